From an optimization exercise on the open Yosys and OpenROAD flow, aimed at small area, a short achievable clock period and few clock cycles; shortcuts taken in it are not production practice.
Only simulation tests tie the RTL to the original design; equivalence was not proved.
Runs are listed by start time; runs that overlapped did not see each other's results, and the first one shown may already differ from the original design.
Not every run is shown, and edits may drop behaviour that the tests do not exercise.
Power and IR drop assume default switching activity.

$ cat flow/run.sh
#!/bin/bash
# synth_recipe.tcl (not shown) runs the flow's synth.tcl, then flattens the netlist and writes it again
# the make line also repeats each setting of config.mk as NAME=value (left out here)
make -C /OpenROAD-flow-scripts/flow DESIGN_CONFIG=/design/flow/config.mk WORK_HOME=/design/flow/orfs CLKGATE_MAP_FILE= SYNTH_SCRIPT=/design/flow/synth_recipe.tcl finish
$ cat flow/config.mk
export PLATFORM = sky130hd
export DESIGN_NAME = block_matmul
export DESIGN_NICKNAME = block_matmul
export VERILOG_FILES = /design/flow/design.v
export SDC_FILE = /design/flow/constraint.sdc
export NUM_CORES = 4
export LEC_CHECK = 0
export CAP_MARGIN = 20
export CORE_MARGIN = 2
export CORE_UTILIZATION = 40
export SLEW_MARGIN = 20
$ cat flow/constraint.sdc
create_clock -name core_clock -period 12.0 [get_ports {clk_i}]
set_input_delay 2.4000 -clock core_clock [delete_from_list [all_inputs] [get_ports {clk_i}]]
set_output_delay 2.4000 -clock core_clock [all_outputs]
set_load 0.01 [all_outputs]
$ cat flow/design.v
`timescale 1ns/1ps
package mesh_pkg;
    localparam int MS_N     = 4;
    localparam int MS_DEPTH = MS_N * MS_N;
    typedef logic [16-1:0] elem_t;
    typedef logic [40-1:0]  acc_t;
endpackage
`timescale 1ns/1ps
module matrix_store (
    input  logic                clk_i,
    input  logic                rstn_i,
    input  logic                clear_i,
    input  logic                wr_en_i,
    input  mesh_pkg::elem_t     wr_data_i,
    input  logic                snap_i,
    output logic [16*16-1:0]    snap_o,
    output logic                full_o
);
    mesh_pkg::elem_t mem_q  [mesh_pkg::MS_DEPTH];
    mesh_pkg::elem_t snap_q [mesh_pkg::MS_DEPTH];
    logic [3:0] fill_ptr_q;
    logic       full_q;
    logic       wr_accept;
    assign wr_accept = wr_en_i && !full_q && !clear_i;
    always_ff @(posedge clk_i or negedge rstn_i) begin
        if (!rstn_i) begin
            fill_ptr_q <= '0;
            full_q     <= 1'b0;
        end else if (clear_i) begin
            fill_ptr_q <= '0;
            full_q     <= 1'b0;
        end else if (wr_accept) begin
            fill_ptr_q <= fill_ptr_q + 1'b1;
            if (fill_ptr_q == 4'd15) begin
                full_q <= 1'b1;
            end
        end
    end
    always_ff @(posedge clk_i) begin
        if (wr_accept) begin
            for (int e = 0; e < mesh_pkg::MS_DEPTH - 1; e++) begin
                mem_q[e] <= mem_q[e+1];
            end
            mem_q[mesh_pkg::MS_DEPTH-1] <= wr_data_i;
        end
    end
    always_ff @(posedge clk_i) begin
        if (snap_i) begin
            for (int e = 0; e < mesh_pkg::MS_DEPTH; e++) begin
                snap_q[e] <= mem_q[e];
            end
        end
    end
    always_comb begin
        for (int e = 0; e < mesh_pkg::MS_DEPTH; e++) begin
            snap_o[e*16 +: 16] = snap_q[e];
        end
    end
    assign full_o = full_q;
endmodule
`timescale 1ns/1ps
module block_sequencer (
    input  logic clk_i,
    input  logic rstn_i,
    input  logic start_i,
    input  logic a_full_i,
    input  logic b_full_i,
    output logic start_ok_o,
    output logic busy_o,
    output logic done_o
);
    logic done_q;
    assign start_ok_o = start_i && a_full_i && b_full_i;
    always_ff @(posedge clk_i or negedge rstn_i) begin
        if (!rstn_i) begin
            done_q <= 1'b0;
        end else if (start_ok_o) begin
            done_q <= 1'b1;
        end
    end
    assign busy_o = 1'b0;
    assign done_o = done_q;
endmodule
`timescale 1ns/1ps
module tile_accumulator (
    input  logic        clk_i,
    input  logic [15:0] a0_i,
    input  logic [15:0] b0_i,
    input  logic [15:0] a1_i,
    input  logic [15:0] b1_i,
    input  logic [15:0] a2_i,
    input  logic [15:0] b2_i,
    input  logic [15:0] a3_i,
    input  logic [15:0] b3_i,
    output logic [33:0] y_o
);
    logic [127:0] cs_q;
    logic pp1;
    logic pp2;
    logic pp3;
    logic pp4;
    logic pp5;
    logic pp6;
    logic pp7;
    logic pp8;
    logic pp9;
    logic pp10;
    logic pp11;
    logic pp12;
    logic pp13;
    logic pp14;
    logic pp15;
    logic pp16;
    logic pp17;
    logic pp18;
    logic pp19;
    logic pp20;
    logic pp21;
    logic pp22;
    logic pp23;
    logic pp24;
    logic pp25;
    logic pp26;
    logic pp27;
    logic pp28;
    logic pp29;
    logic pp30;
    logic pp31;
    logic pp32;
    logic pp33;
    logic pp34;
    logic pp35;
    logic pp36;
    logic pp37;
    logic pp38;
    logic pp39;
    logic pp40;
    logic pp41;
    logic pp42;
    logic pp43;
    logic pp44;
    logic pp45;
    logic pp46;
    logic pp47;
    logic pp48;
    logic pp49;
    logic pp50;
    logic pp51;
    logic pp52;
    logic pp53;
    logic pp54;
    logic pp55;
    logic pp56;
    logic pp57;
    logic pp58;
    logic pp59;
    logic pp60;
    logic pp61;
    logic pp62;
    logic pp63;
    logic pp64;
    logic pp65;
    logic pp66;
    logic pp67;
    logic pp68;
    logic pp69;
    logic pp70;
    logic pp71;
    logic pp72;
    logic pp73;
    logic pp74;
    logic pp75;
    logic pp76;
    logic pp77;
    logic pp78;
    logic pp79;
    logic pp80;
    logic pp81;
    logic pp82;
    logic pp83;
    logic pp84;
    logic pp85;
    logic pp86;
    logic pp87;
    logic pp88;
    logic pp89;
    logic pp90;
    logic pp91;
    logic pp92;
    logic pp93;
    logic pp94;
    logic pp95;
    logic pp96;
    logic pp97;
    logic pp98;
    logic pp99;
    logic pp100;
    logic pp101;
    logic pp102;
    logic pp103;
    logic pp104;
    logic pp105;
    logic pp106;
    logic pp107;
    logic pp108;
    logic pp109;
    logic pp110;
    logic pp111;
    logic pp112;
    logic pp113;
    logic pp114;
    logic pp115;
    logic pp116;
    logic pp117;
    logic pp118;
    logic pp119;
    logic pp120;
    logic pp121;
    logic pp122;
    logic pp123;
    logic pp124;
    logic pp125;
    logic pp126;
    logic pp127;
    logic pp128;
    logic pp129;
    logic pp130;
    logic pp131;
    logic pp132;
    logic pp133;
    logic pp134;
    logic pp135;
    logic pp136;
    logic pp137;
    logic pp138;
    logic pp139;
    logic pp140;
    logic pp141;
    logic pp142;
    logic pp143;
    logic pp144;
    logic pp145;
    logic pp146;
    logic pp147;
    logic pp148;
    logic pp149;
    logic pp150;
    logic pp151;
    logic pp152;
    logic pp153;
    logic pp154;
    logic pp155;
    logic pp156;
    logic pp157;
    logic pp158;
    logic pp159;
    logic pp160;
    logic pp161;
    logic pp162;
    logic pp163;
    logic pp164;
    logic pp165;
    logic pp166;
    logic pp167;
    logic pp168;
    logic pp169;
    logic pp170;
    logic pp171;
    logic pp172;
    logic pp173;
    logic pp174;
    logic pp175;
    logic pp176;
    logic pp177;
    logic pp178;
    logic pp179;
    logic pp180;
    logic pp181;
    logic pp182;
    logic pp183;
    logic pp184;
    logic pp185;
    logic pp186;
    logic pp187;
    logic pp188;
    logic pp189;
    logic pp190;
    logic pp191;
    logic pp192;
    logic pp193;
    logic pp194;
    logic pp195;
    logic pp196;
    logic pp197;
    logic pp198;
    logic pp199;
    logic pp200;
    logic pp201;
    logic pp202;
    logic pp203;
    logic pp204;
    logic pp205;
    logic pp206;
    logic pp207;
    logic pp208;
    logic pp209;
    logic pp210;
    logic pp211;
    logic pp212;
    logic pp213;
    logic pp214;
    logic pp215;
    logic pp216;
    logic pp217;
    logic pp218;
    logic pp219;
    logic pp220;
    logic pp221;
    logic pp222;
    logic pp223;
    logic pp224;
    logic pp225;
    logic pp226;
    logic pp227;
    logic pp228;
    logic pp229;
    logic pp230;
    logic pp231;
    logic pp232;
    logic pp233;
    logic pp234;
    logic pp235;
    logic pp236;
    logic pp237;
    logic pp238;
    logic pp239;
    logic pp240;
    logic pp241;
    logic pp242;
    logic pp243;
    logic pp244;
    logic pp245;
    logic pp246;
    logic pp247;
    logic pp248;
    logic pp249;
    logic pp250;
    logic pp251;
    logic pp252;
    logic pp253;
    logic pp254;
    logic pp255;
    logic pp256;
    logic pp257;
    logic pp258;
    logic pp259;
    logic pp260;
    logic pp261;
    logic pp262;
    logic pp263;
    logic pp264;
    logic pp265;
    logic pp266;
    logic pp267;
    logic pp268;
    logic pp269;
    logic pp270;
    logic pp271;
    logic pp272;
    logic pp273;
    logic pp274;
    logic pp275;
    logic pp276;
    logic pp277;
    logic pp278;
    logic pp279;
    logic pp280;
    logic pp281;
    logic pp282;
    logic pp283;
    logic pp284;
    logic pp285;
    logic pp286;
    logic pp287;
    logic pp288;
    logic pp289;
    logic pp290;
    logic pp291;
    logic pp292;
    logic pp293;
    logic pp294;
    logic pp295;
    logic pp296;
    logic pp297;
    logic pp298;
    logic pp299;
    logic pp300;
    logic pp301;
    logic pp302;
    logic pp303;
    logic pp304;
    logic pp305;
    logic pp306;
    logic pp307;
    logic pp308;
    logic pp309;
    logic pp310;
    logic pp311;
    logic pp312;
    logic pp313;
    logic pp314;
    logic pp315;
    logic pp316;
    logic pp317;
    logic pp318;
    logic pp319;
    logic pp320;
    logic pp321;
    logic pp322;
    logic pp323;
    logic pp324;
    logic pp325;
    logic pp326;
    logic pp327;
    logic pp328;
    logic pp329;
    logic pp330;
    logic pp331;
    logic pp332;
    logic pp333;
    logic pp334;
    logic pp335;
    logic pp336;
    logic pp337;
    logic pp338;
    logic pp339;
    logic pp340;
    logic pp341;
    logic pp342;
    logic pp343;
    logic pp344;
    logic pp345;
    logic pp346;
    logic pp347;
    logic pp348;
    logic pp349;
    logic pp350;
    logic pp351;
    logic pp352;
    logic pp353;
    logic pp354;
    logic pp355;
    logic pp356;
    logic pp357;
    logic pp358;
    logic pp359;
    logic pp360;
    logic pp361;
    logic pp362;
    logic pp363;
    logic pp364;
    logic pp365;
    logic pp366;
    logic pp367;
    logic pp368;
    logic pp369;
    logic pp370;
    logic pp371;
    logic pp372;
    logic pp373;
    logic pp374;
    logic pp375;
    logic pp376;
    logic pp377;
    logic pp378;
    logic pp379;
    logic pp380;
    logic pp381;
    logic pp382;
    logic pp383;
    logic pp384;
    logic pp385;
    logic pp386;
    logic pp387;
    logic pp388;
    logic pp389;
    logic pp390;
    logic pp391;
    logic pp392;
    logic pp393;
    logic pp394;
    logic pp395;
    logic pp396;
    logic pp397;
    logic pp398;
    logic pp399;
    logic pp400;
    logic pp401;
    logic pp402;
    logic pp403;
    logic pp404;
    logic pp405;
    logic pp406;
    logic pp407;
    logic pp408;
    logic pp409;
    logic pp410;
    logic pp411;
    logic pp412;
    logic pp413;
    logic pp414;
    logic pp415;
    logic pp416;
    logic pp417;
    logic pp418;
    logic pp419;
    logic pp420;
    logic pp421;
    logic pp422;
    logic pp423;
    logic pp424;
    logic pp425;
    logic pp426;
    logic pp427;
    logic pp428;
    logic pp429;
    logic pp430;
    logic pp431;
    logic pp432;
    logic pp433;
    logic pp434;
    logic pp435;
    logic pp436;
    logic pp437;
    logic pp438;
    logic pp439;
    logic pp440;
    logic pp441;
    logic pp442;
    logic pp443;
    logic pp444;
    logic pp445;
    logic pp446;
    logic pp447;
    logic pp448;
    logic pp449;
    logic pp450;
    logic pp451;
    logic pp452;
    logic pp453;
    logic pp454;
    logic pp455;
    logic pp456;
    logic pp457;
    logic pp458;
    logic pp459;
    logic pp460;
    logic pp461;
    logic pp462;
    logic pp463;
    logic pp464;
    logic pp465;
    logic pp466;
    logic pp467;
    logic pp468;
    logic pp469;
    logic pp470;
    logic pp471;
    logic pp472;
    logic pp473;
    logic pp474;
    logic pp475;
    logic pp476;
    logic pp477;
    logic pp478;
    logic pp479;
    logic pp480;
    logic pp481;
    logic pp482;
    logic pp483;
    logic pp484;
    logic pp485;
    logic pp486;
    logic pp487;
    logic pp488;
    logic pp489;
    logic pp490;
    logic pp491;
    logic pp492;
    logic pp493;
    logic pp494;
    logic pp495;
    logic pp496;
    logic pp497;
    logic pp498;
    logic pp499;
    logic pp500;
    logic pp501;
    logic pp502;
    logic pp503;
    logic pp504;
    logic pp505;
    logic pp506;
    logic pp507;
    logic pp508;
    logic pp509;
    logic pp510;
    logic pp511;
    logic pp512;
    logic pp513;
    logic pp514;
    logic pp515;
    logic pp516;
    logic pp517;
    logic pp518;
    logic pp519;
    logic pp520;
    logic pp521;
    logic pp522;
    logic pp523;
    logic pp524;
    logic pp525;
    logic pp526;
    logic pp527;
    logic pp528;
    logic pp529;
    logic pp530;
    logic pp531;
    logic pp532;
    logic pp533;
    logic pp534;
    logic pp535;
    logic pp536;
    logic pp537;
    logic pp538;
    logic pp539;
    logic pp540;
    logic pp541;
    logic pp542;
    logic pp543;
    logic pp544;
    logic pp545;
    logic pp546;
    logic pp547;
    logic pp548;
    logic pp549;
    logic pp550;
    logic pp551;
    logic pp552;
    logic pp553;
    logic pp554;
    logic pp555;
    logic pp556;
    logic pp557;
    logic pp558;
    logic pp559;
    logic pp560;
    logic pp561;
    logic pp562;
    logic pp563;
    logic pp564;
    logic pp565;
    logic pp566;
    logic pp567;
    logic pp568;
    logic pp569;
    logic pp570;
    logic pp571;
    logic pp572;
    logic pp573;
    logic pp574;
    logic pp575;
    logic pp576;
    logic pp577;
    logic pp578;
    logic pp579;
    logic pp580;
    logic pp581;
    logic pp582;
    logic pp583;
    logic pp584;
    logic pp585;
    logic pp586;
    logic pp587;
    logic pp588;
    logic pp589;
    logic pp590;
    logic pp591;
    logic pp592;
    logic pp593;
    logic pp594;
    logic pp595;
    logic pp596;
    logic pp597;
    logic pp598;
    logic pp599;
    logic pp600;
    logic pp601;
    logic pp602;
    logic pp603;
    logic pp604;
    logic pp605;
    logic pp606;
    logic pp607;
    logic pp608;
    logic pp609;
    logic pp610;
    logic pp611;
    logic pp612;
    logic pp613;
    logic pp614;
    logic pp615;
    logic pp616;
    logic pp617;
    logic pp618;
    logic pp619;
    logic pp620;
    logic pp621;
    logic pp622;
    logic pp623;
    logic pp624;
    logic pp625;
    logic pp626;
    logic pp627;
    logic pp628;
    logic pp629;
    logic pp630;
    logic pp631;
    logic pp632;
    logic pp633;
    logic pp634;
    logic pp635;
    logic pp636;
    logic pp637;
    logic pp638;
    logic pp639;
    logic pp640;
    logic pp641;
    logic pp642;
    logic pp643;
    logic pp644;
    logic pp645;
    logic pp646;
    logic pp647;
    logic pp648;
    logic pp649;
    logic pp650;
    logic pp651;
    logic pp652;
    logic pp653;
    logic pp654;
    logic pp655;
    logic pp656;
    logic pp657;
    logic pp658;
    logic pp659;
    logic pp660;
    logic pp661;
    logic pp662;
    logic pp663;
    logic pp664;
    logic pp665;
    logic pp666;
    logic pp667;
    logic pp668;
    logic pp669;
    logic pp670;
    logic pp671;
    logic pp672;
    logic pp673;
    logic pp674;
    logic pp675;
    logic pp676;
    logic pp677;
    logic pp678;
    logic pp679;
    logic pp680;
    logic pp681;
    logic pp682;
    logic pp683;
    logic pp684;
    logic pp685;
    logic pp686;
    logic pp687;
    logic pp688;
    logic pp689;
    logic pp690;
    logic pp691;
    logic pp692;
    logic pp693;
    logic pp694;
    logic pp695;
    logic pp696;
    logic pp697;
    logic pp698;
    logic pp699;
    logic pp700;
    logic pp701;
    logic pp702;
    logic pp703;
    logic pp704;
    logic pp705;
    logic pp706;
    logic pp707;
    logic pp708;
    logic pp709;
    logic pp710;
    logic pp711;
    logic pp712;
    logic pp713;
    logic pp714;
    logic pp715;
    logic pp716;
    logic pp717;
    logic pp718;
    logic pp719;
    logic pp720;
    logic pp721;
    logic pp722;
    logic pp723;
    logic pp724;
    logic pp725;
    logic pp726;
    logic pp727;
    logic pp728;
    logic pp729;
    logic pp730;
    logic pp731;
    logic pp732;
    logic pp733;
    logic pp734;
    logic pp735;
    logic pp736;
    logic pp737;
    logic pp738;
    logic pp739;
    logic pp740;
    logic pp741;
    logic pp742;
    logic pp743;
    logic pp744;
    logic pp745;
    logic pp746;
    logic pp747;
    logic pp748;
    logic pp749;
    logic pp750;
    logic pp751;
    logic pp752;
    logic pp753;
    logic pp754;
    logic pp755;
    logic pp756;
    logic pp757;
    logic pp758;
    logic pp759;
    logic pp760;
    logic pp761;
    logic pp762;
    logic pp763;
    logic pp764;
    logic pp765;
    logic pp766;
    logic pp767;
    logic pp768;
    logic pp769;
    logic pp770;
    logic pp771;
    logic pp772;
    logic pp773;
    logic pp774;
    logic pp775;
    logic pp776;
    logic pp777;
    logic pp778;
    logic pp779;
    logic pp780;
    logic pp781;
    logic pp782;
    logic pp783;
    logic pp784;
    logic pp785;
    logic pp786;
    logic pp787;
    logic pp788;
    logic pp789;
    logic pp790;
    logic pp791;
    logic pp792;
    logic pp793;
    logic pp794;
    logic pp795;
    logic pp796;
    logic pp797;
    logic pp798;
    logic pp799;
    logic pp800;
    logic pp801;
    logic pp802;
    logic pp803;
    logic pp804;
    logic pp805;
    logic pp806;
    logic pp807;
    logic pp808;
    logic pp809;
    logic pp810;
    logic pp811;
    logic pp812;
    logic pp813;
    logic pp814;
    logic pp815;
    logic pp816;
    logic pp817;
    logic pp818;
    logic pp819;
    logic pp820;
    logic pp821;
    logic pp822;
    logic pp823;
    logic pp824;
    logic pp825;
    logic pp826;
    logic pp827;
    logic pp828;
    logic pp829;
    logic pp830;
    logic pp831;
    logic pp832;
    logic pp833;
    logic pp834;
    logic pp835;
    logic pp836;
    logic pp837;
    logic pp838;
    logic pp839;
    logic pp840;
    logic pp841;
    logic pp842;
    logic pp843;
    logic pp844;
    logic pp845;
    logic pp846;
    logic pp847;
    logic pp848;
    logic pp849;
    logic pp850;
    logic pp851;
    logic pp852;
    logic pp853;
    logic pp854;
    logic pp855;
    logic pp856;
    logic pp857;
    logic pp858;
    logic pp859;
    logic pp860;
    logic pp861;
    logic pp862;
    logic pp863;
    logic pp864;
    logic pp865;
    logic pp866;
    logic pp867;
    logic pp868;
    logic pp869;
    logic pp870;
    logic pp871;
    logic pp872;
    logic pp873;
    logic pp874;
    logic pp875;
    logic pp876;
    logic pp877;
    logic pp878;
    logic pp879;
    logic pp880;
    logic pp881;
    logic pp882;
    logic pp883;
    logic pp884;
    logic pp885;
    logic pp886;
    logic pp887;
    logic pp888;
    logic pp889;
    logic pp890;
    logic pp891;
    logic pp892;
    logic pp893;
    logic pp894;
    logic pp895;
    logic pp896;
    logic pp897;
    logic pp898;
    logic pp899;
    logic pp900;
    logic pp901;
    logic pp902;
    logic pp903;
    logic pp904;
    logic pp905;
    logic pp906;
    logic pp907;
    logic pp908;
    logic pp909;
    logic pp910;
    logic pp911;
    logic pp912;
    logic pp913;
    logic pp914;
    logic pp915;
    logic pp916;
    logic pp917;
    logic pp918;
    logic pp919;
    logic pp920;
    logic pp921;
    logic pp922;
    logic pp923;
    logic pp924;
    logic pp925;
    logic pp926;
    logic pp927;
    logic pp928;
    logic pp929;
    logic pp930;
    logic pp931;
    logic pp932;
    logic pp933;
    logic pp934;
    logic pp935;
    logic pp936;
    logic pp937;
    logic pp938;
    logic pp939;
    logic pp940;
    logic pp941;
    logic pp942;
    logic pp943;
    logic pp944;
    logic pp945;
    logic pp946;
    logic pp947;
    logic pp948;
    logic pp949;
    logic pp950;
    logic pp951;
    logic pp952;
    logic pp953;
    logic pp954;
    logic pp955;
    logic pp956;
    logic pp957;
    logic pp958;
    logic pp959;
    logic pp960;
    logic pp961;
    logic pp962;
    logic pp963;
    logic pp964;
    logic pp965;
    logic pp966;
    logic pp967;
    logic pp968;
    logic pp969;
    logic pp970;
    logic pp971;
    logic pp972;
    logic pp973;
    logic pp974;
    logic pp975;
    logic pp976;
    logic pp977;
    logic pp978;
    logic pp979;
    logic pp980;
    logic pp981;
    logic pp982;
    logic pp983;
    logic pp984;
    logic pp985;
    logic pp986;
    logic pp987;
    logic pp988;
    logic pp989;
    logic pp990;
    logic pp991;
    logic pp992;
    logic pp993;
    logic pp994;
    logic pp995;
    logic pp996;
    logic pp997;
    logic pp998;
    logic pp999;
    logic pp1000;
    logic pp1001;
    logic pp1002;
    logic pp1003;
    logic pp1004;
    logic pp1005;
    logic pp1006;
    logic pp1007;
    logic pp1008;
    logic pp1009;
    logic pp1010;
    logic pp1011;
    logic pp1012;
    logic pp1013;
    logic pp1014;
    logic pp1015;
    logic pp1016;
    logic pp1017;
    logic pp1018;
    logic pp1019;
    logic pp1020;
    logic pp1021;
    logic pp1022;
    logic pp1023;
    logic pp1024;
    logic s1025;
    logic c1026;
    logic s1027;
    logic c1028;
    logic s1029;
    logic c1030;
    logic s1031;
    logic c1032;
    logic s1033;
    logic c1034;
    logic s1035;
    logic c1036;
    logic s1037;
    logic c1038;
    logic s1039;
    logic c1040;
    logic s1041;
    logic c1042;
    logic s1043;
    logic c1044;
    logic s1045;
    logic c1046;
    logic s1047;
    logic c1048;
    logic s1049;
    logic c1050;
    logic s1051;
    logic c1052;
    logic s1053;
    logic c1054;
    logic s1055;
    logic c1056;
    logic s1057;
    logic c1058;
    logic s1059;
    logic c1060;
    logic s1061;
    logic c1062;
    logic s1063;
    logic c1064;
    logic s1065;
    logic c1066;
    logic s1067;
    logic c1068;
    logic s1069;
    logic c1070;
    logic s1071;
    logic c1072;
    logic s1073;
    logic c1074;
    logic s1075;
    logic c1076;
    logic s1077;
    logic c1078;
    logic s1079;
    logic c1080;
    logic s1081;
    logic c1082;
    logic s1083;
    logic c1084;
    logic s1085;
    logic c1086;
    logic s1087;
    logic c1088;
    logic s1089;
    logic c1090;
    logic s1091;
    logic c1092;
    logic s1093;
    logic c1094;
    logic s1095;
    logic c1096;
    logic s1097;
    logic c1098;
    logic s1099;
    logic c1100;
    logic s1101;
    logic c1102;
    logic s1103;
    logic c1104;
    logic s1105;
    logic c1106;
    logic s1107;
    logic c1108;
    logic s1109;
    logic c1110;
    logic s1111;
    logic c1112;
    logic s1113;
    logic c1114;
    logic s1115;
    logic c1116;
    logic s1117;
    logic c1118;
    logic s1119;
    logic c1120;
    logic s1121;
    logic c1122;
    logic s1123;
    logic c1124;
    logic s1125;
    logic c1126;
    logic s1127;
    logic c1128;
    logic s1129;
    logic c1130;
    logic s1131;
    logic c1132;
    logic s1133;
    logic c1134;
    logic s1135;
    logic c1136;
    logic s1137;
    logic c1138;
    logic s1139;
    logic c1140;
    logic s1141;
    logic c1142;
    logic s1143;
    logic c1144;
    logic s1145;
    logic c1146;
    logic s1147;
    logic c1148;
    logic s1149;
    logic c1150;
    logic s1151;
    logic c1152;
    logic s1153;
    logic c1154;
    logic s1155;
    logic c1156;
    logic s1157;
    logic c1158;
    logic s1159;
    logic c1160;
    logic s1161;
    logic c1162;
    logic s1163;
    logic c1164;
    logic s1165;
    logic c1166;
    logic s1167;
    logic c1168;
    logic s1169;
    logic c1170;
    logic s1171;
    logic c1172;
    logic s1173;
    logic c1174;
    logic s1175;
    logic c1176;
    logic s1177;
    logic c1178;
    logic s1179;
    logic c1180;
    logic s1181;
    logic c1182;
    logic s1183;
    logic c1184;
    logic s1185;
    logic c1186;
    logic s1187;
    logic c1188;
    logic s1189;
    logic c1190;
    logic s1191;
    logic c1192;
    logic s1193;
    logic c1194;
    logic s1195;
    logic c1196;
    logic s1197;
    logic c1198;
    logic s1199;
    logic c1200;
    logic s1201;
    logic c1202;
    logic s1203;
    logic c1204;
    logic s1205;
    logic c1206;
    logic s1207;
    logic c1208;
    logic s1209;
    logic c1210;
    logic s1211;
    logic c1212;
    logic s1213;
    logic c1214;
    logic s1215;
    logic c1216;
    logic s1217;
    logic c1218;
    logic s1219;
    logic c1220;
    logic s1221;
    logic c1222;
    logic s1223;
    logic c1224;
    logic s1225;
    logic c1226;
    logic s1227;
    logic c1228;
    logic s1229;
    logic c1230;
    logic s1231;
    logic c1232;
    logic s1233;
    logic c1234;
    logic s1235;
    logic c1236;
    logic s1237;
    logic c1238;
    logic s1239;
    logic c1240;
    logic s1241;
    logic c1242;
    logic s1243;
    logic c1244;
    logic s1245;
    logic c1246;
    logic s1247;
    logic c1248;
    logic s1249;
    logic c1250;
    logic s1251;
    logic c1252;
    logic s1253;
    logic c1254;
    logic s1255;
    logic c1256;
    logic s1257;
    logic c1258;
    logic s1259;
    logic c1260;
    logic s1261;
    logic c1262;
    logic s1263;
    logic c1264;
    logic s1265;
    logic c1266;
    logic s1267;
    logic c1268;
    logic s1269;
    logic c1270;
    logic s1271;
    logic c1272;
    logic s1273;
    logic c1274;
    logic s1275;
    logic c1276;
    logic s1277;
    logic c1278;
    logic s1279;
    logic c1280;
    logic s1281;
    logic c1282;
    logic s1283;
    logic c1284;
    logic s1285;
    logic c1286;
    logic s1287;
    logic c1288;
    logic s1289;
    logic c1290;
    logic s1291;
    logic c1292;
    logic s1293;
    logic c1294;
    logic s1295;
    logic c1296;
    logic s1297;
    logic c1298;
    logic s1299;
    logic c1300;
    logic s1301;
    logic c1302;
    logic s1303;
    logic c1304;
    logic s1305;
    logic c1306;
    logic s1307;
    logic c1308;
    logic s1309;
    logic c1310;
    logic s1311;
    logic c1312;
    logic s1313;
    logic c1314;
    logic s1315;
    logic c1316;
    logic s1317;
    logic c1318;
    logic s1319;
    logic c1320;
    logic s1321;
    logic c1322;
    logic s1323;
    logic c1324;
    logic s1325;
    logic c1326;
    logic s1327;
    logic c1328;
    logic s1329;
    logic c1330;
    logic s1331;
    logic c1332;
    logic s1333;
    logic c1334;
    logic s1335;
    logic c1336;
    logic s1337;
    logic c1338;
    logic s1339;
    logic c1340;
    logic s1341;
    logic c1342;
    logic s1343;
    logic c1344;
    logic s1345;
    logic c1346;
    logic s1347;
    logic c1348;
    logic s1349;
    logic c1350;
    logic s1351;
    logic c1352;
    logic s1353;
    logic c1354;
    logic s1355;
    logic c1356;
    logic s1357;
    logic c1358;
    logic s1359;
    logic c1360;
    logic s1361;
    logic c1362;
    logic s1363;
    logic c1364;
    logic s1365;
    logic c1366;
    logic s1367;
    logic c1368;
    logic s1369;
    logic c1370;
    logic s1371;
    logic c1372;
    logic s1373;
    logic c1374;
    logic s1375;
    logic c1376;
    logic s1377;
    logic c1378;
    logic s1379;
    logic c1380;
    logic s1381;
    logic c1382;
    logic s1383;
    logic c1384;
    logic s1385;
    logic c1386;
    logic s1387;
    logic c1388;
    logic s1389;
    logic c1390;
    logic s1391;
    logic c1392;
    logic s1393;
    logic c1394;
    logic s1395;
    logic c1396;
    logic s1397;
    logic c1398;
    logic s1399;
    logic c1400;
    logic s1401;
    logic c1402;
    logic s1403;
    logic c1404;
    logic s1405;
    logic c1406;
    logic s1407;
    logic c1408;
    logic s1409;
    logic c1410;
    logic s1411;
    logic c1412;
    logic s1413;
    logic c1414;
    logic s1415;
    logic c1416;
    logic s1417;
    logic c1418;
    logic s1419;
    logic c1420;
    logic s1421;
    logic c1422;
    logic s1423;
    logic c1424;
    logic s1425;
    logic c1426;
    logic s1427;
    logic c1428;
    logic s1429;
    logic c1430;
    logic s1431;
    logic c1432;
    logic s1433;
    logic c1434;
    logic s1435;
    logic c1436;
    logic s1437;
    logic c1438;
    logic s1439;
    logic c1440;
    logic s1441;
    logic c1442;
    logic s1443;
    logic c1444;
    logic s1445;
    logic c1446;
    logic s1447;
    logic c1448;
    logic s1449;
    logic c1450;
    logic s1451;
    logic c1452;
    logic s1453;
    logic c1454;
    logic s1455;
    logic c1456;
    logic s1457;
    logic c1458;
    logic s1459;
    logic c1460;
    logic s1461;
    logic c1462;
    logic s1463;
    logic c1464;
    logic s1465;
    logic c1466;
    logic s1467;
    logic c1468;
    logic s1469;
    logic c1470;
    logic s1471;
    logic c1472;
    logic s1473;
    logic c1474;
    logic s1475;
    logic c1476;
    logic s1477;
    logic c1478;
    logic s1479;
    logic c1480;
    logic s1481;
    logic c1482;
    logic s1483;
    logic c1484;
    logic s1485;
    logic c1486;
    logic s1487;
    logic c1488;
    logic s1489;
    logic c1490;
    logic s1491;
    logic c1492;
    logic s1493;
    logic c1494;
    logic s1495;
    logic c1496;
    logic s1497;
    logic c1498;
    logic s1499;
    logic c1500;
    logic s1501;
    logic c1502;
    logic s1503;
    logic c1504;
    logic s1505;
    logic c1506;
    logic s1507;
    logic c1508;
    logic s1509;
    logic c1510;
    logic s1511;
    logic c1512;
    logic s1513;
    logic c1514;
    logic s1515;
    logic c1516;
    logic s1517;
    logic c1518;
    logic s1519;
    logic c1520;
    logic s1521;
    logic c1522;
    logic s1523;
    logic c1524;
    logic s1525;
    logic c1526;
    logic s1527;
    logic c1528;
    logic s1529;
    logic c1530;
    logic s1531;
    logic c1532;
    logic s1533;
    logic c1534;
    logic s1535;
    logic c1536;
    logic s1537;
    logic c1538;
    logic s1539;
    logic c1540;
    logic s1541;
    logic c1542;
    logic s1543;
    logic c1544;
    logic s1545;
    logic c1546;
    logic s1547;
    logic c1548;
    logic s1549;
    logic c1550;
    logic s1551;
    logic c1552;
    logic s1553;
    logic c1554;
    logic s1555;
    logic c1556;
    logic s1557;
    logic c1558;
    logic s1559;
    logic c1560;
    logic s1561;
    logic c1562;
    logic s1563;
    logic c1564;
    logic s1565;
    logic c1566;
    logic s1567;
    logic c1568;
    logic s1569;
    logic c1570;
    logic s1571;
    logic c1572;
    logic s1573;
    logic c1574;
    logic s1575;
    logic c1576;
    logic s1577;
    logic c1578;
    logic s1579;
    logic c1580;
    logic s1581;
    logic c1582;
    logic s1583;
    logic c1584;
    logic s1585;
    logic c1586;
    logic s1587;
    logic c1588;
    logic s1589;
    logic c1590;
    logic s1591;
    logic c1592;
    logic s1593;
    logic c1594;
    logic s1595;
    logic c1596;
    logic s1597;
    logic c1598;
    logic s1599;
    logic c1600;
    logic s1601;
    logic c1602;
    logic s1603;
    logic c1604;
    logic s1605;
    logic c1606;
    logic s1607;
    logic c1608;
    logic s1609;
    logic c1610;
    logic s1611;
    logic c1612;
    logic s1613;
    logic c1614;
    logic s1615;
    logic c1616;
    logic s1617;
    logic c1618;
    logic s1619;
    logic c1620;
    logic s1621;
    logic c1622;
    logic s1623;
    logic c1624;
    logic s1625;
    logic c1626;
    logic s1627;
    logic c1628;
    logic s1629;
    logic c1630;
    logic s1631;
    logic c1632;
    logic s1633;
    logic c1634;
    logic s1635;
    logic c1636;
    logic s1637;
    logic c1638;
    logic s1639;
    logic c1640;
    logic s1641;
    logic c1642;
    logic s1643;
    logic c1644;
    logic s1645;
    logic c1646;
    logic s1647;
    logic c1648;
    logic s1649;
    logic c1650;
    logic s1651;
    logic c1652;
    logic s1653;
    logic c1654;
    logic s1655;
    logic c1656;
    logic s1657;
    logic c1658;
    logic s1659;
    logic c1660;
    logic s1661;
    logic c1662;
    logic s1663;
    logic c1664;
    logic s1665;
    logic c1666;
    logic s1667;
    logic c1668;
    logic s1669;
    logic c1670;
    logic s1671;
    logic c1672;
    logic s1673;
    logic c1674;
    logic s1675;
    logic c1676;
    logic s1677;
    logic c1678;
    logic s1679;
    logic c1680;
    logic s1681;
    logic c1682;
    logic s1683;
    logic c1684;
    logic s1685;
    logic c1686;
    logic s1687;
    logic c1688;
    logic s1689;
    logic c1690;
    logic s1691;
    logic c1692;
    logic s1693;
    logic c1694;
    logic s1695;
    logic c1696;
    logic s1697;
    logic c1698;
    logic s1699;
    logic c1700;
    logic s1701;
    logic c1702;
    logic s1703;
    logic c1704;
    logic s1705;
    logic c1706;
    logic s1707;
    logic c1708;
    logic s1709;
    logic c1710;
    logic s1711;
    logic c1712;
    logic s1713;
    logic c1714;
    logic s1715;
    logic c1716;
    logic s1717;
    logic c1718;
    logic s1719;
    logic c1720;
    logic s1721;
    logic c1722;
    logic s1723;
    logic c1724;
    logic s1725;
    logic c1726;
    logic s1727;
    logic c1728;
    logic s1729;
    logic c1730;
    logic s1731;
    logic c1732;
    logic s1733;
    logic c1734;
    logic s1735;
    logic c1736;
    logic s1737;
    logic c1738;
    logic s1739;
    logic c1740;
    logic s1741;
    logic c1742;
    logic s1743;
    logic c1744;
    logic s1745;
    logic c1746;
    logic s1747;
    logic c1748;
    logic s1749;
    logic c1750;
    logic s1751;
    logic c1752;
    logic s1753;
    logic c1754;
    logic s1755;
    logic c1756;
    logic s1757;
    logic c1758;
    logic s1759;
    logic c1760;
    logic s1761;
    logic c1762;
    logic s1763;
    logic c1764;
    logic s1765;
    logic c1766;
    logic s1767;
    logic c1768;
    logic s1769;
    logic c1770;
    logic s1771;
    logic c1772;
    logic s1773;
    logic c1774;
    logic s1775;
    logic c1776;
    logic s1777;
    logic c1778;
    logic s1779;
    logic c1780;
    logic s1781;
    logic c1782;
    logic s1783;
    logic c1784;
    logic s1785;
    logic c1786;
    logic s1787;
    logic c1788;
    logic s1789;
    logic c1790;
    logic s1791;
    logic c1792;
    logic s1793;
    logic c1794;
    logic s1795;
    logic c1796;
    logic s1797;
    logic c1798;
    logic s1799;
    logic c1800;
    logic s1801;
    logic c1802;
    logic s1803;
    logic c1804;
    logic s1805;
    logic c1806;
    logic s1807;
    logic c1808;
    logic s1809;
    logic c1810;
    logic s1811;
    logic c1812;
    logic s1813;
    logic c1814;
    logic s1815;
    logic c1816;
    logic s1817;
    logic c1818;
    logic s1819;
    logic c1820;
    logic s1821;
    logic c1822;
    logic s1823;
    logic c1824;
    logic s1825;
    logic c1826;
    logic s1827;
    logic c1828;
    logic s1829;
    logic c1830;
    logic s1831;
    logic c1832;
    logic s1833;
    logic c1834;
    logic s1835;
    logic c1836;
    logic s1837;
    logic c1838;
    logic s1839;
    logic c1840;
    logic s1841;
    logic c1842;
    logic s1843;
    logic c1844;
    logic s1845;
    logic c1846;
    logic s1847;
    logic c1848;
    logic s1849;
    logic c1850;
    logic s1851;
    logic c1852;
    logic s1853;
    logic c1854;
    logic s1855;
    logic c1856;
    logic s1857;
    logic c1858;
    logic s1859;
    logic c1860;
    logic s1861;
    logic c1862;
    logic s1863;
    logic c1864;
    logic s1865;
    logic c1866;
    logic s1867;
    logic c1868;
    logic s1869;
    logic c1870;
    logic s1871;
    logic c1872;
    logic s1873;
    logic c1874;
    logic s1875;
    logic c1876;
    logic s1877;
    logic c1878;
    logic s1879;
    logic c1880;
    logic s1881;
    logic c1882;
    logic s1883;
    logic c1884;
    logic s1885;
    logic c1886;
    logic s1887;
    logic c1888;
    logic s1889;
    logic c1890;
    logic s1891;
    logic c1892;
    logic s1893;
    logic c1894;
    logic s1895;
    logic c1896;
    logic s1897;
    logic c1898;
    logic s1899;
    logic c1900;
    logic s1901;
    logic c1902;
    logic s1903;
    logic c1904;
    logic s1905;
    logic c1906;
    logic s1907;
    logic c1908;
    logic s1909;
    logic c1910;
    logic s1911;
    logic c1912;
    logic s1913;
    logic c1914;
    logic s1915;
    logic c1916;
    logic s1917;
    logic c1918;
    logic s1919;
    logic c1920;
    logic s1921;
    logic c1922;
    logic s1923;
    logic c1924;
    logic s1925;
    logic c1926;
    logic s1927;
    logic c1928;
    logic s1929;
    logic c1930;
    logic s1931;
    logic c1932;
    logic s1933;
    logic c1934;
    logic s1935;
    logic c1936;
    logic s1937;
    logic c1938;
    logic s1939;
    logic c1940;
    logic s1941;
    logic c1942;
    logic s1943;
    logic c1944;
    logic s1945;
    logic c1946;
    logic s1947;
    logic c1948;
    logic s1949;
    logic c1950;
    logic s1951;
    logic c1952;
    logic s1953;
    logic c1954;
    logic s1955;
    logic c1956;
    logic s1957;
    logic c1958;
    logic s1959;
    logic c1960;
    logic s1961;
    logic c1962;
    logic s1963;
    logic c1964;
    logic s1965;
    logic c1966;
    logic s1967;
    logic c1968;
    logic s1969;
    logic c1970;
    logic s1971;
    logic c1972;
    logic s1973;
    logic c1974;
    logic s1975;
    logic c1976;
    logic s1977;
    logic c1978;
    logic s1979;
    logic c1980;
    logic s1981;
    logic c1982;
    logic s1983;
    logic c1984;
    logic s1985;
    logic c1986;
    logic s1987;
    logic c1988;
    logic s1989;
    logic c1990;
    logic s1991;
    logic c1992;
    logic s1993;
    logic c1994;
    logic s1995;
    logic c1996;
    logic s1997;
    logic c1998;
    logic s1999;
    logic c2000;
    logic s2001;
    logic c2002;
    logic s2003;
    logic c2004;
    logic s2005;
    logic c2006;
    logic s2007;
    logic c2008;
    logic s2009;
    logic c2010;
    logic s2011;
    logic c2012;
    logic s2013;
    logic c2014;
    logic s2015;
    logic c2016;
    logic s2017;
    logic c2018;
    logic s2019;
    logic c2020;
    logic s2021;
    logic c2022;
    logic s2023;
    logic c2024;
    logic s2025;
    logic c2026;
    logic s2027;
    logic c2028;
    logic s2029;
    logic c2030;
    logic s2031;
    logic c2032;
    logic s2033;
    logic c2034;
    logic s2035;
    logic c2036;
    logic s2037;
    logic c2038;
    logic s2039;
    logic c2040;
    logic s2041;
    logic c2042;
    logic s2043;
    logic c2044;
    logic s2045;
    logic c2046;
    logic s2047;
    logic c2048;
    logic s2049;
    logic c2050;
    logic s2051;
    logic c2052;
    logic s2053;
    logic c2054;
    logic s2055;
    logic c2056;
    logic s2057;
    logic c2058;
    logic s2059;
    logic c2060;
    logic s2061;
    logic c2062;
    logic s2063;
    logic c2064;
    logic s2065;
    logic c2066;
    logic s2067;
    logic c2068;
    logic s2069;
    logic c2070;
    logic s2071;
    logic c2072;
    logic s2073;
    logic c2074;
    logic s2075;
    logic c2076;
    logic s2077;
    logic c2078;
    logic s2079;
    logic c2080;
    logic s2081;
    logic c2082;
    logic s2083;
    logic c2084;
    logic s2085;
    logic c2086;
    logic s2087;
    logic c2088;
    logic s2089;
    logic c2090;
    logic s2091;
    logic c2092;
    logic s2093;
    logic c2094;
    logic s2095;
    logic c2096;
    logic s2097;
    logic c2098;
    logic s2099;
    logic c2100;
    logic s2101;
    logic c2102;
    logic s2103;
    logic c2104;
    logic s2105;
    logic c2106;
    logic s2107;
    logic c2108;
    logic s2109;
    logic c2110;
    logic s2111;
    logic c2112;
    logic s2113;
    logic c2114;
    logic s2115;
    logic c2116;
    logic s2117;
    logic c2118;
    logic s2119;
    logic c2120;
    logic s2121;
    logic c2122;
    logic s2123;
    logic c2124;
    logic s2125;
    logic c2126;
    logic s2127;
    logic c2128;
    logic s2129;
    logic c2130;
    logic s2131;
    logic c2132;
    logic s2133;
    logic c2134;
    logic s2135;
    logic c2136;
    logic s2137;
    logic c2138;
    logic s2139;
    logic c2140;
    logic s2141;
    logic c2142;
    logic s2143;
    logic c2144;
    logic s2145;
    logic c2146;
    logic s2147;
    logic c2148;
    logic s2149;
    logic c2150;
    logic s2151;
    logic c2152;
    logic s2153;
    logic c2154;
    logic s2155;
    logic c2156;
    logic s2157;
    logic c2158;
    logic s2159;
    logic c2160;
    logic s2161;
    logic c2162;
    logic s2163;
    logic c2164;
    logic s2165;
    logic c2166;
    logic s2167;
    logic c2168;
    logic s2169;
    logic c2170;
    logic s2171;
    logic c2172;
    logic s2173;
    logic c2174;
    logic s2175;
    logic c2176;
    logic s2177;
    logic c2178;
    logic s2179;
    logic c2180;
    logic s2181;
    logic c2182;
    logic s2183;
    logic c2184;
    logic s2185;
    logic c2186;
    logic s2187;
    logic c2188;
    logic s2189;
    logic c2190;
    logic s2191;
    logic c2192;
    logic s2193;
    logic c2194;
    logic s2195;
    logic c2196;
    logic s2197;
    logic c2198;
    logic s2199;
    logic c2200;
    logic s2201;
    logic c2202;
    logic s2203;
    logic c2204;
    logic s2205;
    logic c2206;
    logic s2207;
    logic c2208;
    logic s2209;
    logic c2210;
    logic s2211;
    logic c2212;
    logic s2213;
    logic c2214;
    logic s2215;
    logic c2216;
    logic s2217;
    logic c2218;
    logic s2219;
    logic c2220;
    logic s2221;
    logic c2222;
    logic s2223;
    logic c2224;
    logic s2225;
    logic c2226;
    logic s2227;
    logic c2228;
    logic s2229;
    logic c2230;
    logic s2231;
    logic c2232;
    logic s2233;
    logic c2234;
    logic s2235;
    logic c2236;
    logic s2237;
    logic c2238;
    logic s2239;
    logic c2240;
    logic s2241;
    logic c2242;
    logic s2243;
    logic c2244;
    logic s2245;
    logic c2246;
    logic s2247;
    logic c2248;
    logic s2249;
    logic c2250;
    logic s2251;
    logic c2252;
    logic s2253;
    logic c2254;
    logic s2255;
    logic c2256;
    logic s2257;
    logic c2258;
    logic s2259;
    logic c2260;
    logic s2261;
    logic c2262;
    logic s2263;
    logic c2264;
    logic s2265;
    logic c2266;
    logic s2267;
    logic c2268;
    logic s2269;
    logic c2270;
    logic s2271;
    logic c2272;
    logic s2273;
    logic c2274;
    logic s2275;
    logic c2276;
    logic s2277;
    logic c2278;
    logic s2279;
    logic c2280;
    logic s2281;
    logic c2282;
    logic s2283;
    logic c2284;
    logic s2285;
    logic c2286;
    logic s2287;
    logic c2288;
    logic s2289;
    logic c2290;
    logic s2291;
    logic c2292;
    logic s2293;
    logic c2294;
    logic s2295;
    logic c2296;
    logic s2297;
    logic c2298;
    logic s2299;
    logic c2300;
    logic s2301;
    logic c2302;
    logic s2303;
    logic c2304;
    logic s2305;
    logic c2306;
    logic s2307;
    logic c2308;
    logic s2309;
    logic c2310;
    logic s2311;
    logic c2312;
    logic s2313;
    logic c2314;
    logic s2315;
    logic c2316;
    logic s2317;
    logic c2318;
    logic s2319;
    logic c2320;
    logic s2321;
    logic c2322;
    logic s2323;
    logic c2324;
    logic s2325;
    logic c2326;
    logic s2327;
    logic c2328;
    logic s2329;
    logic c2330;
    logic s2331;
    logic c2332;
    logic s2333;
    logic c2334;
    logic s2335;
    logic c2336;
    logic s2337;
    logic c2338;
    logic s2339;
    logic c2340;
    logic s2341;
    logic c2342;
    logic s2343;
    logic c2344;
    logic s2345;
    logic c2346;
    logic s2347;
    logic c2348;
    logic s2349;
    logic c2350;
    logic s2351;
    logic c2352;
    logic s2353;
    logic c2354;
    logic s2355;
    logic c2356;
    logic s2357;
    logic c2358;
    logic s2359;
    logic c2360;
    logic s2361;
    logic c2362;
    logic s2363;
    logic c2364;
    logic s2365;
    logic c2366;
    logic s2367;
    logic c2368;
    logic s2369;
    logic c2370;
    logic s2371;
    logic c2372;
    logic s2373;
    logic c2374;
    logic s2375;
    logic c2376;
    logic s2377;
    logic c2378;
    logic s2379;
    logic c2380;
    logic s2381;
    logic c2382;
    logic s2383;
    logic c2384;
    logic s2385;
    logic c2386;
    logic s2387;
    logic c2388;
    logic s2389;
    logic c2390;
    logic s2391;
    logic c2392;
    logic s2393;
    logic c2394;
    logic s2395;
    logic c2396;
    logic s2397;
    logic c2398;
    logic s2399;
    logic c2400;
    logic s2401;
    logic c2402;
    logic s2403;
    logic c2404;
    logic s2405;
    logic c2406;
    logic s2407;
    logic c2408;
    logic s2409;
    logic c2410;
    logic s2411;
    logic c2412;
    logic s2413;
    logic c2414;
    logic s2415;
    logic c2416;
    logic s2417;
    logic c2418;
    logic s2419;
    logic c2420;
    logic s2421;
    logic c2422;
    logic s2423;
    logic c2424;
    logic s2425;
    logic c2426;
    logic s2427;
    logic c2428;
    logic s2429;
    logic c2430;
    logic s2431;
    logic c2432;
    logic s2433;
    logic c2434;
    logic s2435;
    logic c2436;
    logic s2437;
    logic c2438;
    logic s2439;
    logic c2440;
    logic s2441;
    logic c2442;
    logic s2443;
    logic c2444;
    logic s2445;
    logic c2446;
    logic s2447;
    logic c2448;
    logic s2449;
    logic c2450;
    logic s2451;
    logic c2452;
    logic s2453;
    logic c2454;
    logic s2455;
    logic c2456;
    logic s2457;
    logic c2458;
    logic s2459;
    logic c2460;
    logic s2461;
    logic c2462;
    logic s2463;
    logic c2464;
    logic s2465;
    logic c2466;
    logic s2467;
    logic c2468;
    logic s2469;
    logic c2470;
    logic s2471;
    logic c2472;
    logic s2473;
    logic c2474;
    logic s2475;
    logic c2476;
    logic s2477;
    logic c2478;
    logic s2479;
    logic c2480;
    logic s2481;
    logic c2482;
    logic s2483;
    logic c2484;
    logic s2485;
    logic c2486;
    logic s2487;
    logic c2488;
    logic s2489;
    logic c2490;
    logic s2491;
    logic c2492;
    logic s2493;
    logic c2494;
    logic s2495;
    logic c2496;
    logic s2497;
    logic c2498;
    logic s2499;
    logic c2500;
    logic s2501;
    logic c2502;
    logic s2503;
    logic c2504;
    logic s2505;
    logic c2506;
    logic s2507;
    logic c2508;
    logic s2509;
    logic c2510;
    logic s2511;
    logic c2512;
    logic s2513;
    logic c2514;
    logic s2515;
    logic c2516;
    logic s2517;
    logic c2518;
    logic s2519;
    logic c2520;
    logic s2521;
    logic c2522;
    logic s2523;
    logic c2524;
    logic s2525;
    logic c2526;
    logic s2527;
    logic c2528;
    logic s2529;
    logic c2530;
    logic s2531;
    logic c2532;
    logic s2533;
    logic c2534;
    logic s2535;
    logic c2536;
    logic s2537;
    logic c2538;
    logic s2539;
    logic c2540;
    logic s2541;
    logic c2542;
    logic s2543;
    logic c2544;
    logic s2545;
    logic c2546;
    logic s2547;
    logic c2548;
    logic s2549;
    logic c2550;
    logic s2551;
    logic c2552;
    logic s2553;
    logic c2554;
    logic s2555;
    logic c2556;
    logic s2557;
    logic c2558;
    logic s2559;
    logic c2560;
    logic s2561;
    logic c2562;
    logic s2563;
    logic c2564;
    logic s2565;
    logic c2566;
    logic s2567;
    logic c2568;
    logic s2569;
    logic c2570;
    logic s2571;
    logic c2572;
    logic s2573;
    logic c2574;
    logic s2575;
    logic c2576;
    logic s2577;
    logic c2578;
    logic s2579;
    logic c2580;
    logic s2581;
    logic c2582;
    logic s2583;
    logic c2584;
    logic s2585;
    logic c2586;
    logic s2587;
    logic c2588;
    logic s2589;
    logic c2590;
    logic s2591;
    logic c2592;
    logic s2593;
    logic c2594;
    logic s2595;
    logic c2596;
    logic s2597;
    logic c2598;
    logic s2599;
    logic c2600;
    logic s2601;
    logic c2602;
    logic s2603;
    logic c2604;
    logic s2605;
    logic c2606;
    logic s2607;
    logic c2608;
    logic s2609;
    logic c2610;
    logic s2611;
    logic c2612;
    logic s2613;
    logic c2614;
    logic s2615;
    logic c2616;
    logic s2617;
    logic c2618;
    logic s2619;
    logic c2620;
    logic s2621;
    logic c2622;
    logic s2623;
    logic c2624;
    logic s2625;
    logic c2626;
    logic s2627;
    logic c2628;
    logic s2629;
    logic c2630;
    logic s2631;
    logic c2632;
    logic s2633;
    logic c2634;
    logic s2635;
    logic c2636;
    logic s2637;
    logic c2638;
    logic s2639;
    logic c2640;
    logic s2641;
    logic c2642;
    logic s2643;
    logic c2644;
    logic s2645;
    logic c2646;
    logic s2647;
    logic c2648;
    logic s2649;
    logic c2650;
    logic s2651;
    logic c2652;
    logic s2653;
    logic c2654;
    logic s2655;
    logic c2656;
    logic s2657;
    logic c2658;
    logic s2659;
    logic c2660;
    logic s2661;
    logic c2662;
    logic s2663;
    logic c2664;
    logic s2665;
    logic c2666;
    logic s2667;
    logic c2668;
    logic s2669;
    logic c2670;
    logic s2671;
    logic c2672;
    logic s2673;
    logic c2674;
    logic s2675;
    logic c2676;
    logic s2677;
    logic c2678;
    logic s2679;
    logic c2680;
    logic s2681;
    logic c2682;
    logic s2683;
    logic c2684;
    logic s2685;
    logic c2686;
    logic s2687;
    logic c2688;
    logic s2689;
    logic c2690;
    logic s2691;
    logic c2692;
    logic s2693;
    logic c2694;
    logic s2695;
    logic c2696;
    logic s2697;
    logic c2698;
    logic s2699;
    logic c2700;
    logic s2701;
    logic c2702;
    logic s2703;
    logic c2704;
    logic s2705;
    logic c2706;
    logic s2707;
    logic c2708;
    logic s2709;
    logic c2710;
    logic s2711;
    logic c2712;
    logic s2713;
    logic c2714;
    logic s2715;
    logic c2716;
    logic s2717;
    logic c2718;
    logic s2719;
    logic c2720;
    logic s2721;
    logic c2722;
    logic s2723;
    logic c2724;
    logic s2725;
    logic c2726;
    logic s2727;
    logic c2728;
    logic s2729;
    logic c2730;
    logic s2731;
    logic c2732;
    logic s2733;
    logic c2734;
    logic s2735;
    logic c2736;
    logic s2737;
    logic c2738;
    logic s2739;
    logic c2740;
    logic s2741;
    logic c2742;
    logic s2743;
    logic c2744;
    logic s2745;
    logic c2746;
    logic s2747;
    logic c2748;
    logic s2749;
    logic c2750;
    logic s2751;
    logic c2752;
    logic s2753;
    logic c2754;
    logic s2755;
    logic c2756;
    logic s2757;
    logic c2758;
    logic s2759;
    logic c2760;
    logic s2761;
    logic c2762;
    logic s2763;
    logic c2764;
    logic s2765;
    logic c2766;
    logic s2767;
    logic c2768;
    logic s2769;
    logic c2770;
    logic s2771;
    logic c2772;
    logic s2773;
    logic c2774;
    logic s2775;
    logic c2776;
    logic s2777;
    logic c2778;
    logic s2779;
    logic c2780;
    logic s2781;
    logic c2782;
    logic s2783;
    logic c2784;
    logic s2785;
    logic c2786;
    logic s2787;
    logic c2788;
    logic s2789;
    logic c2790;
    logic s2791;
    logic c2792;
    logic s2793;
    logic c2794;
    logic s2795;
    logic c2796;
    logic s2797;
    logic c2798;
    logic s2799;
    logic c2800;
    logic s2801;
    logic c2802;
    logic s2803;
    logic c2804;
    logic s2805;
    logic c2806;
    logic s2807;
    logic c2808;
    logic s2809;
    logic c2810;
    logic s2811;
    logic c2812;
    logic s2813;
    logic c2814;
    logic s2815;
    logic c2816;
    logic s2817;
    logic c2818;
    logic s2819;
    logic c2820;
    logic s2821;
    logic c2822;
    logic s2823;
    logic c2824;
    logic s2825;
    logic c2826;
    logic s2827;
    logic c2828;
    logic s2829;
    logic c2830;
    logic s2831;
    logic c2832;
    logic s2833;
    logic c2834;
    logic s2835;
    logic c2836;
    logic s2837;
    logic c2838;
    logic s2839;
    logic c2840;
    logic s2841;
    logic c2842;
    logic s2843;
    logic c2844;
    logic s2845;
    logic c2846;
    logic s2847;
    logic c2848;
    logic s2849;
    logic c2850;
    logic s2851;
    logic c2852;
    logic s2853;
    logic c2854;
    logic s2855;
    logic c2856;
    logic s2857;
    logic c2858;
    logic s2859;
    logic c2860;
    logic s2861;
    logic c2862;
    logic s2863;
    logic c2864;
    logic s2865;
    logic c2866;
    logic s2867;
    logic c2868;
    logic s2869;
    logic c2870;
    logic s2871;
    logic c2872;
    logic s2873;
    logic c2874;
    logic s2875;
    logic c2876;
    logic s2877;
    logic c2878;
    logic s2879;
    logic c2880;
    logic s2881;
    logic c2882;
    logic s2883;
    logic c2884;
    logic s2885;
    logic c2886;
    logic s2887;
    logic c2888;
    logic s2889;
    logic c2890;
    logic s2891;
    logic c2892;
    logic s2893;
    logic c2894;
    logic s2895;
    logic c2896;
    logic s2897;
    logic c2898;
    logic s2899;
    logic c2900;
    logic s2901;
    logic c2902;
    logic s2903;
    logic c2904;
    logic s2905;
    logic c2906;
    logic s2907;
    logic c2908;
    logic s2909;
    logic c2910;
    logic s2911;
    logic c2912;
    logic s2913;
    logic c2914;
    logic s2915;
    logic c2916;
    logic s2917;
    logic c2918;
    logic s2919;
    logic c2920;
    logic s2921;
    logic c2922;
    logic s2923;
    logic c2924;
    logic s2925;
    logic c2926;
    logic s2927;
    logic c2928;
    logic s2929;
    logic c2930;
    logic s2931;
    logic c2932;
    logic s2933;
    logic c2934;
    logic s2935;
    logic c2936;
    logic s2937;
    logic c2938;
    logic s2939;
    logic c2940;
    logic s2941;
    logic c2942;
    logic s2943;
    logic c2944;
    logic s2945;
    logic c2946;
    logic s2947;
    logic c2948;
    logic s2949;
    logic c2950;
    logic s2951;
    logic c2952;
    logic s2953;
    logic c2954;
    logic s2955;
    logic c2956;
    logic s2957;
    logic c2958;
    logic s2959;
    logic c2960;
    logic s2961;
    logic c2962;
    logic s2963;
    logic c2964;
    logic s2965;
    logic c2966;
    logic s2967;
    logic c2968;
    logic s2969;
    logic c2970;
    logic s2971;
    logic c2972;
    logic s2973;
    logic c2974;
    logic s2975;
    logic c2976;
    logic s2977;
    logic c2978;
    logic s2979;
    logic c2980;
    logic s2981;
    logic c2982;
    assign pp1 = a0_i[0] & b0_i[0];
    assign pp2 = a0_i[0] & b0_i[1];
    assign pp3 = a0_i[0] & b0_i[2];
    assign pp4 = a0_i[0] & b0_i[3];
    assign pp5 = a0_i[0] & b0_i[4];
    assign pp6 = a0_i[0] & b0_i[5];
    assign pp7 = a0_i[0] & b0_i[6];
    assign pp8 = a0_i[0] & b0_i[7];
    assign pp9 = a0_i[0] & b0_i[8];
    assign pp10 = a0_i[0] & b0_i[9];
    assign pp11 = a0_i[0] & b0_i[10];
    assign pp12 = a0_i[0] & b0_i[11];
    assign pp13 = a0_i[0] & b0_i[12];
    assign pp14 = a0_i[0] & b0_i[13];
    assign pp15 = a0_i[0] & b0_i[14];
    assign pp16 = a0_i[0] & b0_i[15];
    assign pp17 = a0_i[1] & b0_i[0];
    assign pp18 = a0_i[1] & b0_i[1];
    assign pp19 = a0_i[1] & b0_i[2];
    assign pp20 = a0_i[1] & b0_i[3];
    assign pp21 = a0_i[1] & b0_i[4];
    assign pp22 = a0_i[1] & b0_i[5];
    assign pp23 = a0_i[1] & b0_i[6];
    assign pp24 = a0_i[1] & b0_i[7];
    assign pp25 = a0_i[1] & b0_i[8];
    assign pp26 = a0_i[1] & b0_i[9];
    assign pp27 = a0_i[1] & b0_i[10];
    assign pp28 = a0_i[1] & b0_i[11];
    assign pp29 = a0_i[1] & b0_i[12];
    assign pp30 = a0_i[1] & b0_i[13];
    assign pp31 = a0_i[1] & b0_i[14];
    assign pp32 = a0_i[1] & b0_i[15];
    assign pp33 = a0_i[2] & b0_i[0];
    assign pp34 = a0_i[2] & b0_i[1];
    assign pp35 = a0_i[2] & b0_i[2];
    assign pp36 = a0_i[2] & b0_i[3];
    assign pp37 = a0_i[2] & b0_i[4];
    assign pp38 = a0_i[2] & b0_i[5];
    assign pp39 = a0_i[2] & b0_i[6];
    assign pp40 = a0_i[2] & b0_i[7];
    assign pp41 = a0_i[2] & b0_i[8];
    assign pp42 = a0_i[2] & b0_i[9];
    assign pp43 = a0_i[2] & b0_i[10];
    assign pp44 = a0_i[2] & b0_i[11];
    assign pp45 = a0_i[2] & b0_i[12];
    assign pp46 = a0_i[2] & b0_i[13];
    assign pp47 = a0_i[2] & b0_i[14];
    assign pp48 = a0_i[2] & b0_i[15];
    assign pp49 = a0_i[3] & b0_i[0];
    assign pp50 = a0_i[3] & b0_i[1];
    assign pp51 = a0_i[3] & b0_i[2];
    assign pp52 = a0_i[3] & b0_i[3];
    assign pp53 = a0_i[3] & b0_i[4];
    assign pp54 = a0_i[3] & b0_i[5];
    assign pp55 = a0_i[3] & b0_i[6];
    assign pp56 = a0_i[3] & b0_i[7];
    assign pp57 = a0_i[3] & b0_i[8];
    assign pp58 = a0_i[3] & b0_i[9];
    assign pp59 = a0_i[3] & b0_i[10];
    assign pp60 = a0_i[3] & b0_i[11];
    assign pp61 = a0_i[3] & b0_i[12];
    assign pp62 = a0_i[3] & b0_i[13];
    assign pp63 = a0_i[3] & b0_i[14];
    assign pp64 = a0_i[3] & b0_i[15];
    assign pp65 = a0_i[4] & b0_i[0];
    assign pp66 = a0_i[4] & b0_i[1];
    assign pp67 = a0_i[4] & b0_i[2];
    assign pp68 = a0_i[4] & b0_i[3];
    assign pp69 = a0_i[4] & b0_i[4];
    assign pp70 = a0_i[4] & b0_i[5];
    assign pp71 = a0_i[4] & b0_i[6];
    assign pp72 = a0_i[4] & b0_i[7];
    assign pp73 = a0_i[4] & b0_i[8];
    assign pp74 = a0_i[4] & b0_i[9];
    assign pp75 = a0_i[4] & b0_i[10];
    assign pp76 = a0_i[4] & b0_i[11];
    assign pp77 = a0_i[4] & b0_i[12];
    assign pp78 = a0_i[4] & b0_i[13];
    assign pp79 = a0_i[4] & b0_i[14];
    assign pp80 = a0_i[4] & b0_i[15];
    assign pp81 = a0_i[5] & b0_i[0];
    assign pp82 = a0_i[5] & b0_i[1];
    assign pp83 = a0_i[5] & b0_i[2];
    assign pp84 = a0_i[5] & b0_i[3];
    assign pp85 = a0_i[5] & b0_i[4];
    assign pp86 = a0_i[5] & b0_i[5];
    assign pp87 = a0_i[5] & b0_i[6];
    assign pp88 = a0_i[5] & b0_i[7];
    assign pp89 = a0_i[5] & b0_i[8];
    assign pp90 = a0_i[5] & b0_i[9];
    assign pp91 = a0_i[5] & b0_i[10];
    assign pp92 = a0_i[5] & b0_i[11];
    assign pp93 = a0_i[5] & b0_i[12];
    assign pp94 = a0_i[5] & b0_i[13];
    assign pp95 = a0_i[5] & b0_i[14];
    assign pp96 = a0_i[5] & b0_i[15];
    assign pp97 = a0_i[6] & b0_i[0];
    assign pp98 = a0_i[6] & b0_i[1];
    assign pp99 = a0_i[6] & b0_i[2];
    assign pp100 = a0_i[6] & b0_i[3];
    assign pp101 = a0_i[6] & b0_i[4];
    assign pp102 = a0_i[6] & b0_i[5];
    assign pp103 = a0_i[6] & b0_i[6];
    assign pp104 = a0_i[6] & b0_i[7];
    assign pp105 = a0_i[6] & b0_i[8];
    assign pp106 = a0_i[6] & b0_i[9];
    assign pp107 = a0_i[6] & b0_i[10];
    assign pp108 = a0_i[6] & b0_i[11];
    assign pp109 = a0_i[6] & b0_i[12];
    assign pp110 = a0_i[6] & b0_i[13];
    assign pp111 = a0_i[6] & b0_i[14];
    assign pp112 = a0_i[6] & b0_i[15];
    assign pp113 = a0_i[7] & b0_i[0];
    assign pp114 = a0_i[7] & b0_i[1];
    assign pp115 = a0_i[7] & b0_i[2];
    assign pp116 = a0_i[7] & b0_i[3];
    assign pp117 = a0_i[7] & b0_i[4];
    assign pp118 = a0_i[7] & b0_i[5];
    assign pp119 = a0_i[7] & b0_i[6];
    assign pp120 = a0_i[7] & b0_i[7];
    assign pp121 = a0_i[7] & b0_i[8];
    assign pp122 = a0_i[7] & b0_i[9];
    assign pp123 = a0_i[7] & b0_i[10];
    assign pp124 = a0_i[7] & b0_i[11];
    assign pp125 = a0_i[7] & b0_i[12];
    assign pp126 = a0_i[7] & b0_i[13];
    assign pp127 = a0_i[7] & b0_i[14];
    assign pp128 = a0_i[7] & b0_i[15];
    assign pp129 = a0_i[8] & b0_i[0];
    assign pp130 = a0_i[8] & b0_i[1];
    assign pp131 = a0_i[8] & b0_i[2];
    assign pp132 = a0_i[8] & b0_i[3];
    assign pp133 = a0_i[8] & b0_i[4];
    assign pp134 = a0_i[8] & b0_i[5];
    assign pp135 = a0_i[8] & b0_i[6];
    assign pp136 = a0_i[8] & b0_i[7];
    assign pp137 = a0_i[8] & b0_i[8];
    assign pp138 = a0_i[8] & b0_i[9];
    assign pp139 = a0_i[8] & b0_i[10];
    assign pp140 = a0_i[8] & b0_i[11];
    assign pp141 = a0_i[8] & b0_i[12];
    assign pp142 = a0_i[8] & b0_i[13];
    assign pp143 = a0_i[8] & b0_i[14];
    assign pp144 = a0_i[8] & b0_i[15];
    assign pp145 = a0_i[9] & b0_i[0];
    assign pp146 = a0_i[9] & b0_i[1];
    assign pp147 = a0_i[9] & b0_i[2];
    assign pp148 = a0_i[9] & b0_i[3];
    assign pp149 = a0_i[9] & b0_i[4];
    assign pp150 = a0_i[9] & b0_i[5];
    assign pp151 = a0_i[9] & b0_i[6];
    assign pp152 = a0_i[9] & b0_i[7];
    assign pp153 = a0_i[9] & b0_i[8];
    assign pp154 = a0_i[9] & b0_i[9];
    assign pp155 = a0_i[9] & b0_i[10];
    assign pp156 = a0_i[9] & b0_i[11];
    assign pp157 = a0_i[9] & b0_i[12];
    assign pp158 = a0_i[9] & b0_i[13];
    assign pp159 = a0_i[9] & b0_i[14];
    assign pp160 = a0_i[9] & b0_i[15];
    assign pp161 = a0_i[10] & b0_i[0];
    assign pp162 = a0_i[10] & b0_i[1];
    assign pp163 = a0_i[10] & b0_i[2];
    assign pp164 = a0_i[10] & b0_i[3];
    assign pp165 = a0_i[10] & b0_i[4];
    assign pp166 = a0_i[10] & b0_i[5];
    assign pp167 = a0_i[10] & b0_i[6];
    assign pp168 = a0_i[10] & b0_i[7];
    assign pp169 = a0_i[10] & b0_i[8];
    assign pp170 = a0_i[10] & b0_i[9];
    assign pp171 = a0_i[10] & b0_i[10];
    assign pp172 = a0_i[10] & b0_i[11];
    assign pp173 = a0_i[10] & b0_i[12];
    assign pp174 = a0_i[10] & b0_i[13];
    assign pp175 = a0_i[10] & b0_i[14];
    assign pp176 = a0_i[10] & b0_i[15];
    assign pp177 = a0_i[11] & b0_i[0];
    assign pp178 = a0_i[11] & b0_i[1];
    assign pp179 = a0_i[11] & b0_i[2];
    assign pp180 = a0_i[11] & b0_i[3];
    assign pp181 = a0_i[11] & b0_i[4];
    assign pp182 = a0_i[11] & b0_i[5];
    assign pp183 = a0_i[11] & b0_i[6];
    assign pp184 = a0_i[11] & b0_i[7];
    assign pp185 = a0_i[11] & b0_i[8];
    assign pp186 = a0_i[11] & b0_i[9];
    assign pp187 = a0_i[11] & b0_i[10];
    assign pp188 = a0_i[11] & b0_i[11];
    assign pp189 = a0_i[11] & b0_i[12];
    assign pp190 = a0_i[11] & b0_i[13];
    assign pp191 = a0_i[11] & b0_i[14];
    assign pp192 = a0_i[11] & b0_i[15];
    assign pp193 = a0_i[12] & b0_i[0];
    assign pp194 = a0_i[12] & b0_i[1];
    assign pp195 = a0_i[12] & b0_i[2];
    assign pp196 = a0_i[12] & b0_i[3];
    assign pp197 = a0_i[12] & b0_i[4];
    assign pp198 = a0_i[12] & b0_i[5];
    assign pp199 = a0_i[12] & b0_i[6];
    assign pp200 = a0_i[12] & b0_i[7];
    assign pp201 = a0_i[12] & b0_i[8];
    assign pp202 = a0_i[12] & b0_i[9];
    assign pp203 = a0_i[12] & b0_i[10];
    assign pp204 = a0_i[12] & b0_i[11];
    assign pp205 = a0_i[12] & b0_i[12];
    assign pp206 = a0_i[12] & b0_i[13];
    assign pp207 = a0_i[12] & b0_i[14];
    assign pp208 = a0_i[12] & b0_i[15];
    assign pp209 = a0_i[13] & b0_i[0];
    assign pp210 = a0_i[13] & b0_i[1];
    assign pp211 = a0_i[13] & b0_i[2];
    assign pp212 = a0_i[13] & b0_i[3];
    assign pp213 = a0_i[13] & b0_i[4];
    assign pp214 = a0_i[13] & b0_i[5];
    assign pp215 = a0_i[13] & b0_i[6];
    assign pp216 = a0_i[13] & b0_i[7];
    assign pp217 = a0_i[13] & b0_i[8];
    assign pp218 = a0_i[13] & b0_i[9];
    assign pp219 = a0_i[13] & b0_i[10];
    assign pp220 = a0_i[13] & b0_i[11];
    assign pp221 = a0_i[13] & b0_i[12];
    assign pp222 = a0_i[13] & b0_i[13];
    assign pp223 = a0_i[13] & b0_i[14];
    assign pp224 = a0_i[13] & b0_i[15];
    assign pp225 = a0_i[14] & b0_i[0];
    assign pp226 = a0_i[14] & b0_i[1];
    assign pp227 = a0_i[14] & b0_i[2];
    assign pp228 = a0_i[14] & b0_i[3];
    assign pp229 = a0_i[14] & b0_i[4];
    assign pp230 = a0_i[14] & b0_i[5];
    assign pp231 = a0_i[14] & b0_i[6];
    assign pp232 = a0_i[14] & b0_i[7];
    assign pp233 = a0_i[14] & b0_i[8];
    assign pp234 = a0_i[14] & b0_i[9];
    assign pp235 = a0_i[14] & b0_i[10];
    assign pp236 = a0_i[14] & b0_i[11];
    assign pp237 = a0_i[14] & b0_i[12];
    assign pp238 = a0_i[14] & b0_i[13];
    assign pp239 = a0_i[14] & b0_i[14];
    assign pp240 = a0_i[14] & b0_i[15];
    assign pp241 = a0_i[15] & b0_i[0];
    assign pp242 = a0_i[15] & b0_i[1];
    assign pp243 = a0_i[15] & b0_i[2];
    assign pp244 = a0_i[15] & b0_i[3];
    assign pp245 = a0_i[15] & b0_i[4];
    assign pp246 = a0_i[15] & b0_i[5];
    assign pp247 = a0_i[15] & b0_i[6];
    assign pp248 = a0_i[15] & b0_i[7];
    assign pp249 = a0_i[15] & b0_i[8];
    assign pp250 = a0_i[15] & b0_i[9];
    assign pp251 = a0_i[15] & b0_i[10];
    assign pp252 = a0_i[15] & b0_i[11];
    assign pp253 = a0_i[15] & b0_i[12];
    assign pp254 = a0_i[15] & b0_i[13];
    assign pp255 = a0_i[15] & b0_i[14];
    assign pp256 = a0_i[15] & b0_i[15];
    assign pp257 = a1_i[0] & b1_i[0];
    assign pp258 = a1_i[0] & b1_i[1];
    assign pp259 = a1_i[0] & b1_i[2];
    assign pp260 = a1_i[0] & b1_i[3];
    assign pp261 = a1_i[0] & b1_i[4];
    assign pp262 = a1_i[0] & b1_i[5];
    assign pp263 = a1_i[0] & b1_i[6];
    assign pp264 = a1_i[0] & b1_i[7];
    assign pp265 = a1_i[0] & b1_i[8];
    assign pp266 = a1_i[0] & b1_i[9];
    assign pp267 = a1_i[0] & b1_i[10];
    assign pp268 = a1_i[0] & b1_i[11];
    assign pp269 = a1_i[0] & b1_i[12];
    assign pp270 = a1_i[0] & b1_i[13];
    assign pp271 = a1_i[0] & b1_i[14];
    assign pp272 = a1_i[0] & b1_i[15];
    assign pp273 = a1_i[1] & b1_i[0];
    assign pp274 = a1_i[1] & b1_i[1];
    assign pp275 = a1_i[1] & b1_i[2];
    assign pp276 = a1_i[1] & b1_i[3];
    assign pp277 = a1_i[1] & b1_i[4];
    assign pp278 = a1_i[1] & b1_i[5];
    assign pp279 = a1_i[1] & b1_i[6];
    assign pp280 = a1_i[1] & b1_i[7];
    assign pp281 = a1_i[1] & b1_i[8];
    assign pp282 = a1_i[1] & b1_i[9];
    assign pp283 = a1_i[1] & b1_i[10];
    assign pp284 = a1_i[1] & b1_i[11];
    assign pp285 = a1_i[1] & b1_i[12];
    assign pp286 = a1_i[1] & b1_i[13];
    assign pp287 = a1_i[1] & b1_i[14];
    assign pp288 = a1_i[1] & b1_i[15];
    assign pp289 = a1_i[2] & b1_i[0];
    assign pp290 = a1_i[2] & b1_i[1];
    assign pp291 = a1_i[2] & b1_i[2];
    assign pp292 = a1_i[2] & b1_i[3];
    assign pp293 = a1_i[2] & b1_i[4];
    assign pp294 = a1_i[2] & b1_i[5];
    assign pp295 = a1_i[2] & b1_i[6];
    assign pp296 = a1_i[2] & b1_i[7];
    assign pp297 = a1_i[2] & b1_i[8];
    assign pp298 = a1_i[2] & b1_i[9];
    assign pp299 = a1_i[2] & b1_i[10];
    assign pp300 = a1_i[2] & b1_i[11];
    assign pp301 = a1_i[2] & b1_i[12];
    assign pp302 = a1_i[2] & b1_i[13];
    assign pp303 = a1_i[2] & b1_i[14];
    assign pp304 = a1_i[2] & b1_i[15];
    assign pp305 = a1_i[3] & b1_i[0];
    assign pp306 = a1_i[3] & b1_i[1];
    assign pp307 = a1_i[3] & b1_i[2];
    assign pp308 = a1_i[3] & b1_i[3];
    assign pp309 = a1_i[3] & b1_i[4];
    assign pp310 = a1_i[3] & b1_i[5];
    assign pp311 = a1_i[3] & b1_i[6];
    assign pp312 = a1_i[3] & b1_i[7];
    assign pp313 = a1_i[3] & b1_i[8];
    assign pp314 = a1_i[3] & b1_i[9];
    assign pp315 = a1_i[3] & b1_i[10];
    assign pp316 = a1_i[3] & b1_i[11];
    assign pp317 = a1_i[3] & b1_i[12];
    assign pp318 = a1_i[3] & b1_i[13];
    assign pp319 = a1_i[3] & b1_i[14];
    assign pp320 = a1_i[3] & b1_i[15];
    assign pp321 = a1_i[4] & b1_i[0];
    assign pp322 = a1_i[4] & b1_i[1];
    assign pp323 = a1_i[4] & b1_i[2];
    assign pp324 = a1_i[4] & b1_i[3];
    assign pp325 = a1_i[4] & b1_i[4];
    assign pp326 = a1_i[4] & b1_i[5];
    assign pp327 = a1_i[4] & b1_i[6];
    assign pp328 = a1_i[4] & b1_i[7];
    assign pp329 = a1_i[4] & b1_i[8];
    assign pp330 = a1_i[4] & b1_i[9];
    assign pp331 = a1_i[4] & b1_i[10];
    assign pp332 = a1_i[4] & b1_i[11];
    assign pp333 = a1_i[4] & b1_i[12];
    assign pp334 = a1_i[4] & b1_i[13];
    assign pp335 = a1_i[4] & b1_i[14];
    assign pp336 = a1_i[4] & b1_i[15];
    assign pp337 = a1_i[5] & b1_i[0];
    assign pp338 = a1_i[5] & b1_i[1];
    assign pp339 = a1_i[5] & b1_i[2];
    assign pp340 = a1_i[5] & b1_i[3];
    assign pp341 = a1_i[5] & b1_i[4];
    assign pp342 = a1_i[5] & b1_i[5];
    assign pp343 = a1_i[5] & b1_i[6];
    assign pp344 = a1_i[5] & b1_i[7];
    assign pp345 = a1_i[5] & b1_i[8];
    assign pp346 = a1_i[5] & b1_i[9];
    assign pp347 = a1_i[5] & b1_i[10];
    assign pp348 = a1_i[5] & b1_i[11];
    assign pp349 = a1_i[5] & b1_i[12];
    assign pp350 = a1_i[5] & b1_i[13];
    assign pp351 = a1_i[5] & b1_i[14];
    assign pp352 = a1_i[5] & b1_i[15];
    assign pp353 = a1_i[6] & b1_i[0];
    assign pp354 = a1_i[6] & b1_i[1];
    assign pp355 = a1_i[6] & b1_i[2];
    assign pp356 = a1_i[6] & b1_i[3];
    assign pp357 = a1_i[6] & b1_i[4];
    assign pp358 = a1_i[6] & b1_i[5];
    assign pp359 = a1_i[6] & b1_i[6];
    assign pp360 = a1_i[6] & b1_i[7];
    assign pp361 = a1_i[6] & b1_i[8];
    assign pp362 = a1_i[6] & b1_i[9];
    assign pp363 = a1_i[6] & b1_i[10];
    assign pp364 = a1_i[6] & b1_i[11];
    assign pp365 = a1_i[6] & b1_i[12];
    assign pp366 = a1_i[6] & b1_i[13];
    assign pp367 = a1_i[6] & b1_i[14];
    assign pp368 = a1_i[6] & b1_i[15];
    assign pp369 = a1_i[7] & b1_i[0];
    assign pp370 = a1_i[7] & b1_i[1];
    assign pp371 = a1_i[7] & b1_i[2];
    assign pp372 = a1_i[7] & b1_i[3];
    assign pp373 = a1_i[7] & b1_i[4];
    assign pp374 = a1_i[7] & b1_i[5];
    assign pp375 = a1_i[7] & b1_i[6];
    assign pp376 = a1_i[7] & b1_i[7];
    assign pp377 = a1_i[7] & b1_i[8];
    assign pp378 = a1_i[7] & b1_i[9];
    assign pp379 = a1_i[7] & b1_i[10];
    assign pp380 = a1_i[7] & b1_i[11];
    assign pp381 = a1_i[7] & b1_i[12];
    assign pp382 = a1_i[7] & b1_i[13];
    assign pp383 = a1_i[7] & b1_i[14];
    assign pp384 = a1_i[7] & b1_i[15];
    assign pp385 = a1_i[8] & b1_i[0];
    assign pp386 = a1_i[8] & b1_i[1];
    assign pp387 = a1_i[8] & b1_i[2];
    assign pp388 = a1_i[8] & b1_i[3];
    assign pp389 = a1_i[8] & b1_i[4];
    assign pp390 = a1_i[8] & b1_i[5];
    assign pp391 = a1_i[8] & b1_i[6];
    assign pp392 = a1_i[8] & b1_i[7];
    assign pp393 = a1_i[8] & b1_i[8];
    assign pp394 = a1_i[8] & b1_i[9];
    assign pp395 = a1_i[8] & b1_i[10];
    assign pp396 = a1_i[8] & b1_i[11];
    assign pp397 = a1_i[8] & b1_i[12];
    assign pp398 = a1_i[8] & b1_i[13];
    assign pp399 = a1_i[8] & b1_i[14];
    assign pp400 = a1_i[8] & b1_i[15];
    assign pp401 = a1_i[9] & b1_i[0];
    assign pp402 = a1_i[9] & b1_i[1];
    assign pp403 = a1_i[9] & b1_i[2];
    assign pp404 = a1_i[9] & b1_i[3];
    assign pp405 = a1_i[9] & b1_i[4];
    assign pp406 = a1_i[9] & b1_i[5];
    assign pp407 = a1_i[9] & b1_i[6];
    assign pp408 = a1_i[9] & b1_i[7];
    assign pp409 = a1_i[9] & b1_i[8];
    assign pp410 = a1_i[9] & b1_i[9];
    assign pp411 = a1_i[9] & b1_i[10];
    assign pp412 = a1_i[9] & b1_i[11];
    assign pp413 = a1_i[9] & b1_i[12];
    assign pp414 = a1_i[9] & b1_i[13];
    assign pp415 = a1_i[9] & b1_i[14];
    assign pp416 = a1_i[9] & b1_i[15];
    assign pp417 = a1_i[10] & b1_i[0];
    assign pp418 = a1_i[10] & b1_i[1];
    assign pp419 = a1_i[10] & b1_i[2];
    assign pp420 = a1_i[10] & b1_i[3];
    assign pp421 = a1_i[10] & b1_i[4];
    assign pp422 = a1_i[10] & b1_i[5];
    assign pp423 = a1_i[10] & b1_i[6];
    assign pp424 = a1_i[10] & b1_i[7];
    assign pp425 = a1_i[10] & b1_i[8];
    assign pp426 = a1_i[10] & b1_i[9];
    assign pp427 = a1_i[10] & b1_i[10];
    assign pp428 = a1_i[10] & b1_i[11];
    assign pp429 = a1_i[10] & b1_i[12];
    assign pp430 = a1_i[10] & b1_i[13];
    assign pp431 = a1_i[10] & b1_i[14];
    assign pp432 = a1_i[10] & b1_i[15];
    assign pp433 = a1_i[11] & b1_i[0];
    assign pp434 = a1_i[11] & b1_i[1];
    assign pp435 = a1_i[11] & b1_i[2];
    assign pp436 = a1_i[11] & b1_i[3];
    assign pp437 = a1_i[11] & b1_i[4];
    assign pp438 = a1_i[11] & b1_i[5];
    assign pp439 = a1_i[11] & b1_i[6];
    assign pp440 = a1_i[11] & b1_i[7];
    assign pp441 = a1_i[11] & b1_i[8];
    assign pp442 = a1_i[11] & b1_i[9];
    assign pp443 = a1_i[11] & b1_i[10];
    assign pp444 = a1_i[11] & b1_i[11];
    assign pp445 = a1_i[11] & b1_i[12];
    assign pp446 = a1_i[11] & b1_i[13];
    assign pp447 = a1_i[11] & b1_i[14];
    assign pp448 = a1_i[11] & b1_i[15];
    assign pp449 = a1_i[12] & b1_i[0];
    assign pp450 = a1_i[12] & b1_i[1];
    assign pp451 = a1_i[12] & b1_i[2];
    assign pp452 = a1_i[12] & b1_i[3];
    assign pp453 = a1_i[12] & b1_i[4];
    assign pp454 = a1_i[12] & b1_i[5];
    assign pp455 = a1_i[12] & b1_i[6];
    assign pp456 = a1_i[12] & b1_i[7];
    assign pp457 = a1_i[12] & b1_i[8];
    assign pp458 = a1_i[12] & b1_i[9];
    assign pp459 = a1_i[12] & b1_i[10];
    assign pp460 = a1_i[12] & b1_i[11];
    assign pp461 = a1_i[12] & b1_i[12];
    assign pp462 = a1_i[12] & b1_i[13];
    assign pp463 = a1_i[12] & b1_i[14];
    assign pp464 = a1_i[12] & b1_i[15];
    assign pp465 = a1_i[13] & b1_i[0];
    assign pp466 = a1_i[13] & b1_i[1];
    assign pp467 = a1_i[13] & b1_i[2];
    assign pp468 = a1_i[13] & b1_i[3];
    assign pp469 = a1_i[13] & b1_i[4];
    assign pp470 = a1_i[13] & b1_i[5];
    assign pp471 = a1_i[13] & b1_i[6];
    assign pp472 = a1_i[13] & b1_i[7];
    assign pp473 = a1_i[13] & b1_i[8];
    assign pp474 = a1_i[13] & b1_i[9];
    assign pp475 = a1_i[13] & b1_i[10];
    assign pp476 = a1_i[13] & b1_i[11];
    assign pp477 = a1_i[13] & b1_i[12];
    assign pp478 = a1_i[13] & b1_i[13];
    assign pp479 = a1_i[13] & b1_i[14];
    assign pp480 = a1_i[13] & b1_i[15];
    assign pp481 = a1_i[14] & b1_i[0];
    assign pp482 = a1_i[14] & b1_i[1];
    assign pp483 = a1_i[14] & b1_i[2];
    assign pp484 = a1_i[14] & b1_i[3];
    assign pp485 = a1_i[14] & b1_i[4];
    assign pp486 = a1_i[14] & b1_i[5];
    assign pp487 = a1_i[14] & b1_i[6];
    assign pp488 = a1_i[14] & b1_i[7];
    assign pp489 = a1_i[14] & b1_i[8];
    assign pp490 = a1_i[14] & b1_i[9];
    assign pp491 = a1_i[14] & b1_i[10];
    assign pp492 = a1_i[14] & b1_i[11];
    assign pp493 = a1_i[14] & b1_i[12];
    assign pp494 = a1_i[14] & b1_i[13];
    assign pp495 = a1_i[14] & b1_i[14];
    assign pp496 = a1_i[14] & b1_i[15];
    assign pp497 = a1_i[15] & b1_i[0];
    assign pp498 = a1_i[15] & b1_i[1];
    assign pp499 = a1_i[15] & b1_i[2];
    assign pp500 = a1_i[15] & b1_i[3];
    assign pp501 = a1_i[15] & b1_i[4];
    assign pp502 = a1_i[15] & b1_i[5];
    assign pp503 = a1_i[15] & b1_i[6];
    assign pp504 = a1_i[15] & b1_i[7];
    assign pp505 = a1_i[15] & b1_i[8];
    assign pp506 = a1_i[15] & b1_i[9];
    assign pp507 = a1_i[15] & b1_i[10];
    assign pp508 = a1_i[15] & b1_i[11];
    assign pp509 = a1_i[15] & b1_i[12];
    assign pp510 = a1_i[15] & b1_i[13];
    assign pp511 = a1_i[15] & b1_i[14];
    assign pp512 = a1_i[15] & b1_i[15];
    assign pp513 = a2_i[0] & b2_i[0];
    assign pp514 = a2_i[0] & b2_i[1];
    assign pp515 = a2_i[0] & b2_i[2];
    assign pp516 = a2_i[0] & b2_i[3];
    assign pp517 = a2_i[0] & b2_i[4];
    assign pp518 = a2_i[0] & b2_i[5];
    assign pp519 = a2_i[0] & b2_i[6];
    assign pp520 = a2_i[0] & b2_i[7];
    assign pp521 = a2_i[0] & b2_i[8];
    assign pp522 = a2_i[0] & b2_i[9];
    assign pp523 = a2_i[0] & b2_i[10];
    assign pp524 = a2_i[0] & b2_i[11];
    assign pp525 = a2_i[0] & b2_i[12];
    assign pp526 = a2_i[0] & b2_i[13];
    assign pp527 = a2_i[0] & b2_i[14];
    assign pp528 = a2_i[0] & b2_i[15];
    assign pp529 = a2_i[1] & b2_i[0];
    assign pp530 = a2_i[1] & b2_i[1];
    assign pp531 = a2_i[1] & b2_i[2];
    assign pp532 = a2_i[1] & b2_i[3];
    assign pp533 = a2_i[1] & b2_i[4];
    assign pp534 = a2_i[1] & b2_i[5];
    assign pp535 = a2_i[1] & b2_i[6];
    assign pp536 = a2_i[1] & b2_i[7];
    assign pp537 = a2_i[1] & b2_i[8];
    assign pp538 = a2_i[1] & b2_i[9];
    assign pp539 = a2_i[1] & b2_i[10];
    assign pp540 = a2_i[1] & b2_i[11];
    assign pp541 = a2_i[1] & b2_i[12];
    assign pp542 = a2_i[1] & b2_i[13];
    assign pp543 = a2_i[1] & b2_i[14];
    assign pp544 = a2_i[1] & b2_i[15];
    assign pp545 = a2_i[2] & b2_i[0];
    assign pp546 = a2_i[2] & b2_i[1];
    assign pp547 = a2_i[2] & b2_i[2];
    assign pp548 = a2_i[2] & b2_i[3];
    assign pp549 = a2_i[2] & b2_i[4];
    assign pp550 = a2_i[2] & b2_i[5];
    assign pp551 = a2_i[2] & b2_i[6];
    assign pp552 = a2_i[2] & b2_i[7];
    assign pp553 = a2_i[2] & b2_i[8];
    assign pp554 = a2_i[2] & b2_i[9];
    assign pp555 = a2_i[2] & b2_i[10];
    assign pp556 = a2_i[2] & b2_i[11];
    assign pp557 = a2_i[2] & b2_i[12];
    assign pp558 = a2_i[2] & b2_i[13];
    assign pp559 = a2_i[2] & b2_i[14];
    assign pp560 = a2_i[2] & b2_i[15];
    assign pp561 = a2_i[3] & b2_i[0];
    assign pp562 = a2_i[3] & b2_i[1];
    assign pp563 = a2_i[3] & b2_i[2];
    assign pp564 = a2_i[3] & b2_i[3];
    assign pp565 = a2_i[3] & b2_i[4];
    assign pp566 = a2_i[3] & b2_i[5];
    assign pp567 = a2_i[3] & b2_i[6];
    assign pp568 = a2_i[3] & b2_i[7];
    assign pp569 = a2_i[3] & b2_i[8];
    assign pp570 = a2_i[3] & b2_i[9];
    assign pp571 = a2_i[3] & b2_i[10];
    assign pp572 = a2_i[3] & b2_i[11];
    assign pp573 = a2_i[3] & b2_i[12];
    assign pp574 = a2_i[3] & b2_i[13];
    assign pp575 = a2_i[3] & b2_i[14];
    assign pp576 = a2_i[3] & b2_i[15];
    assign pp577 = a2_i[4] & b2_i[0];
    assign pp578 = a2_i[4] & b2_i[1];
    assign pp579 = a2_i[4] & b2_i[2];
    assign pp580 = a2_i[4] & b2_i[3];
    assign pp581 = a2_i[4] & b2_i[4];
    assign pp582 = a2_i[4] & b2_i[5];
    assign pp583 = a2_i[4] & b2_i[6];
    assign pp584 = a2_i[4] & b2_i[7];
    assign pp585 = a2_i[4] & b2_i[8];
    assign pp586 = a2_i[4] & b2_i[9];
    assign pp587 = a2_i[4] & b2_i[10];
    assign pp588 = a2_i[4] & b2_i[11];
    assign pp589 = a2_i[4] & b2_i[12];
    assign pp590 = a2_i[4] & b2_i[13];
    assign pp591 = a2_i[4] & b2_i[14];
    assign pp592 = a2_i[4] & b2_i[15];
    assign pp593 = a2_i[5] & b2_i[0];
    assign pp594 = a2_i[5] & b2_i[1];
    assign pp595 = a2_i[5] & b2_i[2];
    assign pp596 = a2_i[5] & b2_i[3];
    assign pp597 = a2_i[5] & b2_i[4];
    assign pp598 = a2_i[5] & b2_i[5];
    assign pp599 = a2_i[5] & b2_i[6];
    assign pp600 = a2_i[5] & b2_i[7];
    assign pp601 = a2_i[5] & b2_i[8];
    assign pp602 = a2_i[5] & b2_i[9];
    assign pp603 = a2_i[5] & b2_i[10];
    assign pp604 = a2_i[5] & b2_i[11];
    assign pp605 = a2_i[5] & b2_i[12];
    assign pp606 = a2_i[5] & b2_i[13];
    assign pp607 = a2_i[5] & b2_i[14];
    assign pp608 = a2_i[5] & b2_i[15];
    assign pp609 = a2_i[6] & b2_i[0];
    assign pp610 = a2_i[6] & b2_i[1];
    assign pp611 = a2_i[6] & b2_i[2];
    assign pp612 = a2_i[6] & b2_i[3];
    assign pp613 = a2_i[6] & b2_i[4];
    assign pp614 = a2_i[6] & b2_i[5];
    assign pp615 = a2_i[6] & b2_i[6];
    assign pp616 = a2_i[6] & b2_i[7];
    assign pp617 = a2_i[6] & b2_i[8];
    assign pp618 = a2_i[6] & b2_i[9];
    assign pp619 = a2_i[6] & b2_i[10];
    assign pp620 = a2_i[6] & b2_i[11];
    assign pp621 = a2_i[6] & b2_i[12];
    assign pp622 = a2_i[6] & b2_i[13];
    assign pp623 = a2_i[6] & b2_i[14];
    assign pp624 = a2_i[6] & b2_i[15];
    assign pp625 = a2_i[7] & b2_i[0];
    assign pp626 = a2_i[7] & b2_i[1];
    assign pp627 = a2_i[7] & b2_i[2];
    assign pp628 = a2_i[7] & b2_i[3];
    assign pp629 = a2_i[7] & b2_i[4];
    assign pp630 = a2_i[7] & b2_i[5];
    assign pp631 = a2_i[7] & b2_i[6];
    assign pp632 = a2_i[7] & b2_i[7];
    assign pp633 = a2_i[7] & b2_i[8];
    assign pp634 = a2_i[7] & b2_i[9];
    assign pp635 = a2_i[7] & b2_i[10];
    assign pp636 = a2_i[7] & b2_i[11];
    assign pp637 = a2_i[7] & b2_i[12];
    assign pp638 = a2_i[7] & b2_i[13];
    assign pp639 = a2_i[7] & b2_i[14];
    assign pp640 = a2_i[7] & b2_i[15];
    assign pp641 = a2_i[8] & b2_i[0];
    assign pp642 = a2_i[8] & b2_i[1];
    assign pp643 = a2_i[8] & b2_i[2];
    assign pp644 = a2_i[8] & b2_i[3];
    assign pp645 = a2_i[8] & b2_i[4];
    assign pp646 = a2_i[8] & b2_i[5];
    assign pp647 = a2_i[8] & b2_i[6];
    assign pp648 = a2_i[8] & b2_i[7];
    assign pp649 = a2_i[8] & b2_i[8];
    assign pp650 = a2_i[8] & b2_i[9];
    assign pp651 = a2_i[8] & b2_i[10];
    assign pp652 = a2_i[8] & b2_i[11];
    assign pp653 = a2_i[8] & b2_i[12];
    assign pp654 = a2_i[8] & b2_i[13];
    assign pp655 = a2_i[8] & b2_i[14];
    assign pp656 = a2_i[8] & b2_i[15];
    assign pp657 = a2_i[9] & b2_i[0];
    assign pp658 = a2_i[9] & b2_i[1];
    assign pp659 = a2_i[9] & b2_i[2];
    assign pp660 = a2_i[9] & b2_i[3];
    assign pp661 = a2_i[9] & b2_i[4];
    assign pp662 = a2_i[9] & b2_i[5];
    assign pp663 = a2_i[9] & b2_i[6];
    assign pp664 = a2_i[9] & b2_i[7];
    assign pp665 = a2_i[9] & b2_i[8];
    assign pp666 = a2_i[9] & b2_i[9];
    assign pp667 = a2_i[9] & b2_i[10];
    assign pp668 = a2_i[9] & b2_i[11];
    assign pp669 = a2_i[9] & b2_i[12];
    assign pp670 = a2_i[9] & b2_i[13];
    assign pp671 = a2_i[9] & b2_i[14];
    assign pp672 = a2_i[9] & b2_i[15];
    assign pp673 = a2_i[10] & b2_i[0];
    assign pp674 = a2_i[10] & b2_i[1];
    assign pp675 = a2_i[10] & b2_i[2];
    assign pp676 = a2_i[10] & b2_i[3];
    assign pp677 = a2_i[10] & b2_i[4];
    assign pp678 = a2_i[10] & b2_i[5];
    assign pp679 = a2_i[10] & b2_i[6];
    assign pp680 = a2_i[10] & b2_i[7];
    assign pp681 = a2_i[10] & b2_i[8];
    assign pp682 = a2_i[10] & b2_i[9];
    assign pp683 = a2_i[10] & b2_i[10];
    assign pp684 = a2_i[10] & b2_i[11];
    assign pp685 = a2_i[10] & b2_i[12];
    assign pp686 = a2_i[10] & b2_i[13];
    assign pp687 = a2_i[10] & b2_i[14];
    assign pp688 = a2_i[10] & b2_i[15];
    assign pp689 = a2_i[11] & b2_i[0];
    assign pp690 = a2_i[11] & b2_i[1];
    assign pp691 = a2_i[11] & b2_i[2];
    assign pp692 = a2_i[11] & b2_i[3];
    assign pp693 = a2_i[11] & b2_i[4];
    assign pp694 = a2_i[11] & b2_i[5];
    assign pp695 = a2_i[11] & b2_i[6];
    assign pp696 = a2_i[11] & b2_i[7];
    assign pp697 = a2_i[11] & b2_i[8];
    assign pp698 = a2_i[11] & b2_i[9];
    assign pp699 = a2_i[11] & b2_i[10];
    assign pp700 = a2_i[11] & b2_i[11];
    assign pp701 = a2_i[11] & b2_i[12];
    assign pp702 = a2_i[11] & b2_i[13];
    assign pp703 = a2_i[11] & b2_i[14];
    assign pp704 = a2_i[11] & b2_i[15];
    assign pp705 = a2_i[12] & b2_i[0];
    assign pp706 = a2_i[12] & b2_i[1];
    assign pp707 = a2_i[12] & b2_i[2];
    assign pp708 = a2_i[12] & b2_i[3];
    assign pp709 = a2_i[12] & b2_i[4];
    assign pp710 = a2_i[12] & b2_i[5];
    assign pp711 = a2_i[12] & b2_i[6];
    assign pp712 = a2_i[12] & b2_i[7];
    assign pp713 = a2_i[12] & b2_i[8];
    assign pp714 = a2_i[12] & b2_i[9];
    assign pp715 = a2_i[12] & b2_i[10];
    assign pp716 = a2_i[12] & b2_i[11];
    assign pp717 = a2_i[12] & b2_i[12];
    assign pp718 = a2_i[12] & b2_i[13];
    assign pp719 = a2_i[12] & b2_i[14];
    assign pp720 = a2_i[12] & b2_i[15];
    assign pp721 = a2_i[13] & b2_i[0];
    assign pp722 = a2_i[13] & b2_i[1];
    assign pp723 = a2_i[13] & b2_i[2];
    assign pp724 = a2_i[13] & b2_i[3];
    assign pp725 = a2_i[13] & b2_i[4];
    assign pp726 = a2_i[13] & b2_i[5];
    assign pp727 = a2_i[13] & b2_i[6];
    assign pp728 = a2_i[13] & b2_i[7];
    assign pp729 = a2_i[13] & b2_i[8];
    assign pp730 = a2_i[13] & b2_i[9];
    assign pp731 = a2_i[13] & b2_i[10];
    assign pp732 = a2_i[13] & b2_i[11];
    assign pp733 = a2_i[13] & b2_i[12];
    assign pp734 = a2_i[13] & b2_i[13];
    assign pp735 = a2_i[13] & b2_i[14];
    assign pp736 = a2_i[13] & b2_i[15];
    assign pp737 = a2_i[14] & b2_i[0];
    assign pp738 = a2_i[14] & b2_i[1];
    assign pp739 = a2_i[14] & b2_i[2];
    assign pp740 = a2_i[14] & b2_i[3];
    assign pp741 = a2_i[14] & b2_i[4];
    assign pp742 = a2_i[14] & b2_i[5];
    assign pp743 = a2_i[14] & b2_i[6];
    assign pp744 = a2_i[14] & b2_i[7];
    assign pp745 = a2_i[14] & b2_i[8];
    assign pp746 = a2_i[14] & b2_i[9];
    assign pp747 = a2_i[14] & b2_i[10];
    assign pp748 = a2_i[14] & b2_i[11];
    assign pp749 = a2_i[14] & b2_i[12];
    assign pp750 = a2_i[14] & b2_i[13];
    assign pp751 = a2_i[14] & b2_i[14];
    assign pp752 = a2_i[14] & b2_i[15];
    assign pp753 = a2_i[15] & b2_i[0];
    assign pp754 = a2_i[15] & b2_i[1];
    assign pp755 = a2_i[15] & b2_i[2];
    assign pp756 = a2_i[15] & b2_i[3];
    assign pp757 = a2_i[15] & b2_i[4];
    assign pp758 = a2_i[15] & b2_i[5];
    assign pp759 = a2_i[15] & b2_i[6];
    assign pp760 = a2_i[15] & b2_i[7];
    assign pp761 = a2_i[15] & b2_i[8];
    assign pp762 = a2_i[15] & b2_i[9];
    assign pp763 = a2_i[15] & b2_i[10];
    assign pp764 = a2_i[15] & b2_i[11];
    assign pp765 = a2_i[15] & b2_i[12];
    assign pp766 = a2_i[15] & b2_i[13];
    assign pp767 = a2_i[15] & b2_i[14];
    assign pp768 = a2_i[15] & b2_i[15];
    assign pp769 = a3_i[0] & b3_i[0];
    assign pp770 = a3_i[0] & b3_i[1];
    assign pp771 = a3_i[0] & b3_i[2];
    assign pp772 = a3_i[0] & b3_i[3];
    assign pp773 = a3_i[0] & b3_i[4];
    assign pp774 = a3_i[0] & b3_i[5];
    assign pp775 = a3_i[0] & b3_i[6];
    assign pp776 = a3_i[0] & b3_i[7];
    assign pp777 = a3_i[0] & b3_i[8];
    assign pp778 = a3_i[0] & b3_i[9];
    assign pp779 = a3_i[0] & b3_i[10];
    assign pp780 = a3_i[0] & b3_i[11];
    assign pp781 = a3_i[0] & b3_i[12];
    assign pp782 = a3_i[0] & b3_i[13];
    assign pp783 = a3_i[0] & b3_i[14];
    assign pp784 = a3_i[0] & b3_i[15];
    assign pp785 = a3_i[1] & b3_i[0];
    assign pp786 = a3_i[1] & b3_i[1];
    assign pp787 = a3_i[1] & b3_i[2];
    assign pp788 = a3_i[1] & b3_i[3];
    assign pp789 = a3_i[1] & b3_i[4];
    assign pp790 = a3_i[1] & b3_i[5];
    assign pp791 = a3_i[1] & b3_i[6];
    assign pp792 = a3_i[1] & b3_i[7];
    assign pp793 = a3_i[1] & b3_i[8];
    assign pp794 = a3_i[1] & b3_i[9];
    assign pp795 = a3_i[1] & b3_i[10];
    assign pp796 = a3_i[1] & b3_i[11];
    assign pp797 = a3_i[1] & b3_i[12];
    assign pp798 = a3_i[1] & b3_i[13];
    assign pp799 = a3_i[1] & b3_i[14];
    assign pp800 = a3_i[1] & b3_i[15];
    assign pp801 = a3_i[2] & b3_i[0];
    assign pp802 = a3_i[2] & b3_i[1];
    assign pp803 = a3_i[2] & b3_i[2];
    assign pp804 = a3_i[2] & b3_i[3];
    assign pp805 = a3_i[2] & b3_i[4];
    assign pp806 = a3_i[2] & b3_i[5];
    assign pp807 = a3_i[2] & b3_i[6];
    assign pp808 = a3_i[2] & b3_i[7];
    assign pp809 = a3_i[2] & b3_i[8];
    assign pp810 = a3_i[2] & b3_i[9];
    assign pp811 = a3_i[2] & b3_i[10];
    assign pp812 = a3_i[2] & b3_i[11];
    assign pp813 = a3_i[2] & b3_i[12];
    assign pp814 = a3_i[2] & b3_i[13];
    assign pp815 = a3_i[2] & b3_i[14];
    assign pp816 = a3_i[2] & b3_i[15];
    assign pp817 = a3_i[3] & b3_i[0];
    assign pp818 = a3_i[3] & b3_i[1];
    assign pp819 = a3_i[3] & b3_i[2];
    assign pp820 = a3_i[3] & b3_i[3];
    assign pp821 = a3_i[3] & b3_i[4];
    assign pp822 = a3_i[3] & b3_i[5];
    assign pp823 = a3_i[3] & b3_i[6];
    assign pp824 = a3_i[3] & b3_i[7];
    assign pp825 = a3_i[3] & b3_i[8];
    assign pp826 = a3_i[3] & b3_i[9];
    assign pp827 = a3_i[3] & b3_i[10];
    assign pp828 = a3_i[3] & b3_i[11];
    assign pp829 = a3_i[3] & b3_i[12];
    assign pp830 = a3_i[3] & b3_i[13];
    assign pp831 = a3_i[3] & b3_i[14];
    assign pp832 = a3_i[3] & b3_i[15];
    assign pp833 = a3_i[4] & b3_i[0];
    assign pp834 = a3_i[4] & b3_i[1];
    assign pp835 = a3_i[4] & b3_i[2];
    assign pp836 = a3_i[4] & b3_i[3];
    assign pp837 = a3_i[4] & b3_i[4];
    assign pp838 = a3_i[4] & b3_i[5];
    assign pp839 = a3_i[4] & b3_i[6];
    assign pp840 = a3_i[4] & b3_i[7];
    assign pp841 = a3_i[4] & b3_i[8];
    assign pp842 = a3_i[4] & b3_i[9];
    assign pp843 = a3_i[4] & b3_i[10];
    assign pp844 = a3_i[4] & b3_i[11];
    assign pp845 = a3_i[4] & b3_i[12];
    assign pp846 = a3_i[4] & b3_i[13];
    assign pp847 = a3_i[4] & b3_i[14];
    assign pp848 = a3_i[4] & b3_i[15];
    assign pp849 = a3_i[5] & b3_i[0];
    assign pp850 = a3_i[5] & b3_i[1];
    assign pp851 = a3_i[5] & b3_i[2];
    assign pp852 = a3_i[5] & b3_i[3];
    assign pp853 = a3_i[5] & b3_i[4];
    assign pp854 = a3_i[5] & b3_i[5];
    assign pp855 = a3_i[5] & b3_i[6];
    assign pp856 = a3_i[5] & b3_i[7];
    assign pp857 = a3_i[5] & b3_i[8];
    assign pp858 = a3_i[5] & b3_i[9];
    assign pp859 = a3_i[5] & b3_i[10];
    assign pp860 = a3_i[5] & b3_i[11];
    assign pp861 = a3_i[5] & b3_i[12];
    assign pp862 = a3_i[5] & b3_i[13];
    assign pp863 = a3_i[5] & b3_i[14];
    assign pp864 = a3_i[5] & b3_i[15];
    assign pp865 = a3_i[6] & b3_i[0];
    assign pp866 = a3_i[6] & b3_i[1];
    assign pp867 = a3_i[6] & b3_i[2];
    assign pp868 = a3_i[6] & b3_i[3];
    assign pp869 = a3_i[6] & b3_i[4];
    assign pp870 = a3_i[6] & b3_i[5];
    assign pp871 = a3_i[6] & b3_i[6];
    assign pp872 = a3_i[6] & b3_i[7];
    assign pp873 = a3_i[6] & b3_i[8];
    assign pp874 = a3_i[6] & b3_i[9];
    assign pp875 = a3_i[6] & b3_i[10];
    assign pp876 = a3_i[6] & b3_i[11];
    assign pp877 = a3_i[6] & b3_i[12];
    assign pp878 = a3_i[6] & b3_i[13];
    assign pp879 = a3_i[6] & b3_i[14];
    assign pp880 = a3_i[6] & b3_i[15];
    assign pp881 = a3_i[7] & b3_i[0];
    assign pp882 = a3_i[7] & b3_i[1];
    assign pp883 = a3_i[7] & b3_i[2];
    assign pp884 = a3_i[7] & b3_i[3];
    assign pp885 = a3_i[7] & b3_i[4];
    assign pp886 = a3_i[7] & b3_i[5];
    assign pp887 = a3_i[7] & b3_i[6];
    assign pp888 = a3_i[7] & b3_i[7];
    assign pp889 = a3_i[7] & b3_i[8];
    assign pp890 = a3_i[7] & b3_i[9];
    assign pp891 = a3_i[7] & b3_i[10];
    assign pp892 = a3_i[7] & b3_i[11];
    assign pp893 = a3_i[7] & b3_i[12];
    assign pp894 = a3_i[7] & b3_i[13];
    assign pp895 = a3_i[7] & b3_i[14];
    assign pp896 = a3_i[7] & b3_i[15];
    assign pp897 = a3_i[8] & b3_i[0];
    assign pp898 = a3_i[8] & b3_i[1];
    assign pp899 = a3_i[8] & b3_i[2];
    assign pp900 = a3_i[8] & b3_i[3];
    assign pp901 = a3_i[8] & b3_i[4];
    assign pp902 = a3_i[8] & b3_i[5];
    assign pp903 = a3_i[8] & b3_i[6];
    assign pp904 = a3_i[8] & b3_i[7];
    assign pp905 = a3_i[8] & b3_i[8];
    assign pp906 = a3_i[8] & b3_i[9];
    assign pp907 = a3_i[8] & b3_i[10];
    assign pp908 = a3_i[8] & b3_i[11];
    assign pp909 = a3_i[8] & b3_i[12];
    assign pp910 = a3_i[8] & b3_i[13];
    assign pp911 = a3_i[8] & b3_i[14];
    assign pp912 = a3_i[8] & b3_i[15];
    assign pp913 = a3_i[9] & b3_i[0];
    assign pp914 = a3_i[9] & b3_i[1];
    assign pp915 = a3_i[9] & b3_i[2];
    assign pp916 = a3_i[9] & b3_i[3];
    assign pp917 = a3_i[9] & b3_i[4];
    assign pp918 = a3_i[9] & b3_i[5];
    assign pp919 = a3_i[9] & b3_i[6];
    assign pp920 = a3_i[9] & b3_i[7];
    assign pp921 = a3_i[9] & b3_i[8];
    assign pp922 = a3_i[9] & b3_i[9];
    assign pp923 = a3_i[9] & b3_i[10];
    assign pp924 = a3_i[9] & b3_i[11];
    assign pp925 = a3_i[9] & b3_i[12];
    assign pp926 = a3_i[9] & b3_i[13];
    assign pp927 = a3_i[9] & b3_i[14];
    assign pp928 = a3_i[9] & b3_i[15];
    assign pp929 = a3_i[10] & b3_i[0];
    assign pp930 = a3_i[10] & b3_i[1];
    assign pp931 = a3_i[10] & b3_i[2];
    assign pp932 = a3_i[10] & b3_i[3];
    assign pp933 = a3_i[10] & b3_i[4];
    assign pp934 = a3_i[10] & b3_i[5];
    assign pp935 = a3_i[10] & b3_i[6];
    assign pp936 = a3_i[10] & b3_i[7];
    assign pp937 = a3_i[10] & b3_i[8];
    assign pp938 = a3_i[10] & b3_i[9];
    assign pp939 = a3_i[10] & b3_i[10];
    assign pp940 = a3_i[10] & b3_i[11];
    assign pp941 = a3_i[10] & b3_i[12];
    assign pp942 = a3_i[10] & b3_i[13];
    assign pp943 = a3_i[10] & b3_i[14];
    assign pp944 = a3_i[10] & b3_i[15];
    assign pp945 = a3_i[11] & b3_i[0];
    assign pp946 = a3_i[11] & b3_i[1];
    assign pp947 = a3_i[11] & b3_i[2];
    assign pp948 = a3_i[11] & b3_i[3];
    assign pp949 = a3_i[11] & b3_i[4];
    assign pp950 = a3_i[11] & b3_i[5];
    assign pp951 = a3_i[11] & b3_i[6];
    assign pp952 = a3_i[11] & b3_i[7];
    assign pp953 = a3_i[11] & b3_i[8];
    assign pp954 = a3_i[11] & b3_i[9];
    assign pp955 = a3_i[11] & b3_i[10];
    assign pp956 = a3_i[11] & b3_i[11];
    assign pp957 = a3_i[11] & b3_i[12];
    assign pp958 = a3_i[11] & b3_i[13];
    assign pp959 = a3_i[11] & b3_i[14];
    assign pp960 = a3_i[11] & b3_i[15];
    assign pp961 = a3_i[12] & b3_i[0];
    assign pp962 = a3_i[12] & b3_i[1];
    assign pp963 = a3_i[12] & b3_i[2];
    assign pp964 = a3_i[12] & b3_i[3];
    assign pp965 = a3_i[12] & b3_i[4];
    assign pp966 = a3_i[12] & b3_i[5];
    assign pp967 = a3_i[12] & b3_i[6];
    assign pp968 = a3_i[12] & b3_i[7];
    assign pp969 = a3_i[12] & b3_i[8];
    assign pp970 = a3_i[12] & b3_i[9];
    assign pp971 = a3_i[12] & b3_i[10];
    assign pp972 = a3_i[12] & b3_i[11];
    assign pp973 = a3_i[12] & b3_i[12];
    assign pp974 = a3_i[12] & b3_i[13];
    assign pp975 = a3_i[12] & b3_i[14];
    assign pp976 = a3_i[12] & b3_i[15];
    assign pp977 = a3_i[13] & b3_i[0];
    assign pp978 = a3_i[13] & b3_i[1];
    assign pp979 = a3_i[13] & b3_i[2];
    assign pp980 = a3_i[13] & b3_i[3];
    assign pp981 = a3_i[13] & b3_i[4];
    assign pp982 = a3_i[13] & b3_i[5];
    assign pp983 = a3_i[13] & b3_i[6];
    assign pp984 = a3_i[13] & b3_i[7];
    assign pp985 = a3_i[13] & b3_i[8];
    assign pp986 = a3_i[13] & b3_i[9];
    assign pp987 = a3_i[13] & b3_i[10];
    assign pp988 = a3_i[13] & b3_i[11];
    assign pp989 = a3_i[13] & b3_i[12];
    assign pp990 = a3_i[13] & b3_i[13];
    assign pp991 = a3_i[13] & b3_i[14];
    assign pp992 = a3_i[13] & b3_i[15];
    assign pp993 = a3_i[14] & b3_i[0];
    assign pp994 = a3_i[14] & b3_i[1];
    assign pp995 = a3_i[14] & b3_i[2];
    assign pp996 = a3_i[14] & b3_i[3];
    assign pp997 = a3_i[14] & b3_i[4];
    assign pp998 = a3_i[14] & b3_i[5];
    assign pp999 = a3_i[14] & b3_i[6];
    assign pp1000 = a3_i[14] & b3_i[7];
    assign pp1001 = a3_i[14] & b3_i[8];
    assign pp1002 = a3_i[14] & b3_i[9];
    assign pp1003 = a3_i[14] & b3_i[10];
    assign pp1004 = a3_i[14] & b3_i[11];
    assign pp1005 = a3_i[14] & b3_i[12];
    assign pp1006 = a3_i[14] & b3_i[13];
    assign pp1007 = a3_i[14] & b3_i[14];
    assign pp1008 = a3_i[14] & b3_i[15];
    assign pp1009 = a3_i[15] & b3_i[0];
    assign pp1010 = a3_i[15] & b3_i[1];
    assign pp1011 = a3_i[15] & b3_i[2];
    assign pp1012 = a3_i[15] & b3_i[3];
    assign pp1013 = a3_i[15] & b3_i[4];
    assign pp1014 = a3_i[15] & b3_i[5];
    assign pp1015 = a3_i[15] & b3_i[6];
    assign pp1016 = a3_i[15] & b3_i[7];
    assign pp1017 = a3_i[15] & b3_i[8];
    assign pp1018 = a3_i[15] & b3_i[9];
    assign pp1019 = a3_i[15] & b3_i[10];
    assign pp1020 = a3_i[15] & b3_i[11];
    assign pp1021 = a3_i[15] & b3_i[12];
    assign pp1022 = a3_i[15] & b3_i[13];
    assign pp1023 = a3_i[15] & b3_i[14];
    assign pp1024 = a3_i[15] & b3_i[15];
    assign s1025 = pp16 ^ pp31;
    assign c1026 = pp16 & pp31;
    assign s1027 = pp11 ^ pp26 ^ pp41;
    assign c1028 = (pp11 & pp26) | (pp11 & pp41) | (pp26 & pp41);
    assign s1029 = pp12 ^ pp27 ^ pp42;
    assign c1030 = (pp12 & pp27) | (pp12 & pp42) | (pp27 & pp42);
    assign s1031 = pp57 ^ pp72 ^ pp87;
    assign c1032 = (pp57 & pp72) | (pp57 & pp87) | (pp72 & pp87);
    assign s1033 = pp102 ^ pp117 ^ pp132;
    assign c1034 = (pp102 & pp117) | (pp102 & pp132) | (pp117 & pp132);
    assign s1035 = pp147 ^ pp162;
    assign c1036 = pp147 & pp162;
    assign s1037 = pp13 ^ pp28 ^ pp43;
    assign c1038 = (pp13 & pp28) | (pp13 & pp43) | (pp28 & pp43);
    assign s1039 = pp58 ^ pp73 ^ pp88;
    assign c1040 = (pp58 & pp73) | (pp58 & pp88) | (pp73 & pp88);
    assign s1041 = pp103 ^ pp118 ^ pp133;
    assign c1042 = (pp103 & pp118) | (pp103 & pp133) | (pp118 & pp133);
    assign s1043 = pp148 ^ pp163 ^ pp178;
    assign c1044 = (pp148 & pp163) | (pp148 & pp178) | (pp163 & pp178);
    assign s1045 = pp193 ^ pp269 ^ pp284;
    assign c1046 = (pp193 & pp269) | (pp193 & pp284) | (pp269 & pp284);
    assign s1047 = pp299 ^ pp314 ^ pp329;
    assign c1048 = (pp299 & pp314) | (pp299 & pp329) | (pp314 & pp329);
    assign s1049 = pp344 ^ pp359 ^ pp374;
    assign c1050 = (pp344 & pp359) | (pp344 & pp374) | (pp359 & pp374);
    assign s1051 = pp14 ^ pp29 ^ pp44;
    assign c1052 = (pp14 & pp29) | (pp14 & pp44) | (pp29 & pp44);
    assign s1053 = pp59 ^ pp74 ^ pp89;
    assign c1054 = (pp59 & pp74) | (pp59 & pp89) | (pp74 & pp89);
    assign s1055 = pp104 ^ pp119 ^ pp134;
    assign c1056 = (pp104 & pp119) | (pp104 & pp134) | (pp119 & pp134);
    assign s1057 = pp149 ^ pp164 ^ pp179;
    assign c1058 = (pp149 & pp164) | (pp149 & pp179) | (pp164 & pp179);
    assign s1059 = pp194 ^ pp209 ^ pp270;
    assign c1060 = (pp194 & pp209) | (pp194 & pp270) | (pp209 & pp270);
    assign s1061 = pp285 ^ pp300 ^ pp315;
    assign c1062 = (pp285 & pp300) | (pp285 & pp315) | (pp300 & pp315);
    assign s1063 = pp330 ^ pp345 ^ pp360;
    assign c1064 = (pp330 & pp345) | (pp330 & pp360) | (pp345 & pp360);
    assign s1065 = pp375 ^ pp390 ^ pp405;
    assign c1066 = (pp375 & pp390) | (pp375 & pp405) | (pp390 & pp405);
    assign s1067 = pp420 ^ pp435 ^ pp450;
    assign c1068 = (pp420 & pp435) | (pp420 & pp450) | (pp435 & pp450);
    assign s1069 = pp465 ^ pp526 ^ pp541;
    assign c1070 = (pp465 & pp526) | (pp465 & pp541) | (pp526 & pp541);
    assign s1071 = pp556 ^ pp571;
    assign c1072 = pp556 & pp571;
    assign s1073 = pp15 ^ pp30 ^ pp45;
    assign c1074 = (pp15 & pp30) | (pp15 & pp45) | (pp30 & pp45);
    assign s1075 = pp60 ^ pp75 ^ pp90;
    assign c1076 = (pp60 & pp75) | (pp60 & pp90) | (pp75 & pp90);
    assign s1077 = pp105 ^ pp120 ^ pp135;
    assign c1078 = (pp105 & pp120) | (pp105 & pp135) | (pp120 & pp135);
    assign s1079 = pp150 ^ pp165 ^ pp180;
    assign c1080 = (pp150 & pp165) | (pp150 & pp180) | (pp165 & pp180);
    assign s1081 = pp195 ^ pp210 ^ pp225;
    assign c1082 = (pp195 & pp210) | (pp195 & pp225) | (pp210 & pp225);
    assign s1083 = pp271 ^ pp286 ^ pp301;
    assign c1084 = (pp271 & pp286) | (pp271 & pp301) | (pp286 & pp301);
    assign s1085 = pp316 ^ pp331 ^ pp346;
    assign c1086 = (pp316 & pp331) | (pp316 & pp346) | (pp331 & pp346);
    assign s1087 = pp361 ^ pp376 ^ pp391;
    assign c1088 = (pp361 & pp376) | (pp361 & pp391) | (pp376 & pp391);
    assign s1089 = pp406 ^ pp421 ^ pp436;
    assign c1090 = (pp406 & pp421) | (pp406 & pp436) | (pp421 & pp436);
    assign s1091 = pp451 ^ pp466 ^ pp481;
    assign c1092 = (pp451 & pp466) | (pp451 & pp481) | (pp466 & pp481);
    assign s1093 = pp527 ^ pp542 ^ pp557;
    assign c1094 = (pp527 & pp542) | (pp527 & pp557) | (pp542 & pp557);
    assign s1095 = pp572 ^ pp587 ^ pp602;
    assign c1096 = (pp572 & pp587) | (pp572 & pp602) | (pp587 & pp602);
    assign s1097 = pp617 ^ pp632 ^ pp647;
    assign c1098 = (pp617 & pp632) | (pp617 & pp647) | (pp632 & pp647);
    assign s1099 = pp662 ^ pp677 ^ pp692;
    assign c1100 = (pp662 & pp677) | (pp662 & pp692) | (pp677 & pp692);
    assign s1101 = pp707 ^ pp722;
    assign c1102 = pp707 & pp722;
    assign s1103 = pp46 ^ pp61 ^ pp76;
    assign c1104 = (pp46 & pp61) | (pp46 & pp76) | (pp61 & pp76);
    assign s1105 = pp91 ^ pp106 ^ pp121;
    assign c1106 = (pp91 & pp106) | (pp91 & pp121) | (pp106 & pp121);
    assign s1107 = pp136 ^ pp151 ^ pp166;
    assign c1108 = (pp136 & pp151) | (pp136 & pp166) | (pp151 & pp166);
    assign s1109 = pp181 ^ pp196 ^ pp211;
    assign c1110 = (pp181 & pp196) | (pp181 & pp211) | (pp196 & pp211);
    assign s1111 = pp226 ^ pp241 ^ pp272;
    assign c1112 = (pp226 & pp241) | (pp226 & pp272) | (pp241 & pp272);
    assign s1113 = pp287 ^ pp302 ^ pp317;
    assign c1114 = (pp287 & pp302) | (pp287 & pp317) | (pp302 & pp317);
    assign s1115 = pp332 ^ pp347 ^ pp362;
    assign c1116 = (pp332 & pp347) | (pp332 & pp362) | (pp347 & pp362);
    assign s1117 = pp377 ^ pp392 ^ pp407;
    assign c1118 = (pp377 & pp392) | (pp377 & pp407) | (pp392 & pp407);
    assign s1119 = pp422 ^ pp437 ^ pp452;
    assign c1120 = (pp422 & pp437) | (pp422 & pp452) | (pp437 & pp452);
    assign s1121 = pp467 ^ pp482 ^ pp497;
    assign c1122 = (pp467 & pp482) | (pp467 & pp497) | (pp482 & pp497);
    assign s1123 = pp528 ^ pp543 ^ pp558;
    assign c1124 = (pp528 & pp543) | (pp528 & pp558) | (pp543 & pp558);
    assign s1125 = pp573 ^ pp588 ^ pp603;
    assign c1126 = (pp573 & pp588) | (pp573 & pp603) | (pp588 & pp603);
    assign s1127 = pp618 ^ pp633 ^ pp648;
    assign c1128 = (pp618 & pp633) | (pp618 & pp648) | (pp633 & pp648);
    assign s1129 = pp663 ^ pp678 ^ pp693;
    assign c1130 = (pp663 & pp678) | (pp663 & pp693) | (pp678 & pp693);
    assign s1131 = pp708 ^ pp723 ^ pp738;
    assign c1132 = (pp708 & pp723) | (pp708 & pp738) | (pp723 & pp738);
    assign s1133 = pp753 ^ pp784 ^ pp799;
    assign c1134 = (pp753 & pp784) | (pp753 & pp799) | (pp784 & pp799);
    assign s1135 = pp814 ^ pp829 ^ pp844;
    assign c1136 = (pp814 & pp829) | (pp814 & pp844) | (pp829 & pp844);
    assign s1137 = pp859 ^ pp874 ^ pp889;
    assign c1138 = (pp859 & pp874) | (pp859 & pp889) | (pp874 & pp889);
    assign s1139 = pp32 ^ pp47 ^ pp62;
    assign c1140 = (pp32 & pp47) | (pp32 & pp62) | (pp47 & pp62);
    assign s1141 = pp77 ^ pp92 ^ pp107;
    assign c1142 = (pp77 & pp92) | (pp77 & pp107) | (pp92 & pp107);
    assign s1143 = pp122 ^ pp137 ^ pp152;
    assign c1144 = (pp122 & pp137) | (pp122 & pp152) | (pp137 & pp152);
    assign s1145 = pp167 ^ pp182 ^ pp197;
    assign c1146 = (pp167 & pp182) | (pp167 & pp197) | (pp182 & pp197);
    assign s1147 = pp212 ^ pp227 ^ pp242;
    assign c1148 = (pp212 & pp227) | (pp212 & pp242) | (pp227 & pp242);
    assign s1149 = pp288 ^ pp303 ^ pp318;
    assign c1150 = (pp288 & pp303) | (pp288 & pp318) | (pp303 & pp318);
    assign s1151 = pp333 ^ pp348 ^ pp363;
    assign c1152 = (pp333 & pp348) | (pp333 & pp363) | (pp348 & pp363);
    assign s1153 = pp378 ^ pp393 ^ pp408;
    assign c1154 = (pp378 & pp393) | (pp378 & pp408) | (pp393 & pp408);
    assign s1155 = pp423 ^ pp438 ^ pp453;
    assign c1156 = (pp423 & pp438) | (pp423 & pp453) | (pp438 & pp453);
    assign s1157 = pp468 ^ pp483 ^ pp498;
    assign c1158 = (pp468 & pp483) | (pp468 & pp498) | (pp483 & pp498);
    assign s1159 = pp544 ^ pp559 ^ pp574;
    assign c1160 = (pp544 & pp559) | (pp544 & pp574) | (pp559 & pp574);
    assign s1161 = pp589 ^ pp604 ^ pp619;
    assign c1162 = (pp589 & pp604) | (pp589 & pp619) | (pp604 & pp619);
    assign s1163 = pp634 ^ pp649 ^ pp664;
    assign c1164 = (pp634 & pp649) | (pp634 & pp664) | (pp649 & pp664);
    assign s1165 = pp679 ^ pp694 ^ pp709;
    assign c1166 = (pp679 & pp694) | (pp679 & pp709) | (pp694 & pp709);
    assign s1167 = pp724 ^ pp739 ^ pp754;
    assign c1168 = (pp724 & pp739) | (pp724 & pp754) | (pp739 & pp754);
    assign s1169 = pp800 ^ pp815 ^ pp830;
    assign c1170 = (pp800 & pp815) | (pp800 & pp830) | (pp815 & pp830);
    assign s1171 = pp845 ^ pp860 ^ pp875;
    assign c1172 = (pp845 & pp860) | (pp845 & pp875) | (pp860 & pp875);
    assign s1173 = pp890 ^ pp905 ^ pp920;
    assign c1174 = (pp890 & pp905) | (pp890 & pp920) | (pp905 & pp920);
    assign s1175 = pp935 ^ pp950;
    assign c1176 = pp935 & pp950;
    assign s1177 = pp48 ^ pp63 ^ pp78;
    assign c1178 = (pp48 & pp63) | (pp48 & pp78) | (pp63 & pp78);
    assign s1179 = pp93 ^ pp108 ^ pp123;
    assign c1180 = (pp93 & pp108) | (pp93 & pp123) | (pp108 & pp123);
    assign s1181 = pp138 ^ pp153 ^ pp168;
    assign c1182 = (pp138 & pp153) | (pp138 & pp168) | (pp153 & pp168);
    assign s1183 = pp183 ^ pp198 ^ pp213;
    assign c1184 = (pp183 & pp198) | (pp183 & pp213) | (pp198 & pp213);
    assign s1185 = pp228 ^ pp243 ^ pp304;
    assign c1186 = (pp228 & pp243) | (pp228 & pp304) | (pp243 & pp304);
    assign s1187 = pp319 ^ pp334 ^ pp349;
    assign c1188 = (pp319 & pp334) | (pp319 & pp349) | (pp334 & pp349);
    assign s1189 = pp364 ^ pp379 ^ pp394;
    assign c1190 = (pp364 & pp379) | (pp364 & pp394) | (pp379 & pp394);
    assign s1191 = pp409 ^ pp424 ^ pp439;
    assign c1192 = (pp409 & pp424) | (pp409 & pp439) | (pp424 & pp439);
    assign s1193 = pp454 ^ pp469 ^ pp484;
    assign c1194 = (pp454 & pp469) | (pp454 & pp484) | (pp469 & pp484);
    assign s1195 = pp499 ^ pp560 ^ pp575;
    assign c1196 = (pp499 & pp560) | (pp499 & pp575) | (pp560 & pp575);
    assign s1197 = pp590 ^ pp605 ^ pp620;
    assign c1198 = (pp590 & pp605) | (pp590 & pp620) | (pp605 & pp620);
    assign s1199 = pp635 ^ pp650 ^ pp665;
    assign c1200 = (pp635 & pp650) | (pp635 & pp665) | (pp650 & pp665);
    assign s1201 = pp680 ^ pp695 ^ pp710;
    assign c1202 = (pp680 & pp695) | (pp680 & pp710) | (pp695 & pp710);
    assign s1203 = pp725 ^ pp740 ^ pp755;
    assign c1204 = (pp725 & pp740) | (pp725 & pp755) | (pp740 & pp755);
    assign s1205 = pp816 ^ pp831 ^ pp846;
    assign c1206 = (pp816 & pp831) | (pp816 & pp846) | (pp831 & pp846);
    assign s1207 = pp861 ^ pp876 ^ pp891;
    assign c1208 = (pp861 & pp876) | (pp861 & pp891) | (pp876 & pp891);
    assign s1209 = pp906 ^ pp921;
    assign c1210 = pp906 & pp921;
    assign s1211 = pp64 ^ pp79 ^ pp94;
    assign c1212 = (pp64 & pp79) | (pp64 & pp94) | (pp79 & pp94);
    assign s1213 = pp109 ^ pp124 ^ pp139;
    assign c1214 = (pp109 & pp124) | (pp109 & pp139) | (pp124 & pp139);
    assign s1215 = pp154 ^ pp169 ^ pp184;
    assign c1216 = (pp154 & pp169) | (pp154 & pp184) | (pp169 & pp184);
    assign s1217 = pp199 ^ pp214 ^ pp229;
    assign c1218 = (pp199 & pp214) | (pp199 & pp229) | (pp214 & pp229);
    assign s1219 = pp244 ^ pp320 ^ pp335;
    assign c1220 = (pp244 & pp320) | (pp244 & pp335) | (pp320 & pp335);
    assign s1221 = pp350 ^ pp365 ^ pp380;
    assign c1222 = (pp350 & pp365) | (pp350 & pp380) | (pp365 & pp380);
    assign s1223 = pp395 ^ pp410 ^ pp425;
    assign c1224 = (pp395 & pp410) | (pp395 & pp425) | (pp410 & pp425);
    assign s1225 = pp440 ^ pp455 ^ pp470;
    assign c1226 = (pp440 & pp455) | (pp440 & pp470) | (pp455 & pp470);
    assign s1227 = pp485 ^ pp500 ^ pp576;
    assign c1228 = (pp485 & pp500) | (pp485 & pp576) | (pp500 & pp576);
    assign s1229 = pp591 ^ pp606 ^ pp621;
    assign c1230 = (pp591 & pp606) | (pp591 & pp621) | (pp606 & pp621);
    assign s1231 = pp636 ^ pp651 ^ pp666;
    assign c1232 = (pp636 & pp651) | (pp636 & pp666) | (pp651 & pp666);
    assign s1233 = pp681 ^ pp696 ^ pp711;
    assign c1234 = (pp681 & pp696) | (pp681 & pp711) | (pp696 & pp711);
    assign s1235 = pp726 ^ pp741 ^ pp756;
    assign c1236 = (pp726 & pp741) | (pp726 & pp756) | (pp741 & pp756);
    assign s1237 = pp832 ^ pp847;
    assign c1238 = pp832 & pp847;
    assign s1239 = pp80 ^ pp95 ^ pp110;
    assign c1240 = (pp80 & pp95) | (pp80 & pp110) | (pp95 & pp110);
    assign s1241 = pp125 ^ pp140 ^ pp155;
    assign c1242 = (pp125 & pp140) | (pp125 & pp155) | (pp140 & pp155);
    assign s1243 = pp170 ^ pp185 ^ pp200;
    assign c1244 = (pp170 & pp185) | (pp170 & pp200) | (pp185 & pp200);
    assign s1245 = pp215 ^ pp230 ^ pp245;
    assign c1246 = (pp215 & pp230) | (pp215 & pp245) | (pp230 & pp245);
    assign s1247 = pp336 ^ pp351 ^ pp366;
    assign c1248 = (pp336 & pp351) | (pp336 & pp366) | (pp351 & pp366);
    assign s1249 = pp381 ^ pp396 ^ pp411;
    assign c1250 = (pp381 & pp396) | (pp381 & pp411) | (pp396 & pp411);
    assign s1251 = pp426 ^ pp441 ^ pp456;
    assign c1252 = (pp426 & pp441) | (pp426 & pp456) | (pp441 & pp456);
    assign s1253 = pp471 ^ pp486 ^ pp501;
    assign c1254 = (pp471 & pp486) | (pp471 & pp501) | (pp486 & pp501);
    assign s1255 = pp592 ^ pp607 ^ pp622;
    assign c1256 = (pp592 & pp607) | (pp592 & pp622) | (pp607 & pp622);
    assign s1257 = pp637 ^ pp652 ^ pp667;
    assign c1258 = (pp637 & pp652) | (pp637 & pp667) | (pp652 & pp667);
    assign s1259 = pp96 ^ pp111 ^ pp126;
    assign c1260 = (pp96 & pp111) | (pp96 & pp126) | (pp111 & pp126);
    assign s1261 = pp141 ^ pp156 ^ pp171;
    assign c1262 = (pp141 & pp156) | (pp141 & pp171) | (pp156 & pp171);
    assign s1263 = pp186 ^ pp201 ^ pp216;
    assign c1264 = (pp186 & pp201) | (pp186 & pp216) | (pp201 & pp216);
    assign s1265 = pp231 ^ pp246 ^ pp352;
    assign c1266 = (pp231 & pp246) | (pp231 & pp352) | (pp246 & pp352);
    assign s1267 = pp367 ^ pp382 ^ pp397;
    assign c1268 = (pp367 & pp382) | (pp367 & pp397) | (pp382 & pp397);
    assign s1269 = pp412 ^ pp427 ^ pp442;
    assign c1270 = (pp412 & pp427) | (pp412 & pp442) | (pp427 & pp442);
    assign s1271 = pp112 ^ pp127 ^ pp142;
    assign c1272 = (pp112 & pp127) | (pp112 & pp142) | (pp127 & pp142);
    assign s1273 = pp157 ^ pp172 ^ pp187;
    assign c1274 = (pp157 & pp172) | (pp157 & pp187) | (pp172 & pp187);
    assign s1275 = pp8 ^ pp23 ^ pp38;
    assign c1276 = (pp8 & pp23) | (pp8 & pp38) | (pp23 & pp38);
    assign s1277 = pp53 ^ pp68 ^ pp83;
    assign c1278 = (pp53 & pp68) | (pp53 & pp83) | (pp68 & pp83);
    assign s1279 = pp9 ^ pp24 ^ pp39;
    assign c1280 = (pp9 & pp24) | (pp9 & pp39) | (pp24 & pp39);
    assign s1281 = pp54 ^ pp69 ^ pp84;
    assign c1282 = (pp54 & pp69) | (pp54 & pp84) | (pp69 & pp84);
    assign s1283 = pp99 ^ pp114 ^ pp129;
    assign c1284 = (pp99 & pp114) | (pp99 & pp129) | (pp114 & pp129);
    assign s1285 = pp265 ^ pp280 ^ pp295;
    assign c1286 = (pp265 & pp280) | (pp265 & pp295) | (pp280 & pp295);
    assign s1287 = pp310 ^ pp325 ^ pp340;
    assign c1288 = (pp310 & pp325) | (pp310 & pp340) | (pp325 & pp340);
    assign s1289 = pp10 ^ pp25 ^ pp40;
    assign c1290 = (pp10 & pp25) | (pp10 & pp40) | (pp25 & pp40);
    assign s1291 = pp55 ^ pp70 ^ pp85;
    assign c1292 = (pp55 & pp70) | (pp55 & pp85) | (pp70 & pp85);
    assign s1293 = pp100 ^ pp115 ^ pp130;
    assign c1294 = (pp100 & pp115) | (pp100 & pp130) | (pp115 & pp130);
    assign s1295 = pp145 ^ pp266 ^ pp281;
    assign c1296 = (pp145 & pp266) | (pp145 & pp281) | (pp266 & pp281);
    assign s1297 = pp296 ^ pp311 ^ pp326;
    assign c1298 = (pp296 & pp311) | (pp296 & pp326) | (pp311 & pp326);
    assign s1299 = pp341 ^ pp356 ^ pp371;
    assign c1300 = (pp341 & pp356) | (pp341 & pp371) | (pp356 & pp371);
    assign s1301 = pp386 ^ pp401 ^ pp522;
    assign c1302 = (pp386 & pp401) | (pp386 & pp522) | (pp401 & pp522);
    assign s1303 = pp537 ^ pp552 ^ pp567;
    assign c1304 = (pp537 & pp552) | (pp537 & pp567) | (pp552 & pp567);
    assign s1305 = pp582 ^ pp597;
    assign c1306 = pp582 & pp597;
    assign s1307 = pp56 ^ pp71 ^ pp86;
    assign c1308 = (pp56 & pp71) | (pp56 & pp86) | (pp71 & pp86);
    assign s1309 = pp101 ^ pp116 ^ pp131;
    assign c1310 = (pp101 & pp116) | (pp101 & pp131) | (pp116 & pp131);
    assign s1311 = pp146 ^ pp161 ^ pp267;
    assign c1312 = (pp146 & pp161) | (pp146 & pp267) | (pp161 & pp267);
    assign s1313 = pp282 ^ pp297 ^ pp312;
    assign c1314 = (pp282 & pp297) | (pp282 & pp312) | (pp297 & pp312);
    assign s1315 = pp327 ^ pp342 ^ pp357;
    assign c1316 = (pp327 & pp342) | (pp327 & pp357) | (pp342 & pp357);
    assign s1317 = pp372 ^ pp387 ^ pp402;
    assign c1318 = (pp372 & pp387) | (pp372 & pp402) | (pp387 & pp402);
    assign s1319 = pp417 ^ pp523 ^ pp538;
    assign c1320 = (pp417 & pp523) | (pp417 & pp538) | (pp523 & pp538);
    assign s1321 = pp553 ^ pp568 ^ pp583;
    assign c1322 = (pp553 & pp568) | (pp553 & pp583) | (pp568 & pp583);
    assign s1323 = pp598 ^ pp613 ^ pp628;
    assign c1324 = (pp598 & pp613) | (pp598 & pp628) | (pp613 & pp628);
    assign s1325 = pp643 ^ pp658 ^ pp673;
    assign c1326 = (pp643 & pp658) | (pp643 & pp673) | (pp658 & pp673);
    assign s1327 = pp779 ^ pp794 ^ pp809;
    assign c1328 = (pp779 & pp794) | (pp779 & pp809) | (pp794 & pp809);
    assign s1329 = pp824 ^ pp839;
    assign c1330 = pp824 & pp839;
    assign s1331 = pp177 ^ pp268 ^ pp283;
    assign c1332 = (pp177 & pp268) | (pp177 & pp283) | (pp268 & pp283);
    assign s1333 = pp298 ^ pp313 ^ pp328;
    assign c1334 = (pp298 & pp313) | (pp298 & pp328) | (pp313 & pp328);
    assign s1335 = pp343 ^ pp358 ^ pp373;
    assign c1336 = (pp343 & pp358) | (pp343 & pp373) | (pp358 & pp373);
    assign s1337 = pp388 ^ pp403 ^ pp418;
    assign c1338 = (pp388 & pp403) | (pp388 & pp418) | (pp403 & pp418);
    assign s1339 = pp433 ^ pp524 ^ pp539;
    assign c1340 = (pp433 & pp524) | (pp433 & pp539) | (pp524 & pp539);
    assign s1341 = pp554 ^ pp569 ^ pp584;
    assign c1342 = (pp554 & pp569) | (pp554 & pp584) | (pp569 & pp584);
    assign s1343 = pp599 ^ pp614 ^ pp629;
    assign c1344 = (pp599 & pp614) | (pp599 & pp629) | (pp614 & pp629);
    assign s1345 = pp644 ^ pp659 ^ pp674;
    assign c1346 = (pp644 & pp659) | (pp644 & pp674) | (pp659 & pp674);
    assign s1347 = pp689 ^ pp780 ^ pp795;
    assign c1348 = (pp689 & pp780) | (pp689 & pp795) | (pp780 & pp795);
    assign s1349 = pp810 ^ pp825 ^ pp840;
    assign c1350 = (pp810 & pp825) | (pp810 & pp840) | (pp825 & pp840);
    assign s1351 = pp855 ^ pp870 ^ pp885;
    assign c1352 = (pp855 & pp870) | (pp855 & pp885) | (pp870 & pp885);
    assign s1353 = pp900 ^ pp915 ^ pp930;
    assign c1354 = (pp900 & pp915) | (pp900 & pp930) | (pp915 & pp930);
    assign s1355 = pp945 ^ s1029 ^ s1031;
    assign c1356 = (pp945 & s1029) | (pp945 & s1031) | (s1029 & s1031);
    assign s1357 = pp389 ^ pp404 ^ pp419;
    assign c1358 = (pp389 & pp404) | (pp389 & pp419) | (pp404 & pp419);
    assign s1359 = pp434 ^ pp449 ^ pp525;
    assign c1360 = (pp434 & pp449) | (pp434 & pp525) | (pp449 & pp525);
    assign s1361 = pp540 ^ pp555 ^ pp570;
    assign c1362 = (pp540 & pp555) | (pp540 & pp570) | (pp555 & pp570);
    assign s1363 = pp585 ^ pp600 ^ pp615;
    assign c1364 = (pp585 & pp600) | (pp585 & pp615) | (pp600 & pp615);
    assign s1365 = pp630 ^ pp645 ^ pp660;
    assign c1366 = (pp630 & pp645) | (pp630 & pp660) | (pp645 & pp660);
    assign s1367 = pp675 ^ pp690 ^ pp705;
    assign c1368 = (pp675 & pp690) | (pp675 & pp705) | (pp690 & pp705);
    assign s1369 = pp781 ^ pp796 ^ pp811;
    assign c1370 = (pp781 & pp796) | (pp781 & pp811) | (pp796 & pp811);
    assign s1371 = pp826 ^ pp841 ^ pp856;
    assign c1372 = (pp826 & pp841) | (pp826 & pp856) | (pp841 & pp856);
    assign s1373 = pp871 ^ pp886 ^ pp901;
    assign c1374 = (pp871 & pp886) | (pp871 & pp901) | (pp886 & pp901);
    assign s1375 = pp916 ^ pp931 ^ pp946;
    assign c1376 = (pp916 & pp931) | (pp916 & pp946) | (pp931 & pp946);
    assign s1377 = pp961 ^ s1037 ^ s1039;
    assign c1378 = (pp961 & s1037) | (pp961 & s1039) | (s1037 & s1039);
    assign s1379 = s1041 ^ s1043 ^ s1045;
    assign c1380 = (s1041 & s1043) | (s1041 & s1045) | (s1043 & s1045);
    assign s1381 = s1047 ^ s1049 ^ c1030;
    assign c1382 = (s1047 & s1049) | (s1047 & c1030) | (s1049 & c1030);
    assign s1383 = c1032 ^ c1034;
    assign c1384 = c1032 & c1034;
    assign s1385 = pp586 ^ pp601 ^ pp616;
    assign c1386 = (pp586 & pp601) | (pp586 & pp616) | (pp601 & pp616);
    assign s1387 = pp631 ^ pp646 ^ pp661;
    assign c1388 = (pp631 & pp646) | (pp631 & pp661) | (pp646 & pp661);
    assign s1389 = pp676 ^ pp691 ^ pp706;
    assign c1390 = (pp676 & pp691) | (pp676 & pp706) | (pp691 & pp706);
    assign s1391 = pp721 ^ pp782 ^ pp797;
    assign c1392 = (pp721 & pp782) | (pp721 & pp797) | (pp782 & pp797);
    assign s1393 = pp812 ^ pp827 ^ pp842;
    assign c1394 = (pp812 & pp827) | (pp812 & pp842) | (pp827 & pp842);
    assign s1395 = pp857 ^ pp872 ^ pp887;
    assign c1396 = (pp857 & pp872) | (pp857 & pp887) | (pp872 & pp887);
    assign s1397 = pp902 ^ pp917 ^ pp932;
    assign c1398 = (pp902 & pp917) | (pp902 & pp932) | (pp917 & pp932);
    assign s1399 = pp947 ^ pp962 ^ pp977;
    assign c1400 = (pp947 & pp962) | (pp947 & pp977) | (pp962 & pp977);
    assign s1401 = s1051 ^ s1053 ^ s1055;
    assign c1402 = (s1051 & s1053) | (s1051 & s1055) | (s1053 & s1055);
    assign s1403 = s1057 ^ s1059 ^ s1061;
    assign c1404 = (s1057 & s1059) | (s1057 & s1061) | (s1059 & s1061);
    assign s1405 = s1063 ^ s1065 ^ s1067;
    assign c1406 = (s1063 & s1065) | (s1063 & s1067) | (s1065 & s1067);
    assign s1407 = s1069 ^ s1071 ^ c1038;
    assign c1408 = (s1069 & s1071) | (s1069 & c1038) | (s1071 & c1038);
    assign s1409 = c1040 ^ c1042 ^ c1044;
    assign c1410 = (c1040 & c1042) | (c1040 & c1044) | (c1042 & c1044);
    assign s1411 = c1046 ^ c1048 ^ c1050;
    assign c1412 = (c1046 & c1048) | (c1046 & c1050) | (c1048 & c1050);
    assign s1413 = pp737 ^ pp783 ^ pp798;
    assign c1414 = (pp737 & pp783) | (pp737 & pp798) | (pp783 & pp798);
    assign s1415 = pp813 ^ pp828 ^ pp843;
    assign c1416 = (pp813 & pp828) | (pp813 & pp843) | (pp828 & pp843);
    assign s1417 = pp858 ^ pp873 ^ pp888;
    assign c1418 = (pp858 & pp873) | (pp858 & pp888) | (pp873 & pp888);
    assign s1419 = pp903 ^ pp918 ^ pp933;
    assign c1420 = (pp903 & pp918) | (pp903 & pp933) | (pp918 & pp933);
    assign s1421 = pp948 ^ pp963 ^ pp978;
    assign c1422 = (pp948 & pp963) | (pp948 & pp978) | (pp963 & pp978);
    assign s1423 = pp993 ^ s1073 ^ s1075;
    assign c1424 = (pp993 & s1073) | (pp993 & s1075) | (s1073 & s1075);
    assign s1425 = s1077 ^ s1079 ^ s1081;
    assign c1426 = (s1077 & s1079) | (s1077 & s1081) | (s1079 & s1081);
    assign s1427 = s1083 ^ s1085 ^ s1087;
    assign c1428 = (s1083 & s1085) | (s1083 & s1087) | (s1085 & s1087);
    assign s1429 = s1089 ^ s1091 ^ s1093;
    assign c1430 = (s1089 & s1091) | (s1089 & s1093) | (s1091 & s1093);
    assign s1431 = s1095 ^ s1097 ^ s1099;
    assign c1432 = (s1095 & s1097) | (s1095 & s1099) | (s1097 & s1099);
    assign s1433 = s1101 ^ c1052 ^ c1054;
    assign c1434 = (s1101 & c1052) | (s1101 & c1054) | (c1052 & c1054);
    assign s1435 = c1056 ^ c1058 ^ c1060;
    assign c1436 = (c1056 & c1058) | (c1056 & c1060) | (c1058 & c1060);
    assign s1437 = c1062 ^ c1064 ^ c1066;
    assign c1438 = (c1062 & c1064) | (c1062 & c1066) | (c1064 & c1066);
    assign s1439 = c1068 ^ c1070 ^ c1072;
    assign c1440 = (c1068 & c1070) | (c1068 & c1072) | (c1070 & c1072);
    assign s1441 = pp904 ^ pp919 ^ pp934;
    assign c1442 = (pp904 & pp919) | (pp904 & pp934) | (pp919 & pp934);
    assign s1443 = pp949 ^ pp964 ^ pp979;
    assign c1444 = (pp949 & pp964) | (pp949 & pp979) | (pp964 & pp979);
    assign s1445 = pp994 ^ pp1009 ^ s1025;
    assign c1446 = (pp994 & pp1009) | (pp994 & s1025) | (pp1009 & s1025);
    assign s1447 = s1103 ^ s1105 ^ s1107;
    assign c1448 = (s1103 & s1105) | (s1103 & s1107) | (s1105 & s1107);
    assign s1449 = s1109 ^ s1111 ^ s1113;
    assign c1450 = (s1109 & s1111) | (s1109 & s1113) | (s1111 & s1113);
    assign s1451 = s1115 ^ s1117 ^ s1119;
    assign c1452 = (s1115 & s1117) | (s1115 & s1119) | (s1117 & s1119);
    assign s1453 = s1121 ^ s1123 ^ s1125;
    assign c1454 = (s1121 & s1123) | (s1121 & s1125) | (s1123 & s1125);
    assign s1455 = s1127 ^ s1129 ^ s1131;
    assign c1456 = (s1127 & s1129) | (s1127 & s1131) | (s1129 & s1131);
    assign s1457 = s1133 ^ s1135 ^ s1137;
    assign c1458 = (s1133 & s1135) | (s1133 & s1137) | (s1135 & s1137);
    assign s1459 = c1074 ^ c1076 ^ c1078;
    assign c1460 = (c1074 & c1076) | (c1074 & c1078) | (c1076 & c1078);
    assign s1461 = c1080 ^ c1082 ^ c1084;
    assign c1462 = (c1080 & c1082) | (c1080 & c1084) | (c1082 & c1084);
    assign s1463 = c1086 ^ c1088 ^ c1090;
    assign c1464 = (c1086 & c1088) | (c1086 & c1090) | (c1088 & c1090);
    assign s1465 = c1092 ^ c1094 ^ c1096;
    assign c1466 = (c1092 & c1094) | (c1092 & c1096) | (c1094 & c1096);
    assign s1467 = c1098 ^ c1100 ^ c1102;
    assign c1468 = (c1098 & c1100) | (c1098 & c1102) | (c1100 & c1102);
    assign s1469 = pp965 ^ pp980 ^ pp995;
    assign c1470 = (pp965 & pp980) | (pp965 & pp995) | (pp980 & pp995);
    assign s1471 = pp1010 ^ c1026 ^ s1139;
    assign c1472 = (pp1010 & c1026) | (pp1010 & s1139) | (c1026 & s1139);
    assign s1473 = s1141 ^ s1143 ^ s1145;
    assign c1474 = (s1141 & s1143) | (s1141 & s1145) | (s1143 & s1145);
    assign s1475 = s1147 ^ s1149 ^ s1151;
    assign c1476 = (s1147 & s1149) | (s1147 & s1151) | (s1149 & s1151);
    assign s1477 = s1153 ^ s1155 ^ s1157;
    assign c1478 = (s1153 & s1155) | (s1153 & s1157) | (s1155 & s1157);
    assign s1479 = s1159 ^ s1161 ^ s1163;
    assign c1480 = (s1159 & s1161) | (s1159 & s1163) | (s1161 & s1163);
    assign s1481 = s1165 ^ s1167 ^ s1169;
    assign c1482 = (s1165 & s1167) | (s1165 & s1169) | (s1167 & s1169);
    assign s1483 = s1171 ^ s1173 ^ s1175;
    assign c1484 = (s1171 & s1173) | (s1171 & s1175) | (s1173 & s1175);
    assign s1485 = c1104 ^ c1106 ^ c1108;
    assign c1486 = (c1104 & c1106) | (c1104 & c1108) | (c1106 & c1108);
    assign s1487 = c1110 ^ c1112 ^ c1114;
    assign c1488 = (c1110 & c1112) | (c1110 & c1114) | (c1112 & c1114);
    assign s1489 = c1116 ^ c1118 ^ c1120;
    assign c1490 = (c1116 & c1118) | (c1116 & c1120) | (c1118 & c1120);
    assign s1491 = c1122 ^ c1124 ^ c1126;
    assign c1492 = (c1122 & c1124) | (c1122 & c1126) | (c1124 & c1126);
    assign s1493 = c1128 ^ c1130 ^ c1132;
    assign c1494 = (c1128 & c1130) | (c1128 & c1132) | (c1130 & c1132);
    assign s1495 = c1134 ^ c1136 ^ c1138;
    assign c1496 = (c1134 & c1136) | (c1134 & c1138) | (c1136 & c1138);
    assign s1497 = pp936 ^ pp951 ^ pp966;
    assign c1498 = (pp936 & pp951) | (pp936 & pp966) | (pp951 & pp966);
    assign s1499 = pp981 ^ pp996 ^ pp1011;
    assign c1500 = (pp981 & pp996) | (pp981 & pp1011) | (pp996 & pp1011);
    assign s1501 = s1177 ^ s1179 ^ s1181;
    assign c1502 = (s1177 & s1179) | (s1177 & s1181) | (s1179 & s1181);
    assign s1503 = s1183 ^ s1185 ^ s1187;
    assign c1504 = (s1183 & s1185) | (s1183 & s1187) | (s1185 & s1187);
    assign s1505 = s1189 ^ s1191 ^ s1193;
    assign c1506 = (s1189 & s1191) | (s1189 & s1193) | (s1191 & s1193);
    assign s1507 = s1195 ^ s1197 ^ s1199;
    assign c1508 = (s1195 & s1197) | (s1195 & s1199) | (s1197 & s1199);
    assign s1509 = s1201 ^ s1203 ^ s1205;
    assign c1510 = (s1201 & s1203) | (s1201 & s1205) | (s1203 & s1205);
    assign s1511 = s1207 ^ s1209 ^ c1140;
    assign c1512 = (s1207 & s1209) | (s1207 & c1140) | (s1209 & c1140);
    assign s1513 = c1142 ^ c1144 ^ c1146;
    assign c1514 = (c1142 & c1144) | (c1142 & c1146) | (c1144 & c1146);
    assign s1515 = c1148 ^ c1150 ^ c1152;
    assign c1516 = (c1148 & c1150) | (c1148 & c1152) | (c1150 & c1152);
    assign s1517 = c1154 ^ c1156 ^ c1158;
    assign c1518 = (c1154 & c1156) | (c1154 & c1158) | (c1156 & c1158);
    assign s1519 = c1160 ^ c1162 ^ c1164;
    assign c1520 = (c1160 & c1162) | (c1160 & c1164) | (c1162 & c1164);
    assign s1521 = c1166 ^ c1168 ^ c1170;
    assign c1522 = (c1166 & c1168) | (c1166 & c1170) | (c1168 & c1170);
    assign s1523 = c1172 ^ c1174 ^ c1176;
    assign c1524 = (c1172 & c1174) | (c1172 & c1176) | (c1174 & c1176);
    assign s1525 = pp862 ^ pp877 ^ pp892;
    assign c1526 = (pp862 & pp877) | (pp862 & pp892) | (pp877 & pp892);
    assign s1527 = pp907 ^ pp922 ^ pp937;
    assign c1528 = (pp907 & pp922) | (pp907 & pp937) | (pp922 & pp937);
    assign s1529 = pp952 ^ pp967 ^ pp982;
    assign c1530 = (pp952 & pp967) | (pp952 & pp982) | (pp967 & pp982);
    assign s1531 = pp997 ^ pp1012 ^ s1211;
    assign c1532 = (pp997 & pp1012) | (pp997 & s1211) | (pp1012 & s1211);
    assign s1533 = s1213 ^ s1215 ^ s1217;
    assign c1534 = (s1213 & s1215) | (s1213 & s1217) | (s1215 & s1217);
    assign s1535 = s1219 ^ s1221 ^ s1223;
    assign c1536 = (s1219 & s1221) | (s1219 & s1223) | (s1221 & s1223);
    assign s1537 = s1225 ^ s1227 ^ s1229;
    assign c1538 = (s1225 & s1227) | (s1225 & s1229) | (s1227 & s1229);
    assign s1539 = s1231 ^ s1233 ^ s1235;
    assign c1540 = (s1231 & s1233) | (s1231 & s1235) | (s1233 & s1235);
    assign s1541 = s1237 ^ c1178 ^ c1180;
    assign c1542 = (s1237 & c1178) | (s1237 & c1180) | (c1178 & c1180);
    assign s1543 = c1182 ^ c1184 ^ c1186;
    assign c1544 = (c1182 & c1184) | (c1182 & c1186) | (c1184 & c1186);
    assign s1545 = c1188 ^ c1190 ^ c1192;
    assign c1546 = (c1188 & c1190) | (c1188 & c1192) | (c1190 & c1192);
    assign s1547 = c1194 ^ c1196 ^ c1198;
    assign c1548 = (c1194 & c1196) | (c1194 & c1198) | (c1196 & c1198);
    assign s1549 = c1200 ^ c1202 ^ c1204;
    assign c1550 = (c1200 & c1202) | (c1200 & c1204) | (c1202 & c1204);
    assign s1551 = c1206 ^ c1208 ^ c1210;
    assign c1552 = (c1206 & c1208) | (c1206 & c1210) | (c1208 & c1210);
    assign s1553 = pp682 ^ pp697 ^ pp712;
    assign c1554 = (pp682 & pp697) | (pp682 & pp712) | (pp697 & pp712);
    assign s1555 = pp727 ^ pp742 ^ pp757;
    assign c1556 = (pp727 & pp742) | (pp727 & pp757) | (pp742 & pp757);
    assign s1557 = pp848 ^ pp863 ^ pp878;
    assign c1558 = (pp848 & pp863) | (pp848 & pp878) | (pp863 & pp878);
    assign s1559 = pp893 ^ pp908 ^ pp923;
    assign c1560 = (pp893 & pp908) | (pp893 & pp923) | (pp908 & pp923);
    assign s1561 = pp938 ^ pp953 ^ pp968;
    assign c1562 = (pp938 & pp953) | (pp938 & pp968) | (pp953 & pp968);
    assign s1563 = pp983 ^ pp998 ^ pp1013;
    assign c1564 = (pp983 & pp998) | (pp983 & pp1013) | (pp998 & pp1013);
    assign s1565 = s1239 ^ s1241 ^ s1243;
    assign c1566 = (s1239 & s1241) | (s1239 & s1243) | (s1241 & s1243);
    assign s1567 = s1245 ^ s1247 ^ s1249;
    assign c1568 = (s1245 & s1247) | (s1245 & s1249) | (s1247 & s1249);
    assign s1569 = s1251 ^ s1253 ^ s1255;
    assign c1570 = (s1251 & s1253) | (s1251 & s1255) | (s1253 & s1255);
    assign s1571 = s1257 ^ c1212 ^ c1214;
    assign c1572 = (s1257 & c1212) | (s1257 & c1214) | (c1212 & c1214);
    assign s1573 = c1216 ^ c1218 ^ c1220;
    assign c1574 = (c1216 & c1218) | (c1216 & c1220) | (c1218 & c1220);
    assign s1575 = c1222 ^ c1224 ^ c1226;
    assign c1576 = (c1222 & c1224) | (c1222 & c1226) | (c1224 & c1226);
    assign s1577 = c1228 ^ c1230 ^ c1232;
    assign c1578 = (c1228 & c1230) | (c1228 & c1232) | (c1230 & c1232);
    assign s1579 = c1234 ^ c1236 ^ c1238;
    assign c1580 = (c1234 & c1236) | (c1234 & c1238) | (c1236 & c1238);
    assign s1581 = pp457 ^ pp472 ^ pp487;
    assign c1582 = (pp457 & pp472) | (pp457 & pp487) | (pp472 & pp487);
    assign s1583 = pp502 ^ pp608 ^ pp623;
    assign c1584 = (pp502 & pp608) | (pp502 & pp623) | (pp608 & pp623);
    assign s1585 = pp638 ^ pp653 ^ pp668;
    assign c1586 = (pp638 & pp653) | (pp638 & pp668) | (pp653 & pp668);
    assign s1587 = pp683 ^ pp698 ^ pp713;
    assign c1588 = (pp683 & pp698) | (pp683 & pp713) | (pp698 & pp713);
    assign s1589 = pp728 ^ pp743 ^ pp758;
    assign c1590 = (pp728 & pp743) | (pp728 & pp758) | (pp743 & pp758);
    assign s1591 = pp864 ^ pp879 ^ pp894;
    assign c1592 = (pp864 & pp879) | (pp864 & pp894) | (pp879 & pp894);
    assign s1593 = pp909 ^ pp924 ^ pp939;
    assign c1594 = (pp909 & pp924) | (pp909 & pp939) | (pp924 & pp939);
    assign s1595 = pp954 ^ pp969 ^ pp984;
    assign c1596 = (pp954 & pp969) | (pp954 & pp984) | (pp969 & pp984);
    assign s1597 = pp999 ^ pp1014 ^ s1259;
    assign c1598 = (pp999 & pp1014) | (pp999 & s1259) | (pp1014 & s1259);
    assign s1599 = s1261 ^ s1263 ^ s1265;
    assign c1600 = (s1261 & s1263) | (s1261 & s1265) | (s1263 & s1265);
    assign s1601 = s1267 ^ s1269 ^ c1240;
    assign c1602 = (s1267 & s1269) | (s1267 & c1240) | (s1269 & c1240);
    assign s1603 = c1242 ^ c1244 ^ c1246;
    assign c1604 = (c1242 & c1244) | (c1242 & c1246) | (c1244 & c1246);
    assign s1605 = c1248 ^ c1250 ^ c1252;
    assign c1606 = (c1248 & c1250) | (c1248 & c1252) | (c1250 & c1252);
    assign s1607 = c1254 ^ c1256 ^ c1258;
    assign c1608 = (c1254 & c1256) | (c1254 & c1258) | (c1256 & c1258);
    assign s1609 = pp202 ^ pp217 ^ pp232;
    assign c1610 = (pp202 & pp217) | (pp202 & pp232) | (pp217 & pp232);
    assign s1611 = pp247 ^ pp368 ^ pp383;
    assign c1612 = (pp247 & pp368) | (pp247 & pp383) | (pp368 & pp383);
    assign s1613 = pp398 ^ pp413 ^ pp428;
    assign c1614 = (pp398 & pp413) | (pp398 & pp428) | (pp413 & pp428);
    assign s1615 = pp443 ^ pp458 ^ pp473;
    assign c1616 = (pp443 & pp458) | (pp443 & pp473) | (pp458 & pp473);
    assign s1617 = pp488 ^ pp503 ^ pp624;
    assign c1618 = (pp488 & pp503) | (pp488 & pp624) | (pp503 & pp624);
    assign s1619 = pp639 ^ pp654 ^ pp669;
    assign c1620 = (pp639 & pp654) | (pp639 & pp669) | (pp654 & pp669);
    assign s1621 = pp684 ^ pp699 ^ pp714;
    assign c1622 = (pp684 & pp699) | (pp684 & pp714) | (pp699 & pp714);
    assign s1623 = pp729 ^ pp744 ^ pp759;
    assign c1624 = (pp729 & pp744) | (pp729 & pp759) | (pp744 & pp759);
    assign s1625 = pp880 ^ pp895 ^ pp910;
    assign c1626 = (pp880 & pp895) | (pp880 & pp910) | (pp895 & pp910);
    assign s1627 = pp925 ^ pp940 ^ pp955;
    assign c1628 = (pp925 & pp940) | (pp925 & pp955) | (pp940 & pp955);
    assign s1629 = pp970 ^ pp985 ^ pp1000;
    assign c1630 = (pp970 & pp985) | (pp970 & pp1000) | (pp985 & pp1000);
    assign s1631 = pp1015 ^ s1271 ^ s1273;
    assign c1632 = (pp1015 & s1271) | (pp1015 & s1273) | (s1271 & s1273);
    assign s1633 = c1260 ^ c1262 ^ c1264;
    assign c1634 = (c1260 & c1262) | (c1260 & c1264) | (c1262 & c1264);
    assign s1635 = c1266 ^ c1268 ^ c1270;
    assign c1636 = (c1266 & c1268) | (c1266 & c1270) | (c1268 & c1270);
    assign s1637 = pp128 ^ pp143 ^ pp158;
    assign c1638 = (pp128 & pp143) | (pp128 & pp158) | (pp143 & pp158);
    assign s1639 = pp173 ^ pp188 ^ pp203;
    assign c1640 = (pp173 & pp188) | (pp173 & pp203) | (pp188 & pp203);
    assign s1641 = pp218 ^ pp233 ^ pp248;
    assign c1642 = (pp218 & pp233) | (pp218 & pp248) | (pp233 & pp248);
    assign s1643 = pp384 ^ pp399 ^ pp414;
    assign c1644 = (pp384 & pp399) | (pp384 & pp414) | (pp399 & pp414);
    assign s1645 = pp429 ^ pp444 ^ pp459;
    assign c1646 = (pp429 & pp444) | (pp429 & pp459) | (pp444 & pp459);
    assign s1647 = pp474 ^ pp489 ^ pp504;
    assign c1648 = (pp474 & pp489) | (pp474 & pp504) | (pp489 & pp504);
    assign s1649 = pp640 ^ pp655 ^ pp670;
    assign c1650 = (pp640 & pp655) | (pp640 & pp670) | (pp655 & pp670);
    assign s1651 = pp685 ^ pp700 ^ pp715;
    assign c1652 = (pp685 & pp700) | (pp685 & pp715) | (pp700 & pp715);
    assign s1653 = pp730 ^ pp745 ^ pp760;
    assign c1654 = (pp730 & pp745) | (pp730 & pp760) | (pp745 & pp760);
    assign s1655 = pp896 ^ pp911 ^ pp926;
    assign c1656 = (pp896 & pp911) | (pp896 & pp926) | (pp911 & pp926);
    assign s1657 = pp941 ^ pp956 ^ pp971;
    assign c1658 = (pp941 & pp956) | (pp941 & pp971) | (pp956 & pp971);
    assign s1659 = pp986 ^ pp1001 ^ pp1016;
    assign c1660 = (pp986 & pp1001) | (pp986 & pp1016) | (pp1001 & pp1016);
    assign s1661 = pp144 ^ pp159 ^ pp174;
    assign c1662 = (pp144 & pp159) | (pp144 & pp174) | (pp159 & pp174);
    assign s1663 = pp189 ^ pp204 ^ pp219;
    assign c1664 = (pp189 & pp204) | (pp189 & pp219) | (pp204 & pp219);
    assign s1665 = pp234 ^ pp249 ^ pp400;
    assign c1666 = (pp234 & pp249) | (pp234 & pp400) | (pp249 & pp400);
    assign s1667 = pp415 ^ pp430 ^ pp445;
    assign c1668 = (pp415 & pp430) | (pp415 & pp445) | (pp430 & pp445);
    assign s1669 = pp460 ^ pp475 ^ pp490;
    assign c1670 = (pp460 & pp475) | (pp460 & pp490) | (pp475 & pp490);
    assign s1671 = pp505 ^ pp656 ^ pp671;
    assign c1672 = (pp505 & pp656) | (pp505 & pp671) | (pp656 & pp671);
    assign s1673 = pp686 ^ pp701 ^ pp716;
    assign c1674 = (pp686 & pp701) | (pp686 & pp716) | (pp701 & pp716);
    assign s1675 = pp731 ^ pp746 ^ pp761;
    assign c1676 = (pp731 & pp746) | (pp731 & pp761) | (pp746 & pp761);
    assign s1677 = pp160 ^ pp175 ^ pp190;
    assign c1678 = (pp160 & pp175) | (pp160 & pp190) | (pp175 & pp190);
    assign s1679 = pp205 ^ pp220 ^ pp235;
    assign c1680 = (pp205 & pp220) | (pp205 & pp235) | (pp220 & pp235);
    assign s1681 = pp250 ^ pp416 ^ pp431;
    assign c1682 = (pp250 & pp416) | (pp250 & pp431) | (pp416 & pp431);
    assign s1683 = pp446 ^ pp461 ^ pp476;
    assign c1684 = (pp446 & pp461) | (pp446 & pp476) | (pp461 & pp476);
    assign s1685 = pp5 ^ pp20;
    assign c1686 = pp5 & pp20;
    assign s1687 = pp6 ^ pp21 ^ pp36;
    assign c1688 = (pp6 & pp21) | (pp6 & pp36) | (pp21 & pp36);
    assign s1689 = pp51 ^ pp66 ^ pp81;
    assign c1690 = (pp51 & pp66) | (pp51 & pp81) | (pp66 & pp81);
    assign s1691 = pp262 ^ pp277 ^ pp292;
    assign c1692 = (pp262 & pp277) | (pp262 & pp292) | (pp277 & pp292);
    assign s1693 = pp7 ^ pp22 ^ pp37;
    assign c1694 = (pp7 & pp22) | (pp7 & pp37) | (pp22 & pp37);
    assign s1695 = pp52 ^ pp67 ^ pp82;
    assign c1696 = (pp52 & pp67) | (pp52 & pp82) | (pp67 & pp82);
    assign s1697 = pp97 ^ pp263 ^ pp278;
    assign c1698 = (pp97 & pp263) | (pp97 & pp278) | (pp263 & pp278);
    assign s1699 = pp293 ^ pp308 ^ pp323;
    assign c1700 = (pp293 & pp308) | (pp293 & pp323) | (pp308 & pp323);
    assign s1701 = pp338 ^ pp353 ^ pp519;
    assign c1702 = (pp338 & pp353) | (pp338 & pp519) | (pp353 & pp519);
    assign s1703 = pp534 ^ pp549 ^ pp564;
    assign c1704 = (pp534 & pp549) | (pp534 & pp564) | (pp549 & pp564);
    assign s1705 = pp98 ^ pp113 ^ pp264;
    assign c1706 = (pp98 & pp113) | (pp98 & pp264) | (pp113 & pp264);
    assign s1707 = pp279 ^ pp294 ^ pp309;
    assign c1708 = (pp279 & pp294) | (pp279 & pp309) | (pp294 & pp309);
    assign s1709 = pp324 ^ pp339 ^ pp354;
    assign c1710 = (pp324 & pp339) | (pp324 & pp354) | (pp339 & pp354);
    assign s1711 = pp369 ^ pp520 ^ pp535;
    assign c1712 = (pp369 & pp520) | (pp369 & pp535) | (pp520 & pp535);
    assign s1713 = pp550 ^ pp565 ^ pp580;
    assign c1714 = (pp550 & pp565) | (pp550 & pp580) | (pp565 & pp580);
    assign s1715 = pp595 ^ pp610 ^ pp625;
    assign c1716 = (pp595 & pp610) | (pp595 & pp625) | (pp610 & pp625);
    assign s1717 = pp776 ^ pp791 ^ pp806;
    assign c1718 = (pp776 & pp791) | (pp776 & pp806) | (pp791 & pp806);
    assign s1719 = pp821 ^ pp836;
    assign c1720 = pp821 & pp836;
    assign s1721 = pp355 ^ pp370 ^ pp385;
    assign c1722 = (pp355 & pp370) | (pp355 & pp385) | (pp370 & pp385);
    assign s1723 = pp521 ^ pp536 ^ pp551;
    assign c1724 = (pp521 & pp536) | (pp521 & pp551) | (pp536 & pp551);
    assign s1725 = pp566 ^ pp581 ^ pp596;
    assign c1726 = (pp566 & pp581) | (pp566 & pp596) | (pp581 & pp596);
    assign s1727 = pp611 ^ pp626 ^ pp641;
    assign c1728 = (pp611 & pp626) | (pp611 & pp641) | (pp626 & pp641);
    assign s1729 = pp777 ^ pp792 ^ pp807;
    assign c1730 = (pp777 & pp792) | (pp777 & pp807) | (pp792 & pp807);
    assign s1731 = pp822 ^ pp837 ^ pp852;
    assign c1732 = (pp822 & pp837) | (pp822 & pp852) | (pp837 & pp852);
    assign s1733 = pp867 ^ pp882 ^ pp897;
    assign c1734 = (pp867 & pp882) | (pp867 & pp897) | (pp882 & pp897);
    assign s1735 = s1279 ^ s1281 ^ s1283;
    assign c1736 = (s1279 & s1281) | (s1279 & s1283) | (s1281 & s1283);
    assign s1737 = s1285 ^ s1287;
    assign c1738 = s1285 & s1287;
    assign s1739 = pp612 ^ pp627 ^ pp642;
    assign c1740 = (pp612 & pp627) | (pp612 & pp642) | (pp627 & pp642);
    assign s1741 = pp657 ^ pp778 ^ pp793;
    assign c1742 = (pp657 & pp778) | (pp657 & pp793) | (pp778 & pp793);
    assign s1743 = pp808 ^ pp823 ^ pp838;
    assign c1744 = (pp808 & pp823) | (pp808 & pp838) | (pp823 & pp838);
    assign s1745 = pp853 ^ pp868 ^ pp883;
    assign c1746 = (pp853 & pp868) | (pp853 & pp883) | (pp868 & pp883);
    assign s1747 = pp898 ^ pp913 ^ s1289;
    assign c1748 = (pp898 & pp913) | (pp898 & s1289) | (pp913 & s1289);
    assign s1749 = s1291 ^ s1293 ^ s1295;
    assign c1750 = (s1291 & s1293) | (s1291 & s1295) | (s1293 & s1295);
    assign s1751 = s1297 ^ s1299 ^ s1301;
    assign c1752 = (s1297 & s1299) | (s1297 & s1301) | (s1299 & s1301);
    assign s1753 = s1303 ^ s1305 ^ c1280;
    assign c1754 = (s1303 & s1305) | (s1303 & c1280) | (s1305 & c1280);
    assign s1755 = c1282 ^ c1284 ^ c1286;
    assign c1756 = (c1282 & c1284) | (c1282 & c1286) | (c1284 & c1286);
    assign s1757 = pp854 ^ pp869 ^ pp884;
    assign c1758 = (pp854 & pp869) | (pp854 & pp884) | (pp869 & pp884);
    assign s1759 = pp899 ^ pp914 ^ pp929;
    assign c1760 = (pp899 & pp914) | (pp899 & pp929) | (pp914 & pp929);
    assign s1761 = s1027 ^ s1307 ^ s1309;
    assign c1762 = (s1027 & s1307) | (s1027 & s1309) | (s1307 & s1309);
    assign s1763 = s1311 ^ s1313 ^ s1315;
    assign c1764 = (s1311 & s1313) | (s1311 & s1315) | (s1313 & s1315);
    assign s1765 = s1317 ^ s1319 ^ s1321;
    assign c1766 = (s1317 & s1319) | (s1317 & s1321) | (s1319 & s1321);
    assign s1767 = s1323 ^ s1325 ^ s1327;
    assign c1768 = (s1323 & s1325) | (s1323 & s1327) | (s1325 & s1327);
    assign s1769 = s1329 ^ c1290 ^ c1292;
    assign c1770 = (s1329 & c1290) | (s1329 & c1292) | (c1290 & c1292);
    assign s1771 = c1294 ^ c1296 ^ c1298;
    assign c1772 = (c1294 & c1296) | (c1294 & c1298) | (c1296 & c1298);
    assign s1773 = c1300 ^ c1302 ^ c1304;
    assign c1774 = (c1300 & c1302) | (c1300 & c1304) | (c1302 & c1304);
    assign s1775 = s1033 ^ s1035 ^ c1028;
    assign c1776 = (s1033 & s1035) | (s1033 & c1028) | (s1035 & c1028);
    assign s1777 = s1331 ^ s1333 ^ s1335;
    assign c1778 = (s1331 & s1333) | (s1331 & s1335) | (s1333 & s1335);
    assign s1779 = s1337 ^ s1339 ^ s1341;
    assign c1780 = (s1337 & s1339) | (s1337 & s1341) | (s1339 & s1341);
    assign s1781 = s1343 ^ s1345 ^ s1347;
    assign c1782 = (s1343 & s1345) | (s1343 & s1347) | (s1345 & s1347);
    assign s1783 = s1349 ^ s1351 ^ s1353;
    assign c1784 = (s1349 & s1351) | (s1349 & s1353) | (s1351 & s1353);
    assign s1785 = s1355 ^ c1308 ^ c1310;
    assign c1786 = (s1355 & c1308) | (s1355 & c1310) | (c1308 & c1310);
    assign s1787 = c1312 ^ c1314 ^ c1316;
    assign c1788 = (c1312 & c1314) | (c1312 & c1316) | (c1314 & c1316);
    assign s1789 = c1318 ^ c1320 ^ c1322;
    assign c1790 = (c1318 & c1320) | (c1318 & c1322) | (c1320 & c1322);
    assign s1791 = c1324 ^ c1326 ^ c1328;
    assign c1792 = (c1324 & c1326) | (c1324 & c1328) | (c1326 & c1328);
    assign s1793 = c1036 ^ s1357 ^ s1359;
    assign c1794 = (c1036 & s1357) | (c1036 & s1359) | (s1357 & s1359);
    assign s1795 = s1361 ^ s1363 ^ s1365;
    assign c1796 = (s1361 & s1363) | (s1361 & s1365) | (s1363 & s1365);
    assign s1797 = s1367 ^ s1369 ^ s1371;
    assign c1798 = (s1367 & s1369) | (s1367 & s1371) | (s1369 & s1371);
    assign s1799 = s1373 ^ s1375 ^ s1377;
    assign c1800 = (s1373 & s1375) | (s1373 & s1377) | (s1375 & s1377);
    assign s1801 = s1379 ^ s1381 ^ s1383;
    assign c1802 = (s1379 & s1381) | (s1379 & s1383) | (s1381 & s1383);
    assign s1803 = c1332 ^ c1334 ^ c1336;
    assign c1804 = (c1332 & c1334) | (c1332 & c1336) | (c1334 & c1336);
    assign s1805 = c1338 ^ c1340 ^ c1342;
    assign c1806 = (c1338 & c1340) | (c1338 & c1342) | (c1340 & c1342);
    assign s1807 = c1344 ^ c1346 ^ c1348;
    assign c1808 = (c1344 & c1346) | (c1344 & c1348) | (c1346 & c1348);
    assign s1809 = c1350 ^ c1352 ^ c1354;
    assign c1810 = (c1350 & c1352) | (c1350 & c1354) | (c1352 & c1354);
    assign s1811 = s1385 ^ s1387 ^ s1389;
    assign c1812 = (s1385 & s1387) | (s1385 & s1389) | (s1387 & s1389);
    assign s1813 = s1391 ^ s1393 ^ s1395;
    assign c1814 = (s1391 & s1393) | (s1391 & s1395) | (s1393 & s1395);
    assign s1815 = s1397 ^ s1399 ^ s1401;
    assign c1816 = (s1397 & s1399) | (s1397 & s1401) | (s1399 & s1401);
    assign s1817 = s1403 ^ s1405 ^ s1407;
    assign c1818 = (s1403 & s1405) | (s1403 & s1407) | (s1405 & s1407);
    assign s1819 = s1409 ^ s1411 ^ c1358;
    assign c1820 = (s1409 & s1411) | (s1409 & c1358) | (s1411 & c1358);
    assign s1821 = c1360 ^ c1362 ^ c1364;
    assign c1822 = (c1360 & c1362) | (c1360 & c1364) | (c1362 & c1364);
    assign s1823 = c1366 ^ c1368 ^ c1370;
    assign c1824 = (c1366 & c1368) | (c1366 & c1370) | (c1368 & c1370);
    assign s1825 = c1372 ^ c1374 ^ c1376;
    assign c1826 = (c1372 & c1374) | (c1372 & c1376) | (c1374 & c1376);
    assign s1827 = c1378 ^ c1380 ^ c1382;
    assign c1828 = (c1378 & c1380) | (c1378 & c1382) | (c1380 & c1382);
    assign s1829 = s1413 ^ s1415 ^ s1417;
    assign c1830 = (s1413 & s1415) | (s1413 & s1417) | (s1415 & s1417);
    assign s1831 = s1419 ^ s1421 ^ s1423;
    assign c1832 = (s1419 & s1421) | (s1419 & s1423) | (s1421 & s1423);
    assign s1833 = s1425 ^ s1427 ^ s1429;
    assign c1834 = (s1425 & s1427) | (s1425 & s1429) | (s1427 & s1429);
    assign s1835 = s1431 ^ s1433 ^ s1435;
    assign c1836 = (s1431 & s1433) | (s1431 & s1435) | (s1433 & s1435);
    assign s1837 = s1437 ^ s1439 ^ c1386;
    assign c1838 = (s1437 & s1439) | (s1437 & c1386) | (s1439 & c1386);
    assign s1839 = c1388 ^ c1390 ^ c1392;
    assign c1840 = (c1388 & c1390) | (c1388 & c1392) | (c1390 & c1392);
    assign s1841 = c1394 ^ c1396 ^ c1398;
    assign c1842 = (c1394 & c1396) | (c1394 & c1398) | (c1396 & c1398);
    assign s1843 = c1400 ^ c1402 ^ c1404;
    assign c1844 = (c1400 & c1402) | (c1400 & c1404) | (c1402 & c1404);
    assign s1845 = c1406 ^ c1408 ^ c1410;
    assign c1846 = (c1406 & c1408) | (c1406 & c1410) | (c1408 & c1410);
    assign s1847 = s1441 ^ s1443 ^ s1445;
    assign c1848 = (s1441 & s1443) | (s1441 & s1445) | (s1443 & s1445);
    assign s1849 = s1447 ^ s1449 ^ s1451;
    assign c1850 = (s1447 & s1449) | (s1447 & s1451) | (s1449 & s1451);
    assign s1851 = s1453 ^ s1455 ^ s1457;
    assign c1852 = (s1453 & s1455) | (s1453 & s1457) | (s1455 & s1457);
    assign s1853 = s1459 ^ s1461 ^ s1463;
    assign c1854 = (s1459 & s1461) | (s1459 & s1463) | (s1461 & s1463);
    assign s1855 = s1465 ^ s1467 ^ c1414;
    assign c1856 = (s1465 & s1467) | (s1465 & c1414) | (s1467 & c1414);
    assign s1857 = c1416 ^ c1418 ^ c1420;
    assign c1858 = (c1416 & c1418) | (c1416 & c1420) | (c1418 & c1420);
    assign s1859 = c1422 ^ c1424 ^ c1426;
    assign c1860 = (c1422 & c1424) | (c1422 & c1426) | (c1424 & c1426);
    assign s1861 = c1428 ^ c1430 ^ c1432;
    assign c1862 = (c1428 & c1430) | (c1428 & c1432) | (c1430 & c1432);
    assign s1863 = c1434 ^ c1436 ^ c1438;
    assign c1864 = (c1434 & c1436) | (c1434 & c1438) | (c1436 & c1438);
    assign s1865 = s1469 ^ s1471 ^ s1473;
    assign c1866 = (s1469 & s1471) | (s1469 & s1473) | (s1471 & s1473);
    assign s1867 = s1475 ^ s1477 ^ s1479;
    assign c1868 = (s1475 & s1477) | (s1475 & s1479) | (s1477 & s1479);
    assign s1869 = s1481 ^ s1483 ^ s1485;
    assign c1870 = (s1481 & s1483) | (s1481 & s1485) | (s1483 & s1485);
    assign s1871 = s1487 ^ s1489 ^ s1491;
    assign c1872 = (s1487 & s1489) | (s1487 & s1491) | (s1489 & s1491);
    assign s1873 = s1493 ^ s1495 ^ c1442;
    assign c1874 = (s1493 & s1495) | (s1493 & c1442) | (s1495 & c1442);
    assign s1875 = c1444 ^ c1446 ^ c1448;
    assign c1876 = (c1444 & c1446) | (c1444 & c1448) | (c1446 & c1448);
    assign s1877 = c1450 ^ c1452 ^ c1454;
    assign c1878 = (c1450 & c1452) | (c1450 & c1454) | (c1452 & c1454);
    assign s1879 = c1456 ^ c1458 ^ c1460;
    assign c1880 = (c1456 & c1458) | (c1456 & c1460) | (c1458 & c1460);
    assign s1881 = c1462 ^ c1464 ^ c1466;
    assign c1882 = (c1462 & c1464) | (c1462 & c1466) | (c1464 & c1466);
    assign s1883 = s1497 ^ s1499 ^ s1501;
    assign c1884 = (s1497 & s1499) | (s1497 & s1501) | (s1499 & s1501);
    assign s1885 = s1503 ^ s1505 ^ s1507;
    assign c1886 = (s1503 & s1505) | (s1503 & s1507) | (s1505 & s1507);
    assign s1887 = s1509 ^ s1511 ^ s1513;
    assign c1888 = (s1509 & s1511) | (s1509 & s1513) | (s1511 & s1513);
    assign s1889 = s1515 ^ s1517 ^ s1519;
    assign c1890 = (s1515 & s1517) | (s1515 & s1519) | (s1517 & s1519);
    assign s1891 = s1521 ^ s1523 ^ c1470;
    assign c1892 = (s1521 & s1523) | (s1521 & c1470) | (s1523 & c1470);
    assign s1893 = c1472 ^ c1474 ^ c1476;
    assign c1894 = (c1472 & c1474) | (c1472 & c1476) | (c1474 & c1476);
    assign s1895 = c1478 ^ c1480 ^ c1482;
    assign c1896 = (c1478 & c1480) | (c1478 & c1482) | (c1480 & c1482);
    assign s1897 = c1484 ^ c1486 ^ c1488;
    assign c1898 = (c1484 & c1486) | (c1484 & c1488) | (c1486 & c1488);
    assign s1899 = c1490 ^ c1492 ^ c1494;
    assign c1900 = (c1490 & c1492) | (c1490 & c1494) | (c1492 & c1494);
    assign s1901 = s1525 ^ s1527 ^ s1529;
    assign c1902 = (s1525 & s1527) | (s1525 & s1529) | (s1527 & s1529);
    assign s1903 = s1531 ^ s1533 ^ s1535;
    assign c1904 = (s1531 & s1533) | (s1531 & s1535) | (s1533 & s1535);
    assign s1905 = s1537 ^ s1539 ^ s1541;
    assign c1906 = (s1537 & s1539) | (s1537 & s1541) | (s1539 & s1541);
    assign s1907 = s1543 ^ s1545 ^ s1547;
    assign c1908 = (s1543 & s1545) | (s1543 & s1547) | (s1545 & s1547);
    assign s1909 = s1549 ^ s1551 ^ c1498;
    assign c1910 = (s1549 & s1551) | (s1549 & c1498) | (s1551 & c1498);
    assign s1911 = c1500 ^ c1502 ^ c1504;
    assign c1912 = (c1500 & c1502) | (c1500 & c1504) | (c1502 & c1504);
    assign s1913 = c1506 ^ c1508 ^ c1510;
    assign c1914 = (c1506 & c1508) | (c1506 & c1510) | (c1508 & c1510);
    assign s1915 = c1512 ^ c1514 ^ c1516;
    assign c1916 = (c1512 & c1514) | (c1512 & c1516) | (c1514 & c1516);
    assign s1917 = c1518 ^ c1520 ^ c1522;
    assign c1918 = (c1518 & c1520) | (c1518 & c1522) | (c1520 & c1522);
    assign s1919 = s1553 ^ s1555 ^ s1557;
    assign c1920 = (s1553 & s1555) | (s1553 & s1557) | (s1555 & s1557);
    assign s1921 = s1559 ^ s1561 ^ s1563;
    assign c1922 = (s1559 & s1561) | (s1559 & s1563) | (s1561 & s1563);
    assign s1923 = s1565 ^ s1567 ^ s1569;
    assign c1924 = (s1565 & s1567) | (s1565 & s1569) | (s1567 & s1569);
    assign s1925 = s1571 ^ s1573 ^ s1575;
    assign c1926 = (s1571 & s1573) | (s1571 & s1575) | (s1573 & s1575);
    assign s1927 = s1577 ^ s1579 ^ c1526;
    assign c1928 = (s1577 & s1579) | (s1577 & c1526) | (s1579 & c1526);
    assign s1929 = c1528 ^ c1530 ^ c1532;
    assign c1930 = (c1528 & c1530) | (c1528 & c1532) | (c1530 & c1532);
    assign s1931 = c1534 ^ c1536 ^ c1538;
    assign c1932 = (c1534 & c1536) | (c1534 & c1538) | (c1536 & c1538);
    assign s1933 = c1540 ^ c1542 ^ c1544;
    assign c1934 = (c1540 & c1542) | (c1540 & c1544) | (c1542 & c1544);
    assign s1935 = c1546 ^ c1548 ^ c1550;
    assign c1936 = (c1546 & c1548) | (c1546 & c1550) | (c1548 & c1550);
    assign s1937 = s1581 ^ s1583 ^ s1585;
    assign c1938 = (s1581 & s1583) | (s1581 & s1585) | (s1583 & s1585);
    assign s1939 = s1587 ^ s1589 ^ s1591;
    assign c1940 = (s1587 & s1589) | (s1587 & s1591) | (s1589 & s1591);
    assign s1941 = s1593 ^ s1595 ^ s1597;
    assign c1942 = (s1593 & s1595) | (s1593 & s1597) | (s1595 & s1597);
    assign s1943 = s1599 ^ s1601 ^ s1603;
    assign c1944 = (s1599 & s1601) | (s1599 & s1603) | (s1601 & s1603);
    assign s1945 = s1605 ^ s1607 ^ c1554;
    assign c1946 = (s1605 & s1607) | (s1605 & c1554) | (s1607 & c1554);
    assign s1947 = c1556 ^ c1558 ^ c1560;
    assign c1948 = (c1556 & c1558) | (c1556 & c1560) | (c1558 & c1560);
    assign s1949 = c1562 ^ c1564 ^ c1566;
    assign c1950 = (c1562 & c1564) | (c1562 & c1566) | (c1564 & c1566);
    assign s1951 = c1568 ^ c1570 ^ c1572;
    assign c1952 = (c1568 & c1570) | (c1568 & c1572) | (c1570 & c1572);
    assign s1953 = c1574 ^ c1576 ^ c1578;
    assign c1954 = (c1574 & c1576) | (c1574 & c1578) | (c1576 & c1578);
    assign s1955 = s1609 ^ s1611 ^ s1613;
    assign c1956 = (s1609 & s1611) | (s1609 & s1613) | (s1611 & s1613);
    assign s1957 = s1615 ^ s1617 ^ s1619;
    assign c1958 = (s1615 & s1617) | (s1615 & s1619) | (s1617 & s1619);
    assign s1959 = s1621 ^ s1623 ^ s1625;
    assign c1960 = (s1621 & s1623) | (s1621 & s1625) | (s1623 & s1625);
    assign s1961 = s1627 ^ s1629 ^ s1631;
    assign c1962 = (s1627 & s1629) | (s1627 & s1631) | (s1629 & s1631);
    assign s1963 = s1633 ^ s1635 ^ c1582;
    assign c1964 = (s1633 & s1635) | (s1633 & c1582) | (s1635 & c1582);
    assign s1965 = c1584 ^ c1586 ^ c1588;
    assign c1966 = (c1584 & c1586) | (c1584 & c1588) | (c1586 & c1588);
    assign s1967 = c1590 ^ c1592 ^ c1594;
    assign c1968 = (c1590 & c1592) | (c1590 & c1594) | (c1592 & c1594);
    assign s1969 = c1596 ^ c1598 ^ c1600;
    assign c1970 = (c1596 & c1598) | (c1596 & c1600) | (c1598 & c1600);
    assign s1971 = c1602 ^ c1604 ^ c1606;
    assign c1972 = (c1602 & c1604) | (c1602 & c1606) | (c1604 & c1606);
    assign s1973 = c1272 ^ c1274 ^ s1637;
    assign c1974 = (c1272 & c1274) | (c1272 & s1637) | (c1274 & s1637);
    assign s1975 = s1639 ^ s1641 ^ s1643;
    assign c1976 = (s1639 & s1641) | (s1639 & s1643) | (s1641 & s1643);
    assign s1977 = s1645 ^ s1647 ^ s1649;
    assign c1978 = (s1645 & s1647) | (s1645 & s1649) | (s1647 & s1649);
    assign s1979 = s1651 ^ s1653 ^ s1655;
    assign c1980 = (s1651 & s1653) | (s1651 & s1655) | (s1653 & s1655);
    assign s1981 = s1657 ^ s1659 ^ c1610;
    assign c1982 = (s1657 & s1659) | (s1657 & c1610) | (s1659 & c1610);
    assign s1983 = c1612 ^ c1614 ^ c1616;
    assign c1984 = (c1612 & c1614) | (c1612 & c1616) | (c1614 & c1616);
    assign s1985 = c1618 ^ c1620 ^ c1622;
    assign c1986 = (c1618 & c1620) | (c1618 & c1622) | (c1620 & c1622);
    assign s1987 = c1624 ^ c1626 ^ c1628;
    assign c1988 = (c1624 & c1626) | (c1624 & c1628) | (c1626 & c1628);
    assign s1989 = c1630 ^ c1632 ^ c1634;
    assign c1990 = (c1630 & c1632) | (c1630 & c1634) | (c1632 & c1634);
    assign s1991 = pp912 ^ pp927 ^ pp942;
    assign c1992 = (pp912 & pp927) | (pp912 & pp942) | (pp927 & pp942);
    assign s1993 = pp957 ^ pp972 ^ pp987;
    assign c1994 = (pp957 & pp972) | (pp957 & pp987) | (pp972 & pp987);
    assign s1995 = pp1002 ^ pp1017 ^ s1661;
    assign c1996 = (pp1002 & pp1017) | (pp1002 & s1661) | (pp1017 & s1661);
    assign s1997 = s1663 ^ s1665 ^ s1667;
    assign c1998 = (s1663 & s1665) | (s1663 & s1667) | (s1665 & s1667);
    assign s1999 = s1669 ^ s1671 ^ s1673;
    assign c2000 = (s1669 & s1671) | (s1669 & s1673) | (s1671 & s1673);
    assign s2001 = s1675 ^ c1638 ^ c1640;
    assign c2002 = (s1675 & c1638) | (s1675 & c1640) | (c1638 & c1640);
    assign s2003 = c1642 ^ c1644 ^ c1646;
    assign c2004 = (c1642 & c1644) | (c1642 & c1646) | (c1644 & c1646);
    assign s2005 = c1648 ^ c1650 ^ c1652;
    assign c2006 = (c1648 & c1650) | (c1648 & c1652) | (c1650 & c1652);
    assign s2007 = c1654 ^ c1656 ^ c1658;
    assign c2008 = (c1654 & c1656) | (c1654 & c1658) | (c1656 & c1658);
    assign s2009 = pp491 ^ pp506 ^ pp672;
    assign c2010 = (pp491 & pp506) | (pp491 & pp672) | (pp506 & pp672);
    assign s2011 = pp687 ^ pp702 ^ pp717;
    assign c2012 = (pp687 & pp702) | (pp687 & pp717) | (pp702 & pp717);
    assign s2013 = pp732 ^ pp747 ^ pp762;
    assign c2014 = (pp732 & pp747) | (pp732 & pp762) | (pp747 & pp762);
    assign s2015 = pp928 ^ pp943 ^ pp958;
    assign c2016 = (pp928 & pp943) | (pp928 & pp958) | (pp943 & pp958);
    assign s2017 = pp973 ^ pp988 ^ pp1003;
    assign c2018 = (pp973 & pp988) | (pp973 & pp1003) | (pp988 & pp1003);
    assign s2019 = pp1018 ^ s1677 ^ s1679;
    assign c2020 = (pp1018 & s1677) | (pp1018 & s1679) | (s1677 & s1679);
    assign s2021 = s1681 ^ s1683 ^ c1662;
    assign c2022 = (s1681 & s1683) | (s1681 & c1662) | (s1683 & c1662);
    assign s2023 = c1664 ^ c1666 ^ c1668;
    assign c2024 = (c1664 & c1666) | (c1664 & c1668) | (c1666 & c1668);
    assign s2025 = c1670 ^ c1672 ^ c1674;
    assign c2026 = (c1670 & c1672) | (c1670 & c1674) | (c1672 & c1674);
    assign s2027 = pp176 ^ pp191 ^ pp206;
    assign c2028 = (pp176 & pp191) | (pp176 & pp206) | (pp191 & pp206);
    assign s2029 = pp221 ^ pp236 ^ pp251;
    assign c2030 = (pp221 & pp236) | (pp221 & pp251) | (pp236 & pp251);
    assign s2031 = pp432 ^ pp447 ^ pp462;
    assign c2032 = (pp432 & pp447) | (pp432 & pp462) | (pp447 & pp462);
    assign s2033 = pp477 ^ pp492 ^ pp507;
    assign c2034 = (pp477 & pp492) | (pp477 & pp507) | (pp492 & pp507);
    assign s2035 = pp688 ^ pp703 ^ pp718;
    assign c2036 = (pp688 & pp703) | (pp688 & pp718) | (pp703 & pp718);
    assign s2037 = pp733 ^ pp748 ^ pp763;
    assign c2038 = (pp733 & pp748) | (pp733 & pp763) | (pp748 & pp763);
    assign s2039 = pp944 ^ pp959 ^ pp974;
    assign c2040 = (pp944 & pp959) | (pp944 & pp974) | (pp959 & pp974);
    assign s2041 = pp989 ^ pp1004 ^ pp1019;
    assign c2042 = (pp989 & pp1004) | (pp989 & pp1019) | (pp1004 & pp1019);
    assign s2043 = c1678 ^ c1680 ^ c1682;
    assign c2044 = (c1678 & c1680) | (c1678 & c1682) | (c1680 & c1682);
    assign s2045 = pp192 ^ pp207 ^ pp222;
    assign c2046 = (pp192 & pp207) | (pp192 & pp222) | (pp207 & pp222);
    assign s2047 = pp237 ^ pp252 ^ pp448;
    assign c2048 = (pp237 & pp252) | (pp237 & pp448) | (pp252 & pp448);
    assign s2049 = pp463 ^ pp478 ^ pp493;
    assign c2050 = (pp463 & pp478) | (pp463 & pp493) | (pp478 & pp493);
    assign s2051 = pp508 ^ pp704 ^ pp719;
    assign c2052 = (pp508 & pp704) | (pp508 & pp719) | (pp704 & pp719);
    assign s2053 = pp734 ^ pp749 ^ pp764;
    assign c2054 = (pp734 & pp749) | (pp734 & pp764) | (pp749 & pp764);
    assign s2055 = pp208 ^ pp223 ^ pp238;
    assign c2056 = (pp208 & pp223) | (pp208 & pp238) | (pp223 & pp238);
    assign s2057 = pp4 ^ pp19 ^ pp34;
    assign c2058 = (pp4 & pp19) | (pp4 & pp34) | (pp19 & pp34);
    assign s2059 = pp49 ^ pp260;
    assign c2060 = pp49 & pp260;
    assign s2061 = pp35 ^ pp50 ^ pp65;
    assign c2062 = (pp35 & pp50) | (pp35 & pp65) | (pp50 & pp65);
    assign s2063 = pp261 ^ pp276 ^ pp291;
    assign c2064 = (pp261 & pp276) | (pp261 & pp291) | (pp276 & pp291);
    assign s2065 = pp306 ^ pp321 ^ pp517;
    assign c2066 = (pp306 & pp321) | (pp306 & pp517) | (pp321 & pp517);
    assign s2067 = pp532 ^ pp547 ^ pp562;
    assign c2068 = (pp532 & pp547) | (pp532 & pp562) | (pp547 & pp562);
    assign s2069 = pp307 ^ pp322 ^ pp337;
    assign c2070 = (pp307 & pp322) | (pp307 & pp337) | (pp322 & pp337);
    assign s2071 = pp518 ^ pp533 ^ pp548;
    assign c2072 = (pp518 & pp533) | (pp518 & pp548) | (pp533 & pp548);
    assign s2073 = pp563 ^ pp578 ^ pp593;
    assign c2074 = (pp563 & pp578) | (pp563 & pp593) | (pp578 & pp593);
    assign s2075 = pp774 ^ pp789 ^ pp804;
    assign c2076 = (pp774 & pp789) | (pp774 & pp804) | (pp789 & pp804);
    assign s2077 = pp819 ^ pp834 ^ pp849;
    assign c2078 = (pp819 & pp834) | (pp819 & pp849) | (pp834 & pp849);
    assign s2079 = pp579 ^ pp594 ^ pp609;
    assign c2080 = (pp579 & pp594) | (pp579 & pp609) | (pp594 & pp609);
    assign s2081 = pp775 ^ pp790 ^ pp805;
    assign c2082 = (pp775 & pp790) | (pp775 & pp805) | (pp790 & pp805);
    assign s2083 = pp820 ^ pp835 ^ pp850;
    assign c2084 = (pp820 & pp835) | (pp820 & pp850) | (pp835 & pp850);
    assign s2085 = pp865 ^ s1693 ^ s1695;
    assign c2086 = (pp865 & s1693) | (pp865 & s1695) | (s1693 & s1695);
    assign s2087 = s1697 ^ s1699 ^ s1701;
    assign c2088 = (s1697 & s1699) | (s1697 & s1701) | (s1699 & s1701);
    assign s2089 = s1703 ^ c1688;
    assign c2090 = s1703 & c1688;
    assign s2091 = pp851 ^ pp866 ^ pp881;
    assign c2092 = (pp851 & pp866) | (pp851 & pp881) | (pp866 & pp881);
    assign s2093 = s1275 ^ s1277 ^ s1705;
    assign c2094 = (s1275 & s1277) | (s1275 & s1705) | (s1277 & s1705);
    assign s2095 = s1707 ^ s1709 ^ s1711;
    assign c2096 = (s1707 & s1709) | (s1707 & s1711) | (s1709 & s1711);
    assign s2097 = s1713 ^ s1715 ^ s1717;
    assign c2098 = (s1713 & s1715) | (s1713 & s1717) | (s1715 & s1717);
    assign s2099 = s1719 ^ c1694 ^ c1696;
    assign c2100 = (s1719 & c1694) | (s1719 & c1696) | (c1694 & c1696);
    assign s2101 = c1698 ^ c1700 ^ c1702;
    assign c2102 = (c1698 & c1700) | (c1698 & c1702) | (c1700 & c1702);
    assign s2103 = c1276 ^ c1278 ^ s1721;
    assign c2104 = (c1276 & c1278) | (c1276 & s1721) | (c1278 & s1721);
    assign s2105 = s1723 ^ s1725 ^ s1727;
    assign c2106 = (s1723 & s1725) | (s1723 & s1727) | (s1725 & s1727);
    assign s2107 = s1729 ^ s1731 ^ s1733;
    assign c2108 = (s1729 & s1731) | (s1729 & s1733) | (s1731 & s1733);
    assign s2109 = s1735 ^ s1737 ^ c1706;
    assign c2110 = (s1735 & s1737) | (s1735 & c1706) | (s1737 & c1706);
    assign s2111 = c1708 ^ c1710 ^ c1712;
    assign c2112 = (c1708 & c1710) | (c1708 & c1712) | (c1710 & c1712);
    assign s2113 = c1714 ^ c1716 ^ c1718;
    assign c2114 = (c1714 & c1716) | (c1714 & c1718) | (c1716 & c1718);
    assign s2115 = c1288 ^ s1739 ^ s1741;
    assign c2116 = (c1288 & s1739) | (c1288 & s1741) | (s1739 & s1741);
    assign s2117 = s1743 ^ s1745 ^ s1747;
    assign c2118 = (s1743 & s1745) | (s1743 & s1747) | (s1745 & s1747);
    assign s2119 = s1749 ^ s1751 ^ s1753;
    assign c2120 = (s1749 & s1751) | (s1749 & s1753) | (s1751 & s1753);
    assign s2121 = s1755 ^ c1722 ^ c1724;
    assign c2122 = (s1755 & c1722) | (s1755 & c1724) | (c1722 & c1724);
    assign s2123 = c1726 ^ c1728 ^ c1730;
    assign c2124 = (c1726 & c1728) | (c1726 & c1730) | (c1728 & c1730);
    assign s2125 = c1732 ^ c1734 ^ c1736;
    assign c2126 = (c1732 & c1734) | (c1732 & c1736) | (c1734 & c1736);
    assign s2127 = c1306 ^ s1757 ^ s1759;
    assign c2128 = (c1306 & s1757) | (c1306 & s1759) | (s1757 & s1759);
    assign s2129 = s1761 ^ s1763 ^ s1765;
    assign c2130 = (s1761 & s1763) | (s1761 & s1765) | (s1763 & s1765);
    assign s2131 = s1767 ^ s1769 ^ s1771;
    assign c2132 = (s1767 & s1769) | (s1767 & s1771) | (s1769 & s1771);
    assign s2133 = s1773 ^ c1740 ^ c1742;
    assign c2134 = (s1773 & c1740) | (s1773 & c1742) | (c1740 & c1742);
    assign s2135 = c1744 ^ c1746 ^ c1748;
    assign c2136 = (c1744 & c1746) | (c1744 & c1748) | (c1746 & c1748);
    assign s2137 = c1750 ^ c1752 ^ c1754;
    assign c2138 = (c1750 & c1752) | (c1750 & c1754) | (c1752 & c1754);
    assign s2139 = c1330 ^ s1775 ^ s1777;
    assign c2140 = (c1330 & s1775) | (c1330 & s1777) | (s1775 & s1777);
    assign s2141 = s1779 ^ s1781 ^ s1783;
    assign c2142 = (s1779 & s1781) | (s1779 & s1783) | (s1781 & s1783);
    assign s2143 = s1785 ^ s1787 ^ s1789;
    assign c2144 = (s1785 & s1787) | (s1785 & s1789) | (s1787 & s1789);
    assign s2145 = s1791 ^ c1758 ^ c1760;
    assign c2146 = (s1791 & c1758) | (s1791 & c1760) | (c1758 & c1760);
    assign s2147 = c1762 ^ c1764 ^ c1766;
    assign c2148 = (c1762 & c1764) | (c1762 & c1766) | (c1764 & c1766);
    assign s2149 = c1768 ^ c1770 ^ c1772;
    assign c2150 = (c1768 & c1770) | (c1768 & c1772) | (c1770 & c1772);
    assign s2151 = c1356 ^ s1793 ^ s1795;
    assign c2152 = (c1356 & s1793) | (c1356 & s1795) | (s1793 & s1795);
    assign s2153 = s1797 ^ s1799 ^ s1801;
    assign c2154 = (s1797 & s1799) | (s1797 & s1801) | (s1799 & s1801);
    assign s2155 = s1803 ^ s1805 ^ s1807;
    assign c2156 = (s1803 & s1805) | (s1803 & s1807) | (s1805 & s1807);
    assign s2157 = s1809 ^ c1776 ^ c1778;
    assign c2158 = (s1809 & c1776) | (s1809 & c1778) | (c1776 & c1778);
    assign s2159 = c1780 ^ c1782 ^ c1784;
    assign c2160 = (c1780 & c1782) | (c1780 & c1784) | (c1782 & c1784);
    assign s2161 = c1786 ^ c1788 ^ c1790;
    assign c2162 = (c1786 & c1788) | (c1786 & c1790) | (c1788 & c1790);
    assign s2163 = c1384 ^ s1811 ^ s1813;
    assign c2164 = (c1384 & s1811) | (c1384 & s1813) | (s1811 & s1813);
    assign s2165 = s1815 ^ s1817 ^ s1819;
    assign c2166 = (s1815 & s1817) | (s1815 & s1819) | (s1817 & s1819);
    assign s2167 = s1821 ^ s1823 ^ s1825;
    assign c2168 = (s1821 & s1823) | (s1821 & s1825) | (s1823 & s1825);
    assign s2169 = s1827 ^ c1794 ^ c1796;
    assign c2170 = (s1827 & c1794) | (s1827 & c1796) | (c1794 & c1796);
    assign s2171 = c1798 ^ c1800 ^ c1802;
    assign c2172 = (c1798 & c1800) | (c1798 & c1802) | (c1800 & c1802);
    assign s2173 = c1804 ^ c1806 ^ c1808;
    assign c2174 = (c1804 & c1806) | (c1804 & c1808) | (c1806 & c1808);
    assign s2175 = c1412 ^ s1829 ^ s1831;
    assign c2176 = (c1412 & s1829) | (c1412 & s1831) | (s1829 & s1831);
    assign s2177 = s1833 ^ s1835 ^ s1837;
    assign c2178 = (s1833 & s1835) | (s1833 & s1837) | (s1835 & s1837);
    assign s2179 = s1839 ^ s1841 ^ s1843;
    assign c2180 = (s1839 & s1841) | (s1839 & s1843) | (s1841 & s1843);
    assign s2181 = s1845 ^ c1812 ^ c1814;
    assign c2182 = (s1845 & c1812) | (s1845 & c1814) | (c1812 & c1814);
    assign s2183 = c1816 ^ c1818 ^ c1820;
    assign c2184 = (c1816 & c1818) | (c1816 & c1820) | (c1818 & c1820);
    assign s2185 = c1822 ^ c1824 ^ c1826;
    assign c2186 = (c1822 & c1824) | (c1822 & c1826) | (c1824 & c1826);
    assign s2187 = c1440 ^ s1847 ^ s1849;
    assign c2188 = (c1440 & s1847) | (c1440 & s1849) | (s1847 & s1849);
    assign s2189 = s1851 ^ s1853 ^ s1855;
    assign c2190 = (s1851 & s1853) | (s1851 & s1855) | (s1853 & s1855);
    assign s2191 = s1857 ^ s1859 ^ s1861;
    assign c2192 = (s1857 & s1859) | (s1857 & s1861) | (s1859 & s1861);
    assign s2193 = s1863 ^ c1830 ^ c1832;
    assign c2194 = (s1863 & c1830) | (s1863 & c1832) | (c1830 & c1832);
    assign s2195 = c1834 ^ c1836 ^ c1838;
    assign c2196 = (c1834 & c1836) | (c1834 & c1838) | (c1836 & c1838);
    assign s2197 = c1840 ^ c1842 ^ c1844;
    assign c2198 = (c1840 & c1842) | (c1840 & c1844) | (c1842 & c1844);
    assign s2199 = c1468 ^ s1865 ^ s1867;
    assign c2200 = (c1468 & s1865) | (c1468 & s1867) | (s1865 & s1867);
    assign s2201 = s1869 ^ s1871 ^ s1873;
    assign c2202 = (s1869 & s1871) | (s1869 & s1873) | (s1871 & s1873);
    assign s2203 = s1875 ^ s1877 ^ s1879;
    assign c2204 = (s1875 & s1877) | (s1875 & s1879) | (s1877 & s1879);
    assign s2205 = s1881 ^ c1848 ^ c1850;
    assign c2206 = (s1881 & c1848) | (s1881 & c1850) | (c1848 & c1850);
    assign s2207 = c1852 ^ c1854 ^ c1856;
    assign c2208 = (c1852 & c1854) | (c1852 & c1856) | (c1854 & c1856);
    assign s2209 = c1858 ^ c1860 ^ c1862;
    assign c2210 = (c1858 & c1860) | (c1858 & c1862) | (c1860 & c1862);
    assign s2211 = c1496 ^ s1883 ^ s1885;
    assign c2212 = (c1496 & s1883) | (c1496 & s1885) | (s1883 & s1885);
    assign s2213 = s1887 ^ s1889 ^ s1891;
    assign c2214 = (s1887 & s1889) | (s1887 & s1891) | (s1889 & s1891);
    assign s2215 = s1893 ^ s1895 ^ s1897;
    assign c2216 = (s1893 & s1895) | (s1893 & s1897) | (s1895 & s1897);
    assign s2217 = s1899 ^ c1866 ^ c1868;
    assign c2218 = (s1899 & c1866) | (s1899 & c1868) | (c1866 & c1868);
    assign s2219 = c1870 ^ c1872 ^ c1874;
    assign c2220 = (c1870 & c1872) | (c1870 & c1874) | (c1872 & c1874);
    assign s2221 = c1876 ^ c1878 ^ c1880;
    assign c2222 = (c1876 & c1878) | (c1876 & c1880) | (c1878 & c1880);
    assign s2223 = c1524 ^ s1901 ^ s1903;
    assign c2224 = (c1524 & s1901) | (c1524 & s1903) | (s1901 & s1903);
    assign s2225 = s1905 ^ s1907 ^ s1909;
    assign c2226 = (s1905 & s1907) | (s1905 & s1909) | (s1907 & s1909);
    assign s2227 = s1911 ^ s1913 ^ s1915;
    assign c2228 = (s1911 & s1913) | (s1911 & s1915) | (s1913 & s1915);
    assign s2229 = s1917 ^ c1884 ^ c1886;
    assign c2230 = (s1917 & c1884) | (s1917 & c1886) | (c1884 & c1886);
    assign s2231 = c1888 ^ c1890 ^ c1892;
    assign c2232 = (c1888 & c1890) | (c1888 & c1892) | (c1890 & c1892);
    assign s2233 = c1894 ^ c1896 ^ c1898;
    assign c2234 = (c1894 & c1896) | (c1894 & c1898) | (c1896 & c1898);
    assign s2235 = c1552 ^ s1919 ^ s1921;
    assign c2236 = (c1552 & s1919) | (c1552 & s1921) | (s1919 & s1921);
    assign s2237 = s1923 ^ s1925 ^ s1927;
    assign c2238 = (s1923 & s1925) | (s1923 & s1927) | (s1925 & s1927);
    assign s2239 = s1929 ^ s1931 ^ s1933;
    assign c2240 = (s1929 & s1931) | (s1929 & s1933) | (s1931 & s1933);
    assign s2241 = s1935 ^ c1902 ^ c1904;
    assign c2242 = (s1935 & c1902) | (s1935 & c1904) | (c1902 & c1904);
    assign s2243 = c1906 ^ c1908 ^ c1910;
    assign c2244 = (c1906 & c1908) | (c1906 & c1910) | (c1908 & c1910);
    assign s2245 = c1912 ^ c1914 ^ c1916;
    assign c2246 = (c1912 & c1914) | (c1912 & c1916) | (c1914 & c1916);
    assign s2247 = c1580 ^ s1937 ^ s1939;
    assign c2248 = (c1580 & s1937) | (c1580 & s1939) | (s1937 & s1939);
    assign s2249 = s1941 ^ s1943 ^ s1945;
    assign c2250 = (s1941 & s1943) | (s1941 & s1945) | (s1943 & s1945);
    assign s2251 = s1947 ^ s1949 ^ s1951;
    assign c2252 = (s1947 & s1949) | (s1947 & s1951) | (s1949 & s1951);
    assign s2253 = s1953 ^ c1920 ^ c1922;
    assign c2254 = (s1953 & c1920) | (s1953 & c1922) | (c1920 & c1922);
    assign s2255 = c1924 ^ c1926 ^ c1928;
    assign c2256 = (c1924 & c1926) | (c1924 & c1928) | (c1926 & c1928);
    assign s2257 = c1930 ^ c1932 ^ c1934;
    assign c2258 = (c1930 & c1932) | (c1930 & c1934) | (c1932 & c1934);
    assign s2259 = c1608 ^ s1955 ^ s1957;
    assign c2260 = (c1608 & s1955) | (c1608 & s1957) | (s1955 & s1957);
    assign s2261 = s1959 ^ s1961 ^ s1963;
    assign c2262 = (s1959 & s1961) | (s1959 & s1963) | (s1961 & s1963);
    assign s2263 = s1965 ^ s1967 ^ s1969;
    assign c2264 = (s1965 & s1967) | (s1965 & s1969) | (s1967 & s1969);
    assign s2265 = s1971 ^ c1938 ^ c1940;
    assign c2266 = (s1971 & c1938) | (s1971 & c1940) | (c1938 & c1940);
    assign s2267 = c1942 ^ c1944 ^ c1946;
    assign c2268 = (c1942 & c1944) | (c1942 & c1946) | (c1944 & c1946);
    assign s2269 = c1948 ^ c1950 ^ c1952;
    assign c2270 = (c1948 & c1950) | (c1948 & c1952) | (c1950 & c1952);
    assign s2271 = c1636 ^ s1973 ^ s1975;
    assign c2272 = (c1636 & s1973) | (c1636 & s1975) | (s1973 & s1975);
    assign s2273 = s1977 ^ s1979 ^ s1981;
    assign c2274 = (s1977 & s1979) | (s1977 & s1981) | (s1979 & s1981);
    assign s2275 = s1983 ^ s1985 ^ s1987;
    assign c2276 = (s1983 & s1985) | (s1983 & s1987) | (s1985 & s1987);
    assign s2277 = s1989 ^ c1956 ^ c1958;
    assign c2278 = (s1989 & c1956) | (s1989 & c1958) | (c1956 & c1958);
    assign s2279 = c1960 ^ c1962 ^ c1964;
    assign c2280 = (c1960 & c1962) | (c1960 & c1964) | (c1962 & c1964);
    assign s2281 = c1966 ^ c1968 ^ c1970;
    assign c2282 = (c1966 & c1968) | (c1966 & c1970) | (c1968 & c1970);
    assign s2283 = c1660 ^ s1991 ^ s1993;
    assign c2284 = (c1660 & s1991) | (c1660 & s1993) | (s1991 & s1993);
    assign s2285 = s1995 ^ s1997 ^ s1999;
    assign c2286 = (s1995 & s1997) | (s1995 & s1999) | (s1997 & s1999);
    assign s2287 = s2001 ^ s2003 ^ s2005;
    assign c2288 = (s2001 & s2003) | (s2001 & s2005) | (s2003 & s2005);
    assign s2289 = s2007 ^ c1974 ^ c1976;
    assign c2290 = (s2007 & c1974) | (s2007 & c1976) | (c1974 & c1976);
    assign s2291 = c1978 ^ c1980 ^ c1982;
    assign c2292 = (c1978 & c1980) | (c1978 & c1982) | (c1980 & c1982);
    assign s2293 = c1984 ^ c1986 ^ c1988;
    assign c2294 = (c1984 & c1986) | (c1984 & c1988) | (c1986 & c1988);
    assign s2295 = c1676 ^ s2009 ^ s2011;
    assign c2296 = (c1676 & s2009) | (c1676 & s2011) | (s2009 & s2011);
    assign s2297 = s2013 ^ s2015 ^ s2017;
    assign c2298 = (s2013 & s2015) | (s2013 & s2017) | (s2015 & s2017);
    assign s2299 = s2019 ^ s2021 ^ s2023;
    assign c2300 = (s2019 & s2021) | (s2019 & s2023) | (s2021 & s2023);
    assign s2301 = s2025 ^ c1992 ^ c1994;
    assign c2302 = (s2025 & c1992) | (s2025 & c1994) | (c1992 & c1994);
    assign s2303 = c1996 ^ c1998 ^ c2000;
    assign c2304 = (c1996 & c1998) | (c1996 & c2000) | (c1998 & c2000);
    assign s2305 = c2002 ^ c2004 ^ c2006;
    assign c2306 = (c2002 & c2004) | (c2002 & c2006) | (c2004 & c2006);
    assign s2307 = c1684 ^ s2027 ^ s2029;
    assign c2308 = (c1684 & s2027) | (c1684 & s2029) | (s2027 & s2029);
    assign s2309 = s2031 ^ s2033 ^ s2035;
    assign c2310 = (s2031 & s2033) | (s2031 & s2035) | (s2033 & s2035);
    assign s2311 = s2037 ^ s2039 ^ s2041;
    assign c2312 = (s2037 & s2039) | (s2037 & s2041) | (s2039 & s2041);
    assign s2313 = s2043 ^ c2010 ^ c2012;
    assign c2314 = (s2043 & c2010) | (s2043 & c2012) | (c2010 & c2012);
    assign s2315 = c2014 ^ c2016 ^ c2018;
    assign c2316 = (c2014 & c2016) | (c2014 & c2018) | (c2016 & c2018);
    assign s2317 = c2020 ^ c2022 ^ c2024;
    assign c2318 = (c2020 & c2022) | (c2020 & c2024) | (c2022 & c2024);
    assign s2319 = pp960 ^ pp975 ^ pp990;
    assign c2320 = (pp960 & pp975) | (pp960 & pp990) | (pp975 & pp990);
    assign s2321 = pp1005 ^ pp1020 ^ s2045;
    assign c2322 = (pp1005 & pp1020) | (pp1005 & s2045) | (pp1020 & s2045);
    assign s2323 = s2047 ^ s2049 ^ s2051;
    assign c2324 = (s2047 & s2049) | (s2047 & s2051) | (s2049 & s2051);
    assign s2325 = s2053 ^ c2028 ^ c2030;
    assign c2326 = (s2053 & c2028) | (s2053 & c2030) | (c2028 & c2030);
    assign s2327 = c2032 ^ c2034 ^ c2036;
    assign c2328 = (c2032 & c2034) | (c2032 & c2036) | (c2034 & c2036);
    assign s2329 = c2038 ^ c2040 ^ c2042;
    assign c2330 = (c2038 & c2040) | (c2038 & c2042) | (c2040 & c2042);
    assign s2331 = pp253 ^ pp464 ^ pp479;
    assign c2332 = (pp253 & pp464) | (pp253 & pp479) | (pp464 & pp479);
    assign s2333 = pp494 ^ pp509 ^ pp720;
    assign c2334 = (pp494 & pp509) | (pp494 & pp720) | (pp509 & pp720);
    assign s2335 = pp735 ^ pp750 ^ pp765;
    assign c2336 = (pp735 & pp750) | (pp735 & pp765) | (pp750 & pp765);
    assign s2337 = pp976 ^ pp991 ^ pp1006;
    assign c2338 = (pp976 & pp991) | (pp976 & pp1006) | (pp991 & pp1006);
    assign s2339 = pp1021 ^ s2055 ^ c2046;
    assign c2340 = (pp1021 & s2055) | (pp1021 & c2046) | (s2055 & c2046);
    assign s2341 = c2048 ^ c2050 ^ c2052;
    assign c2342 = (c2048 & c2050) | (c2048 & c2052) | (c2050 & c2052);
    assign s2343 = pp224 ^ pp239 ^ pp254;
    assign c2344 = (pp224 & pp239) | (pp224 & pp254) | (pp239 & pp254);
    assign s2345 = pp480 ^ pp495 ^ pp510;
    assign c2346 = (pp480 & pp495) | (pp480 & pp510) | (pp495 & pp510);
    assign s2347 = pp736 ^ pp751 ^ pp766;
    assign c2348 = (pp736 & pp751) | (pp736 & pp766) | (pp751 & pp766);
    assign s2349 = pp3 ^ pp18 ^ pp33;
    assign c2350 = (pp3 & pp18) | (pp3 & pp33) | (pp18 & pp33);
    assign s2351 = pp259 ^ pp274;
    assign c2352 = pp259 & pp274;
    assign s2353 = pp275 ^ pp290 ^ pp305;
    assign c2354 = (pp275 & pp290) | (pp275 & pp305) | (pp290 & pp305);
    assign s2355 = pp516 ^ pp531 ^ pp546;
    assign c2356 = (pp516 & pp531) | (pp516 & pp546) | (pp531 & pp546);
    assign s2357 = pp561 ^ pp772 ^ pp787;
    assign c2358 = (pp561 & pp772) | (pp561 & pp787) | (pp772 & pp787);
    assign s2359 = pp577 ^ pp773 ^ pp788;
    assign c2360 = (pp577 & pp773) | (pp577 & pp788) | (pp773 & pp788);
    assign s2361 = pp803 ^ pp818 ^ pp833;
    assign c2362 = (pp803 & pp818) | (pp803 & pp833) | (pp818 & pp833);
    assign s2363 = s1685 ^ s2061 ^ s2063;
    assign c2364 = (s1685 & s2061) | (s1685 & s2063) | (s2061 & s2063);
    assign s2365 = s2065 ^ s2067;
    assign c2366 = s2065 & s2067;
    assign s2367 = s1687 ^ s1689 ^ s1691;
    assign c2368 = (s1687 & s1689) | (s1687 & s1691) | (s1689 & s1691);
    assign s2369 = c1686 ^ s2069 ^ s2071;
    assign c2370 = (c1686 & s2069) | (c1686 & s2071) | (s2069 & s2071);
    assign s2371 = s2073 ^ s2075 ^ s2077;
    assign c2372 = (s2073 & s2075) | (s2073 & s2077) | (s2075 & s2077);
    assign s2373 = c2062 ^ c2064 ^ c2066;
    assign c2374 = (c2062 & c2064) | (c2062 & c2066) | (c2064 & c2066);
    assign s2375 = c1690 ^ c1692 ^ s2079;
    assign c2376 = (c1690 & c1692) | (c1690 & s2079) | (c1692 & s2079);
    assign s2377 = s2081 ^ s2083 ^ s2085;
    assign c2378 = (s2081 & s2083) | (s2081 & s2085) | (s2083 & s2085);
    assign s2379 = s2087 ^ s2089 ^ c2070;
    assign c2380 = (s2087 & s2089) | (s2087 & c2070) | (s2089 & c2070);
    assign s2381 = c2072 ^ c2074 ^ c2076;
    assign c2382 = (c2072 & c2074) | (c2072 & c2076) | (c2074 & c2076);
    assign s2383 = c1704 ^ s2091 ^ s2093;
    assign c2384 = (c1704 & s2091) | (c1704 & s2093) | (s2091 & s2093);
    assign s2385 = s2095 ^ s2097 ^ s2099;
    assign c2386 = (s2095 & s2097) | (s2095 & s2099) | (s2097 & s2099);
    assign s2387 = s2101 ^ c2080 ^ c2082;
    assign c2388 = (s2101 & c2080) | (s2101 & c2082) | (c2080 & c2082);
    assign s2389 = c2084 ^ c2086 ^ c2088;
    assign c2390 = (c2084 & c2086) | (c2084 & c2088) | (c2086 & c2088);
    assign s2391 = c1720 ^ s2103 ^ s2105;
    assign c2392 = (c1720 & s2103) | (c1720 & s2105) | (s2103 & s2105);
    assign s2393 = s2107 ^ s2109 ^ s2111;
    assign c2394 = (s2107 & s2109) | (s2107 & s2111) | (s2109 & s2111);
    assign s2395 = s2113 ^ c2092 ^ c2094;
    assign c2396 = (s2113 & c2092) | (s2113 & c2094) | (c2092 & c2094);
    assign s2397 = c2096 ^ c2098 ^ c2100;
    assign c2398 = (c2096 & c2098) | (c2096 & c2100) | (c2098 & c2100);
    assign s2399 = c1738 ^ s2115 ^ s2117;
    assign c2400 = (c1738 & s2115) | (c1738 & s2117) | (s2115 & s2117);
    assign s2401 = s2119 ^ s2121 ^ s2123;
    assign c2402 = (s2119 & s2121) | (s2119 & s2123) | (s2121 & s2123);
    assign s2403 = s2125 ^ c2104 ^ c2106;
    assign c2404 = (s2125 & c2104) | (s2125 & c2106) | (c2104 & c2106);
    assign s2405 = c2108 ^ c2110 ^ c2112;
    assign c2406 = (c2108 & c2110) | (c2108 & c2112) | (c2110 & c2112);
    assign s2407 = c1756 ^ s2127 ^ s2129;
    assign c2408 = (c1756 & s2127) | (c1756 & s2129) | (s2127 & s2129);
    assign s2409 = s2131 ^ s2133 ^ s2135;
    assign c2410 = (s2131 & s2133) | (s2131 & s2135) | (s2133 & s2135);
    assign s2411 = s2137 ^ c2116 ^ c2118;
    assign c2412 = (s2137 & c2116) | (s2137 & c2118) | (c2116 & c2118);
    assign s2413 = c2120 ^ c2122 ^ c2124;
    assign c2414 = (c2120 & c2122) | (c2120 & c2124) | (c2122 & c2124);
    assign s2415 = c1774 ^ s2139 ^ s2141;
    assign c2416 = (c1774 & s2139) | (c1774 & s2141) | (s2139 & s2141);
    assign s2417 = s2143 ^ s2145 ^ s2147;
    assign c2418 = (s2143 & s2145) | (s2143 & s2147) | (s2145 & s2147);
    assign s2419 = s2149 ^ c2128 ^ c2130;
    assign c2420 = (s2149 & c2128) | (s2149 & c2130) | (c2128 & c2130);
    assign s2421 = c2132 ^ c2134 ^ c2136;
    assign c2422 = (c2132 & c2134) | (c2132 & c2136) | (c2134 & c2136);
    assign s2423 = c1792 ^ s2151 ^ s2153;
    assign c2424 = (c1792 & s2151) | (c1792 & s2153) | (s2151 & s2153);
    assign s2425 = s2155 ^ s2157 ^ s2159;
    assign c2426 = (s2155 & s2157) | (s2155 & s2159) | (s2157 & s2159);
    assign s2427 = s2161 ^ c2140 ^ c2142;
    assign c2428 = (s2161 & c2140) | (s2161 & c2142) | (c2140 & c2142);
    assign s2429 = c2144 ^ c2146 ^ c2148;
    assign c2430 = (c2144 & c2146) | (c2144 & c2148) | (c2146 & c2148);
    assign s2431 = c1810 ^ s2163 ^ s2165;
    assign c2432 = (c1810 & s2163) | (c1810 & s2165) | (s2163 & s2165);
    assign s2433 = s2167 ^ s2169 ^ s2171;
    assign c2434 = (s2167 & s2169) | (s2167 & s2171) | (s2169 & s2171);
    assign s2435 = s2173 ^ c2152 ^ c2154;
    assign c2436 = (s2173 & c2152) | (s2173 & c2154) | (c2152 & c2154);
    assign s2437 = c2156 ^ c2158 ^ c2160;
    assign c2438 = (c2156 & c2158) | (c2156 & c2160) | (c2158 & c2160);
    assign s2439 = c1828 ^ s2175 ^ s2177;
    assign c2440 = (c1828 & s2175) | (c1828 & s2177) | (s2175 & s2177);
    assign s2441 = s2179 ^ s2181 ^ s2183;
    assign c2442 = (s2179 & s2181) | (s2179 & s2183) | (s2181 & s2183);
    assign s2443 = s2185 ^ c2164 ^ c2166;
    assign c2444 = (s2185 & c2164) | (s2185 & c2166) | (c2164 & c2166);
    assign s2445 = c2168 ^ c2170 ^ c2172;
    assign c2446 = (c2168 & c2170) | (c2168 & c2172) | (c2170 & c2172);
    assign s2447 = c1846 ^ s2187 ^ s2189;
    assign c2448 = (c1846 & s2187) | (c1846 & s2189) | (s2187 & s2189);
    assign s2449 = s2191 ^ s2193 ^ s2195;
    assign c2450 = (s2191 & s2193) | (s2191 & s2195) | (s2193 & s2195);
    assign s2451 = s2197 ^ c2176 ^ c2178;
    assign c2452 = (s2197 & c2176) | (s2197 & c2178) | (c2176 & c2178);
    assign s2453 = c2180 ^ c2182 ^ c2184;
    assign c2454 = (c2180 & c2182) | (c2180 & c2184) | (c2182 & c2184);
    assign s2455 = c1864 ^ s2199 ^ s2201;
    assign c2456 = (c1864 & s2199) | (c1864 & s2201) | (s2199 & s2201);
    assign s2457 = s2203 ^ s2205 ^ s2207;
    assign c2458 = (s2203 & s2205) | (s2203 & s2207) | (s2205 & s2207);
    assign s2459 = s2209 ^ c2188 ^ c2190;
    assign c2460 = (s2209 & c2188) | (s2209 & c2190) | (c2188 & c2190);
    assign s2461 = c2192 ^ c2194 ^ c2196;
    assign c2462 = (c2192 & c2194) | (c2192 & c2196) | (c2194 & c2196);
    assign s2463 = c1882 ^ s2211 ^ s2213;
    assign c2464 = (c1882 & s2211) | (c1882 & s2213) | (s2211 & s2213);
    assign s2465 = s2215 ^ s2217 ^ s2219;
    assign c2466 = (s2215 & s2217) | (s2215 & s2219) | (s2217 & s2219);
    assign s2467 = s2221 ^ c2200 ^ c2202;
    assign c2468 = (s2221 & c2200) | (s2221 & c2202) | (c2200 & c2202);
    assign s2469 = c2204 ^ c2206 ^ c2208;
    assign c2470 = (c2204 & c2206) | (c2204 & c2208) | (c2206 & c2208);
    assign s2471 = c1900 ^ s2223 ^ s2225;
    assign c2472 = (c1900 & s2223) | (c1900 & s2225) | (s2223 & s2225);
    assign s2473 = s2227 ^ s2229 ^ s2231;
    assign c2474 = (s2227 & s2229) | (s2227 & s2231) | (s2229 & s2231);
    assign s2475 = s2233 ^ c2212 ^ c2214;
    assign c2476 = (s2233 & c2212) | (s2233 & c2214) | (c2212 & c2214);
    assign s2477 = c2216 ^ c2218 ^ c2220;
    assign c2478 = (c2216 & c2218) | (c2216 & c2220) | (c2218 & c2220);
    assign s2479 = c1918 ^ s2235 ^ s2237;
    assign c2480 = (c1918 & s2235) | (c1918 & s2237) | (s2235 & s2237);
    assign s2481 = s2239 ^ s2241 ^ s2243;
    assign c2482 = (s2239 & s2241) | (s2239 & s2243) | (s2241 & s2243);
    assign s2483 = s2245 ^ c2224 ^ c2226;
    assign c2484 = (s2245 & c2224) | (s2245 & c2226) | (c2224 & c2226);
    assign s2485 = c2228 ^ c2230 ^ c2232;
    assign c2486 = (c2228 & c2230) | (c2228 & c2232) | (c2230 & c2232);
    assign s2487 = c1936 ^ s2247 ^ s2249;
    assign c2488 = (c1936 & s2247) | (c1936 & s2249) | (s2247 & s2249);
    assign s2489 = s2251 ^ s2253 ^ s2255;
    assign c2490 = (s2251 & s2253) | (s2251 & s2255) | (s2253 & s2255);
    assign s2491 = s2257 ^ c2236 ^ c2238;
    assign c2492 = (s2257 & c2236) | (s2257 & c2238) | (c2236 & c2238);
    assign s2493 = c2240 ^ c2242 ^ c2244;
    assign c2494 = (c2240 & c2242) | (c2240 & c2244) | (c2242 & c2244);
    assign s2495 = c1954 ^ s2259 ^ s2261;
    assign c2496 = (c1954 & s2259) | (c1954 & s2261) | (s2259 & s2261);
    assign s2497 = s2263 ^ s2265 ^ s2267;
    assign c2498 = (s2263 & s2265) | (s2263 & s2267) | (s2265 & s2267);
    assign s2499 = s2269 ^ c2248 ^ c2250;
    assign c2500 = (s2269 & c2248) | (s2269 & c2250) | (c2248 & c2250);
    assign s2501 = c2252 ^ c2254 ^ c2256;
    assign c2502 = (c2252 & c2254) | (c2252 & c2256) | (c2254 & c2256);
    assign s2503 = c1972 ^ s2271 ^ s2273;
    assign c2504 = (c1972 & s2271) | (c1972 & s2273) | (s2271 & s2273);
    assign s2505 = s2275 ^ s2277 ^ s2279;
    assign c2506 = (s2275 & s2277) | (s2275 & s2279) | (s2277 & s2279);
    assign s2507 = s2281 ^ c2260 ^ c2262;
    assign c2508 = (s2281 & c2260) | (s2281 & c2262) | (c2260 & c2262);
    assign s2509 = c2264 ^ c2266 ^ c2268;
    assign c2510 = (c2264 & c2266) | (c2264 & c2268) | (c2266 & c2268);
    assign s2511 = c1990 ^ s2283 ^ s2285;
    assign c2512 = (c1990 & s2283) | (c1990 & s2285) | (s2283 & s2285);
    assign s2513 = s2287 ^ s2289 ^ s2291;
    assign c2514 = (s2287 & s2289) | (s2287 & s2291) | (s2289 & s2291);
    assign s2515 = s2293 ^ c2272 ^ c2274;
    assign c2516 = (s2293 & c2272) | (s2293 & c2274) | (c2272 & c2274);
    assign s2517 = c2276 ^ c2278 ^ c2280;
    assign c2518 = (c2276 & c2278) | (c2276 & c2280) | (c2278 & c2280);
    assign s2519 = c2008 ^ s2295 ^ s2297;
    assign c2520 = (c2008 & s2295) | (c2008 & s2297) | (s2295 & s2297);
    assign s2521 = s2299 ^ s2301 ^ s2303;
    assign c2522 = (s2299 & s2301) | (s2299 & s2303) | (s2301 & s2303);
    assign s2523 = s2305 ^ c2284 ^ c2286;
    assign c2524 = (s2305 & c2284) | (s2305 & c2286) | (c2284 & c2286);
    assign s2525 = c2288 ^ c2290 ^ c2292;
    assign c2526 = (c2288 & c2290) | (c2288 & c2292) | (c2290 & c2292);
    assign s2527 = c2026 ^ s2307 ^ s2309;
    assign c2528 = (c2026 & s2307) | (c2026 & s2309) | (s2307 & s2309);
    assign s2529 = s2311 ^ s2313 ^ s2315;
    assign c2530 = (s2311 & s2313) | (s2311 & s2315) | (s2313 & s2315);
    assign s2531 = s2317 ^ c2296 ^ c2298;
    assign c2532 = (s2317 & c2296) | (s2317 & c2298) | (c2296 & c2298);
    assign s2533 = c2300 ^ c2302 ^ c2304;
    assign c2534 = (c2300 & c2302) | (c2300 & c2304) | (c2302 & c2304);
    assign s2535 = c2044 ^ s2319 ^ s2321;
    assign c2536 = (c2044 & s2319) | (c2044 & s2321) | (s2319 & s2321);
    assign s2537 = s2323 ^ s2325 ^ s2327;
    assign c2538 = (s2323 & s2325) | (s2323 & s2327) | (s2325 & s2327);
    assign s2539 = s2329 ^ c2308 ^ c2310;
    assign c2540 = (s2329 & c2308) | (s2329 & c2310) | (c2308 & c2310);
    assign s2541 = c2312 ^ c2314 ^ c2316;
    assign c2542 = (c2312 & c2314) | (c2312 & c2316) | (c2314 & c2316);
    assign s2543 = c2054 ^ s2331 ^ s2333;
    assign c2544 = (c2054 & s2331) | (c2054 & s2333) | (s2331 & s2333);
    assign s2545 = s2335 ^ s2337 ^ s2339;
    assign c2546 = (s2335 & s2337) | (s2335 & s2339) | (s2337 & s2339);
    assign s2547 = s2341 ^ c2320 ^ c2322;
    assign c2548 = (s2341 & c2320) | (s2341 & c2322) | (c2320 & c2322);
    assign s2549 = c2324 ^ c2326 ^ c2328;
    assign c2550 = (c2324 & c2326) | (c2324 & c2328) | (c2326 & c2328);
    assign s2551 = pp992 ^ pp1007 ^ pp1022;
    assign c2552 = (pp992 & pp1007) | (pp992 & pp1022) | (pp1007 & pp1022);
    assign s2553 = c2056 ^ s2343 ^ s2345;
    assign c2554 = (c2056 & s2343) | (c2056 & s2345) | (s2343 & s2345);
    assign s2555 = s2347 ^ c2332 ^ c2334;
    assign c2556 = (s2347 & c2332) | (s2347 & c2334) | (c2332 & c2334);
    assign s2557 = c2336 ^ c2338 ^ c2340;
    assign c2558 = (c2336 & c2338) | (c2336 & c2340) | (c2338 & c2340);
    assign s2559 = pp240 ^ pp255 ^ pp496;
    assign c2560 = (pp240 & pp255) | (pp240 & pp496) | (pp255 & pp496);
    assign s2561 = pp511 ^ pp752 ^ pp767;
    assign c2562 = (pp511 & pp752) | (pp511 & pp767) | (pp752 & pp767);
    assign s2563 = pp1008 ^ pp1023 ^ c2344;
    assign c2564 = (pp1008 & pp1023) | (pp1008 & c2344) | (pp1023 & c2344);
    assign s2565 = pp2 ^ pp17 ^ pp258;
    assign c2566 = (pp2 & pp17) | (pp2 & pp258) | (pp17 & pp258);
    assign s2567 = pp289 ^ pp515 ^ pp530;
    assign c2568 = (pp289 & pp515) | (pp289 & pp530) | (pp515 & pp530);
    assign s2569 = pp545 ^ pp771 ^ pp786;
    assign c2570 = (pp545 & pp771) | (pp545 & pp786) | (pp771 & pp786);
    assign s2571 = pp802 ^ pp817 ^ s2057;
    assign c2572 = (pp802 & pp817) | (pp802 & s2057) | (pp817 & s2057);
    assign s2573 = s2059 ^ s2353 ^ s2355;
    assign c2574 = (s2059 & s2353) | (s2059 & s2355) | (s2353 & s2355);
    assign s2575 = s2357 ^ c2350;
    assign c2576 = s2357 & c2350;
    assign s2577 = c2058 ^ c2060 ^ s2359;
    assign c2578 = (c2058 & c2060) | (c2058 & s2359) | (c2060 & s2359);
    assign s2579 = s2361 ^ s2363 ^ s2365;
    assign c2580 = (s2361 & s2363) | (s2361 & s2365) | (s2363 & s2365);
    assign s2581 = c2354 ^ c2356 ^ c2358;
    assign c2582 = (c2354 & c2356) | (c2354 & c2358) | (c2356 & c2358);
    assign s2583 = c2068 ^ s2367 ^ s2369;
    assign c2584 = (c2068 & s2367) | (c2068 & s2369) | (s2367 & s2369);
    assign s2585 = s2371 ^ s2373 ^ c2360;
    assign c2586 = (s2371 & s2373) | (s2371 & c2360) | (s2373 & c2360);
    assign s2587 = c2362 ^ c2364 ^ c2366;
    assign c2588 = (c2362 & c2364) | (c2362 & c2366) | (c2364 & c2366);
    assign s2589 = c2078 ^ s2375 ^ s2377;
    assign c2590 = (c2078 & s2375) | (c2078 & s2377) | (s2375 & s2377);
    assign s2591 = s2379 ^ s2381 ^ c2368;
    assign c2592 = (s2379 & s2381) | (s2379 & c2368) | (s2381 & c2368);
    assign s2593 = c2370 ^ c2372 ^ c2374;
    assign c2594 = (c2370 & c2372) | (c2370 & c2374) | (c2372 & c2374);
    assign s2595 = c2090 ^ s2383 ^ s2385;
    assign c2596 = (c2090 & s2383) | (c2090 & s2385) | (s2383 & s2385);
    assign s2597 = s2387 ^ s2389 ^ c2376;
    assign c2598 = (s2387 & s2389) | (s2387 & c2376) | (s2389 & c2376);
    assign s2599 = c2378 ^ c2380 ^ c2382;
    assign c2600 = (c2378 & c2380) | (c2378 & c2382) | (c2380 & c2382);
    assign s2601 = c2102 ^ s2391 ^ s2393;
    assign c2602 = (c2102 & s2391) | (c2102 & s2393) | (s2391 & s2393);
    assign s2603 = s2395 ^ s2397 ^ c2384;
    assign c2604 = (s2395 & s2397) | (s2395 & c2384) | (s2397 & c2384);
    assign s2605 = c2386 ^ c2388 ^ c2390;
    assign c2606 = (c2386 & c2388) | (c2386 & c2390) | (c2388 & c2390);
    assign s2607 = c2114 ^ s2399 ^ s2401;
    assign c2608 = (c2114 & s2399) | (c2114 & s2401) | (s2399 & s2401);
    assign s2609 = s2403 ^ s2405 ^ c2392;
    assign c2610 = (s2403 & s2405) | (s2403 & c2392) | (s2405 & c2392);
    assign s2611 = c2394 ^ c2396 ^ c2398;
    assign c2612 = (c2394 & c2396) | (c2394 & c2398) | (c2396 & c2398);
    assign s2613 = c2126 ^ s2407 ^ s2409;
    assign c2614 = (c2126 & s2407) | (c2126 & s2409) | (s2407 & s2409);
    assign s2615 = s2411 ^ s2413 ^ c2400;
    assign c2616 = (s2411 & s2413) | (s2411 & c2400) | (s2413 & c2400);
    assign s2617 = c2402 ^ c2404 ^ c2406;
    assign c2618 = (c2402 & c2404) | (c2402 & c2406) | (c2404 & c2406);
    assign s2619 = c2138 ^ s2415 ^ s2417;
    assign c2620 = (c2138 & s2415) | (c2138 & s2417) | (s2415 & s2417);
    assign s2621 = s2419 ^ s2421 ^ c2408;
    assign c2622 = (s2419 & s2421) | (s2419 & c2408) | (s2421 & c2408);
    assign s2623 = c2410 ^ c2412 ^ c2414;
    assign c2624 = (c2410 & c2412) | (c2410 & c2414) | (c2412 & c2414);
    assign s2625 = c2150 ^ s2423 ^ s2425;
    assign c2626 = (c2150 & s2423) | (c2150 & s2425) | (s2423 & s2425);
    assign s2627 = s2427 ^ s2429 ^ c2416;
    assign c2628 = (s2427 & s2429) | (s2427 & c2416) | (s2429 & c2416);
    assign s2629 = c2418 ^ c2420 ^ c2422;
    assign c2630 = (c2418 & c2420) | (c2418 & c2422) | (c2420 & c2422);
    assign s2631 = c2162 ^ s2431 ^ s2433;
    assign c2632 = (c2162 & s2431) | (c2162 & s2433) | (s2431 & s2433);
    assign s2633 = s2435 ^ s2437 ^ c2424;
    assign c2634 = (s2435 & s2437) | (s2435 & c2424) | (s2437 & c2424);
    assign s2635 = c2426 ^ c2428 ^ c2430;
    assign c2636 = (c2426 & c2428) | (c2426 & c2430) | (c2428 & c2430);
    assign s2637 = c2174 ^ s2439 ^ s2441;
    assign c2638 = (c2174 & s2439) | (c2174 & s2441) | (s2439 & s2441);
    assign s2639 = s2443 ^ s2445 ^ c2432;
    assign c2640 = (s2443 & s2445) | (s2443 & c2432) | (s2445 & c2432);
    assign s2641 = c2434 ^ c2436 ^ c2438;
    assign c2642 = (c2434 & c2436) | (c2434 & c2438) | (c2436 & c2438);
    assign s2643 = c2186 ^ s2447 ^ s2449;
    assign c2644 = (c2186 & s2447) | (c2186 & s2449) | (s2447 & s2449);
    assign s2645 = s2451 ^ s2453 ^ c2440;
    assign c2646 = (s2451 & s2453) | (s2451 & c2440) | (s2453 & c2440);
    assign s2647 = c2442 ^ c2444 ^ c2446;
    assign c2648 = (c2442 & c2444) | (c2442 & c2446) | (c2444 & c2446);
    assign s2649 = c2198 ^ s2455 ^ s2457;
    assign c2650 = (c2198 & s2455) | (c2198 & s2457) | (s2455 & s2457);
    assign s2651 = s2459 ^ s2461 ^ c2448;
    assign c2652 = (s2459 & s2461) | (s2459 & c2448) | (s2461 & c2448);
    assign s2653 = c2450 ^ c2452 ^ c2454;
    assign c2654 = (c2450 & c2452) | (c2450 & c2454) | (c2452 & c2454);
    assign s2655 = c2210 ^ s2463 ^ s2465;
    assign c2656 = (c2210 & s2463) | (c2210 & s2465) | (s2463 & s2465);
    assign s2657 = s2467 ^ s2469 ^ c2456;
    assign c2658 = (s2467 & s2469) | (s2467 & c2456) | (s2469 & c2456);
    assign s2659 = c2458 ^ c2460 ^ c2462;
    assign c2660 = (c2458 & c2460) | (c2458 & c2462) | (c2460 & c2462);
    assign s2661 = c2222 ^ s2471 ^ s2473;
    assign c2662 = (c2222 & s2471) | (c2222 & s2473) | (s2471 & s2473);
    assign s2663 = s2475 ^ s2477 ^ c2464;
    assign c2664 = (s2475 & s2477) | (s2475 & c2464) | (s2477 & c2464);
    assign s2665 = c2466 ^ c2468 ^ c2470;
    assign c2666 = (c2466 & c2468) | (c2466 & c2470) | (c2468 & c2470);
    assign s2667 = c2234 ^ s2479 ^ s2481;
    assign c2668 = (c2234 & s2479) | (c2234 & s2481) | (s2479 & s2481);
    assign s2669 = s2483 ^ s2485 ^ c2472;
    assign c2670 = (s2483 & s2485) | (s2483 & c2472) | (s2485 & c2472);
    assign s2671 = c2474 ^ c2476 ^ c2478;
    assign c2672 = (c2474 & c2476) | (c2474 & c2478) | (c2476 & c2478);
    assign s2673 = c2246 ^ s2487 ^ s2489;
    assign c2674 = (c2246 & s2487) | (c2246 & s2489) | (s2487 & s2489);
    assign s2675 = s2491 ^ s2493 ^ c2480;
    assign c2676 = (s2491 & s2493) | (s2491 & c2480) | (s2493 & c2480);
    assign s2677 = c2482 ^ c2484 ^ c2486;
    assign c2678 = (c2482 & c2484) | (c2482 & c2486) | (c2484 & c2486);
    assign s2679 = c2258 ^ s2495 ^ s2497;
    assign c2680 = (c2258 & s2495) | (c2258 & s2497) | (s2495 & s2497);
    assign s2681 = s2499 ^ s2501 ^ c2488;
    assign c2682 = (s2499 & s2501) | (s2499 & c2488) | (s2501 & c2488);
    assign s2683 = c2490 ^ c2492 ^ c2494;
    assign c2684 = (c2490 & c2492) | (c2490 & c2494) | (c2492 & c2494);
    assign s2685 = c2270 ^ s2503 ^ s2505;
    assign c2686 = (c2270 & s2503) | (c2270 & s2505) | (s2503 & s2505);
    assign s2687 = s2507 ^ s2509 ^ c2496;
    assign c2688 = (s2507 & s2509) | (s2507 & c2496) | (s2509 & c2496);
    assign s2689 = c2498 ^ c2500 ^ c2502;
    assign c2690 = (c2498 & c2500) | (c2498 & c2502) | (c2500 & c2502);
    assign s2691 = c2282 ^ s2511 ^ s2513;
    assign c2692 = (c2282 & s2511) | (c2282 & s2513) | (s2511 & s2513);
    assign s2693 = s2515 ^ s2517 ^ c2504;
    assign c2694 = (s2515 & s2517) | (s2515 & c2504) | (s2517 & c2504);
    assign s2695 = c2506 ^ c2508 ^ c2510;
    assign c2696 = (c2506 & c2508) | (c2506 & c2510) | (c2508 & c2510);
    assign s2697 = c2294 ^ s2519 ^ s2521;
    assign c2698 = (c2294 & s2519) | (c2294 & s2521) | (s2519 & s2521);
    assign s2699 = s2523 ^ s2525 ^ c2512;
    assign c2700 = (s2523 & s2525) | (s2523 & c2512) | (s2525 & c2512);
    assign s2701 = c2514 ^ c2516 ^ c2518;
    assign c2702 = (c2514 & c2516) | (c2514 & c2518) | (c2516 & c2518);
    assign s2703 = c2306 ^ s2527 ^ s2529;
    assign c2704 = (c2306 & s2527) | (c2306 & s2529) | (s2527 & s2529);
    assign s2705 = s2531 ^ s2533 ^ c2520;
    assign c2706 = (s2531 & s2533) | (s2531 & c2520) | (s2533 & c2520);
    assign s2707 = c2522 ^ c2524 ^ c2526;
    assign c2708 = (c2522 & c2524) | (c2522 & c2526) | (c2524 & c2526);
    assign s2709 = c2318 ^ s2535 ^ s2537;
    assign c2710 = (c2318 & s2535) | (c2318 & s2537) | (s2535 & s2537);
    assign s2711 = s2539 ^ s2541 ^ c2528;
    assign c2712 = (s2539 & s2541) | (s2539 & c2528) | (s2541 & c2528);
    assign s2713 = c2530 ^ c2532 ^ c2534;
    assign c2714 = (c2530 & c2532) | (c2530 & c2534) | (c2532 & c2534);
    assign s2715 = c2330 ^ s2543 ^ s2545;
    assign c2716 = (c2330 & s2543) | (c2330 & s2545) | (s2543 & s2545);
    assign s2717 = s2547 ^ s2549 ^ c2536;
    assign c2718 = (s2547 & s2549) | (s2547 & c2536) | (s2549 & c2536);
    assign s2719 = c2538 ^ c2540 ^ c2542;
    assign c2720 = (c2538 & c2540) | (c2538 & c2542) | (c2540 & c2542);
    assign s2721 = c2342 ^ s2551 ^ s2553;
    assign c2722 = (c2342 & s2551) | (c2342 & s2553) | (s2551 & s2553);
    assign s2723 = s2555 ^ s2557 ^ c2544;
    assign c2724 = (s2555 & s2557) | (s2555 & c2544) | (s2557 & c2544);
    assign s2725 = c2546 ^ c2548 ^ c2550;
    assign c2726 = (c2546 & c2548) | (c2546 & c2550) | (c2548 & c2550);
    assign s2727 = c2346 ^ c2348 ^ s2559;
    assign c2728 = (c2346 & c2348) | (c2346 & s2559) | (c2348 & s2559);
    assign s2729 = s2561 ^ s2563 ^ c2552;
    assign c2730 = (s2561 & s2563) | (s2561 & c2552) | (s2563 & c2552);
    assign s2731 = c2554 ^ c2556 ^ c2558;
    assign c2732 = (c2554 & c2556) | (c2554 & c2558) | (c2556 & c2558);
    assign s2733 = pp256 ^ pp512 ^ pp768;
    assign c2734 = (pp256 & pp512) | (pp256 & pp768) | (pp512 & pp768);
    assign s2735 = pp1024 ^ c2560 ^ c2562;
    assign c2736 = (pp1024 & c2560) | (pp1024 & c2562) | (c2560 & c2562);
    assign s2737 = pp273 ^ pp514 ^ pp529;
    assign c2738 = (pp273 & pp514) | (pp273 & pp529) | (pp514 & pp529);
    assign s2739 = pp801 ^ s2349 ^ s2351;
    assign c2740 = (pp801 & s2349) | (pp801 & s2351) | (s2349 & s2351);
    assign s2741 = s2567 ^ s2569;
    assign c2742 = s2567 & s2569;
    assign s2743 = c2352 ^ s2571 ^ s2573;
    assign c2744 = (c2352 & s2571) | (c2352 & s2573) | (s2571 & s2573);
    assign s2745 = s2575 ^ c2568 ^ c2570;
    assign c2746 = (s2575 & c2568) | (s2575 & c2570) | (c2568 & c2570);
    assign s2747 = s2577 ^ s2579 ^ s2581;
    assign c2748 = (s2577 & s2579) | (s2577 & s2581) | (s2579 & s2581);
    assign s2749 = c2572 ^ c2574 ^ c2576;
    assign c2750 = (c2572 & c2574) | (c2572 & c2576) | (c2574 & c2576);
    assign s2751 = s2583 ^ s2585 ^ s2587;
    assign c2752 = (s2583 & s2585) | (s2583 & s2587) | (s2585 & s2587);
    assign s2753 = c2578 ^ c2580 ^ c2582;
    assign c2754 = (c2578 & c2580) | (c2578 & c2582) | (c2580 & c2582);
    assign s2755 = s2589 ^ s2591 ^ s2593;
    assign c2756 = (s2589 & s2591) | (s2589 & s2593) | (s2591 & s2593);
    assign s2757 = c2584 ^ c2586 ^ c2588;
    assign c2758 = (c2584 & c2586) | (c2584 & c2588) | (c2586 & c2588);
    assign s2759 = s2595 ^ s2597 ^ s2599;
    assign c2760 = (s2595 & s2597) | (s2595 & s2599) | (s2597 & s2599);
    assign s2761 = c2590 ^ c2592 ^ c2594;
    assign c2762 = (c2590 & c2592) | (c2590 & c2594) | (c2592 & c2594);
    assign s2763 = s2601 ^ s2603 ^ s2605;
    assign c2764 = (s2601 & s2603) | (s2601 & s2605) | (s2603 & s2605);
    assign s2765 = c2596 ^ c2598 ^ c2600;
    assign c2766 = (c2596 & c2598) | (c2596 & c2600) | (c2598 & c2600);
    assign s2767 = s2607 ^ s2609 ^ s2611;
    assign c2768 = (s2607 & s2609) | (s2607 & s2611) | (s2609 & s2611);
    assign s2769 = c2602 ^ c2604 ^ c2606;
    assign c2770 = (c2602 & c2604) | (c2602 & c2606) | (c2604 & c2606);
    assign s2771 = s2613 ^ s2615 ^ s2617;
    assign c2772 = (s2613 & s2615) | (s2613 & s2617) | (s2615 & s2617);
    assign s2773 = c2608 ^ c2610 ^ c2612;
    assign c2774 = (c2608 & c2610) | (c2608 & c2612) | (c2610 & c2612);
    assign s2775 = s2619 ^ s2621 ^ s2623;
    assign c2776 = (s2619 & s2621) | (s2619 & s2623) | (s2621 & s2623);
    assign s2777 = c2614 ^ c2616 ^ c2618;
    assign c2778 = (c2614 & c2616) | (c2614 & c2618) | (c2616 & c2618);
    assign s2779 = s2625 ^ s2627 ^ s2629;
    assign c2780 = (s2625 & s2627) | (s2625 & s2629) | (s2627 & s2629);
    assign s2781 = c2620 ^ c2622 ^ c2624;
    assign c2782 = (c2620 & c2622) | (c2620 & c2624) | (c2622 & c2624);
    assign s2783 = s2631 ^ s2633 ^ s2635;
    assign c2784 = (s2631 & s2633) | (s2631 & s2635) | (s2633 & s2635);
    assign s2785 = c2626 ^ c2628 ^ c2630;
    assign c2786 = (c2626 & c2628) | (c2626 & c2630) | (c2628 & c2630);
    assign s2787 = s2637 ^ s2639 ^ s2641;
    assign c2788 = (s2637 & s2639) | (s2637 & s2641) | (s2639 & s2641);
    assign s2789 = c2632 ^ c2634 ^ c2636;
    assign c2790 = (c2632 & c2634) | (c2632 & c2636) | (c2634 & c2636);
    assign s2791 = s2643 ^ s2645 ^ s2647;
    assign c2792 = (s2643 & s2645) | (s2643 & s2647) | (s2645 & s2647);
    assign s2793 = c2638 ^ c2640 ^ c2642;
    assign c2794 = (c2638 & c2640) | (c2638 & c2642) | (c2640 & c2642);
    assign s2795 = s2649 ^ s2651 ^ s2653;
    assign c2796 = (s2649 & s2651) | (s2649 & s2653) | (s2651 & s2653);
    assign s2797 = c2644 ^ c2646 ^ c2648;
    assign c2798 = (c2644 & c2646) | (c2644 & c2648) | (c2646 & c2648);
    assign s2799 = s2655 ^ s2657 ^ s2659;
    assign c2800 = (s2655 & s2657) | (s2655 & s2659) | (s2657 & s2659);
    assign s2801 = c2650 ^ c2652 ^ c2654;
    assign c2802 = (c2650 & c2652) | (c2650 & c2654) | (c2652 & c2654);
    assign s2803 = s2661 ^ s2663 ^ s2665;
    assign c2804 = (s2661 & s2663) | (s2661 & s2665) | (s2663 & s2665);
    assign s2805 = c2656 ^ c2658 ^ c2660;
    assign c2806 = (c2656 & c2658) | (c2656 & c2660) | (c2658 & c2660);
    assign s2807 = s2667 ^ s2669 ^ s2671;
    assign c2808 = (s2667 & s2669) | (s2667 & s2671) | (s2669 & s2671);
    assign s2809 = c2662 ^ c2664 ^ c2666;
    assign c2810 = (c2662 & c2664) | (c2662 & c2666) | (c2664 & c2666);
    assign s2811 = s2673 ^ s2675 ^ s2677;
    assign c2812 = (s2673 & s2675) | (s2673 & s2677) | (s2675 & s2677);
    assign s2813 = c2668 ^ c2670 ^ c2672;
    assign c2814 = (c2668 & c2670) | (c2668 & c2672) | (c2670 & c2672);
    assign s2815 = s2679 ^ s2681 ^ s2683;
    assign c2816 = (s2679 & s2681) | (s2679 & s2683) | (s2681 & s2683);
    assign s2817 = c2674 ^ c2676 ^ c2678;
    assign c2818 = (c2674 & c2676) | (c2674 & c2678) | (c2676 & c2678);
    assign s2819 = s2685 ^ s2687 ^ s2689;
    assign c2820 = (s2685 & s2687) | (s2685 & s2689) | (s2687 & s2689);
    assign s2821 = c2680 ^ c2682 ^ c2684;
    assign c2822 = (c2680 & c2682) | (c2680 & c2684) | (c2682 & c2684);
    assign s2823 = s2691 ^ s2693 ^ s2695;
    assign c2824 = (s2691 & s2693) | (s2691 & s2695) | (s2693 & s2695);
    assign s2825 = c2686 ^ c2688 ^ c2690;
    assign c2826 = (c2686 & c2688) | (c2686 & c2690) | (c2688 & c2690);
    assign s2827 = s2697 ^ s2699 ^ s2701;
    assign c2828 = (s2697 & s2699) | (s2697 & s2701) | (s2699 & s2701);
    assign s2829 = c2692 ^ c2694 ^ c2696;
    assign c2830 = (c2692 & c2694) | (c2692 & c2696) | (c2694 & c2696);
    assign s2831 = s2703 ^ s2705 ^ s2707;
    assign c2832 = (s2703 & s2705) | (s2703 & s2707) | (s2705 & s2707);
    assign s2833 = c2698 ^ c2700 ^ c2702;
    assign c2834 = (c2698 & c2700) | (c2698 & c2702) | (c2700 & c2702);
    assign s2835 = s2709 ^ s2711 ^ s2713;
    assign c2836 = (s2709 & s2711) | (s2709 & s2713) | (s2711 & s2713);
    assign s2837 = c2704 ^ c2706 ^ c2708;
    assign c2838 = (c2704 & c2706) | (c2704 & c2708) | (c2706 & c2708);
    assign s2839 = s2715 ^ s2717 ^ s2719;
    assign c2840 = (s2715 & s2717) | (s2715 & s2719) | (s2717 & s2719);
    assign s2841 = c2710 ^ c2712 ^ c2714;
    assign c2842 = (c2710 & c2712) | (c2710 & c2714) | (c2712 & c2714);
    assign s2843 = s2721 ^ s2723 ^ s2725;
    assign c2844 = (s2721 & s2723) | (s2721 & s2725) | (s2723 & s2725);
    assign s2845 = c2716 ^ c2718 ^ c2720;
    assign c2846 = (c2716 & c2718) | (c2716 & c2720) | (c2718 & c2720);
    assign s2847 = s2727 ^ s2729 ^ s2731;
    assign c2848 = (s2727 & s2729) | (s2727 & s2731) | (s2729 & s2731);
    assign s2849 = c2722 ^ c2724 ^ c2726;
    assign c2850 = (c2722 & c2724) | (c2722 & c2726) | (c2724 & c2726);
    assign s2851 = c2564 ^ s2733 ^ s2735;
    assign c2852 = (c2564 & s2733) | (c2564 & s2735) | (s2733 & s2735);
    assign s2853 = c2728 ^ c2730 ^ c2732;
    assign c2854 = (c2728 & c2730) | (c2728 & c2732) | (c2730 & c2732);
    assign s2855 = cs_q[0] ^ cs_q[1];
    assign c2856 = cs_q[0] & cs_q[1];
    assign s2857 = cs_q[4] ^ cs_q[5] ^ cs_q[6];
    assign c2858 = (cs_q[4] & cs_q[5]) | (cs_q[4] & cs_q[6]) | (cs_q[5] & cs_q[6]);
    assign s2859 = cs_q[8] ^ cs_q[9] ^ cs_q[10];
    assign c2860 = (cs_q[8] & cs_q[9]) | (cs_q[8] & cs_q[10]) | (cs_q[9] & cs_q[10]);
    assign s2861 = cs_q[12] ^ cs_q[13] ^ cs_q[14];
    assign c2862 = (cs_q[12] & cs_q[13]) | (cs_q[12] & cs_q[14]) | (cs_q[13] & cs_q[14]);
    assign s2863 = cs_q[16] ^ cs_q[17] ^ cs_q[18];
    assign c2864 = (cs_q[16] & cs_q[17]) | (cs_q[16] & cs_q[18]) | (cs_q[17] & cs_q[18]);
    assign s2865 = cs_q[20] ^ cs_q[21] ^ cs_q[22];
    assign c2866 = (cs_q[20] & cs_q[21]) | (cs_q[20] & cs_q[22]) | (cs_q[21] & cs_q[22]);
    assign s2867 = cs_q[24] ^ cs_q[25] ^ cs_q[26];
    assign c2868 = (cs_q[24] & cs_q[25]) | (cs_q[24] & cs_q[26]) | (cs_q[25] & cs_q[26]);
    assign s2869 = cs_q[28] ^ cs_q[29] ^ cs_q[30];
    assign c2870 = (cs_q[28] & cs_q[29]) | (cs_q[28] & cs_q[30]) | (cs_q[29] & cs_q[30]);
    assign s2871 = cs_q[32] ^ cs_q[33] ^ cs_q[34];
    assign c2872 = (cs_q[32] & cs_q[33]) | (cs_q[32] & cs_q[34]) | (cs_q[33] & cs_q[34]);
    assign s2873 = cs_q[36] ^ cs_q[37] ^ cs_q[38];
    assign c2874 = (cs_q[36] & cs_q[37]) | (cs_q[36] & cs_q[38]) | (cs_q[37] & cs_q[38]);
    assign s2875 = cs_q[40] ^ cs_q[41] ^ cs_q[42];
    assign c2876 = (cs_q[40] & cs_q[41]) | (cs_q[40] & cs_q[42]) | (cs_q[41] & cs_q[42]);
    assign s2877 = cs_q[44] ^ cs_q[45] ^ cs_q[46];
    assign c2878 = (cs_q[44] & cs_q[45]) | (cs_q[44] & cs_q[46]) | (cs_q[45] & cs_q[46]);
    assign s2879 = cs_q[48] ^ cs_q[49] ^ cs_q[50];
    assign c2880 = (cs_q[48] & cs_q[49]) | (cs_q[48] & cs_q[50]) | (cs_q[49] & cs_q[50]);
    assign s2881 = cs_q[52] ^ cs_q[53] ^ cs_q[54];
    assign c2882 = (cs_q[52] & cs_q[53]) | (cs_q[52] & cs_q[54]) | (cs_q[53] & cs_q[54]);
    assign s2883 = cs_q[56] ^ cs_q[57] ^ cs_q[58];
    assign c2884 = (cs_q[56] & cs_q[57]) | (cs_q[56] & cs_q[58]) | (cs_q[57] & cs_q[58]);
    assign s2885 = cs_q[60] ^ cs_q[61] ^ cs_q[62];
    assign c2886 = (cs_q[60] & cs_q[61]) | (cs_q[60] & cs_q[62]) | (cs_q[61] & cs_q[62]);
    assign s2887 = cs_q[64] ^ cs_q[65] ^ cs_q[66];
    assign c2888 = (cs_q[64] & cs_q[65]) | (cs_q[64] & cs_q[66]) | (cs_q[65] & cs_q[66]);
    assign s2889 = cs_q[68] ^ cs_q[69] ^ cs_q[70];
    assign c2890 = (cs_q[68] & cs_q[69]) | (cs_q[68] & cs_q[70]) | (cs_q[69] & cs_q[70]);
    assign s2891 = cs_q[72] ^ cs_q[73] ^ cs_q[74];
    assign c2892 = (cs_q[72] & cs_q[73]) | (cs_q[72] & cs_q[74]) | (cs_q[73] & cs_q[74]);
    assign s2893 = cs_q[76] ^ cs_q[77] ^ cs_q[78];
    assign c2894 = (cs_q[76] & cs_q[77]) | (cs_q[76] & cs_q[78]) | (cs_q[77] & cs_q[78]);
    assign s2895 = cs_q[80] ^ cs_q[81] ^ cs_q[82];
    assign c2896 = (cs_q[80] & cs_q[81]) | (cs_q[80] & cs_q[82]) | (cs_q[81] & cs_q[82]);
    assign s2897 = cs_q[84] ^ cs_q[85] ^ cs_q[86];
    assign c2898 = (cs_q[84] & cs_q[85]) | (cs_q[84] & cs_q[86]) | (cs_q[85] & cs_q[86]);
    assign s2899 = cs_q[88] ^ cs_q[89] ^ cs_q[90];
    assign c2900 = (cs_q[88] & cs_q[89]) | (cs_q[88] & cs_q[90]) | (cs_q[89] & cs_q[90]);
    assign s2901 = cs_q[92] ^ cs_q[93] ^ cs_q[94];
    assign c2902 = (cs_q[92] & cs_q[93]) | (cs_q[92] & cs_q[94]) | (cs_q[93] & cs_q[94]);
    assign s2903 = cs_q[96] ^ cs_q[97] ^ cs_q[98];
    assign c2904 = (cs_q[96] & cs_q[97]) | (cs_q[96] & cs_q[98]) | (cs_q[97] & cs_q[98]);
    assign s2905 = cs_q[100] ^ cs_q[101] ^ cs_q[102];
    assign c2906 = (cs_q[100] & cs_q[101]) | (cs_q[100] & cs_q[102]) | (cs_q[101] & cs_q[102]);
    assign s2907 = cs_q[104] ^ cs_q[105] ^ cs_q[106];
    assign c2908 = (cs_q[104] & cs_q[105]) | (cs_q[104] & cs_q[106]) | (cs_q[105] & cs_q[106]);
    assign s2909 = cs_q[108] ^ cs_q[109] ^ cs_q[110];
    assign c2910 = (cs_q[108] & cs_q[109]) | (cs_q[108] & cs_q[110]) | (cs_q[109] & cs_q[110]);
    assign s2911 = cs_q[112] ^ cs_q[113] ^ cs_q[114];
    assign c2912 = (cs_q[112] & cs_q[113]) | (cs_q[112] & cs_q[114]) | (cs_q[113] & cs_q[114]);
    assign s2913 = cs_q[116] ^ cs_q[117] ^ cs_q[118];
    assign c2914 = (cs_q[116] & cs_q[117]) | (cs_q[116] & cs_q[118]) | (cs_q[117] & cs_q[118]);
    assign s2915 = cs_q[120] ^ cs_q[121] ^ cs_q[122];
    assign c2916 = (cs_q[120] & cs_q[121]) | (cs_q[120] & cs_q[122]) | (cs_q[121] & cs_q[122]);
    assign s2917 = cs_q[124] ^ cs_q[125] ^ cs_q[126];
    assign c2918 = (cs_q[124] & cs_q[125]) | (cs_q[124] & cs_q[126]) | (cs_q[125] & cs_q[126]);
    assign s2919 = cs_q[2] ^ cs_q[3];
    assign c2920 = cs_q[2] & cs_q[3];
    assign s2921 = cs_q[7] ^ s2857 ^ c2856;
    assign c2922 = (cs_q[7] & s2857) | (cs_q[7] & c2856) | (s2857 & c2856);
    assign s2923 = cs_q[11] ^ s2859 ^ c2858;
    assign c2924 = (cs_q[11] & s2859) | (cs_q[11] & c2858) | (s2859 & c2858);
    assign s2925 = cs_q[15] ^ s2861 ^ c2860;
    assign c2926 = (cs_q[15] & s2861) | (cs_q[15] & c2860) | (s2861 & c2860);
    assign s2927 = cs_q[19] ^ s2863 ^ c2862;
    assign c2928 = (cs_q[19] & s2863) | (cs_q[19] & c2862) | (s2863 & c2862);
    assign s2929 = cs_q[23] ^ s2865 ^ c2864;
    assign c2930 = (cs_q[23] & s2865) | (cs_q[23] & c2864) | (s2865 & c2864);
    assign s2931 = cs_q[27] ^ s2867 ^ c2866;
    assign c2932 = (cs_q[27] & s2867) | (cs_q[27] & c2866) | (s2867 & c2866);
    assign s2933 = cs_q[31] ^ s2869 ^ c2868;
    assign c2934 = (cs_q[31] & s2869) | (cs_q[31] & c2868) | (s2869 & c2868);
    assign s2935 = cs_q[35] ^ s2871 ^ c2870;
    assign c2936 = (cs_q[35] & s2871) | (cs_q[35] & c2870) | (s2871 & c2870);
    assign s2937 = cs_q[39] ^ s2873 ^ c2872;
    assign c2938 = (cs_q[39] & s2873) | (cs_q[39] & c2872) | (s2873 & c2872);
    assign s2939 = cs_q[43] ^ s2875 ^ c2874;
    assign c2940 = (cs_q[43] & s2875) | (cs_q[43] & c2874) | (s2875 & c2874);
    assign s2941 = cs_q[47] ^ s2877 ^ c2876;
    assign c2942 = (cs_q[47] & s2877) | (cs_q[47] & c2876) | (s2877 & c2876);
    assign s2943 = cs_q[51] ^ s2879 ^ c2878;
    assign c2944 = (cs_q[51] & s2879) | (cs_q[51] & c2878) | (s2879 & c2878);
    assign s2945 = cs_q[55] ^ s2881 ^ c2880;
    assign c2946 = (cs_q[55] & s2881) | (cs_q[55] & c2880) | (s2881 & c2880);
    assign s2947 = cs_q[59] ^ s2883 ^ c2882;
    assign c2948 = (cs_q[59] & s2883) | (cs_q[59] & c2882) | (s2883 & c2882);
    assign s2949 = cs_q[63] ^ s2885 ^ c2884;
    assign c2950 = (cs_q[63] & s2885) | (cs_q[63] & c2884) | (s2885 & c2884);
    assign s2951 = cs_q[67] ^ s2887 ^ c2886;
    assign c2952 = (cs_q[67] & s2887) | (cs_q[67] & c2886) | (s2887 & c2886);
    assign s2953 = cs_q[71] ^ s2889 ^ c2888;
    assign c2954 = (cs_q[71] & s2889) | (cs_q[71] & c2888) | (s2889 & c2888);
    assign s2955 = cs_q[75] ^ s2891 ^ c2890;
    assign c2956 = (cs_q[75] & s2891) | (cs_q[75] & c2890) | (s2891 & c2890);
    assign s2957 = cs_q[79] ^ s2893 ^ c2892;
    assign c2958 = (cs_q[79] & s2893) | (cs_q[79] & c2892) | (s2893 & c2892);
    assign s2959 = cs_q[83] ^ s2895 ^ c2894;
    assign c2960 = (cs_q[83] & s2895) | (cs_q[83] & c2894) | (s2895 & c2894);
    assign s2961 = cs_q[87] ^ s2897 ^ c2896;
    assign c2962 = (cs_q[87] & s2897) | (cs_q[87] & c2896) | (s2897 & c2896);
    assign s2963 = cs_q[91] ^ s2899 ^ c2898;
    assign c2964 = (cs_q[91] & s2899) | (cs_q[91] & c2898) | (s2899 & c2898);
    assign s2965 = cs_q[95] ^ s2901 ^ c2900;
    assign c2966 = (cs_q[95] & s2901) | (cs_q[95] & c2900) | (s2901 & c2900);
    assign s2967 = cs_q[99] ^ s2903 ^ c2902;
    assign c2968 = (cs_q[99] & s2903) | (cs_q[99] & c2902) | (s2903 & c2902);
    assign s2969 = cs_q[103] ^ s2905 ^ c2904;
    assign c2970 = (cs_q[103] & s2905) | (cs_q[103] & c2904) | (s2905 & c2904);
    assign s2971 = cs_q[107] ^ s2907 ^ c2906;
    assign c2972 = (cs_q[107] & s2907) | (cs_q[107] & c2906) | (s2907 & c2906);
    assign s2973 = cs_q[111] ^ s2909 ^ c2908;
    assign c2974 = (cs_q[111] & s2909) | (cs_q[111] & c2908) | (s2909 & c2908);
    assign s2975 = cs_q[115] ^ s2911 ^ c2910;
    assign c2976 = (cs_q[115] & s2911) | (cs_q[115] & c2910) | (s2911 & c2910);
    assign s2977 = cs_q[119] ^ s2913 ^ c2912;
    assign c2978 = (cs_q[119] & s2913) | (cs_q[119] & c2912) | (s2913 & c2912);
    assign s2979 = cs_q[123] ^ s2915 ^ c2914;
    assign c2980 = (cs_q[123] & s2915) | (cs_q[123] & c2914) | (s2915 & c2914);
    assign s2981 = cs_q[127] ^ s2917 ^ c2916;
    assign c2982 = (cs_q[127] & s2917) | (cs_q[127] & c2916) | (s2917 & c2916);
    always_ff @(posedge clk_i) begin
        cs_q <= {c2854, c2852, c2736, c2734, c2850, c2848, s2853, s2851, c2846, c2844, s2849, s2847, c2842, c2840, s2845, s2843, c2838, c2836, s2841, s2839, c2834, c2832, s2837, s2835, c2830, c2828, s2833, s2831, c2826, c2824, s2829, s2827, c2822, c2820, s2825, s2823, c2818, c2816, s2821, s2819, c2814, c2812, s2817, s2815, c2810, c2808, s2813, s2811, c2806, c2804, s2809, s2807, c2802, c2800, s2805, s2803, c2798, c2796, s2801, s2799, c2794, c2792, s2797, s2795, c2790, c2788, s2793, s2791, c2786, c2784, s2789, s2787, c2782, c2780, s2785, s2783, c2778, c2776, s2781, s2779, c2774, c2772, s2777, s2775, c2770, c2768, s2773, s2771, c2766, c2764, s2769, s2767, c2762, c2760, s2765, s2763, c2758, c2756, s2761, s2759, c2754, c2752, s2757, s2755, c2750, c2748, s2753, s2751, c2746, c2744, s2749, s2747, c2742, c2740, s2745, s2743, c2738, s2741, s2739, c2566, s2737, s2565, pp785, pp770, pp769, pp513, pp257, pp1};
    end
    logic [33:0] row0, row1;
    assign row0 = {1'b0, c2918, s2981, s2979, s2977, s2975, s2973, s2971, s2969, s2967, s2965, s2963, s2961, s2959, s2957, s2955, s2953, s2951, s2949, s2947, s2945, s2943, s2941, s2939, s2937, s2935, s2933, s2931, s2929, s2927, s2925, s2923, s2921, s2855};
    assign row1 = {1'b0, c2982, c2980, c2978, c2976, c2974, c2972, c2970, c2968, c2966, c2964, c2962, c2960, c2958, c2956, c2954, c2952, c2950, c2948, c2946, c2944, c2942, c2940, c2938, c2936, c2934, c2932, c2930, c2928, c2926, c2924, c2922, c2920, s2919};
    assign y_o = row0 + row1;
endmodule
`timescale 1ns/1ps
module block_matmul (
    input  logic                    clk_i,
    input  logic                    rstn_i,
    input  logic                    a_wr_en_i,
    input  logic [15:0]             a_wr_data_i,
    input  logic                    b_wr_en_i,
    input  logic [15:0]             b_wr_data_i,
    input  logic                    clear_i,
    output logic                    a_full_o,
    output logic                    b_full_o,
    input  logic                    start_i,
    output logic                    busy_o,
    output logic                    done_o,
    input  logic [3:0]              c_rd_addr_i,
    output logic [39:0]             c_rd_data_o
);
    logic           start_ok;
    logic [255:0]   a_snap;
    logic [255:0]   b_snap;
    logic [15:0]    a_op [4];
    logic [15:0]    b_op [4];
    logic [33:0]    c_val;
    matrix_store a_store (
        .clk_i     (clk_i),
        .rstn_i    (rstn_i),
        .clear_i   (clear_i),
        .wr_en_i   (a_wr_en_i),
        .wr_data_i (a_wr_data_i),
        .snap_i    (start_ok),
        .snap_o    (a_snap),
        .full_o    (a_full_o)
    );
    matrix_store b_store (
        .clk_i     (clk_i),
        .rstn_i    (rstn_i),
        .clear_i   (clear_i),
        .wr_en_i   (b_wr_en_i),
        .wr_data_i (b_wr_data_i),
        .snap_i    (start_ok),
        .snap_o    (b_snap),
        .full_o    (b_full_o)
    );
    block_sequencer block_sequencer_inst (
        .clk_i      (clk_i),
        .rstn_i     (rstn_i),
        .start_i    (start_i),
        .a_full_i   (a_full_o),
        .b_full_i   (b_full_o),
        .start_ok_o (start_ok),
        .busy_o     (busy_o),
        .done_o     (done_o)
    );
    always_comb begin
        for (int m = 0; m < 4; m++) begin
            a_op[m] = a_snap[(c_rd_addr_i[3:2]*4 + m)*16 +: 16];
            b_op[m] = b_snap[(m*4 + c_rd_addr_i[1:0])*16 +: 16];
        end
    end
    tile_accumulator dot (
        .clk_i (clk_i),
        .a0_i  (a_op[0]),
        .b0_i  (b_op[0]),
        .a1_i  (a_op[1]),
        .b1_i  (b_op[1]),
        .a2_i  (a_op[2]),
        .b2_i  (b_op[2]),
        .a3_i  (a_op[3]),
        .b3_i  (b_op[3]),
        .y_o   (c_val)
    );
    assign c_rd_data_o = {6'b0, c_val};
endmodule
==> impl_metrics.csv, run 1 <==
group,metric,value,unit
global_routing,first_global_vias,42000,
worst_setup_path,critical_path.top_delay_family,"adder cells",
sta,finalHoldViolations,0,
sta,rsz0062_at_grt,"false",
clock_tree,cts_tree,"built",
sta,fin_setup_tns,0,ns
logic_synthesis,syn_avg_cell_area,13.5,µm²
sta,maxClockFrequency,120,MHz
run_status,outcome,"finished clean",
logic_synthesis,synth_cells,5006,
worst_setup_path,worstSetupPathType,"input pin to flip-flop",
worst_setup_path,path_max_fanout,72,
die,design.die.area,172000,µm²
worst_setup_path,timing.critical_path.slowest_cell_delay,0.97,ns
global_routing,grt_usage,0.252,
routing,iter_0_drt_violations,4438,
global_routing,global_route_wire_length_before_repair,306000,µm
power,p_leak,30.0,nW
die,core,167000,µm²
sta,period_share,0.693,
clock_tree,cts_inserted_buffers,116,
die,ioPinCount,86,
clock_tree,clock_tree.buffer_depth,3,
worst_setup_path,critical_path.startpoint_type,"input pin",
logic_synthesis,synth_sequential_area_ratio,0.498,
placement,finalWeightedCongestion,1.06,
die,floorplan.initialDensity,0.403,
worst_setup_path,crit_top_cell,"sky130_fd_sc_hd__fa_1",
die,floorplan.die.height,415,µm
clock_tree,clk_pin_slew,0.06,ns
clock_tree,hold_buffers,0,
layout,finalNetCount,6250,
global_routing,grt_antenna_before_repair,8,
die,placement_rows,150,
worst_setup_path,worstSetupEndpointType,"flip-flop",
worst_setup_path,worst-endpoint-required,12.64,ns
die,die_x,415,µm
logic_synthesis,post_synth_xor_area_fraction,0.00416,
logic_synthesis,synth_comb_area_leader,"adder cells",
worst_setup_path,path_cells,"buf_6 > buf_4 > mux2_2 > o21ai_2 > nor2_1 > fa_1 > inv_1 > fa_1 > fa_1 > fa_1 > fa_1 > inv_1 > fa_1 > fa_1",
hold_path,min-delay-path-class,"flip-flop to flip-flop",
logic_synthesis,synth-compound-area-share,0.0311,
routing,wl,215000,µm
sta,worst_slack,3.68,ns
logic_synthesis,synth_ff_type,"sky130_fd_sc_hd__edfxtp_1",
power,irDropWorstVdd,268,µV
logic_synthesis,synth_cell_area,67400,µm²
layout,area_growth,11.9,%
layout,nFillCells,15000,
layout,drive_gt1_frac,0.102,
global_routing,globalRouteOverflowTotal,0,
sta,setup_violations,0,
logic_synthesis,muxShareOfSynthArea,0.0409,
sta,worst_clock_skew,0.0544,ns
worst_setup_path,worst_ep_arrival_time,8.96,ns
worst_setup_path,cp_slowest_cell,"sky130_fd_sc_hd__o21ai_2",
worst_setup_path,worstPathBufferInverterCount,4,
logic_synthesis,synth_edf_count,1024,
global_routing,grt_max_degree,180,
routing,postRouteAntennaNets,0,
sta,max_slew_margin,0.139,
clock_tree,post_cts_resized,0,
power,power.density_cell_area,307,nW/µm²
logic_synthesis,ys_types,66,
logic_synthesis,yosys.area_share.adder,0.295,
routing,post_drt_wl_per_cell,28.6,µm
logic_synthesis,synthArstFlopShare,0.00946,
logic_synthesis,yosys_warnings,10,
sta,tightestPinTransition,1.29,ns
placement,dp.final_hpwl,158000,µm
placement,number_of_port_buffers,78,
clock_tree,cts_sinks,1163,
routing,drc,0,
placement,setup_slack_after_placement,3.03,ns
sta,fin_crit,8.32,ns
clock_tree,cts_htree_levels,3,
sta,maxSlewViolCount,0,
routing,num_vias,40000,
clock_tree,buffer_cell_driving_the_clock_tree_root,"sky130_fd_sc_hd__clkbuf_16",
run,maxCapViolCount,0,
routing,drt-pass1-iter-count,6,
logic_synthesis,synthSimpleGateAreaFrac,0.0747,
logic_synthesis,post_synthesis_register_bit_count,1163,
routing,detail_route.vias_per_cell,5.34,
clock_tree,clock_insertion_delay_worst_skew,0.76,ns
clock_tree,postCtsSetupBuffers,0,
## cells in the final DEF, fill, tap and decap left out, types with 97 or more instances in the layout
| master | count |
|---|---|
| sky130_fd_sc_hd__edfxtp_1 | 1024 |
| sky130_fd_sc_hd__fa_1 | 959 |
| sky130_fd_sc_hd__inv_1 | 831 |
| sky130_fd_sc_hd__nor2_1 | 599 |
| sky130_fd_sc_hd__nand2_1 | 484 |
| sky130_fd_sc_hd__buf_4 | 131 |
| sky130_fd_sc_hd__dfxtp_1 | 128 |
| sky130_fd_sc_hd__mux2i_1 | 120 |
| sky130_fd_sc_hd__mux2_2 | 118 |
| sky130_fd_sc_hd__clkbuf_16 | 117 |
| sky130_fd_sc_hd__o21a_1 | 97 |
## sequential cells by signal, summed over array words and instances, names as in the netlist
signal,cells
dot.cs_q,128
a_store.snap_q,256
a_store.full_q,1
b_store.snap_q,256
a_store.fill_ptr_q,4
b_store.full_q,1
b_store.fill_ptr_q,4
b_store.mem_q,256
a_store.mem_q,256
block_sequencer_inst.done_q,1
## through the flow
step	util	hold WS, ns	cells	instance area, µm²	power (mW)
global route	0.451	0.412	7496	75500	25.3
detailed placement	0.429	0.405	7279	71700	19.8
floorplan	-	0.400	5012	67500	14.4
finish	0.451	0.393	7500	75500	23.2
CTS	0.451	0.386	7496	75500	23.4
global placement	0.428	0.401	7279	71600	19.5
## layout make-up
cell class,instances,area [µm²],area share
clock buffers,146,3060,0.0405
inverters,831,3120,0.0413
repair buffers,212,1830,0.0242
clock inverters,71,739,0.00980
multi-input cells,2869,30400,0.402
well taps,2204,2760,0.0365
flip-flops and latches,1163,33600,0.445
diodes,4,10.0,0.000133
## routing by layer
metal  GRT usage  vias to the layer above  share of wire
met5     0.00445                        -        0.00070
met4       0.132                        8          0.062
met1       0.336                    20700           0.40
met2       0.372                     2238           0.43
met3      0.0763                      665           0.10
li1            -                    16400              -
## power by group
part | total, mW | internal, mW | leakage [nW] | switching (mW)
clock | 3.57 | 2.00 | 1.84 | 1.57
sequential | 5.04 | 4.90 | 10.6 | 0.136
combinational | 14.6 | 6.31 | 17.5 | 8.25
## worst paths after layout
path / end / slack (ns) / cells past startpoint / from
max: dot.cs_q[80]$_DFF_P_ / 3.68 / 14 / c_rd_addr_i[0]
min: a_store.mem_q[5][1]$_DFFE_PP_ / 0.39 / 0 / a_store.mem_q[6][1]$_DFFE_PP_
max reg2reg: dot.cs_q[64]$_DFF_P_ / 6.21 / 15 / a_store.snap_q[13][8]$_DFFE_PP_
min reg2reg: a_store.mem_q[5][1]$_DFFE_PP_ / 0.39 / 0 / a_store.mem_q[6][1]$_DFFE_PP_
max in group asynchronous: b_store.full_q$_DFFE_PN0P_ / 9.68 / 1 / rstn_i
min in group asynchronous: block_sequencer_inst.done_q$_DFFE_PN0P_ / 1.98 / 1 / rstn_i
## cell usage after synthesis, drive strengths merged (2+ instances only)
cell type	count	area (µm²)
buf	50	269
fa	959	19200
a21o	19	148
mux2i	120	1200
nand2b	50	313
or2	18	113
mux2	118	1330
nor3	4	20.0
nand4b	2	17.5
and4	2	17.5
and3	4	30.0
nand3	11	55.1
o21a	98	737
a41oi	3	26.3
dfrtp	11	275
clkbuf	98	378
nor2b	22	138
edfxtp	1024	30700
inv	831	3120
dfxtp	128	2560
a21boi	3	22.5
xor2	12	105
a311o	3	30.0
or4	2	18.8
ha	56	701
o211ai	4	35.0
mux4	10	225
a311oi	3	26.3
a21oi	36	184
nand2	484	1820
a31oi	8	65.1
nand4	4	25.0
o21ai	143	716
and2	30	188
xnor2	20	175
nor2	599	2250
## worst register-to-register path, stage by stage (launching register included)
cell	delay (ns)
sky130_fd_sc_hd__edfxtp_1	0.40
sky130_fd_sc_hd__mux4_2	0.49
sky130_fd_sc_hd__buf_4	0.28
sky130_fd_sc_hd__inv_1	0.58
sky130_fd_sc_hd__nor2_1	0.14
sky130_fd_sc_hd__fa_1	0.54
sky130_fd_sc_hd__fa_1	0.55
sky130_fd_sc_hd__inv_1	0.06
sky130_fd_sc_hd__fa_1	0.53
sky130_fd_sc_hd__inv_1	0.06
sky130_fd_sc_hd__fa_1	0.48
sky130_fd_sc_hd__inv_1	0.05
sky130_fd_sc_hd__fa_1	0.50
sky130_fd_sc_hd__inv_1	0.05
sky130_fd_sc_hd__fa_1	0.48
sky130_fd_sc_hd__fa_1	0.47
## logic make-up (layout without fill, tap and decap cells)
kind of cell,count (synthesis),count (layout)
AOI/OAI and AO/OA,331,331
xor gates and xnor gates,32,32
adders and majority gates,1015,1015
buffers and inverters,980,1260
DFF,1163,1163
muxes,248,248
other,1,11
and+or+nand+nor,1236,1236
Testbench counts, summed over its fixed seeds: cycles 2,440.
==> run 2: changes to the inputs <==
--- a/flow/config.mk
+++ b/flow/config.mk
@@ -9,3 +9,4 @@
 export CORE_MARGIN = 2
 export CORE_UTILIZATION = 40
+export SETUP_SLACK_MARGIN = 5
 export SLEW_MARGIN = 20
==> run 2 against run 1 <==
Compared with the run above: fmax rose by 18%; clock power rose by 2%; register-to-register slack improved by 0.51 ns; combinational power rose by 8%; first-iteration DRC count fell by 0.18%; clock-buffer cell count rose by 7; power rose by 5.2%.
==> impl_metrics.csv, run 2 <==
group,metric,value,unit
global_routing,globalRouteOverflowTotal,0,
routing,wl,225000,µm
logic_synthesis,syn_avg_cell_area,13.5,µm²
global_routing,grt_antenna_before_repair,10,
logic_synthesis,synth.area.top_cells,"sky130_fd_sc_hd__edfxtp_1 (46%), sky130_fd_sc_hd__fa_1 (28%), sky130_fd_sc_hd__inv_1 (4.6%)",
layout,layout_commonest_cell,"sky130_fd_sc_hd__edfxtp_1",
routing,post_drt_wl_per_cell,29.3,µm
placement,dp.final_hpwl,161000,µm
placement,number_of_port_buffers,78,
sta,rsz0062_at_grt,"true",
worst_setup_path,critical_path.startpoint_type,"flip-flop",
routing,detail_route.vias_per_cell,5.36,
hold_path,min_from,"a_store.mem_q[10][10]$_DFFE_PP_",
logic_synthesis,synth_ff_type,"sky130_fd_sc_hd__edfxtp_1",
clock_tree,clock_insertion_delay_worst_skew,0.77,ns
worst_setup_path,path_cells,"fa_1 > inv_1 > fa_1 > inv_2 > fa_2 > a21oi_4 > o211ai_4 > a221oi_4 > buf_6 > o2bb2ai_4 > or4_4 > a31oi_4 > buf_4 > or4b_1 > nand4b_1 > buf_4",
clock_tree,cts_sinks,1163,
power,p_leak,31.4,nW
worst_setup_path,crit_reg_reg_endpoint,"dot.cs_q[68]$_DFF_P_",
logic_synthesis,synth_sequential_area_ratio,0.498,
clock_tree,hold_buffers,0,
logic_synthesis,yosysTopAreaCellShare,0.456,
placement,finalWeightedCongestion,1.05,
layout,layout.cells.most_common_list,"sky130_fd_sc_hd__edfxtp_1 (1024), sky130_fd_sc_hd__fa_1 (953), sky130_fd_sc_hd__inv_1 (828)",
global_routing,first_global_vias,42600,
logic_synthesis,synth.most_common_cell,"sky130_fd_sc_hd__edfxtp_1",
die,ioPinCount,86,
die,die_x,415,µm
sta,worst_slack,4.93,ns
sta,maxSlewViolCount,0,
power,finalPower,24.4,mW
routing,num_vias,41100,
clock_tree,clock_tree.buffer_depth,3,
layout,drive_gt1_frac,0.151,
placement,place.detailed.instances,7274,
worst_setup_path,worstSetupEndpointType,"primary output",
logic_synthesis,synth_edf_count,1024,
logic_synthesis,leading_post_synthesis_cells_by_instance_count,"sky130_fd_sc_hd__edfxtp_1 (1024), sky130_fd_sc_hd__fa_1 (959), sky130_fd_sc_hd__inv_1 (831)",
sta,fin_setup_tns,0,ns
clock_tree,clk_pin_slew,0.06,ns
worst_setup_path,path_max_fanout,4,
layout,fin_cells,7675,
worst_setup_path,worst-r2r-cell-count,15,
worst_setup_path,reg2reg_from,"b_store.snap_q[5][2]$_DFFE_PP_",
die,floorplan.die.height,415,µm
layout,finalNetCount,6415,
clock_tree,cts_inserted_buffers,120,
run_status,outcome,"finished clean",
sta,period_share,0.589,
sta,tightestPinTransition,1.02,ns
die,design.die.area,172000,µm²
hold_path,hold_end,"a_store.snap_q[10][10]$_DFFE_PP_",
sta,setup_violations,0,
routing,drt-pass1-iter-count,8,
hold_path,min_path_cells,0,
global_routing,grt_max_degree,164,
placement,setup_slack_after_placement,3.25,ns
layout,area_growth,16.7,%
worst_setup_path,worstSetupPathType,"flip-flop to primary output",
worst_setup_path,worst-endpoint-required,9.60,ns
die,core,167000,µm²
die,placement_rows,150,
logic_synthesis,yosys_warnings,10,
run,maxCapViolCount,0,
logic_synthesis,synth_cell_area,67400,µm²
logic_synthesis,synthArstFlopShare,0.00946,
power,power.density_cell_area,310,nW/µm²
clock_tree,cts_htree_levels,3,
sta,max_slew_margin,0.320,
logic_synthesis,ys_types,66,
routing,drc,0,
clock_tree,buffer_cell_driving_the_clock_tree_root,"sky130_fd_sc_hd__clkbuf_16",
worst_setup_path,reg2reg_setup_slack,6.72,ns
sta,fin_crit,7.07,ns
hold_path,min-delay-path-class,"flip-flop to flip-flop",
sta,finalHoldViolations,0,
logic_synthesis,post_synthesis_register_bit_count,1163,
routing,postRouteAntennaNets,0,
sta,maxClockFrequency,142,MHz
power,irDropWorstVdd,409,µV
sta,worst_clock_skew,0.0589,ns
die,floorplan.initialDensity,0.403,
worst_setup_path,cp_slowest_cell,"sky130_fd_sc_hd__fa_1",
logic_synthesis,synth_cells,5006,
worst_setup_path,timing.critical_path.slowest_cell_delay,0.52,ns
clock_tree,cts_tree,"built",
global_routing,global_route_wire_length_before_repair,315000,µm
global_routing,grt_usage,0.261,
logic_synthesis,netlist.top_cell.by_area,"sky130_fd_sc_hd__edfxtp_1",
routing,iter_0_drt_violations,4430,
worst_setup_path,worst_ep_arrival_time,4.67,ns
## run 2: cell counts after synthesis
Identical to the previous run, type by type.
## run 2: worst max-delay path: cells and delay by family, from the launching register on
family,cells,cell delay [ns]
flops,1,0.32
compound gates,5,0.85
fa+ha+maj,3,1.39
simple gates,3,0.76
buf+inv,5,0.58
## run 2: kinds of logic (layout without fill, tap and decap cells)
family,Yosys count,after routing,synth area share
AO/OA/AOI/OAI,331,331,0.0311
XOR/XNOR,32,32,0.00416
adder cells (fa/ha/maj),1015,1015,0.295
buffers and inverters,980,1432,0.0560
flip-flops,1163,1163,0.498
multiplexers,248,248,0.0409
other,1,14,0.0000556
AND/OR/NAND/NOR,1236,1236,0.0747
## run 2: where the power goes
part	internal, mW	leakage [nW]	total (mW)	switching (mW)
logic	6.90	18.9	15.7	8.81
clock network	2.05	1.91	3.63	1.58
registers	4.90	10.6	5.04	0.139
total	13.9	31.4	24.4	10.5
## run 2: final cells by class
type | instances | area, µm²
Timing Repair Buffer | 373 | 4150
Clock inverter | 75 | 651
Tap cell | 2204 | 2760
Sequential cell | 1163 | 33600
Inverter | 831 | 3130
Multi-Input combinational cell | 2869 | 31200
Fill cell | 14700 | 88500
Clock buffer | 153 | 3250
Antenna cell | 7 | 17.5
## run 2: worst max-delay path by stage
stage / startpoint / end / slack (ns) / depth (start not counted)
finish: dot.cs_q[6]$_DFF_P_ / c_rd_data_o[32] / 4.93 / 16
global route: dot.cs_q[6]$_DFF_P_ / c_rd_data_o[32] / 4.75 / 16
CTS: dot.cs_q[18]$_DFF_P_ / c_rd_data_o[28] / 4.85 / 13
detailed placement: c_rd_addr_i[1] / dot.cs_q[68]$_DFF_P_ / 3.25 / 16
global placement: c_rd_addr_i[1] / dot.cs_q[68]$_DFF_P_ / 3.23 / 16
floorplan: c_rd_addr_i[0] / dot.cs_q[68]$_DFF_P_ / 4.52 / 17
## run 2: what timing repair did
item	in CTS	in global routing
setup endpoints to repair	99	57
pin swaps	48	35
cloned	8	8
resized for setup	194	125
setup buffers	75	75
## run 2: routing by layer
layer	wire, µm	GRT usage	vias up
li1	-	-	16700
met3	26200	0.0906	750
met5	107	0	-
met2	94600	0.376	2402
met1	88800	0.346	21200
met4	15100	0.139	14
## run 2: stage by stage
stage	hold WS, ns	util	cell area [µm²]
finish	0.412	0.471	78700
global placement	0.400	0.429	71700
CTS	0.404	0.462	77300
detailed placement	0.405	0.429	71700
global route	0.405	0.471	78700
floorplan	0.400	-	67900
==> run 3: changes to the inputs <==
==> flow/flow/run.sh (new file) <==
#!/bin/bash
# Standard layout flow, with Yosys's early ABC pass skipped so that the
# carry-save tree's full adders are extracted without polarity inverters.
cp standard.sh standard_sh_copy.log
export SYNTH_ARGS="-noabc"
bash standard.sh > standard.log 2>&1
==> flow/standard.sh (new file) <==
#!/bin/bash
# synth_recipe.tcl (not shown) runs the flow's synth.tcl, then flattens the netlist and writes it again
# the make line also repeats each setting of config.mk as NAME=value (left out here)
make -C /OpenROAD-flow-scripts/flow DESIGN_CONFIG=/design/flow/config.mk WORK_HOME=/design/flow/orfs CLKGATE_MAP_FILE= SYNTH_SCRIPT=/design/flow/synth_recipe.tcl "${@:-finish}"
removed: flow/run.sh
==> run 3 against run 2 <==
Compared with the run above: first-iteration DRC count shrank 15%; clock power rose by 9.4%; power fell by 1.6%; largest power group unchanged; flip-flop and latch count is the same; global-route usage decreased by 3.5 points; worst setup slack improved by 0.055 ns; still clean on timing, DRC and antenna; cell area shrank 7.6%; clock skew down 0.0048 ns; die area decreased by 5.8%.
==> impl_metrics.csv, run 3 <==
group,metric,value,unit
run_status,outcome,"finished clean",
logic_synthesis,muxShareOfSynthArea,0.0432,
sta,worst_slack,4.99,ns
clock_tree,cts_tree,"built",
clock_tree,clock_insertion_delay_worst_skew,0.78,ns
placement,number_of_port_buffers,78,
run,maxCapViolCount,0,
global_routing,grt_antenna_before_repair,2,
die,floorplan.initialDensity,0.402,
routing,drt-pass1-iter-count,7,
logic_synthesis,synthArstFlopShare,0.00946,
placement,dp.final_hpwl,116000,µm
global_routing,globalRouteOverflowTotal,0,
worst_setup_path,worst_ep_arrival_time,4.61,ns
sta,period_share,0.584,
routing,drc,0,
sta,rsz0062_at_grt,"true",
logic_synthesis,post_synthesis_register_bit_count,1163,
worst_setup_path,worstSetupPathType,"flip-flop to primary output",
global_routing,global_route_wire_length_before_repair,264000,µm
worst_setup_path,path_max_fanout,5,
sta,max_slew_margin,0.250,
die,ioPinCount,86,
logic_synthesis,synth.area.top_cells,"sky130_fd_sc_hd__edfxtp_1 (48%), sky130_fd_sc_hd__fa_1 (30%), sky130_fd_sc_hd__nor2_1 (6.2%)",
die,core,158000,µm²
logic_synthesis,synth_cells,4149,
routing,post_drt_wl_per_cell,27.5,µm
placement,post_dp_cell_area,67500,µm²
clock_tree,clk_pin_slew,0.06,ns
placement,place.detailed.instances,6243,
worst_setup_path,path_cells,"fa_1 > fa_1 > ha_2 > o211ai_1 > o211ai_1 > a21oi_2 > o221ai_4 > nand2_4 > o21ai_4 > a221o_1 > clkdlybuf4s50_1",
clock_tree,clock_tree.buffer_depth,3,
die,die_x,402,µm
logic_synthesis,leading_post_synthesis_cells_by_instance_count,"sky130_fd_sc_hd__nor2_1 (1046), sky130_fd_sc_hd__edfxtp_1 (1024), sky130_fd_sc_hd__fa_1 (959)",
sta,tightestPinTransition,1.13,ns
logic_synthesis,yosys_warnings,10,
sta,finalHoldViolations,0,
hold_path,min_path_cells,0,
layout,finalNetCount,5387,
sta,fin_setup_tns,0,ns
global_routing,first_global_vias,39400,
layout,postLayoutCoreUtil,0.460,
logic_synthesis,synth_cell_area,63500,µm²
logic_synthesis,synth.most_common_cell,"sky130_fd_sc_hd__nor2_1",
routing,num_vias,36200,
logic_synthesis,post_synth_xor_area_fraction,0.00510,
logic_synthesis,synth_edf_count,1024,
logic_synthesis,synth_comb_area_leader,"adder cells",
global_routing,grt_usage,0.225,
power,power.density_cell_area,330,nW/µm²
layout,layout.cells.most_common_list,"sky130_fd_sc_hd__nor2_1 (1046), sky130_fd_sc_hd__edfxtp_1 (1024), sky130_fd_sc_hd__fa_1 (956)",
layout,fin_cells,6507,
clock_tree,cts_sinks,1163,
sta,maxClockFrequency,143,MHz
power,p_leak,27.0,nW
routing,postRouteAntennaNets,0,
die,placement_rows,146,
die,design.die.area,162000,µm²
layout,layout_commonest_cell,"sky130_fd_sc_hd__nor2_1",
routing,detail_route.vias_per_cell,5.56,
layout,area_growth,14.6,%
worst_setup_path,worst-r2r-cell-count,10,
clock_tree,cts_inserted_buffers,130,
clock_tree,cts_htree_levels,4,
placement,finalWeightedCongestion,0.947,
sta,timing.hold.ws,0.409,ns
logic_synthesis,synth-compound-area-share,0.0208,
worst_setup_path,cp_slowest_cell,"sky130_fd_sc_hd__clkdlybuf4s50_1",
layout,final_area,72800,µm²
sta,setup_violations,0,
global_routing,grt_max_degree,173,
worst_setup_path,timing.critical_path.slowest_cell_delay,0.55,ns
clock_tree,buffer_cell_driving_the_clock_tree_root,"sky130_fd_sc_hd__clkbuf_16",
power,finalPower,24.0,mW
logic_synthesis,synth_sequential_area_ratio,0.529,
worst_setup_path,worstSetupEndpointType,"primary output",
logic_synthesis,yosysTopAreaCellShare,0.484,
layout,drive_gt1_frac,0.136,
sta,worst_clock_skew,0.0541,ns
sta,maxSlewViolCount,0,
logic_synthesis,yosys.area_share.adder,0.314,
sta,fin_crit,7.01,ns
die,floorplan.die.height,402,µm
placement,setup_slack_after_placement,3.34,ns
logic_synthesis,synthSimpleGateAreaFrac,0.0745,
logic_synthesis,synth_ff_type,"sky130_fd_sc_hd__edfxtp_1",
logic_synthesis,syn_avg_cell_area,15.3,µm²
routing,wl,179000,µm
clock_tree,hold_buffers,0,
worst_setup_path,critical_path.startpoint_type,"flip-flop",
worst_setup_path,worst-endpoint-required,9.60,ns
hold_path,min-delay-path-class,"flip-flop to flip-flop",
power,irDropWorstVdd,449,µV
routing,iter_0_drt_violations,3784,
logic_synthesis,netlist.top_cell.by_area,"sky130_fd_sc_hd__edfxtp_1",
logic_synthesis,ys_types,52,
[run 3: cell count changes after synthesis, moves of 38 or more]
cell / previous run / this run
sky130_fd_sc_hd__inv_1: 831 / 4
sky130_fd_sc_hd__buf_2: 8 / 46
sky130_fd_sc_hd__clkbuf_1: 97 / 139
sky130_fd_sc_hd__nor2_1: 599 / 1046
sky130_fd_sc_hd__nand2b_1: 50 / 2
sky130_fd_sc_hd__o21a_1: 97 / 0
sky130_fd_sc_hd__nand2_1: 484 / 151
[run 3: critical path, delay by kind of cell (launching register included)]
| kind | cells | cell delay [ns] |
|---|---|---|
| compound gates | 6 | 1.40 |
| fa+ha+maj | 3 | 1.41 |
| buf+inv | 1 | 0.55 |
| flops | 1 | 0.34 |
| simple gates | 1 | 0.14 |
[run 3: worst paths after layout]
kind / startpoint / to / slack (ns)
min in group asynchronous: rstn_i / a_store.fill_ptr_q[1]$_DFFE_PN0P_ / 1.97
hold reg to reg: b_store.mem_q[0][12]$_DFFE_PP_ / b_store.snap_q[0][12]$_DFFE_PP_ / 0.41
setup reg to reg: b_store.snap_q[4][13]$_DFFE_PP_ / dot.cs_q[76]$_DFF_P_ / 6.68
max in group asynchronous: rstn_i / a_store.fill_ptr_q[2]$_DFFE_PN0P_ / 9.70
hold / removal: b_store.mem_q[0][12]$_DFFE_PP_ / b_store.snap_q[0][12]$_DFFE_PP_ / 0.41
setup / recovery: dot.cs_q[8]$_DFF_P_ / c_rd_data_o[33] / 4.99
[run 3: cell families (layout without fill, tap and decap cells)]
family | Yosys count | after routing
buf+inv | 207 | 484
compound gates | 232 | 232
simple gates | 1234 | 1234
mux | 258 | 258
xor+xnor | 37 | 37
fa+ha+maj | 1017 | 1017
other cells | 1 | 10
flops | 1163 | 1163
[run 3: power breakdown]
group	switching [mW]	leakage [nW]	internal [mW]	total, mW
Clock	1.64	2.08	2.32	3.97
Sequential	0.145	10.6	4.91	5.06
Combinational	8.16	14.3	6.81	15.0
[run 3: cell type report]
cell class              instances  area (µm²)
inverters                       4        15.0
flip-flops and latches       1163       33600
multi-input cells            2785       29800
diodes                          3        7.51
fillers                     13600       85300
well taps                    2072        2590
clock inverters                72         813
repair buffers                244        2490
clock buffers                 164        3490
[run 3: repair_timing]
item	CTS	global route
gates cloned	3	0
endpoints found under the setup margin	92	43
setup buffers	17	5
endpoints found under the hold margin	0	0
resized for setup	92	70
pin swaps	16	7
[run 3: layer usage]
metal | routed length (µm) | GRT usage | share of wire | vias to the layer above
met5 | 14 | 0.00208 | 0.000078 | -
met4 | 11200 | 0.114 | 0.063 | 2
met3 | 21000 | 0.0787 | 0.12 | 706
met2 | 77800 | 0.333 | 0.43 | 2240
met1 | 69000 | 0.295 | 0.39 | 18800
li1 | - | - | - | 14400
==> run 4: changes to the inputs <==
==> flow/run.sh (new file) <==
#!/bin/bash
# synth_recipe.tcl (not shown) runs the flow's synth.tcl, then flattens the netlist and writes it again
# the make line also repeats each setting of config.mk as NAME=value (left out here)
make -C /OpenROAD-flow-scripts/flow DESIGN_CONFIG=/design/flow/config.mk WORK_HOME=/design/flow/orfs CLKGATE_MAP_FILE= SYNTH_SCRIPT=/design/flow/synth_recipe.tcl finish
--- a/flow/config.mk
+++ b/flow/config.mk
@@ -8,5 +8,7 @@
 export CAP_MARGIN = 20
 export CORE_MARGIN = 2
-export CORE_UTILIZATION = 40
+export CORE_UTILIZATION = 55
+export CTS_BUF_LIST = sky130_fd_sc_hd__clkbuf_4 sky130_fd_sc_hd__clkbuf_8
+export CTS_CLUSTER_SIZE = 20
 export SETUP_SLACK_MARGIN = 5
 export SLEW_MARGIN = 20
removed: flow/flow/run.sh
removed: flow/standard.sh
==> run 4 against run 3 <==
Compared with the run above: largest power group unchanged; power shrank 0.47%; final cell count is 9.7% higher; still clean on timing, DRC and antenna; core utilization is 17 points higher; flip-flop and latch count stayed put.
==> impl_metrics.csv, run 4 <==
group,metric,value,unit
run_status,outcome,"finished clean",
logic_synthesis,synth_sequential_area_ratio,0.498,
logic_synthesis,synth_ff_type,"sky130_fd_sc_hd__edfxtp_1",
logic_synthesis,synth_comb_area_leader,"adder cells",
die,floorplan.initialDensity,0.554,
die,floorplan.die.height,354,µm
hold_path,min_path_cells,0,
hold_path,min-delay-path-class,"flip-flop to flip-flop",
die,ioPinCount,86,
global_routing,grt_antenna_before_repair,21,
routing,post_drt_wl_per_cell,30.7,µm
routing,postRouteAntennaNets,0,
layout,area_growth,13.8,%
layout,postLayoutCoreUtil,0.631,
power,irDropWorstVdd,905,µV
sta,finalHoldViolations,0,
logic_synthesis,yosysTopAreaCellShare,0.456,
sta,max_slew_margin,0.227,
logic_synthesis,synth.area.top_cells,"sky130_fd_sc_hd__edfxtp_1 (46%), sky130_fd_sc_hd__fa_1 (28%), sky130_fd_sc_hd__inv_1 (4.6%)",
sta,tightestPinTransition,1.16,ns
worst_setup_path,path_max_fanout,5,
clock_tree,buffer_cell_driving_the_clock_tree_root,"sky130_fd_sc_hd__clkbuf_8",
run,maxCapViolCount,0,
logic_synthesis,leading_post_synthesis_cells_by_instance_count,"sky130_fd_sc_hd__edfxtp_1 (1024), sky130_fd_sc_hd__fa_1 (959), sky130_fd_sc_hd__inv_1 (831)",
layout,nFillCells,9368,
logic_synthesis,synthSimpleGateAreaFrac,0.0747,
logic_synthesis,synth-compound-area-share,0.0311,
routing,drc,0,
power,p_leak,31.0,nW
worst_setup_path,worstSetupEndpointType,"primary output",
logic_synthesis,yosys_warnings,10,
routing,num_vias,41400,
global_routing,first_global_vias,42900,
clock_tree,clk_pin_slew,0.06,ns
clock_tree,hold_buffers,0,
sta,worst_clock_skew,0.0510,ns
clock_tree,clock_insertion_delay_worst_skew,0.91,ns
logic_synthesis,post_synth_xor_area_fraction,0.00416,
worst_setup_path,worst-r2r-cell-count,14,
global_routing,grt_usage,0.357,
clock_tree,cts_htree_levels,4,
die,placement_rows,128,
die,die_x,354,µm
sta,maxClockFrequency,141,MHz
logic_synthesis,synthArstFlopShare,0.00946,
global_routing,global_route_wire_length_before_repair,309000,µm
placement,setup_slack_after_placement,3.05,ns
sta,fin_crit,7.08,ns
sta,rsz0062_at_grt,"true",
routing,wl,219000,µm
layout,layout.cells.most_common_list,"sky130_fd_sc_hd__edfxtp_1 (1024), sky130_fd_sc_hd__fa_1 (955), sky130_fd_sc_hd__inv_1 (828)",
die,core,122000,µm²
placement,number_of_port_buffers,78,
global_routing,grt_max_degree,185,
layout,layout_commonest_cell,"sky130_fd_sc_hd__edfxtp_1",
worst_setup_path,reg2reg_setup_slack,6.56,ns
logic_synthesis,yosys.area_share.adder,0.295,
sta,worst_slack,4.92,ns
worst_setup_path,cp_slowest_cell,"sky130_fd_sc_hd__fa_2",
worst_setup_path,timing.critical_path.slowest_cell_delay,0.63,ns
logic_synthesis,ys_types,66,
routing,drt-pass1-iter-count,9,
clock_tree,cts_tree,"built",
placement,finalWeightedCongestion,1.04,
power,power.density_cell_area,311,nW/µm²
worst_setup_path,critical_path.startpoint_type,"flip-flop",
layout,finalNetCount,6407,
die,design.die.area,125000,µm²
sta,period_share,0.590,
worst_setup_path,path_cells,"fa_2 > fa_2 > ha_4 > and3_4 > nand2_2 > or4_4 > a31oi_4 > nor3_1 > or4_4 > buf_6",
routing,detail_route.vias_per_cell,5.80,
worst_setup_path,worst_ep_arrival_time,4.68,ns
routing,iter_0_drt_violations,4588,
placement,dp.final_hpwl,156000,µm
logic_synthesis,netlist.top_cell.by_area,"sky130_fd_sc_hd__edfxtp_1",
clock_tree,cts_sinks,1163,
global_routing,globalRouteOverflowTotal,0,
logic_synthesis,synth_edf_count,1024,
sta,fin_setup_tns,0,ns
logic_synthesis,synth.most_common_cell,"sky130_fd_sc_hd__edfxtp_1",
worst_setup_path,worst-endpoint-required,9.60,ns
logic_synthesis,muxShareOfSynthArea,0.0409,
sta,maxSlewViolCount,0,
logic_synthesis,syn_avg_cell_area,13.5,µm²
logic_synthesis,synth_cell_area,67400,µm²
worst_setup_path,worstSetupPathType,"flip-flop to primary output",
logic_synthesis,post_synthesis_register_bit_count,1163,
logic_synthesis,synth_cells,5006,
sta,setup_violations,0,
layout,drive_gt1_frac,0.157,
clock_tree,cts_inserted_buffers,182,
clock_tree,clock_tree.buffer_depth,3,
-- run 4: routing by layer --
metal  global-route usage  routed length (µm)  vias to the layer above
met4                0.197               14500                       18
li1                     -                   -                    16700
met5                    0                 107                        -
met1                0.488               86900                    21300
met3                0.127               26200                      790
met2                0.501               91600                     2568
-- run 4: path summary, 6_finish.rpt --
kind | start | to
worst max-delay path | dot.cs_q[84]$_DFF_P_ | c_rd_data_o[28]
worst min-delay path | a_store.mem_q[0][3]$_DFFE_PP_ | a_store.snap_q[0][3]$_DFFE_PP_
worst max register to register | b_store.snap_q[0][13]$_DFFE_PP_ | dot.cs_q[56]$_DFF_P_
worst min register to register | a_store.mem_q[0][3]$_DFFE_PP_ | a_store.snap_q[0][3]$_DFFE_PP_
max in group asynchronous | rstn_i | b_store.fill_ptr_q[1]$_DFFE_PN0P_
min in group asynchronous | rstn_i | b_store.fill_ptr_q[0]$_DFFE_PN0P_
-- run 4: critical path: cells and delay by family (launching register included) --
family / cells / cell delay [ns]
buffers and inverters: 1 / 0.14
AOI/OAI and AO/OA: 1 / 0.25
and+or+nand+nor: 5 / 1.58
DFF: 1 / 0.37
adders and majority gates: 3 / 1.42
-- run 4: repair_timing --
action                                 4_1_cts  5_1_grt
setup endpoints to repair                  100       60
endpoints found under the hold margin        0        0
setup buffers                               59       38
gates cloned                                 5        6
resized for setup                          157       95
pin swaps                                   31       29
-- run 4: stage by stage --
| stage | hold WS, ns | power, mW | cell area (µm²) | std cells |
|---|---|---|---|---|
| 2_1_floorplan | 0.400 | 14.4 | 67900 | 5012 |
| 3_3_place_gp | 0.400 | 19.3 | 70900 | 6683 |
| 3_5_place_dp | 0.405 | 19.6 | 70900 | 6683 |
| 4_1_cts | 0.399 | 23.5 | 75900 | 7080 |
| 5_1_grt | 0.405 | 25.9 | 76700 | 7129 |
| 6_report | 0.407 | 23.9 | 76800 | 7138 |
-- run 4: area by class of cell --
| cell class | instances | area, µm² | share of cell area |
|---|---|---|---|
| clock inverters | 84 | 602 | 0.00784 |
| clock buffers | 249 | 3070 | 0.0400 |
| flip-flops and latches | 1163 | 33600 | 0.438 |
| well taps | 1625 | 2030 | 0.0265 |
| repair buffers | 303 | 3210 | 0.0418 |
| multi-input cells | 2869 | 31100 | 0.405 |
| inverters | 831 | 3130 | 0.0407 |
| diodes | 14 | 35.0 | 0.000456 |
-- run 4: report_power, final --
part / internal (mW) / switching (mW)
logic: 6.76 / 8.73
clock network: 1.75 / 1.58
registers: 4.90 / 0.145
-- run 4: logic make-up after synthesis --
logic type	count (synthesis)
xor+xnor	32
other cells	1
simple gates	1236
flops	1163
mux	248
compound gates	331
fa+ha+maj	1015
buf+inv	980
==> run 5: changes to the inputs <==
==> flow/flow/run.sh (new file) <==
#!/bin/bash
cp standard.sh standard_sh_copy.log
export SYNTH_ARGS="-noabc"
bash standard.sh SETUP_SLACK_MARGIN=6.5 finish > standard.log 2>&1
==> flow/standard.sh (new file) <==
#!/bin/bash
# synth_recipe.tcl (not shown) runs the flow's synth.tcl, then flattens the netlist and writes it again
# the make line also repeats each setting of config.mk as NAME=value (left out here)
make -C /OpenROAD-flow-scripts/flow DESIGN_CONFIG=/design/flow/config.mk WORK_HOME=/design/flow/orfs CLKGATE_MAP_FILE= SYNTH_SCRIPT=/design/flow/synth_recipe.tcl "${@:-finish}"
--- a/flow/config.mk
+++ b/flow/config.mk
@@ -8,7 +8,4 @@
 export CAP_MARGIN = 20
 export CORE_MARGIN = 2
-export CORE_UTILIZATION = 55
-export CTS_BUF_LIST = sky130_fd_sc_hd__clkbuf_4 sky130_fd_sc_hd__clkbuf_8
-export CTS_CLUSTER_SIZE = 20
-export SETUP_SLACK_MARGIN = 5
+export CORE_UTILIZATION = 40
 export SLEW_MARGIN = 20
removed: flow/run.sh
==> run 5 against run 4 <==
Compared with the run above: hold slack got worse by 0.00092 ns; power increased by 7.6%; die area increased by 29%; non-clock buffer count increased by 364; critical path type unchanged; highest routed layer unchanged.
==> impl_metrics.csv, run 5 <==
group,metric,value,unit
run_status,outcome,"finished clean",
routing,post_drt_wl_per_cell,29.7,µm
sta,maxSlewViolCount,0,
routing,postRouteAntennaNets,0,
power,irDropWorstVdd,421,µV
clock_tree,cts_tree,"built",
worst_setup_path,timing.critical_path.slowest_cell_delay,0.54,ns
layout,postLayoutCoreUtil,0.512,
layout,finalNetCount,5797,
power,power_switching_share,0.419,
routing,drc,0,
worst_setup_path,reg2reg_setup_slack,6.98,ns
worst_setup_path,cp_slowest_cell,"sky130_fd_sc_hd__fa_1",
worst_setup_path,worst-r2r-cell-count,11,
sta,timing.hold.ws,0.406,ns
logic_synthesis,synth_cells,4149,
clock_tree,buffer_cell_driving_the_clock_tree_root,"sky130_fd_sc_hd__clkbuf_16",
sta,tightestPinTransition,1.07,ns
power,share_comb_of_total_power,0.664,
logic_synthesis,leading_post_synthesis_cells_by_instance_count,"sky130_fd_sc_hd__nor2_1 (1046), sky130_fd_sc_hd__edfxtp_1 (1024), sky130_fd_sc_hd__fa_1 (959)",
hold_path,min_path_cells,0,
layout,layout_commonest_cell,"sky130_fd_sc_hd__edfxtp_1",
sta,period_share,0.557,
worst_setup_path,worst_ep_arrival_time,4.28,ns
logic_synthesis,synth.area.top_cells,"sky130_fd_sc_hd__edfxtp_1 (48%), sky130_fd_sc_hd__fa_1 (30%), sky130_fd_sc_hd__nor2_1 (6.2%)",
logic_synthesis,synthArstFlopShare,0.00946,
sta,maxClockFrequency,150,MHz
clock_tree,clk_pin_slew,0.08,ns
die,design.die.area,162000,µm²
logic_synthesis,netlist.top_cell.by_area,"sky130_fd_sc_hd__edfxtp_1",
logic_synthesis,synth.most_common_cell,"sky130_fd_sc_hd__nor2_1",
power,p_seq_frac,0.197,
routing,detail_route.vias_per_cell,5.69,
placement,dp.final_hpwl,118000,µm
worst_setup_path,critical_path_origin,"dot.cs_q[10]$_DFF_P_",
global_routing,first_global_vias,41500,
global_routing,grt_max_degree,175,
logic_synthesis,yosysTopAreaCellShare,0.484,
clock_tree,cts_htree_levels,3,
routing,num_vias,39300,
power,share_clk_of_total_power,0.139,
run,maxCapViolCount,0,
worst_setup_path,path_max_fanout,3,
worst_setup_path,path_cells,"fa_1 > fa_1 > ha_4 > a211oi_2 > buf_4 > o21ai_4 > a21oi_4 > and3_4 > buf_6 > o32a_1 > a221o_1 > xnor2_1 > buf_2",
logic_synthesis,syn_avg_cell_area,15.3,µm²
layout,area_growth,27.4,%
logic_synthesis,synth_sequential_area_ratio,0.529,
power,internal_power,14.9,mW
sta,fin_setup_tns,0,ns
routing,iter_0_drt_violations,4841,
sta,fin_crit,6.68,ns
global_routing,grt_usage,0.257,
worst_setup_path,reg2reg_from,"b_store.snap_q[6][3]$_DFFE_PP_",
routing,drt-pass1-iter-count,8,
sta,finalHoldViolations,0,
clock_tree,clock_tree.buffer_depth,3,
sta,setup_violations,0,
worst_setup_path,crit_top_cell,"sky130_fd_sc_hd__fa_1",
clock_tree,cts_inserted_buffers,117,
placement,number_of_port_buffers,78,
logic_synthesis,synth_edf_count,1024,
layout,layout.cells.most_common_list,"sky130_fd_sc_hd__edfxtp_1 (1024), sky130_fd_sc_hd__nor2_1 (982), sky130_fd_sc_hd__fa_1 (674)",
layout,nFillCells,12700,
worst_setup_path,worstSetupPathType,"flip-flop to primary output",
clock_tree,hold_buffers,0,
routing,wl,205000,µm
power,power.density_cell_area,317,nW/µm²
die,placement_rows,146,
die,die_x,402,µm
worst_setup_path,crit_reg_reg_endpoint,"dot.cs_q[68]$_DFF_P_",
logic_synthesis,synth_cell_area,63500,µm²
die,floorplan.initialDensity,0.402,
logic_synthesis,ys_types,52,
logic_synthesis,post_synthesis_register_bit_count,1163,
placement,setup_slack_after_placement,3.29,ns
worst_setup_path,critical_path.startpoint_type,"flip-flop",
worst_setup_path,cp-endpoint,"c_rd_data_o[30]",
power,p_leak,30.1,nW
die,floorplan.die.height,402,µm
die,ioPinCount,86,
sta,worst_slack,5.32,ns
worst_setup_path,worst-endpoint-required,9.60,ns
logic_synthesis,synth_ff_type,"sky130_fd_sc_hd__edfxtp_1",
clock_tree,clock_insertion_delay_worst_skew,0.76,ns
sta,rsz0062_at_grt,"true",
power,power_switching,10.7,mW
clock_tree,cts_sinks,1163,
global_routing,globalRouteOverflowTotal,0,
placement,finalWeightedCongestion,0.929,
worst_setup_path,worstSetupEndpointType,"primary output",
global_routing,global_route_wire_length_before_repair,295000,µm
logic_synthesis,yosys_warnings,10,
global_routing,grt_antenna_before_repair,12,
layout,drive_gt1_frac,0.313,
sta,worst_clock_skew,0.0497,ns
hold_path,min-delay-path-class,"flip-flop to flip-flop",
die,core,158000,µm²
sta,max_slew_margin,0.285,
-- run 5: changes by cell type after synthesis, sizes merged, moves of 10 or more --
cell    previous run  this run
or2               18         1
o21a              98         0
mux4              10         0
nand2            484       151
mux2i            120       130
inv              831         4
nor2             599      1046
nand2b            50         2
mux2             118       128
buf               50        64
nor2b             22         8
clkbuf            98       139
and2              30         2
-- run 5: final cells by class --
type                    instances  area, µm²  share of cell area
inverters                       4       15.0            0.000186
clock buffers                 136       3020              0.0373
repair buffers                667       8510               0.105
flip-flops and latches       1163      33600               0.415
diodes                          4       10.0            0.000124
well taps                    2072       2590              0.0320
multi-input cells            2785      32400               0.401
clock inverters                79        721             0.00891
-- run 5: how the worst min path moves through the flow --
stage                                               from                              end  slack (ns)
after floorplan            a_store.mem_q[0][0]$_DFFE_PP_   a_store.snap_q[0][0]$_DFFE_PP_        0.40
after global placement    b_store.mem_q[0][11]$_DFFE_PP_  b_store.snap_q[0][11]$_DFFE_PP_        0.40
after detailed placement   b_store.mem_q[0][4]$_DFFE_PP_   b_store.snap_q[0][4]$_DFFE_PP_        0.40
after CTS                 b_store.mem_q[11][4]$_DFFE_PP_  b_store.snap_q[11][4]$_DFFE_PP_        0.40
after global routing       b_store.mem_q[0][9]$_DFFE_PP_   b_store.snap_q[0][9]$_DFFE_PP_        0.42
final                     b_store.mem_q[0][12]$_DFFE_PP_  b_store.snap_q[0][12]$_DFFE_PP_        0.41
-- run 5: kinds of logic (layout without fill, tap and decap cells) --
logic type | after synthesis | after routing | synth area share
buffers and inverters | 207 | 886 | 0.0136
other | 1 | 11 | 0.0000591
AOI/OAI and AO/OA | 232 | 232 | 0.0208
and+or+nand+nor | 1234 | 1234 | 0.0745
DFF | 1163 | 1163 | 0.529
xor gates and xnor gates | 37 | 37 | 0.00510
adders and majority gates | 1017 | 1017 | 0.314
muxes | 258 | 258 | 0.0432
-- run 5: per-layer routing --
metal,part of all wire,routed length (µm),vias up,track usage
met5,0.0011,228,-,0.00565
met4,0.076,15500,19,0.143
met3,0.14,28400,976,0.117
met2,0.42,85500,2847,0.364
met1,0.37,75400,20200,0.325
li1,-,-,15300,-
-- run 5: worst max-delay path: cells and delay by family (launching register included) --
family                     cells  cell delay, ns
AOI/OAI and AO/OA              5            1.10
xor gates and xnor gates       1            0.15
DFF                            1            0.32
and+or+nand+nor                1            0.21
buffers and inverters          3            0.44
adders and majority gates      3            1.32
-- run 5: timing repair --
action                     4_1_cts  5_1_grt
gates resized for setup        802      212
pin swaps                      330      205
cloned                          33        2
setup buffers                  418       62
setup endpoints to repair      145      130
-- run 5: power by group through the flow --
stage,clock network (mW),logic (mW),registers [mW]
6_report,3.56,17.1,5.06
3_5_place_dp,0,14.0,5.14
2_1_floorplan,0,8.70,5.10
4_1_cts,3.64,15.8,5.06
3_3_place_gp,0,13.8,5.13
5_1_grt,3.79,18.7,5.09
-- run 5: per-stage QoR --
step,area [µm²],std cells,power (mW)
5_1_grt,80900,6907,27.6
4_1_cts,79600,6842,24.5
6_report,80900,6910,25.7
3_3_place_gp,68100,6176,18.9
2_1_floorplan,66100,4155,13.8
3_5_place_dp,68100,6176,19.2
==> run 6: too many edits to list; what changed since run 5 <==
flow/design.v: 6142 -> 6126 lines; modules unchanged: 3
  tile_accumulator: edited, 5985 -> 5969 lines, shown in part
==> module tile_accumulator as of run 6, first 104 of 5969 lines <==
module tile_accumulator (
    input  logic        clk_i,
    input  logic [15:0] a0_i,
    input  logic [15:0] b0_i,
    input  logic [15:0] a1_i,
    input  logic [15:0] b1_i,
    input  logic [15:0] a2_i,
    input  logic [15:0] b2_i,
    input  logic [15:0] a3_i,
    input  logic [15:0] b3_i,
    output logic [33:0] y_o
);
    logic [94:0] cs_q;
    logic pp1;
    logic pp2;
    logic pp3;
    logic pp4;
    logic pp5;
    logic pp6;
    logic pp7;
    logic pp8;
    logic pp9;
    logic pp10;
    logic pp11;
    logic pp12;
    logic pp13;
    logic pp14;
    logic pp15;
    logic pp16;
    logic pp17;
    logic pp18;
    logic pp19;
    logic pp20;
    logic pp21;
    logic pp22;
    logic pp23;
    logic pp24;
    logic pp25;
    logic pp26;
    logic pp27;
    logic pp28;
    logic pp29;
    logic pp30;
    logic pp31;
    logic pp32;
    logic pp33;
    logic pp34;
    logic pp35;
    logic pp36;
    logic pp37;
    logic pp38;
    logic pp39;
    logic pp40;
    logic pp41;
    logic pp42;
    logic pp43;
    logic pp44;
    logic pp45;
    logic pp46;
    logic pp47;
    logic pp48;
    logic pp49;
    logic pp50;
    logic pp51;
    logic pp52;
    logic pp53;
    logic pp54;
    logic pp55;
    logic pp56;
    logic pp57;
    logic pp58;
    logic pp59;
    logic pp60;
    logic pp61;
    logic pp62;
    logic pp63;
    logic pp64;
    logic pp65;
    logic pp66;
    logic pp67;
    logic pp68;
    logic pp69;
    logic pp70;
    logic pp71;
    logic pp72;
    logic pp73;
    logic pp74;
    logic pp75;
    logic pp76;
    logic pp77;
    logic pp78;
    logic pp79;
    logic pp80;
    logic pp81;
    logic pp82;
    logic pp83;
    logic pp84;
    logic pp85;
    logic pp86;
    logic pp87;
    logic pp88;
    logic pp89;
    logic pp90;
    logic pp91;
==> flow/flow/run.sh (replaced) <==
#!/bin/bash
# The standard layout flow (standard.sh), with one change to how the
# netlist is made: Yosys's early ABC pass inside synth is skipped
# (SYNTH_ARGS=-noabc), so that the carry-save tree's full adders are
# extracted as written, without polarity inverters between them. The
# registers and their names are the same as the standard synthesis's.
cp standard.sh standard_sh_copy.log
export SYNTH_ARGS="-noabc"
bash standard.sh finish > standard.log 2>&1
--- a/flow/config.mk
+++ b/flow/config.mk
@@ -6,6 +6,11 @@
 export NUM_CORES = 4
 export LEC_CHECK = 0
+export ABC_AREA = 1
 export CAP_MARGIN = 20
 export CORE_MARGIN = 2
-export CORE_UTILIZATION = 40
+export CORE_UTILIZATION = 55
+export CTS_BUF_LIST = sky130_fd_sc_hd__clkbuf_8 sky130_fd_sc_hd__clkbuf_16
+export CTS_CLUSTER_DIAMETER = 100
+export CTS_CLUSTER_SIZE = 25
+export SETUP_SLACK_MARGIN = 5
 export SLEW_MARGIN = 20
==> run 6 against run 5 <==
Compared with the run above: sequential power is 3% lower; first-iteration DRC count shrank 4.1%; worst setup slack lost 0.27 ns; cell area is 14% lower; clock skew grew 0.014 ns; synthesized cell count increased by 10%; die area shrank 27%; flip-flop and latch count is 33 lower; register-to-register slack worse by 0.04 ns; sequential share of layout area is 6.0 points higher; largest cell class unchanged; highest routed layer unchanged.
==> impl_metrics.csv, run 6 <==
group,metric,value,unit
worst_setup_path,worst-r2r-cell-count,10,
clock_tree,buffer_cell_driving_the_clock_tree_root,"sky130_fd_sc_hd__clkbuf_16",
layout,layout_commonest_cell,"sky130_fd_sc_hd__nor2_1",
routing,iter_0_drt_violations,4642,
global_routing,grt_usage,0.320,
sta,period_share,0.579,
worst_setup_path,cp_slowest_cell,"sky130_fd_sc_hd__fa_1",
sta,finalHoldViolations,0,
clock_tree,clk_pin_slew,0.10,ns
power,finalPower,20.0,mW
worst_setup_path,worstSetupEndpointType,"flip-flop",
routing,post_drt_wl_per_cell,30.0,µm
routing,detail_route.vias_per_cell,6.11,
sta,rsz0062_at_grt,"true",
logic_synthesis,synth.area.top_cells,"sky130_fd_sc_hd__edfxtp_1 (48%), sky130_fd_sc_hd__fa_1 (30%), sky130_fd_sc_hd__nor2_1 (6.3%)",
clock_tree,cts_sinks,1130,
logic_synthesis,synth_ff_type,"sky130_fd_sc_hd__edfxtp_1",
worst_setup_path,crit_reg_reg_endpoint,"dot.cs_q[31]$_DFF_P_",
worst_setup_path,worstSetupPathType,"input pin to flip-flop",
layout,area_growth,8.54,%
die,floorplan.die.height,345,µm
routing,wl,185000,µm
clock_tree,cts_tree,"built",
global_routing,first_global_vias,39600,
die,ioPinCount,86,
logic_synthesis,yosysTopAreaCellShare,0.482,
worst_setup_path,reg2reg_from,"a_store.snap_q[5][2]$_DFFE_PP_",
logic_synthesis,yosys_warnings,10,
worst_setup_path,worst_ep_arrival_time,7.50,ns
die,core,115000,µm²
placement,place.detailed.instances,6030,
power,power.density_cell_area,289,nW/µm²
placement,number_of_port_buffers,78,
worst_setup_path,critical_path.startpoint_type,"input pin",
layout,fin_cells,6183,
run_status,outcome,"finished clean",
worst_setup_path,cp-endpoint,"dot.cs_q[31]$_DFF_P_",
layout,finalNetCount,5688,
power,irDropWorstVdd,412,µV
worst_setup_path,worstSetupPathDepth,13,
logic_synthesis,synth_edf_count,1024,
die,placement_rows,124,
sta,fin_crit,6.95,ns
placement,finalWeightedCongestion,0.991,
logic_synthesis,synth_sequential_area_ratio,0.516,
sta,fin_setup_tns,0,ns
logic_synthesis,netlist.top_cell.by_area,"sky130_fd_sc_hd__edfxtp_1",
layout,nFillCells,8965,
worst_setup_path,timing.critical_path.slowest_cell_delay,0.60,ns
sta,maxClockFrequency,144,MHz
layout,drive_gt1_frac,0.0643,
global_routing,global_route_wire_length_before_repair,269000,µm
sta,maxSlewViolCount,0,
power,p_leak,26.7,nW
routing,num_vias,37800,
logic_synthesis,post_synthesis_register_bit_count,1130,
die,floorplan.initialDensity,0.557,
global_routing,grt_max_degree,198,
placement,dp.final_hpwl,123000,µm
worst_setup_path,path_cells,"buf_16 > clkinv_16 > buf_16 > nand2_1 > a32o_4 > nor2_1 > fa_1 > fa_1 > fa_1 > fa_2 > fa_1 > fa_1 > fa_1",
routing,postRouteAntennaNets,0,
logic_synthesis,synth.most_common_cell,"sky130_fd_sc_hd__nor2_1",
die,die_x,345,µm
sta,max_slew_margin,0.264,
routing,drt-pass1-iter-count,6,
worst_setup_path,worstPathBufferInverterCount,3,
clock_tree,clock_tree.buffer_depth,3,
sta,tightestPinTransition,1.10,ns
logic_synthesis,leading_post_synthesis_cells_by_instance_count,"sky130_fd_sc_hd__nor2_1 (1072), sky130_fd_sc_hd__edfxtp_1 (1024), sky130_fd_sc_hd__fa_1 (959)",
worst_setup_path,path_max_fanout,42,
die,design.die.area,119000,µm²
hold_path,min-delay-path-class,"flip-flop to flip-flop",
global_routing,grt_antenna_before_repair,4,
logic_synthesis,syn_avg_cell_area,14.0,µm²
run,maxCapViolCount,0,
layout,area_of_combinational_cells_with_multiple_inputs,29600,µm²
routing,drc,0,
clock_tree,cts_inserted_buffers,55,
clock_tree,cts_htree_levels,2,
logic_synthesis,synthArstFlopShare,0.00973,
clock_tree,hold_buffers,0,
layout,layout.cells.most_common_list,"sky130_fd_sc_hd__nor2_1 (1065), sky130_fd_sc_hd__edfxtp_1 (1024), sky130_fd_sc_hd__fa_1 (956)",
worst_setup_path,crit_top_cell,"sky130_fd_sc_hd__fa_1",
layout,layout.area.seq,32900,µm²
sta,setup_violations,0,
logic_synthesis,synth_cell_area,63800,µm²
logic_synthesis,synth_cells,4575,
logic_synthesis,ys_types,34,
worst_setup_path,critical_path_origin,"c_rd_addr_i[2]",
worst_setup_path,reg2reg_setup_slack,6.94,ns
clock_tree,clock_insertion_delay_worst_skew,0.72,ns
worst_setup_path,worst-endpoint-required,12.55,ns
sta,worst_clock_skew,0.0637,ns
worst_setup_path,critical_path.top_delay_family,"adder cells",
global_routing,globalRouteOverflowTotal,0,
==> run 6: repair_timing <==
action / 4_1_cts / 5_1_grt
gates cloned: 4 / 3
endpoints found under the setup margin: 82 / 34
setup buffers: 0 / 49
pin swaps: 0 / 5
resized for setup: 111 / 66
==> run 6: worst min path at each step <==
stage | cells past startpoint | endpoint | start | slack [ns]
after floorplan | 0 | a_store.snap_q[0][0]$_DFFE_PP_ | a_store.mem_q[0][0]$_DFFE_PP_ | 0.40
after global placement | 0 | b_store.snap_q[0][0]$_DFFE_PP_ | b_store.mem_q[0][0]$_DFFE_PP_ | 0.40
after detailed placement | 0 | a_store.snap_q[0][13]$_DFFE_PP_ | a_store.mem_q[0][13]$_DFFE_PP_ | 0.40
after CTS | 0 | b_store.snap_q[0][2]$_DFFE_PP_ | b_store.mem_q[0][2]$_DFFE_PP_ | 0.42
after global routing | 0 | a_store.snap_q[0][8]$_DFFE_PP_ | a_store.mem_q[0][8]$_DFFE_PP_ | 0.43
final | 0 | b_store.snap_q[0][2]$_DFFE_PP_ | b_store.mem_q[0][2]$_DFFE_PP_ | 0.42
==> run 6: where the power goes <==
group	switching [mW]	internal, mW
Clock	1.24	0.873
Combinational	7.46	5.52
Sequential	0.139	4.76
==> run 6: stage by stage <==
stage	util	setup slack [ns]	hold slack, ns	area (µm²)
floorplan	-	1.36	0.400	63900
global placement	0.573	3.14	0.402	65700
detailed placement	0.573	3.27	0.405	65700
CTS	0.596	4.93	0.421	68300
global route	0.604	5.00	0.433	69300
finish	0.604	5.05	0.417	69300
==> run 6: per-layer routing <==
layer / GRT usage / vias to the layer above / share of wire / wire [µm]
met1: 0.447 / 19400 / 0.39 / 72900
met4: 0.120 / 2 / 0.050 / 9190
met2: 0.461 / 2476 / 0.42 / 78700
met5: 0 / - / 0.000065 / 12
met3: 0.120 / 627 / 0.13 / 24600
li1: - / 15300 / - / -
==> run 6: area by class of cell <==
type | instances | share of cell area
Tap cell | 1512 | 0.0273
Timing Repair Buffer | 214 | 0.0367
Clock buffer | 56 | 0.0201
Clock inverter | 37 | 0.00441
Sequential cell | 1130 | 0.475
Inverter | 138 | 0.00809
Multi-Input combinational cell | 3093 | 0.428
Timing Repair inverter | 1 | 0.000163
Antenna cell | 2 | 0.0000722
==> run 6: logic make-up (layout without fill, tap and decap cells) <==
group | Yosys count | after routing | synth area share
other | 1 | 9 | 0.0000587
buffers and inverters | 358 | 446 | 0.0316
adder cells (fa/ha/maj) | 1013 | 1013 | 0.311
AO/OA/AOI/OAI | 292 | 292 | 0.0341
XOR/XNOR | 15 | 15 | 0.00206
flip-flops | 1130 | 1130 | 0.516
AND/OR/NAND/NOR | 1766 | 1766 | 0.105
==> run 6: worst register-to-register path, stage by stage, from the launching register on <==
cell                       delay [ns]
sky130_fd_sc_hd__edfxtp_1        0.39
sky130_fd_sc_hd__a21oi_1         0.22
sky130_fd_sc_hd__a32o_4          0.46
sky130_fd_sc_hd__nor2_1          0.16
sky130_fd_sc_hd__fa_1            0.54
sky130_fd_sc_hd__fa_1            0.57
sky130_fd_sc_hd__fa_1            0.57
sky130_fd_sc_hd__fa_2            0.50
sky130_fd_sc_hd__fa_1            0.49
sky130_fd_sc_hd__fa_1            0.53
sky130_fd_sc_hd__fa_1            0.50
Testbench counts for the RTL of run 6, summed over its fixed seeds: cycles 2,440.
==> run 7: changes to the inputs <==
==> flow/run.sh (new file) <==
#!/bin/bash
# synth_recipe.tcl (not shown) runs the flow's synth.tcl, then flattens the netlist and writes it again
# the make line also repeats each setting of config.mk as NAME=value (left out here)
make -C /OpenROAD-flow-scripts/flow DESIGN_CONFIG=/design/flow/config.mk WORK_HOME=/design/flow/orfs CLKGATE_MAP_FILE= SYNTH_SCRIPT=/design/flow/synth_recipe.tcl finish
removed: flow/flow/run.sh
removed: flow/standard.sh
==> run 7 against run 6 <==
Compared with the run above: final cell count rose by 21%; area after synthesis rose by 6.8%; still clean on timing, DRC and antenna; register-to-register slack got worse by 0.15 ns; via count rose by 12%.
==> impl_metrics.csv, run 7 <==
group,metric,value,unit
run_status,outcome,"finished clean",
layout,nFillCells,9828,
logic_synthesis,synth.area.top_cells,"sky130_fd_sc_hd__edfxtp_1 (45%), sky130_fd_sc_hd__fa_1 (28%), sky130_fd_sc_hd__nand2_1 (6.5%)",
worst_setup_path,worst_ep_arrival_time,7.56,ns
logic_synthesis,leading_post_synthesis_cells_by_instance_count,"sky130_fd_sc_hd__nand2_1 (1185), sky130_fd_sc_hd__inv_1 (1079), sky130_fd_sc_hd__edfxtp_1 (1024)",
logic_synthesis,post_synthesis_register_bit_count,1130,
logic_synthesis,synth_sequential_area_ratio,0.483,
logic_synthesis,netlist.top_cell.by_area,"sky130_fd_sc_hd__edfxtp_1",
routing,detail_route.vias_per_cell,5.66,
logic_synthesis,synth_cells,5542,
routing,iter_0_drt_violations,4970,
placement,number_of_port_buffers,78,
sta,finalHoldViolations,0,
clock_tree,hold_buffers,0,
clock_tree,cts_htree_levels,2,
clock_tree,buffer_cell_driving_the_clock_tree_root,"sky130_fd_sc_hd__clkbuf_16",
die,core,123000,µm²
run,maxCapViolCount,0,
routing,post_drt_wl_per_cell,29.6,µm
hold_path,min-delay-path-class,"flip-flop to flip-flop",
global_routing,grt_max_degree,171,
sta,worst_slack,5.02,ns
routing,num_vias,42400,
sta,period_share,0.582,
sta,worst_clock_skew,0.0399,ns
sta,setup_violations,0,
routing,wl,222000,µm
routing,drt-pass1-iter-count,7,
die,floorplan.die.height,356,µm
layout,final_area,75700,µm²
placement,setup_slack_after_placement,2.84,ns
layout,layout.cells.most_common_list,"sky130_fd_sc_hd__nand2_1 (1185), sky130_fd_sc_hd__inv_1 (1090), sky130_fd_sc_hd__edfxtp_1 (1024)",
layout,layout_commonest_cell,"sky130_fd_sc_hd__nand2_1",
logic_synthesis,yosys_warnings,10,
placement,place.detailed.instances,7246,
die,ioPinCount,86,
die,design.die.area,127000,µm²
worst_setup_path,worst-endpoint-required,12.58,ns
worst_setup_path,path_max_fanout,17,
clock_tree,clock_insertion_delay_worst_skew,0.71,ns
logic_synthesis,synth_edf_count,1024,
power,irDropWorstVdd,804,µV
layout,finalNetCount,6875,
worst_setup_path,worstSetupEndpointType,"flip-flop",
die,placement_rows,129,
logic_synthesis,yosysTopAreaCellShare,0.451,
global_routing,grt_antenna_before_repair,4,
logic_synthesis,synthArstFlopShare,0.00973,
sta,max_slew_margin,0.157,
logic_synthesis,synth_ff_type,"sky130_fd_sc_hd__edfxtp_1",
global_routing,first_global_vias,43500,
global_routing,globalRouteOverflowTotal,0,
die,die_x,356,µm
layout,area_growth,11.1,%
placement,dp.final_hpwl,165000,µm
sta,fin_setup_tns,0,ns
worst_setup_path,critical_path.startpoint_type,"input pin",
routing,drc,0,
logic_synthesis,syn_avg_cell_area,12.3,µm²
routing,postRouteAntennaNets,0,
hold_path,min_path_cells,0,
logic_synthesis,synth_cell_area,68200,µm²
layout,fin_cells,7493,
global_routing,global_route_wire_length_before_repair,313000,µm
power,p_leak,31.2,nW
worst_setup_path,worst-r2r-cell-count,16,
clock_tree,cts_tree,"built",
global_routing,grt_usage,0.356,
worst_setup_path,reg2reg_setup_slack,6.79,ns
layout,drive_gt1_frac,0.105,
placement,post_dp_cell_area,71200,µm²
logic_synthesis,synth.most_common_cell,"sky130_fd_sc_hd__nand2_1",
worst_setup_path,worstSetupPathType,"input pin to flip-flop",
clock_tree,clock_tree.buffer_depth,3,
logic_synthesis,ys_types,29,
sta,tightestPinTransition,1.26,ns
sta,rsz0062_at_grt,"true",
sta,fin_crit,6.98,ns
placement,finalWeightedCongestion,1.06,
die,floorplan.initialDensity,0.553,
sta,maxSlewViolCount,0,
clock_tree,cts_inserted_buffers,57,
clock_tree,cts_sinks,1130,
clock_tree,clk_pin_slew,0.09,ns
power,power.density_cell_area,281,nW/µm²
sta,maxClockFrequency,143,MHz
layout,num_antenna_cells,0,
==> run 7: changes by cell type in the layout (fill, tap and decap cells not counted), moves of 15 or more <==
cell	delta
sky130_fd_sc_hd__inv_2	+85
sky130_fd_sc_hd__buf_4	+87
sky130_fd_sc_hd__a32o_1	-54
sky130_fd_sc_hd__inv_4	+18
sky130_fd_sc_hd__buf_12	+28
sky130_fd_sc_hd__nor2_1	-547
sky130_fd_sc_hd__a32o_4	-66
sky130_fd_sc_hd__a32oi_1	+15
sky130_fd_sc_hd__inv_1	+930
sky130_fd_sc_hd__a32oi_2	+47
sky130_fd_sc_hd__a32oi_4	+66
sky130_fd_sc_hd__nand2_1	+537
==> run 7: area by class of cell <==
class | count | area, µm² | share of cell area
clock buffers | 58 | 1450 | 0.0192
clock inverters | 35 | 334 | 0.00441
inverters | 1189 | 4650 | 0.0614
multi-input cells | 3098 | 30400 | 0.402
flip-flops and latches | 1130 | 32900 | 0.435
well taps | 1637 | 2050 | 0.0270
repair buffers | 340 | 3860 | 0.0509
repair inverters | 6 | 55.1 | 0.000727
==> run 7: layer usage <==
layer | share of wire | track usage
met5 | 0.00020 | 0
met4 | 0.058 | 0.160
met3 | 0.12 | 0.119
met1 | 0.40 | 0.495
met2 | 0.42 | 0.513
==> run 7: repair_timing <==
action,4_1_cts,5_1_grt
setup endpoints to repair,84,33
pin swaps,47,11
gates resized for setup,116,125
cloned,9,5
setup buffers,113,27
==> run 7: logic make-up after synthesis <==
logic type | Yosys count | share of synthesized area
AO/OA/AOI/OAI | 288 | 0.0479
XOR/XNOR | 17 | 0.00218
adder cells (fa/ha/maj) | 1011 | 0.291
buffers and inverters | 1320 | 0.0771
flip-flops | 1130 | 0.483
other | 1 | 0.0000550
AND/OR/NAND/NOR | 1775 | 0.0988
==> run 7: power by group <==
part | leakage, nW | internal, mW | total [mW] | switching, mW
clock | 0.939 | 0.916 | 2.19 | 1.27
sequential | 10.4 | 4.76 | 4.90 | 0.136
combinational | 19.9 | 5.59 | 14.2 | 8.63
==> run 7: per-stage QoR <==
| stage | util | power [mW] | hold slack (ns) |
|---|---|---|---|
| 3_5_place_dp | 0.578 | 18.8 | 0.406 |
| 5_1_grt | 0.614 | 23.1 | 0.433 |
| 4_1_cts | 0.608 | 21.1 | 0.422 |
| 6_report | 0.614 | 21.3 | 0.423 |
| 3_3_place_gp | 0.578 | 18.6 | 0.401 |
| 2_1_floorplan | - | 13.1 | 0.400 |
==> run 7: worst paths after layout <==
path / start / endpoint
max: c_rd_addr_i[3] / dot.cs_q[14]$_DFF_P_
min: a_store.mem_q[0][5]$_DFFE_PP_ / a_store.snap_q[0][5]$_DFFE_PP_
max reg2reg: b_store.snap_q[7][12]$_DFFE_PP_ / dot.cs_q[14]$_DFF_P_
min reg2reg: a_store.mem_q[0][5]$_DFFE_PP_ / a_store.snap_q[0][5]$_DFFE_PP_
max in group asynchronous: rstn_i / b_store.fill_ptr_q[2]$_DFFE_PN0P_
min in group asynchronous: rstn_i / block_sequencer_inst.done_q$_DFFE_PN0P_
==> run 7: critical path: stages <==
cell and delay [ns]:
sky130_fd_sc_hd__buf_4 0.17, sky130_fd_sc_hd__bufinv_16 0.25, sky130_fd_sc_hd__buf_16 0.20, sky130_fd_sc_hd__a21oi_1 0.24, sky130_fd_sc_hd__a32oi_4 0.10, sky130_fd_sc_hd__inv_2 0.31
sky130_fd_sc_hd__nor2_1 0.11, sky130_fd_sc_hd__fa_1 0.51, sky130_fd_sc_hd__inv_1 0.05, sky130_fd_sc_hd__fa_1 0.61, sky130_fd_sc_hd__fa_1 0.60, sky130_fd_sc_hd__inv_1 0.07
sky130_fd_sc_hd__fa_1 0.48, sky130_fd_sc_hd__inv_1 0.05, sky130_fd_sc_hd__fa_1 0.48, sky130_fd_sc_hd__inv_1 0.05, sky130_fd_sc_hd__fa_1 0.38, sky130_fd_sc_hd__fa_1 0.44

[port drivers added, routing unchanged]
How much do the figures lean on ideal ports? The routed layouts below were timed once more, with nothing changed but the port constraints. Step 1: set_driving_cell puts a clkbuf_16 on clk_i and a buf_2 on each other input, an assumption about the parent block. Step 2 also shifts input and output timing later by t, the mid clock arrival at the registers, as if the neighbouring blocks saw the same clock. Slacks: ideal / step 1 / step 2; pairs: ideal / step 1.
run	t, ns	setup WS [ns]	worst setup path at the end	cell pins on the clock port's net
run 1	0.823	3.680 / 3.729 / 2.906	input to register	1
run 2	0.821	4.934 / 4.852 / 4.061	input to register	1
run 3	0.845	4.989 / 4.900 / 4.109	input to register	1
run 4	0.963	4.919 / 4.847 / 3.926	input to register	1
run 5	0.821	5.318 / 5.116 / 4.296	input to register	1
run 6	0.757	5.051 / 5.037 / 4.280	input to register	1
run 7	0.769	5.018 / 4.956 / 4.187	input to register	1
After both steps setup and hold are still met in every run listed. The setup slack of run 5, which loses most, moves by -0.202 ns with the drivers and by -1.022 ns with both steps.
